This is an optimization exercise on Yosys and OpenROAD, whose aim is a short achievable clock period and few clock cycles per item, not a production implementation.
At most, simulation tests tie the RTL to the original design; equivalence was not proved.
Order is by start time. A run may have started before the one above it ended, and the first run may already hold edits.
The series may have gaps, and a smaller design here may also do less where the tests do not look.
For runs 2 to 6, 9 to 14, 16, 17 and 19 to 22, only the layout was checked, not whether the RTL still works.
Power is estimated from default activity; no workload was simulated.

**config.mk**
```make
export PLATFORM = sky130hd
export DESIGN_NAME = iir_df1_biquad_axis
export DESIGN_NICKNAME = iir_df1_biquad_axis
export VERILOG_FILES = /design/flow/design.v
export SDC_FILE = /design/flow/constraint.sdc
export NUM_CORES = 4
export LEC_CHECK = 0
export CAP_MARGIN = 20
export CORE_MARGIN = 2
export CORE_UTILIZATION = 40
export SLEW_MARGIN = 20
```
**constraint.sdc**
```tcl
create_clock -name core_clock -period 7.0 [get_ports {clk}]
set_input_delay 1.4000 -clock core_clock [delete_from_list [all_inputs] [get_ports {clk}]]
set_output_delay 1.4000 -clock core_clock [all_outputs]
set_load 0.01 [all_outputs]
```
**design.v**
```verilog
package iir_df1_biquad_axis_pkg;
    localparam int unsigned acc_guard_bits = 3;
    typedef enum logic [1:0] {
        StIdle,
        StMul,
        StSum,
        StOut
    } state_e;
endpackage
import iir_df1_biquad_axis_pkg::*;
module iir_biquad_sat
#(
    parameter int unsigned acc_width    = 35,
    parameter int unsigned inout_width  = 16,
    parameter int unsigned scale_factor = 14
) (
    input  logic signed [acc_width-1:0]   acc,
    output logic signed [inout_width-1:0] y
);
    localparam logic signed [acc_width-1:0] max_v = (acc_width'(1) <<< (inout_width - 1)) - acc_width'(1);
    localparam logic signed [acc_width-1:0] min_v = -(acc_width'(1) <<< (inout_width - 1));
    logic signed [acc_width-1:0] shifted;
    always_comb begin
        shifted = acc >>> scale_factor;
        if (shifted > max_v) begin
            y = max_v[inout_width-1:0];
        end else if (shifted < min_v) begin
            y = min_v[inout_width-1:0];
        end else begin
            y = shifted[inout_width-1:0];
        end
    end
endmodule
import iir_df1_biquad_axis_pkg::*;
module iir_df1_biquad_axis
#(
    parameter int unsigned coeff_width  = 16,
    parameter int unsigned inout_width  = 16,
    parameter int unsigned scale_factor = 14,
    parameter int          a1_int_coeff = -31880,
    parameter int          a2_int_coeff = 15531,
    parameter int          bo_int_coeff = 167,
    parameter int          b1_int_coeff = -302,
    parameter int          b2_int_coeff = 167
) (
    input  logic                          clk,
    input  logic                          rst,
    input  logic                          s_axis_tvalid,
    input  logic signed [inout_width-1:0] s_axis_tdata,
    output logic                          m_axis_tready,
    output logic signed [inout_width-1:0] m_axis_tdata,
    output logic                          m_axis_tvalid
);
    localparam int unsigned prod_width = coeff_width + inout_width;
    localparam int unsigned acc_width  = coeff_width + inout_width + acc_guard_bits;
    localparam logic signed [coeff_width-1:0] b0_c = coeff_width'(bo_int_coeff);
    localparam logic signed [coeff_width-1:0] b1_c = coeff_width'(b1_int_coeff);
    localparam logic signed [coeff_width-1:0] b2_c = coeff_width'(b2_int_coeff);
    localparam logic signed [coeff_width-1:0] a1_c = coeff_width'(a1_int_coeff);
    localparam logic signed [coeff_width-1:0] a2_c = coeff_width'(a2_int_coeff);
    iir_df1_biquad_axis_pkg::state_e state_q;
    iir_df1_biquad_axis_pkg::state_e state_d;
    logic   accept;
    logic   valid_q;
    logic signed [inout_width-1:0] x0_q, x1_q, x2_q, y1_q, y2_q;
    logic signed [inout_width-1:0] y_sat;
    logic signed [prod_width-1:0]  prod0_d, prod1_d, prod2_d, prod3_d, prod4_d;
    logic signed [prod_width-1:0]  prod0_q, prod1_q, prod2_q, prod3_q, prod4_q;
    logic signed [acc_width-1:0]   sum_d;
    logic signed [acc_width-1:0]   sum_q;
    always_comb begin
        state_d       = state_q;
        m_axis_tready = 1'b0;
        accept        = 1'b0;
        unique case (state_q)
            StIdle: begin
                m_axis_tready = 1'b1;
                accept        = s_axis_tvalid;
                if (s_axis_tvalid) begin
                    state_d = StMul;
                end
            end
            StMul:   state_d = StSum;
            StSum:   state_d = StOut;
            StOut:   state_d = StIdle;
            default: state_d = StIdle;
        endcase
    end
    always_comb begin
        prod0_d = prod_width'(b0_c) * prod_width'(x0_q);
        prod1_d = prod_width'(b1_c) * prod_width'(x1_q);
        prod2_d = prod_width'(b2_c) * prod_width'(x2_q);
        prod3_d = prod_width'(a1_c) * prod_width'(y1_q);
        prod4_d = prod_width'(a2_c) * prod_width'(y2_q);
        sum_d   = acc_width'(prod0_q) + acc_width'(prod1_q) + acc_width'(prod2_q)
                - acc_width'(prod3_q) - acc_width'(prod4_q);
    end
    iir_biquad_sat #(
        .acc_width    (acc_width),
        .inout_width  (inout_width),
        .scale_factor (scale_factor)
    ) u_sat (
        .acc (sum_q),
        .y   (y_sat)
    );
    always_ff @(posedge clk) begin
        if (rst) begin
            state_q <= StIdle;
            valid_q <= 1'b0;
            x0_q    <= '0;
            x1_q    <= '0;
            x2_q    <= '0;
            y1_q    <= '0;
            y2_q    <= '0;
            prod0_q <= '0;
            prod1_q <= '0;
            prod2_q <= '0;
            prod3_q <= '0;
            prod4_q <= '0;
            sum_q   <= '0;
        end else begin
            state_q <= state_d;
            valid_q <= (state_q == StOut);
            if (accept) begin
                x0_q <= s_axis_tdata;
            end
            if (state_q == StMul) begin
                prod0_q <= prod0_d;
                prod1_q <= prod1_d;
                prod2_q <= prod2_d;
                prod3_q <= prod3_d;
                prod4_q <= prod4_d;
            end
            if (state_q == StSum) begin
                sum_q <= sum_d;
            end
            if (state_q == StOut) begin
                x2_q <= x1_q;
                x1_q <= x0_q;
                y2_q <= y1_q;
                y1_q <= y_sat;
            end
        end
    end
    assign m_axis_tdata  = y1_q;
    assign m_axis_tvalid = valid_q;
endmodule
```
**run.sh**
```bash
#!/bin/bash
# synth_recipe.tcl (not shown) runs the flow's synth.tcl, then flattens the netlist and writes it again
# the make line also repeats each setting of config.mk as NAME=value (left out here)
make -C /OpenROAD-flow-scripts/flow DESIGN_CONFIG=/design/flow/config.mk WORK_HOME=/design/flow/orfs CLKGATE_MAP_FILE= SYNTH_SCRIPT=/design/flow/synth_recipe.tcl finish
```
==> results of run 1 <==
-- registers in the layout (all words and copies together), names as in the netlist --
| name | count |
|---|---|
| prod0_q | 25 |
| prod1_q | 25 |
| prod2_q | 25 |
| prod3_q | 29 |
| prod4_q | 31 |
| state_q | 2 |
| sum_q | 20 |
| valid_q | 1 |
| x0_q | 16 |
| x1_q | 16 |
| x2_q | 16 |
| y1_q | 16 |
| y2_q | 16 |
-- final timing paths --
check	startpoint	to	slack (ns)	cells past startpoint
setup reg to reg	y1_q[12]$_SDFFE_PP0P_	prod3_q[30]$_SDFFE_PP0N_	0.95	20
setup / recovery	y1_q[12]$_SDFFE_PP0P_	prod3_q[30]$_SDFFE_PP0N_	0.95	20
hold reg to reg	sum_q[17]$_SDFFE_PP0P_	sum_q[17]$_SDFFE_PP0P_	0.47	2
hold / removal	sum_q[17]$_SDFFE_PP0P_	sum_q[17]$_SDFFE_PP0P_	0.47	2
-- cell type report --
type / instances / area [um2]
fill: 6846 / 40200
tap: 950 / 1190
sequential: 238 / 4760
inverter: 525 / 1970
timing repair buffer: 49 / 459
clock inverter: 15 / 141
multi-input combinational: 2054 / 21700
clock buffer: 36 / 772
-- per-layer routing --
metal	share of wire, %	GRT usage (%)	vias to the layer above
met5	0	0	-
met4	2.0	3.77	0
met3	2.1	1.34	59
met2	48	31.1	205
met1	48	25.6	9539
li1	-	-	9506
-- layout by cell type (no fill, tap or decap), types with 59 or more instances in the layout --
cell                      netlist  layout
sky130_fd_sc_hd__a21oi_1      126     126
sky130_fd_sc_hd__dfxtp_1      238     238
sky130_fd_sc_hd__fa_1         394     394
sky130_fd_sc_hd__ha_1         494     492
sky130_fd_sc_hd__inv_1        525     525
sky130_fd_sc_hd__mux2i_1      150     150
sky130_fd_sc_hd__nand2_1       87      87
sky130_fd_sc_hd__nor2_1       227     226
sky130_fd_sc_hd__o21ai_0       59      59
sky130_fd_sc_hd__xnor2_1       99      99
-- per-stage QoR --
stage,total power [uW],hold WS (ns)
floorplan,8560,0.425
global placement,10500,0.456
detailed placement,10600,0.458
CTS,12100,0.474
global route,13300,0.495
finish,12000,0.473
-- power by group through the flow --
stage | Combinational (uW) | Sequential, uW | Clock, uW
6_report | 8640 | 1850 | 1490
4_1_cts | 8720 | 1860 | 1530
3_5_place_dp | 8660 | 1890 | 0
3_3_place_gp | 8610 | 1890 | 0
2_1_floorplan | 6770 | 1790 | 0
5_1_grt | 9840 | 1890 | 1580
-- worst max-delay path: stages (launching register included) --
cell and delay (ns):
sky130_fd_sc_hd__dfxtp_1 0.57, sky130_fd_sc_hd__inv_1 0.19, sky130_fd_sc_hd__fa_1 0.54, sky130_fd_sc_hd__fa_1 0.53, sky130_fd_sc_hd__inv_1 0.06, sky130_fd_sc_hd__fa_1 0.49, sky130_fd_sc_hd__inv_1 0.04, sky130_fd_sc_hd__fa_1 0.47
sky130_fd_sc_hd__inv_1 0.05, sky130_fd_sc_hd__fa_1 0.47, sky130_fd_sc_hd__ha_1 0.30, sky130_fd_sc_hd__ha_1 0.37, sky130_fd_sc_hd__and4_1 0.18, sky130_fd_sc_hd__a211oi_1 0.19, sky130_fd_sc_hd__o21ai_0 0.24, sky130_fd_sc_hd__a211oi_1 0.37
sky130_fd_sc_hd__o21bai_1 0.10, sky130_fd_sc_hd__a21oi_1 0.22, sky130_fd_sc_hd__o21ai_0 0.14, sky130_fd_sc_hd__xor2_1 0.15, sky130_fd_sc_hd__a22o_1 0.23
-- logic make-up (layout without fill, tap and decap cells) --
| family | Yosys count | after routing | share of synthesized area (%) |
|---|---|---|---|
| mux | 150 | 150 | 5.24 |
| simple gates | 458 | 458 | 7.12 |
| buf+inv | 591 | 625 | 7.75 |
| flops | 238 | 238 | 16.6 |
| compound gates | 416 | 416 | 9.88 |
| xor+xnor | 142 | 142 | 4.34 |
| fa+ha+maj | 888 | 888 | 49.1 |
==> reports/qor.log, run 1 <==
INFO  run_status     outcome=timing/DRC/antenna clean
INFO  floorplanning  ioPinCount=37
INFO  placement      port_buffers=36
INFO  synthesis      count_of_yosys_warnings_during_synthesis=2
INFO  worst_hold_path worstHoldPathType=reg -> reg
INFO  clocking       ctsHoldBuffers=0
INFO  timing         final.setup_skew=0.0209ns
INFO  worst_setup_path criticalPathCategory=reg -> reg
INFO  grt            antenna_found_initial=0
INFO  clocking       cts_made_buffers=29
INFO  worst_setup_path required_time_at_the_endpoint_of_the_critical_path=7.46ns
INFO  grt            grt_pass1_vias=20100
INFO  timing         layout_setup_ws=0.952ns
INFO  timing         finalWorstPathRequiredPeriod=6.05ns
INFO  clocking       clkLatencyLatePin=0.58ns
INFO  pwr            switchingPower=5830uW
INFO  pwr            max-vdd-ir-drop=0.417mV
INFO  pwr            switching_share=48.7%
INFO  timing         final-hold-violation-count=0
INFO  timing         setup_viol=0
INFO  synthesis      ys_ff_latch=238
INFO  synthesis      avgSynthCellArea=9.95um2
INFO  clocking       htree_levels=1
INFO  clocking       cts.sinks=238
INFO  floorplanning  floorplan.core_area=71200um2
INFO  grt            globalRouteOverflowTotal=0
INFO  drt            avgRoutedWirePerCell=16.7um
INFO  floorplanning  fp-row-count=98
INFO  grt            global_route.usage.total=18.3%
INFO  synthesis      syn-instance-count=2883
INFO  placement      post-place-cells=3816
INFO  drt            drt_wl_total=64.5mm
INFO  floorplanning  floorplan.die.width=272um
INFO  drt            drt_drc_violations_left=0
INFO  drt            antenna_left=0
INFO  drt            detail_route.vias_per_cell=4.99
INFO  synthesis      yosysMostFrequentCell=sky130_fd_sc_hd__inv_1
INFO  pwr            p_leak=0.0159uW
INFO  floorplanning  initial_core_util=40.2%
INFO  floorplanning  die_area=73800um2
INFO  synthesis      synth_top_cell_by_area=sky130_fd_sc_hd__fa_1
INFO  clocking       post_cts.repair.setup_buffers=0
INFO  pwr            seq_power_share=15.5%
INFO  pwr            power.density=386nW/um2
INFO  drt            first_pass_iters=6
INFO  finish         final_cell_count_no_fill=3867
INFO  clocking       cts.root.buffer_cell=sky130_fd_sc_hd__clkbuf_16
INFO  timing         timing_max_transition_violations_final=0
INFO  clocking       cts.path.max_buffers=3
INFO  placement      gp_routability_congestion=0.868
INFO  flow_run       max_cap_viol_count=0
INFO  clocking       path_clk_slew=0.07ns
INFO  synthesis      part_of_the_yosys_area_used_for_sequential_elements=16.6%
INFO  synthesis      post-synth-top-area-fraction=27.5%
INFO  pwr            power.clock.fraction=12.4%
INFO  finish         drive_above_1_share=3.05%
INFO  synthesis      synthesis.nets=3790
INFO  synthesis      postSynth.topFlopCell=sky130_fd_sc_hd__dfxtp_1
INFO  synthesis      synth-edff-count=0
INFO  synthesis      post_synth_num_cell_types=75
INFO  floorplanning  die_outline_height=272um
INFO  worst_setup_path cp-start-kind=flop
INFO  drt            vias_post_dr=19300
INFO  synthesis      syn-cell-area=28700um2
INFO  pwr            power.combinational.fraction=72.1%
INFO  clocking       tritoncts_clock_tree=done
INFO  drt            initialDrtViolationCount=1045
INFO  worst_setup_path timing.critical_path.arrival=6.51ns
INFO  timing         timing.slew.headroom=45.2%
INFO  pwr            cellInternalPower=6140uW
INFO  clocking       cts_resized=0
INFO  timing         max_slew.worst_pin.slew=0.822ns
INFO  finish         antenna_diode_count=0
INFO  synthesis      synth_async_sr_flop_share=0%
INFO  worst_setup_path endpoint_kind=flop
INFO  timing         fin_crit_sh=86.4%
INFO  grt            grt_start_max_net_pins=91
INFO  placement      place.detailed.hpwl=53.2mm
INFO  finish         area.growth.synth_to_final=8.17%
INFO  grt            grt_first_pass_wirelength=108mm
INFO  synthesis      synthTopCellsByCount=525 x sky130_fd_sc_hd__inv_1, 494 x sky130_fd_sc_hd__ha_1, 394 x sky130_fd_sc_hd__fa_1
INFO  placement      pre_cts_slack=0.993ns
INFO  timing         grt_setup_unrepaired=no
INFO  worst_setup_path critPathMaxFanout=8
INFO  finish         nets=3804
INFO  finish         final_design_area_no_fill=31000um2
INFO  timing         setup_tns=0ns
INFO  synthesis      ys_top_cells_by_area=sky130_fd_sc_hd__fa_1 28%, sky130_fd_sc_hd__ha_1 22%, sky130_fd_sc_hd__dfxtp_1 17%
INFO  timing         max_fclk=0.165GHz
INFO  finish         utilization=43.5%
INFO  placement      placedInstanceArea=30100um2
Testbench counts, summed over its fixed seeds: cycles 96,008, items 24,000.
==> run 2, diff against run 1 <==
==> design.v (replaced) <==
package iir_df1_biquad_axis_pkg;
    localparam int unsigned acc_guard_bits = 3;
    typedef enum logic [1:0] {
        StIdle,
        StMul,
        StSum,
        StOut
    } state_e;
endpackage
import iir_df1_biquad_axis_pkg::*;
module iir_biquad_sat
#(
    parameter int unsigned acc_width    = 32,
    parameter int unsigned inout_width  = 16,
    parameter int unsigned scale_factor = 14
) (
    input  logic signed [acc_width-1:0]   acc,
    output logic signed [inout_width-1:0] y
);
    localparam int unsigned top = scale_factor + inout_width - 1;
    logic ovf;
    always_comb begin
        ovf = !((&acc[acc_width-1:top]) || !(|acc[acc_width-1:top]));
        if (ovf) begin
            y = {acc[acc_width-1], {(inout_width-1){~acc[acc_width-1]}}};
        end else begin
            y = acc[top:scale_factor];
        end
    end
endmodule
module iir_biquad_csa
#(
    parameter int unsigned w = 32
) (
    input  logic [w-1:0] a,
    input  logic [w-1:0] b,
    input  logic [w-1:0] c,
    output logic [w-1:0] s,
    output logic [w-1:0] co
);
    logic [w-1:0] maj;
    assign s   = a ^ b ^ c;
    assign maj = (a & b) | (a & c) | (b & c);
    assign co  = {maj[w-2:0], 1'b0};
endmodule
import iir_df1_biquad_axis_pkg::*;
module iir_df1_biquad_axis
#(
    parameter int unsigned coeff_width  = 16,
    parameter int unsigned inout_width  = 16,
    parameter int unsigned scale_factor = 14,
    parameter int          a1_int_coeff = -31880,
    parameter int          a2_int_coeff = 15531,
    parameter int          bo_int_coeff = 167,
    parameter int          b1_int_coeff = -302,
    parameter int          b2_int_coeff = 167
) (
    input  logic                          clk,
    input  logic                          rst,
    input  logic                          s_axis_tvalid,
    input  logic signed [inout_width-1:0] s_axis_tdata,
    output logic                          m_axis_tready,
    output logic signed [inout_width-1:0] m_axis_tdata,
    output logic                          m_axis_tvalid
);
    localparam int unsigned aw = 32;
    localparam logic [aw-1:0] k_loop = aw'(0) - (aw'(32'hffff) << 10) - (aw'(31880) << 15);
    localparam logic [aw-1:0] k_a2   = (aw'(15531) << 15) - (aw'(32'hffff) << 14)
                                     - (aw'(32'hffff) << 8);
    localparam logic [aw-1:0] k_g    = k_loop + k_a2 - (aw'(1) << 25);
    logic ready_q;
    logic                          vin;
    logic signed [inout_width-1:0] xin;
    logic signed [inout_width-1:0] xh1, xh2;
    logic                          v1, v2, v3, v4, v5;
    logic signed [16:0]            a1;    
    logic signed [15:0]            b1;    
    logic signed [25:0]            p167, p302;
    logic signed [25:0]            f3;    
    logic [aw-1:0]                 gs, gc;
    logic signed [inout_width-1:0] y1, y2;
    logic signed [inout_width-1:0] yo;
    logic                          vo;
    logic signed [inout_width-1:0] ys;
    logic [15:0]                   ysb;
    logic [aw-1:0]                 fb;
    logic [aw-1:0]                 g_op [9];
    logic [aw-1:0]                 g_s1, g_c1, g_s2, g_c2, g_s3, g_c3;
    logic [aw-1:0]                 g_s4, g_c4, g_s5, g_c5, g_s6, g_c6, g_s7, g_c7;
    always_comb begin
        ys     = v4 ? y1 : y2;
        ysb    = {~ys[15], ys[14:0]};
        fb     = aw'({~f3[25], f3[24:0]});
        g_op[0] = aw'({16'b0, ~ysb}) << 14;
        g_op[1] = aw'(ysb) << 10;
        g_op[2] = aw'({16'b0, ~ysb}) << 8;
        g_op[3] = aw'(ysb) << 6;
        g_op[4] = aw'(ysb) << 4;
        g_op[5] = aw'(ysb) << 2;
        g_op[6] = aw'(ysb);
        g_op[7] = fb;
        g_op[8] = k_g;
    end
    iir_biquad_csa #(.w(aw)) u_g1 (.a(g_op[0]), .b(g_op[1]), .c(g_op[2]), .s(g_s1), .co(g_c1));
    iir_biquad_csa #(.w(aw)) u_g2 (.a(g_op[3]), .b(g_op[4]), .c(g_op[5]), .s(g_s2), .co(g_c2));
    iir_biquad_csa #(.w(aw)) u_g3 (.a(g_op[6]), .b(g_op[7]), .c(g_op[8]), .s(g_s3), .co(g_c3));
    iir_biquad_csa #(.w(aw)) u_g4 (.a(g_s1), .b(g_c1), .c(g_s2), .s(g_s4), .co(g_c4));
    iir_biquad_csa #(.w(aw)) u_g5 (.a(g_c2), .b(g_s3), .c(g_c3), .s(g_s5), .co(g_c5));
    iir_biquad_csa #(.w(aw)) u_g6 (.a(g_s4), .b(g_c4), .c(g_s5), .s(g_s6), .co(g_c6));
    iir_biquad_csa #(.w(aw)) u_g7 (.a(g_s6), .b(g_c6), .c(g_c5), .s(g_s7), .co(g_c7));
    logic [15:0]                   yb;
    logic [aw-1:0]                 l_op [4];
    logic [aw-1:0]                 l_s1, l_c1, l_s2, l_c2, l_s3, l_c3, l_s4, l_c4;
    logic signed [aw-1:0]          acc;
    logic signed [inout_width-1:0] y_new;
    always_comb begin
        yb      = {~y1[15], y1[14:0]};
        l_op[0] = aw'(yb) << 15;
        l_op[1] = aw'({16'b0, ~yb}) << 10;
        l_op[2] = aw'(yb) << 7;
        l_op[3] = aw'(yb) << 3;
    end
    iir_biquad_csa #(.w(aw)) u_l1 (.a(l_op[0]), .b(l_op[1]), .c(l_op[2]), .s(l_s1), .co(l_c1));
    iir_biquad_csa #(.w(aw)) u_l2 (.a(l_op[3]), .b(gs), .c(gc), .s(l_s2), .co(l_c2));
    iir_biquad_csa #(.w(aw)) u_l3 (.a(l_s1), .b(l_c1), .c(l_s2), .s(l_s3), .co(l_c3));
    iir_biquad_csa #(.w(aw)) u_l4 (.a(l_s3), .b(l_c3), .c(l_c2), .s(l_s4), .co(l_c4));
    assign acc = l_s4 + l_c4;
    iir_biquad_sat #(
        .acc_width    (aw),
        .inout_width  (inout_width),
        .scale_factor (scale_factor)
    ) u_sat (
        .acc (acc),
        .y   (y_new)
    );
    always_ff @(posedge clk) begin
        ready_q <= ready_q | rst;
        vin <= s_axis_tvalid & ready_q & ~rst;
        xin <= s_axis_tdata;
        a1   <= 17'(xin) + 17'(xh2);
        b1   <= xh1;
        p167 <= 26'(a1) * 26'sd167;
        p302 <= 26'(b1) * 26'sd302;
        f3   <= p167 - p302;
        gs   <= g_s7;
        gc   <= g_c7;
        yo   <= y1;
        if (rst) begin
            v1  <= 1'b0;
            v2  <= 1'b0;
            v3  <= 1'b0;
            v4  <= 1'b0;
            v5  <= 1'b0;
            vo  <= 1'b0;
            xh1 <= '0;
            xh2 <= '0;
            y1  <= '0;
            y2  <= '0;
        end else begin
            v1 <= vin;
            v2 <= v1;
            v3 <= v2;
            v4 <= v3;
            v5 <= v4;
            vo <= v5;
            if (vin) begin
                xh1 <= xin;
                xh2 <= xh1;
            end
            if (v4) begin
                y1 <= y_new;
                y2 <= y1;
            end
        end
    end
    assign m_axis_tready = ready_q;
    assign m_axis_tdata  = yo;
    assign m_axis_tvalid = vo;
endmodule
--- a/config.mk
+++ b/config.mk
@@ -5,7 +5,9 @@
 export SDC_FILE = /design/flow/constraint.sdc
 export NUM_CORES = 4
 export LEC_CHECK = 0
+export ABC_CLOCK_PERIOD_IN_PS = 2500
 export CAP_MARGIN = 20
 export CORE_MARGIN = 2
 export CORE_UTILIZATION = 40
+export SETUP_SLACK_MARGIN = 4.5
 export SLEW_MARGIN = 20
==> reports/qor.log, run 2 <==
INFO  run_status     outcome=timing/DRC/antenna clean [unchanged]
INFO  worst_hold_path min_delay_path_depth=0 [was 2]
INFO  grt            grt_first_pass_wirelength=68.9mm [was 108 mm]
INFO  synthesis      postSynth.topFlopCell=sky130_fd_sc_hd__dfxtp_1 [unchanged]
INFO  clocking       cts.path.max_buffers=3 [unchanged]
INFO  timing         setup_tns=0ns [unchanged]
INFO  placement      pre_cts_slack=1.69ns [was 0.993 ns]
INFO  synthesis      synth_async_sr_flop_share=0% [unchanged]
INFO  floorplanning  die_area=50300um2 [was 73800 um2]
INFO  placement      place.detailed.hpwl=30.4mm [was 53.2 mm]
INFO  timing         setup_viol=0 [unchanged]
INFO  drt            first_pass_iters=4 [was 6]
INFO  synthesis      count_of_yosys_warnings_during_synthesis=6 [was 2]
INFO  finish         largest_register=gc [was prod4_q]
INFO  floorplanning  fp-row-count=80 [was 98]
INFO  worst_setup_path crit_family=adder cells [unchanged]
INFO  worst_setup_path r2r_cells=20 [unchanged]
INFO  finish         area.growth.synth_to_final=28.2% [was 8.17%]
INFO  synthesis      syn-instance-count=1884 [was 2883]
INFO  synthesis      part_of_the_yosys_area_used_for_sequential_elements=27.7% [was 16.6%]
INFO  synthesis      post-synth-top-area-fraction=27.7% [was 27.5%]
INFO  flow_run       max_cap_viol_count=0 [unchanged]
INFO  finish         layout.filler_cells=4178 [was 6846]
INFO  synthesis      yosysMostFrequentCell=sky130_fd_sc_hd__inv_1 [unchanged]
INFO  drt            detail_route.vias_per_cell=4.60 [was 4.99]
INFO  floorplanning  floorplan.die.width=224um [was 272 um]
INFO  worst_hold_path worstHoldPathType=reg -> reg [unchanged]
INFO  synthesis      ys_top_cells_by_area=sky130_fd_sc_hd__dfxtp_1 28%, sky130_fd_sc_hd__fa_1 25%, sky130_fd_sc_hd__ha_1 18% [was sky130_fd_sc_hd__fa_1 28%, sky130_fd_sc_hd__ha_1 22%, sky130_fd_sc_hd__dfxtp_1 17%]
INFO  finish         layout.cells.most_common_list=427 x sky130_fd_sc_hd__inv_1, 225 x sky130_fd_sc_hd__ha_1, 222 x sky130_fd_sc_hd__fa_1, 208 x sky130_fd_sc_hd__dfxtp_1, 106 x sky130_fd_sc_hd__buf_4 [was 525 x sky130_fd_sc_hd__inv_1, 492 x sky130_fd_sc_hd__ha_1, 394 x sky130_fd_sc_hd__fa_1, 238 x sky130_fd_sc_hd__dfxtp_1, 226 x sky130_fd_sc_hd__nor2_1]
INFO  finish         registers_with_the_most_flip_flops=gc: 28 flops, gs: 27 flops [was prod4_q: 31 flops, prod3_q: 29 flops]
INFO  worst_setup_path criticalPathCategory=reg -> reg [unchanged]
INFO  synthesis      post_synth_num_cell_types=60 [was 75]
INFO  grt            grt_start_max_net_pins=61 [was 91]
INFO  drt            initialDrtViolationCount=353 [was 1045]
INFO  drt            antenna_left=0 [unchanged]
INFO  worst_setup_path crit_path_top_delay_cell=sky130_fd_sc_hd__fa_1 [was sky130_fd_sc_hd__dfxtp_1]
INFO  worst_setup_path required_time_at_the_endpoint_of_the_critical_path=7.43ns [was 7.46 ns]
INFO  synthesis      synthTopCellsByCount=475 x sky130_fd_sc_hd__inv_1, 279 x sky130_fd_sc_hd__ha_1, 269 x sky130_fd_sc_hd__dfxtp_1 [was 525 x sky130_fd_sc_hd__inv_1, 494 x sky130_fd_sc_hd__ha_1, 394 x sky130_fd_sc_hd__fa_1]
INFO  clocking       ctsHoldBuffers=0 [unchanged]
INFO  worst_setup_path path_common_cell=sky130_fd_sc_hd__fa_1 [unchanged]
INFO  worst_setup_path ff2ff_setup_slack=2.23ns [was 0.95 ns]
INFO  timing         layout_setup_ws=2.23ns [was 0.952 ns]
INFO  synthesis      synthesis.nets=2420 [was 3790]
INFO  drt            drt_drc_violations_left=0 [unchanged]
INFO  worst_setup_path endpoint_kind=flop [unchanged]
INFO  drt            drt_wl_total=41.0mm [was 64.5 mm]
INFO  worst_setup_path critPathMaxFanout=8 [unchanged]
INFO  finish         mostFrequentLayoutCell=sky130_fd_sc_hd__inv_1 [unchanged]
INFO  worst_setup_path timing.critical_path.arrival=5.21ns [was 6.51 ns]
INFO  synthesis      synth_top_cell_by_area=sky130_fd_sc_hd__dfxtp_1 [was sky130_fd_sc_hd__fa_1]
INFO  finish         final_design_area_no_fill=24900um2 [was 31000 um2]
INFO  timing         fin_crit_sh=68.2% [was 86.4%]
INFO  clocking       cts.root.buffer_cell=sky130_fd_sc_hd__clkbuf_16 [unchanged]
INFO  timing         final-hold-violation-count=0 [unchanged]
INFO  drt            vias_post_dr=12600 [was 19300]
INFO  grt            global_route.usage.total=17.1% [was 18.3%]
INFO  placement      post-place-cells=2519 [was 3816]
INFO  worst_setup_path crit_chain=fa_1, inv_2, fa_1, inv_1, fa_1, ha_4, a21oi_4, o221ai_4, a2111oi_4, o21ai_2, and2_4, a41o_4, o41ai_4, buf_4, o31ai_4, and4bb_2, nor3_4, buf_6, buf_12, a21oi_1 [was inv_1, fa_1, fa_1, inv_1, fa_1, inv_1, fa_1, inv_1, fa_1, ha_1, ha_1, and4_1, a211oi_1, o21ai_0, a211oi_1, o21bai_1, a21oi_1, o21ai_0, xor2_1, a22o_1]
INFO  finish         drive_above_1_share=27.3% [was 3.05%]
INFO  worst_setup_path cp-start-kind=flop [unchanged]
INFO  synthesis      synth-edff-count=0 [unchanged]
INFO  drt            avgRoutedWirePerCell=15.0um [was 16.7 um]
INFO  finish         final_cell_count_no_fill=2741 [was 3867]
INFO  floorplanning  initial_core_util=40.6% [was 40.2%]
INFO  clocking       path_clk_slew=0.06ns [was 0.07 ns]
INFO  grt            globalRouteOverflowTotal=0 [unchanged]
INFO  worst_setup_path crit_cells=20 [unchanged]
INFO  clocking       clkLatencyLatePin=0.53ns [was 0.58 ns]
INFO  timing         timing_max_transition_violations_final=0 [unchanged]
INFO  timing         max_slew.worst_pin.slew=1.10ns [was 0.822 ns]
INFO  finish         antenna_diode_count=0 [unchanged]
INFO  synthesis      avgSynthCellArea=10.3um2 [was 9.95 um2]
INFO  timing         grt_setup_unrepaired=yes [was no]
INFO  floorplanning  floorplan.core_area=47800um2 [was 71200 um2]
INFO  synthesis      syn-cell-area=19400um2 [was 28700 um2]
INFO  timing         max_fclk=0.209GHz [was 0.165 GHz]
INFO  worst_setup_path timing.critical_path.slowest_cell_delay=0.52ns [was 0.57 ns]
INFO  placement      placedInstanceArea=21000um2 [was 30100 um2]
INFO  clocking       cts.sinks=269 [was 238]
INFO  finish         nets=2639 [was 3804]
INFO  clocking       cts_made_buffers=34 [was 29]
INFO  placement      port_buffers=36 [unchanged]
INFO  placement      gp_routability_congestion=0.843 [was 0.868]
INFO  clocking       tritoncts_clock_tree=done [unchanged]
INFO  timing         timing.slew.headroom=27.0% [was 45.2%]
INFO  synthesis      ys_ff_latch=269 [was 238]
INFO  timing         final.setup_skew=0.0219ns [was 0.0209 ns]
INFO  timing         finalWorstPathRequiredPeriod=4.77ns [was 6.05 ns]
INFO  floorplanning  die_outline_height=224um [was 272 um]
INFO  finish         largest_register_ff_count=28 [was 31]
INFO  floorplanning  ioPinCount=37 [unchanged]
INFO  clocking       htree_levels=2 [was 1]
INFO  grt            grt_pass1_vias=14000 [was 20100]
INFO  worst_setup_path critical_path_buf_inv_count=5 [was 4]
INFO  grt            antenna_found_initial=0 [unchanged]
## run 2: changes by cell type in the layout (fill, tap and decap cells not counted), moves of 96 or more
cell,delta
sky130_fd_sc_hd__fa_1,-172
sky130_fd_sc_hd__ha_1,-267
sky130_fd_sc_hd__a21oi_1,-96
sky130_fd_sc_hd__nor2_1,-126
sky130_fd_sc_hd__inv_1,-98
sky130_fd_sc_hd__mux2i_1,-113
## run 2: worst paths after layout
path | from | endpoint
worst max-delay path | y1[11]$_SDFFE_PP0P_ | y1[2]$_SDFFE_PP0P_
worst min-delay path | p167[0]$_DFF_P_ | f3[0]$_DFF_P_
worst max register to register | y1[11]$_SDFFE_PP0P_ | y1[2]$_SDFFE_PP0P_
worst min register to register | p167[0]$_DFF_P_ | f3[0]$_DFF_P_
## run 2: worst register-to-register path, stage by stage, from the launching register on
cell	delay, ns
sky130_fd_sc_hd__dfxtp_4	0.36
sky130_fd_sc_hd__fa_1	0.50
sky130_fd_sc_hd__inv_2	0.05
sky130_fd_sc_hd__fa_1	0.52
sky130_fd_sc_hd__inv_1	0.05
sky130_fd_sc_hd__fa_1	0.48
sky130_fd_sc_hd__ha_4	0.28
sky130_fd_sc_hd__a21oi_4	0.18
sky130_fd_sc_hd__o221ai_4	0.14
sky130_fd_sc_hd__a2111oi_4	0.32
sky130_fd_sc_hd__o21ai_2	0.12
sky130_fd_sc_hd__and2_4	0.16
sky130_fd_sc_hd__a41o_4	0.22
sky130_fd_sc_hd__o41ai_4	0.23
sky130_fd_sc_hd__buf_4	0.18
sky130_fd_sc_hd__o31ai_4	0.08
sky130_fd_sc_hd__and4bb_2	0.35
sky130_fd_sc_hd__nor3_4	0.05
sky130_fd_sc_hd__buf_6	0.13
sky130_fd_sc_hd__buf_12	0.14
sky130_fd_sc_hd__a21oi_1	0.14
## run 2: layer usage
layer	global-route usage, %	vias up	wire length, um
li1	-	6348	-
met1	20.6	6061	18100
met2	31.1	136	20500
met3	2.70	73	1240
met4	5.75	0	1160
met5	0	-	0
## run 2: cell type report
type	count	area [um2]	share of cell area (%)
inverter	475	1820	7.33
sequential	269	5530	22.2
tap	615	769	3.09
timing repair buffer	202	1830	7.37
clock buffer	48	996	4.00
clock inverter	11	139	0.558
multi-input combinational	1121	13800	55.4
## run 2: cells by family after synthesis
logic type	share of synthesized area, %
AO/OA/AOI/OAI	7.43
XOR/XNOR	3.74
adder cells (fa/ha/maj)	42.5
buffers and inverters	9.63
flip-flops	27.7
multiplexers	2.68
AND/OR/NAND/NOR	6.25
## run 2: what timing repair did
action,4_1_cts,5_1_grt
endpoints found under the setup margin,141,125
setup buffers,133,28
pin swaps,112,93
gates cloned,2,0
gates resized for setup,277,134
## run 2: per-stage QoR
step                hold slack [ns]  util (%)
floorplan                     0.310         -
detailed placement            0.319      43.9
finish                        0.329      52.0
CTS                           0.331      50.4
global placement              0.313      43.9
global route                  0.332      52.0
Power of run 2 is not shown: default switching activity piles up to over one toggle a cycle in this logic, so the estimate is an artifact.
==> run 3, diff against run 2 <==
--- a/design.v
+++ b/design.v
@@ -78,18 +78,19 @@
     logic signed [25:0]            p167, p302;
     logic signed [25:0]            f3;    
     logic [aw-1:0]                 gs, gc;
-    logic signed [inout_width-1:0] y1, y2;
+    logic [15:0]                   y1l, y2l;
+    logic                          y1p, y1n, y2p, y2n;
+    logic [15:0]                   y1b, y2b;    
+    logic signed [inout_width-1:0] y1;
     logic signed [inout_width-1:0] yo;
     logic                          vo;
-    logic signed [inout_width-1:0] ys;
     logic [15:0]                   ysb;
     logic [aw-1:0]                 fb;
     logic [aw-1:0]                 g_op [9];
     logic [aw-1:0]                 g_s1, g_c1, g_s2, g_c2, g_s3, g_c3;
     logic [aw-1:0]                 g_s4, g_c4, g_s5, g_c5, g_s6, g_c6, g_s7, g_c7;
     always_comb begin
-        ys     = v4 ? y1 : y2;
-        ysb    = {~ys[15], ys[14:0]};
+        ysb    = v4 ? y1b : y2b;
         fb     = aw'({~f3[25], f3[24:0]});
         g_op[0] = aw'({16'b0, ~ysb}) << 14;
         g_op[1] = aw'(ysb) << 10;
@@ -112,9 +113,10 @@
     logic [aw-1:0]                 l_op [4];
     logic [aw-1:0]                 l_s1, l_c1, l_s2, l_c2, l_s3, l_c3, l_s4, l_c4;
     logic signed [aw-1:0]          acc;
-    logic signed [inout_width-1:0] y_new;
+    logic [15:0]                   yl_new;
+    logic                          yp_new, yn_new;
     always_comb begin
-        yb      = {~y1[15], y1[14:0]};
+        yb      = y1b;
         l_op[0] = aw'(yb) << 15;
         l_op[1] = aw'({16'b0, ~yb}) << 10;
         l_op[2] = aw'(yb) << 7;
@@ -125,14 +127,12 @@
     iir_biquad_csa #(.w(aw)) u_l3 (.a(l_s1), .b(l_c1), .c(l_s2), .s(l_s3), .co(l_c3));
     iir_biquad_csa #(.w(aw)) u_l4 (.a(l_s3), .b(l_c3), .c(l_c2), .s(l_s4), .co(l_c4));
     assign acc = l_s4 + l_c4;
-    iir_biquad_sat #(
-        .acc_width    (aw),
-        .inout_width  (inout_width),
-        .scale_factor (scale_factor)
-    ) u_sat (
-        .acc (acc),
-        .y   (y_new)
-    );
+    assign yl_new = {~acc[29], acc[28:14]};
+    assign yp_new = ~acc[31] & (acc[30] | acc[29]);
+    assign yn_new = acc[31] & ~(acc[30] & acc[29]);
+    assign y1b = (y1l | {16{y1p}}) & ~{16{y1n}};
+    assign y2b = (y2l | {16{y2p}}) & ~{16{y2n}};
+    assign y1  = {~y1b[15], y1b[14:0]};
     always_ff @(posedge clk) begin
         ready_q <= ready_q | rst;
         vin <= s_axis_tvalid & ready_q & ~rst;
@@ -154,8 +154,12 @@
             vo  <= 1'b0;
             xh1 <= '0;
             xh2 <= '0;
-            y1  <= '0;
-            y2  <= '0;
+            y1l <= 16'h8000;
+            y2l <= 16'h8000;
+            y1p <= 1'b0;
+            y1n <= 1'b0;
+            y2p <= 1'b0;
+            y2n <= 1'b0;
         end else begin
             v1 <= vin;
             v2 <= v1;
@@ -168,8 +172,12 @@
                 xh2 <= xh1;
             end
             if (v4) begin
-                y1 <= y_new;
-                y2 <= y1;
+                y1l <= yl_new;
+                y1p <= yp_new;
+                y1n <= yn_new;
+                y2l <= y1l;
+                y2p <= y1p;
+                y2n <= y1n;
             end
         end
     end
--- a/config.mk
+++ b/config.mk
@@ -5,9 +5,7 @@
 export SDC_FILE = /design/flow/constraint.sdc
 export NUM_CORES = 4
 export LEC_CHECK = 0
-export ABC_CLOCK_PERIOD_IN_PS = 2500
 export CAP_MARGIN = 20
 export CORE_MARGIN = 2
 export CORE_UTILIZATION = 40
-export SETUP_SLACK_MARGIN = 4.5
 export SLEW_MARGIN = 20
==> reports/qor.log, run 3 <==
INFO  synthesis      synth_top_cell_by_area=sky130_fd_sc_hd__dfxtp_1 [unchanged]
INFO  worst_setup_path critical_path_buf_inv_count=3 [was 5]
INFO  grt            global_route.usage.total=16.0% [was 17.1%]
INFO  clocking       cts_made_buffers=34 [unchanged]
INFO  worst_setup_path critPathMaxFanout=19 [was 8]
INFO  drt            detail_route.vias_per_cell=4.59 [was 4.60]
INFO  worst_setup_path crit_family=adder cells [unchanged]
INFO  clocking       clkLatencyLatePin=0.54ns [was 0.53 ns]
INFO  floorplanning  floorplan.die.width=228um [was 224 um]
INFO  placement      gp_routability_congestion=0.858 [was 0.843]
INFO  finish         drive_above_1_share=4.78% [was 27.3%]
INFO  finish         largest_register_ff_count=28 [unchanged]
INFO  timing         setup_viol=0 [unchanged]
INFO  finish         registers_with_the_most_flip_flops=gc: 28 flops, gs: 27 flops [unchanged]
INFO  placement      port_buffers=36 [unchanged]
INFO  run_status     outcome=timing/DRC/antenna clean [unchanged]
INFO  grt            antenna_found_initial=0 [unchanged]
INFO  clocking       cts.root.buffer_cell=sky130_fd_sc_hd__clkbuf_16 [unchanged]
INFO  finish         area.growth.synth_to_final=11.1% [was 28.2%]
INFO  timing         final.setup_skew=0.0242ns [was 0.0219 ns]
INFO  floorplanning  die_area=51800um2 [was 50300 um2]
INFO  timing         timing.hold.ws=0.353ns [was 0.329 ns]
INFO  synthesis      ys_top_cells_by_area=sky130_fd_sc_hd__dfxtp_1 27%, sky130_fd_sc_hd__fa_1 24%, sky130_fd_sc_hd__ha_1 18% [was sky130_fd_sc_hd__dfxtp_1 28%, sky130_fd_sc_hd__fa_1 25%, sky130_fd_sc_hd__ha_1 18%]
INFO  timing         setup_tns=0ns [unchanged]
INFO  synthesis      count_of_yosys_warnings_during_synthesis=5 [was 6]
INFO  finish         largest_register=gc [unchanged]
INFO  synthesis      synth_async_sr_flop_share=0% [unchanged]
INFO  worst_setup_path r2r_cells=18 [was 20]
INFO  worst_hold_path worstHoldStart=p167[0]$_DFF_P_ [unchanged]
INFO  synthesis      synthTopCellsByCount=460 x sky130_fd_sc_hd__inv_1, 280 x sky130_fd_sc_hd__ha_1, 273 x sky130_fd_sc_hd__dfxtp_1 [was 475 x sky130_fd_sc_hd__inv_1, 279 x sky130_fd_sc_hd__ha_1, 269 x sky130_fd_sc_hd__dfxtp_1]
INFO  worst_hold_path hold_end=f3[0]$_DFF_P_ [unchanged]
INFO  grt            grt_first_pass_wirelength=66.0mm [was 68.9 mm]
INFO  timing         finalWorstPathRequiredPeriod=5.40ns [was 4.77 ns]
INFO  worst_setup_path timing.critical_path.slowest_cell_delay=0.84ns [was 0.52 ns]
INFO  drt            vias_post_dr=12500 [was 12600]
INFO  floorplanning  floorplan.core_area=49200um2 [was 47800 um2]
INFO  synthesis      part_of_the_yosys_area_used_for_sequential_elements=27.3% [was 27.7%]
INFO  worst_setup_path ff2ff_setup_slack=1.60ns [was 2.23 ns]
INFO  floorplanning  ioPinCount=37 [unchanged]
INFO  finish         layout.area.seq=5470um2 [was 5530 um2]
INFO  drt            first_pass_iters=5 [was 4]
INFO  flow_run       max_cap_viol_count=0 [unchanged]
INFO  drt            drt_wl_total=38.5mm [was 41.0 mm]
INFO  finish         nets=2565 [was 2639]
INFO  timing         final-hold-violation-count=0 [unchanged]
INFO  placement      placedInstanceArea=21100um2 [was 21000 um2]
INFO  drt            antenna_left=0 [unchanged]
INFO  timing         max_fclk=0.185GHz [was 0.209 GHz]
INFO  placement      place.detailed.hpwl=32.3mm [was 30.4 mm]
INFO  clocking       cts.path.max_buffers=3 [unchanged]
INFO  finish         mostFrequentLayoutCell=sky130_fd_sc_hd__inv_1 [unchanged]
INFO  worst_hold_path worstHoldPathType=reg -> reg [unchanged]
INFO  grt            grt_pass1_vias=13600 [was 14000]
INFO  worst_setup_path crit_chain=nor2_1, nor2_1, inv_1, fa_1, inv_1, fa_1, inv_1, fa_1, ha_1, a21oi_2, o21bai_1, a221oi_4, o211ai_4, a21oi_4, o21ai_0, o31ai_1, a31oi_1, or2_1 [was fa_1, inv_2, fa_1, inv_1, fa_1, ha_4, a21oi_4, o221ai_4, a2111oi_4, o21ai_2, and2_4, a41o_4, o41ai_4, buf_4, o31ai_4, and4bb_2, nor3_4, buf_6, buf_12, a21oi_1]
INFO  floorplanning  die_outline_height=228um [was 224 um]
INFO  synthesis      avgSynthCellArea=10.1um2 [was 10.3 um2]
INFO  clocking       ctsHoldBuffers=0 [unchanged]
INFO  worst_setup_path cp-start-kind=flop [unchanged]
INFO  worst_setup_path endpoint_kind=flop [unchanged]
INFO  synthesis      synthesis.nets=2513 [was 2420]
INFO  synthesis      syn-cell-area=20000um2 [was 19400 um2]
INFO  drt            avgRoutedWirePerCell=14.2um [was 15.0 um]
INFO  finish         multi_input_comb_area=12700um2 [was 13800 um2]
INFO  placement      post-place-cells=2656 [was 2519]
INFO  clocking       cts.sinks=273 [was 269]
INFO  floorplanning  initial_core_util=40.7% [was 40.6%]
INFO  synthesis      post_synth_num_cell_types=71 [was 60]
INFO  drt            drt_drc_violations_left=0 [unchanged]
INFO  timing         fin_crit_sh=77.1% [was 68.2%]
INFO  synthesis      syn-instance-count=1976 [was 1884]
INFO  worst_setup_path criticalPathCategory=reg -> reg [unchanged]
INFO  timing         max_slew.worst_pin.slew=1.10ns [about the same]
INFO  finish         final_design_area_no_fill=22200um2 [was 24900 um2]
INFO  synthesis      post-synth-top-area-fraction=27.3% [was 27.7%]
INFO  finish         layout.filler_cells=4668 [was 4178]
INFO  worst_setup_path required_time_at_the_endpoint_of_the_critical_path=7.42ns [was 7.43 ns]
INFO  worst_hold_path min_delay_path_depth=0 [unchanged]
INFO  clocking       cts_resized=0 [was 277]
INFO  synthesis      postSynth.topFlopCell=sky130_fd_sc_hd__dfxtp_1 [unchanged]
INFO  clocking       path_clk_slew=0.06ns [about the same]
INFO  clocking       htree_levels=2 [unchanged]
INFO  worst_setup_path worstReg2RegStart=y1p$_SDFFE_PP0P_ [was y1[11]$_SDFFE_PP0P_]
INFO  timing         grt_setup_unrepaired=no [was yes]
INFO  synthesis      yosysMostFrequentCell=sky130_fd_sc_hd__inv_1 [unchanged]
INFO  grt            globalRouteOverflowTotal=0 [unchanged]
INFO  finish         layout.cells.most_common_list=460 x sky130_fd_sc_hd__inv_1, 280 x sky130_fd_sc_hd__ha_1, 271 x sky130_fd_sc_hd__dfxtp_1, 238 x sky130_fd_sc_hd__fa_1, 143 x sky130_fd_sc_hd__nor2_1 [was 427 x sky130_fd_sc_hd__inv_1, 225 x sky130_fd_sc_hd__ha_1, 222 x sky130_fd_sc_hd__fa_1, 208 x sky130_fd_sc_hd__dfxtp_1, 106 x sky130_fd_sc_hd__buf_4]
INFO  timing         timing_max_transition_violations_final=0 [unchanged]
INFO  finish         antenna_diode_count=0 [unchanged]
INFO  finish         final_cell_count_no_fill=2713 [was 2741]
INFO  grt            grt_start_max_net_pins=61 [unchanged]
INFO  clocking       post_cts.repair.setup_buffers=0 [was 133]
INFO  floorplanning  fp-row-count=81 [was 80]
INFO  worst_setup_path r2r_end=y1l[15]$_SDFFE_PP1P_ [was y1[2]$_SDFFE_PP0P_]
INFO  worst_setup_path crit_path_top_delay_cell=sky130_fd_sc_hd__dfxtp_1 [was sky130_fd_sc_hd__fa_1]
INFO  synthesis      synth-edff-count=0 [unchanged]
INFO  timing         timing.slew.headroom=26.8% [was 27.0%]
INFO  synthesis      ys_ff_latch=273 [was 269]
INFO  clocking       tritoncts_clock_tree=done [unchanged]
INFO  worst_setup_path timing.critical_path.arrival=5.82ns [was 5.21 ns]
INFO  drt            initialDrtViolationCount=508 [was 353]
==> run 3: cell types whose count changed in the layout (fill, tap and decap cells not counted), sizes merged, moves of 8 or more <==
cell	delta
inv	-13
nor2	+36
or2	+9
clkdlybuf4s50	+18
xor2	+10
a21o	+9
nand3	+8
o31a	+15
xnor2	-10
buf	-173
o21ai	-13
nand2	+21
==> run 3: kinds of logic after synthesis <==
family | Yosys count | synth area share, %
buffers and inverters | 490 | 9.23
DFF | 273 | 27.3
adders and majority gates | 518 | 41.3
and+or+nand+nor | 318 | 7.16
muxes | 55 | 2.75
AOI/OAI and AO/OA | 239 | 8.56
xor gates and xnor gates | 83 | 3.63
==> run 3: area by class of cell <==
cell class,count,area share [%]
sequential,273,24.6
inverter,461,7.79
clock buffer,46,4.26
tap,664,3.74
multi-input combinational,1213,57.1
clock inverter,11,0.574
timing repair buffer,45,1.90
==> run 3: routing by layer <==
metal	wire, um	part of all wire [%]	up-vias	track usage (%)
li1	-	-	6348	-
met5	0	0	-	0
met2	18600	48	148	28.3
met3	1090	2.8	69	2.29
met4	1200	3.1	0	5.90
met1	17700	46	5900	19.9
==> run 3: per-stage QoR <==
stage	utilization (%)	setup slack, ns
floorplan	-	2.29
global placement	43.0	1.72
detailed placement	43.0	1.62
CTS	45.2	1.61
global route	45.2	1.23
finish	45.2	1.60
==> run 3: how the worst max path moves through the flow <==
stage                startpoint                   end  slack [ns]  depth (start not counted)
2_1_floorplan  y1n$_SDFFE_PP0P_      y1n$_SDFFE_PP0P_        2.29                         18
3_3_place_gp   y1p$_SDFFE_PP0P_  y1l[15]$_SDFFE_PP1P_        1.72                         18
3_5_place_dp   y1p$_SDFFE_PP0P_  y1l[15]$_SDFFE_PP1P_        1.62                         18
4_1_cts        y1p$_SDFFE_PP0P_  y1l[15]$_SDFFE_PP1P_        1.61                         18
5_1_grt        y1p$_SDFFE_PP0P_  y1l[15]$_SDFFE_PP1P_        1.23                         18
6_report       y1p$_SDFFE_PP0P_  y1l[15]$_SDFFE_PP1P_        1.60                         18
Power of run 3 is not shown: the default activity estimate is doubtful for this run.
==> run 4, diff against run 3 <==
--- a/config.mk
+++ b/config.mk
@@ -5,7 +5,9 @@
 export SDC_FILE = /design/flow/constraint.sdc
 export NUM_CORES = 4
 export LEC_CHECK = 0
+export ABC_CLOCK_PERIOD_IN_PS = 2500
 export CAP_MARGIN = 20
 export CORE_MARGIN = 2
 export CORE_UTILIZATION = 40
+export SETUP_SLACK_MARGIN = 4.5
 export SLEW_MARGIN = 20
==> reports/qor.log, run 4 <==
INFO  synthesis      avgSynthCellArea=10.1um2 [unchanged]
INFO  clocking       htree_levels=1 [was 2]
INFO  clocking       ctsHoldBuffers=0 [unchanged]
INFO  synthesis      synth.mux.area_fraction=2.75% [unchanged]
INFO  grt            grt_first_pass_wirelength=71.2mm [was 66.0 mm]
INFO  placement      gp_routability_congestion=0.891 [was 0.858]
INFO  clocking       tritoncts_clock_tree=done [unchanged]
INFO  drt            vias_post_dr=13300 [was 12500]
INFO  timing         final-hold-violation-count=0 [unchanged]
INFO  placement      port_buffers=36 [unchanged]
INFO  finish         drive_above_1_share=26.5% [was 4.78%]
INFO  synthesis      part_of_the_yosys_area_used_for_sequential_elements=27.3% [unchanged]
INFO  flow_run       max_cap_viol_count=0 [unchanged]
INFO  clocking       clkLatencyLatePin=0.58ns [was 0.54 ns]
INFO  finish         nets=2711 [was 2565]
INFO  finish         largest_register=gc [unchanged]
INFO  synthesis      yosysMostFrequentCell=sky130_fd_sc_hd__inv_1 [unchanged]
INFO  worst_setup_path worst_setup_path_startpoint=y1p$_SDFFE_PP0P_ [unchanged]
INFO  floorplanning  die_area=51800um2 [unchanged]
INFO  grt            grt_start_max_net_pins=42 [was 61]
INFO  worst_setup_path critPathMaxFanout=5 [was 19]
INFO  synthesis      postSynth.topFlopCell=sky130_fd_sc_hd__dfxtp_1 [unchanged]
INFO  grt            globalRouteOverflowTotal=0 [unchanged]
INFO  grt            grt_util_met1=21.7% [was 19.9%]
INFO  timing         timing_max_transition_violations_final=0 [unchanged]
INFO  timing         finalWorstPathRequiredPeriod=4.52ns [was 5.40 ns]
INFO  floorplanning  initial_core_util=40.7% [unchanged]
INFO  synthesis      post-synth-top-area-fraction=27.3% [unchanged]
INFO  synthesis      synth-compound-area-share=8.56% [unchanged]
INFO  clocking       path_clk_slew=0.06ns [about the same]
INFO  worst_setup_path cp-start-kind=flop [unchanged]
INFO  floorplanning  die_outline_height=228um [unchanged]
INFO  drt            antenna_left=0 [unchanged]
INFO  clocking       cts.sinks=273 [unchanged]
INFO  synthesis      synthesis.nets=2513 [unchanged]
INFO  synthesis      synthXorXnorAreaFrac=3.63% [unchanged]
INFO  timing         final.setup_skew=0.0127ns [was 0.0242 ns]
INFO  finish         largest_register_ff_count=28 [unchanged]
INFO  synthesis      syn-instance-count=1976 [unchanged]
INFO  synthesis      synth_comb_area_leader=adder cells [unchanged]
INFO  worst_setup_path criticalPathCategory=reg -> reg [unchanged]
INFO  synthesis      synth_async_sr_flop_share=0% [unchanged]
INFO  synthesis      synthAdderAreaFrac=41.3% [unchanged]
INFO  synthesis      synthTopCellsByCount=460 x sky130_fd_sc_hd__inv_1, 280 x sky130_fd_sc_hd__ha_1, 273 x sky130_fd_sc_hd__dfxtp_1 [unchanged]
INFO  placement      place.detailed.hpwl=32.9mm [was 32.3 mm]
INFO  floorplanning  floorplan.die.width=228um [unchanged]
INFO  finish         layout.cells.most_common_list=405 x sky130_fd_sc_hd__inv_1, 225 x sky130_fd_sc_hd__ha_1, 224 x sky130_fd_sc_hd__dfxtp_1, 211 x sky130_fd_sc_hd__fa_1, 113 x sky130_fd_sc_hd__buf_4 [was 460 x sky130_fd_sc_hd__inv_1, 280 x sky130_fd_sc_hd__ha_1, 271 x sky130_fd_sc_hd__dfxtp_1, 238 x sky130_fd_sc_hd__fa_1, 143 x sky130_fd_sc_hd__nor2_1]
INFO  synthesis      ys_ff_latch=273 [unchanged]
INFO  floorplanning  floorplan.core_area=49200um2 [unchanged]
INFO  drt            initialDrtViolationCount=445 [was 508]
INFO  synthesis      syn-cell-area=20000um2 [unchanged]
INFO  finish         registers_with_the_most_flip_flops=gc: 28 flops, gs: 27 flops [unchanged]
INFO  worst_setup_path endpoint_kind=flop [unchanged]
INFO  timing         max_slew.worst_pin.slew=1.08ns [was 1.10 ns]
INFO  drt            drt_wl_total=43.8mm [was 38.5 mm]
INFO  finish         mostFrequentLayoutCell=sky130_fd_sc_hd__inv_1 [unchanged]
INFO  drt            drt_drc_violations_left=0 [unchanged]
INFO  worst_setup_path timing.critical_path.arrival=4.97ns [was 5.82 ns]
INFO  clocking       cts_made_buffers=31 [was 34]
INFO  run_status     outcome=timing/DRC/antenna clean [unchanged]
INFO  floorplanning  ioPinCount=37 [unchanged]
INFO  finish         antenna_diode_count=0 [unchanged]
INFO  timing         max_fclk=0.221GHz [was 0.185 GHz]
INFO  grt            global_routing_met2_resource_utilization=31.1% [was 28.3%]
INFO  synthesis      ys_top_cells_by_area=sky130_fd_sc_hd__dfxtp_1 27%, sky130_fd_sc_hd__fa_1 24%, sky130_fd_sc_hd__ha_1 18% [unchanged]
INFO  drt            avgRoutedWirePerCell=15.3um [was 14.2 um]
INFO  timing         fin_crit_sh=64.5% [was 77.1%]
INFO  synthesis      synth_top_cell_by_area=sky130_fd_sc_hd__dfxtp_1 [unchanged]
INFO  drt            first_pass_iters=6 [was 5]
INFO  worst_hold_path worstHoldStart=p167[0]$_DFF_P_ [unchanged]
INFO  worst_setup_path worstReg2RegStart=y1p$_SDFFE_PP0P_ [unchanged]
INFO  grt            grt_pass1_vias=14100 [was 13600]
INFO  clocking       cts.root.buffer_cell=sky130_fd_sc_hd__clkbuf_16 [unchanged]
INFO  worst_hold_path worstHoldPathType=reg -> reg [unchanged]
INFO  grt            busiest_layer=met2 [unchanged]
INFO  timing         timing.slew.headroom=28.2% [was 26.8%]
INFO  timing         setup_tns=0ns [unchanged]
INFO  finish         area.growth.synth_to_final=26.0% [was 11.1%]
INFO  grt            global_route.usage.total=17.3% [was 16.0%]
INFO  timing         grt_setup_unrepaired=yes [was no]
INFO  timing         setup_viol=0 [unchanged]
INFO  grt            groute.layer.met3.usage=2.06% [was 2.29%]
INFO  drt            detail_route.vias_per_cell=4.66 [was 4.59]
INFO  grt            antenna_found_initial=0 [unchanged]
INFO  synthesis      synth-edff-count=0 [unchanged]
INFO  synthesis      count_of_yosys_warnings_during_synthesis=5 [unchanged]
INFO  worst_setup_path required_time_at_the_endpoint_of_the_critical_path=7.45ns [was 7.42 ns]
INFO  timing         timing.hold.ws=0.325ns [was 0.353 ns]
INFO  clocking       cts.path.max_buffers=3 [unchanged]
INFO  floorplanning  fp-row-count=81 [unchanged]
INFO  synthesis      yosys.area_share.simple=7.16% [unchanged]
INFO  synthesis      post_synth_num_cell_types=71 [unchanged]
[run 4: layer usage]
| layer | wire, um | vias up |
|---|---|---|
| li1 | - | 6648 |
| met1 | 19200 | 6415 |
| met2 | 22000 | 180 |
| met3 | 1140 | 92 |
| met4 | 1470 | 0 |
| met5 | 0 | - |
[run 4: logic make-up after synthesis]
logic type | after synthesis
flops | 273
compound gates | 239
fa+ha+maj | 518
simple gates | 318
buf+inv | 490
mux | 55
xor+xnor | 83
[run 4: layout make-up]
cell class                 count  area, um2
fill                        4360      23900
multi-input combinational   1213      14300
sequential                   273       5600
inverter                     461       1750
timing repair buffer         194       1680
clock buffer                  43        912
tap                          664        831
clock inverter                12        138
[run 4: metrics by stage]
stage	util [%]	setup slack, ns	area, um2	cells
global placement	44.0	1.82	21600	2653
finish	51.3	2.48	25200	2860
detailed placement	44.0	1.75	21600	2653
global route	51.3	2.32	25200	2860
CTS	49.1	2.52	24100	2806
floorplan	-	2.72	20700	1976
[run 4: worst paths after layout]
kind / to / slack [ns] / depth (start not counted)
worst max register to register: y1p$_SDFFE_PP0P_ / 2.48 / 20
worst min-delay path: f3[0]$_DFF_P_ / 0.33 / 0
worst min register to register: f3[0]$_DFF_P_ / 0.33 / 0
worst max-delay path: y1p$_SDFFE_PP0P_ / 2.48 / 20
[run 4: worst max-delay path: stages (launching register included)]
cell and delay [ns]:
sky130_fd_sc_hd__dfxtp_4 0.40, sky130_fd_sc_hd__buf_12 0.14, sky130_fd_sc_hd__nor2_4 0.04, sky130_fd_sc_hd__nor2_4 0.14, sky130_fd_sc_hd__buf_6 0.11, sky130_fd_sc_hd__inv_2 0.04
sky130_fd_sc_hd__fa_1 0.45, sky130_fd_sc_hd__fa_1 0.50, sky130_fd_sc_hd__fa_1 0.54, sky130_fd_sc_hd__inv_2 0.05, sky130_fd_sc_hd__ha_4 0.25, sky130_fd_sc_hd__a21o_1 0.17
sky130_fd_sc_hd__a21o_1 0.16, sky130_fd_sc_hd__a21oi_2 0.21, sky130_fd_sc_hd__o22ai_2 0.13, sky130_fd_sc_hd__o21ai_2 0.23, sky130_fd_sc_hd__o211ai_4 0.14, sky130_fd_sc_hd__a211o_1 0.29
sky130_fd_sc_hd__buf_4 0.14, sky130_fd_sc_hd__a21oi_1 0.20, sky130_fd_sc_hd__nor3_2 0.08
[run 4: timing repair]
action	CTS	global route
setup buffers	98	54
cloned	0	0
setup endpoints to repair	137	117
resized for setup	261	150
pin swaps	94	117
Power of run 4 is not shown: the default activity estimate is doubtful for this run.
==> run 5, diff against run 4 <==
--- a/design.v
+++ b/design.v
@@ -116,7 +116,7 @@
     logic [15:0]                   yl_new;
     logic                          yp_new, yn_new;
     always_comb begin
-        yb      = y1b;
+        yb      = y1l;
         l_op[0] = aw'(yb) << 15;
         l_op[1] = aw'({16'b0, ~yb}) << 10;
         l_op[2] = aw'(yb) << 7;
@@ -126,7 +126,16 @@
     iir_biquad_csa #(.w(aw)) u_l2 (.a(l_op[3]), .b(gs), .c(gc), .s(l_s2), .co(l_c2));
     iir_biquad_csa #(.w(aw)) u_l3 (.a(l_s1), .b(l_c1), .c(l_s2), .s(l_s3), .co(l_c3));
     iir_biquad_csa #(.w(aw)) u_l4 (.a(l_s3), .b(l_c3), .c(l_c2), .s(l_s4), .co(l_c4));
-    assign acc = l_s4 + l_c4;
+    localparam logic [aw-1:0] k_pos = (aw'(16'hffff) << 15) + (aw'(16'hffff) << 7) + (aw'(16'hffff) << 3);
+    localparam logic [aw-1:0] k_neg = aw'(16'hffff) << 10;
+    logic [aw-1:0] k_sat, t_s, t_c, sat_s, sat_c;
+    logic          y1o;
+    assign y1o   = y1p | y1n;
+    assign k_sat = y1p ? k_pos : k_neg;
+    iir_biquad_csa #(.w(aw)) u_k (.a(gs), .b(gc), .c(k_sat), .s(sat_s), .co(sat_c));
+    assign t_s = y1o ? sat_s : l_s4;
+    assign t_c = y1o ? sat_c : l_c4;
+    assign acc = t_s + t_c;
     assign yl_new = {~acc[29], acc[28:14]};
     assign yp_new = ~acc[31] & (acc[30] | acc[29]);
     assign yn_new = acc[31] & ~(acc[30] & acc[29]);
==> reports/qor.log, run 5 <==
INFO  synthesis      synth-edff-count=0 [unchanged]
INFO  worst_setup_path cp-start-kind=flop [unchanged]
INFO  drt            avgRoutedWirePerCell=15.7um [was 15.3 um]
INFO  synthesis      synthTopCellsByCount=446 x sky130_fd_sc_hd__inv_1, 293 x sky130_fd_sc_hd__ha_1, 273 x sky130_fd_sc_hd__dfxtp_1 [was 460 x sky130_fd_sc_hd__inv_1, 280 x sky130_fd_sc_hd__ha_1, 273 x sky130_fd_sc_hd__dfxtp_1]
INFO  placement      gp_routability_congestion=0.885 [was 0.891]
INFO  placement      port_buffers=36 [unchanged]
INFO  floorplanning  initial_core_util=40.7% [about the same]
INFO  finish         utilization=50.6% [was 51.3%]
INFO  synthesis      ys_ff_latch=273 [unchanged]
INFO  run_status     outcome=timing/DRC/antenna clean [unchanged]
INFO  worst_setup_path worst_setup_path_startpoint=gs[17]$_DFF_P_ [was y1p$_SDFFE_PP0P_]
INFO  finish         layout.cells.most_common_list=404 x sky130_fd_sc_hd__inv_1, 245 x sky130_fd_sc_hd__ha_1, 243 x sky130_fd_sc_hd__fa_1, 214 x sky130_fd_sc_hd__dfxtp_1, 164 x sky130_fd_sc_hd__nor2_1 [was 405 x sky130_fd_sc_hd__inv_1, 225 x sky130_fd_sc_hd__ha_1, 224 x sky130_fd_sc_hd__dfxtp_1, 211 x sky130_fd_sc_hd__fa_1, 113 x sky130_fd_sc_hd__buf_4]
INFO  drt            detail_route.vias_per_cell=4.81 [was 4.66]
INFO  finish         layout.filler_cells=4592 [was 4360]
INFO  floorplanning  die_outline_height=233um [was 228 um]
INFO  grt            grt_pass1_vias=15600 [was 14100]
INFO  synthesis      synth_top_cell_by_area=sky130_fd_sc_hd__dfxtp_1 [unchanged]
INFO  clocking       cts.path.max_buffers=3 [unchanged]
INFO  clocking       tritoncts_clock_tree=done [unchanged]
INFO  synthesis      syn-instance-count=2136 [was 1976]
INFO  clocking       htree_levels=2 [was 1]
INFO  timing         timing.slew.headroom=25.8% [was 28.2%]
INFO  synthesis      syn-cell-area=21000um2 [was 20000 um2]
INFO  worst_setup_path r2r_end=y1p$_SDFFE_PP0P_ [unchanged]
INFO  placement      pre_cts_slack=2.09ns [was 1.75 ns]
INFO  finish         final_cell_count_no_fill=3025 [was 2860]
INFO  timing         max_fclk=0.220GHz [was 0.221 GHz]
INFO  finish         largest_register=gc [unchanged]
INFO  synthesis      synthesis.nets=2698 [was 2513]
INFO  finish         nets=2880 [was 2711]
INFO  timing         timing_max_transition_violations_final=0 [unchanged]
INFO  worst_setup_path criticalPathCategory=reg -> reg [unchanged]
INFO  drt            vias_post_dr=14500 [was 13300]
INFO  finish         mostFrequentLayoutCell=sky130_fd_sc_hd__inv_1 [unchanged]
INFO  synthesis      count_of_yosys_warnings_during_synthesis=5 [unchanged]
INFO  floorplanning  die_area=54300um2 [was 51800 um2]
INFO  placement      place.detailed.hpwl=35.4mm [was 32.9 mm]
INFO  worst_setup_path termination_of_the_worst_setup_path=y1p$_SDFFE_PP0P_ [unchanged]
INFO  finish         largest_register_ff_count=28 [unchanged]
INFO  worst_hold_path worstHoldPathType=reg -> reg [unchanged]
INFO  drt            first_pass_iters=7 [was 6]
INFO  timing         final-hold-violation-count=0 [unchanged]
INFO  placement      post-place-cells=2826 [was 2653]
INFO  synthesis      avgSynthCellArea=9.83um2 [was 10.1 um2]
INFO  clocking       cts_made_buffers=36 [was 31]
INFO  grt            global_route.usage.total=18.0% [was 17.3%]
INFO  timing         final.setup_skew=0.0253ns [was 0.0127 ns]
INFO  synthesis      synth_async_sr_flop_share=0% [unchanged]
INFO  synthesis      yosysMostFrequentCell=sky130_fd_sc_hd__inv_1 [unchanged]
INFO  floorplanning  floorplan.die.width=233um [was 228 um]
INFO  grt            globalRouteOverflowTotal=0 [unchanged]
INFO  worst_setup_path critPathMaxFanout=6 [was 5]
INFO  timing         layout_setup_ws=2.45ns [was 2.48 ns]
INFO  floorplanning  floorplan.core_area=51600um2 [was 49200 um2]
INFO  flow_run       max_cap_viol_count=0 [unchanged]
INFO  finish         area.growth.synth_to_final=24.5% [was 26.0%]
INFO  synthesis      post_synth_num_cell_types=63 [was 71]
INFO  floorplanning  fp-row-count=83 [was 81]
INFO  timing         fin_crit_sh=65.0% [was 64.5%]
INFO  synthesis      post-synth-top-area-fraction=26.0% [was 27.3%]
INFO  clocking       cts.root.buffer_cell=sky130_fd_sc_hd__clkbuf_16 [unchanged]
INFO  worst_setup_path worstReg2RegStart=gs[17]$_DFF_P_ [was y1p$_SDFFE_PP0P_]
INFO  finish         registers_with_the_most_flip_flops=gc: 28 flops, gs: 27 flops [unchanged]
INFO  drt            drt_drc_violations_left=0 [unchanged]
INFO  drt            drt_wl_total=47.5mm [was 43.8 mm]
INFO  grt            grt_start_max_net_pins=48 [was 42]
INFO  clocking       clkLatencyLatePin=0.56ns [was 0.58 ns]
INFO  timing         finalWorstPathRequiredPeriod=4.55ns [was 4.52 ns]
INFO  finish         antenna_diode_count=0 [unchanged]
INFO  synthesis      postSynth.topFlopCell=sky130_fd_sc_hd__dfxtp_1 [unchanged]
INFO  clocking       cts.sinks=273 [unchanged]
INFO  finish         drive_above_1_share=23.1% [was 26.5%]
INFO  synthesis      part_of_the_yosys_area_used_for_sequential_elements=26.0% [was 27.3%]
INFO  worst_setup_path timing.critical_path.arrival=5.03ns [was 4.97 ns]
INFO  timing         setup_viol=0 [unchanged]
INFO  worst_setup_path ff2ff_setup_slack=2.45ns [was 2.48 ns]
INFO  grt            grt_first_pass_wirelength=77.5mm [was 71.2 mm]
INFO  worst_setup_path endpoint_kind=flop [unchanged]
INFO  drt            antenna_left=0 [unchanged]
INFO  timing         setup_tns=0ns [unchanged]
INFO  timing         grt_setup_unrepaired=yes [unchanged]
INFO  timing         max_slew.worst_pin.slew=1.11ns [was 1.08 ns]
INFO  clocking       path_clk_slew=0.06ns [about the same]
INFO  synthesis      ys_top_cells_by_area=sky130_fd_sc_hd__dfxtp_1 26%, sky130_fd_sc_hd__fa_1 24%, sky130_fd_sc_hd__ha_1 17% [was sky130_fd_sc_hd__dfxtp_1 27%, sky130_fd_sc_hd__fa_1 24%, sky130_fd_sc_hd__ha_1 18%]
INFO  floorplanning  ioPinCount=37 [unchanged]
INFO  worst_setup_path required_time_at_the_endpoint_of_the_critical_path=7.48ns [was 7.45 ns]
INFO  grt            antenna_found_initial=0 [unchanged]
INFO  worst_setup_path r2r_cells=15 [was 20]
INFO  worst_hold_path worstHoldStart=p167[0]$_DFF_P_ [unchanged]
INFO  clocking       ctsHoldBuffers=0 [unchanged]
INFO  drt            initialDrtViolationCount=604 [was 445]
## run 5: cell count changes after synthesis, moves of 12 or more
cell / change
sky130_fd_sc_hd__a21oi_1: +27
sky130_fd_sc_hd__fa_1: +12
sky130_fd_sc_hd__ha_1: +13
sky130_fd_sc_hd__inv_1: -14
sky130_fd_sc_hd__mux2i_1: +18
sky130_fd_sc_hd__nand2_1: +49
sky130_fd_sc_hd__nor2_1: +36
sky130_fd_sc_hd__o21ai_0: +22
sky130_fd_sc_hd__o21ai_1: -12
## run 5: repair_timing
item / in CTS / in global routing
pin swaps: 141 / 119
setup buffers: 87 / 46
setup endpoints to repair: 142 / 119
resized for setup: 278 / 121
cloned: 1 / 0
## run 5: cell families (layout without fill, tap and decap cells)
family	count (synthesis)	count (layout)	synth area share [%]
AOI/OAI and AO/OA	271	271	8.43
adders and majority gates	544	544	41.4
and+or+nand+nor	405	405	8.45
muxes	74	74	3.54
xor gates and xnor gates	84	84	3.51
DFF	273	273	26.0
buffers and inverters	485	694	8.67
## run 5: how the worst min path moves through the flow
| stage | to | slack (ns) | cells after the start |
|---|---|---|---|
| after floorplan | f3[0]$_DFF_P_ | 0.31 | 0 |
| after global placement | f3[0]$_DFF_P_ | 0.31 | 0 |
| after detailed placement | f3[0]$_DFF_P_ | 0.31 | 0 |
| after CTS | f3[0]$_DFF_P_ | 0.33 | 0 |
| after global routing | f3[0]$_DFF_P_ | 0.34 | 0 |
| final | f3[0]$_DFF_P_ | 0.33 | 0 |
## run 5: layout make-up
class | count | area, um2 | area share [%]
Clock buffer | 53 | 1100 | 4.20
Clock inverter | 12 | 125 | 0.479
Inverter | 446 | 1690 | 6.48
Multi-Input combinational cell | 1378 | 15100 | 57.9
Sequential cell | 273 | 5640 | 21.6
Tap cell | 680 | 851 | 3.26
Timing Repair Buffer | 183 | 1590 | 6.10
## run 5: stage by stage
step | hold slack, ns | instance area (um2)
6_report | 0.325 | 26100
5_1_grt | 0.342 | 26100
3_3_place_gp | 0.313 | 22500
4_1_cts | 0.326 | 25100
2_1_floorplan | 0.310 | 21300
3_5_place_dp | 0.313 | 22500
## run 5: worst max-delay path, stage by stage, from the launching register on
cell and delay [ns]:
sky130_fd_sc_hd__dfxtp_2 0.33, sky130_fd_sc_hd__fa_1 0.53, sky130_fd_sc_hd__inv_1 0.06, sky130_fd_sc_hd__fa_1 0.55, sky130_fd_sc_hd__fa_1 0.42, sky130_fd_sc_hd__mux2i_1 0.20
sky130_fd_sc_hd__ha_2 0.35, sky130_fd_sc_hd__and3_4 0.21, sky130_fd_sc_hd__a2111oi_4 0.31, sky130_fd_sc_hd__a311o_2 0.18, sky130_fd_sc_hd__a32oi_4 0.13, sky130_fd_sc_hd__a41o_4 0.26
sky130_fd_sc_hd__a31oi_4 0.21, sky130_fd_sc_hd__mux2i_1 0.10, sky130_fd_sc_hd__or4b_4 0.53, sky130_fd_sc_hd__a21oi_1 0.12
## run 5: per-layer routing
layer | up-vias | track usage, % | wire (um)
li1 | 7178 | - | -
met1 | 7020 | 22.2 | 20700
met2 | 244 | 32.0 | 23600
met3 | 100 | 2.36 | 1710
met4 | 0 | 6.45 | 1540
met5 | - | 0 | 0
Power of run 5 is not shown: the default activity estimate is doubtful for this run.
==> run 6, diff against run 5 <==
--- a/design.v
+++ b/design.v
@@ -68,7 +68,11 @@
     localparam logic [aw-1:0] k_a2   = (aw'(15531) << 15) - (aw'(32'hffff) << 14)
                                      - (aw'(32'hffff) << 8);
     localparam logic [aw-1:0] k_g    = k_loop + k_a2 - (aw'(1) << 25);
+    localparam logic [aw-1:0] k_pos  = (aw'(16'hffff) << 15) + (aw'(16'hffff) << 7)
+                                     + (aw'(16'hffff) << 3);
+    localparam logic [aw-1:0] k_neg  = aw'(16'hffff) << 10;
     logic ready_q;
+    logic rst_q;     
     logic                          vin;
     logic signed [inout_width-1:0] xin;
     logic signed [inout_width-1:0] xh1, xh2;
@@ -78,20 +82,20 @@
     logic signed [25:0]            p167, p302;
     logic signed [25:0]            f3;    
     logic [aw-1:0]                 gs, gc;
-    logic [15:0]                   y1l, y2l;
-    logic                          y1p, y1n, y2p, y2n;
-    logic [15:0]                   y1b, y2b;    
-    logic signed [inout_width-1:0] y1;
+    logic [15:0]                   y1l;
+    logic                          y1p, y1n;
+    logic [15:0]                   y1b, y2b;
     logic signed [inout_width-1:0] yo;
     logic                          vo;
+    assign y1b = (y1l | {16{y1p}}) & ~{16{y1n}};
     logic [15:0]                   ysb;
     logic [aw-1:0]                 fb;
     logic [aw-1:0]                 g_op [9];
     logic [aw-1:0]                 g_s1, g_c1, g_s2, g_c2, g_s3, g_c3;
     logic [aw-1:0]                 g_s4, g_c4, g_s5, g_c5, g_s6, g_c6, g_s7, g_c7;
     always_comb begin
-        ysb    = v4 ? y1b : y2b;
-        fb     = aw'({~f3[25], f3[24:0]});
+        ysb     = v4 ? y1b : y2b;
+        fb      = aw'({~f3[25], f3[24:0]});
         g_op[0] = aw'({16'b0, ~ysb}) << 14;
         g_op[1] = aw'(ysb) << 10;
         g_op[2] = aw'({16'b0, ~ysb}) << 8;
@@ -109,41 +113,39 @@
     iir_biquad_csa #(.w(aw)) u_g5 (.a(g_c2), .b(g_s3), .c(g_c3), .s(g_s5), .co(g_c5));
     iir_biquad_csa #(.w(aw)) u_g6 (.a(g_s4), .b(g_c4), .c(g_s5), .s(g_s6), .co(g_c6));
     iir_biquad_csa #(.w(aw)) u_g7 (.a(g_s6), .b(g_c6), .c(g_c5), .s(g_s7), .co(g_c7));
-    logic [15:0]                   yb;
     logic [aw-1:0]                 l_op [4];
     logic [aw-1:0]                 l_s1, l_c1, l_s2, l_c2, l_s3, l_c3, l_s4, l_c4;
-    logic signed [aw-1:0]          acc;
-    logic [15:0]                   yl_new;
-    logic                          yp_new, yn_new;
+    logic [aw-1:0]                 k_sat, sat_s, sat_c, alt_s, alt_c, t_s, t_c;
+    logic                          use_tree;
+    logic [aw-1:0]                 acc;
     always_comb begin
-        yb      = y1l;
-        l_op[0] = aw'(yb) << 15;
-        l_op[1] = aw'({16'b0, ~yb}) << 10;
-        l_op[2] = aw'(yb) << 7;
-        l_op[3] = aw'(yb) << 3;
+        l_op[0] = aw'(y1l) << 15;
+        l_op[1] = aw'({16'b0, ~y1l}) << 10;
+        l_op[2] = aw'(y1l) << 7;
+        l_op[3] = aw'(y1l) << 3;
     end
     iir_biquad_csa #(.w(aw)) u_l1 (.a(l_op[0]), .b(l_op[1]), .c(l_op[2]), .s(l_s1), .co(l_c1));
     iir_biquad_csa #(.w(aw)) u_l2 (.a(l_op[3]), .b(gs), .c(gc), .s(l_s2), .co(l_c2));
     iir_biquad_csa #(.w(aw)) u_l3 (.a(l_s1), .b(l_c1), .c(l_s2), .s(l_s3), .co(l_c3));
     iir_biquad_csa #(.w(aw)) u_l4 (.a(l_s3), .b(l_c3), .c(l_c2), .s(l_s4), .co(l_c4));
-    localparam logic [aw-1:0] k_pos = (aw'(16'hffff) << 15) + (aw'(16'hffff) << 7) + (aw'(16'hffff) << 3);
-    localparam logic [aw-1:0] k_neg = aw'(16'hffff) << 10;
-    logic [aw-1:0] k_sat, t_s, t_c, sat_s, sat_c;
-    logic          y1o;
-    assign y1o   = y1p | y1n;
     assign k_sat = y1p ? k_pos : k_neg;
     iir_biquad_csa #(.w(aw)) u_k (.a(gs), .b(gc), .c(k_sat), .s(sat_s), .co(sat_c));
-    assign t_s = y1o ? sat_s : l_s4;
-    assign t_c = y1o ? sat_c : l_c4;
+    always_comb begin
+        use_tree = v4 & ~(y1p | y1n);
+        if (v4) begin
+            alt_s = sat_s;
+            alt_c = sat_c;
+        end else begin
+            alt_s = rst_q ? '0 : {{2{~y1b[15]}}, ~y1b[15], y1b[14:0], 14'b0};
+            alt_c = '0;
+        end
+        t_s = use_tree ? l_s4 : alt_s;
+        t_c = use_tree ? l_c4 : alt_c;
+    end
     assign acc = t_s + t_c;
-    assign yl_new = {~acc[29], acc[28:14]};
-    assign yp_new = ~acc[31] & (acc[30] | acc[29]);
-    assign yn_new = acc[31] & ~(acc[30] & acc[29]);
-    assign y1b = (y1l | {16{y1p}}) & ~{16{y1n}};
-    assign y2b = (y2l | {16{y2p}}) & ~{16{y2n}};
-    assign y1  = {~y1b[15], y1b[14:0]};
     always_ff @(posedge clk) begin
         ready_q <= ready_q | rst;
+        rst_q   <= rst;
         vin <= s_axis_tvalid & ready_q & ~rst;
         xin <= s_axis_tdata;
         a1   <= 17'(xin) + 17'(xh2);
@@ -153,22 +155,30 @@
         f3   <= p167 - p302;
         gs   <= g_s7;
         gc   <= g_c7;
-        yo   <= y1;
-        if (rst) begin
-            v1  <= 1'b0;
-            v2  <= 1'b0;
-            v3  <= 1'b0;
-            v4  <= 1'b0;
-            v5  <= 1'b0;
-            vo  <= 1'b0;
+        yo   <= {~y1b[15], y1b[14:0]};
+        y1l <= {~acc[29], acc[28:14]};
+        y1p <= ~acc[31] & (acc[30] | acc[29]);
+        y1n <= acc[31] & ~(acc[30] & acc[29]);
+        if (rst_q) begin
             xh1 <= '0;
             xh2 <= '0;
-            y1l <= 16'h8000;
-            y2l <= 16'h8000;
-            y1p <= 1'b0;
-            y1n <= 1'b0;
-            y2p <= 1'b0;
-            y2n <= 1'b0;
+            y2b <= 16'h8000;
+        end else begin
+            if (vin) begin
+                xh1 <= xin;
+                xh2 <= xh1;
+            end
+            if (v4) begin
+                y2b <= y1b;
+            end
+        end
+        if (rst) begin
+            v1 <= 1'b0;
+            v2 <= 1'b0;
+            v3 <= 1'b0;
+            v4 <= 1'b0;
+            v5 <= 1'b0;
+            vo <= 1'b0;
         end else begin
             v1 <= vin;
             v2 <= v1;
@@ -176,18 +186,6 @@
             v4 <= v3;
             v5 <= v4;
             vo <= v5;
-            if (vin) begin
-                xh1 <= xin;
-                xh2 <= xh1;
-            end
-            if (v4) begin
-                y1l <= yl_new;
-                y1p <= yp_new;
-                y1n <= yn_new;
-                y2l <= y1l;
-                y2p <= y1p;
-                y2n <= y1n;
-            end
         end
     end
     assign m_axis_tready = ready_q;
==> reports/qor.log, run 6 <==
INFO  run_status     outcome=timing/DRC/antenna clean [unchanged]
INFO  clocking       cts.root.buffer_cell=sky130_fd_sc_hd__clkbuf_16 [unchanged]
INFO  synthesis      synthesis.nets=2609 [was 2698]
INFO  placement      place.detailed.hpwl=33.5mm [was 35.4 mm]
INFO  pwr            switching_share=41.6%
INFO  synthesis      ys_ff_latch=272 [was 273]
INFO  floorplanning  fp-row-count=82 [was 83]
INFO  worst_setup_path endpoint_kind=flop [unchanged]
INFO  finish         largest_register_ff_count=28 [unchanged]
INFO  grt            global_routing_met2_resource_utilization=33.1% [was 32.0%]
INFO  grt            grt_first_pass_wirelength=76.1mm [was 77.5 mm]
INFO  synthesis      avgSynthCellArea=9.97um2 [was 9.83 um2]
INFO  floorplanning  die_area=52900um2 [was 54300 um2]
INFO  grt            grt_start_max_net_pins=75 [was 48]
INFO  drt            first_pass_iters=5 [was 7]
INFO  timing         max_slew.worst_pin.slew=1.00ns [was 1.11 ns]
INFO  worst_setup_path criticalPathCategory=reg -> reg [unchanged]
INFO  grt            globalRouteOverflowTotal=0 [unchanged]
INFO  timing         final.setup_skew=0.0102ns [was 0.0253 ns]
INFO  floorplanning  initial_core_util=40.6% [was 40.7%]
INFO  synthesis      synth-edff-count=0 [unchanged]
INFO  synthesis      yosysMostFrequentCell=sky130_fd_sc_hd__inv_1 [unchanged]
INFO  grt            grt_pass1_vias=15400 [was 15600]
INFO  floorplanning  ioPinCount=37 [unchanged]
INFO  clocking       path_clk_slew=0.06ns [about the same]
INFO  timing         grt_setup_unrepaired=yes [unchanged]
INFO  worst_hold_path worstHoldStart=xh1[15]$_SDFFE_PP0P_ [was p167[0]$_DFF_P_]
INFO  pwr            seq_power_share=22.3%
INFO  pwr            p_leak=0.0124uW
INFO  timing         timing.slew.headroom=33.3% [was 25.8%]
INFO  grt            busiest_layer=met2 [unchanged]
INFO  drt            vias_post_dr=14300 [was 14500]
INFO  timing         max_fclk=0.232GHz [was 0.220 GHz]
INFO  drt            initialDrtViolationCount=524 [was 604]
INFO  grt            groute.layer.met3.usage=2.27% [was 2.36%]
INFO  grt            antenna_found_initial=0 [unchanged]
INFO  drt            antenna_left=0 [unchanged]
INFO  finish         nets=2858 [was 2880]
INFO  clocking       tritoncts_clock_tree=done [unchanged]
INFO  synthesis      ys_top_cells_by_area=sky130_fd_sc_hd__dfxtp_1 27%, sky130_fd_sc_hd__fa_1 25%, sky130_fd_sc_hd__ha_1 18% [was sky130_fd_sc_hd__dfxtp_1 26%, sky130_fd_sc_hd__fa_1 24%, sky130_fd_sc_hd__ha_1 17%]
INFO  drt            detail_route.vias_per_cell=4.79 [was 4.81]
INFO  drt            drt_drc_violations_left=0 [unchanged]
INFO  timing         final-hold-violation-count=0 [unchanged]
INFO  synthesis      post_synth_num_cell_types=63 [unchanged]
INFO  finish         mostFrequentLayoutCell=sky130_fd_sc_hd__inv_1 [unchanged]
INFO  finish         area.growth.synth_to_final=31.1% [was 24.5%]
INFO  timing         timing.hold.ws=0.358ns [was 0.325 ns]
INFO  grt            global_route.usage.total=17.8% [was 18.0%]
INFO  grt            grt_util_met1=21.3% [was 22.2%]
INFO  finish         drive_above_1_share=30.5% [was 23.1%]
INFO  worst_setup_path required_time_at_the_endpoint_of_the_critical_path=7.44ns [was 7.48 ns]
INFO  floorplanning  floorplan.die.width=230um [was 233 um]
INFO  clocking       cts_made_buffers=31 [was 36]
INFO  floorplanning  die_outline_height=230um [was 233 um]
INFO  finish         antenna_diode_count=0 [unchanged]
INFO  timing         finalWorstPathRequiredPeriod=4.30ns [was 4.55 ns]
INFO  clocking       ctsHoldBuffers=0 [unchanged]
INFO  synthesis      syn-cell-area=20400um2 [was 21000 um2]
INFO  worst_hold_path worstHoldPathType=reg -> reg [unchanged]
INFO  placement      gp_routability_congestion=0.842 [was 0.885]
INFO  pwr            power.density=404nW/um2
INFO  synthesis      synth_top_cell_by_area=sky130_fd_sc_hd__dfxtp_1 [unchanged]
INFO  finish         registers_with_the_most_flip_flops=gc: 28 flops, gs: 27 flops [unchanged]
INFO  finish         layout.cells.most_common_list=364 x sky130_fd_sc_hd__inv_1, 220 x sky130_fd_sc_hd__ha_1, 219 x sky130_fd_sc_hd__dfxtp_1, 201 x sky130_fd_sc_hd__fa_1, 129 x sky130_fd_sc_hd__buf_4 [was 404 x sky130_fd_sc_hd__inv_1, 245 x sky130_fd_sc_hd__ha_1, 243 x sky130_fd_sc_hd__fa_1, 214 x sky130_fd_sc_hd__dfxtp_1, 164 x sky130_fd_sc_hd__nor2_1]
INFO  pwr            switchingPower=4490uW
INFO  timing         timing_max_transition_violations_final=0 [unchanged]
INFO  synthesis      post-synth-top-area-fraction=26.7% [was 26.0%]
INFO  placement      port_buffers=36 [unchanged]
INFO  worst_setup_path worstReg2RegStart=a1[12]$_DFF_P_ [was gs[17]$_DFF_P_]
INFO  synthesis      part_of_the_yosys_area_used_for_sequential_elements=26.7% [was 26.0%]
INFO  timing         fin_crit_sh=61.5% [was 65.0%]
INFO  pwr            cellInternalPower=6310uW
INFO  drt            avgRoutedWirePerCell=15.6um [was 15.7 um]
INFO  clocking       clkLatencyLatePin=0.58ns [was 0.56 ns]
INFO  worst_setup_path worst_setup_path_startpoint=a1[12]$_DFF_P_ [was gs[17]$_DFF_P_]
INFO  finish         final_cell_count_no_fill=2990 [was 3025]
INFO  placement      placedInstanceArea=22300um2 [was 22500 um2]
INFO  placement      post-place-cells=2727 [was 2826]
INFO  worst_setup_path critPathMaxFanout=5 [was 6]
INFO  finish         largest_register=gc [unchanged]
INFO  drt            drt_wl_total=46.7mm [was 47.5 mm]
INFO  pwr            power.clock.fraction=15.0%
INFO  finish         final_design_area_no_fill=26800um2 [was 26100 um2]
INFO  synthesis      count_of_yosys_warnings_during_synthesis=5 [unchanged]
INFO  synthesis      postSynth.topFlopCell=sky130_fd_sc_hd__dfxtp_1 [unchanged]
INFO  synthesis      synthTopCellsByCount=438 x sky130_fd_sc_hd__inv_1, 292 x sky130_fd_sc_hd__ha_1, 272 x sky130_fd_sc_hd__dfxtp_1 [was 446 x sky130_fd_sc_hd__inv_1, 293 x sky130_fd_sc_hd__ha_1, 273 x sky130_fd_sc_hd__dfxtp_1]
INFO  clocking       htree_levels=1 [was 2]
INFO  synthesis      syn-instance-count=2048 [was 2136]
INFO  worst_setup_path cp-start-kind=flop [unchanged]
INFO  clocking       cts.sinks=272 [was 273]
INFO  floorplanning  floorplan.core_area=50300um2 [was 51600 um2]
INFO  pwr            power.combinational.fraction=62.7%
INFO  timing         setup_viol=0 [unchanged]
INFO  synthesis      synth_async_sr_flop_share=0% [unchanged]
INFO  pwr            max-vdd-ir-drop=0.229mV
INFO  timing         setup_tns=0ns [unchanged]
INFO  worst_setup_path timing.critical_path.arrival=4.75ns [was 5.03 ns]
INFO  clocking       cts.path.max_buffers=3 [unchanged]
INFO  finish         utilization=53.2% [was 50.6%]
INFO  flow_run       max_cap_viol_count=0 [unchanged]
[run 6: area by class of cell]
class	count	area, um2
well taps	672	841
clock inverters	13	148
fillers	4253	23500
inverters	438	1700
flip-flops and latches	272	5610
multi-input cells	1302	15200
repair buffers	252	2350
clock buffers	41	865
[run 6: final timing paths]
kind | endpoint | slack (ns) | cells past startpoint
setup / recovery | p167[25]$_DFF_P_ | 2.70 | 16
hold / removal | b1[15]$_DFF_P_ | 0.36 | 0
setup reg to reg | p167[25]$_DFF_P_ | 2.70 | 16
hold reg to reg | b1[15]$_DFF_P_ | 0.36 | 0
[run 6: cells by family after synthesis]
kind of cell / after synthesis / share of synthesized area [%]
multiplexers: 49 / 2.40
AND/OR/NAND/NOR: 364 / 7.98
flip-flops: 272 / 26.7
buffers and inverters: 474 / 8.72
XOR/XNOR: 82 / 3.52
AO/OA/AOI/OAI: 264 / 8.24
adder cells (fa/ha/maj): 543 / 42.5
[run 6: through the flow]
stage	worst slack (ns)	total power [uW]
CTS	2.66	10200
finish	2.70	10800
global route	2.57	11900
floorplan	2.83	6520
detailed placement	2.54	7810
global placement	2.62	7640
[run 6: what timing repair did]
| item | in CTS | in global routing |
|---|---|---|
| setup buffers | 144 | 63 |
| gates cloned | 2 | 0 |
| endpoints found under the setup margin | 140 | 120 |
| pin swaps | 171 | 126 |
| resized for setup | 367 | 122 |
[run 6: routing by layer]
layer  part of all wire [%]  routed length [um]
met1                     43               20000
met2                     51               23800
met3                    3.0                1410
met4                    3.1                1460
met5                      0                   0
[run 6: power by group through the flow]
| stage | registers [uW] | logic, uW | clock network (uW) |
|---|---|---|---|
| CTS | 2420 | 6120 | 1670 |
| global route | 2460 | 7670 | 1730 |
| global placement | 2470 | 5170 | 0 |
| floorplan | 2330 | 4190 | 0 |
| detailed placement | 2470 | 5340 | 0 |
| finish | 2410 | 6770 | 1620 |
[run 6: worst max-delay path, stage by stage, from the launching register on]
cell	delay (ns)
sky130_fd_sc_hd__dfxtp_4	0.37
sky130_fd_sc_hd__fa_1	0.59
sky130_fd_sc_hd__ha_4	0.22
sky130_fd_sc_hd__fa_1	0.49
sky130_fd_sc_hd__inv_1	0.05
sky130_fd_sc_hd__fa_1	0.52
sky130_fd_sc_hd__inv_2	0.05
sky130_fd_sc_hd__ha_4	0.25
sky130_fd_sc_hd__and3_4	0.15
sky130_fd_sc_hd__a221o_1	0.33
sky130_fd_sc_hd__a22oi_2	0.21
sky130_fd_sc_hd__a211o_2	0.19
sky130_fd_sc_hd__o21ai_4	0.07
sky130_fd_sc_hd__o221a_4	0.27
sky130_fd_sc_hd__o21a_1	0.21
sky130_fd_sc_hd__o21ai_2	0.13
sky130_fd_sc_hd__xnor2_1	0.07
==> run 7, diff against run 6 <==
--- a/design.v
+++ b/design.v
@@ -79,7 +79,7 @@
     logic                          v1, v2, v3, v4, v5;
     logic signed [16:0]            a1;    
     logic signed [15:0]            b1;    
-    logic signed [25:0]            p167, p302;
+    logic [25:0]                   fs, fc;    
     logic signed [25:0]            f3;    
     logic [aw-1:0]                 gs, gc;
     logic [15:0]                   y1l;
@@ -88,6 +88,30 @@
     logic signed [inout_width-1:0] yo;
     logic                          vo;
     assign y1b = (y1l | {16{y1p}}) & ~{16{y1n}};
+    logic [25:0] f_op [9];
+    logic [25:0] f_s1, f_c1, f_s2, f_c2, f_s3, f_c3, f_s4, f_c4, f_s5, f_c5;
+    logic [25:0] f_s6, f_c6, f_s7, f_c7;
+    logic [25:0] ax, bx;
+    always_comb begin
+        ax      = 26'(a1);
+        bx      = 26'(b1);
+        f_op[0] = ax << 7;
+        f_op[1] = ax << 5;
+        f_op[2] = ax << 3;
+        f_op[3] = ~ax;
+        f_op[4] = ~(bx << 8);
+        f_op[5] = ~(bx << 6);
+        f_op[6] = bx << 4;
+        f_op[7] = bx << 1;
+        f_op[8] = 26'd3;
+    end
+    iir_biquad_csa #(.w(26)) u_f1 (.a(f_op[0]), .b(f_op[1]), .c(f_op[2]), .s(f_s1), .co(f_c1));
+    iir_biquad_csa #(.w(26)) u_f2 (.a(f_op[3]), .b(f_op[4]), .c(f_op[5]), .s(f_s2), .co(f_c2));
+    iir_biquad_csa #(.w(26)) u_f3 (.a(f_op[6]), .b(f_op[7]), .c(f_op[8]), .s(f_s3), .co(f_c3));
+    iir_biquad_csa #(.w(26)) u_f4 (.a(f_s1), .b(f_c1), .c(f_s2), .s(f_s4), .co(f_c4));
+    iir_biquad_csa #(.w(26)) u_f5 (.a(f_c2), .b(f_s3), .c(f_c3), .s(f_s5), .co(f_c5));
+    iir_biquad_csa #(.w(26)) u_f6 (.a(f_s4), .b(f_c4), .c(f_s5), .s(f_s6), .co(f_c6));
+    iir_biquad_csa #(.w(26)) u_f7 (.a(f_s6), .b(f_c6), .c(f_c5), .s(f_s7), .co(f_c7));
     logic [15:0]                   ysb;
     logic [aw-1:0]                 fb;
     logic [aw-1:0]                 g_op [9];
@@ -150,9 +174,9 @@
         xin <= s_axis_tdata;
         a1   <= 17'(xin) + 17'(xh2);
         b1   <= xh1;
-        p167 <= 26'(a1) * 26'sd167;
-        p302 <= 26'(b1) * 26'sd302;
-        f3   <= p167 - p302;
+        fs   <= f_s7;
+        fc   <= f_c7;
+        f3   <= fs + fc;
         gs   <= g_s7;
         gc   <= g_c7;
         yo   <= {~y1b[15], y1b[14:0]};
==> reports/qor.log, run 7 <==
INFO  synthesis      syn-cell-area=18200um2 [was 20400 um2]
INFO  synthesis      part_of_the_yosys_area_used_for_sequential_elements=29.8% [was 26.7%]
INFO  timing         timing_max_transition_violations_final=0 [unchanged]
INFO  drt            antenna_left=0 [unchanged]
INFO  timing         setup_viol=0 [unchanged]
INFO  finish         multi_input_comb_area=12400um2 [was 15200 um2]
INFO  pwr            power.density=383nW/um2 [was 404 nW/um2]
INFO  timing         grt_setup_unrepaired=yes [unchanged]
INFO  clocking       cts.path.max_buffers=3 [unchanged]
INFO  timing         final-hold-violation-count=0 [unchanged]
INFO  synthesis      post-synth-top-area-fraction=29.8% [was 26.7%]
INFO  grt            antenna_found_initial=0 [unchanged]
INFO  timing         max_fclk=0.251GHz [was 0.232 GHz]
INFO  synthesis      synth_top_cell_by_area=sky130_fd_sc_hd__dfxtp_1 [unchanged]
INFO  pwr            seq_power_share=27.2% [was 22.3%]
INFO  grt            grt_pass1_vias=12500 [was 15400]
INFO  drt            drt_wl_total=39.5mm [was 46.7 mm]
INFO  synthesis      avgSynthCellArea=10.7um2 [was 9.97 um2]
INFO  timing         final.setup_skew=0.0177ns [was 0.0102 ns]
INFO  finish         area.growth.synth_to_final=25.8% [was 31.1%]
INFO  timing         max_slew.worst_pin.slew=1.02ns [was 1.00 ns]
INFO  synthesis      synth_async_sr_flop_share=0% [unchanged]
INFO  floorplanning  floorplan.die.width=217um [was 230 um]
INFO  worst_setup_path criticalPathCategory=reg -> reg [unchanged]
INFO  clocking       cts.sinks=271 [was 272]
INFO  finish         antenna_diode_count=0 [unchanged]
INFO  finish         largest_register_ff_count=28 [unchanged]
INFO  synthesis      synthesis.nets=2184 [was 2609]
INFO  pwr            p_leak=0.0105uW [was 0.0124 uW]
INFO  worst_setup_path timing.critical_path.arrival=4.44ns [was 4.75 ns]
INFO  finish         layout.filler_cells=3969 [was 4253]
INFO  synthesis      ys_top_cells_by_area=sky130_fd_sc_hd__dfxtp_1 30%, sky130_fd_sc_hd__fa_1 29%, sky130_fd_sc_hd__ha_1 14% [was sky130_fd_sc_hd__dfxtp_1 27%, sky130_fd_sc_hd__fa_1 25%, sky130_fd_sc_hd__ha_1 18%]
INFO  clocking       htree_levels=1 [unchanged]
INFO  drt            initialDrtViolationCount=513 [was 524]
INFO  pwr            power.clock.fraction=19.4% [was 15.0%]
INFO  worst_hold_path worstHoldPathType=reg -> reg [unchanged]
INFO  finish         nets=2353 [was 2858]
INFO  placement      port_buffers=36 [unchanged]
INFO  worst_setup_path critPathMaxFanout=4 [was 5]
INFO  floorplanning  die_area=47200um2 [was 52900 um2]
INFO  run_status     outcome=timing/DRC/antenna clean [unchanged]
INFO  clocking       cts.root.buffer_cell=sky130_fd_sc_hd__clkbuf_16 [unchanged]
INFO  grt            grt_start_max_net_pins=51 [was 75]
INFO  finish         layout.area.seq=5550um2 [was 5610 um2]
INFO  pwr            cellInternalPower=5220uW [was 6310 uW]
INFO  finish         drive_above_1_share=27.7% [was 30.5%]
INFO  drt            drt_drc_violations_left=0 [unchanged]
INFO  floorplanning  fp-row-count=78 [was 82]
INFO  finish         registers_with_the_most_flip_flops=gc: 28 flops, gs: 27 flops [unchanged]
INFO  worst_setup_path r2r_cells=18 [was 16]
INFO  clocking       ctsHoldBuffers=0 [unchanged]
INFO  synthesis      post_synth_num_cell_types=58 [was 63]
INFO  timing         timing.slew.headroom=32.3% [was 33.3%]
INFO  floorplanning  ioPinCount=37 [unchanged]
INFO  floorplanning  floorplan.core_area=45100um2 [was 50300 um2]
INFO  clocking       cts_made_buffers=31 [unchanged]
INFO  synthesis      syn-instance-count=1699 [was 2048]
INFO  synthesis      postSynth.topFlopCell=sky130_fd_sc_hd__dfxtp_1 [unchanged]
INFO  timing         fin_crit_sh=56.9% [was 61.5%]
INFO  placement      placedInstanceArea=19800um2 [was 22300 um2]
INFO  timing         setup_tns=0ns [unchanged]
INFO  worst_setup_path endpoint_kind=flop [unchanged]
INFO  placement      gp_routability_congestion=0.866 [was 0.842]
INFO  synthesis      yosysMostFrequentCell=sky130_fd_sc_hd__inv_1 [unchanged]
INFO  pwr            switching_share=40.4% [was 41.6%]
INFO  worst_setup_path required_time_at_the_endpoint_of_the_critical_path=7.46ns [was 7.44 ns]
INFO  synthesis      synth-edff-count=0 [unchanged]
INFO  grt            globalRouteOverflowTotal=0 [unchanged]
INFO  worst_setup_path cp-start-kind=flop [unchanged]
INFO  placement      pre_cts_slack=2.67ns [was 2.54 ns]
INFO  grt            global_route.usage.total=17.0% [was 17.8%]
INFO  clocking       tritoncts_clock_tree=done [unchanged]
INFO  drt            detail_route.vias_per_cell=4.72 [was 4.79]
INFO  finish         layout.cells.most_common_list=305 x sky130_fd_sc_hd__inv_1, 216 x sky130_fd_sc_hd__dfxtp_1, 205 x sky130_fd_sc_hd__fa_1, 172 x sky130_fd_sc_hd__ha_1, 92 x sky130_fd_sc_hd__nor2_1 [was 364 x sky130_fd_sc_hd__inv_1, 220 x sky130_fd_sc_hd__ha_1, 219 x sky130_fd_sc_hd__dfxtp_1, 201 x sky130_fd_sc_hd__fa_1, 129 x sky130_fd_sc_hd__buf_4]
INFO  pwr            power.combinational.fraction=53.3% [was 62.7%]
INFO  clocking       clkLatencyLatePin=0.59ns [was 0.58 ns]
INFO  finish         mostFrequentLayoutCell=sky130_fd_sc_hd__inv_1 [unchanged]
INFO  pwr            switchingPower=3540uW [was 4490 uW]
INFO  grt            grt_first_pass_wirelength=64.0mm [was 76.1 mm]
INFO  timing         finalWorstPathRequiredPeriod=3.98ns [was 4.30 ns]
INFO  worst_hold_path min_delay_path_depth=0 [unchanged]
INFO  finish         largest_register=gc [unchanged]
INFO  drt            first_pass_iters=5 [unchanged]
INFO  floorplanning  die_outline_height=217um [was 230 um]
INFO  synthesis      synthTopCellsByCount=364 x sky130_fd_sc_hd__inv_1, 271 x sky130_fd_sc_hd__dfxtp_1, 262 x sky130_fd_sc_hd__fa_1 [was 438 x sky130_fd_sc_hd__inv_1, 292 x sky130_fd_sc_hd__ha_1, 272 x sky130_fd_sc_hd__dfxtp_1]
INFO  drt            vias_post_dr=11800 [was 14300]
INFO  synthesis      ys_ff_latch=271 [was 272]
INFO  flow_run       max_cap_viol_count=0 [unchanged]
INFO  finish         final_design_area_no_fill=22900um2 [was 26800 um2]
INFO  floorplanning  initial_core_util=40.3% [was 40.6%]
INFO  drt            avgRoutedWirePerCell=15.8um [was 15.6 um]
INFO  synthesis      count_of_yosys_warnings_during_synthesis=7 [was 5]
INFO  timing         layout_setup_ws=3.02ns [was 2.70 ns]
INFO  clocking       path_clk_slew=0.06ns [about the same]
INFO  placement      place.detailed.hpwl=28.9mm [was 33.5 mm]
INFO  pwr            max-vdd-ir-drop=0.279mV [was 0.229 mV]
==> run 7: changes by cell type in the layout (fill, tap and decap cells not counted), sizes merged, moves of 14 or more <==
cell   delta
buf      -79
xnor2    -26
inv      -73
a21oi    -16
o21ai    -38
nand2    -37
nor3     -14
nor2     -16
ha       -88
or3      -15
==> run 7: path summary, 6_finish.rpt <==
path                   from        endpoint  slack (ns)
min           fs[0]$_DFF_P_   f3[0]$_DFF_P_        0.33
min reg2reg   fs[0]$_DFF_P_   f3[0]$_DFF_P_        0.33
max          gs[12]$_DFF_P_  y1l[7]$_DFF_P_        3.02
max reg2reg  gs[12]$_DFF_P_  y1l[7]$_DFF_P_        3.02
==> run 7: power groups by stage <==
| stage | Clock, uW | Sequential (uW) | Combinational, uW |
|---|---|---|---|
| 3_3_place_gp | 0 | 2450 | 3940 |
| 3_5_place_dp | 0 | 2460 | 4060 |
| 5_1_grt | 1820 | 2430 | 5370 |
| 2_1_floorplan | 0 | 2320 | 3090 |
| 4_1_cts | 1750 | 2380 | 4450 |
| 6_report | 1700 | 2390 | 4670 |
==> run 7: timing repair <==
action | in CTS | in global routing
pin swaps | 55 | 73
endpoints found under the setup margin | 126 | 110
setup buffers | 92 | 36
resized for setup | 268 | 108
cloned | 1 | 0
==> run 7: routing by layer <==
layer	share of wire, %	global-route usage, %
met1	44	22.0
met2	49	30.0
met3	4.3	2.31
met4	2.9	4.59
met5	0	0
==> run 7: critical path, cell delays in order, from the launching register on <==
cell                       delay [ns]
sky130_fd_sc_hd__dfxtp_2         0.33
sky130_fd_sc_hd__fa_1            0.52
sky130_fd_sc_hd__inv_1           0.05
sky130_fd_sc_hd__fa_1            0.48
sky130_fd_sc_hd__inv_1           0.05
sky130_fd_sc_hd__fa_1            0.47
sky130_fd_sc_hd__nand2_1         0.05
sky130_fd_sc_hd__o31ai_1         0.09
sky130_fd_sc_hd__ha_1            0.28
sky130_fd_sc_hd__o21a_1          0.14
sky130_fd_sc_hd__a211oi_2        0.30
sky130_fd_sc_hd__o21ai_2         0.12
sky130_fd_sc_hd__o21ai_4         0.21
sky130_fd_sc_hd__a21oi_4         0.12
sky130_fd_sc_hd__a21oi_4         0.19
sky130_fd_sc_hd__buf_6           0.13
sky130_fd_sc_hd__o21bai_4        0.09
sky130_fd_sc_hd__buf_6           0.12
sky130_fd_sc_hd__xor2_1          0.12
==> run 7: cell families (layout without fill, tap and decap cells) <==
| family | Yosys count | in the layout | share of synthesized area, % |
|---|---|---|---|
| xor gates and xnor gates | 49 | 49 | 2.36 |
| AOI/OAI and AO/OA | 198 | 198 | 7.57 |
| buffers and inverters | 399 | 593 | 8.24 |
| and+or+nand+nor | 270 | 270 | 6.55 |
| adders and majority gates | 467 | 467 | 43.0 |
| muxes | 45 | 45 | 2.48 |
| DFF | 271 | 271 | 29.8 |
==> run 7: through the flow <==
| stage | instances | power [uW] | util (%) | hold WS (ns) |
|---|---|---|---|---|
| 6_report | 2493 | 8750 | 50.7 | 0.333 |
| 3_3_place_gp | 2306 | 6390 | 43.8 | 0.320 |
| 5_1_grt | 2493 | 9620 | 50.7 | 0.340 |
| 4_1_cts | 2457 | 8580 | 49.0 | 0.340 |
| 2_1_floorplan | 1699 | 5400 | - | 0.310 |
| 3_5_place_dp | 2306 | 6520 | 43.8 | 0.326 |
==> run 7: area by class of cell <==
type,count,area share (%)
well taps,600,3.28
flip-flops and latches,271,24.3
clock inverters,17,0.881
clock buffers,41,3.91
inverters,364,6.26
multi-input cells,1029,54.4
repair buffers,171,7.05
Testbench counts for the RTL of run 7, summed over its fixed seeds: cycles 24,056, items 24,000.
==> run 8, diff against run 7 <==
--- a/config.mk
+++ b/config.mk
@@ -8,6 +8,7 @@
 export ABC_CLOCK_PERIOD_IN_PS = 2500
 export CAP_MARGIN = 20
 export CORE_MARGIN = 2
-export CORE_UTILIZATION = 40
+export CORE_UTILIZATION = 55
+export PLACE_DENSITY = 0.75
 export SETUP_SLACK_MARGIN = 4.5
 export SLEW_MARGIN = 20
==> reports/qor.log, run 8 <==
INFO  run_status     outcome=timing/DRC/antenna clean [unchanged]
INFO  pwr            power.density=392nW/um2 [was 383 nW/um2]
INFO  worst_setup_path worst_setup_path_startpoint=y1l[2]$_DFF_P_ [was gs[12]$_DFF_P_]
INFO  synthesis      synth-edff-count=0 [unchanged]
INFO  placement      pre_cts_slack=2.81ns [was 2.67 ns]
INFO  synthesis      syn-instance-count=1699 [unchanged]
INFO  finish         layout.filler_cells=2257 [was 3969]
INFO  worst_setup_path endpoint_kind=flop [unchanged]
INFO  clocking       tritoncts_clock_tree=done [unchanged]
INFO  drt            first_pass_iters=5 [unchanged]
INFO  floorplanning  die_outline_height=186um [was 217 um]
INFO  worst_setup_path crit_path_top_delay_cell=sky130_fd_sc_hd__fa_1 [unchanged]
INFO  synthesis      synthTopCellsByCount=364 x sky130_fd_sc_hd__inv_1, 271 x sky130_fd_sc_hd__dfxtp_1, 262 x sky130_fd_sc_hd__fa_1 [unchanged]
INFO  synthesis      yosysMostFrequentCell=sky130_fd_sc_hd__inv_1 [unchanged]
INFO  placement      port_buffers=36 [unchanged]
INFO  grt            grt_pass1_vias=12900 [was 12500]
INFO  clocking       path_clk_slew=0.06ns [about the same]
INFO  synthesis      synth_comb_area_leader=adder cells [unchanged]
INFO  pwr            p_leak=0.0104uW [was 0.0105 uW]
INFO  finish         registers_with_the_most_flip_flops=gc: 28 flops, gs: 27 flops [unchanged]
INFO  synthesis      avgSynthCellArea=10.7um2 [unchanged]
INFO  worst_setup_path critPathMaxFanout=4 [unchanged]
INFO  synthesis      part_of_the_yosys_area_used_for_sequential_elements=29.8% [unchanged]
INFO  timing         grt_setup_unrepaired=yes [unchanged]
INFO  synthesis      synthAdderAreaFrac=43.0% [unchanged]
INFO  timing         finalWorstPathRequiredPeriod=3.93ns [was 3.98 ns]
INFO  synthesis      synth.mux.area_fraction=2.48% [unchanged]
INFO  grt            antenna_found_initial=0 [unchanged]
INFO  worst_setup_path worstReg2RegStart=y1l[2]$_DFF_P_ [was gs[12]$_DFF_P_]
INFO  grt            globalRouteOverflowTotal=0 [unchanged]
INFO  finish         nets=2334 [was 2353]
INFO  grt            global_routing_met2_resource_utilization=42.0% [was 30.0%]
INFO  floorplanning  ioPinCount=37 [unchanged]
INFO  drt            vias_post_dr=12100 [was 11800]
INFO  synthesis      synth_async_sr_flop_share=0% [unchanged]
INFO  finish         largest_register=gc [unchanged]
INFO  synthesis      postSynth.topFlopCell=sky130_fd_sc_hd__dfxtp_1 [unchanged]
INFO  finish         antenna_diode_count=0 [unchanged]
INFO  synthesis      syn-cell-area=18200um2 [unchanged]
INFO  clocking       cts.path.max_buffers=3 [unchanged]
INFO  timing         layout_setup_ws=3.07ns [was 3.02 ns]
INFO  floorplanning  initial_core_util=55.9% [was 40.3%]
INFO  grt            busiest_layer=met2 [unchanged]
INFO  synthesis      ys_top_cells_by_area=sky130_fd_sc_hd__dfxtp_1 30%, sky130_fd_sc_hd__fa_1 29%, sky130_fd_sc_hd__ha_1 14% [unchanged]
INFO  pwr            totalPowerFinal=8770uW [was 8750 uW]
INFO  timing         timing.hold.ws=0.326ns [was 0.333 ns]
INFO  floorplanning  die_area=34500um2 [was 47200 um2]
INFO  finish         layout.cells.most_common_list=305 x sky130_fd_sc_hd__inv_1, 219 x sky130_fd_sc_hd__dfxtp_1, 205 x sky130_fd_sc_hd__fa_1, 175 x sky130_fd_sc_hd__ha_1, 92 x sky130_fd_sc_hd__nor2_1 [was 305 x sky130_fd_sc_hd__inv_1, 216 x sky130_fd_sc_hd__dfxtp_1, 205 x sky130_fd_sc_hd__fa_1, 172 x sky130_fd_sc_hd__ha_1, 92 x sky130_fd_sc_hd__nor2_1]
INFO  finish         layout.area.seq=5540um2 [was 5550 um2]
INFO  timing         max_fclk=0.254GHz [was 0.251 GHz]
INFO  worst_setup_path timing.critical_path.arrival=4.41ns [was 4.44 ns]
INFO  worst_setup_path criticalPathCategory=reg -> reg [unchanged]
INFO  worst_setup_path required_time_at_the_endpoint_of_the_critical_path=7.48ns [was 7.46 ns]
INFO  synthesis      synth_top_cell_by_area=sky130_fd_sc_hd__dfxtp_1 [unchanged]
INFO  placement      place.detailed.hpwl=28.2mm [was 28.9 mm]
INFO  drt            avgRoutedWirePerCell=17.2um [was 15.8 um]
INFO  timing         final.setup_skew=0.0164ns [was 0.0177 ns]
INFO  timing         final-hold-violation-count=0 [unchanged]
INFO  synthesis      synthXorXnorAreaFrac=2.36% [unchanged]
INFO  clocking       ctsHoldBuffers=0 [unchanged]
INFO  pwr            max-vdd-ir-drop=0.210mV [was 0.279 mV]
INFO  grt            groute.layer.met3.usage=3.38% [was 2.31%]
INFO  worst_setup_path timing.critical_path.slowest_cell_delay=0.53ns [was 0.52 ns]
INFO  timing         max_slew.worst_pin.slew=1.01ns [was 1.02 ns]
INFO  finish         drive_above_1_share=26.1% [was 27.7%]
INFO  timing         timing.slew.headroom=32.4% [was 32.3%]
INFO  grt            global_route.usage.total=23.5% [was 17.0%]
INFO  worst_hold_path worstHoldStart=fs[1]$_DFF_P_ [was fs[0]$_DFF_P_]
INFO  finish         multi_input_comb_area=12400um2 [about the same]
INFO  grt            grt_first_pass_wirelength=64.1mm [was 64.0 mm]
INFO  synthesis      synthesis.nets=2184 [unchanged]
INFO  synthesis      post_synth_num_cell_types=58 [unchanged]
INFO  grt            grt_util_met1=29.0% [was 22.0%]
INFO  floorplanning  floorplan.die.width=186um [was 217 um]
INFO  drt            drt_drc_violations_left=0 [unchanged]
INFO  grt            grt_start_max_net_pins=52 [was 51]
INFO  timing         fin_crit_sh=56.2% [was 56.9%]
INFO  worst_setup_path path_common_cell=sky130_fd_sc_hd__inv_1 [was sky130_fd_sc_hd__fa_1]
INFO  timing         setup_viol=0 [unchanged]
INFO  synthesis      count_of_yosys_warnings_during_synthesis=7 [unchanged]
INFO  worst_hold_path worstHoldPathType=reg -> reg [unchanged]
INFO  drt            detail_route.vias_per_cell=5.24 [was 4.72]
INFO  worst_setup_path cp-start-kind=flop [unchanged]
INFO  synthesis      post-synth-top-area-fraction=29.8% [unchanged]
INFO  drt            drt_wl_total=39.9mm [was 39.5 mm]
INFO  drt            initialDrtViolationCount=840 [was 513]
INFO  synthesis      synth-compound-area-share=7.57% [unchanged]
INFO  worst_setup_path crit_family=adder cells [unchanged]
INFO  synthesis      yosys.area_share.simple=6.55% [unchanged]
INFO  clocking       clkLatencyLatePin=0.57ns [was 0.59 ns]
INFO  timing         timing_max_transition_violations_final=0 [unchanged]
INFO  floorplanning  fp-row-count=66 [was 78]
INFO  clocking       cts_made_buffers=30 [was 31]
INFO  drt            antenna_left=0 [unchanged]
INFO  flow_run       max_cap_viol_count=0 [unchanged]
INFO  finish         area.growth.synth_to_final=23.2% [was 25.8%]
INFO  clocking       cts.root.buffer_cell=sky130_fd_sc_hd__clkbuf_16 [unchanged]
INFO  floorplanning  floorplan.core_area=32500um2 [was 45100 um2]
INFO  finish         mostFrequentLayoutCell=sky130_fd_sc_hd__inv_1 [unchanged]
INFO  finish         largest_register_ff_count=28 [unchanged]
INFO  worst_setup_path critical_path_buf_inv_count=4 [unchanged]
INFO  timing         setup_tns=0ns [unchanged]
INFO  clocking       htree_levels=1 [unchanged]
INFO  clocking       cts.sinks=271 [unchanged]
INFO  synthesis      ys_ff_latch=271 [unchanged]
INFO  worst_setup_path crit_chain=inv_1, ha_1, inv_1, fa_1, inv_1, fa_1, nand2_2, o31ai_4, ha_1, o21a_1, a211oi_2, o21ai_2, o21ai_2, a21oi_4, a21oi_4, buf_6, o21bai_4, a21oi_2, xnor2_1 [was fa_1, inv_1, fa_1, inv_1, fa_1, nand2_1, o31ai_1, ha_1, o21a_1, a211oi_2, o21ai_2, o21ai_4, a21oi_4, a21oi_4, buf_6, o21bai_4, buf_6, xor2_1]
INFO  placement      gp_routability_congestion=0.920 [was 0.866]
## run 8: cell counts after synthesis
Identical to the previous run, type by type.
## run 8: final timing paths
path	to	slack, ns	cells after the start
max	y1l[8]$_DFF_P_	3.07	19
min	f3[1]$_DFF_P_	0.33	0
max reg2reg	y1l[8]$_DFF_P_	3.07	19
min reg2reg	f3[1]$_DFF_P_	0.33	0
## run 8: layout make-up
class | instances | area share (%)
Multi-Input combinational cell | 1030 | 55.2
Sequential cell | 271 | 24.7
Inverter | 364 | 6.34
Timing Repair Buffer | 152 | 6.28
Clock buffer | 42 | 3.78
Tap cell | 442 | 2.47
Clock inverter | 14 | 1.15
## run 8: cell families after synthesis
logic type,after synthesis
AOI/OAI and AO/OA,198
DFF,271
buffers and inverters,399
and+or+nand+nor,270
muxes,45
xor gates and xnor gates,49
adders and majority gates,467
## run 8: report_power, final
group | leakage (uW) | internal, uW | switching, uW
sequential | 0.00227 | 2050 | 349
combinational | 0.00754 | 2120 | 2530
clock | 0.000544 | 1100 | 632
## run 8: timing repair
item | CTS | global route
gates resized for setup | 223 | 124
setup buffers | 74 | 36
pin swaps | 39 | 80
endpoints found under the setup margin | 128 | 117
gates cloned | 1 | 1
## run 8: through the flow
step / instances / area, um2 / utilization (%)
global placement: 2147 / 19500 / 60.1
global route: 2315 / 22400 / 68.8
detailed placement: 2147 / 19500 / 60.1
finish: 2315 / 22400 / 68.8
CTS: 2278 / 21700 / 66.6
floorplan: 1699 / 18800 / -
## run 8: routing by layer
metal	share of wire [%]	up-vias	wire, um
li1	-	5664	-
met1	40	5944	16100
met2	50	381	19900
met3	4.8	136	1920
met4	4.8	0	1930
met5	0	-	0
==> run 9, diff against run 8 <==
--- a/design.v
+++ b/design.v
@@ -42,6 +42,27 @@
     assign s   = a ^ b ^ c;
     assign maj = (a & b) | (a & c) | (b & c);
     assign co  = {maj[w-2:0], 1'b0};
+endmodule
+module iir_biquad_c42
+#(
+    parameter int unsigned w = 32
+) (
+    input  logic [w-1:0] a,
+    input  logic [w-1:0] b,
+    input  logic [w-1:0] c,
+    input  logic [w-1:0] d,
+    output logic [w-1:0] s,
+    output logic [w-1:0] co
+);
+    logic [w-1:0] x1, x2, x, ci, ch, cy;
+    assign x1 = a ^ b;
+    assign x2 = c ^ d;
+    assign x  = x1 ^ x2;
+    assign ch = (x1 & c) | (~x1 & a);      
+    assign ci = {ch[w-2:0], 1'b0};
+    assign s  = x ^ ci;
+    assign cy = (x & ci) | (~x & d);       
+    assign co = {cy[w-2:0], 1'b0};
 endmodule
 import iir_df1_biquad_axis_pkg::*;
 module iir_df1_biquad_axis
@@ -148,10 +169,9 @@
         l_op[2] = aw'(y1l) << 7;
         l_op[3] = aw'(y1l) << 3;
     end
-    iir_biquad_csa #(.w(aw)) u_l1 (.a(l_op[0]), .b(l_op[1]), .c(l_op[2]), .s(l_s1), .co(l_c1));
-    iir_biquad_csa #(.w(aw)) u_l2 (.a(l_op[3]), .b(gs), .c(gc), .s(l_s2), .co(l_c2));
-    iir_biquad_csa #(.w(aw)) u_l3 (.a(l_s1), .b(l_c1), .c(l_s2), .s(l_s3), .co(l_c3));
-    iir_biquad_csa #(.w(aw)) u_l4 (.a(l_s3), .b(l_c3), .c(l_c2), .s(l_s4), .co(l_c4));
+    iir_biquad_c42 #(.w(aw)) u_l1 (.a(l_op[0]), .b(l_op[1]), .c(l_op[2]), .d(l_op[3]),
+                                   .s(l_s1), .co(l_c1));
+    iir_biquad_c42 #(.w(aw)) u_l2 (.a(l_s1), .b(l_c1), .c(gs), .d(gc), .s(l_s4), .co(l_c4));
     assign k_sat = y1p ? k_pos : k_neg;
     iir_biquad_csa #(.w(aw)) u_k (.a(gs), .b(gc), .c(k_sat), .s(sat_s), .co(sat_c));
     always_comb begin
--- a/config.mk
+++ b/config.mk
@@ -8,7 +8,6 @@
 export ABC_CLOCK_PERIOD_IN_PS = 2500
 export CAP_MARGIN = 20
 export CORE_MARGIN = 2
-export CORE_UTILIZATION = 55
-export PLACE_DENSITY = 0.75
+export CORE_UTILIZATION = 40
 export SETUP_SLACK_MARGIN = 4.5
 export SLEW_MARGIN = 20
==> reports/qor.log, run 9 <==
INFO  placement      place.detailed.hpwl=30.6mm [was 28.2 mm]
INFO  synthesis      count_of_yosys_warnings_during_synthesis=7 [unchanged]
INFO  drt            antenna_left=0 [unchanged]
INFO  worst_setup_path criticalPathCategory=reg -> reg [unchanged]
INFO  pwr            p_leak=0.0108uW [was 0.0104 uW]
INFO  run_status     outcome=timing/DRC/antenna clean [unchanged]
INFO  clocking       cts.sinks=271 [unchanged]
INFO  floorplanning  floorplan.core_area=46400um2 [was 32500 um2]
INFO  worst_setup_path worstReg2RegStart=y1l[15]$_DFF_P_ [was y1l[2]$_DFF_P_]
INFO  timing         layout_setup_ws=2.90ns [was 3.07 ns]
INFO  floorplanning  ioPinCount=37 [unchanged]
INFO  synthesis      synth-edff-count=0 [unchanged]
INFO  synthesis      postSynth.topFlopCell=sky130_fd_sc_hd__dfxtp_1 [unchanged]
INFO  finish         nets=2477 [was 2334]
INFO  worst_setup_path worst_setup_path_startpoint=y1l[15]$_DFF_P_ [was y1l[2]$_DFF_P_]
INFO  worst_setup_path ff2ff_setup_slack=2.90ns [was 3.07 ns]
INFO  floorplanning  die_area=48600um2 [was 34500 um2]
INFO  pwr            max-vdd-ir-drop=0.352mV [was 0.210 mV]
INFO  grt            global_route.usage.total=18.5% [was 23.5%]
INFO  worst_setup_path endpoint_kind=flop [unchanged]
INFO  grt            grt_util_met1=23.3% [was 29.0%]
INFO  finish         registers_with_the_most_flip_flops=gc: 28 flops, gs: 27 flops [unchanged]
INFO  synthesis      synth.mux.area_fraction=2.78% [was 2.48%]
INFO  finish         antenna_diode_count=0 [unchanged]
INFO  drt            avgRoutedWirePerCell=16.5um [was 17.2 um]
INFO  floorplanning  floorplan.die.width=220um [was 186 um]
INFO  timing         max_slew.worst_pin.slew=0.985ns [was 1.01 ns]
INFO  synthesis      synth-compound-area-share=8.62% [was 7.57%]
INFO  synthesis      post-synth-top-area-fraction=28.9% [was 29.8%]
INFO  clocking       path_clk_slew=0.07ns [was 0.06 ns]
INFO  drt            detail_route.vias_per_cell=4.85 [was 5.24]
INFO  finish         layout.filler_cells=3949 [was 2257]
INFO  grt            antenna_found_initial=0 [unchanged]
INFO  synthesis      synth_top_cell_by_area=sky130_fd_sc_hd__dfxtp_1 [unchanged]
INFO  drt            vias_post_dr=13000 [was 12100]
INFO  finish         area.growth.synth_to_final=30.9% [was 23.2%]
INFO  grt            busiest_layer=met2 [unchanged]
INFO  timing         setup_viol=0 [unchanged]
INFO  grt            grt_pass1_vias=13800 [was 12900]
INFO  clocking       tritoncts_clock_tree=done [unchanged]
INFO  finish         mostFrequentLayoutCell=sky130_fd_sc_hd__inv_1 [unchanged]
INFO  clocking       cts.path.max_buffers=3 [unchanged]
INFO  timing         max_fclk=0.244GHz [was 0.254 GHz]
INFO  synthesis      syn-cell-area=18700um2 [was 18200 um2]
INFO  grt            grt_start_max_net_pins=51 [was 52]
INFO  flow_run       max_cap_viol_count=0 [unchanged]
INFO  synthesis      ys_top_cells_by_area=sky130_fd_sc_hd__dfxtp_1 29%, sky130_fd_sc_hd__fa_1 21%, sky130_fd_sc_hd__ha_1 14% [was sky130_fd_sc_hd__dfxtp_1 30%, sky130_fd_sc_hd__fa_1 29%, sky130_fd_sc_hd__ha_1 14%]
INFO  grt            globalRouteOverflowTotal=0 [unchanged]
INFO  synthesis      part_of_the_yosys_area_used_for_sequential_elements=28.9% [was 29.8%]
INFO  timing         fin_crit_sh=58.5% [was 56.2%]
INFO  synthesis      synthXorXnorAreaFrac=7.70% [was 2.36%]
INFO  timing         grt_setup_unrepaired=yes [unchanged]
INFO  synthesis      syn-instance-count=1844 [was 1699]
INFO  floorplanning  initial_core_util=40.4% [was 55.9%]
INFO  finish         largest_register=gc [unchanged]
INFO  clocking       htree_levels=1 [unchanged]
INFO  clocking       clkLatencyLatePin=0.59ns [was 0.57 ns]
INFO  pwr            power.density=459nW/um2 [was 392 nW/um2]
INFO  synthesis      yosys.area_share.simple=7.78% [was 6.55%]
INFO  placement      port_buffers=36 [unchanged]
INFO  worst_setup_path timing.critical_path.arrival=4.56ns [was 4.41 ns]
INFO  floorplanning  die_outline_height=220um [was 186 um]
INFO  synthesis      post_synth_num_cell_types=77 [was 58]
INFO  worst_setup_path critPathMaxFanout=6 [was 4]
INFO  synthesis      synthTopCellsByCount=314 x sky130_fd_sc_hd__inv_1, 271 x sky130_fd_sc_hd__dfxtp_1, 208 x sky130_fd_sc_hd__ha_1 [was 364 x sky130_fd_sc_hd__inv_1, 271 x sky130_fd_sc_hd__dfxtp_1, 262 x sky130_fd_sc_hd__fa_1]
INFO  finish         multi_input_comb_area=13800um2 [was 12400 um2]
INFO  drt            drt_drc_violations_left=0 [unchanged]
INFO  worst_hold_path min_delay_path_depth=0 [unchanged]
INFO  grt            global_routing_met2_resource_utilization=32.7% [was 42.0%]
INFO  drt            drt_wl_total=44.2mm [was 39.9 mm]
INFO  synthesis      synthAdderAreaFrac=36.8% [was 43.0%]
INFO  floorplanning  fp-row-count=79 [was 66]
INFO  worst_setup_path required_time_at_the_endpoint_of_the_critical_path=7.46ns [was 7.48 ns]
INFO  timing         finalWorstPathRequiredPeriod=4.10ns [was 3.93 ns]
INFO  worst_setup_path termination_of_the_worst_setup_path=y1n$_DFF_P_ [was y1l[8]$_DFF_P_]
INFO  finish         layout.cells.most_common_list=236 x sky130_fd_sc_hd__inv_1, 213 x sky130_fd_sc_hd__dfxtp_1, 155 x sky130_fd_sc_hd__ha_1, 146 x sky130_fd_sc_hd__fa_1 [was 305 x sky130_fd_sc_hd__inv_1, 219 x sky130_fd_sc_hd__dfxtp_1, 205 x sky130_fd_sc_hd__fa_1, 175 x sky130_fd_sc_hd__ha_1, 92 x sky130_fd_sc_hd__nor2_1]
INFO  finish         drive_above_1_share=32.7% [was 26.1%]
INFO  timing         final-hold-violation-count=0 [unchanged]
INFO  synthesis      avgSynthCellArea=10.2um2 [was 10.7 um2]
INFO  clocking       ctsHoldBuffers=0 [unchanged]
INFO  timing         timing.slew.headroom=34.3% [was 32.4%]
INFO  timing         timing_max_transition_violations_final=0 [unchanged]
INFO  timing         setup_tns=0ns [unchanged]
INFO  worst_setup_path cp-start-kind=flop [unchanged]
INFO  clocking       cts_made_buffers=30 [unchanged]
INFO  synthesis      yosysMostFrequentCell=sky130_fd_sc_hd__inv_1 [unchanged]
INFO  synthesis      ys_ff_latch=271 [unchanged]
INFO  clocking       cts.root.buffer_cell=sky130_fd_sc_hd__clkbuf_16 [unchanged]
INFO  drt            initialDrtViolationCount=587 [was 840]
INFO  synthesis      synth_async_sr_flop_share=0% [unchanged]
INFO  timing         final.setup_skew=0.0351ns [was 0.0164 ns]
INFO  drt            first_pass_iters=5 [unchanged]
INFO  worst_setup_path r2r_cells=16 [was 19]
INFO  finish         layout.area.seq=5570um2 [was 5540 um2]
INFO  placement      pre_cts_slack=2.48ns [was 2.81 ns]
INFO  grt            grt_first_pass_wirelength=70.8mm [was 64.1 mm]
INFO  worst_setup_path r2r_end=y1n$_DFF_P_ [was y1l[8]$_DFF_P_]
INFO  synthesis      synthesis.nets=2271 [was 2184]
INFO  placement      gp_routability_congestion=0.882 [was 0.920]
INFO  grt            groute.layer.met3.usage=2.56% [was 3.38%]
INFO  worst_hold_path worstHoldPathType=reg -> reg [unchanged]
INFO  synthesis      synth_comb_area_leader=adder cells [unchanged]
INFO  finish         largest_register_ff_count=28 [unchanged]
-- run 9: timing repair --
action / 4_1_cts / 5_1_grt
pin swaps: 101 / 96
setup endpoints to repair: 126 / 115
gates cloned: 3 / 0
gates resized for setup: 361 / 149
setup buffers: 140 / 35
-- run 9: power by group --
part,switching [uW],internal (uW),leakage (uW)
registers,342,2060,0.00227
logic,3660,3480,0.00803
clock network,650,1060,0.000539
-- run 9: layout make-up --
cell class,instances,area share [%]
inverter,316,5.01
timing repair buffer,219,8.58
multi-input combinational,1212,56.2
sequential,271,22.7
tap,607,3.10
clock buffer,42,3.57
clock inverter,12,0.877
-- run 9: how the worst min path moves through the flow --
stage	start	slack [ns]	endpoint
2_1_floorplan	fs[0]$_DFF_P_	0.31	f3[0]$_DFF_P_
3_3_place_gp	fs[0]$_DFF_P_	0.32	f3[0]$_DFF_P_
3_5_place_dp	fs[1]$_DFF_P_	0.33	f3[1]$_DFF_P_
4_1_cts	fs[1]$_DFF_P_	0.34	f3[1]$_DFF_P_
5_1_grt	fs[0]$_DFF_P_	0.36	f3[0]$_DFF_P_
6_report	fs[1]$_DFF_P_	0.34	f3[1]$_DFF_P_
-- run 9: worst max-delay path: stages, from the launching register on --
cell and delay (ns):
sky130_fd_sc_hd__dfxtp_4 0.41, sky130_fd_sc_hd__clkinvlp_4 0.15, sky130_fd_sc_hd__ha_1 0.32, sky130_fd_sc_hd__ha_1 0.31, sky130_fd_sc_hd__xor2_1 0.18, sky130_fd_sc_hd__xnor2_1 0.15, sky130_fd_sc_hd__buf_4 0.15, sky130_fd_sc_hd__a211oi_1 0.32
sky130_fd_sc_hd__a211oi_2 0.10, sky130_fd_sc_hd__ha_1 0.37, sky130_fd_sc_hd__a21oi_1 0.19, sky130_fd_sc_hd__o21bai_1 0.13, sky130_fd_sc_hd__a221oi_4 0.41, sky130_fd_sc_hd__a21oi_4 0.13, sky130_fd_sc_hd__a31oi_4 0.26, sky130_fd_sc_hd__o2111ai_2 0.16
sky130_fd_sc_hd__and4_1 0.24
-- run 9: logic make-up (layout without fill, tap and decap cells) --
| logic type | after synthesis | after routing |
|---|---|---|
| AOI/OAI and AO/OA | 238 | 238 |
| xor gates and xnor gates | 161 | 161 |
| adders and majority gates | 437 | 437 |
| buffers and inverters | 362 | 589 |
| DFF | 271 | 271 |
| muxes | 52 | 52 |
| and+or+nand+nor | 323 | 324 |
-- run 9: stage by stage --
step / power [uW] / hold WS, ns / utilization (%) / instance area, um2 / instances
after floorplan: 6870 / 0.310 / - / 19400 / 1844
after global placement: 7870 / 0.324 / 43.8 / 20300 / 2447
after detailed placement: 8020 / 0.329 / 43.8 / 20300 / 2447
after CTS: 10600 / 0.343 / 50.9 / 23600 / 2644
after global routing: 12200 / 0.357 / 52.9 / 24500 / 2679
final: 11200 / 0.342 / 52.9 / 24500 / 2679
-- run 9: routing by layer --
layer  routed length [um]  up-vias  part of all wire (%)
met5                    0        -                     0
met4                 1660        0                   3.7
met3                 1760      105                   4.0
met2                21600      278                    49
met1                19200     6293                    43
li1                     -     6321                     -
==> run 10, diff against run 9 <==
--- a/design.v
+++ b/design.v
@@ -42,27 +42,6 @@
     assign s   = a ^ b ^ c;
     assign maj = (a & b) | (a & c) | (b & c);
     assign co  = {maj[w-2:0], 1'b0};
-endmodule
-module iir_biquad_c42
-#(
-    parameter int unsigned w = 32
-) (
-    input  logic [w-1:0] a,
-    input  logic [w-1:0] b,
-    input  logic [w-1:0] c,
-    input  logic [w-1:0] d,
-    output logic [w-1:0] s,
-    output logic [w-1:0] co
-);
-    logic [w-1:0] x1, x2, x, ci, ch, cy;
-    assign x1 = a ^ b;
-    assign x2 = c ^ d;
-    assign x  = x1 ^ x2;
-    assign ch = (x1 & c) | (~x1 & a);      
-    assign ci = {ch[w-2:0], 1'b0};
-    assign s  = x ^ ci;
-    assign cy = (x & ci) | (~x & d);       
-    assign co = {cy[w-2:0], 1'b0};
 endmodule
 import iir_df1_biquad_axis_pkg::*;
 module iir_df1_biquad_axis
@@ -88,10 +67,15 @@
     localparam logic [aw-1:0] k_loop = aw'(0) - (aw'(32'hffff) << 10) - (aw'(31880) << 15);
     localparam logic [aw-1:0] k_a2   = (aw'(15531) << 15) - (aw'(32'hffff) << 14)
                                      - (aw'(32'hffff) << 8);
-    localparam logic [aw-1:0] k_g    = k_loop + k_a2 - (aw'(1) << 25);
+    localparam logic [aw-1:0] k_g    = k_loop + k_a2 - (aw'(1) << 25) - aw'(15531);
     localparam logic [aw-1:0] k_pos  = (aw'(16'hffff) << 15) + (aw'(16'hffff) << 7)
                                      + (aw'(16'hffff) << 3);
     localparam logic [aw-1:0] k_neg  = aw'(16'hffff) << 10;
+    localparam logic [aw-1:0] kg_pos = k_g + aw'(15531) + (aw'(16'hffff) << 10)
+                                     + (aw'(16'hffff) << 6) + (aw'(16'hffff) << 4)
+                                     + (aw'(16'hffff) << 2) + aw'(16'hffff);
+    localparam logic [aw-1:0] kg_neg = k_g + aw'(15531) + (aw'(16'hffff) << 14)
+                                     + (aw'(16'hffff) << 8);
     logic ready_q;
     logic rst_q;     
     logic                          vin;
@@ -103,12 +87,27 @@
     logic [25:0]                   fs, fc;    
     logic signed [25:0]            f3;    
     logic [aw-1:0]                 gs, gc;
-    logic [15:0]                   y1l;
-    logic                          y1p, y1n;
-    logic [15:0]                   y1b, y2b;
+    logic [17:0]                   y1h;
+    logic                          y1c;
+    logic [17:0]                   y18;
+    logic                          y1p, y1n;    
+    logic [15:0]                   y1r;         
+    logic [15:0]                   y1b, y2b;    
     logic signed [inout_width-1:0] yo;
     logic                          vo;
-    assign y1b = (y1l | {16{y1p}}) & ~{16{y1n}};
+    always_comb begin
+        y18 = y1h + 18'(y1c);
+        y1p = ~y18[17] & (y18[16] | y18[15] | (&y18[14:0]));
+        y1n = y18[17] & (~(y18[16] & y18[15]) | ~(|y18[14:0]));
+        y1r = {~y1h[15], y1h[14:0]};
+        if (y1p) begin
+            y1b = 16'hffff;
+        end else if (y1n) begin
+            y1b = 16'h0000;
+        end else begin
+            y1b = {~y18[15], y18[14:0]};
+        end
+    end
     logic [25:0] f_op [9];
     logic [25:0] f_s1, f_c1, f_s2, f_c2, f_s3, f_c3, f_s4, f_c4, f_s5, f_c5;
     logic [25:0] f_s6, f_c6, f_s7, f_c7;
@@ -134,14 +133,17 @@
     iir_biquad_csa #(.w(26)) u_f6 (.a(f_s4), .b(f_c4), .c(f_s5), .s(f_s6), .co(f_c6));
     iir_biquad_csa #(.w(26)) u_f7 (.a(f_s6), .b(f_c6), .c(f_c5), .s(f_s7), .co(f_c7));
     logic [15:0]                   ysb;
+    logic                          ysc_n;
     logic [aw-1:0]                 fb;
     logic [aw-1:0]                 g_op [9];
     logic [aw-1:0]                 g_s1, g_c1, g_s2, g_c2, g_s3, g_c3;
     logic [aw-1:0]                 g_s4, g_c4, g_s5, g_c5, g_s6, g_c6, g_s7, g_c7;
-    always_comb begin
-        ysb     = v4 ? y1b : y2b;
+    logic                          use_galt;
+    always_comb begin
+        ysb     = v4 ? y1r : y2b;
+        ysc_n   = v4 ? ~y1c : 1'b1;
         fb      = aw'({~f3[25], f3[24:0]});
-        g_op[0] = aw'({16'b0, ~ysb}) << 14;
+        g_op[0] = (aw'({16'b0, ~ysb}) << 14) | (ysc_n ? aw'(15531) : aw'(0));
         g_op[1] = aw'(ysb) << 10;
         g_op[2] = aw'({16'b0, ~ysb}) << 8;
         g_op[3] = aw'(ysb) << 6;
@@ -150,6 +152,7 @@
         g_op[6] = aw'(ysb);
         g_op[7] = fb;
         g_op[8] = k_g;
+        use_galt = v4 & (y1p | y1n);
     end
     iir_biquad_csa #(.w(aw)) u_g1 (.a(g_op[0]), .b(g_op[1]), .c(g_op[2]), .s(g_s1), .co(g_c1));
     iir_biquad_csa #(.w(aw)) u_g2 (.a(g_op[3]), .b(g_op[4]), .c(g_op[5]), .s(g_s2), .co(g_c2));
@@ -162,16 +165,18 @@
     logic [aw-1:0]                 l_s1, l_c1, l_s2, l_c2, l_s3, l_c3, l_s4, l_c4;
     logic [aw-1:0]                 k_sat, sat_s, sat_c, alt_s, alt_c, t_s, t_c;
     logic                          use_tree;
-    logic [aw-1:0]                 acc;
-    always_comb begin
-        l_op[0] = aw'(y1l) << 15;
-        l_op[1] = aw'({16'b0, ~y1l}) << 10;
-        l_op[2] = aw'(y1l) << 7;
-        l_op[3] = aw'(y1l) << 3;
-    end
-    iir_biquad_c42 #(.w(aw)) u_l1 (.a(l_op[0]), .b(l_op[1]), .c(l_op[2]), .d(l_op[3]),
-                                   .s(l_s1), .co(l_c1));
-    iir_biquad_c42 #(.w(aw)) u_l2 (.a(l_s1), .b(l_c1), .c(gs), .d(gc), .s(l_s4), .co(l_c4));
+    logic [17:0]                   h_new;
+    logic [14:0]                   lo_sum;
+    always_comb begin
+        l_op[0] = (aw'(y1r) << 15) | (y1c ? aw'(31880) : aw'(0));
+        l_op[1] = aw'({16'b0, ~y1r}) << 10;
+        l_op[2] = aw'(y1r) << 7;
+        l_op[3] = aw'(y1r) << 3;
+    end
+    iir_biquad_csa #(.w(aw)) u_l1 (.a(l_op[0]), .b(l_op[1]), .c(l_op[2]), .s(l_s1), .co(l_c1));
+    iir_biquad_csa #(.w(aw)) u_l2 (.a(l_op[3]), .b(gs), .c(gc), .s(l_s2), .co(l_c2));
+    iir_biquad_csa #(.w(aw)) u_l3 (.a(l_s1), .b(l_c1), .c(l_s2), .s(l_s3), .co(l_c3));
+    iir_biquad_csa #(.w(aw)) u_l4 (.a(l_s3), .b(l_c3), .c(l_c2), .s(l_s4), .co(l_c4));
     assign k_sat = y1p ? k_pos : k_neg;
     iir_biquad_csa #(.w(aw)) u_k (.a(gs), .b(gc), .c(k_sat), .s(sat_s), .co(sat_c));
     always_comb begin
@@ -186,7 +191,8 @@
         t_s = use_tree ? l_s4 : alt_s;
         t_c = use_tree ? l_c4 : alt_c;
     end
-    assign acc = t_s + t_c;
+    assign h_new  = t_s[31:14] + t_c[31:14];
+    assign lo_sum = {1'b0, t_s[13:0]} + {1'b0, t_c[13:0]};
     always_ff @(posedge clk) begin
         ready_q <= ready_q | rst;
         rst_q   <= rst;
@@ -197,12 +203,11 @@
         fs   <= f_s7;
         fc   <= f_c7;
         f3   <= fs + fc;
-        gs   <= g_s7;
-        gc   <= g_c7;
+        gs   <= use_galt ? fb : g_s7;
+        gc   <= use_galt ? (y1p ? kg_pos : kg_neg) : g_c7;
         yo   <= {~y1b[15], y1b[14:0]};
-        y1l <= {~acc[29], acc[28:14]};
-        y1p <= ~acc[31] & (acc[30] | acc[29]);
-        y1n <= acc[31] & ~(acc[30] & acc[29]);
+        y1h <= h_new;
+        y1c <= lo_sum[14];
         if (rst_q) begin
             xh1 <= '0;
             xh2 <= '0;
==> reports/qor.log, run 10 <==
INFO  run_status     outcome=timing/DRC/antenna clean [unchanged]
INFO  finish         nets=2729 [was 2477]
INFO  grt            grt_first_pass_wirelength=81.5mm [was 70.8 mm]
INFO  clocking       cts_made_buffers=34 [was 30]
INFO  grt            global_route.usage.total=20.5% [was 18.5%]
INFO  drt            antenna_left=0 [unchanged]
INFO  synthesis      synth_async_sr_flop_share=0% [unchanged]
INFO  worst_hold_path worstHoldPathType=reg -> reg [unchanged]
INFO  timing         grt_setup_unrepaired=yes [unchanged]
INFO  drt            detail_route.vias_per_cell=4.91 [was 4.85]
INFO  clocking       cts.path.max_buffers=3 [unchanged]
INFO  timing         finalWorstPathRequiredPeriod=4.81ns [was 4.10 ns]
INFO  timing         final-hold-violation-count=0 [unchanged]
INFO  synthesis      part_of_the_yosys_area_used_for_sequential_elements=28.0% [was 28.9%]
INFO  synthesis      post_synth_num_cell_types=72 [was 77]
INFO  timing         fin_crit_sh=68.7% [was 58.5%]
INFO  floorplanning  die_area=51800um2 [was 48600 um2]
INFO  timing         final.setup_skew=0.0279ns [was 0.0351 ns]
INFO  finish         drive_above_1_share=31.9% [was 32.7%]
INFO  finish         layout.filler_cells=4167 [was 3949]
INFO  timing         max_fclk=0.208GHz [was 0.244 GHz]
INFO  timing         timing_max_transition_violations_final=0 [unchanged]
INFO  worst_hold_path min_delay_path_depth=0 [unchanged]
INFO  worst_hold_path worstHoldStart=fs[0]$_DFF_P_ [was fs[1]$_DFF_P_]
INFO  pwr            p_leak=0.0122uW [was 0.0108 uW]
INFO  synthesis      postSynth.topFlopCell=sky130_fd_sc_hd__dfxtp_1 [unchanged]
INFO  timing         setup_viol=0 [unchanged]
INFO  worst_setup_path required_time_at_the_endpoint_of_the_critical_path=7.49ns [was 7.46 ns]
INFO  grt            antenna_found_initial=0 [unchanged]
INFO  synthesis      syn-cell-area=20000um2 [was 18700 um2]
INFO  worst_setup_path timing.critical_path.arrival=5.30ns [was 4.56 ns]
INFO  finish         layout.cells.most_common_list=294 x sky130_fd_sc_hd__inv_1, 226 x sky130_fd_sc_hd__dfxtp_1, 215 x sky130_fd_sc_hd__fa_1, 187 x sky130_fd_sc_hd__ha_1, 149 x sky130_fd_sc_hd__buf_4 [was 236 x sky130_fd_sc_hd__inv_1, 213 x sky130_fd_sc_hd__dfxtp_1, 155 x sky130_fd_sc_hd__ha_1, 146 x sky130_fd_sc_hd__fa_1]
INFO  finish         area.growth.synth_to_final=32.9% [was 30.9%]
INFO  placement      gp_routability_congestion=0.893 [was 0.882]
INFO  floorplanning  ioPinCount=37 [unchanged]
INFO  drt            drt_drc_violations_left=0 [unchanged]
INFO  drt            drt_wl_total=52.3mm [was 44.2 mm]
INFO  synthesis      syn-instance-count=1943 [was 1844]
INFO  worst_setup_path cp-start-kind=flop [unchanged]
INFO  synthesis      avgSynthCellArea=10.3um2 [was 10.2 um2]
INFO  synthesis      post-synth-top-area-fraction=28.0% [was 28.9%]
INFO  drt            initialDrtViolationCount=653 [was 587]
INFO  floorplanning  initial_core_util=40.6% [was 40.4%]
INFO  worst_setup_path worst_setup_path_startpoint=y1h[5]$_DFF_P_ [was y1l[15]$_DFF_P_]
INFO  synthesis      synth-edff-count=0 [unchanged]
INFO  timing         setup_tns=0ns [unchanged]
INFO  clocking       htree_levels=2 [was 1]
INFO  finish         layout.area.seq=5700um2 [was 5570 um2]
INFO  pwr            power.density=312nW/um2 [was 459 nW/um2]
INFO  finish         antenna_diode_count=0 [unchanged]
INFO  synthesis      synthesis.nets=2454 [was 2271]
INFO  finish         multi_input_comb_area=14200um2 [was 13800 um2]
INFO  worst_setup_path r2r_end=y1h[16]$_DFF_P_ [was y1n$_DFF_P_]
INFO  clocking       tritoncts_clock_tree=done [unchanged]
INFO  drt            vias_post_dr=14300 [was 13000]
INFO  placement      placedInstanceArea=21400um2 [was 20300 um2]
INFO  floorplanning  die_outline_height=227um [was 220 um]
INFO  clocking       ctsHoldBuffers=0 [unchanged]
INFO  pwr            max-vdd-ir-drop=0.216mV [was 0.352 mV]
INFO  worst_setup_path ff2ff_setup_slack=2.19ns [was 2.90 ns]
INFO  synthesis      synthTopCellsByCount=362 x sky130_fd_sc_hd__inv_1, 279 x sky130_fd_sc_hd__dfxtp_1, 279 x sky130_fd_sc_hd__fa_1 [was 314 x sky130_fd_sc_hd__inv_1, 271 x sky130_fd_sc_hd__dfxtp_1, 208 x sky130_fd_sc_hd__ha_1]
INFO  timing         timing.slew.headroom=33.5% [was 34.3%]
INFO  flow_run       max_cap_viol_count=0 [unchanged]
INFO  synthesis      yosysMostFrequentCell=sky130_fd_sc_hd__inv_1 [unchanged]
INFO  worst_setup_path criticalPathCategory=reg -> reg [unchanged]
INFO  synthesis      synth_top_cell_by_area=sky130_fd_sc_hd__dfxtp_1 [unchanged]
INFO  floorplanning  floorplan.core_area=49200um2 [was 46400 um2]
INFO  worst_setup_path critPathMaxFanout=4 [was 6]
INFO  worst_setup_path worstReg2RegStart=y1h[5]$_DFF_P_ [was y1l[15]$_DFF_P_]
INFO  grt            grt_start_max_net_pins=55 [was 51]
INFO  clocking       cts.root.buffer_cell=sky130_fd_sc_hd__clkbuf_16 [unchanged]
INFO  grt            globalRouteOverflowTotal=0 [unchanged]
INFO  placement      port_buffers=36 [unchanged]
INFO  clocking       clkLatencyLatePin=0.57ns [was 0.59 ns]
INFO  placement      place.detailed.hpwl=35.6mm [was 30.6 mm]
INFO  timing         max_slew.worst_pin.slew=0.998ns [was 0.985 ns]
INFO  clocking       cts.sinks=279 [was 271]
INFO  finish         registers_with_the_most_flip_flops=gc: 31 flops, gs: 31 flops [was gc: 28 flops, gs: 27 flops]
INFO  synthesis      ys_ff_latch=279 [was 271]
INFO  synthesis      count_of_yosys_warnings_during_synthesis=7 [unchanged]
INFO  worst_setup_path endpoint_kind=flop [unchanged]
INFO  synthesis      ys_top_cells_by_area=sky130_fd_sc_hd__dfxtp_1 28%, sky130_fd_sc_hd__fa_1 28%, sky130_fd_sc_hd__ha_1 13% [was sky130_fd_sc_hd__dfxtp_1 29%, sky130_fd_sc_hd__fa_1 21%, sky130_fd_sc_hd__ha_1 14%]
INFO  finish         final_design_area_no_fill=26600um2 [was 24500 um2]
INFO  drt            first_pass_iters=5 [unchanged]
INFO  clocking       path_clk_slew=0.06ns [was 0.07 ns]
INFO  finish         mostFrequentLayoutCell=sky130_fd_sc_hd__inv_1 [unchanged]
INFO  grt            grt_pass1_vias=15200 [was 13800]
INFO  worst_hold_path hold_end=f3[0]$_DFF_P_ [was f3[1]$_DFF_P_]
INFO  drt            avgRoutedWirePerCell=18.0um [was 16.5 um]
INFO  worst_setup_path r2r_cells=23 [was 16]
INFO  floorplanning  fp-row-count=81 [was 79]
INFO  floorplanning  floorplan.die.width=227um [was 220 um]
run 10: changes by cell type after synthesis, sizes merged, moves of 29 or more:
cell    change
inv        +48
nor2       -35
fa         +79
maj3       -29
nand2      +29
xnor2      -74
a211oi     -30
run 10: cell families (layout without fill, tap and decap cells):
| logic type | after synthesis | count (layout) | synth area share (%) |
|---|---|---|---|
| compound gates | 279 | 279 | 9.09 |
| xor+xnor | 67 | 67 | 2.94 |
| fa+ha+maj | 492 | 492 | 41.3 |
| buf+inv | 419 | 720 | 8.12 |
| flops | 279 | 279 | 28.0 |
| mux | 38 | 38 | 1.92 |
| simple gates | 369 | 369 | 8.68 |
run 10: final cells by class:
cell class,instances,share of cell area (%)
Sequential cell,279,21.5
Inverter,364,5.45
Multi-Input combinational cell,1245,53.6
Timing Repair Buffer,294,12.0
Tap cell,664,3.13
Clock inverter,13,0.575
Clock buffer,49,3.76
run 10: critical path: stages, from the launching register on:
cell and delay (ns):
sky130_fd_sc_hd__dfxtp_4 0.35, sky130_fd_sc_hd__buf_4 0.13, sky130_fd_sc_hd__inv_1 0.16, sky130_fd_sc_hd__o41ai_1 0.71, sky130_fd_sc_hd__a31o_2 0.30, sky130_fd_sc_hd__and3_4 0.20, sky130_fd_sc_hd__a22oi_4 0.11, sky130_fd_sc_hd__buf_12 0.18
sky130_fd_sc_hd__buf_12 0.13, sky130_fd_sc_hd__a21oi_4 0.15, sky130_fd_sc_hd__a221oi_2 0.10, sky130_fd_sc_hd__a21oi_4 0.17, sky130_fd_sc_hd__ha_4 0.18, sky130_fd_sc_hd__inv_2 0.04, sky130_fd_sc_hd__fa_2 0.39, sky130_fd_sc_hd__nor2b_1 0.16
sky130_fd_sc_hd__o21a_1 0.17, sky130_fd_sc_hd__o21ai_2 0.09, sky130_fd_sc_hd__a21oi_2 0.24, sky130_fd_sc_hd__o311ai_4 0.12, sky130_fd_sc_hd__a21oi_2 0.23, sky130_fd_sc_hd__a211oi_2 0.09, sky130_fd_sc_hd__o21bai_1 0.17, sky130_fd_sc_hd__xor2_1 0.15
run 10: stage by stage:
stage          total power (uW)  util [%]  setup WS (ns)  instances  hold WS [ns]
2_1_floorplan              5030         -           2.14       1943         0.310
3_3_place_gp               5920      43.6          0.967       2609         0.315
3_5_place_dp               6000      43.6           1.13       2609         0.312
4_1_cts                    8120      51.8           2.20       2848         0.326
5_1_grt                    9100      54.0           2.03       2908         0.347
6_report                   8290      54.0           2.19       2908         0.326
run 10: worst max path at each step:
stage                           end  slack (ns)  cells past startpoint
floorplan           y1h[17]$_DFF_P_        2.14                     22
global placement    y1h[17]$_DFF_P_        0.97                     19
detailed placement  y1h[17]$_DFF_P_        1.13                     19
CTS                 y1h[16]$_DFF_P_        2.20                     20
global route        y1h[16]$_DFF_P_        2.03                     21
finish              y1h[16]$_DFF_P_        2.19                     23
run 10: repair_timing:
item | 4_1_cts | 5_1_grt
setup buffers | 170 | 53
resized for setup | 428 | 155
gates cloned | 7 | 7
endpoints found under the setup margin | 167 | 156
pin swaps | 152 | 108
run 10: power breakdown:
part	internal [uW]	leakage, uW	total (uW)	switching, uW
clock	1050	0.000554	1780	731
combinational	1950	0.00934	4170	2230
sequential	2050	0.00233	2340	287
total	5040	0.0122	8290	3240
run 10: metal layers:
metal,vias to the layer above,global-route usage (%),wire [um]
met3,107,3.32,2720
met1,7020,25.7,21800
li1,6776,-,-
met4,0,8.20,1930
met2,373,35.2,25900
met5,-,0,0
==> run 11, diff against run 10 <==
--- a/design.v
+++ b/design.v
@@ -97,8 +97,8 @@
     logic                          vo;
     always_comb begin
         y18 = y1h + 18'(y1c);
-        y1p = ~y18[17] & (y18[16] | y18[15] | (&y18[14:0]));
-        y1n = y18[17] & (~(y18[16] & y18[15]) | ~(|y18[14:0]));
+        y1p = ~y1h[17] & (y1h[16] | y1h[15] | ((&y1h[14:1]) & (y1h[0] | y1c)));
+        y1n = y1h[17] & (~(y1h[16] & y1h[15]) | (~(|y1h[14:0]) & ~y1c));
         y1r = {~y1h[15], y1h[14:0]};
         if (y1p) begin
             y1b = 16'hffff;
==> reports/qor.log, run 11 <==
INFO  run_status     outcome=timing/DRC/antenna clean [unchanged]
INFO  pwr            p_leak=0.0115uW [was 0.0122 uW]
INFO  grt            grt_util_met1=25.3% [was 25.7%]
INFO  worst_hold_path min_delay_path_depth=0 [unchanged]
INFO  synthesis      part_of_the_yosys_area_used_for_sequential_elements=28.0% [about the same]
INFO  grt            grt_start_max_net_pins=50 [was 55]
INFO  worst_setup_path endpoint_kind=flop [unchanged]
INFO  worst_setup_path path_common_cell=sky130_fd_sc_hd__o21ai_2
INFO  grt            globalRouteOverflowTotal=0 [unchanged]
INFO  drt            antenna_left=0 [unchanged]
INFO  synthesis      post-synth-top-area-fraction=28.1% [was 28.0%]
INFO  grt            global_route.usage.total=19.8% [was 20.5%]
INFO  synthesis      syn-cell-area=19900um2 [was 20000 um2]
INFO  drt            vias_post_dr=13800 [was 14300]
INFO  floorplanning  floorplan.core_area=49100um2 [was 49200 um2]
INFO  finish         drive_above_1_share=28.1% [was 31.9%]
INFO  clocking       clkLatencyLatePin=0.60ns [was 0.57 ns]
INFO  placement      place.detailed.hpwl=35.4mm [was 35.6 mm]
INFO  clocking       htree_levels=1 [was 2]
INFO  finish         final_design_area_no_fill=25100um2 [was 26600 um2]
INFO  placement      placedInstanceArea=21400um2 [about the same]
INFO  worst_setup_path timing.critical_path.arrival=4.85ns [was 5.30 ns]
INFO  timing         max_fclk=0.232GHz [was 0.208 GHz]
INFO  worst_setup_path crit_family=simple AND/OR/NAND/NOR gates [was compound AO/OA/AOI/OAI gates]
INFO  worst_setup_path r2r_end=y1h[16]$_DFF_P_ [unchanged]
INFO  worst_setup_path crit_chain=inv_4, or4_4, o32a_4, clkinvlp_4, buf_6, fa_1, mux2i_1, a22o_1, inv_2, fa_2, nor2b_2, o21ai_2, a21boi_2, o21ai_2, a211oi_2, nor2_2, or4b_4, nand3_2 [was buf_4, inv_1, o41ai_1, a31o_2, and3_4, a22oi_4, buf_12, buf_12, a21oi_4, a221oi_2, a21oi_4, ha_4, inv_2, fa_2, nor2b_1, o21a_1, o21ai_2, a21oi_2, o311ai_4, a21oi_2, a211oi_2, o21bai_1, xor2_1]
INFO  finish         mostFrequentLayoutCell=sky130_fd_sc_hd__inv_1 [unchanged]
INFO  pwr            power.density=407nW/um2 [was 312 nW/um2]
INFO  synthesis      ys_ff_latch=279 [unchanged]
INFO  clocking       ctsHoldBuffers=0 [unchanged]
INFO  synthesis      synth_async_sr_flop_share=0% [unchanged]
INFO  synthesis      yosysMostFrequentCell=sky130_fd_sc_hd__inv_1 [unchanged]
INFO  drt            drt_drc_violations_left=0 [unchanged]
INFO  placement      port_buffers=36 [unchanged]
INFO  synthesis      post_synth_num_cell_types=61 [was 72]
INFO  drt            drt_wl_total=50.1mm [was 52.3 mm]
INFO  grt            antenna_found_initial=0 [unchanged]
INFO  timing         setup_tns=0ns [unchanged]
INFO  timing         finalWorstPathRequiredPeriod=4.30ns [was 4.81 ns]
INFO  floorplanning  ioPinCount=37 [unchanged]
INFO  synthesis      ys_top_cells_by_area=sky130_fd_sc_hd__fa_1 28%, sky130_fd_sc_hd__dfxtp_1 28%, sky130_fd_sc_hd__ha_1 13% [was sky130_fd_sc_hd__dfxtp_1 28%, sky130_fd_sc_hd__fa_1 28%, sky130_fd_sc_hd__ha_1 13%]
INFO  worst_setup_path crit_path_top_delay_cell=sky130_fd_sc_hd__or4_4 [was sky130_fd_sc_hd__o41ai_1]
INFO  grt            grt_pass1_vias=14600 [was 15200]
INFO  floorplanning  fp-row-count=81 [unchanged]
INFO  timing         final-hold-violation-count=0 [unchanged]
INFO  finish         multi_input_comb_area=14000um2 [was 14200 um2]
INFO  synthesis      count_of_yosys_warnings_during_synthesis=7 [unchanged]
INFO  timing         layout_setup_ws=2.70ns [was 2.19 ns]
INFO  finish         nets=2668 [was 2729]
INFO  flow_run       max_cap_viol_count=0 [unchanged]
INFO  synthesis      synth_top_cell_by_area=sky130_fd_sc_hd__fa_1 [was sky130_fd_sc_hd__dfxtp_1]
INFO  finish         layout.area.seq=5710um2 [was 5700 um2]
INFO  synthesis      postSynth.topFlopCell=sky130_fd_sc_hd__dfxtp_1 [unchanged]
INFO  clocking       cts_made_buffers=31 [was 34]
INFO  grt            grt_first_pass_wirelength=79.1mm [was 81.5 mm]
INFO  timing         max_slew.worst_pin.slew=0.999ns [was 0.998 ns]
INFO  synthesis      synthesis.nets=2472 [was 2454]
INFO  worst_setup_path worstReg2RegStart=y1h[1]$_DFF_P_ [was y1h[5]$_DFF_P_]
INFO  finish         registers_with_the_most_flip_flops=gc: 31 flops, gs: 31 flops [unchanged]
INFO  worst_setup_path critical_path_buf_inv_count=4 [was 5]
INFO  synthesis      syn-instance-count=1961 [was 1943]
INFO  clocking       path_clk_slew=0.07ns [was 0.06 ns]
INFO  clocking       cts.path.max_buffers=3 [unchanged]
INFO  worst_hold_path worstHoldStart=fs[0]$_DFF_P_ [unchanged]
INFO  synthesis      avgSynthCellArea=10.2um2 [was 10.3 um2]
INFO  finish         utilization=51.2% [was 54.0%]
INFO  finish         layout.filler_cells=4352 [was 4167]
INFO  placement      gp_routability_congestion=0.903 [was 0.893]
INFO  pwr            max-vdd-ir-drop=0.241mV [was 0.216 mV]
INFO  finish         antenna_diode_count=0 [unchanged]
INFO  floorplanning  die_outline_height=227um [about the same]
INFO  clocking       tritoncts_clock_tree=done [unchanged]
INFO  floorplanning  initial_core_util=40.7% [was 40.6%]
INFO  worst_setup_path r2r_cells=18 [was 23]
INFO  worst_setup_path timing.critical_path.slowest_cell_delay=0.51ns [was 0.71 ns]
INFO  placement      pre_cts_slack=1.75ns [was 1.13 ns]
INFO  timing         timing.slew.headroom=33.4% [was 33.5%]
INFO  grt            busiest_layer=met2 [unchanged]
INFO  floorplanning  floorplan.die.width=227um [about the same]
INFO  finish         layout.cells.most_common_list=288 x sky130_fd_sc_hd__inv_1, 221 x sky130_fd_sc_hd__dfxtp_1, 216 x sky130_fd_sc_hd__fa_1, 173 x sky130_fd_sc_hd__ha_1, 123 x sky130_fd_sc_hd__nor2_1 [was 294 x sky130_fd_sc_hd__inv_1, 226 x sky130_fd_sc_hd__dfxtp_1, 215 x sky130_fd_sc_hd__fa_1, 187 x sky130_fd_sc_hd__ha_1, 149 x sky130_fd_sc_hd__buf_4]
INFO  timing         timing_max_transition_violations_final=0 [unchanged]
INFO  worst_setup_path cp-start-kind=flop [unchanged]
INFO  clocking       cts.sinks=279 [unchanged]
INFO  synthesis      synth-edff-count=0 [unchanged]
INFO  worst_hold_path worstHoldPathType=reg -> reg [unchanged]
INFO  timing         setup_viol=0 [unchanged]
INFO  worst_hold_path hold_end=f3[0]$_DFF_P_ [unchanged]
INFO  worst_setup_path ff2ff_setup_slack=2.70ns [was 2.19 ns]
INFO  synthesis      synthTopCellsByCount=369 x sky130_fd_sc_hd__inv_1, 280 x sky130_fd_sc_hd__fa_1, 279 x sky130_fd_sc_hd__dfxtp_1 [was 362 x sky130_fd_sc_hd__inv_1, 279 x sky130_fd_sc_hd__dfxtp_1, 279 x sky130_fd_sc_hd__fa_1]
INFO  worst_setup_path critPathMaxFanout=6 [was 4]
INFO  timing         final.setup_skew=0.0167ns [was 0.0279 ns]
INFO  clocking       cts.root.buffer_cell=sky130_fd_sc_hd__clkbuf_16 [unchanged]
INFO  finish         area.growth.synth_to_final=26.0% [was 32.9%]
INFO  grt            groute.layer.met3.usage=2.44% [was 3.32%]
INFO  drt            avgRoutedWirePerCell=17.6um [was 18.0 um]
INFO  timing         fin_crit_sh=61.5% [was 68.7%]
INFO  drt            first_pass_iters=5 [unchanged]
INFO  timing         grt_setup_unrepaired=yes [unchanged]
INFO  grt            global_routing_met2_resource_utilization=35.1% [was 35.2%]
INFO  drt            initialDrtViolationCount=759 [was 653]
INFO  worst_setup_path criticalPathCategory=reg -> reg [unchanged]
INFO  floorplanning  die_area=51700um2 [was 51800 um2]
INFO  worst_setup_path required_time_at_the_endpoint_of_the_critical_path=7.54ns [was 7.49 ns]
INFO  drt            detail_route.vias_per_cell=4.84 [was 4.91]
-- run 11: changes by cell type after synthesis, moves of 12 or more --
cell | before | now
sky130_fd_sc_hd__nand2_1 | 105 | 129
sky130_fd_sc_hd__a21oi_1 | 74 | 106
sky130_fd_sc_hd__nor2_1 | 111 | 130
sky130_fd_sc_hd__a22o_1 | 16 | 1
sky130_fd_sc_hd__o22ai_1 | 13 | 1
sky130_fd_sc_hd__a211oi_1 | 7 | 23
sky130_fd_sc_hd__o21ai_0 | 68 | 56
sky130_fd_sc_hd__nor3_1 | 24 | 12
sky130_fd_sc_hd__mux2_2 | 2 | 14
-- run 11: power breakdown --
part	switching [uW]	internal [uW]
Sequential	421	2130
Clock	676	928
Combinational	3310	2750
Total	4400	5820
-- run 11: area by class of cell --
cell class | instances | area share, %
Multi-Input combinational cell | 1267 | 55.9
Sequential cell | 279 | 22.7
Timing Repair Buffer | 204 | 7.87
Inverter | 371 | 6.05
Clock buffer | 44 | 3.40
Tap cell | 664 | 3.31
Clock inverter | 12 | 0.568
Timing Repair inverter | 3 | 0.159
-- run 11: worst max path at each step --
stage	to	depth (start not counted)	slack (ns)	startpoint
after floorplan	y1h[16]$_DFF_P_	18	2.65	y1c$_DFF_P_
after global placement	y1h[16]$_DFF_P_	20	1.91	y1c$_DFF_P_
after detailed placement	y1h[16]$_DFF_P_	20	1.75	y1c$_DFF_P_
after CTS	y1h[16]$_DFF_P_	20	2.72	y1h[7]$_DFF_P_
after global routing	y1h[16]$_DFF_P_	18	2.57	y1h[1]$_DFF_P_
final	y1h[16]$_DFF_P_	18	2.70	y1h[1]$_DFF_P_
-- run 11: metrics by stage --
stage	hold WS [ns]	total power [uW]	std cells
after global placement	0.313	7870	2619
after detailed placement	0.313	7960	2619
after floorplan	0.310	6480	1961
after CTS	0.327	9920	2797
after global routing	0.332	11300	2844
final	0.327	10200	2844
-- run 11: layer usage --
metal | vias up | wire, um | part of all wire [%]
met1 | 6732 | 21700 | 43
met2 | 312 | 24600 | 49
met5 | - | 0 | 0
li1 | 6613 | - | -
met3 | 108 | 2100 | 4.2
met4 | 0 | 1740 | 3.5
-- run 11: timing repair --
action | 4_1_cts | 5_1_grt
endpoints found under the setup margin | 148 | 129
pin swaps | 103 | 104
setup buffers | 113 | 44
gates cloned | 9 | 3
gates resized for setup | 358 | 147
-- run 11: logic make-up (layout without fill, tap and decap cells) --
family                     Yosys count  in the layout  share of synthesized area (%)
DFF                                279            279                           28.0
muxes                               51             51                           2.65
xor gates and xnor gates            62             62                           2.72
buffers and inverters              420            634                           8.13
and+or+nand+nor                    393            398                           9.01
adders and majority gates          492            492                           41.4
AOI/OAI and AO/OA                  264            264                           8.07
==> run 12, diff against run 11 <==
--- a/design.v
+++ b/design.v
@@ -163,7 +163,8 @@
     iir_biquad_csa #(.w(aw)) u_g7 (.a(g_s6), .b(g_c6), .c(g_c5), .s(g_s7), .co(g_c7));
     logic [aw-1:0]                 l_op [4];
     logic [aw-1:0]                 l_s1, l_c1, l_s2, l_c2, l_s3, l_c3, l_s4, l_c4;
-    logic [aw-1:0]                 k_sat, sat_s, sat_c, alt_s, alt_c, t_s, t_c;
+    logic [aw-1:0]                 satp_s, satp_c, satn_s, satn_c;
+    logic [aw-1:0]                 sat_s, sat_c, alt_s, alt_c, t_s, t_c;
     logic                          use_tree;
     logic [17:0]                   h_new;
     logic [14:0]                   lo_sum;
@@ -177,8 +178,10 @@
     iir_biquad_csa #(.w(aw)) u_l2 (.a(l_op[3]), .b(gs), .c(gc), .s(l_s2), .co(l_c2));
     iir_biquad_csa #(.w(aw)) u_l3 (.a(l_s1), .b(l_c1), .c(l_s2), .s(l_s3), .co(l_c3));
     iir_biquad_csa #(.w(aw)) u_l4 (.a(l_s3), .b(l_c3), .c(l_c2), .s(l_s4), .co(l_c4));
-    assign k_sat = y1p ? k_pos : k_neg;
-    iir_biquad_csa #(.w(aw)) u_k (.a(gs), .b(gc), .c(k_sat), .s(sat_s), .co(sat_c));
+    iir_biquad_csa #(.w(aw)) u_kp (.a(gs), .b(gc), .c(k_pos), .s(satp_s), .co(satp_c));
+    iir_biquad_csa #(.w(aw)) u_kn (.a(gs), .b(gc), .c(k_neg), .s(satn_s), .co(satn_c));
+    assign sat_s = y1p ? satp_s : satn_s;
+    assign sat_c = y1p ? satp_c : satn_c;
     always_comb begin
         use_tree = v4 & ~(y1p | y1n);
         if (v4) begin
==> reports/qor.log, run 12 <==
INFO  run_status     outcome=timing/DRC/antenna clean [unchanged]
INFO  worst_setup_path ff2ff_setup_slack=2.47ns [was 2.70 ns]
INFO  synthesis      count_of_yosys_warnings_during_synthesis=7 [unchanged]
INFO  finish         drive_above_1_share=22.6% [was 28.1%]
INFO  synthesis      yosys.area_share.simple=9.83% [was 9.01%]
INFO  finish         mostFrequentLayoutCell=sky130_fd_sc_hd__inv_1 [unchanged]
INFO  worst_setup_path cp-start-kind=flop [unchanged]
INFO  placement      place.detailed.hpwl=36.3mm [was 35.4 mm]
INFO  finish         layout.cells.most_common_list=327 x sky130_fd_sc_hd__inv_1, 224 x sky130_fd_sc_hd__dfxtp_1, 213 x sky130_fd_sc_hd__fa_1, 200 x sky130_fd_sc_hd__ha_1, 196 x sky130_fd_sc_hd__nand2_1 [was 288 x sky130_fd_sc_hd__inv_1, 221 x sky130_fd_sc_hd__dfxtp_1, 216 x sky130_fd_sc_hd__fa_1, 173 x sky130_fd_sc_hd__ha_1, 123 x sky130_fd_sc_hd__nor2_1]
INFO  finish         nets=2657 [was 2668]
INFO  drt            drt_wl_total=48.8mm [was 50.1 mm]
INFO  grt            grt_pass1_vias=14500 [was 14600]
INFO  worst_setup_path timing.critical_path.arrival=5.02ns [was 4.85 ns]
INFO  clocking       cts.sinks=279 [unchanged]
INFO  timing         setup_viol=0 [unchanged]
INFO  worst_setup_path critPathMaxFanout=6 [unchanged]
INFO  timing         final.setup_skew=0.0189ns [was 0.0167 ns]
INFO  drt            first_pass_iters=5 [unchanged]
INFO  timing         grt_setup_unrepaired=yes [unchanged]
INFO  pwr            p_leak=0.0114uW [was 0.0115 uW]
INFO  clocking       ctsHoldBuffers=0 [unchanged]
INFO  floorplanning  floorplan.core_area=50000um2 [was 49100 um2]
INFO  finish         area.growth.synth_to_final=20.9% [was 26.0%]
INFO  grt            antenna_found_initial=0 [unchanged]
INFO  synthesis      post_synth_num_cell_types=73 [was 61]
INFO  synthesis      synth-edff-count=0 [unchanged]
INFO  synthesis      synthTopCellsByCount=375 x sky130_fd_sc_hd__inv_1, 279 x sky130_fd_sc_hd__dfxtp_1, 267 x sky130_fd_sc_hd__fa_1 [was 369 x sky130_fd_sc_hd__inv_1, 280 x sky130_fd_sc_hd__fa_1, 279 x sky130_fd_sc_hd__dfxtp_1]
INFO  clocking       cts.path.max_buffers=3 [unchanged]
INFO  worst_setup_path path_common_cell=sky130_fd_sc_hd__fa_1 [was sky130_fd_sc_hd__o21ai_2]
INFO  synthesis      ys_top_cells_by_area=sky130_fd_sc_hd__dfxtp_1 28%, sky130_fd_sc_hd__fa_1 26%, sky130_fd_sc_hd__ha_1 14% [was sky130_fd_sc_hd__fa_1 28%, sky130_fd_sc_hd__dfxtp_1 28%, sky130_fd_sc_hd__ha_1 13%]
INFO  floorplanning  die_outline_height=229um [was 227 um]
INFO  worst_setup_path crit_path_top_delay_cell=sky130_fd_sc_hd__fa_1 [was sky130_fd_sc_hd__or4_4]
INFO  timing         max_fclk=0.221GHz [was 0.232 GHz]
INFO  grt            grt_start_max_net_pins=71 [was 50]
INFO  pwr            totalPowerFinal=9950uW [was 10200 uW]
INFO  finish         antenna_diode_count=0 [unchanged]
INFO  timing         timing_max_transition_violations_final=0 [unchanged]
INFO  placement      port_buffers=36 [unchanged]
INFO  pwr            switching_share=43.4% [was 43.1%]
INFO  timing         finalWorstPathRequiredPeriod=4.53ns [was 4.30 ns]
INFO  timing         max_slew.worst_pin.slew=1.01ns [was 0.999 ns]
INFO  finish         layout.filler_cells=4585 [was 4352]
INFO  synthesis      post-synth-top-area-fraction=27.7% [was 28.1%]
INFO  synthesis      synth-compound-area-share=8.84% [was 8.07%]
INFO  synthesis      avgSynthCellArea=10.0um2 [was 10.2 um2]
INFO  synthesis      synthesis.nets=2528 [was 2472]
INFO  pwr            switchingPower=4310uW [was 4400 uW]
INFO  synthesis      synthAdderAreaFrac=40.8% [was 41.4%]
INFO  drt            vias_post_dr=13600 [was 13800]
INFO  grt            global_route.usage.total=19.1% [was 19.8%]
INFO  clocking       cts.root.buffer_cell=sky130_fd_sc_hd__clkbuf_16 [unchanged]
INFO  grt            grt_first_pass_wirelength=79.0mm [was 79.1 mm]
INFO  grt            groute.layer.met3.usage=3.21% [was 2.44%]
INFO  timing         final-hold-violation-count=0 [unchanged]
INFO  worst_setup_path critical_path_buf_inv_count=1 [was 4]
INFO  pwr            power.combinational.fraction=57.2% [was 59.3%]
INFO  timing         timing.slew.headroom=32.5% [was 33.4%]
INFO  synthesis      synth.mux.area_fraction=1.64% [was 2.65%]
INFO  grt            global_routing_met2_resource_utilization=32.4% [was 35.1%]
INFO  synthesis      syn-instance-count=2011 [was 1961]
INFO  grt            busiest_layer=met2 [unchanged]
INFO  pwr            cellInternalPower=5630uW [was 5820 uW]
INFO  pwr            power.clock.fraction=18.0% [was 15.7%]
INFO  drt            drt_drc_violations_left=0 [unchanged]
INFO  drt            antenna_left=0 [unchanged]
INFO  synthesis      postSynth.topFlopCell=sky130_fd_sc_hd__dfxtp_1 [unchanged]
INFO  pwr            power.density=408nW/um2 [was 407 nW/um2]
INFO  drt            detail_route.vias_per_cell=4.79 [was 4.84]
INFO  synthesis      syn-cell-area=20200um2 [was 19900 um2]
INFO  drt            initialDrtViolationCount=609 [was 759]
INFO  clocking       clkLatencyLatePin=0.60ns [about the same]
INFO  synthesis      part_of_the_yosys_area_used_for_sequential_elements=27.7% [was 28.0%]
INFO  grt            globalRouteOverflowTotal=0 [unchanged]
INFO  clocking       cts_made_buffers=31 [unchanged]
INFO  clocking       tritoncts_clock_tree=done [unchanged]
INFO  worst_setup_path required_time_at_the_endpoint_of_the_critical_path=7.49ns [was 7.54 ns]
INFO  drt            avgRoutedWirePerCell=17.2um [was 17.6 um]
INFO  pwr            seq_power_share=24.8% [was 25.0%]
INFO  synthesis      ys_ff_latch=279 [unchanged]
INFO  synthesis      yosysMostFrequentCell=sky130_fd_sc_hd__inv_1 [unchanged]
INFO  timing         fin_crit_sh=64.7% [was 61.5%]
INFO  pwr            max-vdd-ir-drop=0.226mV [was 0.241 mV]
INFO  worst_setup_path criticalPathCategory=reg -> reg [unchanged]
INFO  floorplanning  initial_core_util=40.4% [was 40.7%]
INFO  timing         setup_tns=0ns [unchanged]
INFO  clocking       path_clk_slew=0.07ns [about the same]
INFO  synthesis      synth_comb_area_leader=adder cells [unchanged]
INFO  placement      gp_routability_congestion=0.919 [was 0.903]
INFO  worst_setup_path crit_chain=inv_1, fa_1, fa_1, fa_1, a221oi_1, a22o_1, fa_2, a21o_1, a21oi_4, o21ai_2, a221o_1, a2111o_1, a21oi_1, o21bai_1, xor2_1 [was inv_4, or4_4, o32a_4, clkinvlp_4, buf_6, fa_1, mux2i_1, a22o_1, inv_2, fa_2, nor2b_2, o21ai_2, a21boi_2, o21ai_2, a211oi_2, nor2_2, or4b_4, nand3_2]
INFO  synthesis      synthXorXnorAreaFrac=2.95% [was 2.72%]
INFO  synthesis      synth_top_cell_by_area=sky130_fd_sc_hd__dfxtp_1 [was sky130_fd_sc_hd__fa_1]
INFO  worst_hold_path worstHoldPathType=reg -> reg [unchanged]
INFO  worst_setup_path timing.critical_path.slowest_cell_delay=0.61ns [was 0.51 ns]
INFO  synthesis      synth_async_sr_flop_share=0% [unchanged]
INFO  clocking       htree_levels=1 [unchanged]
INFO  floorplanning  die_area=52200um2 [was 51700 um2]
INFO  floorplanning  fp-row-count=82 [was 81]
INFO  floorplanning  floorplan.die.width=229um [was 227 um]
INFO  finish         registers_with_the_most_flip_flops=gc: 31 flops, gs: 31 flops [unchanged]
INFO  worst_setup_path crit_family=adder cells [was simple AND/OR/NAND/NOR gates]
INFO  floorplanning  ioPinCount=37 [unchanged]
INFO  flow_run       max_cap_viol_count=0 [unchanged]
INFO  grt            grt_util_met1=25.0% [was 25.3%]
INFO  worst_setup_path endpoint_kind=flop [unchanged]
-- run 12: final cells by class --
type / instances / area [um2] / area share, %
Multi-Input combinational cell: 1305 / 13800 / 56.6
Sequential cell: 279 / 5710 / 23.4
Inverter: 376 / 1550 / 6.35
Timing Repair Buffer: 144 / 1330 / 5.43
Clock buffer: 41 / 905 / 3.71
Tap cell: 672 / 841 / 3.45
Clock inverter: 16 / 238 / 0.975
Timing Repair inverter: 3 / 25.0 / 0.103
-- run 12: final timing paths --
kind,cells after the start,from,end
worst max-delay path,15,y1h[0]$_DFF_P_,y1h[16]$_DFF_P_
worst min-delay path,0,fs[0]$_DFF_P_,f3[0]$_DFF_P_
worst max register to register,15,y1h[0]$_DFF_P_,y1h[16]$_DFF_P_
worst min register to register,0,fs[0]$_DFF_P_,f3[0]$_DFF_P_
-- run 12: logic make-up (layout without fill, tap and decap cells) --
kind of cell / Yosys count / after routing
compound gates: 260 / 261
xor+xnor: 68 / 68
fa+ha+maj: 498 / 498
buf+inv: 430 / 580
flops: 279 / 279
mux: 33 / 33
simple gates: 443 / 445
-- run 12: what timing repair did --
action / CTS / global route
resized for setup: 278 / 68
setup endpoints to repair: 158 / 132
setup buffers: 76 / 22
cloned: 8 / 1
pin swaps: 86 / 37
-- run 12: power groups by stage --
stage | Clock (uW) | Sequential [uW] | Combinational [uW]
2_1_floorplan | 0 | 2360 | 3980
3_3_place_gp | 0 | 2490 | 5200
3_5_place_dp | 0 | 2500 | 5260
4_1_cts | 1840 | 2470 | 5530
5_1_grt | 1910 | 2520 | 6550
6_report | 1790 | 2470 | 5690
-- run 12: stage by stage --
step	worst slack [ns]	instances	hold WS, ns	area (um2)	util, %
after floorplan	2.71	2011	0.310	20500	-
after global placement	1.65	2672	0.312	21500	43.1
after detailed placement	1.68	2672	0.313	21500	43.1
after CTS	2.50	2813	0.326	24000	48.0
after global routing	2.36	2836	0.334	24400	48.8
final	2.47	2836	0.326	24400	48.8
-- run 12: routing by layer --
| metal | share of wire (%) | wire (um) | vias up |
|---|---|---|---|
| met3 | 4.7 | 2270 | 91 |
| met2 | 48 | 23200 | 282 |
| met4 | 3.4 | 1640 | 0 |
| met1 | 44 | 21700 | 6609 |
| met5 | 0 | 0 | - |
| li1 | - | - | 6610 |
==> run 13, diff against run 12 <==
--- a/design.v
+++ b/design.v
@@ -67,15 +67,10 @@
     localparam logic [aw-1:0] k_loop = aw'(0) - (aw'(32'hffff) << 10) - (aw'(31880) << 15);
     localparam logic [aw-1:0] k_a2   = (aw'(15531) << 15) - (aw'(32'hffff) << 14)
                                      - (aw'(32'hffff) << 8);
-    localparam logic [aw-1:0] k_g    = k_loop + k_a2 - (aw'(1) << 25) - aw'(15531);
+    localparam logic [aw-1:0] k_g    = k_loop + k_a2 - (aw'(1) << 25);
     localparam logic [aw-1:0] k_pos  = (aw'(16'hffff) << 15) + (aw'(16'hffff) << 7)
                                      + (aw'(16'hffff) << 3);
     localparam logic [aw-1:0] k_neg  = aw'(16'hffff) << 10;
-    localparam logic [aw-1:0] kg_pos = k_g + aw'(15531) + (aw'(16'hffff) << 10)
-                                     + (aw'(16'hffff) << 6) + (aw'(16'hffff) << 4)
-                                     + (aw'(16'hffff) << 2) + aw'(16'hffff);
-    localparam logic [aw-1:0] kg_neg = k_g + aw'(15531) + (aw'(16'hffff) << 14)
-                                     + (aw'(16'hffff) << 8);
     logic ready_q;
     logic rst_q;     
     logic                          vin;
@@ -87,27 +82,15 @@
     logic [25:0]                   fs, fc;    
     logic signed [25:0]            f3;    
     logic [aw-1:0]                 gs, gc;
-    logic [17:0]                   y1h;
-    logic                          y1c;
-    logic [17:0]                   y18;
-    logic                          y1p, y1n;    
-    logic [15:0]                   y1r;         
-    logic [15:0]                   y1b, y2b;    
+    logic [15:0]                   y1l;
+    logic                          y1p, y1n;
+    logic [1:0]                    y1t;    
+    logic [15:0]                   y1b, y2b;
     logic signed [inout_width-1:0] yo;
     logic                          vo;
-    always_comb begin
-        y18 = y1h + 18'(y1c);
-        y1p = ~y1h[17] & (y1h[16] | y1h[15] | ((&y1h[14:1]) & (y1h[0] | y1c)));
-        y1n = y1h[17] & (~(y1h[16] & y1h[15]) | (~(|y1h[14:0]) & ~y1c));
-        y1r = {~y1h[15], y1h[14:0]};
-        if (y1p) begin
-            y1b = 16'hffff;
-        end else if (y1n) begin
-            y1b = 16'h0000;
-        end else begin
-            y1b = {~y18[15], y18[14:0]};
-        end
-    end
+    assign y1p = ~y1t[1] & (y1t[0] | ~y1l[15]);
+    assign y1n = y1t[1] & ~(y1t[0] & ~y1l[15]);
+    assign y1b = (y1l | {16{y1p}}) & ~{16{y1n}};
     logic [25:0] f_op [9];
     logic [25:0] f_s1, f_c1, f_s2, f_c2, f_s3, f_c3, f_s4, f_c4, f_s5, f_c5;
     logic [25:0] f_s6, f_c6, f_s7, f_c7;
@@ -133,17 +116,14 @@
     iir_biquad_csa #(.w(26)) u_f6 (.a(f_s4), .b(f_c4), .c(f_s5), .s(f_s6), .co(f_c6));
     iir_biquad_csa #(.w(26)) u_f7 (.a(f_s6), .b(f_c6), .c(f_c5), .s(f_s7), .co(f_c7));
     logic [15:0]                   ysb;
-    logic                          ysc_n;
     logic [aw-1:0]                 fb;
     logic [aw-1:0]                 g_op [9];
     logic [aw-1:0]                 g_s1, g_c1, g_s2, g_c2, g_s3, g_c3;
     logic [aw-1:0]                 g_s4, g_c4, g_s5, g_c5, g_s6, g_c6, g_s7, g_c7;
-    logic                          use_galt;
-    always_comb begin
-        ysb     = v4 ? y1r : y2b;
-        ysc_n   = v4 ? ~y1c : 1'b1;
+    always_comb begin
+        ysb     = v4 ? y1b : y2b;
         fb      = aw'({~f3[25], f3[24:0]});
-        g_op[0] = (aw'({16'b0, ~ysb}) << 14) | (ysc_n ? aw'(15531) : aw'(0));
+        g_op[0] = aw'({16'b0, ~ysb}) << 14;
         g_op[1] = aw'(ysb) << 10;
         g_op[2] = aw'({16'b0, ~ysb}) << 8;
         g_op[3] = aw'(ysb) << 6;
@@ -152,7 +132,6 @@
         g_op[6] = aw'(ysb);
         g_op[7] = fb;
         g_op[8] = k_g;
-        use_galt = v4 & (y1p | y1n);
     end
     iir_biquad_csa #(.w(aw)) u_g1 (.a(g_op[0]), .b(g_op[1]), .c(g_op[2]), .s(g_s1), .co(g_c1));
     iir_biquad_csa #(.w(aw)) u_g2 (.a(g_op[3]), .b(g_op[4]), .c(g_op[5]), .s(g_s2), .co(g_c2));
@@ -163,25 +142,21 @@
     iir_biquad_csa #(.w(aw)) u_g7 (.a(g_s6), .b(g_c6), .c(g_c5), .s(g_s7), .co(g_c7));
     logic [aw-1:0]                 l_op [4];
     logic [aw-1:0]                 l_s1, l_c1, l_s2, l_c2, l_s3, l_c3, l_s4, l_c4;
-    logic [aw-1:0]                 satp_s, satp_c, satn_s, satn_c;
-    logic [aw-1:0]                 sat_s, sat_c, alt_s, alt_c, t_s, t_c;
+    logic [aw-1:0]                 k_sat, sat_s, sat_c, alt_s, alt_c, t_s, t_c;
     logic                          use_tree;
-    logic [17:0]                   h_new;
-    logic [14:0]                   lo_sum;
-    always_comb begin
-        l_op[0] = (aw'(y1r) << 15) | (y1c ? aw'(31880) : aw'(0));
-        l_op[1] = aw'({16'b0, ~y1r}) << 10;
-        l_op[2] = aw'(y1r) << 7;
-        l_op[3] = aw'(y1r) << 3;
+    logic [aw-1:0]                 acc;
+    always_comb begin
+        l_op[0] = aw'(y1l) << 15;
+        l_op[1] = aw'({16'b0, ~y1l}) << 10;
+        l_op[2] = aw'(y1l) << 7;
+        l_op[3] = aw'(y1l) << 3;
     end
     iir_biquad_csa #(.w(aw)) u_l1 (.a(l_op[0]), .b(l_op[1]), .c(l_op[2]), .s(l_s1), .co(l_c1));
     iir_biquad_csa #(.w(aw)) u_l2 (.a(l_op[3]), .b(gs), .c(gc), .s(l_s2), .co(l_c2));
     iir_biquad_csa #(.w(aw)) u_l3 (.a(l_s1), .b(l_c1), .c(l_s2), .s(l_s3), .co(l_c3));
     iir_biquad_csa #(.w(aw)) u_l4 (.a(l_s3), .b(l_c3), .c(l_c2), .s(l_s4), .co(l_c4));
-    iir_biquad_csa #(.w(aw)) u_kp (.a(gs), .b(gc), .c(k_pos), .s(satp_s), .co(satp_c));
-    iir_biquad_csa #(.w(aw)) u_kn (.a(gs), .b(gc), .c(k_neg), .s(satn_s), .co(satn_c));
-    assign sat_s = y1p ? satp_s : satn_s;
-    assign sat_c = y1p ? satp_c : satn_c;
+    assign k_sat = y1p ? k_pos : k_neg;
+    iir_biquad_csa #(.w(aw)) u_k (.a(gs), .b(gc), .c(k_sat), .s(sat_s), .co(sat_c));
     always_comb begin
         use_tree = v4 & ~(y1p | y1n);
         if (v4) begin
@@ -194,8 +169,7 @@
         t_s = use_tree ? l_s4 : alt_s;
         t_c = use_tree ? l_c4 : alt_c;
     end
-    assign h_new  = t_s[31:14] + t_c[31:14];
-    assign lo_sum = {1'b0, t_s[13:0]} + {1'b0, t_c[13:0]};
+    assign acc = t_s + t_c;
     always_ff @(posedge clk) begin
         ready_q <= ready_q | rst;
         rst_q   <= rst;
@@ -206,11 +180,11 @@
         fs   <= f_s7;
         fc   <= f_c7;
         f3   <= fs + fc;
-        gs   <= use_galt ? fb : g_s7;
-        gc   <= use_galt ? (y1p ? kg_pos : kg_neg) : g_c7;
+        gs   <= g_s7;
+        gc   <= g_c7;
         yo   <= {~y1b[15], y1b[14:0]};
-        y1h <= h_new;
-        y1c <= lo_sum[14];
+        y1l <= {~acc[29], acc[28:14]};
+        y1t <= acc[31:30];
         if (rst_q) begin
             xh1 <= '0;
             xh2 <= '0;
==> reports/qor.log, run 13 <==
INFO  drt            first_pass_iters=5 [unchanged]
INFO  worst_setup_path required_time_at_the_endpoint_of_the_critical_path=7.49ns [about the same]
INFO  grt            grt_first_pass_wirelength=65.0mm [was 79.0 mm]
INFO  timing         fin_crit_sh=59.5% [was 64.7%]
INFO  clocking       cts.sinks=271 [was 279]
INFO  worst_hold_path worstHoldStart=fs[0]$_DFF_P_ [unchanged]
INFO  pwr            seq_power_share=30.3% [was 24.8%]
INFO  drt            drt_wl_total=39.7mm [was 48.8 mm]
INFO  grt            grt_pass1_vias=12500 [was 14500]
INFO  pwr            p_leak=0.0105uW [was 0.0114 uW]
INFO  timing         setup_tns=0ns [unchanged]
INFO  timing         finalWorstPathRequiredPeriod=4.17ns [was 4.53 ns]
INFO  pwr            max-vdd-ir-drop=0.263mV [was 0.226 mV]
INFO  finish         utilization=50.7% [was 48.8%]
INFO  pwr            switchingPower=2910uW [was 4310 uW]
INFO  finish         antenna_diode_count=0 [unchanged]
INFO  clocking       clkLatencyLatePin=0.57ns [was 0.60 ns]
INFO  finish         area.growth.synth_to_final=25.6% [was 20.9%]
INFO  synthesis      synthTopCellsByCount=360 x sky130_fd_sc_hd__inv_1, 271 x sky130_fd_sc_hd__dfxtp_1, 262 x sky130_fd_sc_hd__fa_1 [was 375 x sky130_fd_sc_hd__inv_1, 279 x sky130_fd_sc_hd__dfxtp_1, 267 x sky130_fd_sc_hd__fa_1]
INFO  synthesis      count_of_yosys_warnings_during_synthesis=7 [unchanged]
INFO  drt            vias_post_dr=11600 [was 13600]
INFO  floorplanning  initial_core_util=40.4% [about the same]
INFO  clocking       cts_made_buffers=30 [was 31]
INFO  finish         final_design_area_no_fill=23000um2 [was 24400 um2]
INFO  worst_setup_path worst_setup_path_startpoint=y1l[10]$_DFF_P_ [was y1h[0]$_DFF_P_]
INFO  synthesis      synth_async_sr_flop_share=0% [unchanged]
INFO  finish         largest_register=gc
INFO  drt            drt_drc_violations_left=0 [unchanged]
INFO  finish         largest_register_ff_count=28
INFO  clocking       htree_levels=1 [unchanged]
INFO  pwr            power.density=328nW/um2 [was 408 nW/um2]
INFO  drt            maxUsedRoutingLayer=met5 [was met4]
INFO  placement      port_buffers=36 [unchanged]
INFO  drt            avgRoutedWirePerCell=15.9um [was 17.2 um]
INFO  floorplanning  floorplan.core_area=45300um2 [was 50000 um2]
INFO  drt            routed_length_on_met3=1.36mm [was 2.27 mm]
INFO  worst_setup_path termination_of_the_worst_setup_path=y1t[1]$_DFF_P_ [was y1h[16]$_DFF_P_]
INFO  clocking       cts.root.buffer_cell=sky130_fd_sc_hd__clkbuf_16 [unchanged]
INFO  drt            detail_route.vias_per_cell=4.67 [was 4.79]
INFO  timing         max_slew.worst_pin.slew=1.08ns [was 1.01 ns]
INFO  synthesis      synthesis.nets=2191 [was 2528]
INFO  drt            initialDrtViolationCount=420 [was 609]
INFO  synthesis      ys_top_cells_by_area=sky130_fd_sc_hd__dfxtp_1 30%, sky130_fd_sc_hd__fa_1 29%, sky130_fd_sc_hd__ha_1 14% [was sky130_fd_sc_hd__dfxtp_1 28%, sky130_fd_sc_hd__fa_1 26%, sky130_fd_sc_hd__ha_1 14%]
INFO  grt            global_route.usage.total=17.3% [was 19.1%]
INFO  floorplanning  die_outline_height=218um [was 229 um]
INFO  grt            grt_start_max_net_pins=53 [was 71]
INFO  finish         registers_with_the_most_flip_flops=gc: 28 flops, gs: 27 flops [was gc: 31 flops, gs: 31 flops]
INFO  timing         setup_viol=0 [unchanged]
INFO  finish         final_cell_count_no_fill=2487 [was 2836]
INFO  drt            route.met2.wl=19.4mm [was 23.2 mm]
INFO  floorplanning  ioPinCount=37 [unchanged]
INFO  finish         layout.filler_cells=3991 [was 4585]
INFO  placement      gp_routability_congestion=0.913 [was 0.919]
INFO  synthesis      synth_top_cell_by_area=sky130_fd_sc_hd__dfxtp_1 [unchanged]
INFO  synthesis      yosysMostFrequentCell=sky130_fd_sc_hd__inv_1 [unchanged]
INFO  worst_setup_path r2r_end=y1t[1]$_DFF_P_ [was y1h[16]$_DFF_P_]
INFO  worst_hold_path worstHoldPathType=reg -> reg [unchanged]
INFO  clocking       tritoncts_clock_tree=done [unchanged]
INFO  timing         grt_setup_unrepaired=yes [unchanged]
INFO  drt            antenna_left=0 [unchanged]
INFO  placement      place.detailed.hpwl=30.4mm [was 36.3 mm]
INFO  worst_setup_path criticalPathCategory=reg -> reg [unchanged]
INFO  timing         final-hold-violation-count=0 [unchanged]
INFO  worst_setup_path critPathMaxFanout=5 [was 6]
INFO  grt            antenna_found_initial=1 [was 0]
INFO  synthesis      post-synth-top-area-fraction=29.7% [was 27.7%]
INFO  placement      post-place-cells=2311 [was 2672]
INFO  finish         layout.cells.most_common_list=286 x sky130_fd_sc_hd__inv_1, 207 x sky130_fd_sc_hd__dfxtp_1, 201 x sky130_fd_sc_hd__fa_1, 163 x sky130_fd_sc_hd__ha_1, 82 x sky130_fd_sc_hd__buf_4 [was 327 x sky130_fd_sc_hd__inv_1, 224 x sky130_fd_sc_hd__dfxtp_1, 213 x sky130_fd_sc_hd__fa_1, 200 x sky130_fd_sc_hd__ha_1, 196 x sky130_fd_sc_hd__nand2_1]
INFO  synthesis      ys_ff_latch=271 [was 279]
INFO  synthesis      part_of_the_yosys_area_used_for_sequential_elements=29.7% [was 27.7%]
INFO  grt            globalRouteOverflowTotal=0 [unchanged]
INFO  worst_setup_path cp-start-kind=flop [unchanged]
INFO  timing         final.setup_skew=0.0111ns [was 0.0189 ns]
INFO  finish         mostFrequentLayoutCell=sky130_fd_sc_hd__inv_1 [unchanged]
INFO  drt            routed_metal_1_wire_length=17.7mm [was 21.7 mm]
INFO  worst_setup_path endpoint_kind=flop [unchanged]
INFO  worst_setup_path r2r_cells=14 [was 15]
INFO  worst_setup_path worstReg2RegStart=y1l[10]$_DFF_P_ [was y1h[0]$_DFF_P_]
INFO  pwr            power.clock.fraction=20.7% [was 18.0%]
INFO  pwr            switching_share=38.5% [was 43.4%]
INFO  synthesis      synth-edff-count=0 [unchanged]
INFO  floorplanning  fp-row-count=78 [was 82]
INFO  run_status     outcome=timing/DRC/antenna clean [unchanged]
INFO  clocking       path_clk_slew=0.07ns [about the same]
INFO  worst_setup_path timing.critical_path.arrival=4.65ns [was 5.02 ns]
INFO  timing         max_fclk=0.240GHz [was 0.221 GHz]
INFO  placement      placedInstanceArea=20100um2 [was 21500 um2]
INFO  timing         timing.slew.headroom=28.3% [was 32.5%]
INFO  synthesis      syn-cell-area=18300um2 [was 20200 um2]
INFO  synthesis      post_synth_num_cell_types=57 [was 73]
INFO  finish         drive_above_1_share=29.5% [was 22.6%]
INFO  synthesis      syn-instance-count=1703 [was 2011]
INFO  worst_setup_path ff2ff_setup_slack=2.83ns [was 2.47 ns]
INFO  pwr            power.combinational.fraction=48.9% [was 57.2%]
INFO  synthesis      postSynth.topFlopCell=sky130_fd_sc_hd__dfxtp_1 [unchanged]
INFO  timing         timing_max_transition_violations_final=0 [unchanged]
INFO  finish         nets=2352 [was 2657]
INFO  floorplanning  die_area=47400um2 [was 52200 um2]
INFO  flow_run       max_cap_viol_count=0 [unchanged]
INFO  clocking       cts.path.max_buffers=3 [unchanged]
INFO  synthesis      avgSynthCellArea=10.7um2 [was 10.0 um2]
INFO  pwr            cellInternalPower=4630uW [was 5630 uW]
INFO  floorplanning  floorplan.die.width=218um [was 229 um]
[run 13: worst max-delay path, stage by stage, from the launching register on]
cell and delay (ns):
sky130_fd_sc_hd__dfxtp_4 0.40, sky130_fd_sc_hd__inv_1 0.09, sky130_fd_sc_hd__fa_1 0.52, sky130_fd_sc_hd__inv_1 0.07, sky130_fd_sc_hd__fa_1 0.48, sky130_fd_sc_hd__inv_1 0.05, sky130_fd_sc_hd__fa_1 0.43, sky130_fd_sc_hd__o21a_1 0.23
sky130_fd_sc_hd__ha_1 0.37, sky130_fd_sc_hd__a21o_1 0.20, sky130_fd_sc_hd__a21oi_2 0.29, sky130_fd_sc_hd__nor3b_2 0.31, sky130_fd_sc_hd__a221oi_4 0.13, sky130_fd_sc_hd__a221oi_2 0.33, sky130_fd_sc_hd__xor2_1 0.17
[run 13: cell type report]
type / count / area, um2 / area share, %
Clock inverter: 16 / 158 / 0.687
Clock buffer: 39 / 835 / 3.64
Timing Repair Buffer: 163 / 1490 / 6.51
Timing Repair inverter: 1 / 5.00 / 0.0218
Multi-Input combinational cell: 1037 / 12700 / 55.5
Inverter: 360 / 1400 / 6.11
Sequential cell: 271 / 5570 / 24.3
Tap cell: 600 / 751 / 3.27
[run 13: routing by layer]
metal,global-route usage [%],vias to the layer above
met1,22.5,5645
met5,0,-
met2,30.2,190
li1,-,5708
met4,4.90,2
met3,2.12,71
[run 13: how the worst min path moves through the flow]
stage                     depth (start not counted)       endpoint  slack, ns
after floorplan                                   0  f3[0]$_DFF_P_       0.31
after global routing                              0  f3[0]$_DFF_P_       0.33
after CTS                                         0  f3[0]$_DFF_P_       0.33
after global placement                            0  f3[0]$_DFF_P_       0.32
final                                             0  f3[0]$_DFF_P_       0.33
after detailed placement                          0  f3[0]$_DFF_P_       0.32
[run 13: kinds of logic after synthesis]
family,share of synthesized area (%)
compound gates,7.54
fa+ha+maj,42.9
xor+xnor,2.59
buf+inv,8.13
flops,29.7
simple gates,6.64
mux,2.57
[run 13: stage by stage]
stage / setup slack (ns) / hold WS (ns) / total power, uW
after floorplan: 2.91 / 0.310 / 4830
after global placement: 2.37 / 0.319 / 5650
after detailed placement: 2.25 / 0.322 / 5760
after CTS: 2.86 / 0.333 / 7490
after global routing: 2.71 / 0.334 / 8310
final: 2.83 / 0.327 / 7540
[run 13: timing repair]
item                       CTS  global route
gates resized for setup    276           111
pin swaps                   58            76
hold endpoints to repair     0             0
setup endpoints to repair  125           104
hold buffers                 0             0
cloned                       3             0
setup buffers               78            40
[run 13: power by group through the flow]
stage	clock, uW	sequential [uW]	combinational, uW
CTS	1610	2290	3600
global placement	0	2310	3340
floorplan	0	2230	2600
finish	1560	2290	3690
global route	1670	2330	4310
detailed placement	0	2320	3440
==> run 14, diff against run 13 <==
==> design.v (replaced) <==
package iir_df1_biquad_axis_pkg;
    localparam int unsigned acc_guard_bits = 3;
    typedef enum logic [1:0] {
        StIdle,
        StMul,
        StSum,
        StOut
    } state_e;
endpackage
import iir_df1_biquad_axis_pkg::*;
module iir_biquad_sat
#(
    parameter int unsigned acc_width    = 32,
    parameter int unsigned inout_width  = 16,
    parameter int unsigned scale_factor = 14
) (
    input  logic signed [acc_width-1:0]   acc,
    output logic signed [inout_width-1:0] y
);
    localparam int unsigned top = scale_factor + inout_width - 1;
    logic ovf;
    always_comb begin
        ovf = !((&acc[acc_width-1:top]) || !(|acc[acc_width-1:top]));
        if (ovf) begin
            y = {acc[acc_width-1], {(inout_width-1){~acc[acc_width-1]}}};
        end else begin
            y = acc[top:scale_factor];
        end
    end
endmodule
module iir_biquad_csa
#(
    parameter int unsigned w = 32
) (
    input  logic [w-1:0] a,
    input  logic [w-1:0] b,
    input  logic [w-1:0] c,
    output logic [w-1:0] s,
    output logic [w-1:0] co
);
    logic [w-1:0] maj;
    assign s   = a ^ b ^ c;
    assign maj = (a & b) | (a & c) | (b & c);
    assign co  = {maj[w-2:0], 1'b0};
endmodule
module iir_biquad_lut_a1 (
    input  logic [3:0]  b,
    input  logic        c,
    output logic [18:0] p
);
    always_comb begin
        p = '0;
        for (int i = 0; i < 32; i++) begin
            if ({c, b} == 5'(i)) p = 19'(31880 * ((i & 15) + (i >> 4)));
        end
    end
endmodule
module iir_biquad_lut_a2 (
    input  logic [3:0]  b,
    input  logic        c,
    output logic [17:0] p
);
    always_comb begin
        p = '0;
        for (int i = 0; i < 32; i++) begin
            if ({c, b} == 5'(i)) p = 18'(15531 * (16 - (i & 15) - (i >> 4)));
        end
    end
endmodule
module iir_biquad_lut_top
#(
    parameter int k = 31880
) (
    input  logic [1:0]  b,
    input  logic        c,
    output logic [15:0] p
);
    always_comb begin
        p = '0;
        for (int i = 0; i < 8; i++) begin
            if ({c, b} == 3'(i)) p = 16'(k * ((((i & 3) ^ 2) - 2) + (i >> 2)));
        end
    end
endmodule
import iir_df1_biquad_axis_pkg::*;
module iir_df1_biquad_axis
#(
    parameter int unsigned coeff_width  = 16,
    parameter int unsigned inout_width  = 16,
    parameter int unsigned scale_factor = 14,
    parameter int          a1_int_coeff = -31880,
    parameter int          a2_int_coeff = 15531,
    parameter int          bo_int_coeff = 167,
    parameter int          b1_int_coeff = -302,
    parameter int          b2_int_coeff = 167
) (
    input  logic                          clk,
    input  logic                          rst,
    input  logic                          s_axis_tvalid,
    input  logic signed [inout_width-1:0] s_axis_tdata,
    output logic                          m_axis_tready,
    output logic signed [inout_width-1:0] m_axis_tdata,
    output logic                          m_axis_tvalid
);
    localparam int unsigned aw = 32;
    localparam logic [aw-1:0] k_a2   = aw'(0) - aw'(15531 * 16 * 4369);
    localparam logic [aw-1:0] k_pos  = aw'(31880 * 32767);
    localparam logic [aw-1:0] k_neg  = aw'(0) - aw'(31880 * 32768);
    localparam logic [aw-1:0] kg_pos = aw'(0) - aw'(15531 * 32767) - k_a2;
    localparam logic [aw-1:0] kg_neg = aw'(15531 * 32768) - k_a2;
    logic ready_q;
    logic rst_q;     
    logic                          vin;
    logic signed [inout_width-1:0] xin;
    logic signed [inout_width-1:0] xh1, xh2;
    logic                          v1, v2, v3, v4, v5;
    logic signed [16:0]            a1;    
    logic signed [15:0]            b1;    
    logic [25:0]                   fs, fc;    
    logic [aw-1:0]                 f3k;   
    logic [aw-1:0]                 gs, gc;
    logic [17:0]                   lb;
    logic                          lc1, lc2, lc3, lc4, lcl, lc7;
    logic [6:0]                    ll;
    logic                          c14;         
    logic [17:0]                   y18;         
    logic signed [6:0]             u;           
    logic                          d0f, d1f, d1e, d2f, d2e, lo_c;
    logic                          y1p, y1n;    
    logic signed [15:0]            y1;          
    logic signed [15:0]            y2;          
    logic signed [inout_width-1:0] yo;
    logic                          vo;
    always_comb begin
        c14 = lcl | (lc7 & (&ll));
        y18 = lb + 18'(c14) + (18'(lc1) << 4) + (18'(lc2) << 8) + (18'(lc3) << 12)
            + (18'(lc4) << 16);
        u    = 7'(signed'(lb[17:16])) * 7'sd16 + 7'(lc4) * 7'sd16 + 7'(lb[15:12]) + 7'(lc3);
        d0f  = (&lb[3:0]) & c14;
        d1f  = (&lb[7:4]) & lc1;
        d1e  = ((&lb[7:4]) & ~lc1) | ((lb[7:4] == 4'd14) & lc1);
        d2f  = (&lb[11:8]) & lc2;
        d2e  = ((&lb[11:8]) & ~lc2) | ((lb[11:8] == 4'd14) & lc2);
        lo_c = d2f | (d2e & (d1f | (d1e & d0f)));
        y1p  = ((u >= 7'sd8) | ((u == 7'sd7) & lo_c)) & ~((u >= 7'sd32) | ((u == 7'sd31) & lo_c));
        y1n  = (u <= -7'sd10) | ((u == -7'sd9) & ~lo_c) | (u >= 7'sd32) | ((u == 7'sd31) & lo_c);
        if (y1p) begin
            y1 = 16'sh7fff;
        end else if (y1n) begin
            y1 = 16'sh8000;
        end else begin
            y1 = y18[15:0];
        end
    end
    logic [25:0] f_op [9];
    logic [25:0] f_s1, f_c1, f_s2, f_c2, f_s3, f_c3, f_s4, f_c4, f_s5, f_c5;
    logic [25:0] f_s6, f_c6, f_s7, f_c7;
    logic [25:0] ax, bx;
    logic [aw-1:0] fk_s, fk_c;
    always_comb begin
        ax      = 26'(a1);
        bx      = 26'(b1);
        f_op[0] = ax << 7;
        f_op[1] = ax << 5;
        f_op[2] = ax << 3;
        f_op[3] = ~ax;
        f_op[4] = ~(bx << 8);
        f_op[5] = ~(bx << 6);
        f_op[6] = bx << 4;
        f_op[7] = bx << 1;
        f_op[8] = 26'd3;
    end
    iir_biquad_csa #(.w(26)) u_f1 (.a(f_op[0]), .b(f_op[1]), .c(f_op[2]), .s(f_s1), .co(f_c1));
    iir_biquad_csa #(.w(26)) u_f2 (.a(f_op[3]), .b(f_op[4]), .c(f_op[5]), .s(f_s2), .co(f_c2));
    iir_biquad_csa #(.w(26)) u_f3 (.a(f_op[6]), .b(f_op[7]), .c(f_op[8]), .s(f_s3), .co(f_c3));
    iir_biquad_csa #(.w(26)) u_f4 (.a(f_s1), .b(f_c1), .c(f_s2), .s(f_s4), .co(f_c4));
    iir_biquad_csa #(.w(26)) u_f5 (.a(f_c2), .b(f_s3), .c(f_c3), .s(f_s5), .co(f_c5));
    iir_biquad_csa #(.w(26)) u_f6 (.a(f_s4), .b(f_c4), .c(f_s5), .s(f_s6), .co(f_c6));
    iir_biquad_csa #(.w(26)) u_f7 (.a(f_s6), .b(f_c6), .c(f_c5), .s(f_s7), .co(f_c7));
    logic [25:0] fsum;
    assign fsum = fs + fc;
    logic [17:0]   gd_b;
    logic          gd_c0, gd_c1, gd_c2, gd_c3, gd_c4;
    logic [17:0]   q0, q1, q2, q3;
    logic [15:0]   q4;
    logic [aw-1:0] g_op [6];
    logic [aw-1:0] g_s1, g_c1, g_s2, g_c2, g_s3, g_c3, g_s4, g_c4;
    logic          use_galt;
    always_comb begin
        if (v4) begin
            gd_b  = lb;
            gd_c0 = c14;
            gd_c1 = lc1;
            gd_c2 = lc2;
            gd_c3 = lc3;
            gd_c4 = lc4;
        end else begin
            gd_b  = 18'(y2);
            gd_c0 = 1'b0;
            gd_c1 = 1'b0;
            gd_c2 = 1'b0;
            gd_c3 = 1'b0;
            gd_c4 = 1'b0;
        end
        use_galt = v4 & (y1p | y1n);
    end
    iir_biquad_lut_a2 u_q0 (.b(gd_b[3:0]),   .c(gd_c0), .p(q0));
    iir_biquad_lut_a2 u_q1 (.b(gd_b[7:4]),   .c(gd_c1), .p(q1));
    iir_biquad_lut_a2 u_q2 (.b(gd_b[11:8]),  .c(gd_c2), .p(q2));
    iir_biquad_lut_a2 u_q3 (.b(gd_b[15:12]), .c(gd_c3), .p(q3));
    iir_biquad_lut_top #(.k(-15531)) u_q4 (.b(gd_b[17:16]), .c(gd_c4), .p(q4));
    always_comb begin
        g_op[0] = aw'(q0);
        g_op[1] = aw'(q1) << 4;
        g_op[2] = aw'(q2) << 8;
        g_op[3] = aw'(q3) << 12;
        g_op[4] = aw'(q4) << 16;
        g_op[5] = f3k;
    end
    iir_biquad_csa #(.w(aw)) u_g1 (.a(g_op[0]), .b(g_op[1]), .c(g_op[2]), .s(g_s1), .co(g_c1));
    iir_biquad_csa #(.w(aw)) u_g2 (.a(g_op[3]), .b(g_op[4]), .c(g_op[5]), .s(g_s2), .co(g_c2));
    iir_biquad_csa #(.w(aw)) u_g3 (.a(g_s1), .b(g_c1), .c(g_s2), .s(g_s3), .co(g_c3));
    iir_biquad_csa #(.w(aw)) u_g4 (.a(g_s3), .b(g_c3), .c(g_c2), .s(g_s4), .co(g_c4));
    logic [18:0]   r0, r1, r2, r3;
    logic [15:0]   r4;
    logic [aw-1:0] l_op [4];
    logic [aw-1:0] l_s1, l_c1, l_s2, l_c2, l_s3, l_c3, l_s4, l_c4;
    logic [aw-1:0] satp_s, satp_c, satn_s, satn_c, alt_s, alt_c, t_s, t_c;
    logic          use_tree;
    iir_biquad_lut_a1 u_r0 (.b(lb[3:0]),   .c(1'b0), .p(r0));
    iir_biquad_lut_a1 u_r1 (.b(lb[7:4]),   .c(lc1),  .p(r1));
    iir_biquad_lut_a1 u_r2 (.b(lb[11:8]),  .c(lc2),  .p(r2));
    iir_biquad_lut_a1 u_r3 (.b(lb[15:12]), .c(lc3),  .p(r3));
    iir_biquad_lut_top #(.k(31880)) u_r4 (.b(lb[17:16]), .c(lc4), .p(r4));
    always_comb begin
        l_op[0] = aw'(r0) | (aw'(r4) << 16);
        l_op[1] = aw'(r1) << 4;
        l_op[2] = aw'(r2) << 8;
        l_op[3] = (aw'(r3) << 12) | (c14 ? aw'(31880) : aw'(0));
    end
    iir_biquad_csa #(.w(aw)) u_l1 (.a(l_op[0]), .b(l_op[1]), .c(l_op[2]), .s(l_s1), .co(l_c1));
    iir_biquad_csa #(.w(aw)) u_l2 (.a(l_op[3]), .b(gs), .c(gc), .s(l_s2), .co(l_c2));
    iir_biquad_csa #(.w(aw)) u_l3 (.a(l_s1), .b(l_c1), .c(l_s2), .s(l_s3), .co(l_c3));
    iir_biquad_csa #(.w(aw)) u_l4 (.a(l_s3), .b(l_c3), .c(l_c2), .s(l_s4), .co(l_c4));
    iir_biquad_csa #(.w(aw)) u_kp (.a(gs), .b(gc), .c(k_pos), .s(satp_s), .co(satp_c));
    iir_biquad_csa #(.w(aw)) u_kn (.a(gs), .b(gc), .c(k_neg), .s(satn_s), .co(satn_c));
    always_comb begin
        use_tree = v4 & ~(y1p | y1n);
        if (v4) begin
            alt_s = y1p ? satp_s : satn_s;
            alt_c = y1p ? satp_c : satn_c;
        end else if (rst_q) begin
            alt_s = '0;
            alt_c = '0;
        end else begin
            alt_s = {lb, ll, 7'b0};
            alt_c = {1'b0, lc4, 3'b0, lc3, 3'b0, lc2, 3'b0, lc1, 3'b0, lcl, 6'b0, lc7, 7'b0};
        end
        t_s = use_tree ? l_s4 : alt_s;
        t_c = use_tree ? l_c4 : alt_c;
    end
    logic [4:0] n0, n1, n2, n3;
    logic [2:0] n4;
    logic [7:0] nl;
    logic [7:0] nz;
    assign n0 = {1'b0, t_s[17:14]} + {1'b0, t_c[17:14]};
    assign n1 = {1'b0, t_s[21:18]} + {1'b0, t_c[21:18]};
    assign n2 = {1'b0, t_s[25:22]} + {1'b0, t_c[25:22]};
    assign n3 = {1'b0, t_s[29:26]} + {1'b0, t_c[29:26]};
    assign n4 = {1'b0, t_s[31:30]} + {1'b0, t_c[31:30]};
    assign nl = {1'b0, t_s[13:7]} + {1'b0, t_c[13:7]};
    assign nz = {1'b0, t_s[6:0]} + {1'b0, t_c[6:0]};
    always_ff @(posedge clk) begin
        ready_q <= ready_q | rst;
        rst_q   <= rst;
        vin <= s_axis_tvalid & ready_q & ~rst;
        xin <= s_axis_tdata;
        a1   <= 17'(xin) + 17'(xh2);
        b1   <= xh1;
        fs   <= f_s7;
        fc   <= f_c7;
        f3k  <= aw'(signed'(fsum)) + k_a2;
        gs   <= use_galt ? f3k : g_s4;
        gc   <= use_galt ? (y1p ? kg_pos : kg_neg) : g_c4;
        yo   <= y1;
        lb  <= {n4[1:0], n3[3:0], n2[3:0], n1[3:0], n0[3:0]};
        lc1 <= n0[4];
        lc2 <= n1[4];
        lc3 <= n2[4];
        lc4 <= n3[4];
        ll  <= nl[6:0];
        lcl <= nl[7];
        lc7 <= nz[7];
        if (rst_q) begin
            xh1 <= '0;
            xh2 <= '0;
            y2  <= '0;
        end else begin
            if (vin) begin
                xh1 <= xin;
                xh2 <= xh1;
            end
            if (v4) begin
                y2 <= y1;
            end
        end
        if (rst) begin
            v1 <= 1'b0;
            v2 <= 1'b0;
            v3 <= 1'b0;
            v4 <= 1'b0;
            v5 <= 1'b0;
            vo <= 1'b0;
        end else begin
            v1 <= vin;
            v2 <= v1;
            v3 <= v2;
            v4 <= v3;
            v5 <= v4;
            vo <= v5;
        end
    end
    assign m_axis_tready = ready_q;
    assign m_axis_tdata  = yo;
    assign m_axis_tvalid = vo;
endmodule
==> reports/qor.log, run 14 <==
INFO  synthesis      post-synth-top-area-fraction=24.8% [was 29.7%]
INFO  worst_setup_path critPathMaxFanout=4 [was 5]
INFO  worst_setup_path r2r_cells=19 [was 14]
INFO  grt            grt_pass1_vias=21100 [was 12500]
INFO  floorplanning  die_outline_height=249um [was 218 um]
INFO  pwr            switching_share=42.8% [was 38.5%]
INFO  worst_setup_path endpoint_kind=flop [unchanged]
INFO  timing         final-hold-violation-count=0 [unchanged]
INFO  synthesis      syn-instance-count=2712 [was 1703]
INFO  synthesis      synth_async_sr_flop_share=0% [unchanged]
INFO  finish         nets=3544 [was 2352]
INFO  synthesis      synthXorXnorAreaFrac=5.54% [was 2.59%]
INFO  finish         area.growth.synth_to_final=40.5% [was 25.6%]
INFO  timing         timing.slew.headroom=33.5% [was 28.3%]
INFO  clocking       clkLatencyLatePin=0.57ns [about the same]
INFO  worst_setup_path criticalPathCategory=reg -> reg [unchanged]
INFO  worst_hold_path worstHoldStart=fs[0]$_DFF_P_ [unchanged]
INFO  floorplanning  floorplan.core_area=59100um2 [was 45300 um2]
INFO  synthesis      synth.mux.area_fraction=1.95% [was 2.57%]
INFO  clocking       cts.sinks=297 [was 271]
INFO  synthesis      synthAdderAreaFrac=32.5% [was 42.9%]
INFO  finish         layout.cells.most_common_list=296 x sky130_fd_sc_hd__inv_1, 255 x sky130_fd_sc_hd__buf_4, 225 x sky130_fd_sc_hd__dfxtp_1, 219 x sky130_fd_sc_hd__nand2_1 [was 286 x sky130_fd_sc_hd__inv_1, 207 x sky130_fd_sc_hd__dfxtp_1, 201 x sky130_fd_sc_hd__fa_1, 163 x sky130_fd_sc_hd__ha_1, 82 x sky130_fd_sc_hd__buf_4]
INFO  drt            drt_wl_total=75.1mm [was 39.7 mm]
INFO  drt            vias_post_dr=20800 [was 11600]
INFO  timing         final.setup_skew=0.0267ns [was 0.0111 ns]
INFO  worst_setup_path cp-start-kind=flop [unchanged]
INFO  worst_setup_path required_time_at_the_endpoint_of_the_critical_path=7.45ns [was 7.49 ns]
INFO  timing         timing_max_transition_violations_final=0 [unchanged]
INFO  placement      pre_cts_slack=2.39ns [was 2.25 ns]
INFO  synthesis      post_synth_num_cell_types=91 [was 57]
INFO  worst_setup_path worstReg2RegStart=lc3$_DFF_P_ [was y1l[10]$_DFF_P_]
INFO  flow_run       max_cap_viol_count=0 [unchanged]
INFO  timing         max_slew.worst_pin.slew=0.998ns [was 1.08 ns]
INFO  placement      post-place-cells=3406 [was 2311]
INFO  pwr            seq_power_share=20.4% [was 30.3%]
INFO  synthesis      postSynth.topFlopCell=sky130_fd_sc_hd__dfxtp_1 [unchanged]
INFO  drt            detail_route.vias_per_cell=5.39 [was 4.67]
INFO  worst_hold_path min_delay_path_depth=0 [unchanged]
INFO  clocking       cts.path.max_buffers=3 [unchanged]
INFO  grt            global_route.usage.total=23.3% [was 17.3%]
INFO  drt            avgRoutedWirePerCell=19.5um [was 15.9 um]
INFO  grt            grt_first_pass_wirelength=115mm [was 65.0 mm]
INFO  drt            antenna_left=0 [unchanged]
INFO  worst_setup_path crit_chain=ha_4, ha_4, nand3_4, or4_4, buf_4, o21ai_4, and2_4, buf_8, xnor2_1, o21ai_1, a22o_1, ha_1, a21o_1, a21oi_2, o21bai_1, a21oi_2, nor2b_1, o21ai_1, nand2b_1 [was inv_1, fa_1, inv_1, fa_1, inv_1, fa_1, o21a_1, ha_1, a21o_1, a21oi_2, nor3b_2, a221oi_4, a221oi_2, xor2_1]
INFO  worst_hold_path worstHoldPathType=reg -> reg [unchanged]
INFO  placement      gp_routability_congestion=0.876 [was 0.913]
INFO  finish         antenna_diode_count=0 [unchanged]
INFO  finish         registers_with_the_most_flip_flops=gs: 32 flops, f3k: 31 flops, gc: 31 flops [was gc: 28 flops, gs: 27 flops]
INFO  synthesis      ys_ff_latch=297 [was 271]
INFO  floorplanning  ioPinCount=37 [unchanged]
INFO  timing         setup_tns=0ns [unchanged]
INFO  timing         layout_setup_ws=3.13ns [was 2.83 ns]
INFO  finish         mostFrequentLayoutCell=sky130_fd_sc_hd__inv_1 [unchanged]
INFO  worst_setup_path ff2ff_setup_slack=3.13ns [was 2.83 ns]
INFO  pwr            max-vdd-ir-drop=0.312mV [was 0.263 mV]
INFO  pwr            power.combinational.fraction=63.1% [was 48.9%]
INFO  pwr            switchingPower=5380uW [was 2910 uW]
INFO  synthesis      ys_top_cells_by_area=sky130_fd_sc_hd__dfxtp_1 25%, sky130_fd_sc_hd__fa_1 21%, sky130_fd_sc_hd__ha_1 12% [was sky130_fd_sc_hd__dfxtp_1 30%, sky130_fd_sc_hd__fa_1 29%, sky130_fd_sc_hd__ha_1 14%]
INFO  synthesis      synthesis.nets=3204 [was 2191]
INFO  synthesis      synth_comb_area_leader=adder cells [unchanged]
INFO  clocking       path_clk_slew=0.06ns [was 0.07 ns]
INFO  worst_setup_path timing.critical_path.slowest_cell_delay=0.54ns [was 0.52 ns]
INFO  synthesis      count_of_yosys_warnings_during_synthesis=11 [was 7]
INFO  drt            drt_drc_violations_left=0 [unchanged]
INFO  grt            grt_start_max_net_pins=51 [was 53]
INFO  finish         drive_above_1_share=38.2% [was 29.5%]
INFO  finish         largest_register_ff_count=32 [was 28]
INFO  timing         grt_setup_unrepaired=yes [unchanged]
INFO  timing         setup_viol=0 [unchanged]
INFO  clocking       tritoncts_clock_tree=done [unchanged]
INFO  grt            antenna_found_initial=0 [was 1]
INFO  worst_setup_path r2r_end=lcl$_DFF_P_ [was y1t[1]$_DFF_P_]
INFO  pwr            cellInternalPower=7170uW [was 4630 uW]
INFO  synthesis      synth_top_cell_by_area=sky130_fd_sc_hd__dfxtp_1 [unchanged]
INFO  synthesis      synth-compound-area-share=13.8% [was 7.54%]
INFO  synthesis      synthTopCellsByCount=375 x sky130_fd_sc_hd__inv_1, 297 x sky130_fd_sc_hd__dfxtp_1, 294 x sky130_fd_sc_hd__nand2_1 [was 360 x sky130_fd_sc_hd__inv_1, 271 x sky130_fd_sc_hd__dfxtp_1, 262 x sky130_fd_sc_hd__fa_1]
INFO  drt            first_pass_iters=19 [was 5]
INFO  synthesis      part_of_the_yosys_area_used_for_sequential_elements=24.8% [was 29.7%]
INFO  pwr            power.clock.fraction=16.4% [was 20.7%]
INFO  synthesis      yosysMostFrequentCell=sky130_fd_sc_hd__inv_1 [unchanged]
INFO  floorplanning  floorplan.die.width=249um [was 218 um]
INFO  clocking       ctsHoldBuffers=0 [unchanged]
INFO  pwr            power.density=373nW/um2 [was 328 nW/um2]
INFO  synthesis      yosys.area_share.simple=13.4% [was 6.64%]
INFO  placement      place.detailed.hpwl=48.1mm [was 30.4 mm]
INFO  drt            initialDrtViolationCount=1555 [was 420]
INFO  floorplanning  die_area=61800um2 [was 47400 um2]
INFO  timing         max_fclk=0.258GHz [was 0.240 GHz]
INFO  synthesis      syn-cell-area=23900um2 [was 18300 um2]
INFO  worst_hold_path hold_end=f3k[0]$_DFF_P_ [was f3[0]$_DFF_P_]
INFO  floorplanning  fp-row-count=89 [was 78]
INFO  finish         final_cell_count_no_fill=3851 [was 2487]
INFO  pwr            p_leak=0.0148uW [was 0.0105 uW]
INFO  timing         finalWorstPathRequiredPeriod=3.87ns [was 4.17 ns]
INFO  grt            globalRouteOverflowTotal=0 [unchanged]
INFO  placement      port_buffers=36 [unchanged]
INFO  worst_setup_path crit_path_top_delay_cell=sky130_fd_sc_hd__or4_4 [was sky130_fd_sc_hd__fa_1]
INFO  run_status     outcome=timing/DRC/antenna clean [unchanged]
INFO  timing         fin_crit_sh=55.4% [was 59.5%]
INFO  clocking       cts.root.buffer_cell=sky130_fd_sc_hd__clkbuf_16 [unchanged]
INFO  finish         largest_register=gs [was gc]
INFO  clocking       htree_levels=2 [was 1]
INFO  worst_setup_path timing.critical_path.arrival=4.32ns [was 4.65 ns]
INFO  synthesis      avgSynthCellArea=8.83um2 [was 10.7 um2]
INFO  floorplanning  initial_core_util=40.5% [was 40.4%]
INFO  synthesis      synth-edff-count=0 [unchanged]
INFO  clocking       cts_made_buffers=37 [was 30]
==> run 14: critical path, delay by kind of cell, from the launching register on <==
family	cells	cell delay, ns
AOI/OAI and AO/OA	8	1.26
xor gates and xnor gates	1	0.10
adders and majority gates	3	0.72
buffers and inverters	2	0.29
DFF	1	0.37
and+or+nand+nor	5	1.01
==> run 14: per-layer routing <==
layer  part of all wire, %  GRT usage, %  wire length (um)  vias up
met4                   5.6          9.75              4200        0
li1                      -             -                 -     9556
met1                    39          28.1             29300    10200
met3                   5.4          2.40              4040      243
met2                    50          42.3             37600      762
met5                     0             0                 0        -
==> run 14: repair_timing <==
item | CTS | global route
pin swaps | 280 | 174
cloned | 18 | 4
setup endpoints to repair | 203 | 189
gates resized for setup | 714 | 231
setup buffers | 294 | 64
==> run 14: worst max-delay path by stage <==
stage,start,to,slack [ns],cells after the start
6_report,lc3$_DFF_P_,lcl$_DFF_P_,3.13,19
5_1_grt,ll[0]$_DFF_P_,ll[6]$_DFF_P_,2.92,21
4_1_cts,ll[0]$_DFF_P_,ll[6]$_DFF_P_,3.24,21
3_5_place_dp,v4$_SDFF_PP0_,gs[16]$_DFF_P_,2.39,15
3_3_place_gp,v4$_SDFF_PP0_,gs[15]$_DFF_P_,2.48,15
2_1_floorplan,lb[4]$_DFF_P_,lb[1]$_DFF_P_,3.40,17
==> run 14: power by group through the flow <==
stage,combinational (uW),clock (uW),sequential [uW]
after CTS,7470,2100,2550
after floorplan,4590,0,2430
final,7920,2060,2570
after global routing,8770,2180,2600
after detailed placement,5980,0,2600
after global placement,5850,0,2600
==> run 14: logic make-up (layout without fill, tap and decap cells) <==
logic type / after synthesis / after routing
and+or+nand+nor: 736 / 740
xor gates and xnor gates: 149 / 149
adders and majority gates: 474 / 474
muxes: 46 / 46
DFF: 297 / 297
AOI/OAI and AO/OA: 508 / 509
buffers and inverters: 502 / 863
==> run 14: cell type report <==
class                   count  area (um2)
repair buffers            422        4270
repair inverters            1        8.76
inverters                 375        1490
well taps                 773         967
multi-input cells        1918       19400
clock inverters            16         277
flip-flops and latches    297        6150
clock buffers              49        1050
fillers                  4777       25500
==> run 14: stage by stage <==
step	hold WS [ns]	instance area, um2	utilization [%]	total power [uW]
6_report	0.337	33600	56.9	12500
2_1_floorplan	0.310	25400	-	7020
5_1_grt	0.352	33600	56.9	13600
3_3_place_gp	0.324	25800	43.6	8450
3_5_place_dp	0.329	25800	43.6	8580
4_1_cts	0.342	32200	54.4	12100
==> run 15, diff against run 14 <==
--- a/design.v
+++ b/design.v
@@ -125,7 +125,9 @@
     logic                          c14;         
     logic [17:0]                   y18;         
     logic signed [6:0]             u;           
-    logic                          d0f, d1f, d1e, d2f, d2e, lo_c;
+    logic                          d1f, d1e, d2f, d2e, lo_f, lo_p, lo_c;
+    logic                          u_a8, u_b10, u_e7, u_em9, u_pos, u_e31;
+    logic                          y1s;         
     logic                          y1p, y1n;    
     logic signed [15:0]            y1;          
     logic signed [15:0]            y2;          
@@ -136,14 +138,22 @@
         y18 = lb + 18'(c14) + (18'(lc1) << 4) + (18'(lc2) << 8) + (18'(lc3) << 12)
             + (18'(lc4) << 16);
         u    = 7'(signed'(lb[17:16])) * 7'sd16 + 7'(lc4) * 7'sd16 + 7'(lb[15:12]) + 7'(lc3);
-        d0f  = (&lb[3:0]) & c14;
         d1f  = (&lb[7:4]) & lc1;
         d1e  = ((&lb[7:4]) & ~lc1) | ((lb[7:4] == 4'd14) & lc1);
         d2f  = (&lb[11:8]) & lc2;
         d2e  = ((&lb[11:8]) & ~lc2) | ((lb[11:8] == 4'd14) & lc2);
-        lo_c = d2f | (d2e & (d1f | (d1e & d0f)));
-        y1p  = ((u >= 7'sd8) | ((u == 7'sd7) & lo_c)) & ~((u >= 7'sd32) | ((u == 7'sd31) & lo_c));
-        y1n  = (u <= -7'sd10) | ((u == -7'sd9) & ~lo_c) | (u >= 7'sd32) | ((u == 7'sd31) & lo_c);
+        lo_f = d2f | (d2e & d1f);
+        lo_p = d2e & d1e & (&lb[3:0]);
+        lo_c = lo_f | (lo_p & c14);
+        u_a8  = u >= 7'sd8;
+        u_b10 = u <= -7'sd10;
+        u_e7  = u == 7'sd7;
+        u_em9 = u == -7'sd9;
+        u_pos = (u >= 7'sd7) & (u <= 7'sd30);
+        u_e31 = u == 7'sd31;
+        y1s   = u_a8 | u_b10 | (lo_c ? u_e7 : u_em9);
+        y1p   = y1s & (u_pos | (u_e31 & ~lo_c));
+        y1n   = y1s & ~(u_pos | (u_e31 & ~lo_c));
         if (y1p) begin
             y1 = 16'sh7fff;
         end else if (y1n) begin
@@ -202,7 +212,7 @@
             gd_c3 = 1'b0;
             gd_c4 = 1'b0;
         end
-        use_galt = v4 & (y1p | y1n);
+        use_galt = v4 & y1s;
     end
     iir_biquad_lut_a2 u_q0 (.b(gd_b[3:0]),   .c(gd_c0), .p(q0));
     iir_biquad_lut_a2 u_q1 (.b(gd_b[7:4]),   .c(gd_c1), .p(q1));
@@ -245,7 +255,7 @@
     iir_biquad_csa #(.w(aw)) u_kp (.a(gs), .b(gc), .c(k_pos), .s(satp_s), .co(satp_c));
     iir_biquad_csa #(.w(aw)) u_kn (.a(gs), .b(gc), .c(k_neg), .s(satn_s), .co(satn_c));
     always_comb begin
-        use_tree = v4 & ~(y1p | y1n);
+        use_tree = v4 & ~y1s;
         if (v4) begin
             alt_s = y1p ? satp_s : satn_s;
             alt_c = y1p ? satp_c : satn_c;
==> reports/qor.log, run 15 <==
INFO  run_status     outcome=timing/DRC/antenna clean [unchanged]
INFO  clocking       path_clk_slew=0.06ns [about the same]
INFO  floorplanning  floorplan.core_area=59100um2 [unchanged]
INFO  floorplanning  initial_core_util=40.5% [about the same]
INFO  finish         layout.cells.most_common_list=324 x sky130_fd_sc_hd__inv_1, 250 x sky130_fd_sc_hd__nand2_1, 230 x sky130_fd_sc_hd__dfxtp_1, 214 x sky130_fd_sc_hd__buf_4, 195 x sky130_fd_sc_hd__ha_1 [was 296 x sky130_fd_sc_hd__inv_1, 255 x sky130_fd_sc_hd__buf_4, 225 x sky130_fd_sc_hd__dfxtp_1, 219 x sky130_fd_sc_hd__nand2_1]
INFO  drt            vias_post_dr=20700 [was 20800]
INFO  clocking       cts.path.max_buffers=3 [unchanged]
INFO  timing         setup_viol=0 [unchanged]
INFO  timing         fin_crit_sh=54.4% [was 55.4%]
INFO  worst_setup_path critPathMaxFanout=6 [was 4]
INFO  worst_setup_path cp-start-kind=flop [unchanged]
INFO  synthesis      synth-edff-count=0 [unchanged]
INFO  worst_setup_path ff2ff_setup_slack=3.19ns [was 3.13 ns]
INFO  worst_setup_path endpoint_kind=flop [unchanged]
INFO  timing         timing_max_transition_violations_final=0 [unchanged]
INFO  worst_setup_path crit_path_top_delay_cell=sky130_fd_sc_hd__fa_1 [was sky130_fd_sc_hd__or4_4]
INFO  timing         timing.slew.headroom=30.7% [was 33.5%]
INFO  finish         drive_above_1_share=34.5% [was 38.2%]
INFO  synthesis      synthTopCellsByCount=390 x sky130_fd_sc_hd__inv_1, 329 x sky130_fd_sc_hd__nand2_1, 297 x sky130_fd_sc_hd__dfxtp_1 [was 375 x sky130_fd_sc_hd__inv_1, 297 x sky130_fd_sc_hd__dfxtp_1, 294 x sky130_fd_sc_hd__nand2_1]
INFO  clocking       tritoncts_clock_tree=done [unchanged]
INFO  drt            detail_route.vias_per_cell=5.36 [was 5.39]
INFO  drt            avgRoutedWirePerCell=19.7um [was 19.5 um]
INFO  synthesis      yosysMostFrequentCell=sky130_fd_sc_hd__inv_1 [unchanged]
INFO  finish         area.growth.synth_to_final=37.2% [was 40.5%]
INFO  floorplanning  die_area=61800um2 [about the same]
INFO  grt            groute.layer.met3.usage=3.72% [was 2.40%]
INFO  synthesis      postSynth.topFlopCell=sky130_fd_sc_hd__dfxtp_1 [unchanged]
INFO  clocking       clkLatencyLatePin=0.57ns [about the same]
INFO  worst_setup_path required_time_at_the_endpoint_of_the_critical_path=7.51ns [was 7.45 ns]
INFO  grt            grt_first_pass_wirelength=117mm [was 115 mm]
INFO  worst_setup_path timing.critical_path.slowest_cell_delay=0.49ns [was 0.54 ns]
INFO  grt            globalRouteOverflowTotal=0 [unchanged]
INFO  clocking       htree_levels=2 [unchanged]
INFO  timing         max_slew.worst_pin.slew=1.04ns [was 0.998 ns]
INFO  drt            first_pass_iters=7 [was 19]
INFO  drt            drt_drc_violations_left=0 [unchanged]
INFO  synthesis      ys_ff_latch=297 [unchanged]
INFO  synthesis      avgSynthCellArea=8.69um2 [was 8.83 um2]
INFO  finish         layout.filler_cells=5026 [was 4777]
INFO  worst_setup_path critical_path_buf_inv_count=3 [was 2]
INFO  synthesis      post-synth-top-area-fraction=24.8% [about the same]
INFO  grt            grt_pass1_vias=21300 [was 21100]
INFO  finish         utilization=55.5% [was 56.9%]
INFO  worst_hold_path worstHoldPathType=reg -> reg [unchanged]
INFO  timing         setup_tns=0ns [unchanged]
INFO  clocking       cts.sinks=297 [unchanged]
INFO  worst_setup_path timing.critical_path.arrival=4.32ns [about the same]
INFO  grt            global_route.usage.total=23.7% [was 23.3%]
INFO  flow_run       max_cap_viol_count=0 [unchanged]
INFO  grt            grt_start_max_net_pins=51 [unchanged]
INFO  worst_setup_path crit_chain=clkinvlp_4, buf_4, a21oi_4, nor2_4, xor2_2, fa_1, fa_2, fa_1, o21ai_2, a22o_1, ha_2, inv_2, fa_2, nor2b_1, o21ai_1, nand2b_1 [was ha_4, ha_4, nand3_4, or4_4, buf_4, o21ai_4, and2_4, buf_8, xnor2_1, o21ai_1, a22o_1, ha_1, a21o_1, a21oi_2, o21bai_1, a21oi_2, nor2b_1, o21ai_1, nand2b_1]
INFO  finish         registers_with_the_most_flip_flops=gs: 32 flops, f3k: 31 flops, gc: 31 flops [unchanged]
INFO  placement      gp_routability_congestion=0.890 [was 0.876]
INFO  finish         antenna_diode_count=0 [unchanged]
INFO  floorplanning  die_outline_height=249um [about the same]
INFO  timing         max_fclk=0.263GHz [was 0.258 GHz]
INFO  floorplanning  fp-row-count=89 [unchanged]
INFO  clocking       ctsHoldBuffers=0 [unchanged]
INFO  grt            antenna_found_initial=0 [unchanged]
INFO  grt            grt_util_met1=29.9% [was 28.1%]
INFO  synthesis      syn-cell-area=23900um2 [about the same]
INFO  drt            drt_wl_total=76.0mm [was 75.1 mm]
INFO  timing         final.setup_skew=0.0264ns [was 0.0267 ns]
INFO  pwr            max-vdd-ir-drop=0.244mV [was 0.312 mV]
INFO  finish         nets=3544 [unchanged]
INFO  floorplanning  ioPinCount=37 [unchanged]
INFO  timing         final-hold-violation-count=0 [unchanged]
INFO  clocking       cts_made_buffers=38 [was 37]
INFO  synthesis      count_of_yosys_warnings_during_synthesis=11 [unchanged]
INFO  synthesis      synthesis.nets=3245 [was 3204]
INFO  pwr            power.density=355nW/um2 [was 373 nW/um2]
INFO  finish         largest_register=gs [unchanged]
INFO  placement      place.detailed.hpwl=48.4mm [was 48.1 mm]
INFO  synthesis      post_synth_num_cell_types=84 [was 91]
INFO  pwr            p_leak=0.0147uW [was 0.0148 uW]
INFO  grt            global_routing_met2_resource_utilization=39.8% [was 42.3%]
INFO  worst_setup_path crit_family=adder cells [was compound AO/OA/AOI/OAI gates]
INFO  timing         finalWorstPathRequiredPeriod=3.81ns [was 3.87 ns]
INFO  finish         mostFrequentLayoutCell=sky130_fd_sc_hd__inv_1 [unchanged]
INFO  placement      port_buffers=36 [unchanged]
INFO  synthesis      synth_async_sr_flop_share=0% [unchanged]
INFO  floorplanning  floorplan.die.width=249um [about the same]
INFO  grt            busiest_layer=met2 [unchanged]
INFO  drt            initialDrtViolationCount=1316 [was 1555]
INFO  finish         largest_register_ff_count=32 [unchanged]
INFO  worst_setup_path criticalPathCategory=reg -> reg [unchanged]
INFO  drt            antenna_left=0 [unchanged]
INFO  synthesis      ys_top_cells_by_area=sky130_fd_sc_hd__dfxtp_1 25%, sky130_fd_sc_hd__fa_1 21%, sky130_fd_sc_hd__ha_1 12% [unchanged]
INFO  synthesis      synth_top_cell_by_area=sky130_fd_sc_hd__dfxtp_1 [unchanged]
INFO  timing         grt_setup_unrepaired=yes [unchanged]
INFO  clocking       cts.root.buffer_cell=sky130_fd_sc_hd__clkbuf_16 [unchanged]
INFO  synthesis      part_of_the_yosys_area_used_for_sequential_elements=24.8% [about the same]
INFO  synthesis      syn-instance-count=2753 [was 2712]
-- run 15: cell types whose count changed after synthesis, moves of 15 or more --
cell	previous run	this run
sky130_fd_sc_hd__nand2_1	294	329
sky130_fd_sc_hd__a21oi_1	134	167
sky130_fd_sc_hd__nor2_1	249	222
sky130_fd_sc_hd__o21ai_0	146	130
sky130_fd_sc_hd__a211oi_1	39	24
sky130_fd_sc_hd__inv_1	375	390
-- run 15: layout make-up --
type,count,area [um2],share of cell area [%]
repair inverters,6,72.6,0.221
well taps,773,967,2.95
clock inverters,17,238,0.724
clock buffers,51,1050,3.20
repair buffers,375,3810,11.6
flip-flops and latches,297,6110,18.6
inverters,393,1560,4.76
multi-input cells,1941,19000,57.9
-- run 15: worst reg2reg max path, delay by kind of cell (launching register included) --
kind | cells | cell delay (ns)
AO/OA/AOI/OAI | 4 | 0.64
buffers and inverters | 3 | 0.34
flip-flops | 1 | 0.40
AND/OR/NAND/NOR | 3 | 0.29
XOR/XNOR | 1 | 0.25
adder cells (fa/ha/maj) | 5 | 1.84
-- run 15: metrics by stage --
| stage | hold WS [ns] | total power [uW] | worst slack [ns] | area [um2] | cells |
|---|---|---|---|---|---|
| 6_report | 0.343 | 11700 | 3.19 | 32800 | 3853 |
| 5_1_grt | 0.355 | 12700 | 3.08 | 32800 | 3853 |
| 4_1_cts | 0.345 | 11100 | 3.33 | 31200 | 3766 |
| 3_5_place_dp | 0.329 | 8300 | 2.18 | 25700 | 3444 |
| 3_3_place_gp | 0.321 | 8160 | 2.30 | 25700 | 3444 |
| 2_1_floorplan | 0.310 | 6980 | 3.41 | 25200 | 2753 |
-- run 15: path summary, 6_finish.rpt --
kind,from,endpoint,depth (start not counted)
worst max-delay path,lc1$_DFF_P_,lc2$_DFF_P_,16
worst max register to register,lc1$_DFF_P_,lc2$_DFF_P_,16
worst min register to register,fs[0]$_DFF_P_,f3k[0]$_DFF_P_,0
worst min-delay path,fs[0]$_DFF_P_,f3k[0]$_DFF_P_,0
-- run 15: repair_timing --
action	CTS	global route
pin swaps	201	163
setup endpoints to repair	203	181
hold endpoints to repair	0	0
setup buffers	232	84
resized for setup	607	230
gates cloned	22	3
-- run 15: report_power, final --
part | total, uW | switching, uW | internal (uW)
combinational | 7160 | 3870 | 3290
sequential | 2500 | 295 | 2210
clock | 2010 | 797 | 1210
-- run 15: kinds of logic after synthesis --
group,count (synthesis),synth area share (%)
AO/OA/AOI/OAI,523,13.6
XOR/XNOR,147,5.38
adder cells (fa/ha/maj),474,32.5
buffers and inverters,522,8.30
flip-flops,297,24.8
multiplexers,46,1.95
AND/OR/NAND/NOR,744,13.4
-- run 15: metal layers --
metal / part of all wire (%) / vias up
met1: 41 / 10100
met2: 47 / 768
met5: 0 / -
li1: - / 9548
met3: 6.7 / 261
met4: 5.7 / 0
Testbench counts for the RTL of run 15, summed over its fixed seeds: cycles 24,056, items 24,000.
==> run 16, diff against run 15 <==
--- a/design.v
+++ b/design.v
@@ -48,11 +48,17 @@
     input  logic        c,
     output logic [18:0] p
 );
+    logic [18:0] p0, p1;
     always_comb begin
-        p = '0;
-        for (int i = 0; i < 32; i++) begin
-            if ({c, b} == 5'(i)) p = 19'(31880 * ((i & 15) + (i >> 4)));
+        p0 = '0;
+        p1 = '0;
+        for (int i = 0; i < 16; i++) begin
+            if (b == 4'(i)) begin
+                p0 = 19'(31880 * i);
+                p1 = 19'(31880 * (i + 1));
+            end
         end
+        p = c ? p1 : p0;
     end
 endmodule
 module iir_biquad_lut_a2 (
@@ -266,8 +272,8 @@
             alt_s = {lb, ll, 7'b0};
             alt_c = {1'b0, lc4, 3'b0, lc3, 3'b0, lc2, 3'b0, lc1, 3'b0, lcl, 6'b0, lc7, 7'b0};
         end
-        t_s = use_tree ? l_s4 : alt_s;
-        t_c = use_tree ? l_c4 : alt_c;
+        t_s = (l_s4 & {aw{use_tree}}) | (alt_s & {aw{~use_tree}});
+        t_c = (l_c4 & {aw{use_tree}}) | (alt_c & {aw{~use_tree}});
     end
     logic [4:0] n0, n1, n2, n3;
     logic [2:0] n4;
==> reports/qor.log, run 16 <==
INFO  run_status     outcome=timing/DRC/antenna clean [unchanged]
INFO  worst_setup_path crit_family=adder cells [unchanged]
INFO  grt            global_routing_met2_resource_utilization=39.8% [about the same]
INFO  placement      port_buffers=36 [unchanged]
INFO  pwr            switching_share=42.7% [was 42.5%]
INFO  worst_setup_path cp-start-kind=flop [unchanged]
INFO  timing         fin_crit_sh=60.2% [was 54.4%]
INFO  pwr            max-vdd-ir-drop=0.278mV [was 0.244 mV]
INFO  worst_setup_path timing.critical_path.slowest_cell_delay=0.51ns [was 0.49 ns]
INFO  drt            detail_route.vias_per_cell=5.35 [was 5.36]
INFO  drt            vias_post_dr=20600 [was 20700]
INFO  timing         setup_tns=0ns [unchanged]
INFO  worst_setup_path critical_path_buf_inv_count=3 [unchanged]
INFO  worst_setup_path timing.critical_path.arrival=4.72ns [was 4.32 ns]
INFO  drt            drt_drc_violations_left=0 [unchanged]
INFO  synthesis      postSynth.topFlopCell=sky130_fd_sc_hd__dfxtp_1 [unchanged]
INFO  placement      post-place-cells=3452 [was 3444]
INFO  placement      placedInstanceArea=25600um2 [was 25700 um2]
INFO  drt            antenna_left=0 [unchanged]
INFO  pwr            power.combinational.fraction=62.0% [was 61.3%]
INFO  worst_setup_path required_time_at_the_endpoint_of_the_critical_path=7.50ns [was 7.51 ns]
INFO  synthesis      synthXorXnorAreaFrac=5.10% [was 5.38%]
INFO  finish         largest_register=gs [unchanged]
INFO  worst_hold_path worstHoldPathType=reg -> reg [unchanged]
INFO  grt            antenna_found_initial=0 [unchanged]
INFO  synthesis      post-synth-top-area-fraction=24.8% [about the same]
INFO  timing         timing_max_transition_violations_final=0 [unchanged]
INFO  synthesis      syn-cell-area=24000um2 [was 23900 um2]
INFO  timing         layout_setup_ws=2.79ns [was 3.19 ns]
INFO  pwr            switchingPower=5110uW [was 4960 uW]
INFO  clocking       clkLatencyLatePin=0.57ns [about the same]
INFO  pwr            power.clock.fraction=16.6% [was 17.2%]
INFO  synthesis      synthTopCellsByCount=376 x sky130_fd_sc_hd__inv_1, 330 x sky130_fd_sc_hd__nand2_1, 297 x sky130_fd_sc_hd__dfxtp_1 [was 390 x sky130_fd_sc_hd__inv_1, 329 x sky130_fd_sc_hd__nand2_1, 297 x sky130_fd_sc_hd__dfxtp_1]
INFO  finish         final_design_area_no_fill=32700um2 [was 32800 um2]
INFO  grt            global_route.usage.total=23.2% [was 23.7%]
INFO  floorplanning  ioPinCount=37 [unchanged]
INFO  synthesis      synth_async_sr_flop_share=0% [unchanged]
INFO  grt            grt_util_met1=27.7% [was 29.9%]
INFO  clocking       tritoncts_clock_tree=done [unchanged]
INFO  worst_setup_path crit_path_top_delay_cell=sky130_fd_sc_hd__fa_1 [unchanged]
INFO  floorplanning  floorplan.die.width=249um [about the same]
INFO  floorplanning  fp-row-count=89 [unchanged]
INFO  floorplanning  die_area=62000um2 [was 61800 um2]
INFO  finish         largest_register_ff_count=32 [unchanged]
INFO  pwr            p_leak=0.0145uW [was 0.0147 uW]
INFO  clocking       cts_made_buffers=37 [was 38]
INFO  synthesis      synth_top_cell_by_area=sky130_fd_sc_hd__dfxtp_1 [unchanged]
INFO  placement      gp_routability_congestion=0.900 [was 0.890]
INFO  drt            first_pass_iters=5 [was 7]
INFO  grt            busiest_layer=met2 [unchanged]
INFO  synthesis      synth-compound-area-share=13.5% [was 13.6%]
INFO  synthesis      avgSynthCellArea=8.69um2 [about the same]
INFO  finish         final_cell_count_no_fill=3841 [was 3853]
INFO  clocking       cts.sinks=297 [unchanged]
INFO  synthesis      synth.mux.area_fraction=2.70% [was 1.95%]
INFO  synthesis      synthesis.nets=3263 [was 3245]
INFO  worst_setup_path crit_chain=ha_4, inv_4, o21ai_1, o21ai_1, a211o_1, a21o_1, a22oi_2, fa_1, fa_1, inv_1, fa_1, nor2_1, a21oi_1, a22o_1, inv_2, fa_2, nor2b_1, o21ai_1, nand2b_1 [was clkinvlp_4, buf_4, a21oi_4, nor2_4, xor2_2, fa_1, fa_2, fa_1, o21ai_2, a22o_1, ha_2, inv_2, fa_2, nor2b_1, o21ai_1, nand2b_1]
INFO  timing         final-hold-violation-count=0 [unchanged]
INFO  grt            grt_first_pass_wirelength=114mm [was 117 mm]
INFO  synthesis      post_synth_num_cell_types=73 [was 84]
INFO  synthesis      synth_comb_area_leader=adder cells [unchanged]
INFO  grt            groute.layer.met3.usage=3.53% [was 3.72%]
INFO  finish         nets=3539 [was 3544]
INFO  grt            globalRouteOverflowTotal=0 [unchanged]
INFO  timing         max_fclk=0.237GHz [was 0.263 GHz]
INFO  grt            grt_pass1_vias=20700 [was 21300]
INFO  finish         mostFrequentLayoutCell=sky130_fd_sc_hd__inv_1 [unchanged]
INFO  synthesis      ys_ff_latch=297 [unchanged]
INFO  synthesis      yosys.area_share.simple=13.2% [was 13.4%]
INFO  synthesis      syn-instance-count=2765 [was 2753]
INFO  clocking       htree_levels=2 [unchanged]
INFO  pwr            power.density=365nW/um2 [was 355 nW/um2]
INFO  synthesis      yosysMostFrequentCell=sky130_fd_sc_hd__inv_1 [unchanged]
INFO  floorplanning  initial_core_util=40.6% [was 40.5%]
INFO  timing         grt_setup_unrepaired=yes [unchanged]
INFO  drt            initialDrtViolationCount=1231 [was 1316]
INFO  worst_setup_path criticalPathCategory=reg -> reg [unchanged]
INFO  clocking       path_clk_slew=0.06ns [about the same]
INFO  floorplanning  die_outline_height=249um [about the same]
INFO  finish         registers_with_the_most_flip_flops=gs: 32 flops, f3k: 31 flops, gc: 31 flops [unchanged]
INFO  synthesis      part_of_the_yosys_area_used_for_sequential_elements=24.8% [about the same]
INFO  drt            drt_wl_total=74.6mm [was 76.0 mm]
INFO  finish         antenna_diode_count=0 [unchanged]
INFO  flow_run       max_cap_viol_count=0 [unchanged]
INFO  finish         area.growth.synth_to_final=36.2% [was 37.2%]
INFO  timing         final.setup_skew=0.0229ns [was 0.0264 ns]
INFO  finish         drive_above_1_share=33.6% [was 34.5%]
INFO  clocking       cts.root.buffer_cell=sky130_fd_sc_hd__clkbuf_16 [unchanged]
INFO  pwr            totalPowerFinal=12000uW [was 11700 uW]
INFO  timing         finalWorstPathRequiredPeriod=4.21ns [was 3.81 ns]
INFO  worst_setup_path endpoint_kind=flop [unchanged]
INFO  grt            grt_start_max_net_pins=37 [was 51]
INFO  finish         layout.filler_cells=5103 [was 5026]
INFO  timing         timing.slew.headroom=35.7% [was 30.7%]
INFO  timing         max_slew.worst_pin.slew=0.964ns [was 1.04 ns]
INFO  pwr            seq_power_share=21.4% [was 21.5%]
INFO  timing         setup_viol=0 [unchanged]
INFO  synthesis      synth-edff-count=0 [unchanged]
INFO  synthesis      synthAdderAreaFrac=32.7% [was 32.5%]
INFO  synthesis      count_of_yosys_warnings_during_synthesis=11 [unchanged]
INFO  placement      place.detailed.hpwl=46.9mm [was 48.4 mm]
INFO  floorplanning  floorplan.core_area=59200um2 [was 59100 um2]
INFO  pwr            cellInternalPower=6850uW [was 6710 uW]
INFO  clocking       cts.path.max_buffers=3 [unchanged]
INFO  drt            avgRoutedWirePerCell=19.4um [was 19.7 um]
INFO  synthesis      ys_top_cells_by_area=sky130_fd_sc_hd__dfxtp_1 25%, sky130_fd_sc_hd__fa_1 21%, sky130_fd_sc_hd__ha_1 12% [unchanged]
INFO  worst_setup_path critPathMaxFanout=7 [was 6]
INFO  placement      pre_cts_slack=2.13ns [was 2.18 ns]
INFO  finish         layout.cells.most_common_list=319 x sky130_fd_sc_hd__inv_1, 244 x sky130_fd_sc_hd__nand2_1, 236 x sky130_fd_sc_hd__dfxtp_1, 193 x sky130_fd_sc_hd__fa_1, 193 x sky130_fd_sc_hd__ha_1 [was 324 x sky130_fd_sc_hd__inv_1, 250 x sky130_fd_sc_hd__nand2_1, 230 x sky130_fd_sc_hd__dfxtp_1, 214 x sky130_fd_sc_hd__buf_4, 195 x sky130_fd_sc_hd__ha_1]
-- run 16: cell count changes in the layout (fill, tap and decap cells not counted), moves of 14 or more --
cell,before,now
sky130_fd_sc_hd__buf_4,214,179
sky130_fd_sc_hd__o21ai_1,44,78
sky130_fd_sc_hd__nand2_2,33,54
sky130_fd_sc_hd__o21ai_0,66,46
sky130_fd_sc_hd__nor2_1,173,189
sky130_fd_sc_hd__dfxtp_4,32,18
-- run 16: final timing paths --
check,endpoint,start,cells past startpoint,slack [ns]
setup / recovery,lc2$_DFF_P_,lb[9]$_DFF_P_,19,2.79
hold / removal,f3k[0]$_DFF_P_,fs[0]$_DFF_P_,0,0.33
setup reg to reg,lc2$_DFF_P_,lb[9]$_DFF_P_,19,2.79
hold reg to reg,f3k[0]$_DFF_P_,fs[0]$_DFF_P_,0,0.33
-- run 16: through the flow --
stage | hold WS (ns) | utilization, %
after floorplan | 0.310 | -
after global placement | 0.316 | 43.2
after detailed placement | 0.312 | 43.2
after CTS | 0.326 | 52.5
after global routing | 0.339 | 55.2
final | 0.325 | 55.2
-- run 16: final cells by class --
| class | count | area (um2) | share of cell area [%] |
|---|---|---|---|
| Sequential cell | 297 | 6070 | 18.5 |
| Inverter | 380 | 1500 | 4.59 |
| Clock buffer | 51 | 1070 | 3.27 |
| Timing Repair Buffer | 354 | 3740 | 11.4 |
| Clock inverter | 15 | 198 | 0.604 |
| Multi-Input combinational cell | 1969 | 19100 | 58.5 |
| Timing Repair inverter | 2 | 25.0 | 0.0765 |
| Tap cell | 773 | 967 | 2.96 |
-- run 16: power groups by stage --
stage	logic (uW)	clock network, uW	registers, uW
after floorplan	4430	0	2420
after global placement	5440	0	2560
after detailed placement	5570	0	2570
after CTS	6680	2030	2540
after global routing	8260	2100	2600
final	7410	1990	2560
-- run 16: cell families (layout without fill, tap and decap cells) --
kind of cell,Yosys count,count (layout)
XOR/XNOR,140,140
buffers and inverters,514,802
adder cells (fa/ha/maj),479,479
AND/OR/NAND/NOR,737,750
flip-flops,297,297
multiplexers,63,63
AO/OA/AOI/OAI,535,537
-- run 16: metal layers --
layer	vias up	routed length, um
met4	0	4800
met5	-	0
li1	9561	-
met2	720	35900
met1	10000	29300
met3	234	4570
-- run 16: what timing repair did --
action	CTS	global route
pin swaps	184	139
endpoints found under the hold margin	0	0
resized for setup	604	241
endpoints found under the setup margin	200	182
setup buffers	226	70
hold buffers	0	0
gates cloned	23	4
==> run 17, diff against run 16 <==
--- a/design.v
+++ b/design.v
@@ -48,17 +48,11 @@
     input  logic        c,
     output logic [18:0] p
 );
-    logic [18:0] p0, p1;
     always_comb begin
-        p0 = '0;
-        p1 = '0;
-        for (int i = 0; i < 16; i++) begin
-            if (b == 4'(i)) begin
-                p0 = 19'(31880 * i);
-                p1 = 19'(31880 * (i + 1));
-            end
+        p = '0;
+        for (int i = 0; i < 32; i++) begin
+            if ({c, b} == 5'(i)) p = 19'(31880 * ((i & 15) + (i >> 4)));
         end
-        p = c ? p1 : p0;
     end
 endmodule
 module iir_biquad_lut_a2 (
@@ -126,6 +120,8 @@
     logic [aw-1:0]                 f3k;   
     logic [aw-1:0]                 gs, gc;
     logic [17:0]                   lb;
+    logic [17:0]                   mb;          
+    logic                          mc1, mc2, mc3, mc4;    
     logic                          lc1, lc2, lc3, lc4, lcl, lc7;
     logic [6:0]                    ll;
     logic                          c14;         
@@ -243,11 +239,11 @@
     logic [aw-1:0] l_s1, l_c1, l_s2, l_c2, l_s3, l_c3, l_s4, l_c4;
     logic [aw-1:0] satp_s, satp_c, satn_s, satn_c, alt_s, alt_c, t_s, t_c;
     logic          use_tree;
-    iir_biquad_lut_a1 u_r0 (.b(lb[3:0]),   .c(1'b0), .p(r0));
-    iir_biquad_lut_a1 u_r1 (.b(lb[7:4]),   .c(lc1),  .p(r1));
-    iir_biquad_lut_a1 u_r2 (.b(lb[11:8]),  .c(lc2),  .p(r2));
-    iir_biquad_lut_a1 u_r3 (.b(lb[15:12]), .c(lc3),  .p(r3));
-    iir_biquad_lut_top #(.k(31880)) u_r4 (.b(lb[17:16]), .c(lc4), .p(r4));
+    iir_biquad_lut_a1 u_r0 (.b(~mb[3:0]),   .c(1'b0),  .p(r0));
+    iir_biquad_lut_a1 u_r1 (.b(~mb[7:4]),   .c(~mc1),  .p(r1));
+    iir_biquad_lut_a1 u_r2 (.b(~mb[11:8]),  .c(~mc2),  .p(r2));
+    iir_biquad_lut_a1 u_r3 (.b(~mb[15:12]), .c(~mc3),  .p(r3));
+    iir_biquad_lut_top #(.k(31880)) u_r4 (.b(~mb[17:16]), .c(~mc4), .p(r4));
     always_comb begin
         l_op[0] = aw'(r0) | (aw'(r4) << 16);
         l_op[1] = aw'(r1) << 4;
@@ -272,8 +268,8 @@
             alt_s = {lb, ll, 7'b0};
             alt_c = {1'b0, lc4, 3'b0, lc3, 3'b0, lc2, 3'b0, lc1, 3'b0, lcl, 6'b0, lc7, 7'b0};
         end
-        t_s = (l_s4 & {aw{use_tree}}) | (alt_s & {aw{~use_tree}});
-        t_c = (l_c4 & {aw{use_tree}}) | (alt_c & {aw{~use_tree}});
+        t_s = use_tree ? l_s4 : alt_s;
+        t_c = use_tree ? l_c4 : alt_c;
     end
     logic [4:0] n0, n1, n2, n3;
     logic [2:0] n4;
@@ -300,6 +296,11 @@
         gc   <= use_galt ? (y1p ? kg_pos : kg_neg) : g_c4;
         yo   <= y1;
         lb  <= {n4[1:0], n3[3:0], n2[3:0], n1[3:0], n0[3:0]};
+        mb  <= ~{n4[1:0], n3[3:0], n2[3:0], n1[3:0], n0[3:0]};
+        mc1 <= ~n0[4];
+        mc2 <= ~n1[4];
+        mc3 <= ~n2[4];
+        mc4 <= ~n3[4];
         lc1 <= n0[4];
         lc2 <= n1[4];
         lc3 <= n2[4];
==> reports/qor.log, run 17 <==
INFO  pwr            seq_power_share=22.0% [was 21.4%]
INFO  synthesis      synthesis.nets=3276 [was 3263]
INFO  grt            globalRouteOverflowTotal=0 [unchanged]
INFO  worst_setup_path criticalPathCategory=reg -> reg [unchanged]
INFO  placement      placedInstanceArea=26300um2 [was 25600 um2]
INFO  drt            first_pass_iters=5 [unchanged]
INFO  finish         area.growth.synth_to_final=38.1% [was 36.2%]
INFO  worst_setup_path worst_setup_path_startpoint=ll[2]$_DFF_P_ [was lb[9]$_DFF_P_]
INFO  finish         registers_with_the_most_flip_flops=gs: 32 flops, f3k: 31 flops, gc: 31 flops [unchanged]
INFO  worst_setup_path crit_chain=nand4_1, o21bai_4, clkinvlp_4, buf_4, buf_6, fa_1, fa_2, fa_1, o21ai_1, a22o_1, ha_4, fa_2, a21o_1, a21oi_2, inv_1 [was ha_4, inv_4, o21ai_1, o21ai_1, a211o_1, a21o_1, a22oi_2, fa_1, fa_1, inv_1, fa_1, nor2_1, a21oi_1, a22o_1, inv_2, fa_2, nor2b_1, o21ai_1, nand2b_1]
INFO  synthesis      syn-cell-area=24600um2 [was 24000 um2]
INFO  worst_setup_path timing.critical_path.slowest_cell_delay=0.48ns [was 0.51 ns]
INFO  timing         grt_setup_unrepaired=yes [unchanged]
INFO  timing         timing_max_transition_violations_final=0 [unchanged]
INFO  clocking       cts.root.buffer_cell=sky130_fd_sc_hd__clkbuf_16 [unchanged]
INFO  timing         max_slew.worst_pin.slew=1.04ns [was 0.964 ns]
INFO  pwr            cellInternalPower=7120uW [was 6850 uW]
INFO  synthesis      synthTopCellsByCount=411 x sky130_fd_sc_hd__inv_1, 320 x sky130_fd_sc_hd__nand2_1, 319 x sky130_fd_sc_hd__dfxtp_1 [was 376 x sky130_fd_sc_hd__inv_1, 330 x sky130_fd_sc_hd__nand2_1, 297 x sky130_fd_sc_hd__dfxtp_1]
INFO  floorplanning  die_outline_height=252um [was 249 um]
INFO  clocking       path_clk_slew=0.06ns [about the same]
INFO  synthesis      synth_top_cell_by_area=sky130_fd_sc_hd__dfxtp_1 [unchanged]
INFO  grt            grt_pass1_vias=21500 [was 20700]
INFO  placement      place.detailed.hpwl=48.0mm [was 46.9 mm]
INFO  placement      post-place-cells=3487 [was 3452]
INFO  floorplanning  ioPinCount=37 [unchanged]
INFO  pwr            power.combinational.fraction=61.1% [was 62.0%]
INFO  finish         utilization=56.2% [was 55.2%]
INFO  worst_setup_path crit_path_top_delay_cell=sky130_fd_sc_hd__fa_2 [was sky130_fd_sc_hd__fa_1]
INFO  synthesis      part_of_the_yosys_area_used_for_sequential_elements=25.9% [was 24.8%]
INFO  pwr            switching_share=42.6% [was 42.7%]
INFO  worst_setup_path termination_of_the_worst_setup_path=lc1$_DFF_P_ [was lc2$_DFF_P_]
INFO  worst_setup_path r2r_end=lc1$_DFF_P_ [was lc2$_DFF_P_]
INFO  worst_setup_path critPathMaxFanout=5 [was 7]
INFO  floorplanning  floorplan.core_area=60600um2 [was 59200 um2]
INFO  floorplanning  initial_core_util=40.7% [was 40.6%]
INFO  drt            drt_wl_total=74.1mm [was 74.6 mm]
INFO  floorplanning  fp-row-count=90 [was 89]
INFO  grt            grt_start_max_net_pins=56 [was 37]
INFO  pwr            power.density=365nW/um2 [about the same]
INFO  finish         nets=3584 [was 3539]
INFO  synthesis      postSynth.topFlopCell=sky130_fd_sc_hd__dfxtp_1 [unchanged]
INFO  synthesis      ys_ff_latch=319 [was 297]
INFO  floorplanning  die_area=63600um2 [was 62000 um2]
INFO  timing         final.setup_skew=0.0232ns [was 0.0229 ns]
INFO  synthesis      count_of_yosys_warnings_during_synthesis=11 [unchanged]
INFO  worst_setup_path endpoint_kind=flop [unchanged]
INFO  grt            global_route.usage.total=22.7% [was 23.2%]
INFO  pwr            totalPowerFinal=12400uW [was 12000 uW]
INFO  synthesis      post-synth-top-area-fraction=25.9% [was 24.8%]
INFO  clocking       tritoncts_clock_tree=done [unchanged]
INFO  finish         largest_register=gs [unchanged]
INFO  timing         timing.slew.headroom=30.7% [was 35.7%]
INFO  worst_setup_path cp-start-kind=flop [unchanged]
INFO  timing         finalWorstPathRequiredPeriod=3.90ns [was 4.21 ns]
INFO  worst_setup_path required_time_at_the_endpoint_of_the_critical_path=7.47ns [was 7.50 ns]
INFO  flow_run       max_cap_viol_count=0 [unchanged]
INFO  clocking       cts.sinks=319 [was 297]
INFO  pwr            p_leak=0.0152uW [was 0.0145 uW]
INFO  placement      port_buffers=36 [unchanged]
INFO  worst_setup_path timing.critical_path.arrival=4.37ns [was 4.72 ns]
INFO  timing         setup_viol=0 [unchanged]
INFO  clocking       htree_levels=2 [unchanged]
INFO  synthesis      synth-edff-count=0 [unchanged]
INFO  finish         layout.cells.most_common_list=332 x sky130_fd_sc_hd__inv_1, 251 x sky130_fd_sc_hd__nand2_1, 239 x sky130_fd_sc_hd__dfxtp_1, 224 x sky130_fd_sc_hd__buf_4, 185 x sky130_fd_sc_hd__fa_1 [was 319 x sky130_fd_sc_hd__inv_1, 244 x sky130_fd_sc_hd__nand2_1, 236 x sky130_fd_sc_hd__dfxtp_1, 193 x sky130_fd_sc_hd__fa_1, 193 x sky130_fd_sc_hd__ha_1]
INFO  drt            avgRoutedWirePerCell=19.0um [was 19.4 um]
INFO  finish         drive_above_1_share=36.6% [was 33.6%]
INFO  timing         max_fclk=0.256GHz [was 0.237 GHz]
INFO  timing         setup_tns=0ns [unchanged]
INFO  drt            initialDrtViolationCount=1346 [was 1231]
INFO  clocking       ctsHoldBuffers=0 [unchanged]
INFO  drt            drt_drc_violations_left=0 [unchanged]
INFO  finish         antenna_diode_count=0 [unchanged]
INFO  worst_hold_path worstHoldStart=fs[1]$_DFF_P_ [was fs[0]$_DFF_P_]
INFO  synthesis      synth_async_sr_flop_share=0% [unchanged]
INFO  finish         largest_register_ff_count=32 [unchanged]
INFO  finish         final_design_area_no_fill=34000um2 [was 32700 um2]
INFO  placement      gp_routability_congestion=0.876 [was 0.900]
INFO  clocking       cts_made_buffers=39 [was 37]
INFO  worst_setup_path ff2ff_setup_slack=3.10ns [was 2.79 ns]
INFO  synthesis      post_synth_num_cell_types=71 [was 73]
INFO  floorplanning  floorplan.die.width=252um [was 249 um]
INFO  worst_setup_path r2r_cells=15 [was 19]
INFO  pwr            switchingPower=5300uW [was 5110 uW]
INFO  clocking       clkLatencyLatePin=0.58ns [was 0.57 ns]
INFO  synthesis      syn-instance-count=2784 [was 2765]
INFO  drt            vias_post_dr=20700 [was 20600]
INFO  grt            antenna_found_initial=0 [unchanged]
INFO  drt            antenna_left=0 [unchanged]
INFO  synthesis      yosysMostFrequentCell=sky130_fd_sc_hd__inv_1 [unchanged]
INFO  worst_hold_path worstHoldPathType=reg -> reg [unchanged]
INFO  timing         final-hold-violation-count=0 [unchanged]
INFO  clocking       cts.path.max_buffers=3 [unchanged]
INFO  worst_setup_path worstReg2RegStart=ll[2]$_DFF_P_ [was lb[9]$_DFF_P_]
INFO  timing         fin_crit_sh=55.8% [was 60.2%]
INFO  finish         final_cell_count_no_fill=3901 [was 3841]
INFO  grt            grt_first_pass_wirelength=115mm [was 114 mm]
INFO  pwr            max-vdd-ir-drop=0.214mV [was 0.278 mV]
INFO  drt            detail_route.vias_per_cell=5.32 [was 5.35]
INFO  pwr            power.clock.fraction=16.9% [was 16.6%]
INFO  run_status     outcome=timing/DRC/antenna clean [unchanged]
INFO  synthesis      ys_top_cells_by_area=sky130_fd_sc_hd__dfxtp_1 26%, sky130_fd_sc_hd__fa_1 20%, sky130_fd_sc_hd__ha_1 12% [was sky130_fd_sc_hd__dfxtp_1 25%, sky130_fd_sc_hd__fa_1 21%, sky130_fd_sc_hd__ha_1 12%]
INFO  synthesis      avgSynthCellArea=8.85um2 [was 8.69 um2]
INFO  finish         mostFrequentLayoutCell=sky130_fd_sc_hd__inv_1 [unchanged]
run 17: cell count changes after synthesis, moves of 11 or more:
cell / previous run / this run
sky130_fd_sc_hd__o21ai_1: 67 / 0
sky130_fd_sc_hd__clkbuf_1: 103 / 115
sky130_fd_sc_hd__a21boi_0: 3 / 19
sky130_fd_sc_hd__o21ai_0: 95 / 133
sky130_fd_sc_hd__xor2_1: 29 / 60
sky130_fd_sc_hd__nor2_1: 230 / 194
sky130_fd_sc_hd__a22o_1: 5 / 26
sky130_fd_sc_hd__a211oi_1: 28 / 17
sky130_fd_sc_hd__dfxtp_1: 297 / 319
sky130_fd_sc_hd__buf_1: 16 / 4
sky130_fd_sc_hd__inv_1: 376 / 411
sky130_fd_sc_hd__a21oi_1: 175 / 146
sky130_fd_sc_hd__xnor2_1: 111 / 85
run 17: cell families (layout without fill, tap and decap cells):
| kind of cell | Yosys count | count (layout) | synth area share [%] |
|---|---|---|---|
| DFF | 319 | 319 | 25.9 |
| xor gates and xnor gates | 146 | 146 | 5.25 |
| buffers and inverters | 537 | 861 | 8.26 |
| AOI/OAI and AO/OA | 535 | 535 | 13.9 |
| and+or+nand+nor | 721 | 731 | 12.9 |
| adders and majority gates | 474 | 474 | 31.6 |
| muxes | 52 | 53 | 2.15 |
run 17: timing repair:
action	CTS	global route
pin swaps	218	210
gates cloned	22	2
setup buffers	236	86
gates resized for setup	691	296
setup endpoints to repair	226	203
run 17: how the worst min path moves through the flow:
stage | endpoint | cells after the start
finish | f3k[1]$_DFF_P_ | 0
global route | f3k[1]$_DFF_P_ | 0
CTS | f3k[1]$_DFF_P_ | 0
detailed placement | f3k[1]$_DFF_P_ | 0
global placement | f3k[1]$_DFF_P_ | 0
floorplan | f3k[0]$_DFF_P_ | 0
run 17: power by group through the flow:
stage	combinational, uW	sequential (uW)	clock [uW]
global placement	5690	2750	0
floorplan	4560	2600	0
detailed placement	5840	2750	0
global route	8500	2780	2220
finish	7590	2730	2100
CTS	6880	2720	2140
run 17: metal layers:
layer | share of wire, % | track usage [%] | up-vias
li1 | - | - | 9721
met1 | 40 | 27.2 | 10100
met2 | 50 | 40.2 | 664
met3 | 4.9 | 2.90 | 238
met4 | 5.6 | 11.3 | 0
met5 | 0 | 0 | -
run 17: final cells by class:
class / count / area, um2
Tap cell: 782 / 978
Multi-Input combinational cell: 1939 / 19700
Timing Repair inverter: 1 / 8.76
Clock buffer: 51 / 1130
Sequential cell: 319 / 6570
Fill cell: 5086 / 26600
Timing Repair Buffer: 380 / 3840
Clock inverter: 17 / 205
Inverter: 412 / 1620
run 17: critical path: cells and delay by family, from the launching register on:
kind	cells	cell delay, ns
compound gates	5	0.82
fa+ha+maj	5	1.96
buf+inv	4	0.53
flops	1	0.33
simple gates	1	0.17
run 17: stage by stage:
step,worst slack [ns],hold WS [ns]
6_report,3.10,0.328
5_1_grt,2.97,0.333
3_5_place_dp,2.15,0.313
4_1_cts,3.21,0.332
3_3_place_gp,2.29,0.313
2_1_floorplan,3.19,0.310
==> run 18, diff against run 17 <==
--- a/design.v
+++ b/design.v
@@ -120,11 +120,8 @@
     logic [aw-1:0]                 f3k;   
     logic [aw-1:0]                 gs, gc;
     logic [17:0]                   lb;
-    logic [17:0]                   mb;          
-    logic                          mc1, mc2, mc3, mc4;    
-    logic                          lc1, lc2, lc3, lc4, lcl, lc7;
-    logic [6:0]                    ll;
-    logic                          c14;         
+    logic                          lc1, lc2, lc3, lc4;
+    logic                          c14;
     logic [17:0]                   y18;         
     logic signed [6:0]             u;           
     logic                          d1f, d1e, d2f, d2e, lo_f, lo_p, lo_c;
@@ -136,7 +133,6 @@
     logic signed [inout_width-1:0] yo;
     logic                          vo;
     always_comb begin
-        c14 = lcl | (lc7 & (&ll));
         y18 = lb + 18'(c14) + (18'(lc1) << 4) + (18'(lc2) << 8) + (18'(lc3) << 12)
             + (18'(lc4) << 16);
         u    = 7'(signed'(lb[17:16])) * 7'sd16 + 7'(lc4) * 7'sd16 + 7'(lb[15:12]) + 7'(lc3);
@@ -239,11 +235,11 @@
     logic [aw-1:0] l_s1, l_c1, l_s2, l_c2, l_s3, l_c3, l_s4, l_c4;
     logic [aw-1:0] satp_s, satp_c, satn_s, satn_c, alt_s, alt_c, t_s, t_c;
     logic          use_tree;
-    iir_biquad_lut_a1 u_r0 (.b(~mb[3:0]),   .c(1'b0),  .p(r0));
-    iir_biquad_lut_a1 u_r1 (.b(~mb[7:4]),   .c(~mc1),  .p(r1));
-    iir_biquad_lut_a1 u_r2 (.b(~mb[11:8]),  .c(~mc2),  .p(r2));
-    iir_biquad_lut_a1 u_r3 (.b(~mb[15:12]), .c(~mc3),  .p(r3));
-    iir_biquad_lut_top #(.k(31880)) u_r4 (.b(~mb[17:16]), .c(~mc4), .p(r4));
+    iir_biquad_lut_a1 u_r0 (.b(lb[3:0]),   .c(1'b0), .p(r0));
+    iir_biquad_lut_a1 u_r1 (.b(lb[7:4]),   .c(lc1),  .p(r1));
+    iir_biquad_lut_a1 u_r2 (.b(lb[11:8]),  .c(lc2),  .p(r2));
+    iir_biquad_lut_a1 u_r3 (.b(lb[15:12]), .c(lc3),  .p(r3));
+    iir_biquad_lut_top #(.k(31880)) u_r4 (.b(lb[17:16]), .c(lc4), .p(r4));
     always_comb begin
         l_op[0] = aw'(r0) | (aw'(r4) << 16);
         l_op[1] = aw'(r1) << 4;
@@ -265,23 +261,21 @@
             alt_s = '0;
             alt_c = '0;
         end else begin
-            alt_s = {lb, ll, 7'b0};
-            alt_c = {1'b0, lc4, 3'b0, lc3, 3'b0, lc2, 3'b0, lc1, 3'b0, lcl, 6'b0, lc7, 7'b0};
+            alt_s = {lb, 14'b0};
+            alt_c = {1'b0, lc4, 3'b0, lc3, 3'b0, lc2, 3'b0, lc1, 3'b0, c14, 14'b0};
         end
         t_s = use_tree ? l_s4 : alt_s;
         t_c = use_tree ? l_c4 : alt_c;
     end
     logic [4:0] n0, n1, n2, n3;
     logic [2:0] n4;
-    logic [7:0] nl;
-    logic [7:0] nz;
+    logic [14:0] nl;
     assign n0 = {1'b0, t_s[17:14]} + {1'b0, t_c[17:14]};
     assign n1 = {1'b0, t_s[21:18]} + {1'b0, t_c[21:18]};
     assign n2 = {1'b0, t_s[25:22]} + {1'b0, t_c[25:22]};
     assign n3 = {1'b0, t_s[29:26]} + {1'b0, t_c[29:26]};
     assign n4 = {1'b0, t_s[31:30]} + {1'b0, t_c[31:30]};
-    assign nl = {1'b0, t_s[13:7]} + {1'b0, t_c[13:7]};
-    assign nz = {1'b0, t_s[6:0]} + {1'b0, t_c[6:0]};
+    assign nl = {1'b0, t_s[13:0]} + {1'b0, t_c[13:0]};
     always_ff @(posedge clk) begin
         ready_q <= ready_q | rst;
         rst_q   <= rst;
@@ -296,18 +290,11 @@
         gc   <= use_galt ? (y1p ? kg_pos : kg_neg) : g_c4;
         yo   <= y1;
         lb  <= {n4[1:0], n3[3:0], n2[3:0], n1[3:0], n0[3:0]};
-        mb  <= ~{n4[1:0], n3[3:0], n2[3:0], n1[3:0], n0[3:0]};
-        mc1 <= ~n0[4];
-        mc2 <= ~n1[4];
-        mc3 <= ~n2[4];
-        mc4 <= ~n3[4];
         lc1 <= n0[4];
         lc2 <= n1[4];
         lc3 <= n2[4];
         lc4 <= n3[4];
-        ll  <= nl[6:0];
-        lcl <= nl[7];
-        lc7 <= nz[7];
+        c14 <= nl[14];
         if (rst_q) begin
             xh1 <= '0;
             xh2 <= '0;
==> reports/qor.log, run 18 <==
INFO  placement      place.detailed.hpwl=43.9mm [was 48.0 mm]
INFO  synthesis      postSynth.topFlopCell=sky130_fd_sc_hd__dfxtp_1 [unchanged]
INFO  worst_setup_path required_time_at_the_endpoint_of_the_critical_path=7.46ns [was 7.47 ns]
INFO  timing         max_slew.worst_pin.slew=1.01ns [was 1.04 ns]
INFO  synthesis      ys_top_cells_by_area=sky130_fd_sc_hd__dfxtp_1 25%, sky130_fd_sc_hd__fa_1 21%, sky130_fd_sc_hd__ha_1 12% [was sky130_fd_sc_hd__dfxtp_1 26%, sky130_fd_sc_hd__fa_1 20%, sky130_fd_sc_hd__ha_1 12%]
INFO  clocking       cts_made_buffers=36 [was 39]
INFO  drt            drt_drc_violations_left=0 [unchanged]
INFO  synthesis      synth_top_cell_by_area=sky130_fd_sc_hd__dfxtp_1 [unchanged]
INFO  pwr            totalPowerFinal=11500uW [was 12400 uW]
INFO  grt            global_routing_met2_resource_utilization=38.8% [was 40.2%]
INFO  flow_run       max_cap_viol_count=0 [unchanged]
INFO  finish         layout.cells.most_common_list=303 x sky130_fd_sc_hd__inv_1, 224 x sky130_fd_sc_hd__dfxtp_1, 204 x sky130_fd_sc_hd__nor2_1, 200 x sky130_fd_sc_hd__ha_1, 198 x sky130_fd_sc_hd__buf_4 [was 332 x sky130_fd_sc_hd__inv_1, 251 x sky130_fd_sc_hd__nand2_1, 239 x sky130_fd_sc_hd__dfxtp_1, 224 x sky130_fd_sc_hd__buf_4, 185 x sky130_fd_sc_hd__fa_1]
INFO  finish         largest_register=gs [unchanged]
INFO  synthesis      count_of_yosys_warnings_during_synthesis=11 [unchanged]
INFO  synthesis      post_synth_num_cell_types=79 [was 71]
INFO  worst_setup_path criticalPathCategory=reg -> reg [unchanged]
INFO  floorplanning  initial_core_util=40.3% [was 40.7%]
INFO  synthesis      ys_ff_latch=289 [was 319]
INFO  worst_setup_path crit_cells=16 [was 15]
INFO  synthesis      post-synth-top-area-fraction=24.9% [was 25.9%]
INFO  synthesis      synth-edff-count=0 [unchanged]
INFO  finish         multi_input_comb_area=18700um2 [was 19700 um2]
INFO  synthesis      syn-cell-area=23200um2 [was 24600 um2]
INFO  timing         finalWorstPathRequiredPeriod=3.75ns [was 3.90 ns]
INFO  finish         nets=3401 [was 3584]
INFO  drt            initialDrtViolationCount=1232 [was 1346]
INFO  timing         final.setup_skew=0.0235ns [was 0.0232 ns]
INFO  finish         mostFrequentLayoutCell=sky130_fd_sc_hd__inv_1 [unchanged]
INFO  synthesis      syn-instance-count=2615 [was 2784]
INFO  floorplanning  floorplan.core_area=57600um2 [was 60600 um2]
INFO  worst_setup_path r2r_end=lc3$_DFF_P_ [was lc1$_DFF_P_]
INFO  placement      port_buffers=36 [unchanged]
INFO  run_status     outcome=timing/DRC/antenna clean [unchanged]
INFO  grt            global_route.usage.total=22.2% [was 22.7%]
INFO  clocking       tritoncts_clock_tree=done [unchanged]
INFO  finish         registers_with_the_most_flip_flops=gs: 32 flops, f3k: 31 flops, gc: 31 flops [unchanged]
INFO  floorplanning  die_area=60000um2 [was 63600 um2]
INFO  drt            first_pass_iters=5 [unchanged]
INFO  drt            antenna_left=0 [unchanged]
INFO  timing         grt_setup_unrepaired=yes [unchanged]
INFO  worst_setup_path worstReg2RegStart=lc3$_DFF_P_ [was ll[2]$_DFF_P_]
INFO  grt            grt_pass1_vias=19800 [was 21500]
INFO  timing         timing_max_transition_violations_final=0 [unchanged]
INFO  timing         fin_crit_sh=53.6% [was 55.8%]
INFO  timing         max_fclk=0.266GHz [was 0.256 GHz]
INFO  finish         area.growth.synth_to_final=38.1% [about the same]
INFO  worst_setup_path crit_family=adder cells [unchanged]
INFO  worst_setup_path critPathMaxFanout=5 [unchanged]
INFO  placement      pre_cts_slack=2.25ns [was 2.15 ns]
INFO  grt            antenna_found_initial=0 [unchanged]
INFO  placement      placedInstanceArea=25000um2 [was 26300 um2]
INFO  timing         timing.slew.headroom=32.3% [was 30.7%]
INFO  worst_hold_path min_delay_path_depth=0 [unchanged]
INFO  finish         layout.area.seq=5940um2 [was 6570 um2]
INFO  grt            grt_start_max_net_pins=51 [was 56]
INFO  clocking       htree_levels=2 [unchanged]
INFO  grt            grt_util_met1=27.7% [was 27.2%]
INFO  drt            vias_post_dr=19400 [was 20700]
INFO  placement      gp_routability_congestion=0.875 [was 0.876]
INFO  worst_hold_path worstHoldPathType=reg -> reg [unchanged]
INFO  synthesis      synthesis.nets=3108 [was 3276]
INFO  worst_setup_path r2r_cells=16 [was 15]
INFO  timing         final-hold-violation-count=0 [unchanged]
INFO  worst_setup_path timing.critical_path.slowest_cell_delay=0.57ns [was 0.48 ns]
INFO  finish         utilization=55.7% [was 56.2%]
INFO  worst_setup_path crit_chain=buf_8, buf_12, a21oi_4, a21oi_2, nor2_2, xor2_1, fa_1, fa_2, inv_2, fa_1, a21oi_2, o21ai_2, ha_1, nor2b_4, o21ai_1, nand2b_1 [was nand4_1, o21bai_4, clkinvlp_4, buf_4, buf_6, fa_1, fa_2, fa_1, o21ai_1, a22o_1, ha_4, fa_2, a21o_1, a21oi_2, inv_1]
INFO  finish         largest_register_ff_count=32 [unchanged]
INFO  worst_setup_path critical_path_buf_inv_count=3 [was 4]
INFO  clocking       cts.path.max_buffers=3 [unchanged]
INFO  pwr            power.density=358nW/um2 [was 365 nW/um2]
INFO  drt            drt_wl_total=67.8mm [was 74.1 mm]
INFO  worst_hold_path hold_end=f3k[0]$_DFF_P_ [was f3k[1]$_DFF_P_]
INFO  clocking       cts.root.buffer_cell=sky130_fd_sc_hd__clkbuf_16 [unchanged]
INFO  worst_setup_path cp-start-kind=flop [unchanged]
INFO  timing         setup_viol=0 [unchanged]
INFO  synthesis      synth_async_sr_flop_share=0% [unchanged]
INFO  finish         final_design_area_no_fill=32100um2 [was 34000 um2]
INFO  synthesis      synthTopCellsByCount=360 x sky130_fd_sc_hd__inv_1, 289 x sky130_fd_sc_hd__dfxtp_1, 272 x sky130_fd_sc_hd__nor2_1 [was 411 x sky130_fd_sc_hd__inv_1, 320 x sky130_fd_sc_hd__nand2_1, 319 x sky130_fd_sc_hd__dfxtp_1]
INFO  clocking       cts.sinks=289 [was 319]
INFO  grt            globalRouteOverflowTotal=0 [unchanged]
INFO  clocking       clkLatencyLatePin=0.57ns [was 0.58 ns]
INFO  timing         layout_setup_ws=3.25ns [was 3.10 ns]
INFO  drt            detail_route.vias_per_cell=5.25 [was 5.32]
INFO  worst_hold_path worstHoldStart=fs[0]$_DFF_P_ [was fs[1]$_DFF_P_]
INFO  worst_setup_path timing.critical_path.arrival=4.21ns [was 4.37 ns]
INFO  drt            avgRoutedWirePerCell=18.3um [was 19.0 um]
INFO  floorplanning  ioPinCount=37 [unchanged]
INFO  floorplanning  floorplan.die.width=245um [was 252 um]
INFO  pwr            p_leak=0.0145uW [was 0.0152 uW]
INFO  floorplanning  fp-row-count=88 [was 90]
INFO  floorplanning  die_outline_height=245um [was 252 um]
INFO  grt            groute.layer.met3.usage=2.64% [was 2.90%]
INFO  worst_setup_path ff2ff_setup_slack=3.25ns [was 3.10 ns]
INFO  pwr            max-vdd-ir-drop=0.230mV [was 0.214 mV]
INFO  finish         layout.filler_cells=4833 [was 5086]
INFO  worst_setup_path crit_path_top_delay_cell=sky130_fd_sc_hd__fa_2 [unchanged]
INFO  synthesis      avgSynthCellArea=8.88um2 [was 8.85 um2]
INFO  grt            grt_first_pass_wirelength=106mm [was 115 mm]
INFO  timing         setup_tns=0ns [unchanged]
INFO  clocking       ctsHoldBuffers=0 [unchanged]
INFO  finish         drive_above_1_share=35.5% [was 36.6%]
INFO  clocking       path_clk_slew=0.06ns [about the same]
INFO  synthesis      yosysMostFrequentCell=sky130_fd_sc_hd__inv_1 [unchanged]
INFO  grt            busiest_layer=met2 [unchanged]
INFO  synthesis      part_of_the_yosys_area_used_for_sequential_elements=24.9% [was 25.9%]
INFO  worst_setup_path endpoint_kind=flop [unchanged]
==> run 18: routing by layer <==
metal  vias to the layer above  wire, um
met5                         -         0
met4                         0      3280
met3                       205      3400
met2                       660     33400
met1                      9444     27700
li1                       9111         -
==> run 18: worst reg2reg max path, stage by stage, from the launching register on <==
cell,delay (ns)
sky130_fd_sc_hd__dfxtp_4,0.36
sky130_fd_sc_hd__buf_8,0.14
sky130_fd_sc_hd__buf_12,0.14
sky130_fd_sc_hd__a21oi_4,0.11
sky130_fd_sc_hd__a21oi_2,0.04
sky130_fd_sc_hd__nor2_2,0.16
sky130_fd_sc_hd__xor2_1,0.21
sky130_fd_sc_hd__fa_1,0.48
sky130_fd_sc_hd__fa_2,0.57
sky130_fd_sc_hd__inv_2,0.04
sky130_fd_sc_hd__fa_1,0.49
sky130_fd_sc_hd__a21oi_2,0.16
sky130_fd_sc_hd__o21ai_2,0.06
sky130_fd_sc_hd__ha_1,0.35
sky130_fd_sc_hd__nor2b_4,0.15
sky130_fd_sc_hd__o21ai_1,0.12
sky130_fd_sc_hd__nand2b_1,0.06
==> run 18: final cells by class <==
cell class,instances,share of cell area [%]
Antenna cell,1,0.00781
Clock buffer,47,3.29
Clock inverter,16,0.863
Inverter,363,4.49
Multi-Input combinational cell,1859,58.4
Sequential cell,289,18.5
Tap cell,765,2.99
Timing Repair Buffer,357,11.4
Timing Repair inverter,2,0.0390
==> run 18: worst max-delay path by stage <==
stage | endpoint | slack (ns) | start
after CTS | lc3$_DFF_P_ | 3.37 | lc3$_DFF_P_
after floorplan | lb[9]$_DFF_P_ | 3.44 | lb[4]$_DFF_P_
after global routing | lb[3]$_DFF_P_ | 3.12 | lc1$_DFF_P_
final | lc3$_DFF_P_ | 3.25 | lc3$_DFF_P_
after detailed placement | lb[9]$_DFF_P_ | 2.25 | lb[14]$_DFF_P_
after global placement | lb[9]$_DFF_P_ | 2.39 | lb[14]$_DFF_P_
==> run 18: cells by family after synthesis <==
kind of cell / share of synthesized area [%]
buffers and inverters: 7.71
xor gates and xnor gates: 5.28
muxes: 1.92
adders and majority gates: 33.5
and+or+nand+nor: 12.8
DFF: 24.9
AOI/OAI and AO/OA: 13.9
==> run 18: what timing repair did <==
action,in CTS,in global routing
setup endpoints to repair,191,171
setup buffers,227,72
pin swaps,159,211
gates cloned,20,0
resized for setup,561,294
==> run 18: through the flow <==
step / hold slack [ns] / cells
after floorplan: 0.310 / 2615
after global placement: 0.315 / 3316
after detailed placement: 0.317 / 3316
after CTS: 0.331 / 3626
after global routing: 0.341 / 3698
final: 0.330 / 3699
==> run 18: power by group <==
group	internal, uW	switching, uW
combinational	3230	3690
clock	1300	778
sequential	2170	317
total	6690	4790
Testbench counts for the RTL of run 18, summed over its fixed seeds: cycles 24,056, items 24,000.
==> run 19, diff against run 18 <==
--- a/design.v
+++ b/design.v
@@ -82,6 +82,31 @@
         end
     end
 endmodule
+module iir_biquad_g (
+    input  logic [17:0] b,
+    input  logic        c0,
+    input  logic        c1,
+    input  logic        c2,
+    input  logic        c3,
+    input  logic        c4,
+    input  logic [31:0] fk,
+    output logic [31:0] s,
+    output logic [31:0] co
+);
+    logic [17:0] q0, q1, q2, q3;
+    logic [15:0] q4;
+    logic [31:0] s1, k1, s2, k2, s3, k3;
+    iir_biquad_lut_a2 u_q0 (.b(b[3:0]),   .c(c0), .p(q0));
+    iir_biquad_lut_a2 u_q1 (.b(b[7:4]),   .c(c1), .p(q1));
+    iir_biquad_lut_a2 u_q2 (.b(b[11:8]),  .c(c2), .p(q2));
+    iir_biquad_lut_a2 u_q3 (.b(b[15:12]), .c(c3), .p(q3));
+    iir_biquad_lut_top #(.k(-15531)) u_q4 (.b(b[17:16]), .c(c4), .p(q4));
+    iir_biquad_csa #(.w(32)) u_1 (.a(32'(q0)), .b(32'(q1) << 4), .c(32'(q2) << 8),
+                                  .s(s1), .co(k1));
+    iir_biquad_csa #(.w(32)) u_2 (.a(32'(q3) << 12), .b(32'(q4) << 16), .c(fk), .s(s2), .co(k2));
+    iir_biquad_csa #(.w(32)) u_3 (.a(s1), .b(k1), .c(s2), .s(s3), .co(k3));
+    iir_biquad_csa #(.w(32)) u_4 (.a(s3), .b(k3), .c(k2), .s(s), .co(co));
+endmodule
 import iir_df1_biquad_axis_pkg::*;
 module iir_df1_biquad_axis
 #(
@@ -187,48 +212,16 @@
     iir_biquad_csa #(.w(26)) u_f7 (.a(f_s6), .b(f_c6), .c(f_c5), .s(f_s7), .co(f_c7));
     logic [25:0] fsum;
     assign fsum = fs + fc;
-    logic [17:0]   gd_b;
-    logic          gd_c0, gd_c1, gd_c2, gd_c3, gd_c4;
-    logic [17:0]   q0, q1, q2, q3;
-    logic [15:0]   q4;
-    logic [aw-1:0] g_op [6];
-    logic [aw-1:0] g_s1, g_c1, g_s2, g_c2, g_s3, g_c3, g_s4, g_c4;
+    logic [aw-1:0] ga_s, ga_c, gb_s, gb_c;
     logic          use_galt;
-    always_comb begin
-        if (v4) begin
-            gd_b  = lb;
-            gd_c0 = c14;
-            gd_c1 = lc1;
-            gd_c2 = lc2;
-            gd_c3 = lc3;
-            gd_c4 = lc4;
-        end else begin
-            gd_b  = 18'(y2);
-            gd_c0 = 1'b0;
-            gd_c1 = 1'b0;
-            gd_c2 = 1'b0;
-            gd_c3 = 1'b0;
-            gd_c4 = 1'b0;
-        end
-        use_galt = v4 & y1s;
-    end
-    iir_biquad_lut_a2 u_q0 (.b(gd_b[3:0]),   .c(gd_c0), .p(q0));
-    iir_biquad_lut_a2 u_q1 (.b(gd_b[7:4]),   .c(gd_c1), .p(q1));
-    iir_biquad_lut_a2 u_q2 (.b(gd_b[11:8]),  .c(gd_c2), .p(q2));
-    iir_biquad_lut_a2 u_q3 (.b(gd_b[15:12]), .c(gd_c3), .p(q3));
-    iir_biquad_lut_top #(.k(-15531)) u_q4 (.b(gd_b[17:16]), .c(gd_c4), .p(q4));
-    always_comb begin
-        g_op[0] = aw'(q0);
-        g_op[1] = aw'(q1) << 4;
-        g_op[2] = aw'(q2) << 8;
-        g_op[3] = aw'(q3) << 12;
-        g_op[4] = aw'(q4) << 16;
-        g_op[5] = f3k;
-    end
-    iir_biquad_csa #(.w(aw)) u_g1 (.a(g_op[0]), .b(g_op[1]), .c(g_op[2]), .s(g_s1), .co(g_c1));
-    iir_biquad_csa #(.w(aw)) u_g2 (.a(g_op[3]), .b(g_op[4]), .c(g_op[5]), .s(g_s2), .co(g_c2));
-    iir_biquad_csa #(.w(aw)) u_g3 (.a(g_s1), .b(g_c1), .c(g_s2), .s(g_s3), .co(g_c3));
-    iir_biquad_csa #(.w(aw)) u_g4 (.a(g_s3), .b(g_c3), .c(g_c2), .s(g_s4), .co(g_c4));
+    iir_biquad_g u_ga (
+        .b(lb), .c0(c14), .c1(lc1), .c2(lc2), .c3(lc3), .c4(lc4), .fk(f3k), .s(ga_s), .co(ga_c)
+    );
+    iir_biquad_g u_gb (
+        .b(18'(y2)), .c0(1'b0), .c1(1'b0), .c2(1'b0), .c3(1'b0), .c4(1'b0), .fk(f3k),
+        .s(gb_s), .co(gb_c)
+    );
+    assign use_galt = v4 & y1s;
     logic [18:0]   r0, r1, r2, r3;
     logic [15:0]   r4;
     logic [aw-1:0] l_op [4];
@@ -286,8 +279,8 @@
         fs   <= f_s7;
         fc   <= f_c7;
         f3k  <= aw'(signed'(fsum)) + k_a2;
-        gs   <= use_galt ? f3k : g_s4;
-        gc   <= use_galt ? (y1p ? kg_pos : kg_neg) : g_c4;
+        gs   <= use_galt ? f3k : (v4 ? ga_s : gb_s);
+        gc   <= use_galt ? (y1p ? kg_pos : kg_neg) : (v4 ? ga_c : gb_c);
         yo   <= y1;
         lb  <= {n4[1:0], n3[3:0], n2[3:0], n1[3:0], n0[3:0]};
         lc1 <= n0[4];
==> reports/qor.log, run 19 <==
INFO  timing         finalWorstPathRequiredPeriod=3.78ns [was 3.75 ns]
INFO  worst_setup_path crit_chain=buf_12, buf_4, and3_4, o21ai_2, fa_1, fa_1, inv_1, fa_1, a21oi_1, o21ai_1, inv_1, fa_2, nor2b_1, o21ai_1, nand2b_1 [was buf_8, buf_12, a21oi_4, a21oi_2, nor2_2, xor2_1, fa_1, fa_2, inv_2, fa_1, a21oi_2, o21ai_2, ha_1, nor2b_4, o21ai_1, nand2b_1]
INFO  drt            avgRoutedWirePerCell=20.5um [was 18.3 um]
INFO  worst_hold_path worstHoldPathType=reg -> reg [unchanged]
INFO  worst_setup_path critical_path_buf_inv_count=4 [was 3]
INFO  floorplanning  fp-row-count=93 [was 88]
INFO  floorplanning  floorplan.core_area=64700um2 [was 57600 um2]
INFO  clocking       cts_made_buffers=38 [was 36]
INFO  worst_setup_path crit_family=adder cells [unchanged]
INFO  timing         timing.slew.headroom=35.0% [was 32.3%]
INFO  floorplanning  die_outline_height=260um [was 245 um]
INFO  timing         fin_crit_sh=54.0% [was 53.6%]
INFO  finish         drive_above_1_share=31.0% [was 35.5%]
INFO  drt            detail_route.vias_per_cell=5.43 [was 5.25]
INFO  drt            drt_drc_violations_left=0 [unchanged]
INFO  grt            grt_first_pass_wirelength=127mm [was 106 mm]
INFO  clocking       cts.root.buffer_cell=sky130_fd_sc_hd__clkbuf_16 [unchanged]
INFO  synthesis      synth-edff-count=0 [unchanged]
INFO  finish         largest_register=gs [unchanged]
INFO  synthesis      ys_ff_latch=289 [unchanged]
INFO  drt            first_pass_iters=6 [was 5]
INFO  grt            grt_start_max_net_pins=73 [was 51]
INFO  timing         final.setup_skew=0.0179ns [was 0.0235 ns]
INFO  worst_setup_path timing.critical_path.arrival=4.30ns [was 4.21 ns]
INFO  placement      gp_routability_congestion=0.951 [was 0.875]
INFO  synthesis      ys_top_cells_by_area=sky130_fd_sc_hd__fa_1 23%, sky130_fd_sc_hd__dfxtp_1 22%, sky130_fd_sc_hd__ha_1 13% [was sky130_fd_sc_hd__dfxtp_1 25%, sky130_fd_sc_hd__fa_1 21%, sky130_fd_sc_hd__ha_1 12%]
INFO  pwr            power.density=424nW/um2 [was 358 nW/um2]
INFO  pwr            power.combinational.fraction=69.3% [was 60.3%]
INFO  clocking       cts.path.max_buffers=3 [unchanged]
INFO  pwr            switching_share=45.5% [was 41.7%]
INFO  finish         layout.filler_cells=5571 [was 4833]
INFO  floorplanning  initial_core_util=40.6% [was 40.3%]
INFO  finish         final_design_area_no_fill=35100um2 [was 32100 um2]
INFO  drt            vias_post_dr=22500 [was 19400]
INFO  finish         nets=3841 [was 3401]
INFO  clocking       clkLatencyLatePin=0.59ns [was 0.57 ns]
INFO  worst_setup_path cp-start-kind=flop [unchanged]
INFO  flow_run       max_cap_viol_count=0 [unchanged]
INFO  finish         utilization=54.3% [was 55.7%]
INFO  floorplanning  ioPinCount=37 [unchanged]
INFO  clocking       cts.sinks=289 [unchanged]
INFO  drt            antenna_left=0 [unchanged]
INFO  pwr            cellInternalPower=8100uW [was 6690 uW]
INFO  finish         largest_register_ff_count=32 [unchanged]
INFO  grt            globalRouteOverflowTotal=0 [unchanged]
INFO  finish         area.growth.synth_to_final=33.8% [was 38.1%]
INFO  finish         mostFrequentLayoutCell=sky130_fd_sc_hd__inv_1 [unchanged]
INFO  synthesis      post_synth_num_cell_types=78 [was 79]
INFO  floorplanning  die_area=67700um2 [was 60000 um2]
INFO  timing         timing_max_transition_violations_final=0 [unchanged]
INFO  synthesis      synthesis.nets=3593 [was 3108]
INFO  finish         antenna_diode_count=0 [was 1]
INFO  worst_setup_path path_common_cell=sky130_fd_sc_hd__fa_1
INFO  run_status     outcome=timing/DRC/antenna clean [unchanged]
INFO  synthesis      avgSynthCellArea=8.72um2 [was 8.88 um2]
INFO  timing         max_fclk=0.264GHz [was 0.266 GHz]
INFO  timing         max_slew.worst_pin.slew=0.975ns [was 1.01 ns]
INFO  grt            antenna_found_initial=1 [was 0]
INFO  pwr            power.clock.fraction=13.4% [was 18.1%]
INFO  worst_setup_path critPathMaxFanout=5 [unchanged]
INFO  grt            grt_pass1_vias=22400 [was 19800]
INFO  synthesis      postSynth.topFlopCell=sky130_fd_sc_hd__dfxtp_1 [unchanged]
INFO  synthesis      synthTopCellsByCount=445 x sky130_fd_sc_hd__inv_1, 296 x sky130_fd_sc_hd__fa_1, 289 x sky130_fd_sc_hd__dfxtp_1 [was 360 x sky130_fd_sc_hd__inv_1, 289 x sky130_fd_sc_hd__dfxtp_1, 272 x sky130_fd_sc_hd__nor2_1]
INFO  worst_setup_path required_time_at_the_endpoint_of_the_critical_path=7.52ns [was 7.46 ns]
INFO  placement      port_buffers=36 [unchanged]
INFO  timing         setup_viol=0 [unchanged]
INFO  synthesis      post-synth-top-area-fraction=22.6% [was 24.9%]
INFO  grt            global_route.usage.total=24.2% [was 22.2%]
INFO  placement      placedInstanceArea=27800um2 [was 25000 um2]
INFO  synthesis      syn-instance-count=3008 [was 2615]
INFO  finish         registers_with_the_most_flip_flops=gs: 32 flops, f3k: 31 flops, gc: 31 flops [unchanged]
INFO  drt            drt_wl_total=84.7mm [was 67.8 mm]
INFO  timing         setup_tns=0ns [unchanged]
INFO  pwr            seq_power_share=17.3% [was 21.6%]
INFO  pwr            switchingPower=6770uW [was 4790 uW]
INFO  finish         layout.cells.most_common_list=392 x sky130_fd_sc_hd__inv_1, 252 x sky130_fd_sc_hd__nor2_1, 239 x sky130_fd_sc_hd__ha_1, 238 x sky130_fd_sc_hd__fa_1, 215 x sky130_fd_sc_hd__dfxtp_1 [was 303 x sky130_fd_sc_hd__inv_1, 224 x sky130_fd_sc_hd__dfxtp_1, 204 x sky130_fd_sc_hd__nor2_1, 200 x sky130_fd_sc_hd__ha_1, 198 x sky130_fd_sc_hd__buf_4]
INFO  clocking       tritoncts_clock_tree=done [unchanged]
INFO  clocking       htree_levels=2 [unchanged]
INFO  worst_setup_path timing.critical_path.slowest_cell_delay=0.56ns [was 0.57 ns]
INFO  worst_setup_path crit_path_top_delay_cell=sky130_fd_sc_hd__fa_1 [was sky130_fd_sc_hd__fa_2]
INFO  synthesis      synth_top_cell_by_area=sky130_fd_sc_hd__fa_1 [was sky130_fd_sc_hd__dfxtp_1]
INFO  floorplanning  floorplan.die.width=260um [was 245 um]
INFO  worst_setup_path endpoint_kind=flop [unchanged]
INFO  synthesis      part_of_the_yosys_area_used_for_sequential_elements=22.0% [was 24.9%]
INFO  synthesis      yosysMostFrequentCell=sky130_fd_sc_hd__inv_1 [unchanged]
INFO  placement      place.detailed.hpwl=54.7mm [was 43.9 mm]
INFO  pwr            p_leak=0.0155uW [was 0.0145 uW]
INFO  drt            initialDrtViolationCount=1703 [was 1232]
INFO  synthesis      syn-cell-area=26200um2 [was 23200 um2]
INFO  worst_setup_path criticalPathCategory=reg -> reg [unchanged]
INFO  synthesis      count_of_yosys_warnings_during_synthesis=9 [was 11]
INFO  pwr            max-vdd-ir-drop=0.304mV [was 0.230 mV]
INFO  clocking       path_clk_slew=0.06ns [about the same]
INFO  synthesis      synth_async_sr_flop_share=0% [unchanged]
INFO  timing         grt_setup_unrepaired=yes [unchanged]
INFO  timing         final-hold-violation-count=0 [unchanged]
==> run 19: cell count changes after synthesis, moves of 23 or more <==
cell,change
sky130_fd_sc_hd__a21oi_1,+30
sky130_fd_sc_hd__inv_1,+85
sky130_fd_sc_hd__a21o_1,-23
sky130_fd_sc_hd__fa_1,+51
sky130_fd_sc_hd__ha_1,+41
sky130_fd_sc_hd__clkbuf_1,+53
sky130_fd_sc_hd__a31oi_1,+38
==> run 19: worst paths after layout <==
| kind | cells after the start | slack [ns] | endpoint | startpoint |
|---|---|---|---|---|
| worst max-delay path | 15 | 3.22 | lc2$_DFF_P_ | lb[13]$_DFF_P_ |
| worst min register to register | 0 | 0.32 | f3k[0]$_DFF_P_ | fs[0]$_DFF_P_ |
| worst max register to register | 15 | 3.22 | lc2$_DFF_P_ | lb[13]$_DFF_P_ |
| worst min-delay path | 0 | 0.32 | f3k[0]$_DFF_P_ | fs[0]$_DFF_P_ |
==> run 19: final cells by class <==
| type | count | area (um2) | area share [%] |
|---|---|---|---|
| well taps | 855 | 1070 | 3.05 |
| flip-flops and latches | 289 | 5960 | 17.0 |
| multi-input cells | 2111 | 21100 | 60.1 |
| repair buffers | 369 | 3990 | 11.4 |
| clock inverters | 15 | 181 | 0.517 |
| inverters | 447 | 1720 | 4.89 |
| clock buffers | 53 | 1090 | 3.10 |
==> run 19: power groups by stage <==
stage               Combinational, uW  Sequential [uW]  Clock, uW
finish                          10300             2580       1990
global route                    11300             2620       2100
CTS                              8790             2570       2030
detailed placement               7150             2630          0
global placement                 7000             2620          0
floorplan                        5480             2420          0
==> run 19: what timing repair did <==
| action | CTS | global route |
|---|---|---|
| gates cloned | 21 | 4 |
| setup endpoints to repair | 195 | 172 |
| pin swaps | 155 | 213 |
| setup buffers | 204 | 89 |
| gates resized for setup | 594 | 304 |
| hold buffers | 0 | 0 |
==> run 19: cell families (layout without fill, tap and decap cells) <==
kind of cell | count (synthesis) | count (layout) | share of synthesized area [%]
buf+inv | 615 | 884 | 8.81
simple gates | 723 | 727 | 11.9
xor+xnor | 156 | 156 | 5.23
fa+ha+maj | 568 | 568 | 35.5
flops | 289 | 289 | 22.0
compound gates | 596 | 596 | 14.1
mux | 61 | 64 | 2.35
==> run 19: metrics by stage <==
stage | cells | hold slack, ns | total power [uW] | setup WS (ns)
5_1_grt | 4139 | 0.337 | 16000 | 3.11
6_report | 4139 | 0.324 | 14900 | 3.22
3_5_place_dp | 3753 | 0.316 | 9780 | 2.36
3_3_place_gp | 3753 | 0.314 | 9620 | 2.44
4_1_cts | 4046 | 0.330 | 13400 | 3.24
2_1_floorplan | 3008 | 0.310 | 7900 | 3.36
==> run 19: layer usage <==
layer | track usage (%) | vias up | share of wire (%)
met2 | 41.2 | 912 | 48
met1 | 29.4 | 10900 | 39
met4 | 13.0 | 0 | 6.9
met5 | 0 | - | 0
met3 | 3.44 | 314 | 6.4
li1 | - | 10300 | -
==> run 20, diff against run 19 <==
--- a/design.v
+++ b/design.v
@@ -107,6 +107,22 @@
     iir_biquad_csa #(.w(32)) u_3 (.a(s1), .b(k1), .c(s2), .s(s3), .co(k3));
     iir_biquad_csa #(.w(32)) u_4 (.a(s3), .b(k3), .c(k2), .s(s), .co(co));
 endmodule
+module iir_biquad_digits (
+    input  logic [31:0] s,
+    input  logic [31:0] c,
+    output logic [22:0] d
+);
+    logic [4:0]  n0, n1, n2, n3;
+    logic [2:0]  n4;
+    logic [14:0] nl;
+    assign n0 = {1'b0, s[17:14]} + {1'b0, c[17:14]};
+    assign n1 = {1'b0, s[21:18]} + {1'b0, c[21:18]};
+    assign n2 = {1'b0, s[25:22]} + {1'b0, c[25:22]};
+    assign n3 = {1'b0, s[29:26]} + {1'b0, c[29:26]};
+    assign n4 = {1'b0, s[31:30]} + {1'b0, c[31:30]};
+    assign nl = {1'b0, s[13:0]} + {1'b0, c[13:0]};
+    assign d  = {n4[1:0], n3[3:0], n2[3:0], n1[3:0], n0[3:0], n3[4], n2[4], n1[4], n0[4], nl[14]};
+endmodule
 import iir_df1_biquad_axis_pkg::*;
 module iir_df1_biquad_axis
 #(
@@ -226,7 +242,7 @@
     logic [15:0]   r4;
     logic [aw-1:0] l_op [4];
     logic [aw-1:0] l_s1, l_c1, l_s2, l_c2, l_s3, l_c3, l_s4, l_c4;
-    logic [aw-1:0] satp_s, satp_c, satn_s, satn_c, alt_s, alt_c, t_s, t_c;
+    logic [aw-1:0] satp_s, satp_c, satn_s, satn_c;
     logic          use_tree;
     iir_biquad_lut_a1 u_r0 (.b(lb[3:0]),   .c(1'b0), .p(r0));
     iir_biquad_lut_a1 u_r1 (.b(lb[7:4]),   .c(lc1),  .p(r1));
@@ -243,32 +259,26 @@
     iir_biquad_csa #(.w(aw)) u_l2 (.a(l_op[3]), .b(gs), .c(gc), .s(l_s2), .co(l_c2));
     iir_biquad_csa #(.w(aw)) u_l3 (.a(l_s1), .b(l_c1), .c(l_s2), .s(l_s3), .co(l_c3));
     iir_biquad_csa #(.w(aw)) u_l4 (.a(l_s3), .b(l_c3), .c(l_c2), .s(l_s4), .co(l_c4));
+    logic [22:0] st_tree, st_sat, st_next;
+    iir_biquad_digits u_dt (.s(l_s4), .c(l_c4), .d(st_tree));
     iir_biquad_csa #(.w(aw)) u_kp (.a(gs), .b(gc), .c(k_pos), .s(satp_s), .co(satp_c));
     iir_biquad_csa #(.w(aw)) u_kn (.a(gs), .b(gc), .c(k_neg), .s(satn_s), .co(satn_c));
+    logic [22:0] st_satp, st_satn;
+    iir_biquad_digits u_dp (.s(satp_s), .c(satp_c), .d(st_satp));
+    iir_biquad_digits u_dn (.s(satn_s), .c(satn_c), .d(st_satn));
+    assign st_sat = y1p ? st_satp : st_satn;
     always_comb begin
         use_tree = v4 & ~y1s;
-        if (v4) begin
-            alt_s = y1p ? satp_s : satn_s;
-            alt_c = y1p ? satp_c : satn_c;
+        if (use_tree) begin
+            st_next = st_tree;
+        end else if (v4) begin
+            st_next = st_sat;
         end else if (rst_q) begin
-            alt_s = '0;
-            alt_c = '0;
+            st_next = '0;
         end else begin
-            alt_s = {lb, 14'b0};
-            alt_c = {1'b0, lc4, 3'b0, lc3, 3'b0, lc2, 3'b0, lc1, 3'b0, c14, 14'b0};
+            st_next = {lb, lc4, lc3, lc2, lc1, c14};
         end
-        t_s = use_tree ? l_s4 : alt_s;
-        t_c = use_tree ? l_c4 : alt_c;
     end
-    logic [4:0] n0, n1, n2, n3;
-    logic [2:0] n4;
-    logic [14:0] nl;
-    assign n0 = {1'b0, t_s[17:14]} + {1'b0, t_c[17:14]};
-    assign n1 = {1'b0, t_s[21:18]} + {1'b0, t_c[21:18]};
-    assign n2 = {1'b0, t_s[25:22]} + {1'b0, t_c[25:22]};
-    assign n3 = {1'b0, t_s[29:26]} + {1'b0, t_c[29:26]};
-    assign n4 = {1'b0, t_s[31:30]} + {1'b0, t_c[31:30]};
-    assign nl = {1'b0, t_s[13:0]} + {1'b0, t_c[13:0]};
     always_ff @(posedge clk) begin
         ready_q <= ready_q | rst;
         rst_q   <= rst;
@@ -282,12 +292,7 @@
         gs   <= use_galt ? f3k : (v4 ? ga_s : gb_s);
         gc   <= use_galt ? (y1p ? kg_pos : kg_neg) : (v4 ? ga_c : gb_c);
         yo   <= y1;
-        lb  <= {n4[1:0], n3[3:0], n2[3:0], n1[3:0], n0[3:0]};
-        lc1 <= n0[4];
-        lc2 <= n1[4];
-        lc3 <= n2[4];
-        lc4 <= n3[4];
-        c14 <= nl[14];
+        {lb, lc4, lc3, lc2, lc1, c14} <= st_next;
         if (rst_q) begin
             xh1 <= '0;
             xh2 <= '0;
==> reports/qor.log, run 20 <==
INFO  finish         drive_above_1_share=30.6% [was 31.0%]
INFO  synthesis      synth_comb_area_leader=adder cells [unchanged]
INFO  synthesis      ys_top_cells_by_area=sky130_fd_sc_hd__fa_1 22%, sky130_fd_sc_hd__dfxtp_1 19%, sky130_fd_sc_hd__ha_1 15% [was sky130_fd_sc_hd__fa_1 23%, sky130_fd_sc_hd__dfxtp_1 22%, sky130_fd_sc_hd__ha_1 13%]
INFO  timing         setup_tns=0ns [unchanged]
INFO  drt            routed_length_on_met3=5.51mm [was 5.39 mm]
INFO  pwr            max-vdd-ir-drop=0.288mV [was 0.304 mV]
INFO  pwr            p_leak=0.0164uW [was 0.0155 uW]
INFO  grt            globalRouteOverflowTotal=0 [unchanged]
INFO  timing         final.setup_skew=0.0155ns [was 0.0179 ns]
INFO  clocking       clkLatencyLatePin=0.59ns [about the same]
INFO  synthesis      count_of_yosys_warnings_during_synthesis=9 [unchanged]
INFO  synthesis      synth-compound-area-share=14.0% [was 14.1%]
INFO  finish         layout.cells.most_common_list=466 x sky130_fd_sc_hd__inv_1, 274 x sky130_fd_sc_hd__ha_1, 245 x sky130_fd_sc_hd__fa_1, 215 x sky130_fd_sc_hd__dfxtp_1, 204 x sky130_fd_sc_hd__nor2_1 [was 392 x sky130_fd_sc_hd__inv_1, 252 x sky130_fd_sc_hd__nor2_1, 239 x sky130_fd_sc_hd__ha_1, 238 x sky130_fd_sc_hd__fa_1, 215 x sky130_fd_sc_hd__dfxtp_1]
INFO  timing         fin_crit_sh=57.6% [was 54.0%]
INFO  placement      port_buffers=36 [unchanged]
INFO  drt            route.met2.wl=37.7mm [was 40.5 mm]
INFO  worst_setup_path criticalPathCategory=reg -> reg [unchanged]
INFO  pwr            switchingPower=7340uW [was 6770 uW]
INFO  finish         registers_with_the_most_flip_flops=gs: 32 flops, f3k: 31 flops, gc: 31 flops [unchanged]
INFO  synthesis      post-synth-top-area-fraction=22.1% [was 22.6%]
INFO  timing         final-hold-violation-count=0 [unchanged]
INFO  worst_hold_path hold_end=f3k[1]$_DFF_P_ [was f3k[0]$_DFF_P_]
INFO  pwr            switching_share=45.1% [was 45.5%]
INFO  synthesis      synthTopCellsByCount=517 x sky130_fd_sc_hd__inv_1, 320 x sky130_fd_sc_hd__ha_1, 304 x sky130_fd_sc_hd__fa_1 [was 445 x sky130_fd_sc_hd__inv_1, 296 x sky130_fd_sc_hd__fa_1, 289 x sky130_fd_sc_hd__dfxtp_1]
INFO  floorplanning  floorplan.die.width=266um [was 260 um]
INFO  drt            drt_drc_violations_left=0 [unchanged]
INFO  worst_setup_path r2r_end=lc2$_DFFE_PP_ [was lc2$_DFF_P_]
INFO  timing         setup_viol=0 [unchanged]
INFO  synthesis      ys_ff_latch=289 [unchanged]
INFO  drt            maxUsedRoutingLayer=met4 [unchanged]
INFO  drt            routed_metal_1_wire_length=34.2mm [was 33.0 mm]
INFO  synthesis      synth_async_sr_flop_share=0% [unchanged]
INFO  synthesis      synth-edff-count=23 [was 0]
INFO  worst_hold_path worstHoldPathType=reg -> reg [unchanged]
INFO  grt            grt_first_pass_wirelength=123mm [was 127 mm]
INFO  synthesis      avgSynthCellArea=8.98um2 [was 8.72 um2]
INFO  floorplanning  floorplan.core_area=68300um2 [was 64700 um2]
INFO  timing         max_fclk=0.248GHz [was 0.264 GHz]
INFO  worst_setup_path timing.critical_path.arrival=4.45ns [was 4.30 ns]
INFO  grt            global_route.usage.total=22.1% [was 24.2%]
INFO  pwr            seq_power_share=16.0% [was 17.3%]
INFO  synthesis      postSynth.topFlopCell=sky130_fd_sc_hd__dfxtp_1 [unchanged]
INFO  timing         timing_max_transition_violations_final=0 [unchanged]
INFO  clocking       cts_made_buffers=38 [unchanged]
INFO  floorplanning  die_area=70900um2 [was 67700 um2]
INFO  timing         timing.slew.headroom=18.1% [was 35.0%]
INFO  worst_setup_path cp-start-kind=flop [unchanged]
INFO  synthesis      syn-instance-count=3062 [was 3008]
INFO  finish         utilization=53.5% [was 54.3%]
INFO  floorplanning  die_outline_height=266um [was 260 um]
INFO  floorplanning  ioPinCount=37 [unchanged]
INFO  pwr            power.combinational.fraction=72.1% [was 69.3%]
INFO  finish         nets=3967 [was 3841]
INFO  floorplanning  fp-row-count=96 [was 93]
INFO  worst_setup_path critPathMaxFanout=4 [was 5]
INFO  finish         area.growth.synth_to_final=33.0% [was 33.8%]
INFO  floorplanning  initial_core_util=40.2% [was 40.6%]
INFO  synthesis      syn-cell-area=27500um2 [was 26200 um2]
INFO  placement      post-place-cells=3848 [was 3753]
INFO  grt            antenna_found_initial=1 [unchanged]
INFO  clocking       cts.sinks=289 [unchanged]
INFO  clocking       htree_levels=2 [unchanged]
INFO  grt            grt_pass1_vias=22300 [was 22400]
INFO  synthesis      synthXorXnorAreaFrac=4.94% [was 5.23%]
INFO  synthesis      synthesis.nets=3705 [was 3593]
INFO  timing         max_slew.worst_pin.slew=1.23ns [was 0.975 ns]
INFO  finish         mostFrequentLayoutCell=sky130_fd_sc_hd__inv_1 [unchanged]
INFO  worst_setup_path required_time_at_the_endpoint_of_the_critical_path=7.42ns [was 7.52 ns]
INFO  synthesis      part_of_the_yosys_area_used_for_sequential_elements=21.9% [was 22.0%]
INFO  synthesis      yosysMostFrequentCell=sky130_fd_sc_hd__inv_1 [unchanged]
INFO  clocking       tritoncts_clock_tree=done [unchanged]
INFO  drt            drt_wl_total=81.4mm [was 84.7 mm]
INFO  finish         final_cell_count_no_fill=4231 [was 4139]
INFO  finish         largest_register=gs [unchanged]
INFO  placement      pre_cts_slack=2.48ns [was 2.36 ns]
INFO  drt            first_pass_iters=6 [unchanged]
INFO  worst_hold_path min_delay_path_depth=0 [unchanged]
INFO  worst_setup_path r2r_cells=16 [was 15]
INFO  clocking       cts.path.max_buffers=3 [unchanged]
INFO  placement      gp_routability_congestion=0.906 [was 0.951]
INFO  clocking       cts.root.buffer_cell=sky130_fd_sc_hd__clkbuf_16 [unchanged]
INFO  drt            avgRoutedWirePerCell=19.2um [was 20.5 um]
INFO  timing         timing.hold.ws=0.328ns [was 0.324 ns]
INFO  worst_setup_path ff2ff_setup_slack=2.97ns [was 3.22 ns]
INFO  clocking       path_clk_slew=0.06ns [about the same]
INFO  timing         layout_setup_ws=2.97ns [was 3.22 ns]
INFO  clocking       ctsHoldBuffers=0 [unchanged]
INFO  synthesis      post_synth_num_cell_types=94 [was 78]
INFO  drt            vias_post_dr=22700 [was 22500]
INFO  grt            grt_start_max_net_pins=99 [was 73]
INFO  pwr            power.clock.fraction=11.9% [was 13.4%]
INFO  run_status     outcome=timing/DRC/antenna clean [unchanged]
INFO  drt            antenna_left=0 [unchanged]
INFO  worst_setup_path endpoint_kind=flop [unchanged]
INFO  placement      place.detailed.hpwl=52.1mm [was 54.7 mm]
INFO  timing         grt_setup_unrepaired=yes [unchanged]
INFO  pwr            power.density=444nW/um2 [was 424 nW/um2]
INFO  finish         antenna_diode_count=0 [unchanged]
INFO  pwr            cellInternalPower=8910uW [was 8100 uW]
INFO  synthesis      synth_top_cell_by_area=sky130_fd_sc_hd__fa_1 [unchanged]
INFO  finish         largest_register_ff_count=32 [unchanged]
INFO  finish         layout.filler_cells=5791 [was 5571]
INFO  synthesis      yosys.area_share.simple=10.7% [was 11.9%]
INFO  worst_hold_path worstHoldStart=fs[1]$_DFF_P_ [was fs[0]$_DFF_P_]
INFO  drt            detail_route.vias_per_cell=5.35 [was 5.43]
INFO  worst_setup_path worstReg2RegStart=lc2$_DFFE_PP_ [was lb[13]$_DFF_P_]
INFO  drt            initialDrtViolationCount=1839 [was 1703]
INFO  timing         finalWorstPathRequiredPeriod=4.03ns [was 3.78 ns]
INFO  synthesis      synth.mux.area_fraction=2.51% [was 2.35%]
INFO  synthesis      synthAdderAreaFrac=36.7% [was 35.5%]
INFO  flow_run       max_cap_viol_count=0 [unchanged]
[run 20: layer usage]
metal | up-vias | track usage, %
li1 | 10600 | -
met1 | 10900 | 29.1
met2 | 904 | 36.7
met3 | 281 | 3.47
met4 | 0 | 8.26
met5 | - | 0
[run 20: what timing repair did]
item / 4_1_cts / 5_1_grt
cloned: 26 / 2
setup buffers: 210 / 80
endpoints found under the setup margin: 187 / 170
pin swaps: 182 / 181
gates resized for setup: 579 / 275
[run 20: layout make-up]
class                   count  area (um2)  area share (%)
inverters                 522        2020            5.54
multi-input cells        2111       22300            60.9
clock buffers              52        1050            2.88
repair inverters            1        5.00          0.0137
repair buffers            361        3810            10.4
clock inverters            13         166           0.455
well taps                 882        1100            3.02
flip-flops and latches    289        6120            16.7
[run 20: kinds of logic after synthesis]
kind of cell    Yosys count
buf+inv                 672
simple gates            656
fa+ha+maj               625
compound gates          597
flops                   289
xor+xnor                155
mux                      68
[run 20: through the flow]
step	total power, uW	cell area [um2]
after floorplan	10300	28800
after global placement	12100	29400
after detailed placement	12300	29400
after CTS	15300	34700
after global routing	17900	36600
final	16200	36600
[run 20: worst max-delay path, cell delays in order, from the launching register on]
cell and delay, ns:
sky130_fd_sc_hd__edfxtp_1 0.47, sky130_fd_sc_hd__buf_4 0.18, sky130_fd_sc_hd__buf_6 0.11, sky130_fd_sc_hd__and2_4 0.16
sky130_fd_sc_hd__a21oi_4 0.16, sky130_fd_sc_hd__xnor2_2 0.14, sky130_fd_sc_hd__fa_1 0.46, sky130_fd_sc_hd__fa_1 0.53
sky130_fd_sc_hd__inv_2 0.05, sky130_fd_sc_hd__fa_2 0.56, sky130_fd_sc_hd__ha_4 0.14, sky130_fd_sc_hd__inv_2 0.04
sky130_fd_sc_hd__fa_2 0.37, sky130_fd_sc_hd__nor2b_2 0.11, sky130_fd_sc_hd__o21a_1 0.13, sky130_fd_sc_hd__o21ai_1 0.07
sky130_fd_sc_hd__a21oi_1 0.17
[run 20: worst max path at each step]
| stage | slack [ns] | from | cells past startpoint | to |
|---|---|---|---|---|
| CTS | 3.15 | lc2$_DFFE_PP_ | 15 | lb[7]$_DFFE_PP_ |
| detailed placement | 2.48 | lc1$_DFFE_PP_ | 14 | lc1$_DFFE_PP_ |
| global placement | 2.59 | lc1$_DFFE_PP_ | 14 | lc1$_DFFE_PP_ |
| floorplan | 3.25 | lb[8]$_DFFE_PP_ | 15 | lc2$_DFFE_PP_ |
| finish | 2.97 | lc2$_DFFE_PP_ | 16 | lc2$_DFFE_PP_ |
| global route | 2.83 | lc2$_DFFE_PP_ | 16 | lc2$_DFFE_PP_ |
[run 20: power groups by stage]
stage          combinational [uW]  clock, uW  sequential [uW]
2_1_floorplan                7830          0             2440
6_report                    11700       1930             2610
3_5_place_dp                 9650          0             2620
4_1_cts                     10800       1970             2570
5_1_grt                     13200       2040             2650
3_3_place_gp                 9510          0             2620
==> run 21, diff against run 20 <==
--- a/design.v
+++ b/design.v
@@ -267,6 +267,12 @@
     iir_biquad_digits u_dp (.s(satp_s), .c(satp_c), .d(st_satp));
     iir_biquad_digits u_dn (.s(satn_s), .c(satn_c), .d(st_satn));
     assign st_sat = y1p ? st_satp : st_satn;
+    logic [22:0] st_hold;
+    iir_biquad_digits u_dh (
+        .s({lb, 14'b0}),
+        .c({1'b0, lc4, 3'b0, lc3, 3'b0, lc2, 3'b0, lc1, 3'b0, c14, 14'b0}),
+        .d(st_hold)
+    );
     always_comb begin
         use_tree = v4 & ~y1s;
         if (use_tree) begin
@@ -276,7 +282,7 @@
         end else if (rst_q) begin
             st_next = '0;
         end else begin
-            st_next = {lb, lc4, lc3, lc2, lc1, c14};
+            st_next = st_hold;
         end
     end
     always_ff @(posedge clk) begin
==> reports/qor.log, run 21 <==
INFO  worst_setup_path endpoint_kind=flop [unchanged]
INFO  grt            grt_first_pass_wirelength=131mm [was 123 mm]
INFO  floorplanning  ioPinCount=37 [unchanged]
INFO  placement      placedInstanceArea=29100um2 [was 29400 um2]
INFO  floorplanning  floorplan.die.width=266um [about the same]
INFO  finish         antenna_diode_count=0 [unchanged]
INFO  timing         timing_max_transition_violations_final=0 [unchanged]
INFO  finish         drive_above_1_share=32.4% [was 30.6%]
INFO  drt            detail_route.vias_per_cell=5.42 [was 5.35]
INFO  finish         mostFrequentLayoutCell=sky130_fd_sc_hd__inv_1 [unchanged]
INFO  worst_setup_path critPathMaxFanout=4 [unchanged]
INFO  synthesis      ys_top_cells_by_area=sky130_fd_sc_hd__fa_1 22%, sky130_fd_sc_hd__dfxtp_1 21%, sky130_fd_sc_hd__ha_1 15% [was sky130_fd_sc_hd__fa_1 22%, sky130_fd_sc_hd__dfxtp_1 19%, sky130_fd_sc_hd__ha_1 15%]
INFO  worst_setup_path timing.critical_path.arrival=4.23ns [was 4.45 ns]
INFO  timing         final-hold-violation-count=0 [unchanged]
INFO  floorplanning  initial_core_util=40.5% [was 40.2%]
INFO  clocking       cts.path.max_buffers=3 [unchanged]
INFO  finish         registers_with_the_most_flip_flops=gs: 32 flops, f3k: 31 flops, gc: 31 flops [unchanged]
INFO  finish         nets=4047 [was 3967]
INFO  timing         layout_setup_ws=3.21ns [was 2.97 ns]
INFO  drt            vias_post_dr=23300 [was 22700]
INFO  clocking       path_clk_slew=0.07ns [was 0.06 ns]
INFO  timing         finalWorstPathRequiredPeriod=3.79ns [was 4.03 ns]
INFO  timing         max_slew.worst_pin.slew=1.18ns [was 1.23 ns]
INFO  synthesis      synthesis.nets=3739 [was 3705]
INFO  synthesis      post-synth-top-area-fraction=22.2% [was 22.1%]
INFO  synthesis      count_of_yosys_warnings_during_synthesis=9 [unchanged]
INFO  synthesis      syn-instance-count=3093 [was 3062]
INFO  drt            initialDrtViolationCount=1904 [was 1839]
INFO  grt            antenna_found_initial=0 [was 1]
INFO  drt            drt_wl_total=87.6mm [was 81.4 mm]
INFO  worst_setup_path r2r_cells=15 [was 16]
INFO  clocking       cts_made_buffers=39 [was 38]
INFO  placement      gp_routability_congestion=0.926 [was 0.906]
INFO  grt            grt_pass1_vias=23100 [was 22300]
INFO  finish         layout.cells.most_common_list=462 x sky130_fd_sc_hd__inv_1, 269 x sky130_fd_sc_hd__ha_1, 240 x sky130_fd_sc_hd__fa_1, 207 x sky130_fd_sc_hd__buf_4, 203 x sky130_fd_sc_hd__dfxtp_1 [was 466 x sky130_fd_sc_hd__inv_1, 274 x sky130_fd_sc_hd__ha_1, 245 x sky130_fd_sc_hd__fa_1, 215 x sky130_fd_sc_hd__dfxtp_1, 204 x sky130_fd_sc_hd__nor2_1]
INFO  placement      place.detailed.hpwl=56.4mm [was 52.1 mm]
INFO  synthesis      ys_ff_latch=289 [unchanged]
INFO  clocking       cts.root.buffer_cell=sky130_fd_sc_hd__clkbuf_16 [unchanged]
INFO  synthesis      syn-cell-area=27400um2 [was 27500 um2]
INFO  synthesis      synth-edff-count=0 [was 23]
INFO  synthesis      synth_async_sr_flop_share=0% [unchanged]
INFO  worst_setup_path required_time_at_the_endpoint_of_the_critical_path=7.44ns [was 7.42 ns]
INFO  run_status     outcome=timing/DRC/antenna clean [unchanged]
INFO  timing         setup_tns=0ns [unchanged]
INFO  finish         multi_input_comb_area=22100um2 [was 22300 um2]
INFO  finish         utilization=54.8% [was 53.5%]
INFO  timing         grt_setup_unrepaired=yes [unchanged]
INFO  timing         fin_crit_sh=54.1% [was 57.6%]
INFO  timing         final.setup_skew=0.0488ns [was 0.0155 ns]
INFO  finish         largest_register_ff_count=32 [unchanged]
INFO  worst_hold_path min_delay_path_depth=0 [unchanged]
INFO  finish         final_design_area_no_fill=37000um2 [was 36600 um2]
INFO  grt            grt_start_max_net_pins=100 [was 99]
INFO  grt            globalRouteOverflowTotal=0 [unchanged]
INFO  synthesis      postSynth.topFlopCell=sky130_fd_sc_hd__dfxtp_1 [unchanged]
INFO  timing         setup_viol=0 [unchanged]
INFO  synthesis      yosysMostFrequentCell=sky130_fd_sc_hd__inv_1 [unchanged]
INFO  placement      pre_cts_slack=2.50ns [was 2.48 ns]
INFO  finish         largest_register=gs [unchanged]
INFO  synthesis      synthTopCellsByCount=529 x sky130_fd_sc_hd__inv_1, 323 x sky130_fd_sc_hd__ha_1, 304 x sky130_fd_sc_hd__fa_1 [was 517 x sky130_fd_sc_hd__inv_1, 320 x sky130_fd_sc_hd__ha_1, 304 x sky130_fd_sc_hd__fa_1]
INFO  floorplanning  floorplan.core_area=67500um2 [was 68300 um2]
INFO  worst_setup_path cp-start-kind=flop [unchanged]
INFO  floorplanning  die_outline_height=266um [about the same]
INFO  grt            global_route.usage.total=23.9% [was 22.1%]
INFO  synthesis      avgSynthCellArea=8.85um2 [was 8.98 um2]
INFO  timing         max_fclk=0.264GHz [was 0.248 GHz]
INFO  drt            antenna_left=0 [unchanged]
INFO  worst_hold_path worstHoldPathType=reg -> reg [unchanged]
INFO  synthesis      synth_top_cell_by_area=sky130_fd_sc_hd__fa_1 [unchanged]
INFO  finish         area.growth.synth_to_final=35.2% [was 33.0%]
INFO  synthesis      post_synth_num_cell_types=83 [was 94]
INFO  clocking       cts.sinks=289 [unchanged]
INFO  worst_setup_path criticalPathCategory=reg -> reg [unchanged]
INFO  flow_run       max_cap_viol_count=0 [unchanged]
INFO  finish         layout.filler_cells=5660 [was 5791]
INFO  drt            drt_drc_violations_left=0 [unchanged]
INFO  drt            first_pass_iters=6 [unchanged]
INFO  floorplanning  fp-row-count=95 [was 96]
INFO  synthesis      part_of_the_yosys_area_used_for_sequential_elements=21.1% [was 21.9%]
INFO  placement      port_buffers=36 [unchanged]
INFO  finish         layout.area.seq=6000um2 [was 6120 um2]
INFO  floorplanning  die_area=70500um2 [was 70900 um2]
INFO  timing         timing.slew.headroom=21.3% [was 18.1%]
INFO  clocking       htree_levels=2 [unchanged]
INFO  clocking       tritoncts_clock_tree=done [unchanged]
INFO  clocking       clkLatencyLatePin=0.61ns [was 0.59 ns]
INFO  drt            avgRoutedWirePerCell=20.3um [was 19.2 um]
==> run 21: cells by family (layout without fill, tap and decap cells) <==
family	count (synthesis)	after routing	share of synthesized area, %
xor+xnor	172	172	5.50
compound gates	598	598	13.9
fa+ha+maj	630	630	37.1
simple gates	670	671	10.9
mux	52	52	1.96
buf+inv	682	1020	9.40
flops	289	289	21.1
==> run 21: path summary, 6_finish.rpt <==
path	startpoint	end	slack, ns
worst max-delay path	lb[12]$_DFF_P_	lb[15]$_DFF_P_	3.21
worst min-delay path	fs[1]$_DFF_P_	f3k[1]$_DFF_P_	0.33
worst max register to register	lb[12]$_DFF_P_	lb[15]$_DFF_P_	3.21
worst min register to register	fs[1]$_DFF_P_	f3k[1]$_DFF_P_	0.33
==> run 21: repair_timing <==
item | in CTS | in global routing
pin swaps | 229 | 170
setup endpoints to repair | 198 | 184
gates cloned | 17 | 4
resized for setup | 680 | 250
setup buffers | 268 | 80
hold buffers | 0 | 0
==> run 21: layer usage <==
metal | global-route usage, % | routed length (um) | vias to the layer above
met1 | 30.5 | 34800 | 11300
li1 | - | - | 10700
met3 | 3.37 | 6120 | 315
met4 | 8.94 | 4660 | 0
met5 | 0 | 0 | -
met2 | 41.1 | 42000 | 989
==> run 21: area by class of cell <==
| type | instances | area share, % |
|---|---|---|
| repair buffers | 415 | 12.0 |
| flip-flops and latches | 289 | 16.2 |
| inverters | 532 | 5.60 |
| well taps | 873 | 2.95 |
| multi-input cells | 2123 | 59.7 |
| repair inverters | 1 | 0.0203 |
| clock inverters | 26 | 0.781 |
| clock buffers | 46 | 2.79 |
==> run 21: per-stage QoR <==
stage	hold WS (ns)	cells
3_3_place_gp	0.312	3864
6_report	0.327	4305
3_5_place_dp	0.319	3864
5_1_grt	0.340	4305
4_1_cts	0.332	4221
2_1_floorplan	0.310	3093
==> run 21: worst max-delay path, stage by stage (launching register included) <==
cell and delay (ns):
sky130_fd_sc_hd__dfxtp_4 0.39, sky130_fd_sc_hd__buf_8 0.14, sky130_fd_sc_hd__nor2_4 0.17, sky130_fd_sc_hd__buf_6 0.16, sky130_fd_sc_hd__a21oi_2 0.06, sky130_fd_sc_hd__fa_1 0.48, sky130_fd_sc_hd__inv_1 0.05, sky130_fd_sc_hd__fa_1 0.52
sky130_fd_sc_hd__fa_1 0.44, sky130_fd_sc_hd__ha_1 0.28, sky130_fd_sc_hd__a21o_1 0.17, sky130_fd_sc_hd__a21oi_2 0.15, sky130_fd_sc_hd__xor2_1 0.17, sky130_fd_sc_hd__nand2_1 0.09, sky130_fd_sc_hd__o211ai_1 0.14, sky130_fd_sc_hd__o21ai_0 0.19
Power of run 21 is not shown: the default activity estimate is doubtful for this run.
==> run 22, diff against run 21 <==
--- a/design.v
+++ b/design.v
@@ -82,47 +82,6 @@
         end
     end
 endmodule
-module iir_biquad_g (
-    input  logic [17:0] b,
-    input  logic        c0,
-    input  logic        c1,
-    input  logic        c2,
-    input  logic        c3,
-    input  logic        c4,
-    input  logic [31:0] fk,
-    output logic [31:0] s,
-    output logic [31:0] co
-);
-    logic [17:0] q0, q1, q2, q3;
-    logic [15:0] q4;
-    logic [31:0] s1, k1, s2, k2, s3, k3;
-    iir_biquad_lut_a2 u_q0 (.b(b[3:0]),   .c(c0), .p(q0));
-    iir_biquad_lut_a2 u_q1 (.b(b[7:4]),   .c(c1), .p(q1));
-    iir_biquad_lut_a2 u_q2 (.b(b[11:8]),  .c(c2), .p(q2));
-    iir_biquad_lut_a2 u_q3 (.b(b[15:12]), .c(c3), .p(q3));
-    iir_biquad_lut_top #(.k(-15531)) u_q4 (.b(b[17:16]), .c(c4), .p(q4));
-    iir_biquad_csa #(.w(32)) u_1 (.a(32'(q0)), .b(32'(q1) << 4), .c(32'(q2) << 8),
-                                  .s(s1), .co(k1));
-    iir_biquad_csa #(.w(32)) u_2 (.a(32'(q3) << 12), .b(32'(q4) << 16), .c(fk), .s(s2), .co(k2));
-    iir_biquad_csa #(.w(32)) u_3 (.a(s1), .b(k1), .c(s2), .s(s3), .co(k3));
-    iir_biquad_csa #(.w(32)) u_4 (.a(s3), .b(k3), .c(k2), .s(s), .co(co));
-endmodule
-module iir_biquad_digits (
-    input  logic [31:0] s,
-    input  logic [31:0] c,
-    output logic [22:0] d
-);
-    logic [4:0]  n0, n1, n2, n3;
-    logic [2:0]  n4;
-    logic [14:0] nl;
-    assign n0 = {1'b0, s[17:14]} + {1'b0, c[17:14]};
-    assign n1 = {1'b0, s[21:18]} + {1'b0, c[21:18]};
-    assign n2 = {1'b0, s[25:22]} + {1'b0, c[25:22]};
-    assign n3 = {1'b0, s[29:26]} + {1'b0, c[29:26]};
-    assign n4 = {1'b0, s[31:30]} + {1'b0, c[31:30]};
-    assign nl = {1'b0, s[13:0]} + {1'b0, c[13:0]};
-    assign d  = {n4[1:0], n3[3:0], n2[3:0], n1[3:0], n0[3:0], n3[4], n2[4], n1[4], n0[4], nl[14]};
-endmodule
 import iir_df1_biquad_axis_pkg::*;
 module iir_df1_biquad_axis
 #(
@@ -161,6 +120,8 @@
     logic [aw-1:0]                 f3k;   
     logic [aw-1:0]                 gs, gc;
     logic [17:0]                   lb;
+    logic [17:0]                   mb;          
+    logic                          mc1, mc2, mc3, mc4, mc14;    
     logic                          lc1, lc2, lc3, lc4;
     logic                          c14;
     logic [17:0]                   y18;         
@@ -228,63 +189,95 @@
     iir_biquad_csa #(.w(26)) u_f7 (.a(f_s6), .b(f_c6), .c(f_c5), .s(f_s7), .co(f_c7));
     logic [25:0] fsum;
     assign fsum = fs + fc;
-    logic [aw-1:0] ga_s, ga_c, gb_s, gb_c;
+    logic [17:0]   gd_b;
+    logic          gd_c0, gd_c1, gd_c2, gd_c3, gd_c4;
+    logic [17:0]   q0, q1, q2, q3;
+    logic [15:0]   q4;
+    logic [aw-1:0] g_op [6];
+    logic [aw-1:0] g_s1, g_c1, g_s2, g_c2, g_s3, g_c3, g_s4, g_c4;
     logic          use_galt;
-    iir_biquad_g u_ga (
-        .b(lb), .c0(c14), .c1(lc1), .c2(lc2), .c3(lc3), .c4(lc4), .fk(f3k), .s(ga_s), .co(ga_c)
-    );
-    iir_biquad_g u_gb (
-        .b(18'(y2)), .c0(1'b0), .c1(1'b0), .c2(1'b0), .c3(1'b0), .c4(1'b0), .fk(f3k),
-        .s(gb_s), .co(gb_c)
-    );
-    assign use_galt = v4 & y1s;
+    always_comb begin
+        if (v4) begin
+            gd_b  = lb;
+            gd_c0 = c14;
+            gd_c1 = lc1;
+            gd_c2 = lc2;
+            gd_c3 = lc3;
+            gd_c4 = lc4;
+        end else begin
+            gd_b  = 18'(y2);
+            gd_c0 = 1'b0;
+            gd_c1 = 1'b0;
+            gd_c2 = 1'b0;
+            gd_c3 = 1'b0;
+            gd_c4 = 1'b0;
+        end
+        use_galt = v4 & y1s;
+    end
+    iir_biquad_lut_a2 u_q0 (.b(gd_b[3:0]),   .c(gd_c0), .p(q0));
+    iir_biquad_lut_a2 u_q1 (.b(gd_b[7:4]),   .c(gd_c1), .p(q1));
+    iir_biquad_lut_a2 u_q2 (.b(gd_b[11:8]),  .c(gd_c2), .p(q2));
+    iir_biquad_lut_a2 u_q3 (.b(gd_b[15:12]), .c(gd_c3), .p(q3));
+    iir_biquad_lut_top #(.k(-15531)) u_q4 (.b(gd_b[17:16]), .c(gd_c4), .p(q4));
+    always_comb begin
+        g_op[0] = aw'(q0);
+        g_op[1] = aw'(q1) << 4;
+        g_op[2] = aw'(q2) << 8;
+        g_op[3] = aw'(q3) << 12;
+        g_op[4] = aw'(q4) << 16;
+        g_op[5] = f3k;
+    end
+    iir_biquad_csa #(.w(aw)) u_g1 (.a(g_op[0]), .b(g_op[1]), .c(g_op[2]), .s(g_s1), .co(g_c1));
+    iir_biquad_csa #(.w(aw)) u_g2 (.a(g_op[3]), .b(g_op[4]), .c(g_op[5]), .s(g_s2), .co(g_c2));
+    iir_biquad_csa #(.w(aw)) u_g3 (.a(g_s1), .b(g_c1), .c(g_s2), .s(g_s3), .co(g_c3));
+    iir_biquad_csa #(.w(aw)) u_g4 (.a(g_s3), .b(g_c3), .c(g_c2), .s(g_s4), .co(g_c4));
     logic [18:0]   r0, r1, r2, r3;
     logic [15:0]   r4;
     logic [aw-1:0] l_op [4];
     logic [aw-1:0] l_s1, l_c1, l_s2, l_c2, l_s3, l_c3, l_s4, l_c4;
-    logic [aw-1:0] satp_s, satp_c, satn_s, satn_c;
+    logic [aw-1:0] satp_s, satp_c, satn_s, satn_c, alt_s, alt_c, t_s, t_c;
     logic          use_tree;
-    iir_biquad_lut_a1 u_r0 (.b(lb[3:0]),   .c(1'b0), .p(r0));
-    iir_biquad_lut_a1 u_r1 (.b(lb[7:4]),   .c(lc1),  .p(r1));
-    iir_biquad_lut_a1 u_r2 (.b(lb[11:8]),  .c(lc2),  .p(r2));
-    iir_biquad_lut_a1 u_r3 (.b(lb[15:12]), .c(lc3),  .p(r3));
-    iir_biquad_lut_top #(.k(31880)) u_r4 (.b(lb[17:16]), .c(lc4), .p(r4));
+    iir_biquad_lut_a1 u_r0 (.b(~mb[3:0]),   .c(1'b0),  .p(r0));
+    iir_biquad_lut_a1 u_r1 (.b(~mb[7:4]),   .c(~mc1),  .p(r1));
+    iir_biquad_lut_a1 u_r2 (.b(~mb[11:8]),  .c(~mc2),  .p(r2));
+    iir_biquad_lut_a1 u_r3 (.b(~mb[15:12]), .c(~mc3),  .p(r3));
+    iir_biquad_lut_top #(.k(31880)) u_r4 (.b(~mb[17:16]), .c(~mc4), .p(r4));
     always_comb begin
         l_op[0] = aw'(r0) | (aw'(r4) << 16);
         l_op[1] = aw'(r1) << 4;
         l_op[2] = aw'(r2) << 8;
-        l_op[3] = (aw'(r3) << 12) | (c14 ? aw'(31880) : aw'(0));
+        l_op[3] = (aw'(r3) << 12) | (~mc14 ? aw'(31880) : aw'(0));
     end
     iir_biquad_csa #(.w(aw)) u_l1 (.a(l_op[0]), .b(l_op[1]), .c(l_op[2]), .s(l_s1), .co(l_c1));
     iir_biquad_csa #(.w(aw)) u_l2 (.a(l_op[3]), .b(gs), .c(gc), .s(l_s2), .co(l_c2));
     iir_biquad_csa #(.w(aw)) u_l3 (.a(l_s1), .b(l_c1), .c(l_s2), .s(l_s3), .co(l_c3));
     iir_biquad_csa #(.w(aw)) u_l4 (.a(l_s3), .b(l_c3), .c(l_c2), .s(l_s4), .co(l_c4));
-    logic [22:0] st_tree, st_sat, st_next;
-    iir_biquad_digits u_dt (.s(l_s4), .c(l_c4), .d(st_tree));
     iir_biquad_csa #(.w(aw)) u_kp (.a(gs), .b(gc), .c(k_pos), .s(satp_s), .co(satp_c));
     iir_biquad_csa #(.w(aw)) u_kn (.a(gs), .b(gc), .c(k_neg), .s(satn_s), .co(satn_c));
-    logic [22:0] st_satp, st_satn;
-    iir_biquad_digits u_dp (.s(satp_s), .c(satp_c), .d(st_satp));
-    iir_biquad_digits u_dn (.s(satn_s), .c(satn_c), .d(st_satn));
-    assign st_sat = y1p ? st_satp : st_satn;
-    logic [22:0] st_hold;
-    iir_biquad_digits u_dh (
-        .s({lb, 14'b0}),
-        .c({1'b0, lc4, 3'b0, lc3, 3'b0, lc2, 3'b0, lc1, 3'b0, c14, 14'b0}),
-        .d(st_hold)
-    );
     always_comb begin
         use_tree = v4 & ~y1s;
-        if (use_tree) begin
-            st_next = st_tree;
-        end else if (v4) begin
-            st_next = st_sat;
+        if (v4) begin
+            alt_s = y1p ? satp_s : satn_s;
+            alt_c = y1p ? satp_c : satn_c;
         end else if (rst_q) begin
-            st_next = '0;
+            alt_s = '0;
+            alt_c = '0;
         end else begin
-            st_next = st_hold;
+            alt_s = {lb, 14'b0};
+            alt_c = {1'b0, lc4, 3'b0, lc3, 3'b0, lc2, 3'b0, lc1, 3'b0, c14, 14'b0};
         end
+        t_s = use_tree ? l_s4 : alt_s;
+        t_c = use_tree ? l_c4 : alt_c;
     end
+    logic [4:0] n0, n1, n2, n3;
+    logic [2:0] n4;
+    logic [14:0] nl;
+    assign n0 = {1'b0, t_s[17:14]} + {1'b0, t_c[17:14]};
+    assign n1 = {1'b0, t_s[21:18]} + {1'b0, t_c[21:18]};
+    assign n2 = {1'b0, t_s[25:22]} + {1'b0, t_c[25:22]};
+    assign n3 = {1'b0, t_s[29:26]} + {1'b0, t_c[29:26]};
+    assign n4 = {1'b0, t_s[31:30]} + {1'b0, t_c[31:30]};
+    assign nl = {1'b0, t_s[13:0]} + {1'b0, t_c[13:0]};
     always_ff @(posedge clk) begin
         ready_q <= ready_q | rst;
         rst_q   <= rst;
@@ -295,10 +288,21 @@
         fs   <= f_s7;
         fc   <= f_c7;
         f3k  <= aw'(signed'(fsum)) + k_a2;
-        gs   <= use_galt ? f3k : (v4 ? ga_s : gb_s);
-        gc   <= use_galt ? (y1p ? kg_pos : kg_neg) : (v4 ? ga_c : gb_c);
+        gs   <= use_galt ? f3k : g_s4;
+        gc   <= use_galt ? (y1p ? kg_pos : kg_neg) : g_c4;
         yo   <= y1;
-        {lb, lc4, lc3, lc2, lc1, c14} <= st_next;
+        lb  <= {n4[1:0], n3[3:0], n2[3:0], n1[3:0], n0[3:0]};
+        lc1 <= n0[4];
+        lc2 <= n1[4];
+        lc3 <= n2[4];
+        lc4 <= n3[4];
+        c14 <= nl[14];
+        mb   <= ~{n4[1:0], n3[3:0], n2[3:0], n1[3:0], n0[3:0]};
+        mc1  <= ~n0[4];
+        mc2  <= ~n1[4];
+        mc3  <= ~n2[4];
+        mc4  <= ~n3[4];
+        mc14 <= ~nl[14];
         if (rst_q) begin
             xh1 <= '0;
             xh2 <= '0;
==> reports/qor.log, run 22 <==
INFO  synthesis      ys_ff_latch=312 [was 289]
INFO  synthesis      syn-cell-area=24200um2 [was 27400 um2]
INFO  worst_setup_path critPathMaxFanout=6 [was 4]
INFO  synthesis      synth-edff-count=0 [unchanged]
INFO  clocking       ctsHoldBuffers=0 [unchanged]
INFO  grt            grt_pass1_vias=21000 [was 23100]
INFO  worst_setup_path criticalPathCategory=reg -> reg [unchanged]
INFO  synthesis      count_of_yosys_warnings_during_synthesis=11 [was 9]
INFO  timing         finalWorstPathRequiredPeriod=3.76ns [was 3.79 ns]
INFO  timing         fin_crit_sh=53.7% [was 54.1%]
INFO  synthesis      postSynth.topFlopCell=sky130_fd_sc_hd__dfxtp_1 [unchanged]
INFO  drt            drt_wl_total=73.8mm [was 87.6 mm]
INFO  pwr            totalPowerFinal=12000uW
INFO  finish         nets=3576 [was 4047]
INFO  timing         max_slew.worst_pin.slew=1.01ns [was 1.18 ns]
INFO  worst_setup_path cp-start-kind=flop [unchanged]
INFO  synthesis      synthesis.nets=3243 [was 3739]
INFO  clocking       path_clk_slew=0.06ns [was 0.07 ns]
INFO  synthesis      synthTopCellsByCount=409 x sky130_fd_sc_hd__inv_1, 312 x sky130_fd_sc_hd__dfxtp_1, 269 x sky130_fd_sc_hd__nand2_1 [was 529 x sky130_fd_sc_hd__inv_1, 323 x sky130_fd_sc_hd__ha_1, 304 x sky130_fd_sc_hd__fa_1]
INFO  floorplanning  die_area=62600um2 [was 70500 um2]
INFO  finish         largest_register_ff_count=32 [unchanged]
INFO  drt            avgRoutedWirePerCell=18.9um [was 20.3 um]
INFO  synthesis      syn-instance-count=2750 [was 3093]
INFO  finish         layout.cells.most_common_list=345 x sky130_fd_sc_hd__inv_1, 244 x sky130_fd_sc_hd__dfxtp_1, 221 x sky130_fd_sc_hd__buf_4, 197 x sky130_fd_sc_hd__nor2_1, 194 x sky130_fd_sc_hd__ha_1 [was 462 x sky130_fd_sc_hd__inv_1, 269 x sky130_fd_sc_hd__ha_1, 240 x sky130_fd_sc_hd__fa_1, 207 x sky130_fd_sc_hd__buf_4, 203 x sky130_fd_sc_hd__dfxtp_1]
INFO  synthesis      part_of_the_yosys_area_used_for_sequential_elements=25.8% [was 21.1%]
INFO  grt            globalRouteOverflowTotal=0 [unchanged]
INFO  timing         grt_setup_unrepaired=yes [unchanged]
INFO  clocking       cts_made_buffers=39 [unchanged]
INFO  run_status     outcome=timing/DRC/antenna clean [unchanged]
INFO  worst_setup_path crit_chain=clkbuf_2, buf_4, nand3_1, a21oi_2, fa_1, inv_2, fa_1, fa_1, nand2_1, o21ai_2, a22o_1, ha_1, a21o_1, a21oi_2, xor2_2, inv_1 [was buf_8, nor2_4, buf_6, a21oi_2, fa_1, inv_1, fa_1, fa_1, ha_1, a21o_1, a21oi_2, xor2_1, nand2_1, o211ai_1, o21ai_0]
INFO  grt            grt_start_max_net_pins=51 [was 100]
INFO  worst_setup_path timing.critical_path.slowest_cell_delay=0.46ns [was 0.52 ns]
INFO  synthesis      avgSynthCellArea=8.81um2 [was 8.85 um2]
INFO  timing         setup_viol=0 [unchanged]
INFO  pwr            p_leak=0.0156uW
INFO  drt            first_pass_iters=7 [was 6]
INFO  floorplanning  initial_core_util=40.3% [was 40.5%]
INFO  synthesis      post_synth_num_cell_types=88 [was 83]
INFO  timing         timing.slew.headroom=32.7% [was 21.3%]
INFO  grt            antenna_found_initial=1 [was 0]
INFO  drt            antenna_left=0 [unchanged]
INFO  finish         registers_with_the_most_flip_flops=gs: 32 flops, f3k: 31 flops, gc: 31 flops [unchanged]
INFO  synthesis      post-synth-top-area-fraction=25.8% [was 22.2%]
INFO  grt            grt_first_pass_wirelength=113mm [was 131 mm]
INFO  synthesis      yosysMostFrequentCell=sky130_fd_sc_hd__inv_1 [unchanged]
INFO  clocking       tritoncts_clock_tree=done [unchanged]
INFO  timing         setup_tns=0ns [unchanged]
INFO  drt            initialDrtViolationCount=1354 [was 1904]
INFO  pwr            power.density=356nW/um2
INFO  worst_setup_path critical_path_buf_inv_count=4 [was 3]
INFO  floorplanning  floorplan.core_area=60100um2 [was 67500 um2]
INFO  timing         final.setup_skew=0.0218ns [was 0.0488 ns]
INFO  finish         drive_above_1_share=36.3% [was 32.4%]
INFO  finish         layout.filler_cells=5006 [was 5660]
INFO  floorplanning  fp-row-count=90 [was 95]
INFO  flow_run       max_cap_viol_count=0 [unchanged]
INFO  worst_setup_path required_time_at_the_endpoint_of_the_critical_path=7.46ns [was 7.44 ns]
INFO  worst_setup_path crit_family=adder cells [unchanged]
INFO  worst_setup_path timing.critical_path.arrival=4.22ns [was 4.23 ns]
INFO  timing         max_fclk=0.266GHz [was 0.264 GHz]
INFO  drt            detail_route.vias_per_cell=5.32 [was 5.42]
INFO  drt            drt_drc_violations_left=0 [unchanged]
INFO  grt            groute.layer.met3.usage=2.99% [was 3.37%]
INFO  finish         antenna_diode_count=0 [unchanged]
INFO  clocking       cts.path.max_buffers=3 [unchanged]
INFO  clocking       cts.sinks=312 [was 289]
INFO  placement      port_buffers=36 [unchanged]
INFO  finish         largest_register=gs [unchanged]
INFO  grt            global_route.usage.total=22.6% [was 23.9%]
INFO  worst_hold_path worstHoldPathType=reg -> reg [unchanged]
INFO  worst_setup_path endpoint_kind=flop [unchanged]
INFO  synthesis      ys_top_cells_by_area=sky130_fd_sc_hd__dfxtp_1 26%, sky130_fd_sc_hd__fa_1 20%, sky130_fd_sc_hd__ha_1 12% [was sky130_fd_sc_hd__fa_1 22%, sky130_fd_sc_hd__dfxtp_1 21%, sky130_fd_sc_hd__ha_1 15%]
INFO  synthesis      synth_top_cell_by_area=sky130_fd_sc_hd__dfxtp_1 [was sky130_fd_sc_hd__fa_1]
INFO  finish         mostFrequentLayoutCell=sky130_fd_sc_hd__inv_1 [unchanged]
INFO  worst_setup_path path_common_cell=sky130_fd_sc_hd__fa_1 [unchanged]
INFO  timing         final-hold-violation-count=0 [unchanged]
INFO  finish         area.growth.synth_to_final=39.3% [was 35.2%]
INFO  placement      gp_routability_congestion=0.877 [was 0.926]
INFO  placement      place.detailed.hpwl=45.8mm [was 56.4 mm]
INFO  grt            global_routing_met2_resource_utilization=39.1% [was 41.1%]
INFO  timing         timing_max_transition_violations_final=0 [unchanged]
INFO  worst_setup_path crit_path_top_delay_cell=sky130_fd_sc_hd__fa_1 [unchanged]
INFO  grt            grt_util_met1=27.3% [was 30.5%]
INFO  grt            busiest_layer=met2 [unchanged]
INFO  floorplanning  die_outline_height=250um [was 266 um]
INFO  pwr            max-vdd-ir-drop=0.233mV
INFO  floorplanning  floorplan.die.width=250um [was 266 um]
INFO  floorplanning  ioPinCount=37 [unchanged]
INFO  clocking       cts.root.buffer_cell=sky130_fd_sc_hd__clkbuf_16 [unchanged]
INFO  synthesis      synth_async_sr_flop_share=0% [unchanged]
INFO  drt            vias_post_dr=20700 [was 23300]
INFO  clocking       clkLatencyLatePin=0.59ns [was 0.61 ns]
INFO  clocking       htree_levels=2 [unchanged]
-- run 22: cell types whose count changed in the layout (fill, tap and decap cells not counted), moves of 32 or more --
cell	before	now
sky130_fd_sc_hd__inv_1	462	345
sky130_fd_sc_hd__ha_1	269	194
sky130_fd_sc_hd__fa_1	240	189
sky130_fd_sc_hd__dfxtp_1	203	244
sky130_fd_sc_hd__o21ai_0	90	55
sky130_fd_sc_hd__xnor2_1	95	63
-- run 22: path summary, 6_finish.rpt --
check	cells after the start	startpoint	slack (ns)	endpoint
hold / removal	0	fs[1]$_DFF_P_	0.32	f3k[1]$_DFF_P_
hold reg to reg	0	fs[1]$_DFF_P_	0.32	f3k[1]$_DFF_P_
setup / recovery	16	mb[14]$_DFF_P_	3.24	lb[15]$_DFF_P_
setup reg to reg	16	mb[14]$_DFF_P_	3.24	lb[15]$_DFF_P_
-- run 22: layout make-up --
type | instances | area (um2) | share of cell area, %
clock buffer | 49 | 1060 | 3.15
tap | 782 | 978 | 2.90
clock inverter | 20 | 324 | 0.960
multi-input combinational | 1916 | 19200 | 57.0
inverter | 413 | 1630 | 4.84
sequential | 312 | 6420 | 19.0
timing repair buffer | 399 | 4070 | 12.1
timing repair inverter | 2 | 17.5 | 0.0519
-- run 22: power breakdown --
group	switching (uW)	leakage (uW)	internal [uW]	total [uW]
Combinational	3780	0.0123	3380	7160
Sequential	353	0.00260	2300	2650
Clock	848	0.000670	1350	2200
Total	4980	0.0156	7030	12000
-- run 22: cells by family (layout without fill, tap and decap cells) --
logic type	Yosys count	after routing	synth area share (%)
flops	312	312	25.8
simple gates	710	713	12.8
buf+inv	528	883	8.26
xor+xnor	140	140	5.09
fa+ha+maj	475	475	32.1
mux	53	54	2.20
compound gates	532	534	13.8
-- run 22: worst reg2reg max path, delay by kind of cell (launching register included) --
family	cells	cell delay (ns)
adders and majority gates	4	1.61
AOI/OAI and AO/OA	5	0.79
buffers and inverters	4	0.45
DFF	1	0.40
xor gates and xnor gates	1	0.21
and+or+nand+nor	2	0.17
-- run 22: stage by stage --
stage                     hold WS, ns  area (um2)  utilization (%)  cells  setup slack, ns
after floorplan                 0.310       25400                -   2750             3.48
after global placement          0.317       26000             43.2   3465             2.36
after detailed placement        0.314       26000             43.2   3465             2.29
after CTS                       0.327       31900             53.0   3797             3.26
after global routing            0.329       33800             56.1   3893             3.06
final                           0.325       33800             56.1   3893             3.24
-- run 22: routing by layer --
| layer | part of all wire [%] | vias to the layer above |
|---|---|---|
| met2 | 49 | 752 |
| met5 | 0.015 | - |
| li1 | - | 9600 |
| met4 | 6.1 | 2 |
| met1 | 40 | 10100 |
| met3 | 5.5 | 276 |
-- run 22: timing repair --
item                                    4_1_cts  5_1_grt
resized for setup                           682      296
endpoints found under the setup margin      214      192
setup buffers                               235       95
gates cloned                                 28        1
pin swaps                                   254      191
==> run 23, diff against run 22 <==
--- a/design.v
+++ b/design.v
@@ -120,8 +120,6 @@
     logic [aw-1:0]                 f3k;   
     logic [aw-1:0]                 gs, gc;
     logic [17:0]                   lb;
-    logic [17:0]                   mb;          
-    logic                          mc1, mc2, mc3, mc4, mc14;    
     logic                          lc1, lc2, lc3, lc4;
     logic                          c14;
     logic [17:0]                   y18;         
@@ -237,16 +235,16 @@
     logic [aw-1:0] l_s1, l_c1, l_s2, l_c2, l_s3, l_c3, l_s4, l_c4;
     logic [aw-1:0] satp_s, satp_c, satn_s, satn_c, alt_s, alt_c, t_s, t_c;
     logic          use_tree;
-    iir_biquad_lut_a1 u_r0 (.b(~mb[3:0]),   .c(1'b0),  .p(r0));
-    iir_biquad_lut_a1 u_r1 (.b(~mb[7:4]),   .c(~mc1),  .p(r1));
-    iir_biquad_lut_a1 u_r2 (.b(~mb[11:8]),  .c(~mc2),  .p(r2));
-    iir_biquad_lut_a1 u_r3 (.b(~mb[15:12]), .c(~mc3),  .p(r3));
-    iir_biquad_lut_top #(.k(31880)) u_r4 (.b(~mb[17:16]), .c(~mc4), .p(r4));
+    iir_biquad_lut_a1 u_r0 (.b(lb[3:0]),   .c(1'b0), .p(r0));
+    iir_biquad_lut_a1 u_r1 (.b(lb[7:4]),   .c(lc1),  .p(r1));
+    iir_biquad_lut_a1 u_r2 (.b(lb[11:8]),  .c(lc2),  .p(r2));
+    iir_biquad_lut_a1 u_r3 (.b(lb[15:12]), .c(lc3),  .p(r3));
+    iir_biquad_lut_top #(.k(31880)) u_r4 (.b(lb[17:16]), .c(lc4), .p(r4));
     always_comb begin
         l_op[0] = aw'(r0) | (aw'(r4) << 16);
         l_op[1] = aw'(r1) << 4;
         l_op[2] = aw'(r2) << 8;
-        l_op[3] = (aw'(r3) << 12) | (~mc14 ? aw'(31880) : aw'(0));
+        l_op[3] = (aw'(r3) << 12) | (c14 ? aw'(31880) : aw'(0));
     end
     iir_biquad_csa #(.w(aw)) u_l1 (.a(l_op[0]), .b(l_op[1]), .c(l_op[2]), .s(l_s1), .co(l_c1));
     iir_biquad_csa #(.w(aw)) u_l2 (.a(l_op[3]), .b(gs), .c(gc), .s(l_s2), .co(l_c2));
@@ -297,12 +295,6 @@
         lc3 <= n2[4];
         lc4 <= n3[4];
         c14 <= nl[14];
-        mb   <= ~{n4[1:0], n3[3:0], n2[3:0], n1[3:0], n0[3:0]};
-        mc1  <= ~n0[4];
-        mc2  <= ~n1[4];
-        mc3  <= ~n2[4];
-        mc4  <= ~n3[4];
-        mc14 <= ~nl[14];
         if (rst_q) begin
             xh1 <= '0;
             xh2 <= '0;
--- a/config.mk
+++ b/config.mk
@@ -9,5 +9,6 @@
 export CAP_MARGIN = 20
 export CORE_MARGIN = 2
 export CORE_UTILIZATION = 40
+export PLACE_DENSITY = 0.5
 export SETUP_SLACK_MARGIN = 4.5
 export SLEW_MARGIN = 20
==> reports/qor.log, run 23 <==
INFO  grt            grt_first_pass_wirelength=105mm [was 113 mm]
INFO  drt            initialDrtViolationCount=808 [was 1354]
INFO  timing         timing_max_transition_violations_final=0 [unchanged]
INFO  drt            drt_wl_total=70.4mm [was 73.8 mm]
INFO  timing         timing.slew.headroom=32.3% [was 32.7%]
INFO  flow_run       max_cap_viol_count=0 [unchanged]
INFO  pwr            power.clock.fraction=17.5% [was 18.3%]
INFO  drt            first_pass_iters=5 [was 7]
INFO  finish         layout.area.seq=5950um2 [was 6420 um2]
INFO  pwr            switchingPower=4940uW [was 4980 uW]
INFO  worst_setup_path endpoint_kind=flop [unchanged]
INFO  drt            avgRoutedWirePerCell=18.7um [was 18.9 um]
INFO  finish         antenna_diode_count=0 [unchanged]
INFO  pwr            power.density=364nW/um2 [was 356 nW/um2]
INFO  grt            grt_pass1_vias=19500 [was 21000]
INFO  placement      place.detailed.hpwl=46.4mm [was 45.8 mm]
INFO  synthesis      avgSynthCellArea=8.88um2 [was 8.81 um2]
INFO  clocking       cts_made_buffers=38 [was 39]
INFO  drt            antenna_left=0 [unchanged]
INFO  floorplanning  fp-row-count=88 [was 90]
INFO  synthesis      ys_ff_latch=289 [was 312]
INFO  finish         layout.filler_cells=4985 [was 5006]
INFO  timing         max_slew.worst_pin.slew=1.02ns [was 1.01 ns]
INFO  finish         layout.cells.most_common_list=297 x sky130_fd_sc_hd__inv_1, 240 x sky130_fd_sc_hd__buf_4, 227 x sky130_fd_sc_hd__dfxtp_1, 206 x sky130_fd_sc_hd__nor2_1, 200 x sky130_fd_sc_hd__ha_1 [was 345 x sky130_fd_sc_hd__inv_1, 244 x sky130_fd_sc_hd__dfxtp_1, 221 x sky130_fd_sc_hd__buf_4, 197 x sky130_fd_sc_hd__nor2_1, 194 x sky130_fd_sc_hd__ha_1]
INFO  pwr            p_leak=0.0148uW [was 0.0156 uW]
INFO  finish         multi_input_comb_area=18700um2 [was 19200 um2]
INFO  synthesis      syn-instance-count=2615 [was 2750]
INFO  clocking       tritoncts_clock_tree=done [unchanged]
INFO  timing         fin_crit_sh=52.6% [was 53.7%]
INFO  drt            vias_post_dr=19400 [was 20700]
INFO  timing         setup_viol=0 [unchanged]
INFO  timing         final.setup_skew=0.0237ns [was 0.0218 ns]
INFO  synthesis      postSynth.topFlopCell=sky130_fd_sc_hd__dfxtp_1 [unchanged]
INFO  clocking       cts.path.max_buffers=3 [unchanged]
INFO  timing         max_fclk=0.271GHz [was 0.266 GHz]
INFO  worst_hold_path min_delay_path_depth=0 [unchanged]
INFO  synthesis      count_of_yosys_warnings_during_synthesis=11 [unchanged]
INFO  floorplanning  ioPinCount=37 [unchanged]
INFO  floorplanning  die_area=60000um2 [was 62600 um2]
INFO  grt            grt_util_met1=28.2% [was 27.3%]
INFO  timing         finalWorstPathRequiredPeriod=3.68ns [was 3.76 ns]
INFO  clocking       cts.sinks=289 [was 312]
INFO  timing         grt_setup_unrepaired=yes [unchanged]
INFO  drt            drt_drc_violations_left=0 [unchanged]
INFO  finish         largest_register=gs [unchanged]
INFO  pwr            cellInternalPower=6910uW [was 7030 uW]
INFO  drt            detail_route.vias_per_cell=5.17 [was 5.32]
INFO  grt            global_route.usage.total=22.4% [was 22.6%]
INFO  grt            busiest_layer=met2 [unchanged]
INFO  worst_hold_path worstHoldPathType=reg -> reg [unchanged]
INFO  worst_setup_path required_time_at_the_endpoint_of_the_critical_path=7.45ns [was 7.46 ns]
INFO  grt            globalRouteOverflowTotal=0 [unchanged]
INFO  placement      gp_routability_congestion=0.839 [was 0.877]
INFO  floorplanning  floorplan.core_area=57600um2 [was 60100 um2]
INFO  run_status     outcome=timing/DRC/antenna clean [unchanged]
INFO  synthesis      yosysMostFrequentCell=sky130_fd_sc_hd__inv_1 [unchanged]
INFO  finish         drive_above_1_share=35.9% [was 36.3%]
INFO  timing         setup_tns=0ns [unchanged]
INFO  placement      placedInstanceArea=24900um2 [was 26000 um2]
INFO  worst_setup_path criticalPathCategory=reg -> reg [unchanged]
INFO  synthesis      part_of_the_yosys_area_used_for_sequential_elements=24.9% [was 25.8%]
INFO  pwr            max-vdd-ir-drop=0.207mV [was 0.233 mV]
INFO  pwr            power.combinational.fraction=61.4% [was 59.6%]
INFO  clocking       cts.root.buffer_cell=sky130_fd_sc_hd__clkbuf_16 [unchanged]
INFO  floorplanning  die_outline_height=245um [was 250 um]
INFO  synthesis      synthTopCellsByCount=360 x sky130_fd_sc_hd__inv_1, 289 x sky130_fd_sc_hd__dfxtp_1, 272 x sky130_fd_sc_hd__nor2_1 [was 409 x sky130_fd_sc_hd__inv_1, 312 x sky130_fd_sc_hd__dfxtp_1, 269 x sky130_fd_sc_hd__nand2_1]
INFO  pwr            seq_power_share=21.1% [was 22.1%]
INFO  finish         largest_register_ff_count=32 [unchanged]
INFO  synthesis      synth-edff-count=0 [unchanged]
INFO  synthesis      ys_top_cells_by_area=sky130_fd_sc_hd__dfxtp_1 25%, sky130_fd_sc_hd__fa_1 21%, sky130_fd_sc_hd__ha_1 12% [was sky130_fd_sc_hd__dfxtp_1 26%, sky130_fd_sc_hd__fa_1 20%, sky130_fd_sc_hd__ha_1 12%]
INFO  synthesis      synth_top_cell_by_area=sky130_fd_sc_hd__dfxtp_1 [unchanged]
INFO  finish         nets=3456 [was 3576]
INFO  finish         final_design_area_no_fill=32500um2 [was 33800 um2]
INFO  finish         registers_with_the_most_flip_flops=gs: 32 flops, f3k: 31 flops, gc: 31 flops [unchanged]
INFO  grt            grt_start_max_net_pins=70 [was 51]
INFO  floorplanning  initial_core_util=40.3% [about the same]
INFO  grt            global_routing_met2_resource_utilization=38.4% [was 39.1%]
INFO  pwr            switching_share=41.7% [was 41.5%]
INFO  grt            antenna_found_initial=1 [unchanged]
INFO  synthesis      post-synth-top-area-fraction=24.9% [was 25.8%]
INFO  placement      port_buffers=36 [unchanged]
INFO  synthesis      synthesis.nets=3108 [was 3243]
INFO  grt            groute.layer.met3.usage=2.44% [was 2.99%]
INFO  floorplanning  floorplan.die.width=245um [was 250 um]
INFO  worst_setup_path r2r_cells=18 [was 16]
INFO  clocking       clkLatencyLatePin=0.58ns [was 0.59 ns]
INFO  finish         mostFrequentLayoutCell=sky130_fd_sc_hd__inv_1 [unchanged]
INFO  synthesis      syn-cell-area=23200um2 [was 24200 um2]
INFO  synthesis      synth_async_sr_flop_share=0% [unchanged]
INFO  worst_setup_path critPathMaxFanout=7 [was 6]
INFO  clocking       path_clk_slew=0.07ns [was 0.06 ns]
INFO  clocking       htree_levels=2 [unchanged]
INFO  worst_setup_path cp-start-kind=flop [unchanged]
INFO  synthesis      post_synth_num_cell_types=79 [was 88]
INFO  timing         final-hold-violation-count=0 [unchanged]
INFO  worst_setup_path timing.critical_path.arrival=4.13ns [was 4.22 ns]
INFO  finish         area.growth.synth_to_final=40.2% [was 39.3%]
-- run 23: layout make-up --
| cell class | instances | area share, % |
|---|---|---|
| multi-input cells | 1859 | 57.4 |
| repair buffers | 411 | 12.9 |
| clock inverters | 15 | 0.781 |
| repair inverters | 1 | 0.0269 |
| inverters | 363 | 4.42 |
| well taps | 765 | 2.94 |
| flip-flops and latches | 289 | 18.3 |
| clock buffers | 52 | 3.30 |
-- run 23: cell families after synthesis --
| family | Yosys count | share of synthesized area (%) |
|---|---|---|
| and+or+nand+nor | 690 | 12.8 |
| AOI/OAI and AO/OA | 505 | 13.9 |
| adders and majority gates | 475 | 33.5 |
| buffers and inverters | 473 | 7.71 |
| DFF | 289 | 24.9 |
| xor gates and xnor gates | 139 | 5.28 |
| muxes | 44 | 1.92 |
-- run 23: worst paths after layout --
path / startpoint / endpoint / slack, ns
max: lb[12]$_DFF_P_ / c14$_DFF_P_ / 3.32
min: fs[0]$_DFF_P_ / f3k[0]$_DFF_P_ / 0.32
max reg2reg: lb[12]$_DFF_P_ / c14$_DFF_P_ / 3.32
min reg2reg: fs[0]$_DFF_P_ / f3k[0]$_DFF_P_ / 0.32
-- run 23: power groups by stage --
| stage | logic, uW | registers, uW | clock network, uW |
|---|---|---|---|
| CTS | 6540 | 2490 | 2150 |
| global route | 8180 | 2540 | 2210 |
| finish | 7280 | 2500 | 2080 |
| floorplan | 4260 | 2380 | 0 |
| detailed placement | 5390 | 2550 | 0 |
| global placement | 5290 | 2550 | 0 |
-- run 23: routing by layer --
| layer | vias up | wire, um |
|---|---|---|
| li1 | 9239 | - |
| met1 | 9471 | 29300 |
| met2 | 533 | 34400 |
| met3 | 173 | 2990 |
| met4 | 2 | 3660 |
| met5 | - | 18 |
-- run 23: what timing repair did --
| item | in CTS | in global routing |
|---|---|---|
| pin swaps | 189 | 200 |
| setup endpoints to repair | 192 | 170 |
| setup buffers | 235 | 111 |
| gates cloned | 13 | 13 |
| gates resized for setup | 576 | 275 |
| hold buffers | 0 | 0 |
-- run 23: worst max-delay path: stages, from the launching register on --
cell and delay (ns):
sky130_fd_sc_hd__dfxtp_4 0.39, sky130_fd_sc_hd__ha_4 0.18, sky130_fd_sc_hd__ha_4 0.17, sky130_fd_sc_hd__xor2_1 0.14
sky130_fd_sc_hd__and3_4 0.16, sky130_fd_sc_hd__and3_4 0.20, sky130_fd_sc_hd__a21oi_4 0.25, sky130_fd_sc_hd__mux2i_4 0.30
sky130_fd_sc_hd__buf_12 0.15, sky130_fd_sc_hd__buf_6 0.10, sky130_fd_sc_hd__nand2_2 0.05, sky130_fd_sc_hd__a21oi_2 0.11
sky130_fd_sc_hd__ha_1 0.25, sky130_fd_sc_hd__a21o_1 0.16, sky130_fd_sc_hd__a21o_1 0.16, sky130_fd_sc_hd__a221oi_2 0.26
sky130_fd_sc_hd__o21ai_1 0.12, sky130_fd_sc_hd__a2111oi_2 0.31, sky130_fd_sc_hd__o21ai_1 0.08
-- run 23: stage by stage --
step / hold WS [ns] / utilization (%) / worst slack [ns] / instances / power [uW]
global route: 0.337 / 56.5 / 3.11 / 3755 / 12900
floorplan: 0.310 / - / 3.44 / 2615 / 6640
finish: 0.323 / 56.5 / 3.32 / 3755 / 11900
detailed placement: 0.313 / 43.3 / 2.32 / 3316 / 7940
CTS: 0.323 / 52.5 / 3.32 / 3631 / 11200
global placement: 0.318 / 43.3 / 2.36 / 3316 / 7840
Testbench counts for the RTL of run 23, summed over its fixed seeds: cycles 24,056, items 24,000.

==> re-timing with driven ports <==
The results above use ideal ports. As a check the final layouts listed here were re-extracted and re-timed, cells and wires unchanged. Step 1, drivers: a clkbuf_16 drives clk and a buf_2 each remaining input, both assumed. Step 2 times the ports against the registers' clock, not the clock port: input delays grow and output delays shrink by t, the midpoint of the rising clock arrivals with the driver on. Slacks: ideal ports / drivers / drivers and shift; pairs: ideal ports / drivers.
| run | shift t [ns] | setup slack, ns | worst hold slack (ns) | worst setup path at the end | pins driven straight from the clock port |
|---|---|---|---|---|---|
| run 1 | 0.629 | 0.952 / 0.952 / 0.952 | 0.473 / 0.473 / 0.473 | register to register | 1 |
| run 2 | 0.572 | 2.226 / 2.226 / 2.226 | 0.329 / 0.329 / 0.329 | register to register | 1 |
| run 3 | 0.578 | 1.603 / 1.603 / 1.603 | 0.353 / 0.353 / 0.353 | register to register | 1 |
| run 4 | 0.629 | 2.483 / 2.483 / 2.483 | 0.325 / 0.325 / 0.325 | register to register | 1 |
| run 5 | 0.599 | 2.449 / 2.449 / 2.449 | 0.325 / 0.325 / 0.325 | register to register | 1 |
| run 6 | 0.621 | 2.696 / 2.696 / 2.696 | 0.358 / 0.358 / 0.358 | register to register | 1 |
| run 7 | 0.627 | 3.019 / 3.019 / 3.019 | 0.333 / 0.333 / 0.333 | register to register | 1 |
| run 8 | 0.609 | 3.069 / 3.069 / 3.069 | 0.326 / 0.326 / 0.326 | register to register | 1 |
| run 9 | 0.624 | 2.903 / 2.903 / 2.903 | 0.342 / 0.342 / 0.342 | register to register | 1 |
| run 10 | 0.605 | 2.189 / 2.189 / 2.189 | 0.326 / 0.326 / 0.326 | register to register | 1 |
| run 11 | 0.643 | 2.695 / 2.695 / 2.695 | 0.327 / 0.327 / 0.327 | register to register | 1 |
| run 12 | 0.645 | 2.469 / 2.469 / 2.469 | 0.326 / 0.326 / 0.326 | register to register | 1 |
| run 13 | 0.612 | 2.835 / 2.835 / 2.835 | 0.327 / 0.327 / 0.327 | register to register | 1 |
| run 14 | 0.613 | 3.125 / 3.125 / 3.125 | 0.337 / 0.337 / 0.337 | register to register | 1 |
| run 15 | 0.621 | 3.193 / 3.193 / 3.193 | 0.343 / 0.343 / 0.343 | register to register | 1 |
| run 16 | 0.613 | 2.788 / 2.788 / 2.788 | 0.325 / 0.325 / 0.325 | register to register | 1 |
| run 17 | 0.631 | 3.096 / 3.096 / 3.096 | 0.328 / 0.328 / 0.328 | register to register | 1 |
| run 18 | 0.618 | 3.246 / 3.246 / 3.246 | 0.330 / 0.330 / 0.330 | register to register | 1 |
| run 19 | 0.636 | 3.217 / 3.217 / 3.217 | 0.324 / 0.324 / 0.324 | register to register | 1 |
| run 20 | 0.641 | 2.966 / 2.966 / 2.966 | 0.328 / 0.328 / 0.328 | register to register | 1 |
| run 21 | 0.646 | 3.211 / 3.211 / 3.211 | 0.327 / 0.327 / 0.327 | register to register | 1 |
| run 22 | 0.630 | 3.241 / 3.241 / 3.241 | 0.325 / 0.325 / 0.325 | register to register | 1 |
| run 23 | 0.625 | 3.315 / 3.315 / 3.315 | 0.323 / 0.323 / 0.323 | register to register | 1 |
After both steps setup and hold are still met in every run listed.
